From an optimization exercise on the open Yosys and OpenROAD flow, aimed at small area, a short achievable clock period and few clock cycles; shortcuts taken in it are not production practice. RTL that was checked went through simulation tests only; none was proved equivalent to the original. Order is by start time. A run may have started before the one above it ended, and the first run may already hold edits. Not every run is shown, and edits may drop behaviour that the tests do not exercise. No functional check of the RTL was part of runs 5 to 9, 26 to 28, 31, 33, 42 and 43. The clock cells of runs 18, 19 and 21 to 47 come from the design's own scripts or RTL, not from TritonCTS. The clock port is modelled as an ideal driver, which makes a skipped or thinned clock tree look cheaper than it is; a real chip needs a root buffer or a tree. No activity file was given, so power comes from the tool's default toggle rates.

File: flow/design.v
`timescale 1ns / 1ps
package wnm_pkg;
    localparam int MAX_PATTERN = 32;
    localparam int POS_W       = MAX_PATTERN + 1;
    localparam int LEN_W       = $clog2(MAX_PATTERN + 1);
    localparam logic [7:0] ANY_ONE = 8'd63;
    localparam logic [7:0] ANY_RUN = 8'd42;
    localparam logic CMD_LOAD = 1'b0;
    localparam logic CMD_NAME = 1'b1;
    typedef struct packed {
        logic matched;
        logic pattern_overflow;
    } t_result;
    typedef struct packed {
        logic adv;    
        logic nxt;    
        logic star;   
    } t_cell_link;
endpackage
`timescale 1ns / 1ps
module wnm_cell (
    input  logic                i_clk,
    input  logic                i_wr,
    input  logic [7:0]          i_ch,
    input  logic                i_in_use,
    input  logic                i_cur,
    input  logic                i_adv,
    output wnm_pkg::t_cell_link o_link
);
    logic [7:0] r_byte;
    logic       is_star;
    logic       hit;
    always_ff @(posedge i_clk) begin
        if (i_wr) begin
            r_byte <= i_ch;
        end
    end
    assign is_star = i_in_use && (r_byte == wnm_pkg::ANY_RUN);
    assign hit     = i_in_use && i_cur && !is_star
                     && ((r_byte == wnm_pkg::ANY_ONE) || (r_byte == i_ch));
    assign o_link.adv  = hit;
    assign o_link.nxt  = i_adv | (i_cur & is_star);
    assign o_link.star = is_star;
endmodule
`timescale 1ns / 1ps
module wnm_out_skid (
    input  logic             i_clk,
    input  logic             i_rst_n,
    input  logic             i_push,
    input  wnm_pkg::t_result i_data,
    output logic             o_ready,
    output logic             o_valid,
    input  logic             i_ready,
    output wnm_pkg::t_result o_data
);
    logic    r_out_valid;
    logic    n_out_valid;
    wnm_pkg::t_result r_out;
    wnm_pkg::t_result n_out;
    logic    r_skid_valid;
    logic    n_skid_valid;
    wnm_pkg::t_result r_skid;
    wnm_pkg::t_result n_skid;
    logic    out_free;
    assign out_free = !r_out_valid || i_ready;
    always_comb begin
        n_out_valid  = r_out_valid;
        n_out        = r_out;
        n_skid_valid = r_skid_valid;
        n_skid       = r_skid;
        if (out_free) begin
            if (r_skid_valid) begin
                n_out_valid  = 1'b1;
                n_out        = r_skid;
                n_skid_valid = i_push;
                n_skid       = i_data;
            end else begin
                n_out_valid  = i_push;
                n_out        = i_data;
            end
        end else if (i_push) begin
            n_skid_valid = 1'b1;
            n_skid       = i_data;
        end
    end
    always_ff @(posedge i_clk) begin
        if (!i_rst_n) begin
            r_out_valid  <= 1'b0;
            r_skid_valid <= 1'b0;
        end else begin
            r_out_valid  <= n_out_valid;
            r_skid_valid <= n_skid_valid;
        end
    end
    always_ff @(posedge i_clk) begin
        r_out  <= n_out;
        r_skid <= n_skid;
    end
    assign o_ready = !r_skid_valid;
    assign o_valid = r_out_valid;
    assign o_data  = r_out;
endmodule
`timescale 1ns / 1ps
module wildcard_name_matcher (
    input  logic       i_clk,
    input  logic       i_rst_n,
    input  logic       i_valid,
    output logic       o_ready,
    input  logic       i_cmd,
    input  logic [7:0] i_ch,
    input  logic       i_last,
    output logic       o_valid,
    input  logic       i_ready,
    output logic       o_matched,
    output logic       o_pattern_overflow
);
    logic [wnm_pkg::LEN_W-1:0] r_len;
    logic [wnm_pkg::LEN_W-1:0] n_len;
    logic             r_ovf;
    logic             n_ovf;
    logic             r_load_restart;
    logic             n_load_restart;
    logic [wnm_pkg::POS_W-1:0] r_init;
    logic [wnm_pkg::POS_W-1:0] n_init;
    logic [wnm_pkg::POS_W-1:0] r_act;
    logic [wnm_pkg::POS_W-1:0] n_act;
    logic             r_name_restart;
    logic             n_name_restart;
    logic             in_fire;
    logic             load_wr;
    logic [wnm_pkg::LEN_W-1:0] ld_len;
    logic [wnm_pkg::LEN_W-1:0] ld_next;
    logic [wnm_pkg::POS_W-1:0] ld_init;
    logic [wnm_pkg::POS_W-1:0] cur;
    logic [wnm_pkg::POS_W-1:0] raw;
    logic [wnm_pkg::POS_W-1:0] star_v;
    logic [wnm_pkg::POS_W-1:0] run_sum;
    logic [wnm_pkg::POS_W-1:0] closed;
    logic             push;
    wnm_pkg::t_result          push_data;
    wnm_pkg::t_result          out_data;
    logic [wnm_pkg::MAX_PATTERN-1:0] adv_v;
    assign in_fire = i_valid && o_ready;
    assign ld_len  = r_load_restart ? '0 : r_len;
    assign ld_next = ld_len + wnm_pkg::LEN_W'(1);
    assign ld_init = r_load_restart ? wnm_pkg::POS_W'(1) : r_init;
    assign load_wr = in_fire && (i_cmd == wnm_pkg::CMD_LOAD) && (ld_len < wnm_pkg::LEN_W'(wnm_pkg::MAX_PATTERN));
    assign cur = r_name_restart ? r_init : r_act;
    for (genvar i = 0; i < wnm_pkg::MAX_PATTERN; i++) begin : g_cell
        logic                adv_in;
        wnm_pkg::t_cell_link link;
        if (i == 0) begin : g_first
            assign adv_in = 1'b0;
        end else begin : g_rest
            assign adv_in = adv_v[i-1];
        end
        wnm_cell u_cell (
            .i_clk    (i_clk),
            .i_wr     (load_wr && (ld_len == wnm_pkg::LEN_W'(i))),
            .i_ch     (i_ch),
            .i_in_use (wnm_pkg::LEN_W'(i) < r_len),
            .i_cur    (cur[i]),
            .i_adv    (adv_in),
            .o_link   (link)
        );
        assign adv_v[i]  = link.adv;
        assign raw[i]    = link.nxt;
        assign star_v[i] = link.star;
    end
    assign raw[wnm_pkg::POS_W-1]    = adv_v[wnm_pkg::MAX_PATTERN-1];
    assign star_v[wnm_pkg::POS_W-1] = 1'b0;
    assign run_sum = star_v + (raw & star_v);
    assign closed  = raw | (run_sum ^ star_v);
    always_comb begin
        n_len          = r_len;
        n_ovf          = r_ovf;
        n_load_restart = r_load_restart;
        n_init         = r_init;
        n_act          = r_act;
        n_name_restart = r_name_restart;
        push           = 1'b0;
        if (in_fire) begin
            case (i_cmd)
                wnm_pkg::CMD_LOAD: begin
                    n_ovf  = r_load_restart ? 1'b0 : r_ovf;
                    n_len  = ld_len;
                    n_init = ld_init;
                    if (ld_len < wnm_pkg::LEN_W'(wnm_pkg::MAX_PATTERN)) begin
                        n_len = ld_next;
                        if (ld_init[ld_len] && (i_ch == wnm_pkg::ANY_RUN)) begin
                            n_init[ld_next] = 1'b1;
                        end
                    end else begin
                        n_ovf = 1'b1;
                    end
                    n_load_restart = i_last;
                    n_name_restart = 1'b1;
                end
                wnm_pkg::CMD_NAME: begin
                    n_act          = closed;
                    n_name_restart = i_last;
                    push           = i_last;
                end
                default: begin
                end
            endcase
        end
    end
    assign push_data.matched          = closed[r_len];
    assign push_data.pattern_overflow = r_ovf;
    always_ff @(posedge i_clk) begin
        if (!i_rst_n) begin
            r_len          <= '0;
            r_ovf          <= 1'b0;
            r_load_restart <= 1'b1;
            r_init         <= wnm_pkg::POS_W'(1);
            r_act          <= wnm_pkg::POS_W'(1);
            r_name_restart <= 1'b1;
        end else begin
            r_len          <= n_len;
            r_ovf          <= n_ovf;
            r_load_restart <= n_load_restart;
            r_init         <= n_init;
            r_act          <= n_act;
            r_name_restart <= n_name_restart;
        end
    end
    wnm_out_skid u_out (
        .i_clk   (i_clk),
        .i_rst_n (i_rst_n),
        .i_push  (push),
        .i_data  (push_data),
        .o_ready (o_ready),
        .o_valid (o_valid),
        .i_ready (i_ready),
        .o_data  (out_data)
    );
    assign o_matched          = out_data.matched;
    assign o_pattern_overflow = out_data.pattern_overflow;
endmodule
File: flow/run.sh
#!/bin/bash
# synth_recipe.tcl (not shown) runs the flow's synth.tcl, then flattens the netlist and writes it again
# the make line also repeats each setting of config.mk as NAME=value (left out here)
make -C /OpenROAD-flow-scripts/flow DESIGN_CONFIG=/design/flow/config.mk WORK_HOME=/design/flow/orfs CLKGATE_MAP_FILE= SYNTH_SCRIPT=/design/flow/synth_recipe.tcl finish
File: flow/config.mk
export PLATFORM = sky130hd
export DESIGN_NAME = wildcard_name_matcher
export DESIGN_NICKNAME = wildcard_name_matcher
export VERILOG_FILES = /design/flow/design.v
export SDC_FILE = /design/flow/constraint.sdc
export NUM_CORES = 4
export LEC_CHECK = 0
export CAP_MARGIN = 20
export CORE_MARGIN = 2
export CORE_UTILIZATION = 40
export SLEW_MARGIN = 20
File: flow/constraint.sdc
create_clock -name core_clock -period 5.0 [get_ports {i_clk}]
set_input_delay 1.0000 -clock core_clock [delete_from_list [all_inputs] [get_ports {i_clk}]]
set_output_delay 1.0000 -clock core_clock [all_outputs]
set_load 0.01 [all_outputs]
==> impl_metrics.toml, run 1 <==
[run_status]
status = "timing/DRC/antenna clean"

[worst_setup_path]
reg2reg_from = "g_cell[0].u_cell.r_byte[0]"
ff2ff_path_depth = 14
cp-start-kind = "primary input"
critPathMaxFanout = 14
r2r_slack_ps = 370
cpLargestDelayFamily = "compound AO/OA/AOI/OAI gates"
cp-end-kind = "flop"
slowest_stage = "or4_4"
critPathRequiredTime_ps = 5310
worst_path_largest_cell_delay_ps = 550
critPathKind = "primary input to flop"
r2r-end = "u_out.r_out[1]"
cp_common_cell = "buf_4"
path_cells = "buf_4 > buf_4 > buf_4 > xor2_1 > nor4_1 > a211oi_1 > a211oi_1 > or4_4 > buf_4 > a32o_1 > nor2_1 > buf_4 > o211ai_1 > o31ai_1 > buf_4 > a311oi_1 > nand2_1 > a31oi_2 > mux2_4"
critPathBufInv = 6
cp.arrival_ps = 4950

[final_layout]
final_common_cell = "edfxtp_1"
final_layout_size_suffix_gt1_frac = 0.161
fin_nets = 2155
layout_common_cells = "edfxtp_1 (260), buf_4 (194), nor2_1 (172)"
n_antenna_cell = 0
areaGrowthSynthToFinish_pct = 16.3

[worst_hold_path]
worstHoldStart = "r_init[32]"
hold_depth = 2
hold_path.class = "flop to flop"
hold_path_end = "r_init[32]"

[sta]
hold_slack_ps = 472
slew_violations = 0
finClkSkew_ps = 19.5
tightestPinTransition_ps = 942
slew_headroom = 0.364
fmax_mhz = 215
fin_crit_ps = 4640
fin_crit_sh = 0.929
setup_violations = 0
final_hold_viol_count = 0
rsz0062_at_grt = "no"

[synth]
syn_area_per_cell_sq_um = 10.2
synth-simple-area-share = 0.215
synth_fp_nets = 1988
synth_comb_area_leader = "simple AND/OR/NAND/NOR gates"
synth_edf_count = 260
yosys_warnings = 3
synth-adder-area-share = 0.00438
ys_seq_area_frac = 0.467
ys.flop_type = "edfxtp_1"
muxShareOfSynthArea = 0.0352
synthXorXnorAreaFrac = 0.114
yosys.area.top_type = "edfxtp_1"
synthCells = 1967
synth-seq-cells = 336
synth.top_cell.area_share = 0.391
synth_area_sq_um = 20000
synth.distinct_cells = 101
synth.area.top_cells = "edfxtp_1 (39%), dfxtp_1 (7.6%), xor2_1 (6.1%)"
synth_compound_area_frac = 0.134
async_reset_ff_frac = 0

[placement]
place.gp.congestion = 0.996
io_buffers = 17
dp_hpwl_mm = 51.4

[routing]
initialDrtViolationCount = 1911
routed_wl_mm = 69.1
wl_per_cell_um = 24.5
drt_first_pass_iters = 6
detail-route-antenna-nets = 0
vias = 16900
drcViolationCount = 0
via_per_inst = 5.99

[power_and_ir_drop]
vdd_drop_max_mv = 0.188
powerDensity_nw_per_um2 = 268
p_leak_uw = 0.00782
power_uw = 6240

[global_route]
grt_pass1_vias = 16400
grt_max_degree = 44
grt_pass1_wl_mm = 104
gr-usage-all-layers = 0.269
grt.overflow.total = 0
antenna_found_initial = 0

[clock_network]
htreeDepth = 2
cts-buffers-inserted = 40
cts_max_path_buffers = 3
clkTransAtPathRegs_ps = 50
numClockSinks = 336
insertion_delay_ps = 570
cts_hold_buf = 0
cts_tree = "done"
cts_root_buf = "clkbuf_16"

[die]
ios = 18
die_x_um = 227
core-area_sq_um = 49200
die_area_sq_um = 51800
dieHeight_um = 227
initial_core_util = 0.406
rows = 81

[job]
max_cap_viol_count = 0
==> layer usage <==
layer	vias to the layer above	part of all wire	GRT usage
met5	-	0	0
met4	0	0.036	0.102
met3	141	0.074	0.0475
met2	691	0.44	0.411
met1	8295	0.45	0.381
li1	7780	-	-
==> Yosys cell counts, types with 6 or more instances <==
library cell    n
buf_6          12
xnor2_1       122
a311oi_1        7
nor2_1        172
nand2_1       153
nor3_1         69
nor4bb_1        6
xor2_1        139
inv_1          19
dfxtp_1        76
nand4b_1        6
and3_1         35
o211ai_1       15
nand4_1        71
buf_1           6
mux4_2          9
nand3_1        59
or2_2          19
a21oi_1        75
edfxtp_1      260
nor4b_1        10
buf_4          25
mux2_2         20
a211oi_1       24
or4_1          15
mux2i_1        23
and2_1         22
or3_1          32
a21boi_0        6
buf_2          14
a21o_1         19
clkbuf_1       31
a32o_1          7
nor2b_1        19
nor4_1         60
ha_1            7
o31ai_1        13
a31oi_1        23
and4_1          9
o21bai_1        6
nand2b_1       19
o21ai_0       105
==> cells by family (layout without fill, tap and decap cells) <==
logic type                 count (synthesis)  in the layout
muxes                                     55             55
adders and majority gates                  7              7
AOI/OAI and AO/OA                        392            392
and+or+nand+nor                          809            809
buffers and inverters                    107            298
DFF                                      336            336
xor gates and xnor gates                 261            261
==> worst min-delay path, delay by kind of cell (launching register included) <==
family | cells | cell delay [ps]
flops | 1 | 320
compound gates | 1 | 60
simple gates | 1 | 50
==> through the flow <==
step / setup TNS [ps] / cells / instance area, sq um / worst slack [ps] / util
floorplan: 0 / 1967 / 20000 / 420 / -
finish: 0 / 2822 / 23200 / 356 / 0.473
global route: 0 / 2822 / 23200 / 118 / 0.473
CTS: 0 / 2822 / 23200 / 189 / 0.473
detailed placement: -141 / 2756 / 22000 / -134 / 0.448
global placement: -222 / 2756 / 22000 / -173 / 0.448
==> repair_timing <==
action / in CTS / in global routing
setup buffers: 0 / 0
endpoints found under the setup margin: 0 / 1
gates resized for setup: 0 / 1
==> worst max-delay path by stage <==
| stage | startpoint | slack [ps] | cells after the start | end |
|---|---|---|---|---|
| finish | i_ch[6] | 360 | 19 | u_out.r_out[1] |
| global route | r_len[1] | 120 | 20 | u_out.r_out[1] |
| CTS | r_name_restart | 190 | 17 | u_out.r_out[1] |
| detailed placement | i_ch[2] | -130 | 18 | u_out.r_out[1] |
| global placement | i_ch[2] | -170 | 18 | u_out.r_out[1] |
| floorplan | i_ch[6] | 420 | 18 | u_out.r_out[1] |
==> layout make-up <==
| class | instances | area, sq um |
|---|---|---|
| flip-flops and latches | 336 | 9330 |
| multi-input cells | 1524 | 10100 |
| clock inverters | 20 | 160 |
| well taps | 664 | 831 |
| fillers | 4513 | 25900 |
| inverters | 19 | 71.3 |
| repair buffers | 213 | 1750 |
| clock buffers | 46 | 1040 |
==> sequential cells by signal, summed over array words and instances (netlist names) <==
signal / flops
r_act: 32
r_init: 33
r_load_restart: 1
u_out.r_skid_valid: 1
u_out.r_out_valid: 1
r_len: 6
r_name_restart: 1
u_out.r_skid: 2
r_ovf: 1
g_cell.u_cell.r_byte: 256
u_out.r_out: 2
==> power by group <==
part / internal (uW) / switching (uW)
sequential: 3020 / 16.3
clock: 1590 / 1180
combinational: 149 / 270
Testbench counts, summed over its fixed seeds: cycles 32,674.
==> inputs of run 2 (changes only) <==
==> flow/design.v (replaced) <==
`timescale 1ns / 1ps
package wnm_pkg;
    localparam int MAX_PATTERN = 32;
    localparam int POS_W       = MAX_PATTERN + 1;
    localparam int LEN_W       = $clog2(MAX_PATTERN + 1);
    localparam logic [7:0] ANY_ONE = 8'd63;
    localparam logic [7:0] ANY_RUN = 8'd42;
    localparam logic CMD_LOAD = 1'b0;
    localparam logic CMD_NAME = 1'b1;
    typedef struct packed {
        logic matched;
        logic pattern_overflow;
    } t_result;
endpackage
`timescale 1ns / 1ps
module wnm_cell (
    input  logic       i_clk,
    input  logic       i_shift,
    input  logic [7:0] i_d,
    input  logic [7:0] i_ch,
    output logic [7:0] o_q,
    output logic       o_hit,
    output logic       o_star
);
    logic [7:0] r_byte;
    always_ff @(posedge i_clk) begin
        if (i_shift) begin
            r_byte <= i_d;
        end
    end
    assign o_q    = r_byte;
    assign o_star = (r_byte == wnm_pkg::ANY_RUN);
    assign o_hit  = (r_byte == wnm_pkg::ANY_ONE) || (r_byte == i_ch);
endmodule
`timescale 1ns / 1ps
module wnm_out_skid (
    input  logic             i_clk,
    input  logic             i_rst_n,
    input  logic             i_push,
    input  wnm_pkg::t_result i_data,
    output logic             o_ready,
    output logic             o_valid,
    input  logic             i_ready,
    output wnm_pkg::t_result o_data
);
    logic    r_out_valid;
    logic    n_out_valid;
    wnm_pkg::t_result r_out;
    wnm_pkg::t_result n_out;
    logic    r_skid_valid;
    logic    n_skid_valid;
    wnm_pkg::t_result r_skid;
    wnm_pkg::t_result n_skid;
    logic    out_free;
    assign out_free = !r_out_valid || i_ready;
    always_comb begin
        n_out_valid  = r_out_valid;
        n_out        = r_out;
        n_skid_valid = r_skid_valid;
        n_skid       = r_skid;
        if (out_free) begin
            if (r_skid_valid) begin
                n_out_valid  = 1'b1;
                n_out        = r_skid;
                n_skid_valid = i_push;
                n_skid       = i_data;
            end else begin
                n_out_valid  = i_push;
                n_out        = i_data;
            end
        end else if (i_push) begin
            n_skid_valid = 1'b1;
            n_skid       = i_data;
        end
    end
    always_ff @(posedge i_clk) begin
        if (!i_rst_n) begin
            r_out_valid  <= 1'b0;
            r_skid_valid <= 1'b0;
        end else begin
            r_out_valid  <= n_out_valid;
            r_skid_valid <= n_skid_valid;
        end
    end
    always_ff @(posedge i_clk) begin
        r_out  <= n_out;
        r_skid <= n_skid;
    end
    assign o_ready = !r_skid_valid;
    assign o_valid = r_out_valid;
    assign o_data  = r_out;
endmodule
`timescale 1ns / 1ps
module wildcard_name_matcher (
    input  logic       i_clk,
    input  logic       i_rst_n,
    input  logic       i_valid,
    output logic       o_ready,
    input  logic       i_cmd,
    input  logic [7:0] i_ch,
    input  logic       i_last,
    output logic       o_valid,
    input  logic       i_ready,
    output logic       o_matched,
    output logic       o_pattern_overflow
);
    localparam int N  = wnm_pkg::MAX_PATTERN;
    localparam int LW = wnm_pkg::LEN_W;
    logic [LW-1:0]  r_cnt;            
    logic [LW-1:0]  r_len;            
    logic           r_lstar;          
    logic           r_ovf;
    logic           r_load_restart;
    logic           r_name_restart;
    logic [N:0]     r_act;
    logic           in_fire;
    logic           load_fire;
    logic           name_fire;
    logic           ch_star;
    logic [LW-1:0]  ld_cnt;
    logic [LW-1:0]  ld_len;
    logic           ld_lstar;
    logic           ld_ovf;
    logic           ld_room;
    logic           shift;
    logic [7:0]     d   [N+1];
    logic [N-1:0]   hit;
    logic [N-1:0]   star;
    logic [N:0]     start;
    logic [N:0]     init;
    logic [N:0]     cur;
    logic [N:0]     step;
    logic [N:0]     closed;
    logic           push;
    wnm_pkg::t_result push_data;
    wnm_pkg::t_result out_data;
    assign in_fire   = i_valid && o_ready;
    assign load_fire = in_fire && (i_cmd == wnm_pkg::CMD_LOAD);
    assign name_fire = in_fire && (i_cmd == wnm_pkg::CMD_NAME);
    assign ch_star   = (i_ch == wnm_pkg::ANY_RUN);
    assign ld_cnt   = r_load_restart ? '0 : r_cnt;
    assign ld_len   = r_load_restart ? '0 : r_len;
    assign ld_lstar = !r_load_restart && r_lstar;
    assign ld_ovf   = !r_load_restart && r_ovf;
    assign ld_room  = (ld_cnt < LW'(N));
    assign shift    = load_fire && ld_room && !(ch_star && ld_lstar);
    assign d[0] = i_ch;
    for (genvar i = 0; i < N; i++) begin : g_cell
        wnm_cell u_cell (
            .i_clk   (i_clk),
            .i_shift (shift),
            .i_d     (d[i]),
            .i_ch    (i_ch),
            .o_q     (d[i+1]),
            .o_hit   (hit[i]),
            .o_star  (star[i])
        );
    end
    for (genvar q = 0; q <= N; q++) begin : g_pos
        assign start[q] = (r_len == LW'(q));
        if (q < N) begin : g_lo
            assign init[q] = start[q] || (start[q+1] && star[q]);
        end else begin : g_hi
            assign init[q] = start[q];
        end
    end
    assign cur = r_name_restart ? init : r_act;
    for (genvar q = 0; q <= N; q++) begin : g_step
        logic stay;
        logic move;
        if (q > 0) begin : g_stay
            assign stay = cur[q] && star[q-1];
        end else begin : g_nostay
            assign stay = 1'b0;
        end
        if (q < N) begin : g_move
            assign move = cur[q+1] && hit[q];
        end else begin : g_nomove
            assign move = 1'b0;
        end
        assign step[q] = stay || move;
    end
    for (genvar q = 0; q <= N; q++) begin : g_close
        if (q < N) begin : g_lo
            assign closed[q] = step[q] || (step[q+1] && star[q]);
        end else begin : g_hi
            assign closed[q] = step[q];
        end
    end
    assign push                       = name_fire && i_last;
    assign push_data.matched          = closed[0];
    assign push_data.pattern_overflow = r_ovf;
    always_ff @(posedge i_clk) begin
        if (!i_rst_n) begin
            r_cnt          <= '0;
            r_len          <= '0;
            r_lstar        <= 1'b0;
            r_ovf          <= 1'b0;
            r_load_restart <= 1'b1;
            r_name_restart <= 1'b1;
        end else if (load_fire) begin
            r_cnt          <= ld_room ? ld_cnt + LW'(1) : ld_cnt;
            r_len          <= shift ? ld_len + LW'(1) : ld_len;
            r_lstar        <= shift ? ch_star : ld_lstar;
            r_ovf          <= ld_ovf || !ld_room;
            r_load_restart <= i_last;
            r_name_restart <= 1'b1;
        end else if (name_fire) begin
            r_name_restart <= i_last;
        end
    end
    always_ff @(posedge i_clk) begin
        if (name_fire) begin
            r_act <= closed;
        end
    end
    wnm_out_skid u_out (
        .i_clk   (i_clk),
        .i_rst_n (i_rst_n),
        .i_push  (push),
        .i_data  (push_data),
        .o_ready (o_ready),
        .o_valid (o_valid),
        .i_ready (i_ready),
        .o_data  (out_data)
    );
    assign o_matched          = out_data.matched;
    assign o_pattern_overflow = out_data.pattern_overflow;
endmodule
==> impl_metrics.toml, run 2 <==
[sta]
slew_headroom = 0.346
fin_crit_ps = 2980
finClkSkew_ps = 13.2
rsz0062_at_grt = "no"
setup_violations = 0
fin_crit_sh = 0.595
slew_violations = 0
setup_tns_ps = 0
layout_setup_ws_ps = 2020
fmax_mhz = 336
final_hold_viol_count = 0
hold_slack_ps = 491
tightestPinTransition_ps = 980

[synth]
async_reset_ff_frac = 0
yosys.area.top_type = "edfxtp_1"
synth-adder-area-share = 0.00162
synthCells = 1243
syn_area_per_cell_sq_um = 12.4
synth.most_common_cell = "edfxtp_1"
muxShareOfSynthArea = 0.00211
synth_common_cells = "edfxtp_1 (292), xnor2_1 (240), nand4_1 (98), nor2_1 (61)"
synthXorXnorAreaFrac = 0.145
yosys_warnings = 5
synth_comb_area_leader = "simple AND/OR/NAND/NOR gates"
synth_fp_nets = 1259
synth.distinct_cells = 75
synth_compound_area_frac = 0.0734
synth.area.top_cells = "edfxtp_1 (57%), xnor2_1 (14%), nand4_1 (4.0%)"
synth-seq-cells = 310
synth_area_sq_um = 15400
synth_edf_count = 292
synth.top_cell.area_share = 0.568
ys.flop_type = "edfxtp_1"
synth-simple-area-share = 0.168
ys_seq_area_frac = 0.591

[routing]
detail-route-antenna-nets = 0
drcViolationCount = 0
via_per_inst = 5.64
vias = 10100
initialDrtViolationCount = 953
wl_per_cell_um = 20.8
drt_first_pass_iters = 5
routed_wl_mm = 37.2

[clock_network]
cts_hold_buf = 0
numClockSinks = 310
insertion_delay_ps = 520
cts_resized = 0
htreeDepth = 2
cts_tree = "done"
cts_root_buf = "clkbuf_16"
cts_max_path_buffers = 3
cts-buffers-inserted = 36
post-cts-setup-buffers = 0
clkTransAtPathRegs_ps = 60

[die]
core-area_sq_um = 37800
dieHeight_um = 200
initial_core_util = 0.408
rows = 71
die_area_sq_um = 40200
die_x_um = 200
ios = 18

[final_layout]
top_register = "g_cell.u_cell.r_byte"
largest_register_ffs = 256
final_common_cell = "edfxtp_1"
fin_area_sq_um = 17200
fin_nets = 1274
n_antenna_cell = 0
stdcell_count = 1793
reg_top3 = "g_cell.u_cell.r_byte: 256 flops, r_act: 32 flops"
final_layout_size_suffix_gt1_frac = 0.0710
areaGrowthSynthToFinish_pct = 11.1
layout_common_cells = "edfxtp_1 (292), xnor2_1 (240), nand4_1 (98)"
fill_cells = 3446

[run_status]
status = "timing/DRC/antenna clean"

[worst_setup_path]
slowest_stage = "nor3b_2"
worst_path_largest_cell_delay_ps = 580
critPathBufInv = 2
critPathMaxFanout = 41
ff2ff_path_depth = 5
cp-end-kind = "flop"
path_cells = "clkdlybuf4s50_1 > nor3b_2 > o21a_4 > buf_4"
cp.arrival_ps = 3120
cp.depth = 4
critPathRequiredTime_ps = 5150
cp-start-kind = "primary input"
critPathKind = "primary input to flop"
cpLargestDelayFamily = "buffers and inverters"

[power_and_ir_drop]
p_leak_uw = 0.00510
vdd_drop_max_mv = 0.241
powerDensity_nw_per_um2 = 340

[global_route]
antenna_found_initial = 0
grt_pass1_wl_mm = 58.5
grt_pass1_vias = 10100
grt_max_degree = 77
gr-usage-all-layers = 0.184
grt.overflow.total = 0

[worst_hold_path]
hold_path.class = "flop to flop"
hold_depth = 0

[placement]
pre_cts_ws_ps = 1520
dp_cells = 1731
dp_hpwl_mm = 22.9
io_buffers = 17
place_area_sq_um = 16100
place.gp.congestion = 0.774

[job]
max_cap_viol_count = 0
==> run 2: cell types whose count changed after synthesis, sizes merged, moves of 27 or more <==
cell / before / now
xor2: 139 / 16
xnor2: 122 / 240
nor2: 173 / 61
nand2: 155 / 49
dfxtp: 76 / 18
nor4: 62 / 8
o21ai: 110 / 57
nor3: 70 / 26
edfxtp: 260 / 292
a21oi: 75 / 48
==> run 2: cell type report <==
type	count	area, sq um	area share
flip-flops and latches	310	9130	0.532
multi-input cells	872	6040	0.352
clock buffers	43	948	0.0553
well taps	511	639	0.0373
repair buffers	30	265	0.0155
clock inverters	19	108	0.00627
inverters	8	30.0	0.00175
==> run 2: cell families after synthesis <==
kind of cell / after synthesis
AOI/OAI and AO/OA: 176
DFF: 310
buffers and inverters: 61
muxes: 3
and+or+nand+nor: 435
xor gates and xnor gates: 256
adders and majority gates: 2
==> run 2: per-stage QoR <==
step / total power (uW) / utilization
after global routing: 6040 / 0.454
after detailed placement: 3480 / 0.426
after global placement: 3480 / 0.425
final: 5840 / 0.454
after floorplan: 3360 / -
after CTS: 5890 / 0.453
==> run 2: layer usage <==
layer / global-route usage / part of all wire / vias to the layer above
met2: 0.294 / 0.46 / 263
met5: 0 / 0 / -
met3: 0.0356 / 0.053 / 66
met4: 0.0595 / 0.025 / 0
li1: - / - / 4735
met1: 0.253 / 0.46 / 5053
==> run 2: power by group <==
group          internal (uW)  switching, uW
Clock                   1390           1010
Combinational            162            230
Sequential              2940           98.6
Total                   4500           1340
==> run 2: final timing paths <==
kind | start | slack [ps] | end
worst min-delay path | g_cell[13].u_cell.r_byte[5] | 490 | g_cell[14].u_cell.r_byte[5]
worst max register to register | r_len[0] | 2530 | u_out.r_out[1]
worst max-delay path | i_cmd | 2020 | g_cell[31].u_cell.r_byte[0]
worst min register to register | g_cell[13].u_cell.r_byte[5] | 490 | g_cell[14].u_cell.r_byte[5]
==> run 2: worst register-to-register path, stage by stage, from the launching register on <==
cell and delay [ps]:
dfxtp_1 530, inv_1 530, and3_1 350, a221oi_2 290, o32ai_2 190, mux2_1 320
Testbench counts for the RTL of run 2, summed over its fixed seeds: cycles 32,674.
==> inputs of run 3 (changes only) <==
--- a/flow/config.mk
+++ b/flow/config.mk
@@ -8,4 +8,5 @@
 export CAP_MARGIN = 20
 export CORE_MARGIN = 2
 export CORE_UTILIZATION = 40
+export SETUP_SLACK_MARGIN = 2.9
 export SLEW_MARGIN = 20
==> impl_metrics.toml, run 3 <==
[synth]
synth.top_cell.area_share = 0.568
synth.area.top_cells = "edfxtp_1 (57%), xnor2_1 (14%), nand4_1 (4.0%)"
synth.distinct_cells = 75
synth-simple-area-share = 0.168
synthXorXnorAreaFrac = 0.145
ys_seq_area_frac = 0.591
yosys_warnings = 5
synth_comb_area_leader = "simple AND/OR/NAND/NOR gates"
syn_area_per_cell_sq_um = 12.4
muxShareOfSynthArea = 0.00211
synth-seq-cells = 310
synth_edf_count = 292
synth_compound_area_frac = 0.0734
synthCells = 1243
synth_area_sq_um = 15400
synth_fp_nets = 1259
ys.flop_type = "edfxtp_1"
async_reset_ff_frac = 0
synth.most_common_cell = "edfxtp_1"
synth-adder-area-share = 0.00162
synth_common_cells = "edfxtp_1 (292), xnor2_1 (240), nand4_1 (98), nor2_1 (61)"
yosys.area.top_type = "edfxtp_1"

[final_layout]
fill_cells = 3325
post-route-util = 0.493
areaGrowthSynthToFinish_pct = 20.9
stdcell_count = 1866
n_antenna_cell = 0
fin_nets = 1342
reg_top3 = "g_cell.u_cell.r_byte: 256 flops, r_act: 32 flops"
largest_register_ffs = 256
regArea_sq_um = 9140
top_register = "g_cell.u_cell.r_byte"
layout_common_cells = "edfxtp_1 (292), xnor2_1 (240), nand4_1 (98)"
multi_input_area_sq_um = 6170
final_layout_size_suffix_gt1_frac = 0.142
final_common_cell = "edfxtp_1"

[die]
die_area_sq_um = 40200
initial_core_util = 0.408
rows = 71
die_x_um = 200
ios = 18
core-area_sq_um = 37800
dieHeight_um = 200

[routing]
drt_first_pass_iters = 6
detail-route-antenna-nets = 0
initialDrtViolationCount = 922
routed_wl_mm = 42.4
wl_per_cell_um = 22.7
drcViolationCount = 0
via_per_inst = 5.81
vias = 10800

[placement]
dp_hpwl_mm = 22.8
place.gp.congestion = 0.800
io_buffers = 17
dp_cells = 1731

[power_and_ir_drop]
powerDensity_nw_per_um2 = 335
power_uw = 6260
p_leak_uw = 0.00582
vdd_drop_max_mv = 0.250

[global_route]
antenna_found_initial = 0
grt_pass1_wl_mm = 62.6
grt_max_degree = 38
grt_pass1_vias = 10400
grt-busiest-layer = "met2"
met3_usage = 0.0321
grt.met1_usage = 0.289
met2_usage = 0.316
gr-usage-all-layers = 0.201
grt.overflow.total = 0

[clock_network]
cts_root_buf = "clkbuf_16"
cts_hold_buf = 0
numClockSinks = 310
clkTransAtPathRegs_ps = 60
cts-buffers-inserted = 37
cts_tree = "done"
cts_max_path_buffers = 3
insertion_delay_ps = 520
htreeDepth = 2

[worst_setup_path]
cpLargestDelayFamily = "flip-flops"
ff2ff_path_depth = 5
cp-end-kind = "output pin"
cp.arrival_ps = 1100
critPathRequiredTime_ps = 4000
slowest_stage = "edfxtp_1"
cp-start-kind = "flop"
critPathKind = "flop to output pin"
critPathMaxFanout = 1
worst_path_largest_cell_delay_ps = 410
critPathBufInv = 1
cp.depth = 1
path_cells = "buf_2"

[sta]
slew_headroom = 0.464
setup_violations = 0
final_hold_viol_count = 0
rsz0062_at_grt = "yes"
finClkSkew_ps = 10.1
setup_tns_ps = 0
tightestPinTransition_ps = 803
fin_crit_ps = 2100
fin_crit_sh = 0.420
slew_violations = 0
fmax_mhz = 476

[worst_hold_path]
hold_depth = 0
hold_path.class = "flop to flop"

[job]
max_cap_viol_count = 0

[run_status]
status = "timing/DRC/antenna clean"
[run 3: changes by cell type in the layout (fill, tap and decap cells not counted), moves of 5 or more]
cell	previous run	this run
buf_4	10	36
buf_12	3	19
buf_16	0	13
dfxtp_1	18	10
clkbuf_16	37	44
dfxtp_2	0	7
clkdlybuf4s50_1	9	3
clkinvlp_4	0	6
buf_2	8	3
bufbuf_16	0	5
o21ai_0	43	38
[run 3: cells by family (layout without fill, tap and decap cells)]
| kind of cell | after synthesis | in the layout |
|---|---|---|
| AOI/OAI and AO/OA | 176 | 177 |
| xor gates and xnor gates | 256 | 256 |
| adders and majority gates | 2 | 2 |
| buffers and inverters | 61 | 171 |
| DFF | 310 | 310 |
| muxes | 3 | 3 |
| and+or+nand+nor | 435 | 436 |
[run 3: layout make-up]
cell class,count,share of cell area
Sequential cell,310,0.490
Multi-Input combinational cell,874,0.331
Timing Repair Buffer,93,0.0776
Clock buffer,50,0.0556
Tap cell,511,0.0343
Clock inverter,18,0.00912
Inverter,8,0.00201
Timing Repair inverter,2,0.000805
[run 3: layer usage]
| layer | share of wire | vias up |
|---|---|---|
| met5 | 0 | - |
| met4 | 0.031 | 0 |
| met3 | 0.073 | 86 |
| met2 | 0.46 | 432 |
| met1 | 0.44 | 5424 |
| li1 | - | 4901 |
[run 3: final timing paths]
kind	start	to	slack, ps
max	u_out.r_out[1]	o_matched	2900
min	g_cell[14].u_cell.r_byte[1]	g_cell[15].u_cell.r_byte[1]	490
max reg2reg	r_len[0]	u_out.r_out[1]	2920
min reg2reg	g_cell[14].u_cell.r_byte[1]	g_cell[15].u_cell.r_byte[1]	490
[run 3: what timing repair did]
action | 4_1_cts | 5_1_grt
pin swaps | 5 | 5
resized for setup | 85 | 35
cloned | 16 | 5
setup buffers | 27 | 19
setup endpoints to repair | 305 | 308
[run 3: power breakdown]
| part | switching, uW | total [uW] | leakage [uW] | internal [uW] |
|---|---|---|---|---|
| logic | 276 | 535 | 0.00233 | 259 |
| registers | 102 | 3040 | 0.00290 | 2940 |
| clock network | 1070 | 2680 | 0.000586 | 1610 |
[run 3: metrics by stage]
step           hold slack, ps  instance area, sq um  setup WS (ps)
2_1_floorplan             427                 15600           1100
3_3_place_gp              470                 16100           1640
3_5_place_dp              478                 16100           1580
4_1_cts                   493                 18300           2880
5_1_grt                   501                 18700           2820
6_report                  492                 18700           2900
==> inputs of run 4 (changes only) <==
--- a/flow/config.mk
+++ b/flow/config.mk
@@ -8,5 +8,5 @@
 export CAP_MARGIN = 20
 export CORE_MARGIN = 2
 export CORE_UTILIZATION = 40
-export SETUP_SLACK_MARGIN = 2.9
+export SETUP_SLACK_MARGIN = 2.5
 export SLEW_MARGIN = 20
==> impl_metrics.toml, run 4 <==
[clock_network]
cts-buffers-inserted = 36
insertion_delay_ps = 530
cts_max_path_buffers = 3
cts_root_buf = "clkbuf_16"
clkTransAtPathRegs_ps = 60
cts_tree = "done"
htreeDepth = 2
numClockSinks = 310

[synth]
synth_compound_area_frac = 0.0734
muxShareOfSynthArea = 0.00211
syn_area_per_cell_sq_um = 12.4
ys_seq_area_frac = 0.591
yosys.area.top_type = "edfxtp_1"
synth_edf_count = 292
synthXorXnorAreaFrac = 0.145
synth-seq-cells = 310
ys.flop_type = "edfxtp_1"
synth-adder-area-share = 0.00162
synth_comb_area_leader = "simple AND/OR/NAND/NOR gates"
synth_area_sq_um = 15400
synth-simple-area-share = 0.168
synthCells = 1243
yosys_warnings = 5
synth.top_cell.area_share = 0.568
synth.area.top_cells = "edfxtp_1 (57%), xnor2_1 (14%), nand4_1 (4.0%)"
synth_common_cells = "edfxtp_1 (292), xnor2_1 (240), nand4_1 (98), nor2_1 (61)"
synth_fp_nets = 1259
synth.distinct_cells = 75
async_reset_ff_frac = 0
synth.most_common_cell = "edfxtp_1"

[final_layout]
reg_top3 = "g_cell.u_cell.r_byte: 256 flops, r_act: 32 flops"
fin_nets = 1281
layout_common_cells = "edfxtp_1 (292), xnor2_1 (240), nand4_1 (98)"
largest_register_ffs = 256
top_register = "g_cell.u_cell.r_byte"
areaGrowthSynthToFinish_pct = 12.5
regArea_sq_um = 9130
fill_cells = 3443
n_antenna_cell = 0
final_common_cell = "edfxtp_1"
final_layout_size_suffix_gt1_frac = 0.0804
multi_input_area_sq_um = 6080
post-route-util = 0.459

[die]
core-area_sq_um = 37800
die_x_um = 200
rows = 71
die_area_sq_um = 40200
dieHeight_um = 200
initial_core_util = 0.408
ios = 18

[sta]
slew_headroom = 0.375
finClkSkew_ps = 16.6
fin_crit_sh = 0.495
setup_tns_ps = 0
slew_violations = 0
setup_violations = 0
tightestPinTransition_ps = 936
final_hold_viol_count = 0
rsz0062_at_grt = "yes"
fmax_mhz = 404
fin_crit_ps = 2480

[worst_setup_path]
path_cells = "clkdlybuf4s50_1 > nor3b_4 > o21a_4 > bufbuf_16"
slowest_stage = "clkdlybuf4s50_1"
critPathMaxFanout = 50
critPathRequiredTime_ps = 5200
cp-start-kind = "primary input"
cp-end-kind = "flop"
worst_path_largest_cell_delay_ps = 490
cp.arrival_ps = 2680
r2r_slack_ps = 2710
critPathKind = "primary input to flop"

[routing]
initialDrtViolationCount = 906
via_per_inst = 5.67
dr_wl_met2_mm = 17.5
detail-route-antenna-nets = 0
wl_met1_mm = 16.7
wl_met3_mm = 2.13
drcViolationCount = 0
wl_per_cell_um = 20.6
routed_wl_mm = 37.2
highest_layer = "met4"
drt_first_pass_iters = 7
vias = 10200

[power_and_ir_drop]
p_leak_uw = 0.00518
powerDensity_nw_per_um2 = 343
vdd_drop_max_mv = 0.283

[placement]
place.gp.congestion = 0.767
io_buffers = 17
dp_hpwl_mm = 22.2

[global_route]
grt_pass1_vias = 9929
grt_max_degree = 91
gr-usage-all-layers = 0.184
antenna_found_initial = 0
grt.overflow.total = 0
grt_pass1_wl_mm = 58.1

[worst_hold_path]
hold_path.class = "flop to flop"

[run_status]
status = "timing/DRC/antenna clean"

[job]
max_cap_viol_count = 0
## run 4: cell count changes in the layout (fill, tap and decap cells not counted), sizes merged, moves of 3 or more
cell           before  now
clkinvlp            6    3
bufbuf              5    1
clkdlybuf4s50       3    8
buf                77   23
clkbuf             55   45
inv                 7   10
clkinv             12   16
## run 4: stage by stage
stage	instance area [sq um]	power, uW	hold slack [ps]	setup WS (ps)	std cells
6_report	17400	5960	483	2520	1804
5_1_grt	17400	6170	507	2410	1804
4_1_cts	17300	6000	484	2520	1802
3_5_place_dp	16100	3480	480	1460	1731
3_3_place_gp	16100	3470	474	1510	1731
2_1_floorplan	15500	3360	427	1090	1243
## run 4: path summary, 6_finish.rpt
path,end,from,cells after the start
max,g_cell[0].u_cell.r_byte[6],i_cmd,4
min,g_cell[9].u_cell.r_byte[1],g_cell[8].u_cell.r_byte[1],0
max reg2reg,u_out.r_out[1],r_len[0],5
min reg2reg,g_cell[9].u_cell.r_byte[1],g_cell[8].u_cell.r_byte[1],0
## run 4: logic make-up (layout without fill, tap and decap cells)
| group | Yosys count | in the layout |
|---|---|---|
| AND/OR/NAND/NOR | 435 | 435 |
| flip-flops | 310 | 310 |
| XOR/XNOR | 256 | 256 |
| AO/OA/AOI/OAI | 176 | 178 |
| buffers and inverters | 61 | 109 |
| multiplexers | 3 | 3 |
| adder cells (fa/ha/maj) | 2 | 2 |
## run 4: cell type report
cell class,count,area share
repair buffers,34,0.0204
multi-input cells,874,0.350
flip-flops and latches,310,0.526
repair inverters,1,0.000432
clock buffers,44,0.0548
clock inverters,22,0.00965
well taps,511,0.0368
inverters,8,0.00194
## run 4: power by group
part	switching, uW	total, uW	leakage (uW)	internal, uW
sequential	98.7	3040	0.00290	2940
clock	1050	2510	0.000547	1470
combinational	235	406	0.00173	171
total	1380	5960	0.00518	4580
## run 4: what timing repair did
item | CTS | global route
pin swaps | 1 | 0
hold endpoints to repair | 0 | 0
setup buffers | 2 | 0
resized for setup | 6 | 9
setup endpoints to repair | 226 | 38
hold buffers | 0 | 0
cloned | 3 | 2
## run 4: critical path: cells and delay by family
kind / cells / cell delay (ps)
and+or+nand+nor: 1 / 290
AOI/OAI and AO/OA: 1 / 410
buffers and inverters: 2 / 970
## run 4: per-layer routing
metal,GRT usage,vias to the layer above
met1,0.253,5112
met2,0.299,275
met5,0,-
li1,-,4776
met3,0.0299,73
met4,0.0569,0
==> inputs of run 5 (changes only) <==
--- a/flow/design.v
+++ b/flow/design.v
@@ -37,6 +37,7 @@
     input  logic             i_clk,
     input  logic             i_rst_n,
     input  logic             i_push,
+    input  logic             i_push_next,
     input  wnm_pkg::t_result i_data,
     output logic             o_ready,
     output logic             o_valid,
@@ -52,6 +53,7 @@
     wnm_pkg::t_result r_skid;
     wnm_pkg::t_result n_skid;
     logic    out_free;
+    logic    r_ready;
     assign out_free = !r_out_valid || i_ready;
     always_comb begin
         n_out_valid  = r_out_valid;
@@ -77,16 +79,18 @@
         if (!i_rst_n) begin
             r_out_valid  <= 1'b0;
             r_skid_valid <= 1'b0;
+            r_ready      <= 1'b1;
         end else begin
             r_out_valid  <= n_out_valid;
             r_skid_valid <= n_skid_valid;
+            r_ready      <= !n_out_valid || (!n_skid_valid && !i_push_next);
         end
     end
     always_ff @(posedge i_clk) begin
         r_out  <= n_out;
         r_skid <= n_skid;
     end
-    assign o_ready = !r_skid_valid;
+    assign o_ready = r_ready;
     assign o_valid = r_out_valid;
     assign o_data  = r_out;
 endmodule
@@ -114,6 +118,10 @@
     logic           r_name_restart;
     logic [N:0]     r_act;
     logic           in_fire;
+    logic           r_in_v;
+    logic           r_in_cmd;
+    logic [7:0]     r_in_ch;
+    logic           r_in_last;
     logic           load_fire;
     logic           name_fire;
     logic           ch_star;
@@ -134,23 +142,35 @@
     logic           push;
     wnm_pkg::t_result push_data;
     wnm_pkg::t_result out_data;
-    assign in_fire   = i_valid && o_ready;
-    assign load_fire = in_fire && (i_cmd == wnm_pkg::CMD_LOAD);
-    assign name_fire = in_fire && (i_cmd == wnm_pkg::CMD_NAME);
-    assign ch_star   = (i_ch == wnm_pkg::ANY_RUN);
+    assign in_fire = i_valid && o_ready;
+    always_ff @(posedge i_clk) begin
+        if (!i_rst_n) begin
+            r_in_v <= 1'b0;
+        end else begin
+            r_in_v <= in_fire;
+        end
+    end
+    always_ff @(posedge i_clk) begin
+        r_in_cmd  <= i_cmd;
+        r_in_ch   <= i_ch;
+        r_in_last <= i_last;
+    end
+    assign load_fire = r_in_v && (r_in_cmd == wnm_pkg::CMD_LOAD);
+    assign name_fire = r_in_v && (r_in_cmd == wnm_pkg::CMD_NAME);
+    assign ch_star   = (r_in_ch == wnm_pkg::ANY_RUN);
     assign ld_cnt   = r_load_restart ? '0 : r_cnt;
     assign ld_len   = r_load_restart ? '0 : r_len;
     assign ld_lstar = !r_load_restart && r_lstar;
     assign ld_ovf   = !r_load_restart && r_ovf;
     assign ld_room  = (ld_cnt < LW'(N));
     assign shift    = load_fire && ld_room && !(ch_star && ld_lstar);
-    assign d[0] = i_ch;
+    assign d[0] = r_in_ch;
     for (genvar i = 0; i < N; i++) begin : g_cell
         wnm_cell u_cell (
             .i_clk   (i_clk),
             .i_shift (shift),
             .i_d     (d[i]),
-            .i_ch    (i_ch),
+            .i_ch    (r_in_ch),
             .o_q     (d[i+1]),
             .o_hit   (hit[i]),
             .o_star  (star[i])
@@ -187,7 +207,7 @@
             assign closed[q] = step[q];
         end
     end
-    assign push                       = name_fire && i_last;
+    assign push                       = name_fire && r_in_last;
     assign push_data.matched          = closed[0];
     assign push_data.pattern_overflow = r_ovf;
     always_ff @(posedge i_clk) begin
@@ -203,10 +223,10 @@
             r_len          <= shift ? ld_len + LW'(1) : ld_len;
             r_lstar        <= shift ? ch_star : ld_lstar;
             r_ovf          <= ld_ovf || !ld_room;
-            r_load_restart <= i_last;
+            r_load_restart <= r_in_last;
             r_name_restart <= 1'b1;
         end else if (name_fire) begin
-            r_name_restart <= i_last;
+            r_name_restart <= r_in_last;
         end
     end
     always_ff @(posedge i_clk) begin
@@ -218,6 +238,7 @@
         .i_clk   (i_clk),
         .i_rst_n (i_rst_n),
         .i_push  (push),
+        .i_push_next (in_fire && (i_cmd == wnm_pkg::CMD_NAME) && i_last),
         .i_data  (push_data),
         .o_ready (o_ready),
         .o_valid (o_valid),
--- a/flow/config.mk
+++ b/flow/config.mk
@@ -8,5 +8,5 @@
 export CAP_MARGIN = 20
 export CORE_MARGIN = 2
 export CORE_UTILIZATION = 40
-export SETUP_SLACK_MARGIN = 2.5
+export SETUP_SLACK_MARGIN = 2.9
 export SLEW_MARGIN = 20
==> impl_metrics.toml, run 5 <==
[clock_network]
cts_tree = "done"
cts_hold_buf = 0
numClockSinks = 322
cts-buffers-inserted = 37
insertion_delay_ps = 530
cts_max_path_buffers = 3
clkTransAtPathRegs_ps = 60
cts_root_buf = "clkbuf_16"
htreeDepth = 2

[final_layout]
layout_common_cells = "edfxtp_1 (292), xnor2_1 (248), nand4_1 (86)"
fin_nets = 1293
n_antenna_cell = 0
final_common_cell = "edfxtp_1"
post-route-util = 0.464
fin_area_sq_um = 18000
reg_top3 = "g_cell.u_cell.r_byte: 256 flops, r_act: 32 flops, r_in_ch: 8 flops"
largest_register_ffs = 256
regArea_sq_um = 9390
top_register = "g_cell.u_cell.r_byte"
multi_input_area_sq_um = 6170
final_layout_size_suffix_gt1_frac = 0.136
areaGrowthSynthToFinish_pct = 14.0
fill_cells = 3410
stdcell_count = 1823

[global_route]
grt_pass1_wl_mm = 57.3
grt.overflow.total = 0
antenna_found_initial = 0
gr-usage-all-layers = 0.179
grt_pass1_vias = 9881
grt_max_degree = 84

[worst_setup_path]
slowest_stage = "dfxtp_2"
worst_path_largest_cell_delay_ps = 330
critPathRequiredTime_ps = 4000
cp.arrival_ps = 1060
critPathMaxFanout = 2
path_cells = "clkdlybuf4s15_2"
critPathBufInv = 1
cp-start-kind = "flop"
cp-end-kind = "output pin"
cpLargestDelayFamily = "flip-flops"
critPathKind = "flop to output pin"

[placement]
place.gp.congestion = 0.783
dp_hpwl_mm = 21.5
place_area_sq_um = 16500
io_buffers = 17
dp_cells = 1740

[die]
initial_core_util = 0.407
ios = 18
core-area_sq_um = 38800
rows = 72
die_x_um = 203
die_area_sq_um = 41100
dieHeight_um = 203

[synth]
synth.area.top_cells = "edfxtp_1 (56%), xnor2_1 (14%), dfxtp_1 (3.8%)"
synth_common_cells = "edfxtp_1 (292), xnor2_1 (248), nand4_1 (86), nand2_1 (75), nand3_1 (58)"
synth.top_cell.area_share = 0.555
synth.most_common_cell = "edfxtp_1"
synth_fp_nets = 1256
ys_seq_area_frac = 0.593
synth.distinct_cells = 63
synth_edf_count = 292
ys.flop_type = "edfxtp_1"
yosys_warnings = 5
synth_area_sq_um = 15800
syn_area_per_cell_sq_um = 12.7
yosys.area.top_type = "edfxtp_1"
synthCells = 1240
synth-seq-cells = 322
async_reset_ff_frac = 0

[sta]
fmax_mhz = 486
rsz0062_at_grt = "no"
tightestPinTransition_ps = 681
finClkSkew_ps = 15.4
slew_violations = 0
slew_headroom = 0.544
setup_violations = 0
fin_crit_ps = 2060
final_hold_viol_count = 0
fin_crit_sh = 0.412

[routing]
vias = 10100
drt_first_pass_iters = 5
detail-route-antenna-nets = 0
initialDrtViolationCount = 948
routed_wl_mm = 36.7
drcViolationCount = 0
via_per_inst = 5.54
wl_per_cell_um = 20.2

[power_and_ir_drop]
p_leak_uw = 0.00529
powerDensity_nw_per_um2 = 335
vdd_drop_max_mv = 0.189
power_uw = 6030

[run_status]
status = "timing/DRC/antenna clean"

[job]
max_cap_viol_count = 0

[worst_hold_path]
hold_path.class = "flop to flop"
run 5: changes by cell type after synthesis, moves of 13 or more:
| cell | previous run | this run |
|---|---|---|
| a21oi_1 | 48 | 30 |
| or4_4 | 0 | 13 |
| nor2_1 | 61 | 21 |
| nor4b_1 | 13 | 0 |
| nand2_1 | 48 | 75 |
| or4_1 | 4 | 18 |
| nand4b_1 | 15 | 0 |
| o221ai_1 | 2 | 15 |
run 5: final cells by class:
class	count	area share
multi-input cells	846	0.343
clock inverters	20	0.00890
clock buffers	47	0.0564
repair inverters	4	0.00167
flip-flops and latches	322	0.522
inverters	20	0.00480
well taps	518	0.0360
repair buffers	46	0.0280
run 5: worst paths after layout:
check                    start               to  slack (ps)  depth (start not counted)
max          u_out.r_out_valid          o_valid        2940                          1
min                      r_ovf  u_out.r_skid[0]         490                          0
max reg2reg         r_in_ch[0]   u_out.r_out[1]        2960                          6
min reg2reg              r_ovf  u_out.r_skid[0]         490                          0
run 5: through the flow:
step | hold slack, ps | TNS [ps] | worst slack (ps)
3_5_place_dp | 472 | 0 | 2170
2_1_floorplan | 403 | -93100 | -364
3_3_place_gp | 480 | 0 | 2120
4_1_cts | 488 | 0 | 2410
6_report | 493 | 0 | 2940
5_1_grt | 508 | 0 | 2890
run 5: metal layers:
metal  global-route usage  vias to the layer above  wire length, um  part of all wire
met4               0.0592                        0             1040             0.028
met5                    0                        -                0                 0
li1                     -                     4786                -                 -
met3               0.0289                       67             1840             0.050
met1                0.260                     4987            17600              0.48
met2                0.272                      261            16200              0.44
run 5: kinds of logic after synthesis:
| group | after synthesis | share of synthesized area |
|---|---|---|
| flops | 322 | 0.593 |
| mux | 3 | 0.00198 |
| xor+xnor | 257 | 0.143 |
| fa+ha+maj | 2 | 0.00158 |
| simple gates | 409 | 0.157 |
| buf+inv | 72 | 0.0222 |
| compound gates | 175 | 0.0811 |
run 5: power by group:
| group | internal, uW | leakage, uW | switching [uW] | total (uW) |
|---|---|---|---|---|
| combinational | 152 | 0.00177 | 198 | 350 |
| sequential | 2990 | 0.00295 | 67.3 | 3060 |
| clock | 1540 | 0.000572 | 1080 | 2620 |
run 5: repair_timing:
item / CTS / global route
setup endpoints to repair: 293 / 292
pin swaps: 0 / 2
cloned: 2 / 2
setup buffers: 0 / 12
gates resized for setup: 30 / 39
==> inputs of run 6 (changes only) <==
--- a/flow/config.mk
+++ b/flow/config.mk
@@ -8,5 +8,5 @@
 export CAP_MARGIN = 20
 export CORE_MARGIN = 2
 export CORE_UTILIZATION = 40
-export SETUP_SLACK_MARGIN = 2.9
+export SETUP_SLACK_MARGIN = 2.6
 export SLEW_MARGIN = 20
==> impl_metrics.toml, run 6 <==
[worst_setup_path]
critPathRequiredTime_ps = 4000
cp.depth = 1
critPathBufInv = 1
ff2ff_path_depth = 6
path_cells = "clkdlybuf4s50_1"
critPathMaxFanout = 1
cp-end-kind = "output pin"
cp.arrival_ps = 1360
worst_path_largest_cell_delay_ps = 520
cpLargestDelayFamily = "buffers and inverters"
slowest_stage = "clkdlybuf4s50_1"
critPathKind = "flop to output pin"
cp-start-kind = "flop"

[global_route]
grt_max_degree = 84
grt_pass1_wl_mm = 57.1
gr-usage-all-layers = 0.178
grt.overflow.total = 0
antenna_found_initial = 0
grt_pass1_vias = 9837

[synth]
yosys_warnings = 5
synth_edf_count = 292
async_reset_ff_frac = 0
yosys.area.top_type = "edfxtp_1"
ys.flop_type = "edfxtp_1"
synth.area.top_cells = "edfxtp_1 (56%), xnor2_1 (14%), dfxtp_1 (3.8%)"
synth.top_cell.area_share = 0.555
synth_area_sq_um = 15800
ys_seq_area_frac = 0.593
synth.most_common_cell = "edfxtp_1"
syn_area_per_cell_sq_um = 12.7
synthCells = 1240
synth.distinct_cells = 63
synth-seq-cells = 322
synth_common_cells = "edfxtp_1 (292), xnor2_1 (248), nand4_1 (86), nand2_1 (75), nand3_1 (58)"
synth_fp_nets = 1256

[routing]
routed_wl_mm = 36.5
drt_first_pass_iters = 5
wl_per_cell_um = 20.1
drcViolationCount = 0
detail-route-antenna-nets = 0
via_per_inst = 5.55
initialDrtViolationCount = 871
vias = 10100

[clock_network]
htreeDepth = 2
cts_max_path_buffers = 3
cts_root_buf = "clkbuf_16"
numClockSinks = 322
clkTransAtPathRegs_ps = 60
cts_tree = "done"
cts_hold_buf = 0
cts-buffers-inserted = 37
insertion_delay_ps = 530

[final_layout]
post-route-util = 0.458
n_antenna_cell = 0
fin_area_sq_um = 17800
fin_nets = 1282
reg_top3 = "g_cell.u_cell.r_byte: 256 flops, r_act: 32 flops, r_in_ch: 8 flops"
layout_common_cells = "edfxtp_1 (292), xnor2_1 (248), nand4_1 (86)"
final_common_cell = "edfxtp_1"
areaGrowthSynthToFinish_pct = 12.6
top_register = "g_cell.u_cell.r_byte"
final_layout_size_suffix_gt1_frac = 0.114
largest_register_ffs = 256

[die]
initial_core_util = 0.407
die_x_um = 203
dieHeight_um = 203
core-area_sq_um = 38800
ios = 18
rows = 72
die_area_sq_um = 41100

[sta]
slew_violations = 0
fin_crit_ps = 2360
tightestPinTransition_ps = 902
slew_headroom = 0.396
layout_setup_ws_ps = 2640
fmax_mhz = 424
rsz0062_at_grt = "yes"
setup_violations = 0
final_hold_viol_count = 0
fin_crit_sh = 0.472
finClkSkew_ps = 14.6

[power_and_ir_drop]
p_leak_uw = 0.00522
vdd_drop_max_mv = 0.190
powerDensity_nw_per_um2 = 339

[job]
max_cap_viol_count = 0

[placement]
io_buffers = 17
place_area_sq_um = 16500
place.gp.congestion = 0.783
dp_hpwl_mm = 21.5
pre_cts_ws_ps = 2170

[worst_hold_path]
hold_path.class = "flop to flop"
hold_depth = 0

[run_status]
status = "timing/DRC/antenna clean"
==> run 6: path summary, 6_finish.rpt <==
path                       start              end  slack [ps]
setup / recovery  u_out.r_out[1]        o_matched        2640
hold / removal             r_ovf  u_out.r_skid[0]         490
setup reg to reg      r_in_ch[2]        r_act[13]        2700
hold reg to reg            r_ovf  u_out.r_skid[0]         490
==> run 6: cell families after synthesis <==
kind of cell,after synthesis,share of synthesized area
mux,3,0.00198
compound gates,175,0.0811
fa+ha+maj,2,0.00158
simple gates,409,0.157
buf+inv,72,0.0222
xor+xnor,257,0.143
flops,322,0.593
==> run 6: cell type report <==
class                   instances  area, sq um
repair inverters                3         20.0
clock inverters                20          160
multi-input cells             846         6110
inverters                      20         82.6
fillers                      3434        21000
clock buffers                  47         1020
well taps                     518          648
repair buffers                 36          367
flip-flops and latches        322         9380
==> run 6: where the power goes <==
| part | switching (uW) | internal [uW] |
|---|---|---|
| clock network | 1080 | 1550 |
| logic | 195 | 143 |
| registers | 65.1 | 2990 |
| total | 1340 | 4680 |
==> run 6: per-layer routing <==
metal  part of all wire  wire length, um  GRT usage  vias to the layer above
li1                   -                -          -                     4764
met1               0.48            17700      0.259                     4973
met2               0.44            16200      0.272                      253
met3              0.045             1650     0.0286                       64
met4              0.027              981     0.0574                        0
met5                  0                0          0                        -
==> run 6: stage by stage <==
| step | cells | total power, uW | hold WS (ps) | setup TNS, ps |
|---|---|---|---|---|
| after global placement | 1740 | 3440 | 480 | 0 |
| after detailed placement | 1740 | 3450 | 472 | 0 |
| after floorplan | 1240 | 3360 | 403 | -93100 |
| after global routing | 1812 | 6210 | 507 | 0 |
| final | 1812 | 6020 | 494 | 0 |
| after CTS | 1808 | 6060 | 488 | 0 |
==> run 6: repair_timing <==
action | 4_1_cts | 5_1_grt
gates cloned | 1 | 2
endpoints found under the setup margin | 288 | 261
setup buffers | 0 | 2
resized for setup | 5 | 11
==> inputs of run 7 (changes only) <==
==> flow/design.v (replaced) <==
`timescale 1ns / 1ps
package wnm_pkg;
    localparam int MAX_PATTERN = 32;
    localparam int POS_W       = MAX_PATTERN + 1;
    localparam int LEN_W       = $clog2(MAX_PATTERN + 1);
    localparam logic [7:0] ANY_ONE = 8'd63;
    localparam logic [7:0] ANY_RUN = 8'd42;
    localparam logic CMD_LOAD = 1'b0;
    localparam logic CMD_NAME = 1'b1;
    typedef struct packed {
        logic matched;
        logic pattern_overflow;
    } t_result;
endpackage
`timescale 1ns / 1ps
module wnm_cell (
    input  logic       i_clk,
    input  logic [7:0] i_d,
    input  logic [7:0] i_ch,
    output logic [7:0] o_q,
    output logic       o_hit,
    output logic       o_star
);
    logic [7:0] r_byte;
    always_ff @(posedge i_clk) begin
        r_byte <= i_d;
    end
    assign o_q    = r_byte;
    assign o_star = (r_byte == wnm_pkg::ANY_RUN);
    assign o_hit  = (r_byte == wnm_pkg::ANY_ONE) || (r_byte == i_ch);
endmodule
`timescale 1ns / 1ps
module wnm_out_skid (
    input  logic             i_clk,
    input  logic             i_rst_n,
    input  logic             i_push,
    input  logic             i_push_next,
    input  wnm_pkg::t_result i_data,
    output logic             o_room_next,
    output logic             o_valid,
    input  logic             i_ready,
    output wnm_pkg::t_result o_data
);
    logic    r_out_valid;
    logic    n_out_valid;
    wnm_pkg::t_result r_out;
    wnm_pkg::t_result n_out;
    logic    r_skid_valid;
    logic    n_skid_valid;
    wnm_pkg::t_result r_skid;
    wnm_pkg::t_result n_skid;
    logic    out_free;
    assign out_free = !r_out_valid || i_ready;
    always_comb begin
        n_out_valid  = r_out_valid;
        n_out        = r_out;
        n_skid_valid = r_skid_valid;
        n_skid       = r_skid;
        if (out_free) begin
            if (r_skid_valid) begin
                n_out_valid  = 1'b1;
                n_out        = r_skid;
                n_skid_valid = i_push;
                n_skid       = i_data;
            end else begin
                n_out_valid  = i_push;
                n_out        = i_data;
            end
        end else if (i_push) begin
            n_skid_valid = 1'b1;
            n_skid       = i_data;
        end
    end
    always_ff @(posedge i_clk) begin
        if (!i_rst_n) begin
            r_out_valid  <= 1'b0;
            r_skid_valid <= 1'b0;
        end else begin
            r_out_valid  <= n_out_valid;
            r_skid_valid <= n_skid_valid;
        end
    end
    always_ff @(posedge i_clk) begin
        r_out  <= n_out;
        r_skid <= n_skid;
    end
    assign o_room_next = !n_out_valid || (!n_skid_valid && !i_push_next);
    assign o_valid = r_out_valid;
    assign o_data  = r_out;
endmodule
`timescale 1ns / 1ps
module wildcard_name_matcher (
    input  logic       i_clk,
    input  logic       i_rst_n,
    input  logic       i_valid,
    output logic       o_ready,
    input  logic       i_cmd,
    input  logic [7:0] i_ch,
    input  logic       i_last,
    output logic       o_valid,
    input  logic       i_ready,
    output logic       o_matched,
    output logic       o_pattern_overflow
);
    localparam int N  = wnm_pkg::MAX_PATTERN;
    localparam int R  = N + 1;            
    localparam int LW = wnm_pkg::LEN_W;
    localparam int PW = $clog2(R);
    localparam int E  = 3;                
    logic [LW-1:0]  r_cnt;            
    logic [PW-1:0]  r_ph;             
    logic [PW-1:0]  r_p0;             
    logic           r_lstar;          
    logic           r_ovf;
    logic           r_load_restart;
    logic           r_name_restart;
    logic           r_ready;
    logic           r_nm_v;
    logic           r_nm_first;
    logic           r_nm_last;
    logic [7:0]     r_nm_ch;
    logic [R-1:0]   r_act;
    logic           in_fire;
    logic           load_fire;
    logic           name_fire;
    logic           ch_star;
    logic [LW-1:0]  ld_cnt;
    logic           ld_lstar;
    logic           ld_room;
    logic           store;
    logic [PW-1:0]  wr_cell;
    logic [PW-1:0]  ph_inc;
    logic [PW-1:0]  p0_inc;
    logic [LW-1:0]  n_cnt;
    logic [PW-1:0]  n_ph;
    logic           n_load_restart;
    logic [7:0]     q   [R];
    logic [R-1:0]   hit;
    logic [R-1:0]   star;
    logic [R-1:0]   acc;
    logic [R-1:0]   first;
    logic [R-1:0]   acc_x;
    logic [R-1:0]   cur;
    logic [R-1:0]   step;
    logic [R-1:0]   closed;
    logic           push;
    logic           push_next;
    logic           out_room;
    wnm_pkg::t_result push_data;
    wnm_pkg::t_result out_data;
    assign o_ready   = r_ready;
    assign in_fire   = i_valid && r_ready;
    assign load_fire = in_fire && (i_cmd == wnm_pkg::CMD_LOAD);
    assign name_fire = in_fire && (i_cmd == wnm_pkg::CMD_NAME);
    assign ch_star   = (i_ch == wnm_pkg::ANY_RUN);
    assign ld_cnt   = r_load_restart ? '0 : r_cnt;
    assign ld_lstar = !r_load_restart && r_lstar;
    assign ld_room  = (ld_cnt < LW'(N));
    assign store    = load_fire && ld_room && !(ch_star && ld_lstar);
    assign wr_cell = r_load_restart ? '0 : r_ph;
    for (genvar i = 0; i < R; i++) begin : g_cell
        logic [7:0] d;
        logic       wr;
        logic       mark;
        if (i < E) begin : g_entry
            assign wr = store && (wr_cell == PW'(i));
        end else begin : g_pass
            assign wr = 1'b0;
        end
        if (i < E - 1) begin : g_mark
            assign mark = store && (wr_cell == PW'(i + 1));
        end else if (i == R - 1) begin : g_mark_top
            assign mark = (store && (wr_cell == '0)) || !i_rst_n;
        end else begin : g_nomark
            assign mark = 1'b0;
        end
        assign d = wr ? i_ch : {q[(i+R-1)%R][7:1], q[(i+R-1)%R][0] | mark};
        wnm_cell u_cell (
            .i_clk  (i_clk),
            .i_d    (d),
            .i_ch   (r_nm_ch),
            .o_q    (q[i]),
            .o_hit  (hit[i]),
            .o_star (star[i])
        );
    end
    assign ph_inc = (r_ph == PW'(R-1)) ? '0 : r_ph + PW'(1);
    assign p0_inc = (r_p0 == PW'(R-1)) ? '0 : r_p0 + PW'(1);
    assign n_cnt          = load_fire ? (ld_room ? ld_cnt + LW'(1) : ld_cnt) : r_cnt;
    assign n_ph           = store ? wr_cell : ph_inc;
    assign n_load_restart = load_fire ? i_last : r_load_restart;
    always_ff @(posedge i_clk) begin
        if (!i_rst_n) begin
            r_cnt          <= '0;
            r_ph           <= '0;
            r_p0           <= PW'(R-1);
            r_lstar        <= 1'b0;
            r_ovf          <= 1'b0;
            r_load_restart <= 1'b1;
            r_name_restart <= 1'b1;
            r_ready        <= 1'b1;
        end else begin
            r_cnt          <= n_cnt;
            r_ph           <= n_ph;
            r_p0           <= (store && r_load_restart) ? '0 : p0_inc;
            r_load_restart <= n_load_restart;
            if (load_fire) begin
                r_lstar        <= store ? ch_star : ld_lstar;
                r_ovf          <= (!r_load_restart && r_ovf) || !ld_room;
                r_name_restart <= 1'b1;
            end else if (name_fire) begin
                r_name_restart <= i_last;
            end
            r_ready <= out_room && (n_load_restart || (n_cnt == LW'(N)) || (n_ph < PW'(E)));
        end
    end
    always_ff @(posedge i_clk) begin
        if (!i_rst_n) begin
            r_nm_v <= 1'b0;
        end else begin
            r_nm_v <= name_fire;
        end
    end
    always_ff @(posedge i_clk) begin
        r_nm_first <= r_name_restart;
        r_nm_last  <= i_last;
        r_nm_ch    <= i_ch;
    end
    for (genvar k = 0; k < R; k++) begin : g_pos
        assign acc[k]   = (r_ph == PW'((k + 1) % R));
        assign first[k] = (r_p0 == PW'(k));
        assign acc_x[k] = acc[k] || (acc[(k+R-1)%R] && star[k]);
    end
    assign cur = r_nm_first ? first : r_act;
    for (genvar k = 0; k < R; k++) begin : g_close
        assign closed[k] = cur[k] || (cur[(k+1)%R] && star[(k+1)%R]);
    end
    for (genvar k = 0; k < R; k++) begin : g_step
        logic hit_in;
        assign hit_in  = hit[(k+1)%R] && !acc[(k+1)%R] && r_nm_v;
        assign step[k] = (closed[k] && (star[k] || !r_nm_v)) || (closed[(k+1)%R] && hit_in);
    end
    always_ff @(posedge i_clk) begin
        r_act <= {step[R-2:0], step[R-1]};
    end
    assign push                       = r_nm_v && r_nm_last;
    assign push_next                  = name_fire && i_last;
    assign push_data.matched          = |(step & acc_x);
    assign push_data.pattern_overflow = r_ovf;
    wnm_out_skid u_out (
        .i_clk       (i_clk),
        .i_rst_n     (i_rst_n),
        .i_push      (push),
        .i_push_next (push_next),
        .i_data      (push_data),
        .o_room_next (out_room),
        .o_valid     (o_valid),
        .i_ready     (i_ready),
        .o_data      (out_data)
    );
    assign o_matched          = out_data.matched;
    assign o_pattern_overflow = out_data.pattern_overflow;
endmodule
--- a/flow/config.mk
+++ b/flow/config.mk
@@ -8,5 +8,5 @@
 export CAP_MARGIN = 20
 export CORE_MARGIN = 2
 export CORE_UTILIZATION = 40
-export SETUP_SLACK_MARGIN = 2.6
+export SETUP_SLACK_MARGIN = 2.9
 export SLEW_MARGIN = 20
==> impl_metrics.toml, run 7 <==
[routing]
detail-route-antenna-nets = 0
wl_per_cell_um = 22.0
vias = 12400
initialDrtViolationCount = 1266
drt_first_pass_iters = 6
routed_wl_mm = 46.3
drcViolationCount = 0
via_per_inst = 5.89

[synth]
synth-seq-cells = 337
synthCells = 1533
synth.area.top_cells = "dfxtp_1 (45%), xnor2_1 (12%), xor2_1 (4.0%)"
synth_area_sq_um = 14700
synth_common_cells = "dfxtp_1 (333), xnor2_1 (205), nand2_1 (110), nand3_1 (92), nand4_1 (87)"
synth.top_cell.area_share = 0.453
ys_seq_area_frac = 0.461
synth.distinct_cells = 79
ys.flop_type = "dfxtp_1"
syn_area_per_cell_sq_um = 9.61
synth_fp_nets = 1557
synth_edf_count = 4
async_reset_ff_frac = 0
yosys_warnings = 4
yosys.area.top_type = "dfxtp_1"
synth.most_common_cell = "dfxtp_1"

[worst_setup_path]
worst_path_largest_cell_delay_ps = 390
cp-start-kind = "flop"
cp-end-kind = "flop"
worstSetupStartpoint = "r_ph[4]"
ff2ff_path_depth = 9
crit_end = "u_out.r_out[1]"
slowest_stage = "or3b_1"
cp.arrival_ps = 2990
reg2reg_from = "r_ph[4]"
critPathKind = "flop to flop"
critPathMaxFanout = 16
critPathRequiredTime_ps = 5260
r2r-end = "u_out.r_out[1]"
r2r_slack_ps = 2270
path_cells = "buf_6 > or3b_1 > or2_1 > and2_1 > nand4_1 > o2111ai_4 > nor4_2 > and4_4 > a32oi_2"

[final_layout]
fill_cells = 3303
fin_area_sq_um = 17900
layout_common_cells = "dfxtp_1 (307), xnor2_1 (205), nand2_1 (108)"
fin_nets = 1635
stdcell_count = 2104
final_layout_size_suffix_gt1_frac = 0.200
multi_input_area_sq_um = 8150
regArea_sq_um = 6870
reg_top3 = "g_cell.u_cell.r_byte: 264 flops, r_act: 33 flops, r_nm_ch: 8 flops"
largest_register_ffs = 264
areaGrowthSynthToFinish_pct = 21.9
final_common_cell = "dfxtp_1"
top_register = "g_cell.u_cell.r_byte"
n_antenna_cell = 0

[global_route]
grt.overflow.total = 0
grt_pass1_vias = 11700
antenna_found_initial = 0
grt_pass1_wl_mm = 69.1
grt_max_degree = 47
gr-usage-all-layers = 0.231

[sta]
slew_headroom = 0.567
fin_crit_ps = 2730
fin_crit_sh = 0.546
tightestPinTransition_ps = 641
setup_violations = 0
rsz0062_at_grt = "yes"
finClkSkew_ps = 19.8
setup_tns_ps = 0
slew_violations = 0
hold_slack_ps = 372
final_hold_viol_count = 0
fmax_mhz = 367

[placement]
io_buffers = 17
place_area_sq_um = 15500
dp_cells = 1965
place.gp.congestion = 0.969
dp_hpwl_mm = 30.8

[clock_network]
insertion_delay_ps = 540
clkTransAtPathRegs_ps = 60
htreeDepth = 2
cts_hold_buf = 0
cts_tree = "done"
cts-buffers-inserted = 37
cts_max_path_buffers = 3
numClockSinks = 337
cts_root_buf = "clkbuf_16"

[power_and_ir_drop]
p_switching_uw = 1680
powerDensity_nw_per_um2 = 367
clkPwrFrac = 0.421
p_leak_uw = 0.00636
internal_power_uw = 4900
power_frac_comb = 0.101
vdd_drop_max_mv = 0.218
switching_share = 0.256
sequentialPowerShare = 0.479
power_uw = 6580

[run_status]
status = "timing/DRC/antenna clean"

[die]
die_x_um = 196
rows = 70
ios = 18
dieHeight_um = 196
die_area_sq_um = 38400
core-area_sq_um = 36400
initial_core_util = 0.404

[worst_hold_path]
hold_path.class = "flop to flop"

[job]
max_cap_viol_count = 0
-- run 7: changes by cell type in the layout (fill, tap and decap cells not counted), moves of 15 or more --
cell	change
nand2_1	+33
dfxtp_4	+19
xnor2_1	-43
nand3_1	+33
xor2_1	+58
buf_4	+63
o221ai_1	-15
nor4_1	+19
edfxtp_1	-288
nor2_1	+27
o21a_1	+15
dfxtp_1	+287
-- run 7: power groups by stage --
stage,combinational (uW),clock (uW),sequential [uW]
2_1_floorplan,465,0,3090
3_3_place_gp,532,0,3220
3_5_place_dp,542,0,3210
4_1_cts,580,2800,3160
5_1_grt,715,2910,3170
6_report,664,2770,3150
-- run 7: critical path, delay by kind of cell (launching register included) --
family                 cells  cell delay (ps)
and+or+nand+nor            6             1660
AOI/OAI and AO/OA          2              250
DFF                        1              320
buffers and inverters      1              220
-- run 7: layer usage --
metal	vias to the layer above	share of wire	global-route usage	routed length, um
li1	5751	-	-	-
met1	6032	0.45	0.320	20800
met2	494	0.45	0.368	20800
met3	109	0.069	0.0354	3190
met4	0	0.034	0.0797	1580
met5	-	0	0	0
-- run 7: worst min path at each step --
stage	cells past startpoint	slack [ps]	from	end
3_3_place_gp	0	360	g_cell[29].u_cell.r_byte[6]	g_cell[30].u_cell.r_byte[6]
5_1_grt	0	370	r_name_restart	r_nm_first
2_1_floorplan	0	330	r_name_restart	r_nm_first
4_1_cts	0	370	r_name_restart	r_nm_first
3_5_place_dp	0	360	r_name_restart	r_nm_first
6_report	0	370	g_cell[29].u_cell.r_byte[7]	g_cell[30].u_cell.r_byte[7]
-- run 7: cell families (layout without fill, tap and decap cells) --
group | after synthesis | after routing | share of synthesized area
buf+inv | 91 | 193 | 0.0268
fa+ha+maj | 10 | 10 | 0.00850
flops | 337 | 337 | 0.461
mux | 26 | 26 | 0.0196
xor+xnor | 272 | 272 | 0.162
compound gates | 257 | 257 | 0.117
simple gates | 540 | 541 | 0.206
-- run 7: stage by stage --
step                setup slack, ps   util
finish                         2270  0.492
detailed placement             1500  0.424
floorplan                      2450      -
global route                   2260  0.492
global placement               1560  0.424
CTS                            2300  0.472
-- run 7: layout make-up --
cell class / count / area share
well taps: 468 / 0.0326
repair buffers: 109 / 0.0559
clock buffers: 52 / 0.0621
flip-flops and latches: 337 / 0.383
clock inverters: 12 / 0.00704
inverters: 20 / 0.00509
multi-input cells: 1106 / 0.454
-- run 7: timing repair --
| item | in CTS | in global routing |
|---|---|---|
| endpoints found under the hold margin | 0 | 0 |
| setup buffers | 22 | 52 |
| pin swaps | 25 | 25 |
| cloned | 1 | 0 |
| setup endpoints to repair | 78 | 43 |
| resized for setup | 145 | 82 |
==> inputs of run 8 (changes only) <==
==> flow/design.v: back to that of run 5 <==
--- a/flow/config.mk
+++ b/flow/config.mk
@@ -8,5 +8,8 @@
 export CAP_MARGIN = 20
 export CORE_MARGIN = 2
 export CORE_UTILIZATION = 40
+export CTS_BUF_LIST = sky130_fd_sc_hd__clkbuf_8
+export CTS_CLUSTER_DIAMETER = 60
+export CTS_CLUSTER_SIZE = 18
 export SETUP_SLACK_MARGIN = 2.9
 export SLEW_MARGIN = 20
==> impl_metrics.toml, run 8 <==
[sta]
slew_violations = 0
fin_crit_ps = 2120
final_hold_viol_count = 0
slew_headroom = 0.463
hold_slack_ps = 495
fmax_mhz = 471
setup_tns_ps = 0
setup_violations = 0
fin_crit_sh = 0.424
finClkSkew_ps = 20.1
tightestPinTransition_ps = 798
rsz0062_at_grt = "yes"

[clock_network]
cts-buffers-inserted = 27
cts_tree = "done"
insertion_delay_ps = 610
cts_max_path_buffers = 3
clkTransAtPathRegs_ps = 120
numClockSinks = 322
cts_root_buf = "clkbuf_8"
cts_hold_buf = 0
htreeDepth = 1

[synth]
ys.flop_type = "edfxtp_1"
synthCells = 1240
synth_fp_nets = 1256
synth.distinct_cells = 63
synth-seq-cells = 322
syn_area_per_cell_sq_um = 12.7
yosys_warnings = 5
synth.top_cell.area_share = 0.555
ys_seq_area_frac = 0.593
synth.most_common_cell = "edfxtp_1"
synth_area_sq_um = 15800
synth_edf_count = 292
yosys.area.top_type = "edfxtp_1"
synth.area.top_cells = "edfxtp_1 (56%), xnor2_1 (14%), dfxtp_1 (3.8%)"
synth_common_cells = "edfxtp_1 (292), xnor2_1 (248), nand4_1 (86), nand2_1 (75), nand3_1 (58)"
async_reset_ff_frac = 0

[job]
max_cap_viol_count = 0

[die]
die_area_sq_um = 41100
rows = 72
die_x_um = 203
ios = 18
initial_core_util = 0.407
core-area_sq_um = 38800
dieHeight_um = 203

[worst_setup_path]
cp-end-kind = "output pin"
critPathRequiredTime_ps = 4000
critPathMaxFanout = 1
cp-start-kind = "flop"
worst_path_largest_cell_delay_ps = 370
critPathBufInv = 1
critPathKind = "flop to output pin"
cp.arrival_ps = 1120
slowest_stage = "edfxtp_1"
path_cells = "buf_2"
cpLargestDelayFamily = "flip-flops"

[final_layout]
fin_nets = 1280
n_antenna_cell = 0
top_register = "g_cell.u_cell.r_byte"
final_common_cell = "edfxtp_1"
largest_register_ffs = 256
layout_common_cells = "edfxtp_1 (292), xnor2_1 (248), nand4_1 (86)"
post-route-util = 0.448
final_layout_size_suffix_gt1_frac = 0.129
areaGrowthSynthToFinish_pct = 10.1
reg_top3 = "g_cell.u_cell.r_byte: 256 flops, r_act: 32 flops, r_in_ch: 8 flops"

[routing]
drcViolationCount = 0
drt_first_pass_iters = 5
initialDrtViolationCount = 844
via_per_inst = 5.57
vias = 10000
detail-route-antenna-nets = 0
routed_wl_mm = 36.2
wl_per_cell_um = 20.1

[placement]
dp_hpwl_mm = 21.5
place.gp.congestion = 0.783
io_buffers = 17

[global_route]
gr-usage-all-layers = 0.176
grt_pass1_vias = 9842
grt_pass1_wl_mm = 56.9
grt.overflow.total = 0
grt_max_degree = 84
antenna_found_initial = 0

[worst_hold_path]
hold_path.class = "flop to flop"

[power_and_ir_drop]
p_leak_uw = 0.00502
vdd_drop_max_mv = 0.126
powerDensity_nw_per_um2 = 287

[run_status]
status = "timing/DRC/antenna clean"
[run 8: cell types whose count changed after synthesis, sizes merged, moves of 23 or more]
cell / previous run / this run
nor4: 28 / 5
nor2: 52 / 21
nand2: 111 / 75
dfxtp: 333 / 30
clkbuf: 39 / 10
xnor2: 205 / 248
xor2: 67 / 9
o21ai: 82 / 58
edfxtp: 4 / 292
nand3: 92 / 60
[run 8: path summary, 6_finish.rpt]
check                           cells after the start            endpoint                        from  slack, ps
worst min-delay path                                0     u_out.r_skid[0]                       r_ovf        490
worst max-delay path                                1  o_pattern_overflow              u_out.r_out[0]       2880
worst max register to register                      5            r_act[5]  g_cell[7].u_cell.r_byte[0]       2970
worst min register to register                      0     u_out.r_skid[0]                       r_ovf        490
[run 8: where the power goes]
group	internal [uW]	switching (uW)	total (uW)
combinational	152	197	349
clock	618	967	1590
sequential	2990	66.4	3050
[run 8: cell type report]
class                      count  area [sq um]
fill                        3481         21400
inverter                      20          86.3
tap                          518           648
multi-input combinational    846          6150
sequential                   322          9400
clock buffer                  28           385
clock inverter                20           191
timing repair buffer          44           504
timing repair inverter         3          22.5
[run 8: cell families after synthesis]
logic type,after synthesis,synth area share
AO/OA/AOI/OAI,175,0.0811
XOR/XNOR,257,0.143
multiplexers,3,0.00198
AND/OR/NAND/NOR,409,0.157
adder cells (fa/ha/maj),2,0.00158
flip-flops,322,0.593
buffers and inverters,72,0.0222
[run 8: repair_timing]
action,CTS,global route
cloned,3,0
endpoints found under the setup margin,293,200
resized for setup,48,25
setup buffers,5,5
pin swaps,1,3
endpoints found under the hold margin,0,0
[run 8: per-stage QoR]
stage	power (uW)	std cells	setup slack [ps]	instance area (sq um)
2_1_floorplan	3360	1240	-364	15800
3_3_place_gp	3440	1740	2120	16500
3_5_place_dp	3450	1740	2170	16500
4_1_cts	5020	1796	2840	17300
5_1_grt	5170	1801	2800	17400
6_report	4990	1801	2880	17400
[run 8: layer usage]
layer | share of wire | up-vias | track usage
met5 | 0 | - | 0
met4 | 0.027 | 0 | 0.0532
met3 | 0.047 | 53 | 0.0236
met2 | 0.44 | 266 | 0.273
met1 | 0.48 | 4957 | 0.257
li1 | - | 4750 | -
==> inputs of run 9 (changes only) <==
--- a/flow/config.mk
+++ b/flow/config.mk
@@ -8,8 +8,7 @@
 export CAP_MARGIN = 20
 export CORE_MARGIN = 2
 export CORE_UTILIZATION = 40
-export CTS_BUF_LIST = sky130_fd_sc_hd__clkbuf_8
-export CTS_CLUSTER_DIAMETER = 60
-export CTS_CLUSTER_SIZE = 18
+export CTS_CLUSTER_DIAMETER = 100
+export CTS_CLUSTER_SIZE = 25
 export SETUP_SLACK_MARGIN = 2.9
 export SLEW_MARGIN = 20
==> impl_metrics.toml, run 9 <==
[power_and_ir_drop]
powerDensity_nw_per_um2 = 281
p_leak_uw = 0.00496
p_switching_uw = 1090
power_frac_comb = 0.073
switching_share = 0.225
power_uw = 4860
sequentialPowerShare = 0.628
clkPwrFrac = 0.299
vdd_drop_max_mv = 0.160
internal_power_uw = 3770

[sta]
slew_violations = 0
final_hold_viol_count = 0
slew_headroom = 0.555
rsz0062_at_grt = "yes"
fin_crit_sh = 0.413
setup_violations = 0
layout_setup_ws_ps = 2940
fin_crit_ps = 2060
finClkSkew_ps = 17.4
tightestPinTransition_ps = 665
fmax_mhz = 485

[placement]
io_buffers = 17
place.gp.congestion = 0.783
dp_hpwl_mm = 21.5
pre_cts_ws_ps = 2170
place_area_sq_um = 16500

[final_layout]
regArea_sq_um = 9390
final_layout_size_suffix_gt1_frac = 0.115
n_antenna_cell = 0
final_common_cell = "edfxtp_1"
largest_register_ffs = 256
fin_area_sq_um = 17300
reg_top3 = "g_cell.u_cell.r_byte: 256 flops, r_act: 32 flops, r_in_ch: 8 flops"
fin_nets = 1271
top_register = "g_cell.u_cell.r_byte"
fill_cells = 3481
multi_input_area_sq_um = 6170
areaGrowthSynthToFinish_pct = 9.61
layout_common_cells = "edfxtp_1 (292), xnor2_1 (248), nand4_1 (86)"

[worst_hold_path]
hold_path.class = "flop to flop"
hold_depth = 0
hold_path_end = "g_cell[21].u_cell.r_byte[3]"
worstHoldStart = "g_cell[20].u_cell.r_byte[3]"

[run_status]
status = "timing/DRC/antenna clean"

[synth]
synth.distinct_cells = 63
async_reset_ff_frac = 0
synth_edf_count = 292
synth_fp_nets = 1256
ys_seq_area_frac = 0.593
ys.flop_type = "edfxtp_1"
synth.most_common_cell = "edfxtp_1"
synth-seq-cells = 322
yosys_warnings = 5
synth_common_cells = "edfxtp_1 (292), xnor2_1 (248), nand4_1 (86), nand2_1 (75), nand3_1 (58)"
syn_area_per_cell_sq_um = 12.7
synth.top_cell.area_share = 0.555
yosys.area.top_type = "edfxtp_1"
synthCells = 1240
synth.area.top_cells = "edfxtp_1 (56%), xnor2_1 (14%), dfxtp_1 (3.8%)"
synth_area_sq_um = 15800

[global_route]
gr-usage-all-layers = 0.175
antenna_found_initial = 0
grt.overflow.total = 0
grt_pass1_vias = 9670
grt_pass1_wl_mm = 56.5
grt_max_degree = 84

[routing]
drt_first_pass_iters = 5
detail-route-antenna-nets = 0
routed_wl_mm = 36.1
drcViolationCount = 0
via_per_inst = 5.60
vias = 9965
initialDrtViolationCount = 935
wl_per_cell_um = 20.3

[worst_setup_path]
cp-end-kind = "output pin"
ff2ff_path_depth = 7
reg2reg_from = "r_in_ch[7]"
critPathMaxFanout = 3
slowest_stage = "dfxtp_2"
r2r_slack_ps = 2950
critPathBufInv = 1
critPathKind = "flop to output pin"
cp.arrival_ps = 1060
worst_path_largest_cell_delay_ps = 340
cp-start-kind = "flop"
critPathRequiredTime_ps = 4000
r2r-end = "g_cell[15].u_cell.r_byte[3]"
cpLargestDelayFamily = "flip-flops"
path_cells = "clkdlybuf4s15_2"

[die]
ios = 18
rows = 72
die_x_um = 203
dieHeight_um = 203
initial_core_util = 0.407
die_area_sq_um = 41100
core-area_sq_um = 38800

[clock_network]
htreeDepth = 1
cts_max_path_buffers = 3
numClockSinks = 322
cts_root_buf = "clkbuf_16"
cts_tree = "done"
clkTransAtPathRegs_ps = 110
cts-buffers-inserted = 16
cts_hold_buf = 0
insertion_delay_ps = 520

[job]
max_cap_viol_count = 0
[run 9: layer usage]
| layer | share of wire | global-route usage | vias to the layer above |
|---|---|---|---|
| met4 | 0.024 | 0.0477 | 0 |
| met5 | 0 | 0 | - |
| met2 | 0.45 | 0.272 | 245 |
| met3 | 0.043 | 0.0189 | 47 |
| li1 | - | - | 4712 |
| met1 | 0.49 | 0.260 | 4961 |
[run 9: repair_timing]
action,4_1_cts,5_1_grt
cloned,3,2
setup buffers,4,6
resized for setup,43,26
setup endpoints to repair,293,194
pin swaps,1,1
[run 9: how the worst max path moves through the flow]
stage,slack [ps],from,cells after the start,end
floorplan,-360,r_in_ch[0],5,g_cell[0].u_cell.r_byte[0]
global placement,2120,r_in_ch[7],5,g_cell[17].u_cell.r_byte[0]
detailed placement,2170,r_in_ch[7],5,g_cell[18].u_cell.r_byte[6]
CTS,2900,u_out.r_out_valid,1,o_valid
global route,2850,r_in_ch[3],6,r_act[22]
finish,2940,u_out.r_ready,1,o_ready
[run 9: cell families (layout without fill, tap and decap cells)]
group | after synthesis | in the layout | share of synthesized area
adders and majority gates | 2 | 2 | 0.00158
AOI/OAI and AO/OA | 175 | 175 | 0.0811
DFF | 322 | 322 | 0.593
xor gates and xnor gates | 257 | 257 | 0.143
and+or+nand+nor | 409 | 409 | 0.157
muxes | 3 | 3 | 0.00198
buffers and inverters | 72 | 92 | 0.0222
[run 9: per-stage QoR]
| step | TNS (ps) | utilization | hold WS [ps] | std cells |
|---|---|---|---|---|
| after floorplan | -93100 | - | 403 | 1240 |
| after detailed placement | 0 | 0.426 | 472 | 1740 |
| after CTS | 0 | 0.442 | 495 | 1770 |
| after global placement | 0 | 0.426 | 480 | 1740 |
| after global routing | 0 | 0.446 | 514 | 1778 |
| final | 0 | 0.446 | 495 | 1778 |
[run 9: cell type report]
cell class / count / share of cell area
clock inverter: 1 / 0.000289
inverter: 20 / 0.00499
sequential: 322 / 0.543
tap: 518 / 0.0374
multi-input combinational: 846 / 0.356
timing repair buffer: 45 / 0.0309
clock buffer: 22 / 0.0257
timing repair inverter: 4 / 0.00174
[run 9: power by group through the flow]
stage | sequential [uW] | clock [uW] | combinational, uW
after floorplan | 3100 | 0 | 257
after global placement | 3110 | 0 | 329
after detailed placement | 3110 | 0 | 333
after CTS | 3050 | 1490 | 345
after global routing | 3070 | 1580 | 382
final | 3050 | 1460 | 353
==> inputs of run 10 (changes only) <==
--- a/flow/design.v
+++ b/flow/design.v
@@ -5,6 +5,7 @@
     localparam int LEN_W       = $clog2(MAX_PATTERN + 1);
     localparam logic [7:0] ANY_ONE = 8'd63;
     localparam logic [7:0] ANY_RUN = 8'd42;
+    localparam logic [7:0] CODE_ANY_ONE = 8'h2B;
     localparam logic CMD_LOAD = 1'b0;
     localparam logic CMD_NAME = 1'b1;
     typedef struct packed {
@@ -23,14 +24,16 @@
     output logic       o_star
 );
     logic [7:0] r_byte;
+    logic       wild;
     always_ff @(posedge i_clk) begin
         if (i_shift) begin
             r_byte <= i_d;
         end
     end
+    assign wild   = (r_byte[7:1] == wnm_pkg::ANY_RUN[7:1]);
     assign o_q    = r_byte;
-    assign o_star = (r_byte == wnm_pkg::ANY_RUN);
-    assign o_hit  = (r_byte == wnm_pkg::ANY_ONE) || (r_byte == i_ch);
+    assign o_star = wild && !r_byte[0];
+    assign o_hit  = (wild && r_byte[0]) || (r_byte == i_ch);
 endmodule
 `timescale 1ns / 1ps
 module wnm_out_skid (
@@ -118,6 +121,8 @@
     logic           r_name_restart;
     logic [N:0]     r_act;
     logic           in_fire;
+    logic           ch_swap;
+    logic [7:0]     ch_code;
     logic           r_in_v;
     logic           r_in_cmd;
     logic [7:0]     r_in_ch;
@@ -135,14 +140,15 @@
     logic [N-1:0]   hit;
     logic [N-1:0]   star;
     logic [N:0]     start;
-    logic [N:0]     init;
     logic [N:0]     cur;
+    logic [N:0]     closed;
     logic [N:0]     step;
-    logic [N:0]     closed;
     logic           push;
     wnm_pkg::t_result push_data;
     wnm_pkg::t_result out_data;
     assign in_fire = i_valid && o_ready;
+    assign ch_swap = (i_ch[7:5] == 3'b001) && i_ch[3] && (i_ch[1:0] == 2'b11) && (i_ch[4] == i_ch[2]);
+    assign ch_code = ch_swap ? (i_ch ^ 8'b0001_0100) : i_ch;
     always_ff @(posedge i_clk) begin
         if (!i_rst_n) begin
             r_in_v <= 1'b0;
@@ -152,7 +158,7 @@
     end
     always_ff @(posedge i_clk) begin
         r_in_cmd  <= i_cmd;
-        r_in_ch   <= i_ch;
+        r_in_ch   <= ch_code;
         r_in_last <= i_last;
     end
     assign load_fire = r_in_v && (r_in_cmd == wnm_pkg::CMD_LOAD);
@@ -178,37 +184,35 @@
     end
     for (genvar q = 0; q <= N; q++) begin : g_pos
         assign start[q] = (r_len == LW'(q));
+    end
+    assign cur = r_name_restart ? start : r_act;
+    for (genvar q = 0; q <= N; q++) begin : g_close
         if (q < N) begin : g_lo
-            assign init[q] = start[q] || (start[q+1] && star[q]);
+            assign closed[q] = cur[q] || (cur[q+1] && star[q]);
         end else begin : g_hi
-            assign init[q] = start[q];
-        end
-    end
-    assign cur = r_name_restart ? init : r_act;
+            assign closed[q] = cur[q];
+        end
+    end
     for (genvar q = 0; q <= N; q++) begin : g_step
         logic stay;
         logic move;
         if (q > 0) begin : g_stay
-            assign stay = cur[q] && star[q-1];
+            assign stay = closed[q] && (star[q-1] || !name_fire);
         end else begin : g_nostay
-            assign stay = 1'b0;
+            assign stay = closed[q] && !name_fire;
         end
         if (q < N) begin : g_move
-            assign move = cur[q+1] && hit[q];
+            assign move = closed[q+1] && hit[q] && name_fire;
         end else begin : g_nomove
             assign move = 1'b0;
         end
         assign step[q] = stay || move;
     end
-    for (genvar q = 0; q <= N; q++) begin : g_close
-        if (q < N) begin : g_lo
-            assign closed[q] = step[q] || (step[q+1] && star[q]);
-        end else begin : g_hi
-            assign closed[q] = step[q];
-        end
+    always_ff @(posedge i_clk) begin
+        r_act <= step;
     end
     assign push                       = name_fire && r_in_last;
-    assign push_data.matched          = closed[0];
+    assign push_data.matched          = step[0] || (step[1] && star[0]);
     assign push_data.pattern_overflow = r_ovf;
     always_ff @(posedge i_clk) begin
         if (!i_rst_n) begin
@@ -229,21 +233,16 @@
             r_name_restart <= r_in_last;
         end
     end
-    always_ff @(posedge i_clk) begin
-        if (name_fire) begin
-            r_act <= closed;
-        end
-    end
     wnm_out_skid u_out (
-        .i_clk   (i_clk),
-        .i_rst_n (i_rst_n),
-        .i_push  (push),
+        .i_clk       (i_clk),
+        .i_rst_n     (i_rst_n),
+        .i_push      (push),
         .i_push_next (in_fire && (i_cmd == wnm_pkg::CMD_NAME) && i_last),
-        .i_data  (push_data),
-        .o_ready (o_ready),
-        .o_valid (o_valid),
-        .i_ready (i_ready),
-        .o_data  (out_data)
+        .i_data      (push_data),
+        .o_ready     (o_ready),
+        .o_valid     (o_valid),
+        .i_ready     (i_ready),
+        .o_data      (out_data)
     );
     assign o_matched          = out_data.matched;
     assign o_pattern_overflow = out_data.pattern_overflow;
--- a/flow/config.mk
+++ b/flow/config.mk
@@ -9,6 +9,6 @@
 export CORE_MARGIN = 2
 export CORE_UTILIZATION = 40
 export CTS_CLUSTER_DIAMETER = 100
-export CTS_CLUSTER_SIZE = 25
+export CTS_CLUSTER_SIZE = 20
 export SETUP_SLACK_MARGIN = 2.9
 export SLEW_MARGIN = 20
==> impl_metrics.toml, run 10 <==
[worst_setup_path]
reg2reg_from = "g_cell[1].u_cell.r_byte[6]"
critPathRequiredTime_ps = 5360
cpLargestDelayFamily = "simple AND/OR/NAND/NOR gates"
cp.arrival_ps = 2470
worst_path_largest_cell_delay_ps = 520
slowest_stage = "or4_4"
r2r_slack_ps = 2890
path_cells = "nand4bb_1 > or4_4 > o211a_1 > a2111o_1 > o311ai_1"
cp-start-kind = "flop"
critPathMaxFanout = 3
critPathBufInv = 0
r2r-end = "u_out.r_out[1]"
cp-end-kind = "flop"
ff2ff_path_depth = 5
critPathKind = "flop to flop"

[sta]
fmax_mhz = 473
slew_violations = 0
rsz0062_at_grt = "yes"
setup_violations = 0
finClkSkew_ps = 22.2
final_hold_viol_count = 0
tightestPinTransition_ps = 665
fin_crit_ps = 2110
slew_headroom = 0.556
layout_setup_ws_ps = 2890
fin_crit_sh = 0.423

[global_route]
grt_pass1_vias = 9208
met3_usage = 0.0168
grt_max_degree = 85
grt.overflow.total = 0
grt_pass1_wl_mm = 51.6
grt.met1_usage = 0.227
met2_usage = 0.296
gr-usage-all-layers = 0.170
antenna_found_initial = 0
grt-busiest-layer = "met2"

[final_layout]
largest_register_ffs = 256
layout_common_cells = "edfxtp_1 (260), xnor2_1 (208), nand2_1 (55)"
n_antenna_cell = 0
reg_top3 = "g_cell.u_cell.r_byte: 256 flops, r_act: 33 flops, r_in_ch: 8 flops"
areaGrowthSynthToFinish_pct = 11.5
fill_cells = 3190
final_layout_size_suffix_gt1_frac = 0.0751
top_register = "g_cell.u_cell.r_byte"
fin_nets = 1161
final_common_cell = "edfxtp_1"

[clock_network]
cts_root_buf = "clkbuf_16"
htreeDepth = 1
cts-buffers-inserted = 20
insertion_delay_ps = 530
cts_hold_buf = 0
cts_tree = "done"
clkTransAtPathRegs_ps = 80
numClockSinks = 323
cts_max_path_buffers = 3

[power_and_ir_drop]
power_uw = 5030
vdd_drop_max_mv = 0.219
powerDensity_nw_per_um2 = 305
p_leak_uw = 0.00492

[worst_hold_path]
hold_path_end = "u_out.r_skid[0]"
worstHoldStart = "r_ovf"
hold_path.class = "flop to flop"
hold_depth = 0

[job]
max_cap_viol_count = 0

[placement]
pre_cts_ws_ps = 2290
io_buffers = 17
dp_hpwl_mm = 20.2
place.gp.congestion = 0.745

[routing]
via_per_inst = 5.56
initialDrtViolationCount = 708
drt_first_pass_iters = 5
routed_wl_mm = 33.7
drcViolationCount = 0
vias = 9046
wl_per_cell_um = 20.7
detail-route-antenna-nets = 0

[die]
die_area_sq_um = 38600
rows = 70
initial_core_util = 0.405
die_x_um = 196
core-area_sq_um = 36500
ios = 18
dieHeight_um = 196

[synth]
synth.top_cell.area_share = 0.527
syn_area_per_cell_sq_um = 13.2
ys_seq_area_frac = 0.613
ys.flop_type = "edfxtp_1"
yosys_warnings = 5
synthCells = 1125
synth_common_cells = "edfxtp_1 (260), xnor2_1 (208), dfxtp_1 (63), nand2_1 (55), nand4_1 (54)"
synth_edf_count = 260
synth.distinct_cells = 66
synth-seq-cells = 323
yosys.area.top_type = "edfxtp_1"
synth_area_sq_um = 14800
synth.most_common_cell = "edfxtp_1"
synth.area.top_cells = "edfxtp_1 (53%), xnor2_1 (12%), dfxtp_1 (8.5%)"
async_reset_ff_frac = 0
synth_fp_nets = 1141

[run_status]
status = "timing/DRC/antenna clean"
-- run 10: changes by cell type after synthesis, sizes merged, moves of 23 or more --
cell and delta:
a21oi -24, dfxtp +33, edfxtp -32, nand3 -31
nand4 -32, nor3b +26, o31ai +23, or4 -26
xnor2 -40, xor2 +42
-- run 10: cell type report --
cell class,count,area [sq um],area share
Sequential cell,323,9090,0.550
Inverter,8,33.8,0.00205
Timing Repair Buffer,50,669,0.0405
Tap cell,468,586,0.0355
Clock buffer,34,553,0.0335
Clock inverter,2,36.3,0.00220
Multi-Input combinational cell,742,5550,0.336
-- run 10: logic make-up (layout without fill, tap and decap cells) --
kind of cell	after synthesis	in the layout	share of synthesized area
AO/OA/AOI/OAI	183	183	0.0897
flip-flops	323	323	0.613
AND/OR/NAND/NOR	293	293	0.122
buffers and inverters	60	94	0.0177
multiplexers	5	5	0.00347
XOR/XNOR	259	259	0.153
adder cells (fa/ha/maj)	2	2	0.00169
-- run 10: report_power, final --
part / switching [uW] / leakage [uW] / internal (uW)
Sequential: 62.5 / 0.00291 / 2960
Combinational: 197 / 0.00173 / 161
Clock: 883 / 0.000280 / 774
-- run 10: how the worst max path moves through the flow --
stage / startpoint / endpoint / cells after the start
final: g_cell[1].u_cell.r_byte[6] / u_out.r_out[1] / 5
after global routing: r_len[2] / u_out.r_out[1] / 5
after CTS: r_in_ch[0] / g_cell[8].u_cell.r_byte[5] / 7
after detailed placement: r_in_ch[1] / g_cell[21].u_cell.r_byte[5] / 6
after global placement: r_in_ch[1] / g_cell[18].u_cell.r_byte[1] / 6
after floorplan: r_in_ch[2] / g_cell[0].u_cell.r_byte[0] / 5
-- run 10: metal layers --
| metal | up-vias | part of all wire |
|---|---|---|
| li1 | 4301 | - |
| met1 | 4521 | 0.45 |
| met4 | 0 | 0.023 |
| met3 | 48 | 0.036 |
| met5 | - | 0 |
| met2 | 176 | 0.49 |
-- run 10: metrics by stage --
step	std cells	cell area [sq um]	setup TNS (ps)	hold slack (ps)	utilization
after floorplan	1125	14900	-107310	406	-
after global placement	1568	15500	0	467	0.424
after detailed placement	1568	15500	0	452	0.424
after CTS	1618	16300	0	483	0.446
after global routing	1627	16500	0	501	0.452
final	1627	16500	0	478	0.452
-- run 10: repair_timing --
item | CTS | global route
gates cloned | 3 | 8
setup buffers | 11 | 1
pin swaps | 3 | 1
endpoints found under the setup margin | 277 | 270
resized for setup | 41 | 9
Testbench counts for the RTL of run 10, summed over its fixed seeds: cycles 32,708.
==> inputs of run 11 (changes only) <==
--- a/flow/config.mk
+++ b/flow/config.mk
@@ -9,6 +9,6 @@
 export CORE_MARGIN = 2
 export CORE_UTILIZATION = 40
 export CTS_CLUSTER_DIAMETER = 100
-export CTS_CLUSTER_SIZE = 20
+export CTS_CLUSTER_SIZE = 25
 export SETUP_SLACK_MARGIN = 2.9
 export SLEW_MARGIN = 20
==> impl_metrics.toml, run 11 <==
[run_status]
status = "timing/DRC/antenna clean"

[routing]
drt_first_pass_iters = 5
drcViolationCount = 0
via_per_inst = 5.58
wl_per_cell_um = 21.0
routed_wl_mm = 34.1
vias = 9052
initialDrtViolationCount = 670
detail-route-antenna-nets = 0

[final_layout]
multi_input_area_sq_um = 5590
layout_common_cells = "edfxtp_1 (260), xnor2_1 (208), nand2_1 (55)"
largest_register_ffs = 256
final_layout_size_suffix_gt1_frac = 0.0797
regArea_sq_um = 9090
fill_cells = 3197
n_antenna_cell = 0
stdcell_count = 1622
fin_area_sq_um = 16500
final_common_cell = "edfxtp_1"
top_register = "g_cell.u_cell.r_byte"
fin_nets = 1160
reg_top3 = "g_cell.u_cell.r_byte: 256 flops, r_act: 33 flops, r_in_ch: 8 flops"
areaGrowthSynthToFinish_pct = 11.3

[clock_network]
numClockSinks = 323
htreeDepth = 1
cts_hold_buf = 0
clkTransAtPathRegs_ps = 100
insertion_delay_ps = 520
cts_max_path_buffers = 3
cts_root_buf = "clkbuf_16"
cts_tree = "done"
cts-buffers-inserted = 16

[die]
rows = 70
dieHeight_um = 196
die_x_um = 196
core-area_sq_um = 36500
ios = 18
die_area_sq_um = 38600
initial_core_util = 0.405

[synth]
synth_common_cells = "edfxtp_1 (260), xnor2_1 (208), dfxtp_1 (63), nand2_1 (55), nand4_1 (54)"
async_reset_ff_frac = 0
synth.top_cell.area_share = 0.527
ys_seq_area_frac = 0.613
synth_area_sq_um = 14800
synth.distinct_cells = 66
synth.area.top_cells = "edfxtp_1 (53%), xnor2_1 (12%), dfxtp_1 (8.5%)"
yosys_warnings = 5
synth_fp_nets = 1141
synth-seq-cells = 323
synth_edf_count = 260
synthCells = 1125
synth.most_common_cell = "edfxtp_1"
yosys.area.top_type = "edfxtp_1"
ys.flop_type = "edfxtp_1"
syn_area_per_cell_sq_um = 13.2

[worst_hold_path]
worstHoldStart = "r_ovf"
hold_path.class = "flop to flop"

[worst_setup_path]
cp-end-kind = "flop"
reg2reg_from = "r_in_ch[0]"
critPathKind = "flop to flop"
critPathMaxFanout = 44
worstSetupStartpoint = "r_in_ch[0]"
cp.arrival_ps = 2330
cp-start-kind = "flop"
critPathRequiredTime_ps = 5250

[power_and_ir_drop]
powerDensity_nw_per_um2 = 296
power_uw = 4880
vdd_drop_max_mv = 0.187
p_leak_uw = 0.00489

[placement]
dp_cells = 1568
place.gp.congestion = 0.745
place_area_sq_um = 15500
io_buffers = 17
dp_hpwl_mm = 20.2

[sta]
setup_violations = 0
slew_violations = 0
setup_tns_ps = 0
rsz0062_at_grt = "yes"
fin_crit_sh = 0.417
fmax_mhz = 479
fin_crit_ps = 2090
slew_headroom = 0.533
final_hold_viol_count = 0
finClkSkew_ps = 23.3
tightestPinTransition_ps = 698

[job]
max_cap_viol_count = 0

[global_route]
grt_pass1_vias = 9147
grt_pass1_wl_mm = 51.5
gr-usage-all-layers = 0.170
grt_max_degree = 85
grt.overflow.total = 0
antenna_found_initial = 0
-- run 11: layout make-up --
class                   count  share of cell area
inverters                   8             0.00205
flip-flops and latches    323               0.552
clock buffers              28              0.0289
repair buffers             53              0.0426
multi-input cells         742               0.339
well taps                 468              0.0355
-- run 11: kinds of logic (layout without fill, tap and decap cells) --
| group | count (synthesis) | in the layout | share of synthesized area |
|---|---|---|---|
| flip-flops | 323 | 323 | 0.613 |
| AND/OR/NAND/NOR | 293 | 293 | 0.122 |
| XOR/XNOR | 259 | 259 | 0.153 |
| AO/OA/AOI/OAI | 183 | 183 | 0.0897 |
| buffers and inverters | 60 | 89 | 0.0177 |
| multiplexers | 5 | 5 | 0.00347 |
| adder cells (fa/ha/maj) | 2 | 2 | 0.00169 |
-- run 11: worst max-delay path, cell delays in order (launching register included) --
cell and delay [ps]:
dfxtp_4 360, buf_12 170, nor4bb_4 350, a31oi_4 160, o21ai_4 200, clkinvlp_4 140
buf_6 180, buf_16 210
-- run 11: final timing paths --
kind | slack [ps] | endpoint | cells after the start
max | 2910 | g_cell[18].u_cell.r_byte[0] | 7
min | 490 | u_out.r_skid[0] | 0
min reg2reg | 490 | u_out.r_skid[0] | 0
max reg2reg | 2910 | g_cell[18].u_cell.r_byte[0] | 7
-- run 11: power breakdown --
part / internal (uW) / leakage [uW] / switching (uW) / total, uW
clock: 659 / 0.000228 / 838 / 1500
sequential: 2960 / 0.00291 / 62.8 / 3020
combinational: 163 / 0.00176 / 199 / 362
total: 3780 / 0.00489 / 1100 / 4880
-- run 11: routing by layer --
metal  vias to the layer above  wire, um  track usage
met1                      4533     15200        0.227
met4                         0       895       0.0488
met2                       175     16700        0.293
li1                       4291         -            -
met3                        53      1330       0.0188
met5                         -         0            0
-- run 11: through the flow --
stage	util	worst slack (ps)	hold slack [ps]
final	0.451	2910	486
after global routing	0.451	2830	517
after CTS	0.444	2850	495
after detailed placement	0.424	2290	452
after global placement	0.424	2350	467
after floorplan	-	-419	406
-- run 11: repair_timing --
item,CTS,global route
gates cloned,3,8
setup buffers,11,4
resized for setup,41,18
pin swaps,3,3
endpoints found under the setup margin,277,272
==> inputs of run 12 (changes only) <==
--- a/flow/design.v
+++ b/flow/design.v
@@ -123,10 +123,11 @@
     logic           in_fire;
     logic           ch_swap;
     logic [7:0]     ch_code;
-    logic           r_in_v;
-    logic           r_in_cmd;
+    logic           r_shift;
     logic [7:0]     r_in_ch;
-    logic           r_in_last;
+    logic           r_nm_v;
+    logic           r_nm_first;
+    logic           r_nm_last;
     logic           load_fire;
     logic           name_fire;
     logic           ch_star;
@@ -135,7 +136,7 @@
     logic           ld_lstar;
     logic           ld_ovf;
     logic           ld_room;
-    logic           shift;
+    logic           store;
     logic [7:0]     d   [N+1];
     logic [N-1:0]   hit;
     logic [N-1:0]   star;
@@ -146,74 +147,32 @@
     logic           push;
     wnm_pkg::t_result push_data;
     wnm_pkg::t_result out_data;
-    assign in_fire = i_valid && o_ready;
-    assign ch_swap = (i_ch[7:5] == 3'b001) && i_ch[3] && (i_ch[1:0] == 2'b11) && (i_ch[4] == i_ch[2]);
-    assign ch_code = ch_swap ? (i_ch ^ 8'b0001_0100) : i_ch;
-    always_ff @(posedge i_clk) begin
-        if (!i_rst_n) begin
-            r_in_v <= 1'b0;
-        end else begin
-            r_in_v <= in_fire;
-        end
-    end
-    always_ff @(posedge i_clk) begin
-        r_in_cmd  <= i_cmd;
-        r_in_ch   <= ch_code;
-        r_in_last <= i_last;
-    end
-    assign load_fire = r_in_v && (r_in_cmd == wnm_pkg::CMD_LOAD);
-    assign name_fire = r_in_v && (r_in_cmd == wnm_pkg::CMD_NAME);
-    assign ch_star   = (r_in_ch == wnm_pkg::ANY_RUN);
+    assign in_fire   = i_valid && o_ready;
+    assign load_fire = in_fire && (i_cmd == wnm_pkg::CMD_LOAD);
+    assign name_fire = in_fire && (i_cmd == wnm_pkg::CMD_NAME);
+    assign ch_star   = (i_ch == wnm_pkg::ANY_RUN);
+    assign ch_swap   = (i_ch[7:5] == 3'b001) && i_ch[3] && (i_ch[1:0] == 2'b11) && (i_ch[4] == i_ch[2]);
+    assign ch_code   = ch_swap ? (i_ch ^ 8'b0001_0100) : i_ch;
     assign ld_cnt   = r_load_restart ? '0 : r_cnt;
     assign ld_len   = r_load_restart ? '0 : r_len;
     assign ld_lstar = !r_load_restart && r_lstar;
     assign ld_ovf   = !r_load_restart && r_ovf;
     assign ld_room  = (ld_cnt < LW'(N));
-    assign shift    = load_fire && ld_room && !(ch_star && ld_lstar);
-    assign d[0] = r_in_ch;
-    for (genvar i = 0; i < N; i++) begin : g_cell
-        wnm_cell u_cell (
-            .i_clk   (i_clk),
-            .i_shift (shift),
-            .i_d     (d[i]),
-            .i_ch    (r_in_ch),
-            .o_q     (d[i+1]),
-            .o_hit   (hit[i]),
-            .o_star  (star[i])
-        );
-    end
-    for (genvar q = 0; q <= N; q++) begin : g_pos
-        assign start[q] = (r_len == LW'(q));
-    end
-    assign cur = r_name_restart ? start : r_act;
-    for (genvar q = 0; q <= N; q++) begin : g_close
-        if (q < N) begin : g_lo
-            assign closed[q] = cur[q] || (cur[q+1] && star[q]);
-        end else begin : g_hi
-            assign closed[q] = cur[q];
-        end
-    end
-    for (genvar q = 0; q <= N; q++) begin : g_step
-        logic stay;
-        logic move;
-        if (q > 0) begin : g_stay
-            assign stay = closed[q] && (star[q-1] || !name_fire);
-        end else begin : g_nostay
-            assign stay = closed[q] && !name_fire;
-        end
-        if (q < N) begin : g_move
-            assign move = closed[q+1] && hit[q] && name_fire;
-        end else begin : g_nomove
-            assign move = 1'b0;
-        end
-        assign step[q] = stay || move;
-    end
-    always_ff @(posedge i_clk) begin
-        r_act <= step;
-    end
-    assign push                       = name_fire && r_in_last;
-    assign push_data.matched          = step[0] || (step[1] && star[0]);
-    assign push_data.pattern_overflow = r_ovf;
+    assign store    = load_fire && ld_room && !(ch_star && ld_lstar);
+    always_ff @(posedge i_clk) begin
+        if (!i_rst_n) begin
+            r_shift <= 1'b0;
+            r_nm_v  <= 1'b0;
+        end else begin
+            r_shift <= store;
+            r_nm_v  <= name_fire;
+        end
+    end
+    always_ff @(posedge i_clk) begin
+        r_in_ch     <= ch_code;
+        r_nm_last   <= i_last;
+        r_nm_first  <= r_name_restart;
+    end
     always_ff @(posedge i_clk) begin
         if (!i_rst_n) begin
             r_cnt          <= '0;
@@ -224,20 +183,64 @@
             r_name_restart <= 1'b1;
         end else if (load_fire) begin
             r_cnt          <= ld_room ? ld_cnt + LW'(1) : ld_cnt;
-            r_len          <= shift ? ld_len + LW'(1) : ld_len;
-            r_lstar        <= shift ? ch_star : ld_lstar;
+            r_len          <= store ? ld_len + LW'(1) : ld_len;
+            r_lstar        <= store ? ch_star : ld_lstar;
             r_ovf          <= ld_ovf || !ld_room;
-            r_load_restart <= r_in_last;
+            r_load_restart <= i_last;
             r_name_restart <= 1'b1;
         end else if (name_fire) begin
-            r_name_restart <= r_in_last;
-        end
-    end
+            r_name_restart <= i_last;
+        end
+    end
+    assign d[0] = r_in_ch;
+    for (genvar i = 0; i < N; i++) begin : g_cell
+        wnm_cell u_cell (
+            .i_clk   (i_clk),
+            .i_shift (r_shift),
+            .i_d     (d[i]),
+            .i_ch    (r_in_ch),
+            .o_q     (d[i+1]),
+            .o_hit   (hit[i]),
+            .o_star  (star[i])
+        );
+    end
+    for (genvar q = 0; q <= N; q++) begin : g_pos
+        assign start[q] = (r_len == LW'(q));
+    end
+    assign cur = r_nm_first ? start : r_act;
+    for (genvar q = 0; q <= N; q++) begin : g_close
+        if (q < N) begin : g_lo
+            assign closed[q] = cur[q] || (cur[q+1] && star[q]);
+        end else begin : g_hi
+            assign closed[q] = cur[q];
+        end
+    end
+    for (genvar q = 0; q <= N; q++) begin : g_step
+        logic stay;
+        logic move;
+        if (q > 0) begin : g_stay
+            assign stay = closed[q] && (star[q-1] || !r_nm_v);
+        end else begin : g_nostay
+            assign stay = closed[q] && !r_nm_v;
+        end
+        if (q < N) begin : g_move
+            assign move = closed[q+1] && hit[q] && r_nm_v;
+        end else begin : g_nomove
+            assign move = 1'b0;
+        end
+        assign step[q] = stay || move;
+    end
+    always_ff @(posedge i_clk) begin
+        r_act <= step;
+    end
+    assign push                       = r_nm_v && r_nm_last;
+    assign push_data.matched          = step[0] || (step[1] && star[0]);
+    assign push_data.pattern_overflow = r_ovf;
     wnm_out_skid u_out (
         .i_clk       (i_clk),
         .i_rst_n     (i_rst_n),
         .i_push      (push),
-        .i_push_next (in_fire && (i_cmd == wnm_pkg::CMD_NAME) && i_last),
+        .i_push_next (name_fire && i_last),
         .i_data      (push_data),
         .o_ready     (o_ready),
         .o_valid     (o_valid),
==> impl_metrics.toml, run 12 <==
[clock_network]
cts_max_path_buffers = 3
insertion_delay_ps = 510
numClockSinks = 324
htreeDepth = 1
cts_root_buf = "clkbuf_16"
cts-buffers-inserted = 16
clkTransAtPathRegs_ps = 100
cts_tree = "done"

[routing]
via_per_inst = 5.63
wl_per_cell_um = 20.6
drcViolationCount = 0
initialDrtViolationCount = 829
vias = 9066
detail-route-antenna-nets = 0
routed_wl_mm = 33.2
drt_first_pass_iters = 7

[synth]
synth.area.top_cells = "edfxtp_1 (53%), xnor2_1 (14%), dfxtp_1 (8.6%)"
synth.top_cell.area_share = 0.527
ys.flop_type = "edfxtp_1"
synthCells = 1117
synth_comb_area_leader = "XOR/XNOR gates"
synth_common_cells = "edfxtp_1 (260), xnor2_1 (235), dfxtp_1 (64), nand4_1 (61), o21ai_0 (57)"
yosys.area.top_type = "edfxtp_1"
synth-simple-area-share = 0.116
synth-seq-cells = 324
async_reset_ff_frac = 0
ys_seq_area_frac = 0.613
synth_edf_count = 260
synth-adder-area-share = 0.00169
synthXorXnorAreaFrac = 0.153
synth.most_common_cell = "edfxtp_1"
muxShareOfSynthArea = 0.00346
syn_area_per_cell_sq_um = 13.3
synth.distinct_cells = 69
synth_area_sq_um = 14800
synth_fp_nets = 1133
synth_compound_area_frac = 0.0915
yosys_warnings = 5

[worst_setup_path]
critPathMaxFanout = 4
critPathRequiredTime_ps = 5390
reg2reg_from = "r_len[1]"
critPathKind = "primary input to flop"
cp.arrival_ps = 2510
r2r_slack_ps = 2910
cp-end-kind = "flop"
crit_end = "r_len[5]"
cp-start-kind = "primary input"
worstSetupStartpoint = "i_ch[0]"
r2r-end = "u_out.r_out[1]"
ff2ff_path_depth = 6

[placement]
place.gp.congestion = 0.768
pre_cts_ws_ps = 2260
io_buffers = 17
dp_hpwl_mm = 21.1
place_area_sq_um = 15400

[die]
die_x_um = 196
initial_core_util = 0.406
core-area_sq_um = 36500
rows = 70
dieHeight_um = 196
die_area_sq_um = 38600
ios = 18

[global_route]
grt_pass1_vias = 8990
met3_usage = 0.0180
grt-busiest-layer = "met2"
gr-usage-all-layers = 0.172
grt_max_degree = 166
grt_pass1_wl_mm = 52.2
grt.overflow.total = 0
met2_usage = 0.271
grt.met1_usage = 0.258
antenna_found_initial = 0

[sta]
setup_violations = 0
layout_setup_ws_ps = 2880
slew_violations = 0
finClkSkew_ps = 10.3
fmax_mhz = 471
tightestPinTransition_ps = 938
fin_crit_ps = 2120
rsz0062_at_grt = "yes"
setup_tns_ps = 0
hold_slack_ps = 427
final_hold_viol_count = 0
fin_crit_sh = 0.425
slew_headroom = 0.375

[power_and_ir_drop]
powerDensity_nw_per_um2 = 300
vdd_drop_max_mv = 0.229
p_leak_uw = 0.00475

[final_layout]
multi_input_area_sq_um = 5510
post-route-util = 0.445
fin_area_sq_um = 16200
final_layout_size_suffix_gt1_frac = 0.0875
fill_cells = 3267
largest_register_ffs = 256
reg_top3 = "g_cell.u_cell.r_byte: 256 flops, r_act: 33 flops, r_in_ch: 8 flops"
n_antenna_cell = 0
areaGrowthSynthToFinish_pct = 9.56
layout_common_cells = "edfxtp_1 (260), xnor2_1 (235), nand4_1 (61)"
regArea_sq_um = 9130
top_register = "g_cell.u_cell.r_byte"
final_common_cell = "edfxtp_1"
fin_nets = 1149

[worst_hold_path]
hold_path.class = "flop to flop"

[run_status]
status = "timing/DRC/antenna clean"

[job]
max_cap_viol_count = 0
-- run 12: cell count changes after synthesis, sizes merged, moves of 5 or more --
cell	change
a21boi	-8
a21oi	+8
and2	-6
inv	+5
nand2	-7
nand4	+7
nor4	-6
xnor2	+27
xor2	-27
-- run 12: worst min-delay path by stage --
stage | startpoint | endpoint | slack [ps] | depth (start not counted)
after detailed placement | r_name_restart | r_nm_first | 410 | 0
after floorplan | r_name_restart | r_nm_first | 330 | 0
final | r_name_restart | r_nm_first | 430 | 0
after global routing | r_name_restart | r_nm_first | 410 | 0
after global placement | r_name_restart | r_nm_first | 420 | 0
after CTS | r_name_restart | r_nm_first | 420 | 0
-- run 12: worst max-delay path, stage by stage --
cell and delay, ps:
clkdlybuf4s50_1 480, nor3_4 270, a41oi_4 170, o2111ai_1 250, mux2i_1 250, a21oi_1 100
-- run 12: area by class of cell --
class	instances	area share
sequential	324	0.563
multi-input combinational	728	0.339
tap	468	0.0361
clock buffer	27	0.0285
timing repair buffer	48	0.0284
inverter	14	0.00347
clock inverter	1	0.00108
timing repair inverter	1	0.000462
-- run 12: metal layers --
metal	up-vias	routed length (um)
met1	4555	16200
met4	0	732
met2	203	14900
met3	41	1370
met5	-	0
li1	4267	-
-- run 12: repair_timing --
action / in CTS / in global routing
gates resized for setup: 38 / 16
setup buffers: 8 / 12
pin swaps: 1 / 4
hold buffers: 0 / 0
endpoints found under the setup margin: 33 / 35
gates cloned: 1 / 0
-- run 12: cells by family after synthesis --
family,Yosys count
compound gates,190
xor+xnor,259
fa+ha+maj,2
buf+inv,65
flops,324
mux,5
simple gates,272
-- run 12: per-stage QoR --
step	cells	total power (uW)
global placement	1562	3410
detailed placement	1562	3420
floorplan	1117	3320
finish	1611	4870
CTS	1599	4900
global route	1611	5040
-- run 12: power by group --
| part | internal [uW] | switching (uW) | total [uW] | leakage [uW] |
|---|---|---|---|---|
| clock | 669 | 826 | 1500 | 0.000234 |
| combinational | 153 | 158 | 311 | 0.00159 |
| sequential | 2960 | 103 | 3070 | 0.00292 |
Testbench counts for the RTL of run 12, summed over its fixed seeds: cycles 32,708.
==> inputs of run 13 (changes only) <==
==> flow/design.v: back to that of run 10 <==
==> flow/flow/run.sh (new file) <==
#!/bin/bash
# Standard ORFS layout (standard.sh), with cell resizing during repair
# allowed to change a cell's footprint (the platform default restricts it).
set -euo pipefail
bash standard.sh synth > synth.log 2>&1
bash standard.sh MATCH_CELL_FOOTPRINT=0 finish > layout.log 2>&1
==> flow/standard.sh (new file) <==
#!/bin/bash
# synth_recipe.tcl (not shown) runs the flow's synth.tcl, then flattens the netlist and writes it again
# the make line also repeats each setting of config.mk as NAME=value (left out here)
make -C /OpenROAD-flow-scripts/flow DESIGN_CONFIG=/design/flow/config.mk WORK_HOME=/design/flow/orfs CLKGATE_MAP_FILE= SYNTH_SCRIPT=/design/flow/synth_recipe.tcl "${@:-finish}"
removed: flow/run.sh
==> impl_metrics.toml, run 13 <==
[global_route]
grt_max_degree = 98
grt_pass1_vias = 9401
grt_pass1_wl_mm = 54.6
grt.overflow.total = 0
gr-usage-all-layers = 0.181
antenna_found_initial = 0

[worst_setup_path]
cp-end-kind = "flop"
critPathKind = "flop to flop"
r2r-end = "g_cell[9].u_cell.r_byte[6]"
cp-start-kind = "flop"
r2r_slack_ps = 2870
reg2reg_from = "r_in_ch[0]"
slowest_stage = "dfxtp_4"
critPathRequiredTime_ps = 5280
cp.arrival_ps = 2410
critPathMaxFanout = 26
cp_common_cell = "buf_12"
path_cells = "buf_12 > nor4bb_4 > a31oi_4 > o21ai_4 > clkinvlp_4 > buf_12 > clkbuf_16"
ff2ff_path_depth = 7
worst_path_largest_cell_delay_ps = 360

[routing]
detail-route-antenna-nets = 0
highest_layer = "met4"
wl_per_cell_um = 21.6
vias = 9212
via_per_inst = 5.60
dr_wl_met2_mm = 17.1
drcViolationCount = 0
drt_first_pass_iters = 5
routed_wl_mm = 35.5
wl_met3_mm = 1.20
wl_met1_mm = 16.2
initialDrtViolationCount = 637

[placement]
place_area_sq_um = 15500
place.gp.congestion = 0.776
io_buffers = 17
dp_hpwl_mm = 20.5
dp_cells = 1569

[final_layout]
largest_register_ffs = 256
fin_area_sq_um = 16800
n_antenna_cell = 0
multi_input_area_sq_um = 5580
layout_common_cells = "edfxtp_1 (260), xnor2_1 (208), nand2_1 (55)"
areaGrowthSynthToFinish_pct = 13.4
fill_cells = 3184
stdcell_count = 1645
final_common_cell = "edfxtp_1"
final_layout_size_suffix_gt1_frac = 0.0977
reg_top3 = "g_cell.u_cell.r_byte: 256 flops, r_act: 33 flops, r_in_ch: 8 flops"
top_register = "g_cell.u_cell.r_byte"
fin_nets = 1184
regArea_sq_um = 9090

[clock_network]
cts_max_path_buffers = 3
cts-buffers-inserted = 16
cts_root_buf = "clkbuf_16"
clkTransAtPathRegs_ps = 100
insertion_delay_ps = 530
cts_tree = "done"
numClockSinks = 323
htreeDepth = 1

[synth]
syn_area_per_cell_sq_um = 13.2
synth_common_cells = "edfxtp_1 (260), xnor2_1 (208), dfxtp_1 (63), nand2_1 (55), nand4_1 (54)"
yosys_warnings = 5
synth.top_cell.area_share = 0.527
ys.flop_type = "edfxtp_1"
synth.most_common_cell = "edfxtp_1"
synth.area.top_cells = "edfxtp_1 (53%), xnor2_1 (12%), dfxtp_1 (8.5%)"
synth_edf_count = 260
synth_fp_nets = 1141
async_reset_ff_frac = 0
yosys.area.top_type = "edfxtp_1"
synth-seq-cells = 323
synthCells = 1125
synth_area_sq_um = 14800
ys_seq_area_frac = 0.613
synth.distinct_cells = 66

[sta]
setup_violations = 0
final_hold_viol_count = 0
fin_crit_sh = 0.426
rsz0062_at_grt = "yes"
slew_violations = 0
tightestPinTransition_ps = 694
fmax_mhz = 469
fin_crit_ps = 2130
setup_tns_ps = 0
finClkSkew_ps = 26.6
slew_headroom = 0.536
hold_slack_ps = 486

[power_and_ir_drop]
p_leak_uw = 0.00507
powerDensity_nw_per_um2 = 291
power_uw = 4880
vdd_drop_max_mv = 0.268

[worst_hold_path]
hold_depth = 0
hold_path.class = "flop to flop"
worstHoldStart = "r_ovf"
hold_path_end = "u_out.r_skid[0]"

[die]
ios = 18
dieHeight_um = 196
core-area_sq_um = 36500
initial_core_util = 0.405
die_x_um = 196
die_area_sq_um = 38600
rows = 70

[job]
max_cap_viol_count = 0

[run_status]
status = "timing/DRC/antenna clean"
[run 13: cell count changes in the layout (fill, tap and decap cells not counted), sizes merged, moves of 5 or more]
| cell | before | now |
|---|---|---|
| inv | 12 | 7 |
| a21boi | 0 | 8 |
| xor2 | 24 | 51 |
| a21oi | 14 | 6 |
| clkbuf | 28 | 40 |
| buf | 33 | 49 |
| and2 | 4 | 10 |
| nand2 | 48 | 55 |
| nand4 | 61 | 54 |
| nor4 | 8 | 14 |
| xnor2 | 235 | 208 |
[run 13: worst max-delay path by stage]
stage                         from  slack (ps)                          to  cells after the start
detailed placement      r_in_ch[4]        2350  g_cell[1].u_cell.r_byte[6]                      6
global route            r_in_ch[0]        2810  g_cell[9].u_cell.r_byte[6]                      7
finish                  r_in_ch[0]        2870  g_cell[9].u_cell.r_byte[6]                      7
global placement        r_in_ch[4]        2390  g_cell[0].u_cell.r_byte[5]                      6
floorplan               r_in_ch[2]        -400  g_cell[0].u_cell.r_byte[0]                      5
CTS                 u_out.r_out[1]        2890                   o_matched                      1
[run 13: layer usage]
layer | up-vias | track usage
met4 | 0 | 0.0449
met3 | 58 | 0.0197
met2 | 167 | 0.306
met5 | - | 0
met1 | 4654 | 0.251
li1 | 4333 | -
[run 13: critical path: cells and delay by family (launching register included)]
kind,cells,cell delay (ps)
compound gates,2,340
simple gates,1,350
buf+inv,4,820
flops,1,360
[run 13: timing repair]
item | in CTS | in global routing
endpoints found under the setup margin | 282 | 225
pin swaps | 4 | 3
gates cloned | 7 | 13
hold buffers | 0 | 0
setup buffers | 22 | 7
resized for setup | 39 | 31
[run 13: metrics by stage]
stage,utilization,setup WS [ps]
final,0.460,2870
after global routing,0.460,2810
after CTS,0.449,2890
after detailed placement,0.424,2350
after global placement,0.424,2390
after floorplan,-,-400
[run 13: kinds of logic (layout without fill, tap and decap cells)]
| logic type | after synthesis | in the layout | share of synthesized area |
|---|---|---|---|
| buffers and inverters | 60 | 112 | 0.0177 |
| muxes | 5 | 5 | 0.00347 |
| adders and majority gates | 2 | 2 | 0.00169 |
| xor gates and xnor gates | 259 | 259 | 0.153 |
| AOI/OAI and AO/OA | 183 | 183 | 0.0897 |
| DFF | 323 | 323 | 0.613 |
| and+or+nand+nor | 293 | 293 | 0.122 |
[run 13: layout make-up]
cell class              instances  share of cell area
clock buffers                  26              0.0267
clock inverters                 1            0.000969
inverters                       8             0.00201
multi-input cells             742               0.333
flip-flops and latches        323               0.542
well taps                     468              0.0349
repair buffers                 77              0.0611
[run 13: power breakdown]
part           switching (uW)  internal, uW
logic                     209           183
registers                63.5          2950
clock network             838           629
total                    1110          3770
Testbench counts for the RTL of run 13, summed over its fixed seeds: cycles 32,708.
==> inputs of run 14 (changes only) <==
==> flow/run.sh (new file) <==
#!/bin/bash
# synth_recipe.tcl (not shown) runs the flow's synth.tcl, then flattens the netlist and writes it again
# the make line also repeats each setting of config.mk as NAME=value (left out here)
make -C /OpenROAD-flow-scripts/flow DESIGN_CONFIG=/design/flow/config.mk WORK_HOME=/design/flow/orfs CLKGATE_MAP_FILE= SYNTH_SCRIPT=/design/flow/synth_recipe.tcl finish
--- a/flow/config.mk
+++ b/flow/config.mk
@@ -10,5 +10,5 @@
 export CORE_UTILIZATION = 40
 export CTS_CLUSTER_DIAMETER = 100
 export CTS_CLUSTER_SIZE = 25
-export SETUP_SLACK_MARGIN = 2.9
+export SETUP_SLACK_MARGIN = 3.0
 export SLEW_MARGIN = 20
removed: flow/flow/run.sh
removed: flow/standard.sh
==> impl_metrics.toml, run 14 <==
[run_status]
status = "timing/DRC/antenna clean"

[clock_network]
cts_tree = "done"
cts_root_buf = "clkbuf_16"
clkTransAtPathRegs_ps = 100
cts_max_path_buffers = 3
insertion_delay_ps = 520
htreeDepth = 1
numClockSinks = 323
cts-buffers-inserted = 16

[sta]
slew_violations = 0
final_hold_viol_count = 0
fin_crit_sh = 0.414
rsz0062_at_grt = "yes"
fin_crit_ps = 2070
fmax_mhz = 483
slew_headroom = 0.563
tightestPinTransition_ps = 653
setup_tns_ps = 0
setup_violations = 0
finClkSkew_ps = 23.0

[final_layout]
areaGrowthSynthToFinish_pct = 13.7
n_antenna_cell = 0
layout_common_cells = "edfxtp_1 (260), xnor2_1 (208), nand2_1 (55)"
largest_register_ffs = 256
fin_area_sq_um = 16800
fin_nets = 1174
post-route-util = 0.461
reg_top3 = "g_cell.u_cell.r_byte: 256 flops, r_act: 33 flops, r_in_ch: 8 flops"
final_layout_size_suffix_gt1_frac = 0.0976
final_common_cell = "edfxtp_1"
stdcell_count = 1636
top_register = "g_cell.u_cell.r_byte"

[power_and_ir_drop]
power_frac_comb = 0.079
p_switching_uw = 1110
switching_share = 0.226
sequentialPowerShare = 0.616
internal_power_uw = 3800
p_leak_uw = 0.00505
power_uw = 4900
vdd_drop_max_mv = 0.196
powerDensity_nw_per_um2 = 291
clkPwrFrac = 0.305

[synth]
synth-seq-cells = 323
ys.flop_type = "edfxtp_1"
synth.most_common_cell = "edfxtp_1"
synth_edf_count = 260
synth.area.top_cells = "edfxtp_1 (53%), xnor2_1 (12%), dfxtp_1 (8.5%)"
ys_seq_area_frac = 0.613
async_reset_ff_frac = 0
yosys_warnings = 5
syn_area_per_cell_sq_um = 13.2
synth_fp_nets = 1141
synthCells = 1125
synth.top_cell.area_share = 0.527
synth_common_cells = "edfxtp_1 (260), xnor2_1 (208), dfxtp_1 (63), nand2_1 (55), nand4_1 (54)"
yosys.area.top_type = "edfxtp_1"
synth.distinct_cells = 66
synth_area_sq_um = 14800

[worst_hold_path]
hold_path.class = "flop to flop"
worstHoldStart = "r_ovf"
hold_path_end = "u_out.r_skid[0]"
hold_depth = 0

[worst_setup_path]
worst_path_largest_cell_delay_ps = 400
cp.depth = 1
critPathRequiredTime_ps = 4000
critPathKind = "flop to output pin"
r2r_slack_ps = 2950
ff2ff_path_depth = 7
cp-start-kind = "flop"
cpLargestDelayFamily = "flip-flops"
cp.arrival_ps = 1070
r2r-end = "g_cell[14].u_cell.r_byte[4]"
critPathMaxFanout = 1
cp-end-kind = "output pin"
reg2reg_from = "r_in_ch[0]"
path_cells = "buf_2"
critPathBufInv = 1
slowest_stage = "edfxtp_1"

[die]
rows = 70
core-area_sq_um = 36500
initial_core_util = 0.405
ios = 18
die_x_um = 196
die_area_sq_um = 38600
dieHeight_um = 196

[placement]
place.gp.congestion = 0.745
place_area_sq_um = 15500
dp_cells = 1568
dp_hpwl_mm = 20.2
io_buffers = 17

[routing]
drt_first_pass_iters = 5
vias = 9155
drcViolationCount = 0
wl_per_cell_um = 21.1
initialDrtViolationCount = 732
via_per_inst = 5.60
detail-route-antenna-nets = 0
routed_wl_mm = 34.5

[job]
max_cap_viol_count = 0

[global_route]
antenna_found_initial = 0
grt.overflow.total = 0
grt_pass1_wl_mm = 52.7
gr-usage-all-layers = 0.175
grt_pass1_vias = 9252
grt_max_degree = 57
## run 14: cell type report
type / count / area, sq um
well taps: 468 / 586
clock buffers: 28 / 477
fillers: 3151 / 19700
repair buffers: 67 / 1020
multi-input cells: 742 / 5620
inverters: 8 / 36.3
flip-flops and latches: 323 / 9090
## run 14: cells by family (layout without fill, tap and decap cells)
group / count (synthesis) / after routing / share of synthesized area
AOI/OAI and AO/OA: 183 / 183 / 0.0897
xor gates and xnor gates: 259 / 259 / 0.153
adders and majority gates: 2 / 2 / 0.00169
buffers and inverters: 60 / 103 / 0.0177
DFF: 323 / 323 / 0.613
muxes: 5 / 5 / 0.00347
and+or+nand+nor: 293 / 293 / 0.122
## run 14: per-layer routing
metal / vias to the layer above / GRT usage / part of all wire
met4: 0 / 0.0553 / 0.030
met2: 204 / 0.300 / 0.49
met3: 65 / 0.0188 / 0.039
met5: - / 0 / 0
met1: 4557 / 0.234 / 0.44
li1: 4329 / - / -
## run 14: worst max path at each step
stage	from	end	slack, ps
finish	u_out.r_out[1]	o_matched	2930
global route	r_in_ch[0]	g_cell[12].u_cell.r_byte[0]	2880
CTS	u_out.r_out[1]	o_matched	2900
detailed placement	r_in_ch[1]	g_cell[21].u_cell.r_byte[5]	2290
global placement	r_in_ch[1]	g_cell[18].u_cell.r_byte[1]	2350
floorplan	r_in_ch[2]	g_cell[0].u_cell.r_byte[0]	-420
## run 14: per-stage QoR
stage	hold WS (ps)	setup slack [ps]
after floorplan	406	-419
after global placement	467	2350
after global routing	512	2880
final	495	2930
after detailed placement	452	2290
after CTS	495	2900
## run 14: what timing repair did
| item | 4_1_cts | 5_1_grt |
|---|---|---|
| pin swaps | 5 | 7 |
| endpoints found under the hold margin | 0 | 0 |
| setup buffers | 19 | 2 |
| gates cloned | 7 | 12 |
| setup endpoints to repair | 295 | 253 |
| hold buffers | 0 | 0 |
| gates resized for setup | 62 | 27 |
## run 14: power by group through the flow
stage	sequential, uW	combinational [uW]	clock (uW)
after CTS	3020	365	1530
after floorplan	3060	250	0
after global routing	3030	416	1620
after global placement	3080	314	0
final	3020	388	1500
after detailed placement	3080	319	0
==> inputs of run 15 (changes only) <==
--- a/flow/config.mk
+++ b/flow/config.mk
@@ -8,7 +8,7 @@
 export CAP_MARGIN = 20
 export CORE_MARGIN = 2
 export CORE_UTILIZATION = 40
-export CTS_CLUSTER_DIAMETER = 100
-export CTS_CLUSTER_SIZE = 25
-export SETUP_SLACK_MARGIN = 3.0
+export CTS_CLUSTER_DIAMETER = 150
+export CTS_CLUSTER_SIZE = 30
+export SETUP_SLACK_MARGIN = 2.95
 export SLEW_MARGIN = 20
==> impl_metrics.toml, run 15 <==
[die]
dieHeight_um = 196
core-area_sq_um = 36500
initial_core_util = 0.405
die_area_sq_um = 38600
rows = 70
die_x_um = 196
ios = 18

[synth]
synth.most_common_cell = "edfxtp_1"
synth_comb_area_leader = "XOR/XNOR gates"
synth_common_cells = "edfxtp_1 (260), xnor2_1 (208), dfxtp_1 (63), nand2_1 (55), nand4_1 (54)"
synth.top_cell.area_share = 0.527
muxShareOfSynthArea = 0.00347
yosys.area.top_type = "edfxtp_1"
synth_fp_nets = 1141
ys_seq_area_frac = 0.613
ys.flop_type = "edfxtp_1"
syn_area_per_cell_sq_um = 13.2
async_reset_ff_frac = 0
synth_area_sq_um = 14800
synth-adder-area-share = 0.00169
yosys_warnings = 5
synth-simple-area-share = 0.122
synthCells = 1125
synth-seq-cells = 323
synth_edf_count = 260
synth.area.top_cells = "edfxtp_1 (53%), xnor2_1 (12%), dfxtp_1 (8.5%)"
synth.distinct_cells = 66
synthXorXnorAreaFrac = 0.153
synth_compound_area_frac = 0.0897

[placement]
io_buffers = 17
place.gp.congestion = 0.745
dp_hpwl_mm = 20.2
pre_cts_ws_ps = 2290
dp_cells = 1568

[worst_setup_path]
path_cells = "buf_2"
critPathBufInv = 1
ff2ff_path_depth = 5
critPathRequiredTime_ps = 4000
critPathMaxFanout = 1
slowest_stage = "edfxtp_1"
cp.arrival_ps = 1060
critPathKind = "flop to output pin"
worst_path_largest_cell_delay_ps = 400
cp-start-kind = "flop"
cp-end-kind = "output pin"
cp.depth = 1
cpLargestDelayFamily = "flip-flops"

[global_route]
grt_max_degree = 85
gr-usage-all-layers = 0.174
grt.overflow.total = 0
met2_usage = 0.302
grt-busiest-layer = "met2"
met3_usage = 0.0159
antenna_found_initial = 0
grt_pass1_wl_mm = 52.5
grt.met1_usage = 0.238
grt_pass1_vias = 9143

[run_status]
status = "timing/DRC/antenna clean"

[worst_hold_path]
hold_path.class = "flop to flop"
hold_depth = 0

[sta]
rsz0062_at_grt = "yes"
layout_setup_ws_ps = 2940
slew_headroom = 0.562
hold_slack_ps = 488
finClkSkew_ps = 16.9
slew_violations = 0
tightestPinTransition_ps = 655
fin_crit_ps = 2060
fin_crit_sh = 0.412
setup_tns_ps = 0
final_hold_viol_count = 0
fmax_mhz = 485
setup_violations = 0

[final_layout]
final_layout_size_suffix_gt1_frac = 0.0876
fin_nets = 1161
fill_cells = 3180
reg_top3 = "g_cell.u_cell.r_byte: 256 flops, r_act: 33 flops, r_in_ch: 8 flops"
layout_common_cells = "edfxtp_1 (260), xnor2_1 (208), nand2_1 (55)"
n_antenna_cell = 0
multi_input_area_sq_um = 5610
final_common_cell = "edfxtp_1"
areaGrowthSynthToFinish_pct = 11.3
regArea_sq_um = 9090
stdcell_count = 1621
top_register = "g_cell.u_cell.r_byte"
largest_register_ffs = 256

[clock_network]
cts-buffers-inserted = 14
numClockSinks = 323
cts_root_buf = "clkbuf_16"
htreeDepth = 1
cts_tree = "done"
cts_max_path_buffers = 3
insertion_delay_ps = 510
clkTransAtPathRegs_ps = 110

[job]
max_cap_viol_count = 0

[routing]
vias = 9019
via_per_inst = 5.56
drcViolationCount = 0
drt_first_pass_iters = 5
initialDrtViolationCount = 780
routed_wl_mm = 33.6
wl_per_cell_um = 20.7
detail-route-antenna-nets = 0

[power_and_ir_drop]
vdd_drop_max_mv = 0.280
power_uw = 4770
powerDensity_nw_per_um2 = 290
p_leak_uw = 0.00490
## run 15: timing repair
| item | in CTS | in global routing |
|---|---|---|
| hold buffers | 0 | 0 |
| setup buffers | 17 | 4 |
| endpoints found under the setup margin | 286 | 147 |
| pin swaps | 3 | 9 |
| gates resized for setup | 55 | 24 |
| gates cloned | 6 | 2 |
## run 15: report_power, final
part           switching [uW]  leakage, uW  internal [uW]
clock                     814     0.000199            573
sequential               63.3      0.00291           2960
combinational             198      0.00179            168
## run 15: logic make-up (layout without fill, tap and decap cells)
family | Yosys count | after routing
DFF | 323 | 323
and+or+nand+nor | 293 | 293
xor gates and xnor gates | 259 | 259
AOI/OAI and AO/OA | 183 | 183
adders and majority gates | 2 | 2
muxes | 5 | 5
buffers and inverters | 60 | 88
## run 15: final timing paths
| check | startpoint | end | slack, ps |
|---|---|---|---|
| max | u_out.r_out[1] | o_matched | 2940 |
| min | r_ovf | u_out.r_skid[0] | 490 |
| max reg2reg | g_cell[2].u_cell.r_byte[6] | u_out.r_out[1] | 2990 |
| min reg2reg | r_ovf | u_out.r_skid[0] | 490 |
## run 15: cell type report
type | count | share of cell area
timing repair buffer | 56 | 0.0446
clock buffer | 23 | 0.0246
tap | 468 | 0.0355
sequential | 323 | 0.552
clock inverter | 1 | 0.000532
multi-input combinational | 742 | 0.341
inverter | 8 | 0.00220
## run 15: per-layer routing
metal	vias to the layer above	wire, um
met4	0	475
met3	31	1220
met1	4530	15400
met5	-	0
li1	4292	-
met2	166	16500
## run 15: stage by stage
stage                util  area [sq um]
floorplan               -         14900
CTS                 0.447         16300
finish              0.451         16500
detailed placement  0.424         15500
global route        0.451         16500
global placement    0.424         15500
==> inputs of run 16 (changes only) <==
==> flow/flow/run.sh (new file) <==
#!/bin/bash
# The standard layout (standard.sh), except that the ports are buffered with
# sky130_fd_sc_hd__buf_4 instead of the cell buffer_ports picks by default.
set -euo pipefail
bash standard.sh synth > synth.log 2>&1
bash standard.sh 'BUFFER_PORTS_ARGS=-buffer_cell sky130_fd_sc_hd__buf_4' finish > layout.log 2>&1
==> flow/standard.sh (new file) <==
#!/bin/bash
# synth_recipe.tcl (not shown) runs the flow's synth.tcl, then flattens the netlist and writes it again
# the make line also repeats each setting of config.mk as NAME=value (left out here)
make -C /OpenROAD-flow-scripts/flow DESIGN_CONFIG=/design/flow/config.mk WORK_HOME=/design/flow/orfs CLKGATE_MAP_FILE= SYNTH_SCRIPT=/design/flow/synth_recipe.tcl "${@:-finish}"
--- a/flow/config.mk
+++ b/flow/config.mk
@@ -8,7 +8,7 @@
 export CAP_MARGIN = 20
 export CORE_MARGIN = 2
 export CORE_UTILIZATION = 40
-export CTS_CLUSTER_DIAMETER = 150
-export CTS_CLUSTER_SIZE = 30
-export SETUP_SLACK_MARGIN = 2.95
+export CTS_CLUSTER_DIAMETER = 100
+export CTS_CLUSTER_SIZE = 25
+export SETUP_SLACK_MARGIN = 2.9
 export SLEW_MARGIN = 20
removed: flow/run.sh
==> impl_metrics.toml, run 16 <==
[routing]
initialDrtViolationCount = 600
via_per_inst = 5.63
vias = 9116
drcViolationCount = 0
routed_wl_mm = 33.1
drt_first_pass_iters = 5
detail-route-antenna-nets = 0
wl_per_cell_um = 20.5

[sta]
setup_violations = 0
slew_headroom = 0.547
fin_crit_ps = 2090
final_hold_viol_count = 0
hold_slack_ps = 497
setup_tns_ps = 0
finClkSkew_ps = 16.4
rsz0062_at_grt = "yes"
fin_crit_sh = 0.417
fmax_mhz = 480
slew_violations = 0
tightestPinTransition_ps = 679

[clock_network]
cts_root_buf = "clkbuf_16"
numClockSinks = 323
cts-buffers-inserted = 16
htreeDepth = 1
cts_tree = "done"
clkTransAtPathRegs_ps = 100
insertion_delay_ps = 520
cts_max_path_buffers = 3

[worst_hold_path]
hold_path.class = "flop to flop"
hold_depth = 0

[synth]
synth.distinct_cells = 66
synth-seq-cells = 323
synth_fp_nets = 1141
synth.most_common_cell = "edfxtp_1"
ys_seq_area_frac = 0.613
synth.area.top_cells = "edfxtp_1 (53%), xnor2_1 (12%), dfxtp_1 (8.5%)"
ys.flop_type = "edfxtp_1"
synth_common_cells = "edfxtp_1 (260), xnor2_1 (208), dfxtp_1 (63), nand2_1 (55), nand4_1 (54)"
synth.top_cell.area_share = 0.527
yosys_warnings = 5
yosys.area.top_type = "edfxtp_1"
syn_area_per_cell_sq_um = 13.2
async_reset_ff_frac = 0
synth_edf_count = 260
synthCells = 1125
synth_area_sq_um = 14800

[final_layout]
final_common_cell = "edfxtp_1"
n_antenna_cell = 0
final_layout_size_suffix_gt1_frac = 0.0877
areaGrowthSynthToFinish_pct = 10.5
layout_common_cells = "edfxtp_1 (260), xnor2_1 (208), nand2_1 (55)"
fill_cells = 3262
fin_nets = 1157
reg_top3 = "g_cell.u_cell.r_byte: 256 flops, r_act: 33 flops, r_in_ch: 8 flops"
top_register = "g_cell.u_cell.r_byte"
largest_register_ffs = 256

[worst_setup_path]
crit_end = "o_matched"
critPathKind = "flop to output pin"
r2r-end = "g_cell[20].u_cell.r_byte[2]"
cp.depth = 1
worstSetupStartpoint = "u_out.r_out[1]"
critPathRequiredTime_ps = 4000
cp-start-kind = "flop"
r2r_slack_ps = 2930
cpLargestDelayFamily = "flip-flops"
critPathBufInv = 1
cp.arrival_ps = 1090
slowest_stage = "edfxtp_1"
worst_path_largest_cell_delay_ps = 420
ff2ff_path_depth = 7
cp-end-kind = "output pin"
path_cells = "buf_6"
critPathMaxFanout = 1
reg2reg_from = "r_in_ch[0]"

[global_route]
met2_usage = 0.290
grt.met1_usage = 0.237
grt_max_degree = 58
grt-busiest-layer = "met2"
gr-usage-all-layers = 0.172
antenna_found_initial = 0
met3_usage = 0.0183
grt_pass1_wl_mm = 52.3
grt_pass1_vias = 9273
grt.overflow.total = 0

[power_and_ir_drop]
vdd_drop_max_mv = 0.217
powerDensity_nw_per_um2 = 298
p_leak_uw = 0.00488

[placement]
dp_hpwl_mm = 19.8
place.gp.congestion = 0.745
io_buffers = 17

[die]
ios = 18
die_x_um = 196
dieHeight_um = 196
rows = 70
initial_core_util = 0.405
core-area_sq_um = 36500
die_area_sq_um = 38600

[run_status]
status = "timing/DRC/antenna clean"

[job]
max_cap_viol_count = 0
## run 16: logic make-up after synthesis
family	share of synthesized area
DFF	0.613
and+or+nand+nor	0.122
xor gates and xnor gates	0.153
AOI/OAI and AO/OA	0.0897
buffers and inverters	0.0177
muxes	0.00347
adders and majority gates	0.00169
## run 16: worst min path at each step
stage / startpoint / to / slack, ps
finish: g_cell[10].u_cell.r_byte[3] / g_cell[11].u_cell.r_byte[3] / 500
global route: g_cell[10].u_cell.r_byte[7] / g_cell[11].u_cell.r_byte[7] / 510
CTS: r_ovf / u_out.r_skid[0] / 490
detailed placement: r_ovf / u_out.r_skid[0] / 470
global placement: r_ovf / u_out.r_skid[0] / 470
floorplan: r_in_ch[4] / g_cell[0].u_cell.r_byte[4] / 410
## run 16: stage by stage
step | power [uW] | instances | utilization | area, sq um | setup WS (ps)
final | 4880 | 1619 | 0.448 | 16400 | 2910
after global routing | 5040 | 1619 | 0.448 | 16400 | 2850
after CTS | 4910 | 1612 | 0.444 | 16200 | 2860
after detailed placement | 3400 | 1569 | 0.423 | 15400 | 2350
after global placement | 3390 | 1569 | 0.423 | 15400 | 2380
after floorplan | 3310 | 1125 | - | 14900 | -419
## run 16: layer usage
| layer | share of wire | wire, um |
|---|---|---|
| met5 | 0 | 0 |
| met3 | 0.036 | 1180 |
| met4 | 0.024 | 779 |
| met1 | 0.46 | 15200 |
| met2 | 0.48 | 15900 |
## run 16: cell type report
cell class	count	area, sq um	share of cell area
well taps	468	586	0.0358
repair buffers	50	614	0.0376
inverters	8	33.8	0.00207
flip-flops and latches	323	9080	0.555
clock buffers	28	477	0.0291
multi-input cells	742	5560	0.340
## run 16: timing repair
| item | 4_1_cts | 5_1_grt |
|---|---|---|
| gates resized for setup | 25 | 19 |
| setup buffers | 12 | 4 |
| hold endpoints to repair | 0 | 0 |
| hold buffers | 0 | 0 |
| pin swaps | 3 | 2 |
| gates cloned | 3 | 3 |
| setup endpoints to repair | 273 | 279 |
## run 16: power breakdown
part	total [uW]	internal, uW	switching [uW]
clock	1510	659	849
sequential	3020	2960	61.0
combinational	351	157	194
total	4880	3770	1100
==> inputs of run 17 (changes only) <==
==> flow/run.sh (new file) <==
#!/bin/bash
# synth_recipe.tcl (not shown) runs the flow's synth.tcl, then flattens the netlist and writes it again
# the make line also repeats each setting of config.mk as NAME=value (left out here)
make -C /OpenROAD-flow-scripts/flow DESIGN_CONFIG=/design/flow/config.mk WORK_HOME=/design/flow/orfs CLKGATE_MAP_FILE= SYNTH_SCRIPT=/design/flow/synth_recipe.tcl finish
--- a/flow/config.mk
+++ b/flow/config.mk
@@ -10,5 +10,5 @@
 export CORE_UTILIZATION = 40
 export CTS_CLUSTER_DIAMETER = 100
 export CTS_CLUSTER_SIZE = 25
-export SETUP_SLACK_MARGIN = 2.9
+export SETUP_SLACK_MARGIN = 2.95
 export SLEW_MARGIN = 20
removed: flow/flow/run.sh
removed: flow/standard.sh
==> impl_metrics.toml, run 17 <==
[run_status]
status = "timing/DRC/antenna clean"

[clock_network]
htreeDepth = 1
cts_hold_buf = 0
cts_max_path_buffers = 3
cts_tree = "done"
clkTransAtPathRegs_ps = 100
numClockSinks = 323
cts-buffers-inserted = 16
cts_root_buf = "clkbuf_16"
insertion_delay_ps = 520

[routing]
drt_first_pass_iters = 5
detail-route-antenna-nets = 0
drcViolationCount = 0
initialDrtViolationCount = 668
wl_per_cell_um = 20.9
vias = 9047
via_per_inst = 5.56
routed_wl_mm = 34.1

[die]
core-area_sq_um = 36500
die_area_sq_um = 38600
rows = 70
ios = 18
initial_core_util = 0.405
die_x_um = 196
dieHeight_um = 196

[final_layout]
layout_common_cells = "edfxtp_1 (260), xnor2_1 (208), nand2_1 (55)"
multi_input_area_sq_um = 5610
post-route-util = 0.455
areaGrowthSynthToFinish_pct = 12.2
final_layout_size_suffix_gt1_frac = 0.0897
reg_top3 = "g_cell.u_cell.r_byte: 256 flops, r_act: 33 flops, r_in_ch: 8 flops"
n_antenna_cell = 0
fin_nets = 1165
top_register = "g_cell.u_cell.r_byte"
regArea_sq_um = 9090
fill_cells = 3167
final_common_cell = "edfxtp_1"
largest_register_ffs = 256

[worst_setup_path]
critPathRequiredTime_ps = 4000
cpLargestDelayFamily = "flip-flops"
slowest_stage = "edfxtp_1"
critPathKind = "flop to output pin"
cp-end-kind = "output pin"
cp-start-kind = "flop"
cp.arrival_ps = 1070
worst_path_largest_cell_delay_ps = 400
critPathBufInv = 1
path_cells = "buf_2"
critPathMaxFanout = 1

[global_route]
grt.overflow.total = 0
grt.met1_usage = 0.233
antenna_found_initial = 0
grt-busiest-layer = "met2"
gr-usage-all-layers = 0.175
grt_pass1_wl_mm = 52.6
grt_pass1_vias = 9249
met3_usage = 0.0204
met2_usage = 0.301
grt_max_degree = 85

[synth]
synthCells = 1125
ys_seq_area_frac = 0.613
synth_edf_count = 260
synth.distinct_cells = 66
yosys.area.top_type = "edfxtp_1"
synth.top_cell.area_share = 0.527
synth.most_common_cell = "edfxtp_1"
synth_area_sq_um = 14800
yosys_warnings = 5
async_reset_ff_frac = 0
synth.area.top_cells = "edfxtp_1 (53%), xnor2_1 (12%), dfxtp_1 (8.5%)"
syn_area_per_cell_sq_um = 13.2
ys.flop_type = "edfxtp_1"
synth_common_cells = "edfxtp_1 (260), xnor2_1 (208), dfxtp_1 (63), nand2_1 (55), nand4_1 (54)"
synth-seq-cells = 323
synth_fp_nets = 1141

[sta]
final_hold_viol_count = 0
setup_violations = 0
tightestPinTransition_ps = 660
fmax_mhz = 483
slew_headroom = 0.559
slew_violations = 0
rsz0062_at_grt = "yes"
finClkSkew_ps = 22.9
fin_crit_sh = 0.414
fin_crit_ps = 2070

[placement]
place.gp.congestion = 0.745
dp_hpwl_mm = 20.2
io_buffers = 17

[power_and_ir_drop]
vdd_drop_max_mv = 0.197
power_uw = 4890
powerDensity_nw_per_um2 = 294
p_leak_uw = 0.00495

[worst_hold_path]
hold_path.class = "flop to flop"

[job]
max_cap_viol_count = 0
==> run 17: cell counts after synthesis <==
No cell type changed its count.
==> run 17: through the flow <==
stage | cell area, sq um | setup TNS [ps] | hold WS, ps | std cells | setup slack, ps
finish | 16600 | 0 | 495 | 1627 | 2930
global placement | 15500 | 0 | 467 | 1568 | 2350
floorplan | 14900 | -107310 | 406 | 1125 | -419
global route | 16600 | 0 | 520 | 1627 | 2880
CTS | 16400 | 0 | 495 | 1618 | 2900
detailed placement | 15500 | 0 | 452 | 1568 | 2290
==> run 17: power by group <==
part	internal [uW]	switching, uW
logic	172	199
registers	2960	63.3
clock network	659	838
==> run 17: area by class of cell <==
cell class | instances | area share
timing repair buffer | 58 | 0.0483
multi-input combinational | 742 | 0.338
clock buffer | 28 | 0.0287
sequential | 323 | 0.548
inverter | 8 | 0.00219
tap | 468 | 0.0353
==> run 17: routing by layer <==
metal	routed length, um	up-vias
met4	886	0
met2	16700	166
met3	1270	51
li1	-	4310
met1	15200	4520
met5	0	-
==> run 17: cell families after synthesis <==
group           synth area share
xor+xnor                   0.153
buf+inv                   0.0177
fa+ha+maj                0.00169
compound gates            0.0897
mux                      0.00347
flops                      0.613
simple gates               0.122
==> run 17: worst paths after layout <==
path / from / cells after the start / to / slack (ps)
max reg2reg: r_in_ch[0] / 7 / g_cell[8].u_cell.r_byte[6] / 2980
min reg2reg: r_ovf / 0 / u_out.r_skid[0] / 490
min: r_ovf / 0 / u_out.r_skid[0] / 490
max: u_out.r_out[1] / 1 / o_matched / 2930
==> run 17: repair_timing <==
action / 4_1_cts / 5_1_grt
cloned: 6 / 5
endpoints found under the hold margin: 0 / 0
gates resized for setup: 53 / 25
setup buffers: 16 / 4
pin swaps: 3 / 8
endpoints found under the setup margin: 289 / 254
==> inputs of run 18 (changes only) <==
==> flow/flow/run.sh (new file) <==
#!/bin/bash
# The standard layout (standard.sh), except that the clock tree is built by
# flow/clock_tree.tcl (a root buffer driving one leaf buffer per group of about
# 25 flip-flops) in place of clock_tree_synthesis.
set -euo pipefail
bash standard.sh synth > synth.log 2>&1
bash standard.sh "PRE_CTS_TCL=$PWD/flow/clock_tree.tcl" finish > layout.log 2>&1
==> flow/flow/clock_tree.tcl (new file) <==
# Two-level clock tree built by hand in place of clock_tree_synthesis: the
# flip-flops are split into groups of about GROUP sinks by location (vertical
# strips, cut along y), each group gets a clkbuf_16 leaf at its centroid, and
# one clkbuf_16 root next to the clock port drives every leaf.
set group 25
set block [ord::get_db_block]
set db [ord::get_db]
set clknet [$block findNet i_clk]
set master [$db findMaster sky130_fd_sc_hd__clkbuf_16]
set rootnet [odb::dbNet_create $block "mcts_root"]
$rootnet setSigType CLOCK
set root [odb::dbInst_create $block $master "mcts_root_buf"]
set pbb [[lindex [[$block findBTerm i_clk] getBPins] 0] getBBox]
set core [$block getCoreArea]
set rx [expr {min(max(([$pbb xMin]+[$pbb xMax])/2, [$core xMin]), [$core xMax] - 10000)}]
set ry [expr {min(max(([$pbb yMin]+[$pbb yMax])/2, [$core yMin]), [$core yMax] - 10000)}]
set sinks {}
foreach it [$clknet getITerms] {
  set inst [$it getInst]
  if {[[$inst getMaster] isSequential] || [$it getMTerm] ne "" && [[$it getMTerm] getName] eq "CLK"} {
    set bb [$inst getBBox]
    lappend sinks [list $it [expr {([$bb xMin]+[$bb xMax])/2}] [expr {([$bb yMin]+[$bb yMax])/2}]]
  }
}
set n [llength $sinks]
set ngroups [expr {int(ceil(double($n)/$group))}]
set nstrips [expr {max(1, int(round(sqrt($ngroups))))}]
set sinks [lsort -integer -index 1 $sinks]
set per_strip [expr {int(ceil(double($n)/$nstrips))}]
set gi 0
for {set s 0} {$s < $nstrips} {incr s} {
  set strip [lrange $sinks [expr {$s*$per_strip}] [expr {($s+1)*$per_strip-1}]]
  set strip [lsort -integer -index 2 $strip]
  set m [llength $strip]
  set ng [expr {max(1, int(round(double($m)/$group)))}]
  set per [expr {int(ceil(double($m)/$ng))}]
  for {set g 0} {$g < $ng} {incr g} {
    set mem [lrange $strip [expr {$g*$per}] [expr {($g+1)*$per-1}]]
    if {[llength $mem] == 0} continue
    set sx 0; set sy 0
    foreach e $mem { incr sx [lindex $e 1]; incr sy [lindex $e 2] }
    set cx [expr {$sx / [llength $mem]}]
    set cy [expr {$sy / [llength $mem]}]
    set buf [odb::dbInst_create $block $master "mcts_leaf_$gi"]
    $buf setLocation $cx $cy
    $buf setPlacementStatus PLACED
    set net [odb::dbNet_create $block "mcts_net_$gi"]
    $net setSigType CLOCK
    [$buf findITerm A] connect $rootnet
    [$buf findITerm X] connect $net
    foreach e $mem {
      set it [lindex $e 0]
      $it disconnect
      $it connect $net
    }
    puts "mcts leaf $gi: [llength $mem] sinks at $cx $cy"
    incr gi
  }
}
# the root sits at the middle of its leaves, pulled towards the clock port
set lx 0; set ly 0
for {set i 0} {$i < $gi} {incr i} {
  set bb [[$block findInst "mcts_leaf_$i"] getBBox]
  incr lx [$bb xMin]; incr ly [$bb yMin]
}
set rx [expr {($lx / $gi + $rx) / 2}]
set ry [expr {($ly / $gi + $ry) / 2}]
$root setLocation $rx $ry
$root setPlacementStatus PLACED
[$root findITerm A] connect $clknet
[$root findITerm X] connect $rootnet
puts "mcts root at $rx $ry driving $gi leaves"
detailed_placement

# the tree is built: clock_tree_synthesis only marks the clock propagated
rename clock_tree_synthesis mcts_unused_clock_tree_synthesis
proc clock_tree_synthesis {args} {
  set_propagated_clock [all_clocks]
}
==> flow/standard.sh (new file) <==
#!/bin/bash
# synth_recipe.tcl (not shown) runs the flow's synth.tcl, then flattens the netlist and writes it again
# the make line also repeats each setting of config.mk as NAME=value (left out here)
make -C /OpenROAD-flow-scripts/flow DESIGN_CONFIG=/design/flow/config.mk WORK_HOME=/design/flow/orfs CLKGATE_MAP_FILE= SYNTH_SCRIPT=/design/flow/synth_recipe.tcl "${@:-finish}"
--- a/flow/config.mk
+++ b/flow/config.mk
@@ -8,7 +8,5 @@
 export CAP_MARGIN = 20
 export CORE_MARGIN = 2
 export CORE_UTILIZATION = 40
-export CTS_CLUSTER_DIAMETER = 100
-export CTS_CLUSTER_SIZE = 25
-export SETUP_SLACK_MARGIN = 2.95
+export SETUP_SLACK_MARGIN = 3.05
 export SLEW_MARGIN = 20
removed: flow/run.sh
==> impl_metrics.toml, run 18 <==
[routing]
detail-route-antenna-nets = 0
vias = 9409
initialDrtViolationCount = 703
wl_per_cell_um = 22.1
via_per_inst = 5.65
drcViolationCount = 0
routed_wl_mm = 36.8
drt_first_pass_iters = 5

[sta]
fin_crit_ps = 2130
final_hold_viol_count = 0
tightestPinTransition_ps = 659
setup_tns_ps = 0
fin_crit_sh = 0.427
hold_slack_ps = 479
finClkSkew_ps = 17.8
slew_headroom = 0.559
rsz0062_at_grt = "yes"
setup_violations = 0
layout_setup_ws_ps = 2870
slew_violations = 0
fmax_mhz = 469

[die]
die_area_sq_um = 38600
dieHeight_um = 196
die_x_um = 196
initial_core_util = 0.405
rows = 70
core-area_sq_um = 36500
ios = 18

[synth]
async_reset_ff_frac = 0
yosys.area.top_type = "edfxtp_1"
synthCells = 1125
synth.distinct_cells = 66
synth-seq-cells = 323
synth.area.top_cells = "edfxtp_1 (53%), xnor2_1 (12%), dfxtp_1 (8.5%)"
ys_seq_area_frac = 0.613
synth.top_cell.area_share = 0.527
syn_area_per_cell_sq_um = 13.2
synth_area_sq_um = 14800
synth_edf_count = 260
synth.most_common_cell = "edfxtp_1"
synth_fp_nets = 1141
synth_common_cells = "edfxtp_1 (260), xnor2_1 (208), dfxtp_1 (63), nand2_1 (55), nand4_1 (54)"
ys.flop_type = "edfxtp_1"
yosys_warnings = 5

[power_and_ir_drop]
vdd_drop_max_mv = 0.267
p_leak_uw = 0.00540
powerDensity_nw_per_um2 = 270

[worst_hold_path]
hold_depth = 0
hold_path.class = "flop to flop"
worstHoldStart = "r_ovf"
hold_path_end = "u_out.r_skid[0]"

[worst_setup_path]
critPathMaxFanout = 5
reg2reg_from = "r_in_ch[7]"
ff2ff_path_depth = 8
cp-end-kind = "flop"
cp-start-kind = "flop"
critPathKind = "flop to flop"
r2r-end = "g_cell[0].u_cell.r_byte[5]"
critPathRequiredTime_ps = 5250
cp.arrival_ps = 2380
r2r_slack_ps = 2870

[final_layout]
largest_register_ffs = 256
final_layout_size_suffix_gt1_frac = 0.131
final_common_cell = "edfxtp_1"
layout_common_cells = "edfxtp_1 (260), xnor2_1 (208), nand2_1 (54), nand4_1 (54)"
reg_top3 = "g_cell.u_cell.r_byte: 256 flops, r_act: 33 flops, r_in_ch: 8 flops"
n_antenna_cell = 0
fill_cells = 3078
fin_nets = 1215
top_register = "g_cell.u_cell.r_byte"
areaGrowthSynthToFinish_pct = 19.1

[placement]
pre_cts_ws_ps = 2290
dp_hpwl_mm = 20.2
place.gp.congestion = 0.745
io_buffers = 17

[clock_network]
clkTransAtPathRegs_ps = 110
cts_hold_buf = 0
insertion_delay_ps = 490

[global_route]
grt_pass1_wl_mm = 55.4
grt_max_degree = 57
grt.overflow.total = 0
antenna_found_initial = 0
gr-usage-all-layers = 0.183
grt_pass1_vias = 9631

[job]
max_cap_viol_count = 0

[run_status]
status = "timing/DRC/antenna clean"
==> run 18: cell families after synthesis <==
| logic type | share of synthesized area |
|---|---|
| compound gates | 0.0897 |
| xor+xnor | 0.153 |
| fa+ha+maj | 0.00169 |
| buf+inv | 0.0177 |
| flops | 0.613 |
| mux | 0.00347 |
| simple gates | 0.122 |
==> run 18: report_power, final <==
part / internal (uW) / switching, uW / total (uW)
Clock: 467 / 804 / 1270
Sequential: 2960 / 64.5 / 3020
Combinational: 237 / 225 / 462
Total: 3660 / 1090 / 4750
==> run 18: layer usage <==
metal / share of wire / track usage / vias up
met1: 0.44 / 0.248 / 4755
met3: 0.036 / 0.0125 / 52
met5: 0 / 0 / -
met4: 0.023 / 0.0426 / 0
li1: - / - / 4396
met2: 0.50 / 0.322 / 206
==> run 18: stage by stage <==
stage / instance area, sq um / std cells / util / power, uW
final: 17600 / 1665 / 0.483 / 4750
after global placement: 15500 / 1568 / 0.424 / 3400
after detailed placement: 15500 / 1568 / 0.424 / 3400
after CTS: 17200 / 1644 / 0.470 / 4740
after global routing: 17600 / 1665 / 0.483 / 4900
after floorplan: 14900 / 1125 / - / 3310
==> run 18: repair_timing <==
item / 4_1_cts / 5_1_grt
setup endpoints to repair: 298 / 283
gates resized for setup: 104 / 20
endpoints found under the hold margin: 0 / 0
pin swaps: 9 / 5
gates cloned: 26 / 15
setup buffers: 37 / 6
==> run 18: worst max-delay path, cell delays in order (launching register included) <==
cell and delay, ps:
dfxtp_2 360, nor4b_4 450, a31oi_4 170, o21ai_4 200, clkinvlp_4 150, buf_8 160, buf_6 120, buf_12 130
clkbuf_16 150
==> run 18: area by class of cell <==
class	count	area [sq um]	share of cell area
plain buffers	13	325	0.0185
inverters	8	36.3	0.00206
multi-input cells	743	5650	0.320
flip-flops and latches	323	9090	0.516
well taps	468	586	0.0332
repair buffers	110	1940	0.110
==> run 18: worst max-delay path by stage <==
| stage | from | depth (start not counted) | end | slack (ps) |
|---|---|---|---|---|
| after global placement | r_in_ch[1] | 6 | g_cell[18].u_cell.r_byte[1] | 2350 |
| after global routing | r_in_ch[0] | 9 | g_cell[1].u_cell.r_byte[6] | 2810 |
| after floorplan | r_in_ch[2] | 5 | g_cell[0].u_cell.r_byte[0] | -420 |
| final | r_in_ch[7] | 8 | g_cell[0].u_cell.r_byte[5] | 2870 |
| after CTS | r_in_ch[1] | 9 | g_cell[1].u_cell.r_byte[3] | 2870 |
| after detailed placement | r_in_ch[1] | 6 | g_cell[21].u_cell.r_byte[5] | 2290 |
==> inputs of run 19 (changes only) <==
--- a/flow/config.mk
+++ b/flow/config.mk
@@ -8,5 +8,5 @@
 export CAP_MARGIN = 20
 export CORE_MARGIN = 2
 export CORE_UTILIZATION = 40
-export SETUP_SLACK_MARGIN = 3.05
+export SETUP_SLACK_MARGIN = 2.95
 export SLEW_MARGIN = 20
==> impl_metrics.toml, run 19 <==
[synth]
synth.most_common_cell = "edfxtp_1"
async_reset_ff_frac = 0
ys.flop_type = "edfxtp_1"
ys_seq_area_frac = 0.613
synth_fp_nets = 1141
synth.distinct_cells = 66
synth.area.top_cells = "edfxtp_1 (53%), xnor2_1 (12%), dfxtp_1 (8.5%)"
synth_common_cells = "edfxtp_1 (260), xnor2_1 (208), dfxtp_1 (63), nand2_1 (55), nand4_1 (54)"
yosys.area.top_type = "edfxtp_1"
synth-seq-cells = 323
synth_edf_count = 260
synth.top_cell.area_share = 0.527
synth_area_sq_um = 14800
synthCells = 1125
yosys_warnings = 5
syn_area_per_cell_sq_um = 13.2

[global_route]
gr-usage-all-layers = 0.168
grt.overflow.total = 0
grt_pass1_wl_mm = 51.6
grt_pass1_vias = 9140
antenna_found_initial = 0
grt_max_degree = 57

[placement]
pre_cts_ws_ps = 2290
dp_cells = 1568
place.gp.congestion = 0.745
dp_hpwl_mm = 20.2
io_buffers = 17

[power_and_ir_drop]
vdd_drop_max_mv = 0.263
internal_power_uw = 3610
powerDensity_nw_per_um2 = 280
clkPwrFrac = 0.270
switching_share = 0.228
p_switching_uw = 1060
p_leak_uw = 0.00499
power_uw = 4670
power_frac_comb = 0.083
sequentialPowerShare = 0.647

[sta]
setup_violations = 0
setup_tns_ps = 0
fmax_mhz = 491
finClkSkew_ps = 20.7
layout_setup_ws_ps = 2970
slew_violations = 0
hold_slack_ps = 478
rsz0062_at_grt = "yes"
final_hold_viol_count = 0
tightestPinTransition_ps = 654
fin_crit_sh = 0.407
fin_crit_ps = 2030
slew_headroom = 0.563

[final_layout]
final_common_cell = "edfxtp_1"
reg_top3 = "g_cell.u_cell.r_byte: 256 flops, r_act: 33 flops, r_in_ch: 8 flops"
largest_register_ffs = 256
areaGrowthSynthToFinish_pct = 12.7
fill_cells = 3166
fin_nets = 1178
final_layout_size_suffix_gt1_frac = 0.0974
stdcell_count = 1628
top_register = "g_cell.u_cell.r_byte"
layout_common_cells = "edfxtp_1 (260), xnor2_1 (208), nand2_1 (55)"
n_antenna_cell = 0

[die]
die_x_um = 196
core-area_sq_um = 36500
ios = 18
die_area_sq_um = 38600
initial_core_util = 0.405
rows = 70
dieHeight_um = 196

[routing]
wl_per_cell_um = 21.2
detail-route-antenna-nets = 0
via_per_inst = 5.55
initialDrtViolationCount = 635
drcViolationCount = 0
routed_wl_mm = 34.5
vias = 9043
drt_first_pass_iters = 5

[clock_network]
clkTransAtPathRegs_ps = 110
insertion_delay_ps = 490

[worst_setup_path]
critPathBufInv = 1
worst_path_largest_cell_delay_ps = 400
cpLargestDelayFamily = "flip-flops"
cp-end-kind = "output pin"
critPathKind = "flop to output pin"
critPathRequiredTime_ps = 4000
cp-start-kind = "flop"
critPathMaxFanout = 1
cp.arrival_ps = 1030
slowest_stage = "edfxtp_1"
path_cells = "buf_2"

[worst_hold_path]
hold_path.class = "flop to flop"

[job]
max_cap_viol_count = 0

[run_status]
status = "timing/DRC/antenna clean"
==> run 19: layer usage <==
layer	routed length, um	track usage	up-vias
met1	15500	0.227	4517
met5	0	0	-
li1	-	-	4320
met2	17000	0.298	159
met3	1170	0.0115	47
met4	847	0.0356	0
==> run 19: power by group through the flow <==
stage,logic [uW],registers [uW],clock network (uW)
after floorplan,250,3060,0
after global placement,314,3080,0
after detailed placement,319,3080,0
after CTS,350,3020,1290
after global routing,416,3030,1370
final,387,3020,1260
==> run 19: cell families after synthesis <==
kind of cell / share of synthesized area
DFF: 0.613
and+or+nand+nor: 0.122
xor gates and xnor gates: 0.153
AOI/OAI and AO/OA: 0.0897
buffers and inverters: 0.0177
muxes: 0.00347
adders and majority gates: 0.00169
==> run 19: final cells by class <==
type | count | area (sq um) | area share
plain buffers | 13 | 325 | 0.0195
inverters | 8 | 36.3 | 0.00218
multi-input cells | 742 | 5610 | 0.336
flip-flops and latches | 323 | 9090 | 0.545
well taps | 468 | 586 | 0.0351
repair buffers | 74 | 1030 | 0.0620
==> run 19: final timing paths <==
check / startpoint / to / slack (ps) / cells past startpoint
worst max-delay path: u_out.r_out[1] / o_matched / 2970 / 1
worst min-delay path: r_ovf / u_out.r_skid[0] / 480 / 0
worst max register to register: r_in_ch[7] / g_cell[6].u_cell.r_byte[5] / 3000 / 6
worst min register to register: r_ovf / u_out.r_skid[0] / 480 / 0
==> run 19: repair_timing <==
item	in CTS	in global routing
endpoints found under the hold margin	0	0
setup buffers	12	14
pin swaps	3	5
gates cloned	5	16
hold buffers	0	0
gates resized for setup	39	38
setup endpoints to repair	286	276
==> run 19: per-stage QoR <==
stage / area, sq um / util
floorplan: 14900 / -
finish: 16700 / 0.457
global placement: 15500 / 0.424
global route: 16700 / 0.457
CTS: 16100 / 0.441
detailed placement: 15500 / 0.424
==> inputs of run 20 (changes only) <==
==> flow/run.sh (new file) <==
#!/bin/bash
# synth_recipe.tcl (not shown) runs the flow's synth.tcl, then flattens the netlist and writes it again
# the make line also repeats each setting of config.mk as NAME=value (left out here)
make -C /OpenROAD-flow-scripts/flow DESIGN_CONFIG=/design/flow/config.mk WORK_HOME=/design/flow/orfs CLKGATE_MAP_FILE= SYNTH_SCRIPT=/design/flow/synth_recipe.tcl finish
--- a/flow/config.mk
+++ b/flow/config.mk
@@ -7,6 +7,9 @@
 export LEC_CHECK = 0
 export CAP_MARGIN = 20
 export CORE_MARGIN = 2
-export CORE_UTILIZATION = 40
+export CORE_UTILIZATION = 65
+export CTS_CLUSTER_DIAMETER = 100
+export CTS_CLUSTER_SIZE = 25
+export PLACE_DENSITY = 0.75
 export SETUP_SLACK_MARGIN = 2.95
 export SLEW_MARGIN = 20
removed: flow/flow/run.sh
removed: flow/flow/clock_tree.tcl
removed: flow/standard.sh
==> impl_metrics.toml, run 20 <==
[sta]
final_hold_viol_count = 0
rsz0062_at_grt = "yes"
layout_setup_ws_ps = 2900
fin_crit_sh = 0.420
fmax_mhz = 476
tightestPinTransition_ps = 693
setup_violations = 0
slew_headroom = 0.534
fin_crit_ps = 2100
finClkSkew_ps = 12.1
slew_violations = 0

[worst_setup_path]
cp.arrival_ps = 2370
cp-end-kind = "flop"
critPathRequiredTime_ps = 5270
cp-start-kind = "flop"
critPathKind = "flop to flop"
critPathMaxFanout = 13

[placement]
dp_cells = 1388
dp_hpwl_mm = 19.2
pre_cts_ws_ps = 2050
place.gp.congestion = 0.815
io_buffers = 17

[global_route]
grt.met1_usage = 0.350
gr-usage-all-layers = 0.256
grt_max_degree = 63
met3_usage = 0.0320
grt_pass1_vias = 8901
met2_usage = 0.443
antenna_found_initial = 0
grt_pass1_wl_mm = 48.3
grt-busiest-layer = "met2"
grt.overflow.total = 0

[synth]
syn_area_per_cell_sq_um = 13.2
synth.distinct_cells = 66
synth.most_common_cell = "edfxtp_1"
yosys.area.top_type = "edfxtp_1"
synth_fp_nets = 1141
synth_edf_count = 260
synth.top_cell.area_share = 0.527
synth.area.top_cells = "edfxtp_1 (53%), xnor2_1 (12%), dfxtp_1 (8.5%)"
ys_seq_area_frac = 0.613
async_reset_ff_frac = 0
synth-seq-cells = 323
synth_area_sq_um = 14800
yosys_warnings = 5
ys.flop_type = "edfxtp_1"
synthCells = 1125
synth_common_cells = "edfxtp_1 (260), xnor2_1 (208), dfxtp_1 (63), nand2_1 (55), nand4_1 (54)"

[routing]
detail-route-antenna-nets = 0
wl_per_cell_um = 22.1
drt_first_pass_iters = 5
vias = 9285
initialDrtViolationCount = 772
routed_wl_mm = 32.2
drcViolationCount = 0
via_per_inst = 6.38

[die]
ios = 18
die_x_um = 155
core-area_sq_um = 22500
die_area_sq_um = 24000
rows = 55
initial_core_util = 0.658
dieHeight_um = 155

[final_layout]
fin_nets = 1176
post-route-util = 0.734
areaGrowthSynthToFinish_pct = 11.6
regArea_sq_um = 9080
multi_input_area_sq_um = 5560
top_register = "g_cell.u_cell.r_byte"
fill_cells = 1459
reg_top3 = "g_cell.u_cell.r_byte: 256 flops, r_act: 33 flops, r_in_ch: 8 flops"
layout_common_cells = "edfxtp_1 (260), xnor2_1 (208), nand2_1 (55)"
largest_register_ffs = 256
n_antenna_cell = 0
stdcell_count = 1455
final_common_cell = "edfxtp_1"
final_layout_size_suffix_gt1_frac = 0.0906

[job]
max_cap_viol_count = 0

[clock_network]
cts_max_path_buffers = 3
cts-buffers-inserted = 16
insertion_delay_ps = 510
htreeDepth = 1
cts_hold_buf = 0
clkTransAtPathRegs_ps = 100
numClockSinks = 323
cts_tree = "done"
cts_root_buf = "clkbuf_16"

[power_and_ir_drop]
vdd_drop_max_mv = 0.295
p_leak_uw = 0.00501
powerDensity_nw_per_um2 = 294

[worst_hold_path]
hold_path.class = "flop to flop"

[run_status]
status = "timing/DRC/antenna clean"
-- run 20: worst max-delay path, cell delays in order, from the launching register on --
cell	delay (ps)
dfxtp_4	360
nor4bb_4	380
a31oi_4	190
o21ai_4	220
clkinvlp_4	280
buf_12	250
clkbuf_16	180
-- run 20: worst paths after layout --
path / start / to / slack, ps / depth (start not counted)
worst max register to register: r_in_ch[0] / g_cell[17].u_cell.r_byte[3] / 2900 / 6
worst max-delay path: r_in_ch[0] / g_cell[17].u_cell.r_byte[3] / 2900 / 6
worst min register to register: g_cell[17].u_cell.r_byte[5] / g_cell[18].u_cell.r_byte[5] / 490 / 0
worst min-delay path: g_cell[17].u_cell.r_byte[5] / g_cell[18].u_cell.r_byte[5] / 490 / 0
-- run 20: area by class of cell --
cell class,count,area share
timing repair inverter,3,0.00136
timing repair buffer,66,0.0594
clock buffer,28,0.0289
inverter,8,0.00205
tap,285,0.0216
multi-input combinational,742,0.337
sequential,323,0.550
-- run 20: cell families after synthesis --
kind of cell / synth area share
xor+xnor: 0.153
simple gates: 0.122
buf+inv: 0.0177
flops: 0.613
compound gates: 0.0897
fa+ha+maj: 0.00169
mux: 0.00347
-- run 20: timing repair --
action	in CTS	in global routing
cloned	3	21
hold endpoints to repair	0	0
setup buffers	10	5
endpoints found under the setup margin	274	242
gates resized for setup	42	23
pin swaps	3	3
-- run 20: stage by stage --
stage | hold slack (ps) | power [uW] | setup TNS, ps | cell area [sq um]
floorplan | 406 | 3310 | -107310 | 14900
global placement | 463 | 3390 | 0 | 15300
detailed placement | 465 | 3400 | 0 | 15300
CTS | 490 | 4830 | 0 | 15900
global route | 511 | 5000 | 0 | 16500
finish | 491 | 4850 | 0 | 16500
-- run 20: routing by layer --
| metal | up-vias | routed length (um) | part of all wire |
|---|---|---|---|
| met1 | 4620 | 13500 | 0.42 |
| met2 | 297 | 16200 | 0.50 |
| li1 | 4315 | - | - |
| met5 | - | 0 | 0 |
| met3 | 53 | 1720 | 0.053 |
| met4 | 0 | 741 | 0.023 |
-- run 20: report_power, final --
| part | internal (uW) | switching (uW) |
|---|---|---|
| Sequential | 2960 | 61.0 |
| Combinational | 177 | 200 |
| Clock | 657 | 801 |
| Total | 3790 | 1060 |
==> inputs of run 21 (changes only) <==
==> flow/flow/run.sh (new file) <==
#!/bin/bash
# The standard layout (standard.sh), except that the clock tree is built by
# flow/clock_tree.tcl (a root buffer driving one leaf buffer per group of about
# 25 flip-flops) in place of clock_tree_synthesis.
set -euo pipefail
bash standard.sh synth > synth.log 2>&1
bash standard.sh "PRE_CTS_TCL=$PWD/flow/clock_tree.tcl" finish > layout.log 2>&1
==> flow/flow/clock_tree.tcl: back to that of run 18 <==
==> flow/standard.sh (new file) <==
#!/bin/bash
# synth_recipe.tcl (not shown) runs the flow's synth.tcl, then flattens the netlist and writes it again
# the make line also repeats each setting of config.mk as NAME=value (left out here)
make -C /OpenROAD-flow-scripts/flow DESIGN_CONFIG=/design/flow/config.mk WORK_HOME=/design/flow/orfs CLKGATE_MAP_FILE= SYNTH_SCRIPT=/design/flow/synth_recipe.tcl "${@:-finish}"
--- a/flow/config.mk
+++ b/flow/config.mk
@@ -8,8 +8,6 @@
 export CAP_MARGIN = 20
 export CORE_MARGIN = 2
 export CORE_UTILIZATION = 65
-export CTS_CLUSTER_DIAMETER = 100
-export CTS_CLUSTER_SIZE = 25
 export PLACE_DENSITY = 0.75
 export SETUP_SLACK_MARGIN = 2.95
 export SLEW_MARGIN = 20
removed: flow/run.sh
==> impl_metrics.toml, run 21 <==
[synth]
synth-simple-area-share = 0.122
syn_area_per_cell_sq_um = 13.2
ys.flop_type = "edfxtp_1"
ys_seq_area_frac = 0.613
synthCells = 1125
synth_area_sq_um = 14800
muxShareOfSynthArea = 0.00347
synth_compound_area_frac = 0.0897
yosys_warnings = 5
synth_common_cells = "edfxtp_1 (260), xnor2_1 (208), dfxtp_1 (63), nand2_1 (55), nand4_1 (54)"
synthXorXnorAreaFrac = 0.153
synth.most_common_cell = "edfxtp_1"
synth-seq-cells = 323
synth-adder-area-share = 0.00169
yosys.area.top_type = "edfxtp_1"
synth.distinct_cells = 66
synth.top_cell.area_share = 0.527
synth_edf_count = 260
synth_comb_area_leader = "XOR/XNOR gates"
synth_fp_nets = 1141
synth.area.top_cells = "edfxtp_1 (53%), xnor2_1 (12%), dfxtp_1 (8.5%)"
async_reset_ff_frac = 0

[job]
max_cap_viol_count = 0

[placement]
dp_hpwl_mm = 19.2
io_buffers = 17
place.gp.congestion = 0.815
dp_cells = 1388

[routing]
drt_first_pass_iters = 5
routed_wl_mm = 30.8
vias = 9066
initialDrtViolationCount = 751
drcViolationCount = 0
via_per_inst = 6.38
wl_per_cell_um = 21.6
detail-route-antenna-nets = 0

[die]
die_x_um = 155
ios = 18
core-area_sq_um = 22500
die_area_sq_um = 24000
dieHeight_um = 155
rows = 55
initial_core_util = 0.658

[final_layout]
multi_input_area_sq_um = 5600
top_register = "g_cell.u_cell.r_byte"
final_common_cell = "edfxtp_1"
layout_common_cells = "edfxtp_1 (260), xnor2_1 (208), nand2_1 (55)"
fill_cells = 1533
regArea_sq_um = 9080
stdcell_count = 1422
areaGrowthSynthToFinish_pct = 8.11
fin_nets = 1155
largest_register_ffs = 256
reg_top3 = "g_cell.u_cell.r_byte: 256 flops, r_act: 33 flops, r_in_ch: 8 flops"
post-route-util = 0.711
n_antenna_cell = 0
final_layout_size_suffix_gt1_frac = 0.0774

[sta]
slew_headroom = 0.579
fmax_mhz = 489
fin_crit_sh = 0.409
slew_violations = 0
rsz0062_at_grt = "yes"
final_hold_viol_count = 0
finClkSkew_ps = 13.8
setup_violations = 0
tightestPinTransition_ps = 630
fin_crit_ps = 2050
setup_tns_ps = 0

[power_and_ir_drop]
p_leak_uw = 0.00477
powerDensity_nw_per_um2 = 286
power_uw = 4580
vdd_drop_max_mv = 0.299

[global_route]
grt.overflow.total = 0
grt_max_degree = 63
grt_pass1_vias = 8994
grt_pass1_wl_mm = 48.0
antenna_found_initial = 0
gr-usage-all-layers = 0.250

[clock_network]
clkTransAtPathRegs_ps = 110
insertion_delay_ps = 460

[worst_hold_path]
hold_path.class = "flop to flop"

[worst_setup_path]
cp-start-kind = "flop"
cp-end-kind = "flop"
cp.arrival_ps = 2330
critPathRequiredTime_ps = 5280
critPathMaxFanout = 4
critPathKind = "flop to flop"

[run_status]
status = "timing/DRC/antenna clean"
==> run 21: worst paths after layout <==
| path | start | end | slack (ps) | depth (start not counted) |
|---|---|---|---|---|
| max | g_cell[0].u_cell.r_byte[7] | u_out.r_out[1] | 2950 | 5 |
| max reg2reg | g_cell[0].u_cell.r_byte[7] | u_out.r_out[1] | 2950 | 5 |
| min | g_cell[9].u_cell.r_byte[6] | g_cell[10].u_cell.r_byte[6] | 490 | 0 |
| min reg2reg | g_cell[9].u_cell.r_byte[6] | g_cell[10].u_cell.r_byte[6] | 490 | 0 |
==> run 21: cell families (layout without fill, tap and decap cells) <==
logic type / after synthesis / in the layout
buffers and inverters: 60 / 72
flip-flops: 323 / 323
adder cells (fa/ha/maj): 2 / 2
AND/OR/NAND/NOR: 293 / 293
multiplexers: 5 / 5
AO/OA/AOI/OAI: 183 / 183
XOR/XNOR: 259 / 259
==> run 21: worst max-delay path: stages, from the launching register on <==
cell and delay [ps]:
edfxtp_1 460, nor4bb_1 550, nand2_1 230, o21a_1 250, a2111o_1 300, o311ai_2 90
==> run 21: stage by stage <==
stage	setup slack (ps)	cell area, sq um	hold WS, ps
after global placement	2100	15300	463
after CTS	2950	15800	491
after detailed placement	2050	15300	465
after floorplan	-419	14900	406
final	2950	16000	493
after global routing	2890	16000	513
==> run 21: layout make-up <==
class	count	area share
Buffer	13	0.0203
Inverter	8	0.00211
Multi-Input combinational cell	742	0.350
Sequential cell	323	0.568
Tap cell	285	0.0223
Timing Repair Buffer	48	0.0366
Timing Repair inverter	3	0.00141
==> run 21: report_power, final <==
group	switching, uW	internal [uW]	total, uW
Sequential	60.9	2960	3020
Combinational	191	155	346
Clock	752	467	1220
==> run 21: layer usage <==
layer  global-route usage  vias to the layer above  wire length [um]
met5                    0                        -                 0
met2                0.440                      261             15500
met3               0.0209                       56              1450
li1                     -                     4256                 -
met1                0.344                     4493             13200
met4               0.0538                        0               648
==> run 21: repair_timing <==
action | 4_1_cts | 5_1_grt
hold buffers | 0 | 0
gates cloned | 3 | 6
setup buffers | 10 | 2
setup endpoints to repair | 275 | 237
endpoints found under the hold margin | 0 | 0
pin swaps | 3 | 4
gates resized for setup | 38 | 17
==> inputs of run 22 (changes only) <==
==> flow/flow/run.sh (replaced) <==
#!/bin/bash
# The standard layout (standard.sh), except that the clock tree is built by
# flow/clock_tree.tcl in place of clock_tree_synthesis: four root buffers on the
# clock port, each driving the leaf buffers of the flip-flop groups near it.
set -euo pipefail
bash standard.sh synth > synth.log 2>&1
bash standard.sh "PRE_CTS_TCL=$PWD/flow/clock_tree.tcl" finish > layout.log 2>&1
==> flow/flow/clock_tree.tcl (replaced) <==
# Two-level clock tree built by hand in place of clock_tree_synthesis. The
# flip-flops are split into groups of about GROUP sinks by location (vertical
# strips, cut along y); each group gets a clkbuf_16 leaf at its centroid. The
# leaves are split the same way among ROOTS clkbuf_16 roots, each at the
# centroid of its leaves and driven by the clock port.
set group 25
set roots 4
set block [ord::get_db_block]
set db [ord::get_db]
set clknet [$block findNet i_clk]
set master [$db findMaster sky130_fd_sc_hd__clkbuf_16]

# split items {obj x y} into about n groups of nearby items
proc mcts_split {items n} {
  set cnt [llength $items]
  set nstrips [expr {max(1, int(round(sqrt($n))))}]
  set items [lsort -integer -index 1 $items]
  set per_strip [expr {int(ceil(double($cnt)/$nstrips))}]
  set groups {}
  for {set s 0} {$s < $nstrips} {incr s} {
    set strip [lrange $items [expr {$s*$per_strip}] [expr {($s+1)*$per_strip-1}]]
    set m [llength $strip]
    if {$m == 0} continue
    set strip [lsort -integer -index 2 $strip]
    set ng [expr {max(1, int(round(double($m) * $n / $cnt)))}]
    set per [expr {int(ceil(double($m)/$ng))}]
    for {set g 0} {$g < $ng} {incr g} {
      set mem [lrange $strip [expr {$g*$per}] [expr {($g+1)*$per-1}]]
      if {[llength $mem]} { lappend groups $mem }
    }
  }
  return $groups
}

proc mcts_centroid {mem} {
  set sx 0; set sy 0
  foreach e $mem { incr sx [lindex $e 1]; incr sy [lindex $e 2] }
  return [list [expr {$sx / [llength $mem]}] [expr {$sy / [llength $mem]}]]
}

proc mcts_buffer {block master name x y in_net out_net} {
  set buf [odb::dbInst_create $block $master $name]
  $buf setLocation $x $y
  $buf setPlacementStatus PLACED
  [$buf findITerm A] connect $in_net
  [$buf findITerm X] connect $out_net
  return $buf
}

set sinks {}
foreach it [$clknet getITerms] {
  set inst [$it getInst]
  set bb [$inst getBBox]
  lappend sinks [list $it [expr {([$bb xMin]+[$bb xMax])/2}] [expr {([$bb yMin]+[$bb yMax])/2}]]
}
set n [llength $sinks]
set leaf_groups [mcts_split $sinks [expr {int(ceil(double($n)/$group))}]]

# leaves: each group's clock pins move to a new net driven by its leaf
set leaves {}
set gi 0
foreach mem $leaf_groups {
  set net [odb::dbNet_create $block "mcts_leaf_net_$gi"]
  $net setSigType CLOCK
  foreach e $mem {
    set it [lindex $e 0]
    $it disconnect
    $it connect $net
  }
  lassign [mcts_centroid $mem] cx cy
  lappend leaves [list $gi $cx $cy $net]
  incr gi
}

# roots: each drives the leaves nearest to it and hangs on the clock net
set ri 0
foreach mem [mcts_split $leaves $roots] {
  set rnet [odb::dbNet_create $block "mcts_root_net_$ri"]
  $rnet setSigType CLOCK
  foreach e $mem {
    lassign $e li lx ly lnet
    mcts_buffer $block $master "mcts_leaf_$li" $lx $ly $rnet $lnet
  }
  lassign [mcts_centroid $mem] rx ry
  mcts_buffer $block $master "mcts_root_$ri" $rx $ry $clknet $rnet
  puts "mcts root $ri at $rx $ry drives [llength $mem] leaves"
  incr ri
}
puts "mcts: $n sinks, $gi leaves, $ri roots"
detailed_placement

# the tree is built: clock_tree_synthesis only marks the clock propagated
rename clock_tree_synthesis mcts_unused_clock_tree_synthesis
proc clock_tree_synthesis {args} {
  set_propagated_clock [all_clocks]
}
--- a/flow/config.mk
+++ b/flow/config.mk
@@ -7,7 +7,6 @@
 export LEC_CHECK = 0
 export CAP_MARGIN = 20
 export CORE_MARGIN = 2
-export CORE_UTILIZATION = 65
-export PLACE_DENSITY = 0.75
+export CORE_UTILIZATION = 40
 export SETUP_SLACK_MARGIN = 2.95
 export SLEW_MARGIN = 20
==> impl_metrics.toml, run 22 <==
[final_layout]
top_register = "g_cell.u_cell.r_byte"
final_common_cell = "edfxtp_1"
layout_common_cells = "edfxtp_1 (260), xnor2_1 (208), nand2_1 (55)"
reg_top3 = "g_cell.u_cell.r_byte: 256 flops, r_act: 33 flops, r_in_ch: 8 flops"
fill_cells = 3187
largest_register_ffs = 256
stdcell_count = 1619
post-route-util = 0.455
areaGrowthSynthToFinish_pct = 12.2
final_layout_size_suffix_gt1_frac = 0.0886
fin_area_sq_um = 16600
n_antenna_cell = 0
fin_nets = 1169

[worst_setup_path]
cp.arrival_ps = 2240
cp-start-kind = "primary input"
cp-end-kind = "flop"
critPathKind = "primary input to flop"
critPathMaxFanout = 3
critPathRequiredTime_ps = 5210

[global_route]
grt_pass1_vias = 9235
grt.overflow.total = 0
antenna_found_initial = 0
grt_pass1_wl_mm = 53.0
grt_max_degree = 57
gr-usage-all-layers = 0.174

[die]
core-area_sq_um = 36500
die_x_um = 196
ios = 18
rows = 70
initial_core_util = 0.405
die_area_sq_um = 38600
dieHeight_um = 196

[routing]
drt_first_pass_iters = 5
via_per_inst = 5.54
initialDrtViolationCount = 544
wl_per_cell_um = 21.1
drcViolationCount = 0
routed_wl_mm = 34.1
vias = 8972
detail-route-antenna-nets = 0

[sta]
slew_violations = 0
tightestPinTransition_ps = 666
fin_crit_ps = 2030
finClkSkew_ps = 15.2
setup_violations = 0
fmax_mhz = 493
rsz0062_at_grt = "yes"
final_hold_viol_count = 0
slew_headroom = 0.555
fin_crit_sh = 0.406

[power_and_ir_drop]
p_leak_uw = 0.00497
vdd_drop_max_mv = 0.266
powerDensity_nw_per_um2 = 287

[synth]
ys_seq_area_frac = 0.613
synth.top_cell.area_share = 0.527
synth_area_sq_um = 14800
yosys_warnings = 5
synth.most_common_cell = "edfxtp_1"
synth_common_cells = "edfxtp_1 (260), xnor2_1 (208), dfxtp_1 (63), nand2_1 (55), nand4_1 (54)"
yosys.area.top_type = "edfxtp_1"
synth_fp_nets = 1141
syn_area_per_cell_sq_um = 13.2
synth_edf_count = 260
ys.flop_type = "edfxtp_1"
synth.area.top_cells = "edfxtp_1 (53%), xnor2_1 (12%), dfxtp_1 (8.5%)"
synthCells = 1125
synth.distinct_cells = 66
async_reset_ff_frac = 0
synth-seq-cells = 323

[clock_network]
clkTransAtPathRegs_ps = 100
cts_hold_buf = 0
insertion_delay_ps = 330

[placement]
io_buffers = 17
place_area_sq_um = 15500
dp_cells = 1568
dp_hpwl_mm = 20.2
place.gp.congestion = 0.745

[run_status]
status = "timing/DRC/antenna clean"

[job]
max_cap_viol_count = 0

[worst_hold_path]
hold_path.class = "flop to flop"
## run 22: cell counts after synthesis
No cell type changed its count.
## run 22: cells by family (layout without fill, tap and decap cells)
family,Yosys count,count (layout),share of synthesized area
xor gates and xnor gates,259,259,0.153
muxes,5,5,0.00347
and+or+nand+nor,293,293,0.122
adders and majority gates,2,2,0.00169
DFF,323,323,0.613
buffers and inverters,60,86,0.0177
AOI/OAI and AO/OA,183,183,0.0897
## run 22: routing by layer
layer | vias to the layer above | wire (um) | GRT usage
met5 | - | 0 | 0
met4 | 0 | 861 | 0.0390
met3 | 55 | 950 | 0.0118
met2 | 145 | 16900 | 0.308
met1 | 4469 | 15500 | 0.235
li1 | 4303 | - | -
## run 22: layout make-up
class	count	area [sq um]	share of cell area
Buffer	16	400	0.0241
Multi-Input combinational cell	742	5620	0.338
Timing Repair Buffer	62	873	0.0526
Sequential cell	323	9090	0.547
Tap cell	468	586	0.0353
Inverter	8	36.3	0.00219
## run 22: report_power, final
group,leakage (uW),switching (uW),internal [uW],total [uW]
Clock,0.000197,780,582,1360
Sequential,0.00291,63.3,2960,3020
Combinational,0.00186,202,175,377
## run 22: metrics by stage
| stage | power, uW | worst slack (ps) | hold WS (ps) | TNS (ps) |
|---|---|---|---|---|
| finish | 4760 | 2970 | 485 | 0 |
| global route | 4910 | 2920 | 518 | 0 |
| global placement | 3400 | 2350 | 467 | 0 |
| CTS | 4770 | 2910 | 488 | 0 |
| floorplan | 3310 | -419 | 406 | -107310 |
| detailed placement | 3400 | 2290 | 452 | 0 |
## run 22: critical path, stage by stage
cell             delay, ps
clkdlybuf4s50_1        480
nand4b_1               120
nor3b_2                280
mux2i_2                350
## run 22: what timing repair did
action | in CTS | in global routing
cloned | 8 | 4
pin swaps | 3 | 11
hold endpoints to repair | 0 | 0
setup buffers | 16 | 7
resized for setup | 43 | 27
setup endpoints to repair | 287 | 204
## run 22: worst paths after layout
kind	start	end	slack, ps	depth (start not counted)
worst max-delay path	i_ch[0]	r_in_ch[2]	2970	4
worst max register to register	r_in_ch[1]	u_out.r_out[1]	2990	7
worst min register to register	r_ovf	u_out.r_skid[0]	490	0
worst min-delay path	r_ovf	u_out.r_skid[0]	490	0
==> inputs of run 23 (changes only) <==
--- a/flow/config.mk
+++ b/flow/config.mk
@@ -8,5 +8,5 @@
 export CAP_MARGIN = 20
 export CORE_MARGIN = 2
 export CORE_UTILIZATION = 40
-export SETUP_SLACK_MARGIN = 2.95
+export SETUP_SLACK_MARGIN = 3.05
 export SLEW_MARGIN = 20
==> impl_metrics.toml, run 23 <==
[synth]
synth.distinct_cells = 66
synth_fp_nets = 1141
ys_seq_area_frac = 0.613
ys.flop_type = "edfxtp_1"
synth_area_sq_um = 14800
synth_edf_count = 260
synthCells = 1125
synth.most_common_cell = "edfxtp_1"
syn_area_per_cell_sq_um = 13.2
async_reset_ff_frac = 0
yosys_warnings = 5
synth-seq-cells = 323
synth_common_cells = "edfxtp_1 (260), xnor2_1 (208), dfxtp_1 (63), nand2_1 (55), nand4_1 (54)"
yosys.area.top_type = "edfxtp_1"
synth.area.top_cells = "edfxtp_1 (53%), xnor2_1 (12%), dfxtp_1 (8.5%)"
synth.top_cell.area_share = 0.527

[clock_network]
insertion_delay_ps = 330
clkTransAtPathRegs_ps = 100
cts_hold_buf = 0

[final_layout]
areaGrowthSynthToFinish_pct = 17.9
fin_area_sq_um = 17500
fill_cells = 3096
post-route-util = 0.478
top_register = "g_cell.u_cell.r_byte"
stdcell_count = 1656
final_layout_size_suffix_gt1_frac = 0.125
fin_nets = 1206
n_antenna_cell = 0
reg_top3 = "g_cell.u_cell.r_byte: 256 flops, r_act: 33 flops, r_in_ch: 8 flops"
layout_common_cells = "edfxtp_1 (260), xnor2_1 (208), nand2_1 (54), nand4_1 (54)"
final_common_cell = "edfxtp_1"
largest_register_ffs = 256

[power_and_ir_drop]
vdd_drop_max_mv = 0.263
internal_power_uw = 3760
powerDensity_nw_per_um2 = 276
clkPwrFrac = 0.282
switching_share = 0.221
p_switching_uw = 1060
p_leak_uw = 0.00537
power_frac_comb = 0.091
sequentialPowerShare = 0.626

[worst_hold_path]
hold_path.class = "flop to flop"
worstHoldStart = "r_ovf"
hold_depth = 0
hold_path_end = "u_out.r_skid[0]"

[die]
die_x_um = 196
core-area_sq_um = 36500
rows = 70
ios = 18
dieHeight_um = 196
die_area_sq_um = 38600
initial_core_util = 0.405

[routing]
drt_first_pass_iters = 5
via_per_inst = 5.62
routed_wl_mm = 36.1
initialDrtViolationCount = 616
detail-route-antenna-nets = 0
drcViolationCount = 0
vias = 9302
wl_per_cell_um = 21.8

[worst_setup_path]
cp.arrival_ps = 2180
ff2ff_path_depth = 8
r2r_slack_ps = 2910
cp-start-kind = "flop"
reg2reg_from = "r_in_ch[7]"
critPathBufInv = 5
r2r-end = "g_cell[7].u_cell.r_byte[0]"
path_cells = "nor4b_4 > a31oi_4 > o21ai_4 > clkinvlp_4 > buf_4 > buf_6 > buf_12 > clkbuf_16"
critPathMaxFanout = 8
cpLargestDelayFamily = "buffers and inverters"
worst_path_largest_cell_delay_ps = 450
slowest_stage = "nor4b_4"
critPathRequiredTime_ps = 5090
critPathKind = "flop to flop"
cp-end-kind = "flop"

[placement]
place.gp.congestion = 0.745
dp_hpwl_mm = 20.2
dp_cells = 1568
place_area_sq_um = 15500
io_buffers = 17

[job]
max_cap_viol_count = 0

[global_route]
gr-usage-all-layers = 0.180
grt_pass1_vias = 9493
grt_max_degree = 85
grt.overflow.total = 0
grt_pass1_wl_mm = 54.6
antenna_found_initial = 0

[sta]
slew_violations = 0
fmax_mhz = 477
tightestPinTransition_ps = 667
hold_slack_ps = 481
finClkSkew_ps = 16.7
final_hold_viol_count = 0
fin_crit_ps = 2090
fin_crit_sh = 0.419
setup_violations = 0
slew_headroom = 0.555
rsz0062_at_grt = "yes"

[run_status]
status = "timing/DRC/antenna clean"
-- run 23: area by class of cell --
cell class	count	area, sq um	share of cell area
flip-flops and latches	323	9090	0.521
multi-input cells	743	5670	0.325
repair buffers	98	1670	0.0959
well taps	468	586	0.0335
plain buffers	16	400	0.0229
inverters	8	36.3	0.00208
-- run 23: worst max-delay path by stage --
stage,start,endpoint,slack [ps],depth (start not counted)
6_report,r_in_ch[7],g_cell[7].u_cell.r_byte[0],2910,8
5_1_grt,r_in_ch[0],g_cell[20].u_cell.r_byte[5],2860,9
4_1_cts,r_in_ch[1],g_cell[25].u_cell.r_byte[4],2900,9
3_5_place_dp,r_in_ch[1],g_cell[21].u_cell.r_byte[5],2290,6
3_3_place_gp,r_in_ch[1],g_cell[18].u_cell.r_byte[1],2350,6
2_1_floorplan,r_in_ch[2],g_cell[0].u_cell.r_byte[0],-420,5
-- run 23: cell families (layout without fill, tap and decap cells) --
| logic type | count (synthesis) | in the layout | share of synthesized area |
|---|---|---|---|
| flip-flops | 323 | 323 | 0.613 |
| adder cells (fa/ha/maj) | 2 | 2 | 0.00169 |
| multiplexers | 5 | 5 | 0.00347 |
| XOR/XNOR | 259 | 259 | 0.153 |
| buffers and inverters | 60 | 122 | 0.0177 |
| AND/OR/NAND/NOR | 293 | 294 | 0.122 |
| AO/OA/AOI/OAI | 183 | 183 | 0.0897 |
-- run 23: metal layers --
metal / vias up / global-route usage / routed length (um)
met5: - / 0 / 0
met3: 66 / 0.0139 / 1190
met4: 0 / 0.0488 / 1160
li1: 4384 / - / -
met2: 178 / 0.317 / 17900
met1: 4674 / 0.240 / 15800
-- run 23: power groups by stage --
stage	Sequential (uW)	Combinational, uW	Clock (uW)
after floorplan	3060	250	0
after global placement	3080	314	0
after detailed placement	3080	319	0
after CTS	3020	416	1380
after global routing	3030	470	1470
final	3020	441	1360
-- run 23: per-stage QoR --
step / total power (uW) / setup WS, ps / setup TNS, ps
5_1_grt: 4970 / 2860 / 0
4_1_cts: 4820 / 2900 / 0
3_5_place_dp: 3400 / 2290 / 0
6_report: 4820 / 2910 / 0
3_3_place_gp: 3400 / 2350 / 0
2_1_floorplan: 3310 / -419 / -107310
-- run 23: timing repair --
| action | in CTS | in global routing |
|---|---|---|
| setup buffers | 32 | 5 |
| resized for setup | 91 | 35 |
| endpoints found under the setup margin | 299 | 282 |
| pin swaps | 10 | 5 |
| cloned | 23 | 12 |
-- run 23: worst register-to-register path, stage by stage (launching register included) --
cell        delay (ps)
dfxtp_2            360
nor4b_4            450
a31oi_4            170
o21ai_4            190
clkinvlp_4         130
buf_4              150
buf_6              110
buf_12             140
clkbuf_16          180
==> inputs of run 24 (changes only) <==
==> flow/design.v: back to that of run 12 <==
==> flow/flow/run.sh (replaced) <==
#!/bin/bash
# The standard layout (standard.sh), except that
# - the ports are buffered with sky130_fd_sc_hd__buf_4, not the cell
#   buffer_ports picks by default;
# - the clock tree is built by flow/clock_tree.tcl in place of
#   clock_tree_synthesis: four root buffers on the clock port, each driving the
#   leaf buffers of the flip-flop groups near it.
set -euo pipefail
bash standard.sh synth > synth.log 2>&1
bash standard.sh 'BUFFER_PORTS_ARGS=-buffer_cell sky130_fd_sc_hd__buf_4' "PRE_CTS_TCL=$PWD/flow/clock_tree.tcl" finish > layout.log 2>&1
--- a/flow/config.mk
+++ b/flow/config.mk
@@ -8,5 +8,5 @@
 export CAP_MARGIN = 20
 export CORE_MARGIN = 2
 export CORE_UTILIZATION = 40
-export SETUP_SLACK_MARGIN = 3.05
+export SETUP_SLACK_MARGIN = 3.1
 export SLEW_MARGIN = 20
==> impl_metrics.toml, run 24 <==
[placement]
place_area_sq_um = 15500
place.gp.congestion = 0.791
dp_hpwl_mm = 21.1
pre_cts_ws_ps = 2620
dp_cells = 1562
io_buffers = 17

[sta]
rsz0062_at_grt = "yes"
setup_violations = 0
tightestPinTransition_ps = 641
layout_setup_ws_ps = 3020
slew_headroom = 0.572
final_hold_viol_count = 0
fmax_mhz = 504
finClkSkew_ps = 11.7
setup_tns_ps = 0
fin_crit_sh = 0.397
fin_crit_ps = 1980
slew_violations = 0
hold_slack_ps = 407

[routing]
vias = 9059
drt_first_pass_iters = 5
initialDrtViolationCount = 764
via_per_inst = 5.61
wl_per_cell_um = 20.3
routed_wl_mm = 32.7
detail-route-antenna-nets = 0
drcViolationCount = 0

[die]
dieHeight_um = 196
die_x_um = 196
rows = 70
ios = 18
die_area_sq_um = 38600
core-area_sq_um = 36500
initial_core_util = 0.406

[final_layout]
regArea_sq_um = 9140
fill_cells = 3199
n_antenna_cell = 0
fin_nets = 1165
areaGrowthSynthToFinish_pct = 10.8
layout_common_cells = "edfxtp_1 (260), xnor2_1 (235), nand4_1 (61)"
top_register = "g_cell.u_cell.r_byte"
stdcell_count = 1615
multi_input_area_sq_um = 5670
largest_register_ffs = 256
final_common_cell = "edfxtp_1"
fin_area_sq_um = 16400
reg_top3 = "g_cell.u_cell.r_byte: 256 flops, r_act: 33 flops, r_in_ch: 8 flops"
final_layout_size_suffix_gt1_frac = 0.131

[synth]
synth_edf_count = 260
synth.top_cell.area_share = 0.527
synth_fp_nets = 1133
synth.area.top_cells = "edfxtp_1 (53%), xnor2_1 (14%), dfxtp_1 (8.6%)"
ys.flop_type = "edfxtp_1"
synthCells = 1117
syn_area_per_cell_sq_um = 13.3
synth.most_common_cell = "edfxtp_1"
synth_common_cells = "edfxtp_1 (260), xnor2_1 (235), dfxtp_1 (64), nand4_1 (61), o21ai_0 (57)"
synth.distinct_cells = 69
async_reset_ff_frac = 0
synth_area_sq_um = 14800
synth-seq-cells = 324
yosys.area.top_type = "edfxtp_1"
ys_seq_area_frac = 0.613
yosys_warnings = 5

[worst_hold_path]
hold_path_end = "r_nm_first"
hold_path.class = "flop to flop"
worstHoldStart = "r_name_restart"
hold_depth = 0

[worst_setup_path]
cp-end-kind = "flop"
cp.arrival_ps = 2190
critPathRequiredTime_ps = 5200
critPathMaxFanout = 4
cp-start-kind = "primary input"
r2r-end = "u_out.r_out[1]"
r2r_slack_ps = 3070
critPathKind = "primary input to flop"
reg2reg_from = "r_in_ch[1]"
ff2ff_path_depth = 6

[global_route]
grt.overflow.total = 0
grt_pass1_vias = 9112
antenna_found_initial = 0
gr-usage-all-layers = 0.167
grt_pass1_wl_mm = 52.0
grt_max_degree = 119

[clock_network]
insertion_delay_ps = 320
clkTransAtPathRegs_ps = 100

[power_and_ir_drop]
vdd_drop_max_mv = 0.198
p_leak_uw = 0.00486
powerDensity_nw_per_um2 = 288

[run_status]
status = "timing/DRC/antenna clean"

[job]
max_cap_viol_count = 0
[run 24: cell types whose count changed after synthesis, moves of 6 or more]
cell / previous run / this run
xor2_1: 51 / 24
and2_1: 10 / 2
inv_1: 7 / 13
a21boi_1: 6 / 0
o21ai_0: 51 / 57
a21oi_1: 6 / 14
xnor2_1: 208 / 235
nand4_1: 54 / 61
nand2_1: 55 / 48
nor4_1: 14 / 8
[run 24: worst max-delay path by stage]
stage	start	end	slack, ps
6_report	i_ch[7]	r_len[5]	3020
5_1_grt	r_in_ch[1]	u_out.r_out[1]	2940
4_1_cts	r_len[1]	u_out.r_out[1]	3000
3_5_place_dp	i_ch[6]	r_len[1]	2620
3_3_place_gp	i_ch[6]	r_len[1]	2650
2_1_floorplan	r_shift	g_cell[0].u_cell.r_byte[0]	2570
[run 24: layout make-up]
type	instances	area share
inverters	14	0.00366
flip-flops and latches	324	0.556
repair inverters	1	0.000457
well taps	468	0.0357
plain buffers	16	0.0244
multi-input cells	728	0.345
repair buffers	64	0.0342
[run 24: report_power, final]
group | switching, uW | leakage (uW) | internal (uW) | total (uW)
sequential | 78.7 | 0.00292 | 2960 | 3040
clock | 756 | 0.000197 | 581 | 1340
combinational | 184 | 0.00175 | 160 | 345
[run 24: kinds of logic (layout without fill, tap and decap cells)]
kind of cell / count (synthesis) / count (layout) / share of synthesized area
compound gates: 190 / 190 / 0.0915
xor+xnor: 259 / 259 / 0.153
fa+ha+maj: 2 / 2 / 0.00169
buf+inv: 65 / 95 / 0.0208
flops: 324 / 324 / 0.613
mux: 5 / 5 / 0.00346
simple gates: 272 / 272 / 0.116
[run 24: repair_timing]
item / 4_1_cts / 5_1_grt
setup buffers: 18 / 18
setup endpoints to repair: 242 / 36
hold buffers: 0 / 0
cloned: 1 / 0
pin swaps: 5 / 7
gates resized for setup: 38 / 32
[run 24: metal layers]
metal	up-vias	GRT usage	routed length (um)	share of wire
li1	4280	-	-	-
met1	4540	0.258	16100	0.49
met2	204	0.265	14800	0.45
met3	35	0.0110	1320	0.040
met4	0	0.0219	486	0.015
met5	-	0	0	0
[run 24: stage by stage]
stage | utilization | total power (uW)
2_1_floorplan | - | 3330
3_3_place_gp | 0.423 | 3410
3_5_place_dp | 0.423 | 3420
4_1_cts | 0.442 | 4740
5_1_grt | 0.450 | 4870
6_report | 0.450 | 4720
[run 24: critical path, cell delays in order]
cell and delay, ps:
buf_6 90, and4bb_2 330, a41oi_4 190, o2111ai_2 260, mux2i_1 230, a21oi_1 80
Testbench counts for the RTL of run 24, summed over its fixed seeds: cycles 32,708.
==> inputs of run 25 (changes only) <==
--- a/flow/config.mk
+++ b/flow/config.mk
@@ -8,5 +8,5 @@
 export CAP_MARGIN = 20
 export CORE_MARGIN = 2
 export CORE_UTILIZATION = 40
-export SETUP_SLACK_MARGIN = 3.1
+export SETUP_SLACK_MARGIN = 3.0
 export SLEW_MARGIN = 20
==> impl_metrics.toml, run 25 <==
[final_layout]
fin_area_sq_um = 16300
layout_common_cells = "edfxtp_1 (260), xnor2_1 (235), nand4_1 (61)"
top_register = "g_cell.u_cell.r_byte"
regArea_sq_um = 9130
fill_cells = 3247
stdcell_count = 1611
final_common_cell = "edfxtp_1"
reg_top3 = "g_cell.u_cell.r_byte: 256 flops, r_act: 33 flops, r_in_ch: 8 flops"
largest_register_ffs = 256
multi_input_area_sq_um = 5590
n_antenna_cell = 0
final_layout_size_suffix_gt1_frac = 0.111
fin_nets = 1161
areaGrowthSynthToFinish_pct = 9.76

[synth]
synth.top_cell.area_share = 0.527
synth_area_sq_um = 14800
async_reset_ff_frac = 0
synth_common_cells = "edfxtp_1 (260), xnor2_1 (235), dfxtp_1 (64), nand4_1 (61), o21ai_0 (57)"
yosys_warnings = 5
ys_seq_area_frac = 0.613
ys.flop_type = "edfxtp_1"
synth.area.top_cells = "edfxtp_1 (53%), xnor2_1 (14%), dfxtp_1 (8.6%)"
synth-seq-cells = 324
synth.distinct_cells = 69
yosys.area.top_type = "edfxtp_1"
synthCells = 1117
syn_area_per_cell_sq_um = 13.3
synth.most_common_cell = "edfxtp_1"
synth_fp_nets = 1133
synth_edf_count = 260

[die]
initial_core_util = 0.406
die_x_um = 196
core-area_sq_um = 36500
dieHeight_um = 196
ios = 18
rows = 70
die_area_sq_um = 38600

[job]
max_cap_viol_count = 0

[worst_setup_path]
worst_path_largest_cell_delay_ps = 500
critPathKind = "flop to output pin"
cp.arrival_ps = 990
slowest_stage = "edfxtp_1"
critPathBufInv = 1
critPathMaxFanout = 1
cp-start-kind = "flop"
path_cells = "buf_6"
worstSetupStartpoint = "u_out.r_out[1]"
cpLargestDelayFamily = "flip-flops"
reg2reg_from = "r_nm_first"
cp-end-kind = "output pin"
critPathRequiredTime_ps = 4000

[power_and_ir_drop]
powerDensity_nw_per_um2 = 290
p_switching_uw = 1020
power_frac_comb = 0.072
vdd_drop_max_mv = 0.220
sequentialPowerShare = 0.644
clkPwrFrac = 0.284
p_leak_uw = 0.00481
switching_share = 0.216
power_uw = 4720
internal_power_uw = 3700

[clock_network]
clkTransAtPathRegs_ps = 110
insertion_delay_ps = 320
cts_hold_buf = 0

[sta]
rsz0062_at_grt = "yes"
setup_violations = 0
slew_violations = 0
finClkSkew_ps = 19.4
slew_headroom = 0.495
setup_tns_ps = 0
fin_crit_ps = 1990
fin_crit_sh = 0.398
fmax_mhz = 503
hold_slack_ps = 377
final_hold_viol_count = 0
tightestPinTransition_ps = 756

[routing]
detail-route-antenna-nets = 0
drcViolationCount = 0
drt_first_pass_iters = 4
via_per_inst = 5.56
initialDrtViolationCount = 819
wl_per_cell_um = 20.0
routed_wl_mm = 32.2
vias = 8965

[global_route]
grt_pass1_vias = 8905
gr-usage-all-layers = 0.164
grt.overflow.total = 0
grt_pass1_wl_mm = 50.7
antenna_found_initial = 0
grt_max_degree = 96

[worst_hold_path]
hold_path.class = "flop to flop"
worstHoldStart = "r_name_restart"

[run_status]
status = "timing/DRC/antenna clean"

[placement]
dp_hpwl_mm = 20.4
place_area_sq_um = 15400
dp_cells = 1562
io_buffers = 17
place.gp.congestion = 0.763
## run 25: cells by family (layout without fill, tap and decap cells)
logic type,after synthesis,count (layout),synth area share
DFF,324,324,0.613
AOI/OAI and AO/OA,190,190,0.0915
muxes,5,5,0.00346
xor gates and xnor gates,259,259,0.153
buffers and inverters,65,91,0.0208
and+or+nand+nor,272,272,0.116
adders and majority gates,2,2,0.00169
## run 25: repair_timing
| action | CTS | global route |
|---|---|---|
| hold endpoints to repair | 0 | 0 |
| gates resized for setup | 19 | 27 |
| cloned | 1 | 0 |
| setup buffers | 4 | 28 |
| pin swaps | 0 | 8 |
| endpoints found under the setup margin | 36 | 51 |
## run 25: final timing paths
kind / cells after the start / slack [ps] / endpoint
worst max-delay path: 1 / 3010 / o_matched
worst min-delay path: 0 / 380 / r_nm_first
worst max register to register: 6 / 3040 / u_out.r_out[1]
worst min register to register: 0 / 380 / r_nm_first
## run 25: layer usage
metal	wire length, um	GRT usage	vias to the layer above
li1	-	-	4279
met1	16100	0.256	4454
met2	14100	0.250	191
met3	1320	0.0157	41
met4	678	0.0325	0
met5	0	0	-
## run 25: layout make-up
class / instances / share of cell area
inverters: 14 / 0.00346
repair buffers: 60 / 0.0310
repair inverters: 1 / 0.000462
multi-input cells: 728 / 0.343
flip-flops and latches: 324 / 0.561
plain buffers: 16 / 0.0246
well taps: 468 / 0.0360
## run 25: metrics by stage
stage	util	worst slack (ps)
floorplan	-	2570
global placement	0.423	2660
detailed placement	0.423	2590
CTS	0.436	2880
global route	0.445	2930
finish	0.445	3010
## run 25: power groups by stage
stage               combinational (uW)  sequential, uW  clock [uW]
floorplan                          237            3090           0
global placement                   298            3110           0
detailed placement                 302            3110           0
CTS                                308            3050        1370
global route                       373            3050        1450
finish                             341            3040        1340
==> inputs of run 26 (changes only) <==
--- a/flow/design.v
+++ b/flow/design.v
@@ -50,6 +50,7 @@
     logic    r_out_valid;
     logic    n_out_valid;
     wnm_pkg::t_result r_out;
+    wnm_pkg::t_result r_out_n;
     wnm_pkg::t_result n_out;
     logic    r_skid_valid;
     logic    n_skid_valid;
@@ -60,7 +61,7 @@
     assign out_free = !r_out_valid || i_ready;
     always_comb begin
         n_out_valid  = r_out_valid;
-        n_out        = r_out;
+        n_out        = ~r_out_n;
         n_skid_valid = r_skid_valid;
         n_skid       = r_skid;
         if (out_free) begin
@@ -90,8 +91,9 @@
         end
     end
     always_ff @(posedge i_clk) begin
-        r_out  <= n_out;
-        r_skid <= n_skid;
+        r_out   <= n_out;
+        r_out_n <= ~n_out;
+        r_skid  <= n_skid;
     end
     assign o_ready = r_ready;
     assign o_valid = r_out_valid;
--- a/flow/config.mk
+++ b/flow/config.mk
@@ -8,5 +8,5 @@
 export CAP_MARGIN = 20
 export CORE_MARGIN = 2
 export CORE_UTILIZATION = 40
-export SETUP_SLACK_MARGIN = 3.0
+export SETUP_SLACK_MARGIN = 3.15
 export SLEW_MARGIN = 20
==> impl_metrics.toml, run 26 <==
[run_status]
status = "timing/DRC/antenna clean"

[sta]
slew_headroom = 0.338
slew_violations = 0
final_hold_viol_count = 0
tightestPinTransition_ps = 993
finClkSkew_ps = 31.2
layout_setup_ws_ps = 2760
fin_crit_sh = 0.448
fin_crit_ps = 2240
setup_violations = 0
fmax_mhz = 446
setup_tns_ps = 0
rsz0062_at_grt = "yes"

[worst_setup_path]
critPathBufInv = 0
cp.depth = 6
path_cells = "nor4bb_2 > nand2_1 > or3_4 > a221o_1 > o211ai_2 > o21ai_1"
slowest_stage = "edfxtp_1"
cpLargestDelayFamily = "simple AND/OR/NAND/NOR gates"
cp-start-kind = "flop"
critPathRequiredTime_ps = 5070
cp.arrival_ps = 2310
critPathKind = "flop to flop"
ff2ff_path_depth = 6
worst_path_largest_cell_delay_ps = 410
cp-end-kind = "flop"
critPathMaxFanout = 3

[placement]
pre_cts_ws_ps = 2390
place.gp.congestion = 0.783
io_buffers = 17
dp_cells = 1580
dp_hpwl_mm = 21.2

[final_layout]
n_antenna_cell = 0
areaGrowthSynthToFinish_pct = 12.4
layout_common_cells = "edfxtp_1 (259), xnor2_1 (240), nand4_1 (63)"
top_register = "g_cell.u_cell.r_byte"
final_common_cell = "edfxtp_1"
reg_top3 = "g_cell.u_cell.r_byte: 256 flops, r_act: 33 flops, r_in_ch: 8 flops"
fin_nets = 1195
final_layout_size_suffix_gt1_frac = 0.142
largest_register_ffs = 256
stdcell_count = 1645

[routing]
wl_per_cell_um = 19.9
routed_wl_mm = 32.8
initialDrtViolationCount = 837
vias = 9181
via_per_inst = 5.58
detail-route-antenna-nets = 0
drt_first_pass_iters = 5
drcViolationCount = 0

[die]
core-area_sq_um = 36500
ios = 18
die_area_sq_um = 38600
initial_core_util = 0.406
dieHeight_um = 196
die_x_um = 196
rows = 70

[global_route]
grt.overflow.total = 0
grt_max_degree = 163
met2_usage = 0.280
grt-busiest-layer = "met2"
antenna_found_initial = 0
grt.met1_usage = 0.234
grt_pass1_wl_mm = 51.7
met3_usage = 0.0188
gr-usage-all-layers = 0.167
grt_pass1_vias = 9129

[synth]
synthXorXnorAreaFrac = 0.151
synth.area.top_cells = "edfxtp_1 (53%), xnor2_1 (14%), dfxtp_1 (9.1%)"
synth_area_sq_um = 14800
synth-seq-cells = 326
synth.most_common_cell = "edfxtp_1"
async_reset_ff_frac = 0
ys_seq_area_frac = 0.616
synth_compound_area_frac = 0.0940
synth_common_cells = "edfxtp_1 (259), xnor2_1 (240), dfxtp_1 (67), nand4_1 (63), nand2_1 (52)"
synth.top_cell.area_share = 0.525
synth.distinct_cells = 55
synth_edf_count = 259
synth_comb_area_leader = "XOR/XNOR gates"
muxShareOfSynthArea = 0.00270
synth-adder-area-share = 0.00169
synth-simple-area-share = 0.113
synth_fp_nets = 1154
ys.flop_type = "edfxtp_1"
syn_area_per_cell_sq_um = 13.0
yosys.area.top_type = "edfxtp_1"
yosys_warnings = 5
synthCells = 1138

[power_and_ir_drop]
powerDensity_nw_per_um2 = 294
vdd_drop_max_mv = 0.160
p_leak_uw = 0.00502

[clock_network]
clkTransAtPathRegs_ps = 90
insertion_delay_ps = 330
cts_hold_buf = 0

[worst_hold_path]
hold_path.class = "flop to flop"
hold_depth = 0

[job]
max_cap_viol_count = 0
run 26: cell families (layout without fill, tap and decap cells):
group                    Yosys count  after routing
flip-flops                       326            326
AND/OR/NAND/NOR                  268            268
XOR/XNOR                         256            256
AO/OA/AOI/OAI                    196            196
buffers and inverters             86            125
multiplexers                       4              4
adder cells (fa/ha/maj)            2              2
run 26: what timing repair did:
item / in CTS / in global routing
setup buffers: 17 / 28
pin swaps: 11 / 13
resized for setup: 51 / 39
endpoints found under the setup margin: 47 / 43
cloned: 1 / 0
run 26: power breakdown:
| group | internal [uW] | switching, uW | leakage (uW) |
|---|---|---|---|
| Combinational | 163 | 183 | 0.00186 |
| Clock | 685 | 804 | 0.000234 |
| Sequential | 2980 | 80.5 | 0.00293 |
run 26: final timing paths:
kind / startpoint / end / slack, ps
max: g_cell[2].u_cell.r_byte[6] / flop / 2760
min: r_name_restart / r_nm_first / 400
max reg2reg: g_cell[2].u_cell.r_byte[6] / flop / 2760
min reg2reg: r_name_restart / r_nm_first / 400
run 26: layout make-up:
| type | count | area (sq um) |
|---|---|---|
| Buffer | 19 | 475 |
| Fill cell | 3177 | 19900 |
| Inverter | 33 | 128 |
| Multi-Input combinational cell | 726 | 5650 |
| Sequential cell | 326 | 9180 |
| Tap cell | 468 | 586 |
| Timing Repair Buffer | 72 | 626 |
| Timing Repair inverter | 1 | 7.51 |
run 26: per-stage QoR:
stage               instance area [sq um]  total power [uW]  utilization  hold WS [ps]
finish                              16600              4900        0.456           400
global route                        16600              5060        0.456           402
CTS                                 16300              4900        0.445           402
detailed placement                  15500              3440        0.424           403
global placement                    15500              3440        0.424           414
floorplan                           14900              3340            -           331
run 26: worst reg2reg max path: cells and delay by family, from the launching register on:
family / cells / cell delay [ps]
AND/OR/NAND/NOR: 3 / 860
AO/OA/AOI/OAI: 3 / 720
flip-flops: 1 / 410
run 26: per-layer routing:
layer,wire (um),part of all wire,vias to the layer above
met5,0,0,-
met4,769,0.023,0
met3,1430,0.044,54
met2,15600,0.48,190
met1,15000,0.46,4594
li1,-,-,4343
==> inputs of run 27 (changes only) <==
--- a/flow/design.v
+++ b/flow/design.v
@@ -47,18 +47,24 @@
     input  logic             i_ready,
     output wnm_pkg::t_result o_data
 );
-    logic    r_out_valid;
-    logic    n_out_valid;
+    logic             r_res_valid;
+    logic             n_res_valid;
+    wnm_pkg::t_result r_res;
+    logic             r_out_valid;
+    logic             n_out_valid;
     wnm_pkg::t_result r_out;
     wnm_pkg::t_result r_out_n;
     wnm_pkg::t_result n_out;
-    logic    r_skid_valid;
-    logic    n_skid_valid;
+    logic             r_skid_valid;
+    logic             n_skid_valid;
     wnm_pkg::t_result r_skid;
     wnm_pkg::t_result n_skid;
-    logic    out_free;
-    logic    r_ready;
+    logic             out_free;
+    logic             res_move;
+    logic             r_ready;
+    logic [1:0]       n_count;
     assign out_free = !r_out_valid || i_ready;
+    assign res_move = r_res_valid && (out_free || !r_skid_valid);
     always_comb begin
         n_out_valid  = r_out_valid;
         n_out        = ~r_out_n;
@@ -68,32 +74,40 @@
             if (r_skid_valid) begin
                 n_out_valid  = 1'b1;
                 n_out        = r_skid;
-                n_skid_valid = i_push;
-                n_skid       = i_data;
+                n_skid_valid = r_res_valid;
+                n_skid       = r_res;
             end else begin
-                n_out_valid  = i_push;
-                n_out        = i_data;
+                n_out_valid  = r_res_valid;
+                n_out        = r_res;
             end
-        end else if (i_push) begin
+        end else if (r_res_valid && !r_skid_valid) begin
             n_skid_valid = 1'b1;
-            n_skid       = i_data;
-        end
-    end
+            n_skid       = r_res;
+        end
+    end
+    assign n_res_valid = i_push || (r_res_valid && !res_move);
+    assign n_count     = 2'(n_res_valid) + 2'(n_skid_valid) + 2'(n_out_valid);
     always_ff @(posedge i_clk) begin
         if (!i_rst_n) begin
+            r_res_valid  <= 1'b0;
             r_out_valid  <= 1'b0;
             r_skid_valid <= 1'b0;
             r_ready      <= 1'b1;
         end else begin
+            r_res_valid  <= n_res_valid;
             r_out_valid  <= n_out_valid;
             r_skid_valid <= n_skid_valid;
-            r_ready      <= !n_out_valid || (!n_skid_valid && !i_push_next);
+            r_ready      <= (n_count == 2'd0) || (n_count == 2'd1)
+                            || ((n_count == 2'd2) && !i_push_next);
         end
     end
     always_ff @(posedge i_clk) begin
         r_out   <= n_out;
         r_out_n <= ~n_out;
         r_skid  <= n_skid;
+        if (i_push) begin
+            r_res <= i_data;
+        end
     end
     assign o_ready = r_ready;
     assign o_valid = r_out_valid;
@@ -126,6 +140,7 @@
     logic           ch_swap;
     logic [7:0]     ch_code;
     logic           r_shift;
+    logic           r_shift_new;      
     logic [7:0]     r_in_ch;
     logic           r_nm_v;
     logic           r_nm_first;
@@ -134,7 +149,6 @@
     logic           name_fire;
     logic           ch_star;
     logic [LW-1:0]  ld_cnt;
-    logic [LW-1:0]  ld_len;
     logic           ld_lstar;
     logic           ld_ovf;
     logic           ld_room;
@@ -156,7 +170,6 @@
     assign ch_swap   = (i_ch[7:5] == 3'b001) && i_ch[3] && (i_ch[1:0] == 2'b11) && (i_ch[4] == i_ch[2]);
     assign ch_code   = ch_swap ? (i_ch ^ 8'b0001_0100) : i_ch;
     assign ld_cnt   = r_load_restart ? '0 : r_cnt;
-    assign ld_len   = r_load_restart ? '0 : r_len;
     assign ld_lstar = !r_load_restart && r_lstar;
     assign ld_ovf   = !r_load_restart && r_ovf;
     assign ld_room  = (ld_cnt < LW'(N));
@@ -164,28 +177,31 @@
     always_ff @(posedge i_clk) begin
         if (!i_rst_n) begin
             r_shift <= 1'b0;
+            r_len   <= '0;
             r_nm_v  <= 1'b0;
         end else begin
             r_shift <= store;
+            if (r_shift) begin
+                r_len <= r_shift_new ? LW'(1) : r_len + LW'(1);
+            end
             r_nm_v  <= name_fire;
         end
     end
     always_ff @(posedge i_clk) begin
         r_in_ch     <= ch_code;
+        r_shift_new <= r_load_restart;
         r_nm_last   <= i_last;
         r_nm_first  <= r_name_restart;
     end
     always_ff @(posedge i_clk) begin
         if (!i_rst_n) begin
             r_cnt          <= '0;
-            r_len          <= '0;
             r_lstar        <= 1'b0;
             r_ovf          <= 1'b0;
             r_load_restart <= 1'b1;
             r_name_restart <= 1'b1;
         end else if (load_fire) begin
             r_cnt          <= ld_room ? ld_cnt + LW'(1) : ld_cnt;
-            r_len          <= store ? ld_len + LW'(1) : ld_len;
             r_lstar        <= store ? ch_star : ld_lstar;
             r_ovf          <= ld_ovf || !ld_room;
             r_load_restart <= i_last;
--- a/flow/config.mk
+++ b/flow/config.mk
@@ -8,5 +8,5 @@
 export CAP_MARGIN = 20
 export CORE_MARGIN = 2
 export CORE_UTILIZATION = 40
-export SETUP_SLACK_MARGIN = 3.15
+export SETUP_SLACK_MARGIN = 3.1
 export SLEW_MARGIN = 20
==> impl_metrics.toml, run 27 <==
[sta]
fin_crit_sh = 0.402
setup_violations = 0
finClkSkew_ps = 39.4
fin_crit_ps = 2010
tightestPinTransition_ps = 670
slew_violations = 0
layout_setup_ws_ps = 2990
final_hold_viol_count = 0
fmax_mhz = 498
hold_slack_ps = 386
setup_tns_ps = 0
rsz0062_at_grt = "yes"
slew_headroom = 0.553

[global_route]
grt.overflow.total = 0
gr-usage-all-layers = 0.156
antenna_found_initial = 0
met3_usage = 0.00954
grt-busiest-layer = "met2"
grt.met1_usage = 0.235
grt_pass1_vias = 8825
grt_max_degree = 118
grt_pass1_wl_mm = 49.5
met2_usage = 0.256

[synth]
synth.area.top_cells = "edfxtp_1 (52%), xnor2_1 (14%), dfxtp_1 (9.3%)"
synth.top_cell.area_share = 0.519
synth_area_sq_um = 15000
yosys_warnings = 5
yosys.area.top_type = "edfxtp_1"
ys.flop_type = "edfxtp_1"
async_reset_ff_frac = 0
synth.most_common_cell = "edfxtp_1"
synth-seq-cells = 330
synth_fp_nets = 1167
synth_edf_count = 260
synthCells = 1147
ys_seq_area_frac = 0.612
syn_area_per_cell_sq_um = 13.1
synth.distinct_cells = 61
synth_common_cells = "edfxtp_1 (260), xnor2_1 (248), dfxtp_1 (70), nand4_1 (66), nor2_1 (50)"

[power_and_ir_drop]
vdd_drop_max_mv = 0.212
power_frac_comb = 0.067
clkPwrFrac = 0.304
internal_power_uw = 3850
sequentialPowerShare = 0.630
p_leak_uw = 0.00512
p_switching_uw = 1050
powerDensity_nw_per_um2 = 292
switching_share = 0.215

[final_layout]
largest_register_ffs = 256
layout_common_cells = "edfxtp_1 (260), xnor2_1 (248), nand4_1 (66)"
top_register = "g_cell.u_cell.r_byte"
reg_top3 = "g_cell.u_cell.r_byte: 256 flops, r_act: 33 flops, r_in_ch: 8 flops"
n_antenna_cell = 0
final_common_cell = "edfxtp_1"
fill_cells = 3369
fin_nets = 1199
final_layout_size_suffix_gt1_frac = 0.129
areaGrowthSynthToFinish_pct = 11.2

[worst_setup_path]
cp-end-kind = "flop"
critPathRequiredTime_ps = 5190
slowest_stage = "fa_1"
cp.arrival_ps = 2200
worst_path_largest_cell_delay_ps = 440
critPathKind = "primary input to flop"
critPathMaxFanout = 6
path_cells = "buf_6 > nor2b_4 > o21a_1 > a21oi_2 > fa_1 > a211o_1"
cp-start-kind = "primary input"

[routing]
drcViolationCount = 0
wl_per_cell_um = 18.2
initialDrtViolationCount = 631
routed_wl_mm = 30.8
vias = 8957
detail-route-antenna-nets = 0
via_per_inst = 5.31
drt_first_pass_iters = 5

[die]
ios = 18
initial_core_util = 0.402
rows = 71
die_area_sq_um = 39200
dieHeight_um = 198
die_x_um = 198
core-area_sq_um = 37400

[placement]
dp_hpwl_mm = 20.1
io_buffers = 17
place.gp.congestion = 0.777
pre_cts_ws_ps = 2420

[job]
max_cap_viol_count = 0

[clock_network]
insertion_delay_ps = 340
cts_hold_buf = 0
clkTransAtPathRegs_ps = 90

[run_status]
status = "timing/DRC/antenna clean"

[worst_hold_path]
hold_path.class = "flop to flop"
-- run 27: cell types whose count changed after synthesis, moves of 20 or more --
| cell | change |
|---|---|
| nor4bb_1 | -26 |
| nor3b_1 | -20 |
| buf_1 | -21 |
| nand4bb_1 | +23 |
| buf_2 | +25 |
| nor2_1 | +31 |
| o2bb2ai_1 | +21 |
| o31ai_1 | -23 |
-- run 27: metal layers --
metal,routed length (um),vias up
met1,15100,4477
li1,-,4312
met2,14300,137
met4,436,0
met5,0,-
met3,971,31
-- run 27: area by class of cell --
class / count / area [sq um] / share of cell area
well taps: 511 / 639 / 0.0382
flip-flops and latches: 330 / 9240 / 0.552
inverters: 32 / 124 / 0.00740
plain buffers: 19 / 475 / 0.0284
repair buffers: 62 / 524 / 0.0313
repair inverters: 1 / 7.51 / 0.000448
multi-input cells: 733 / 5730 / 0.342
-- run 27: power groups by stage --
stage	clock, uW	sequential [uW]	combinational, uW
finish	1490	3080	326
global route	1600	3090	355
CTS	1520	3080	317
detailed placement	0	3160	297
global placement	0	3150	294
floorplan	0	3140	231
-- run 27: cell families after synthesis --
family / count (synthesis) / share of synthesized area
AO/OA/AOI/OAI: 183 / 0.0866
multiplexers: 5 / 0.00333
flip-flops: 330 / 0.612
XOR/XNOR: 257 / 0.150
AND/OR/NAND/NOR: 282 / 0.119
buffers and inverters: 84 / 0.0235
adder cells (fa/ha/maj): 6 / 0.00549
-- run 27: worst max-delay path: cells and delay by family --
family          cells  cell delay [ps]
compound gates      3              450
fa+ha+maj           1              440
simple gates        1              190
buf+inv             1              100
-- run 27: what timing repair did --
action / CTS / global route
resized for setup: 21 / 38
pin swaps: 0 / 0
setup buffers: 10 / 23
endpoints found under the setup margin: 226 / 35
gates cloned: 1 / 0
-- run 27: final timing paths --
kind	start	endpoint	slack, ps	depth (start not counted)
setup / recovery	i_ready	u_out.r_ready	2990	6
setup reg to reg	g_cell[4].u_cell.r_byte[6]	r_act[4]	3170	4
hold reg to reg	r_name_restart	r_nm_first	390	0
hold / removal	r_name_restart	r_nm_first	390	0
-- run 27: per-stage QoR --
stage,utilization,std cells,cell area [sq um],power [uW]
2_1_floorplan,-,1147,15100,3370
6_report,0.448,1688,16700,4900
4_1_cts,0.438,1665,16400,4920
3_5_place_dp,0.420,1635,15700,3450
5_1_grt,0.448,1688,16700,5050
3_3_place_gp,0.420,1635,15700,3450
==> inputs of run 28 (changes only) <==
--- a/flow/config.mk
+++ b/flow/config.mk
@@ -8,5 +8,5 @@
 export CAP_MARGIN = 20
 export CORE_MARGIN = 2
 export CORE_UTILIZATION = 40
-export SETUP_SLACK_MARGIN = 3.1
+export SETUP_SLACK_MARGIN = 3.2
 export SLEW_MARGIN = 20
==> impl_metrics.toml, run 28 <==
[synth]
syn_area_per_cell_sq_um = 13.1
synth.most_common_cell = "edfxtp_1"
synth.top_cell.area_share = 0.519
synth_fp_nets = 1167
ys_seq_area_frac = 0.612
synth_comb_area_leader = "XOR/XNOR gates"
synthXorXnorAreaFrac = 0.150
synth-simple-area-share = 0.119
ys.flop_type = "edfxtp_1"
synth-seq-cells = 330
yosys_warnings = 5
synthCells = 1147
synth.distinct_cells = 61
synth_common_cells = "edfxtp_1 (260), xnor2_1 (248), dfxtp_1 (70), nand4_1 (66), nor2_1 (50)"
muxShareOfSynthArea = 0.00333
synth.area.top_cells = "edfxtp_1 (52%), xnor2_1 (14%), dfxtp_1 (9.3%)"
yosys.area.top_type = "edfxtp_1"
async_reset_ff_frac = 0
synth_edf_count = 260
synth_area_sq_um = 15000
synth-adder-area-share = 0.00549
synth_compound_area_frac = 0.0866

[final_layout]
areaGrowthSynthToFinish_pct = 13.9
n_antenna_cell = 0
final_layout_size_suffix_gt1_frac = 0.162
final_common_cell = "edfxtp_1"
largest_register_ffs = 256
fin_area_sq_um = 17100
top_register = "g_cell.u_cell.r_byte"
layout_common_cells = "edfxtp_1 (260), xnor2_1 (248), buf_4 (68)"
fin_nets = 1220
reg_top3 = "g_cell.u_cell.r_byte: 256 flops, r_act: 33 flops, r_in_ch: 8 flops"

[sta]
fmax_mhz = 500
setup_tns_ps = 0
final_hold_viol_count = 0
fin_crit_sh = 0.400
layout_setup_ws_ps = 3000
tightestPinTransition_ps = 579
slew_violations = 0
slew_headroom = 0.614
rsz0062_at_grt = "yes"
fin_crit_ps = 2000
setup_violations = 0
finClkSkew_ps = 36.3

[routing]
wl_per_cell_um = 18.6
drt_first_pass_iters = 5
vias = 9082
drcViolationCount = 0
via_per_inst = 5.31
routed_wl_mm = 31.7
detail-route-antenna-nets = 0
initialDrtViolationCount = 641

[worst_setup_path]
cp-end-kind = "flop"
critPathKind = "primary input to flop"
worst_path_largest_cell_delay_ps = 440
cp.arrival_ps = 2190
path_cells = "buf_4 > nor2b_4 > o21a_1 > a21oi_2 > fa_1 > a211o_1"
cpLargestDelayFamily = "compound AO/OA/AOI/OAI gates"
critPathBufInv = 1
cp.depth = 6
ff2ff_path_depth = 7
critPathMaxFanout = 6
critPathRequiredTime_ps = 5190
slowest_stage = "fa_1"
cp-start-kind = "primary input"

[die]
ios = 18
die_x_um = 198
die_area_sq_um = 39200
core-area_sq_um = 37400
initial_core_util = 0.402
dieHeight_um = 198
rows = 71

[clock_network]
insertion_delay_ps = 330
clkTransAtPathRegs_ps = 80

[worst_hold_path]
hold_depth = 0
hold_path.class = "flop to flop"

[power_and_ir_drop]
p_leak_uw = 0.00529
vdd_drop_max_mv = 0.198
sequentialPowerShare = 0.625
p_switching_uw = 1060
power_frac_comb = 0.072
internal_power_uw = 3860
clkPwrFrac = 0.303
powerDensity_nw_per_um2 = 287
switching_share = 0.216

[placement]
place.gp.congestion = 0.799
place_area_sq_um = 15700
io_buffers = 17
pre_cts_ws_ps = 2450
dp_hpwl_mm = 19.9

[global_route]
gr-usage-all-layers = 0.158
antenna_found_initial = 0
grt_max_degree = 106
grt_pass1_vias = 8992
grt_pass1_wl_mm = 50.0
grt.overflow.total = 0

[job]
max_cap_viol_count = 0

[run_status]
status = "timing/DRC/antenna clean"
-- run 28: repair_timing --
action | 4_1_cts | 5_1_grt
pin swaps | 0 | 4
hold buffers | 0 | 0
setup endpoints to repair | 228 | 37
cloned | 1 | 0
gates resized for setup | 41 | 64
setup buffers | 42 | 14
-- run 28: cell families after synthesis --
logic type      Yosys count
buf+inv                  84
flops                   330
simple gates            282
mux                       5
fa+ha+maj                 6
compound gates          183
xor+xnor                257
-- run 28: power groups by stage --
stage               Clock, uW  Combinational, uW  Sequential (uW)
floorplan                   0                231             3140
global placement            0                291             3160
detailed placement          0                295             3160
CTS                      1530                343             3080
global route             1620                383             3090
finish                   1490                353             3080
-- run 28: per-stage QoR --
step | util | total power (uW) | hold slack, ps | std cells
detailed placement | 0.421 | 3450 | 376 | 1633
CTS | 0.448 | 4950 | 401 | 1695
global placement | 0.421 | 3450 | 376 | 1633
global route | 0.458 | 5090 | 403 | 1709
floorplan | - | 3370 | 329 | 1147
finish | 0.458 | 4920 | 385 | 1709
-- run 28: metal layers --
metal / global-route usage / vias to the layer above / wire, um / part of all wire
li1: - / 4363 / - / -
met2: 0.261 / 146 / 15000 / 0.47
met3: 0.00835 / 39 / 922 / 0.029
met4: 0.0292 / 0 / 762 / 0.024
met5: 0 / - / 0 / 0
met1: 0.233 / 4534 / 15100 / 0.47
-- run 28: final timing paths --
kind / from / endpoint / slack, ps
worst max-delay path: i_ready / u_out.r_ready / 3000
worst min-delay path: r_name_restart / r_nm_first / 380
worst max register to register: r_len[0] / u_out.r_res[1] / 3220
worst min register to register: r_name_restart / r_nm_first / 380
-- run 28: cell type report --
| type | instances | area [sq um] |
|---|---|---|
| Fill cell | 3348 | 20300 |
| Sequential cell | 330 | 9250 |
| Multi-Input combinational cell | 733 | 5880 |
| Timing Repair Buffer | 83 | 759 |
| Tap cell | 511 | 639 |
| Buffer | 19 | 475 |
| Inverter | 32 | 130 |
| Timing Repair inverter | 1 | 7.51 |
==> inputs of run 29 (changes only) <==
--- a/flow/design.v
+++ b/flow/design.v
@@ -62,7 +62,8 @@
     logic             out_free;
     logic             res_move;
     logic             r_ready;
-    logic [1:0]       n_count;
+    logic             n_two;
+    logic             n_three;
     assign out_free = !r_out_valid || i_ready;
     assign res_move = r_res_valid && (out_free || !r_skid_valid);
     always_comb begin
@@ -86,7 +87,9 @@
         end
     end
     assign n_res_valid = i_push || (r_res_valid && !res_move);
-    assign n_count     = 2'(n_res_valid) + 2'(n_skid_valid) + 2'(n_out_valid);
+    assign n_two   = (n_res_valid && n_skid_valid) || (n_res_valid && n_out_valid)
+                     || (n_skid_valid && n_out_valid);
+    assign n_three = n_res_valid && n_skid_valid && n_out_valid;
     always_ff @(posedge i_clk) begin
         if (!i_rst_n) begin
             r_res_valid  <= 1'b0;
@@ -97,8 +100,7 @@
             r_res_valid  <= n_res_valid;
             r_out_valid  <= n_out_valid;
             r_skid_valid <= n_skid_valid;
-            r_ready      <= (n_count == 2'd0) || (n_count == 2'd1)
-                            || ((n_count == 2'd2) && !i_push_next);
+            r_ready      <= !n_two || (!n_three && !i_push_next);
         end
     end
     always_ff @(posedge i_clk) begin
--- a/flow/config.mk
+++ b/flow/config.mk
@@ -8,5 +8,5 @@
 export CAP_MARGIN = 20
 export CORE_MARGIN = 2
 export CORE_UTILIZATION = 40
-export SETUP_SLACK_MARGIN = 3.2
+export SETUP_SLACK_MARGIN = 3.0
 export SLEW_MARGIN = 20
==> impl_metrics.toml, run 29 <==
[run_status]
status = "timing/DRC/antenna clean"

[final_layout]
areaGrowthSynthToFinish_pct = 8.29
stdcell_count = 1690
largest_register_ffs = 256
post-route-util = 0.438
top_register = "g_cell.u_cell.r_byte"
n_antenna_cell = 0
fill_cells = 3343
final_layout_size_suffix_gt1_frac = 0.0696
final_common_cell = "edfxtp_1"
fin_nets = 1200
layout_common_cells = "edfxtp_1 (260), xnor2_1 (225), nand4_1 (60)"
reg_top3 = "g_cell.u_cell.r_byte: 256 flops, r_act: 33 flops, r_in_ch: 8 flops"

[routing]
via_per_inst = 5.27
routed_wl_mm = 31.3
vias = 8901
wl_per_cell_um = 18.5
drt_first_pass_iters = 4
detail-route-antenna-nets = 0
initialDrtViolationCount = 704
drcViolationCount = 0

[synth]
synth.distinct_cells = 63
synth-seq-cells = 330
yosys.area.top_type = "edfxtp_1"
synth.area.top_cells = "edfxtp_1 (51%), xnor2_1 (13%), dfxtp_1 (9.2%)"
synth_edf_count = 260
synth_common_cells = "edfxtp_1 (260), xnor2_1 (225), dfxtp_1 (70), nand4_1 (60), nand2_1 (53)"
yosys_warnings = 5
synthCells = 1179
async_reset_ff_frac = 0
synth.most_common_cell = "edfxtp_1"
synth_area_sq_um = 15200
syn_area_per_cell_sq_um = 12.9
ys.flop_type = "edfxtp_1"
synth.top_cell.area_share = 0.514
ys_seq_area_frac = 0.606
synth_fp_nets = 1198

[placement]
dp_hpwl_mm = 20.3
io_buffers = 17
place.gp.congestion = 0.856
dp_cells = 1667

[power_and_ir_drop]
clkPwrFrac = 0.304
p_switching_uw = 1050
p_leak_uw = 0.00491
power_uw = 4890
switching_share = 0.215
sequentialPowerShare = 0.634
vdd_drop_max_mv = 0.238
internal_power_uw = 3840
power_frac_comb = 0.062
powerDensity_nw_per_um2 = 297

[die]
core-area_sq_um = 37600
rows = 71
die_area_sq_um = 39600
die_x_um = 199
dieHeight_um = 199
ios = 18
initial_core_util = 0.404

[clock_network]
clkTransAtPathRegs_ps = 90
insertion_delay_ps = 340

[sta]
fin_crit_ps = 1960
setup_tns_ps = 0
fin_crit_sh = 0.392
setup_violations = 0
slew_headroom = 0.446
rsz0062_at_grt = "yes"
tightestPinTransition_ps = 830
fmax_mhz = 511
final_hold_viol_count = 0
finClkSkew_ps = 37.7
slew_violations = 0

[worst_setup_path]
worstSetupStartpoint = "r_len[0]"
critPathKind = "flop to flop"
cp-end-kind = "flop"
cp.arrival_ps = 2230
critPathMaxFanout = 5
critPathRequiredTime_ps = 5270
cp-start-kind = "flop"
reg2reg_from = "r_len[0]"

[global_route]
grt_pass1_wl_mm = 49.6
grt_max_degree = 140
grt.overflow.total = 0
antenna_found_initial = 0
gr-usage-all-layers = 0.156
grt_pass1_vias = 8936

[worst_hold_path]
worstHoldStart = "r_name_restart"
hold_path.class = "flop to flop"

[job]
max_cap_viol_count = 0
run 29: power by group through the flow:
stage / combinational, uW / sequential (uW) / clock [uW]
floorplan: 232 / 3140 / 0
finish: 303 / 3100 / 1490
global placement: 286 / 3170 / 0
CTS: 293 / 3100 / 1530
global route: 331 / 3110 / 1600
detailed placement: 290 / 3170 / 0
run 29: critical path, cell delays in order (launching register included):
cell     delay (ps)
dfxtp_1         360
inv_1           120
ha_2            270
or3b_4          440
nor3b_2         200
mux2i_1         130
o21ai_1         200
a32o_1          190
run 29: logic make-up after synthesis:
kind of cell,synth area share
AOI/OAI and AO/OA,0.0795
xor gates and xnor gates,0.148
adders and majority gates,0.00412
buffers and inverters,0.0277
DFF,0.606
muxes,0.00469
and+or+nand+nor,0.130
run 29: cell type report:
type	instances	area, sq um	area share
Multi-Input combinational cell	753	5620	0.341
Inverter	44	165	0.0100
Buffer	19	475	0.0289
Tap cell	511	639	0.0389
Timing Repair Buffer	33	318	0.0193
Sequential cell	330	9240	0.561
run 29: metal layers:
layer  part of all wire  GRT usage  vias to the layer above
met2               0.47      0.260                      126
met5                  0          0                        -
met4              0.015     0.0235                        0
met3              0.036     0.0164                       30
met1               0.48      0.226                     4411
li1                   -          -                     4334
run 29: final timing paths:
check,to,slack (ps),depth (start not counted)
setup / recovery,r_act[30],3040,7
hold reg to reg,r_nm_first,400,0
hold / removal,r_nm_first,400,0
setup reg to reg,r_act[30],3040,7
run 29: stage by stage:
| stage | cell area, sq um | hold WS (ps) | worst slack (ps) |
|---|---|---|---|
| 4_1_cts | 16300 | 414 | 3010 |
| 5_1_grt | 16500 | 409 | 2950 |
| 2_1_floorplan | 15200 | 331 | 2200 |
| 3_3_place_gp | 15800 | 416 | 2750 |
| 6_report | 16500 | 401 | 3040 |
| 3_5_place_dp | 15800 | 410 | 2690 |
run 29: what timing repair did:
| item | 4_1_cts | 5_1_grt |
|---|---|---|
| resized for setup | 12 | 12 |
| setup endpoints to repair | 31 | 27 |
| setup buffers | 0 | 4 |
| hold buffers | 0 | 0 |
Testbench counts for the RTL of run 29, summed over its fixed seeds: cycles 32,693.
==> inputs of run 30 (changes only) <==
--- a/flow/config.mk
+++ b/flow/config.mk
@@ -8,5 +8,5 @@
 export CAP_MARGIN = 20
 export CORE_MARGIN = 2
 export CORE_UTILIZATION = 40
-export SETUP_SLACK_MARGIN = 3.0
+export SETUP_SLACK_MARGIN = 3.1
 export SLEW_MARGIN = 20
==> impl_metrics.toml, run 30 <==
[final_layout]
multi_input_area_sq_um = 5700
areaGrowthSynthToFinish_pct = 9.14
fin_area_sq_um = 16600
fill_cells = 3428
layout_common_cells = "edfxtp_1 (260), xnor2_1 (225), nand4_1 (60)"
largest_register_ffs = 256
reg_top3 = "g_cell.u_cell.r_byte: 256 flops, r_act: 33 flops, r_in_ch: 8 flops"
regArea_sq_um = 9250
top_register = "g_cell.u_cell.r_byte"
n_antenna_cell = 0
final_layout_size_suffix_gt1_frac = 0.0829
fin_nets = 1203
final_common_cell = "edfxtp_1"

[synth]
synth.most_common_cell = "edfxtp_1"
synthCells = 1179
synth.top_cell.area_share = 0.514
synth_common_cells = "edfxtp_1 (260), xnor2_1 (225), dfxtp_1 (70), nand4_1 (60), nand2_1 (53)"
synth.distinct_cells = 63
synth_area_sq_um = 15200
synth.area.top_cells = "edfxtp_1 (51%), xnor2_1 (13%), dfxtp_1 (9.2%)"
yosys.area.top_type = "edfxtp_1"
synth_fp_nets = 1198
async_reset_ff_frac = 0
yosys_warnings = 5
syn_area_per_cell_sq_um = 12.9
synth_edf_count = 260
ys.flop_type = "edfxtp_1"
synth-seq-cells = 330
ys_seq_area_frac = 0.606

[power_and_ir_drop]
p_switching_uw = 1050
internal_power_uw = 3840
switching_share = 0.215
power_frac_comb = 0.065
clkPwrFrac = 0.303
power_uw = 4900
powerDensity_nw_per_um2 = 295
vdd_drop_max_mv = 0.209
p_leak_uw = 0.00494
sequentialPowerShare = 0.632

[routing]
initialDrtViolationCount = 828
drt_first_pass_iters = 5
via_per_inst = 5.33
detail-route-antenna-nets = 0
routed_wl_mm = 31.7
vias = 9021
wl_per_cell_um = 18.7
drcViolationCount = 0

[worst_setup_path]
critPathKind = "flop to flop"
ff2ff_path_depth = 6
cp.arrival_ps = 2080
cp-end-kind = "flop"
critPathRequiredTime_ps = 5170
cp-start-kind = "flop"
r2r-end = "u_out.r_res[1]"
critPathMaxFanout = 20
r2r_slack_ps = 3090
reg2reg_from = "r_in_ch[5]"

[global_route]
antenna_found_initial = 0
grt_pass1_vias = 9243
grt_max_degree = 121
grt.overflow.total = 0
gr-usage-all-layers = 0.160
grt_pass1_wl_mm = 50.8

[run_status]
status = "timing/DRC/antenna clean"

[die]
ios = 18
die_area_sq_um = 39600
initial_core_util = 0.404
dieHeight_um = 199
rows = 71
core-area_sq_um = 37600
die_x_um = 199

[sta]
layout_setup_ws_ps = 3090
setup_violations = 0
fmax_mhz = 524
rsz0062_at_grt = "yes"
setup_tns_ps = 0
slew_headroom = 0.546
finClkSkew_ps = 31.1
fin_crit_sh = 0.382
slew_violations = 0
final_hold_viol_count = 0
tightestPinTransition_ps = 681
fin_crit_ps = 1910

[clock_network]
clkTransAtPathRegs_ps = 90
insertion_delay_ps = 330
cts_hold_buf = 0

[placement]
dp_hpwl_mm = 20.5
place.gp.congestion = 0.794
place_area_sq_um = 15800
pre_cts_ws_ps = 2760
io_buffers = 17

[worst_hold_path]
hold_depth = 0
worstHoldStart = "r_name_restart"
hold_path_end = "r_nm_first"
hold_path.class = "flop to flop"

[job]
max_cap_viol_count = 0
==> run 30: cell families (layout without fill, tap and decap cells) <==
kind of cell | count (synthesis) | in the layout | share of synthesized area
fa+ha+maj | 5 | 5 | 0.00412
buf+inv | 96 | 99 | 0.0277
simple gates | 306 | 306 | 0.130
flops | 330 | 330 | 0.606
xor+xnor | 257 | 257 | 0.148
compound gates | 178 | 178 | 0.0795
mux | 7 | 7 | 0.00469
==> run 30: how the worst max path moves through the flow <==
stage / startpoint / end
2_1_floorplan: r_shift / r_len[2]
3_3_place_gp: r_in_ch[3] / u_out.r_res[1]
3_5_place_dp: r_nm_first / u_out.r_res[1]
4_1_cts: r_len[1] / u_out.r_res[1]
5_1_grt: r_in_ch[5] / u_out.r_res[1]
6_report: r_in_ch[5] / u_out.r_res[1]
==> run 30: power groups by stage <==
| stage | sequential, uW | clock, uW | combinational (uW) |
|---|---|---|---|
| after floorplan | 3140 | 0 | 234 |
| after global placement | 3170 | 0 | 286 |
| after detailed placement | 3170 | 0 | 291 |
| after CTS | 3100 | 1530 | 311 |
| after global routing | 3110 | 1600 | 347 |
| final | 3090 | 1490 | 317 |
==> run 30: through the flow <==
stage	instances	utilization	hold slack (ps)
after CTS	1690	0.439	418
after global placement	1668	0.422	434
after global routing	1693	0.441	417
final	1693	0.441	428
after detailed placement	1668	0.422	418
after floorplan	1179	-	331
==> run 30: routing by layer <==
metal | track usage | vias up | wire (um)
met1 | 0.228 | 4484 | 15100
met4 | 0.0216 | 0 | 497
met3 | 0.0105 | 27 | 1120
li1 | - | 4349 | -
met5 | 0 | - | 0
met2 | 0.274 | 161 | 14900
==> run 30: layout make-up <==
type                       instances  area share
sequential                       330       0.558
multi-input combinational        753       0.344
tap                              511      0.0385
inverter                          44     0.00996
buffer                            19      0.0287
timing repair buffer              36      0.0213
==> run 30: critical path, cell delays in order, from the launching register on <==
cell	delay [ps]
dfxtp_4	530
buf_6	340
xor2_1	110
nor4_1	300
a22o_1	210
nand3_2	90
o211ai_2	160
==> run 30: repair_timing <==
item | CTS | global route
pin swaps | 0 | 2
resized for setup | 28 | 19
setup buffers | 3 | 3
endpoints found under the setup margin | 207 | 45
==> inputs of run 31 (changes only) <==
--- a/flow/design.v
+++ b/flow/design.v
@@ -131,8 +131,12 @@
 );
     localparam int N  = wnm_pkg::MAX_PATTERN;
     localparam int LW = wnm_pkg::LEN_W;
+    localparam int C  = 2;                
+    assign ch_key[0] = 8'h00;
+    assign ch_key[1] = 8'hFF;
     logic [LW-1:0]  r_cnt;            
-    logic [LW-1:0]  r_len;            
+    logic [4:0]     r_len_hi;         
+    logic [7:0]     r_len_lo;         
     logic           r_lstar;          
     logic           r_ovf;
     logic           r_load_restart;
@@ -143,7 +147,8 @@
     logic [7:0]     ch_code;
     logic           r_shift;
     logic           r_shift_new;      
-    logic [7:0]     r_in_ch;
+    logic [7:0]     r_in_ch  [C];     
+    logic [7:0]     ch_key   [C];
     logic           r_nm_v;
     logic           r_nm_first;
     logic           r_nm_last;
@@ -179,18 +184,29 @@
     always_ff @(posedge i_clk) begin
         if (!i_rst_n) begin
             r_shift <= 1'b0;
-            r_len   <= '0;
+            r_len_hi <= 5'b00001;
+            r_len_lo <= 8'b0000_0001;
             r_nm_v  <= 1'b0;
         end else begin
             r_shift <= store;
             if (r_shift) begin
-                r_len <= r_shift_new ? LW'(1) : r_len + LW'(1);
+                if (r_shift_new) begin
+                    r_len_hi <= 5'b00001;
+                    r_len_lo <= 8'b0000_0010;
+                end else begin
+                    if (r_len_lo[7]) begin
+                        r_len_hi <= {r_len_hi[3:0], 1'b0};
+                    end
+                    r_len_lo <= {r_len_lo[6:0], r_len_lo[7]};
+                end
             end
             r_nm_v  <= name_fire;
         end
     end
     always_ff @(posedge i_clk) begin
-        r_in_ch     <= ch_code;
+        for (int j = 0; j < C; j++) begin
+            r_in_ch[j] <= ch_code ^ ch_key[j];
+        end
         r_shift_new <= r_load_restart;
         r_nm_last   <= i_last;
         r_nm_first  <= r_name_restart;
@@ -212,20 +228,20 @@
             r_name_restart <= i_last;
         end
     end
-    assign d[0] = r_in_ch;
+    assign d[0] = r_in_ch[0];
     for (genvar i = 0; i < N; i++) begin : g_cell
         wnm_cell u_cell (
             .i_clk   (i_clk),
             .i_shift (r_shift),
             .i_d     (d[i]),
-            .i_ch    (r_in_ch),
+            .i_ch    (r_in_ch[i / (N / C)] ^ ch_key[i / (N / C)]),
             .o_q     (d[i+1]),
             .o_hit   (hit[i]),
             .o_star  (star[i])
         );
     end
     for (genvar q = 0; q <= N; q++) begin : g_pos
-        assign start[q] = (r_len == LW'(q));
+        assign start[q] = r_len_hi[q / 8] && r_len_lo[q % 8];
     end
     assign cur = r_nm_first ? start : r_act;
     for (genvar q = 0; q <= N; q++) begin : g_close
--- a/flow/config.mk
+++ b/flow/config.mk
@@ -8,5 +8,5 @@
 export CAP_MARGIN = 20
 export CORE_MARGIN = 2
 export CORE_UTILIZATION = 40
-export SETUP_SLACK_MARGIN = 3.1
+export SETUP_SLACK_MARGIN = 3.15
 export SLEW_MARGIN = 20
==> impl_metrics.toml, run 31 <==
[final_layout]
fin_nets = 1260
final_layout_size_suffix_gt1_frac = 0.0821
layout_common_cells = "edfxtp_1 (260), xnor2_1 (152), xor2_1 (104)"
multi_input_area_sq_um = 5710
reg_top3 = "g_cell.u_cell.r_byte: 256 flops, r_act: 33 flops, r_in_ch: 16 flops"
n_antenna_cell = 0
final_common_cell = "edfxtp_1"
post-route-util = 0.439
fill_cells = 3524
regArea_sq_um = 9530
areaGrowthSynthToFinish_pct = 8.16
top_register = "g_cell.u_cell.r_byte"
largest_register_ffs = 256

[sta]
fmax_mhz = 527
rsz0062_at_grt = "yes"
slew_headroom = 0.559
setup_violations = 0
slew_violations = 0
tightestPinTransition_ps = 661
hold_slack_ps = 354
setup_tns_ps = 0
final_hold_viol_count = 0
finClkSkew_ps = 39.6
fin_crit_ps = 1900
fin_crit_sh = 0.379

[die]
core-area_sq_um = 38600
rows = 72
ios = 18
die_area_sq_um = 40800
initial_core_util = 0.406
dieHeight_um = 202
die_x_um = 202

[synth]
synth.distinct_cells = 62
synth_edf_count = 260
yosys_warnings = 9
synth-seq-cells = 345
ys.flop_type = "edfxtp_1"
async_reset_ff_frac = 0
ys_seq_area_frac = 0.606
synth.area.top_cells = "edfxtp_1 (50%), dfxtp_1 (11%), xnor2_1 (8.5%)"
syn_area_per_cell_sq_um = 12.6
synth.most_common_cell = "edfxtp_1"
yosys.area.top_type = "edfxtp_1"
synth_common_cells = "edfxtp_1 (260), xnor2_1 (152), xor2_1 (104), dfxtp_1 (85), nor2_1 (75)"
synth.top_cell.area_share = 0.498
synth_fp_nets = 1258
synthCells = 1243
synth_area_sq_um = 15700

[power_and_ir_drop]
p_switching_uw = 1090
power_frac_comb = 0.060
p_leak_uw = 0.00521
powerDensity_nw_per_um2 = 297
sequentialPowerShare = 0.639
switching_share = 0.216
vdd_drop_max_mv = 0.167
clkPwrFrac = 0.302
internal_power_uw = 3950

[worst_hold_path]
hold_path.class = "flop to flop"

[placement]
io_buffers = 17
dp_hpwl_mm = 21.4
place.gp.congestion = 0.742

[routing]
wl_per_cell_um = 18.4
routed_wl_mm = 32.5
via_per_inst = 5.35
initialDrtViolationCount = 688
drt_first_pass_iters = 5
detail-route-antenna-nets = 0
drcViolationCount = 0
vias = 9428

[worst_setup_path]
cp-start-kind = "flop"
worst_path_largest_cell_delay_ps = 520
cpLargestDelayFamily = "simple AND/OR/NAND/NOR gates"
critPathRequiredTime_ps = 5130
critPathMaxFanout = 3
cp-end-kind = "flop"
critPathBufInv = 0
path_cells = "or2b_1 > or4_4 > o21ai_4 > o211ai_2 > o211ai_2"
cp.arrival_ps = 2030
cp_common_cell = "o211ai_2"
slowest_stage = "or4_4"
critPathKind = "flop to flop"

[global_route]
grt_pass1_vias = 9421
grt_max_degree = 101
grt_pass1_wl_mm = 52.2
gr-usage-all-layers = 0.155
grt.overflow.total = 0
antenna_found_initial = 0

[clock_network]
clkTransAtPathRegs_ps = 90
insertion_delay_ps = 340
cts_hold_buf = 0

[run_status]
status = "timing/DRC/antenna clean"

[job]
max_cap_viol_count = 0
-- run 31: path summary, 6_finish.rpt --
check,from,endpoint,slack (ps),depth (start not counted)
worst max-delay path,g_cell[2].u_cell.r_byte[4],u_out.r_res[1],3100,5
worst min-delay path,r_name_restart,r_nm_first,350,0
worst max register to register,g_cell[2].u_cell.r_byte[4],u_out.r_res[1],3100,5
worst min register to register,r_name_restart,r_nm_first,350,0
-- run 31: cells by family after synthesis --
| group | synth area share |
|---|---|
| flops | 0.606 |
| simple gates | 0.125 |
| xor+xnor | 0.143 |
| compound gates | 0.0832 |
| buf+inv | 0.0376 |
| mux | 0.00319 |
| fa+ha+maj | 0.00144 |
-- run 31: what timing repair did --
item / CTS / global route
cloned: 0 / 0
setup buffers: 1 / 5
setup endpoints to repair: 220 / 76
hold endpoints to repair: 0 / 0
pin swaps: 0 / 5
resized for setup: 9 / 16
-- run 31: power by group through the flow --
stage / Sequential [uW] / Clock (uW) / Combinational (uW)
2_1_floorplan: 3260 / 0 / 233
3_3_place_gp: 3290 / 0 / 279
3_5_place_dp: 3290 / 0 / 291
4_1_cts: 3220 / 1550 / 297
5_1_grt: 3230 / 1650 / 333
6_report: 3220 / 1520 / 301
-- run 31: stage by stage --
step                      setup WS [ps]  cell area, sq um  instances  total power (uW)
after detailed placement           2710             16300       1736              3580
after CTS                          3030             16800       1756              5070
after global routing               3010             17000       1761              5220
final                              3100             17000       1761              5040
after global placement             2710             16300       1735              3570
after floorplan                    2000             15700       1243              3500
-- run 31: worst register-to-register path, stage by stage, from the launching register on --
cell,delay (ps)
edfxtp_1,430
or2b_1,260
or4_4,520
o21ai_4,160
o211ai_2,130
o211ai_2,230
-- run 31: layer usage --
metal	wire length, um	global-route usage	up-vias
met5	0	0	-
met4	538	0.0234	0
met3	974	0.0108	38
met2	15500	0.263	138
met1	15400	0.224	4684
li1	-	-	4568
-- run 31: cell type report --
type | count | share of cell area
flip-flops and latches | 345 | 0.562
multi-input cells | 782 | 0.337
well taps | 518 | 0.0382
plain buffers | 19 | 0.0280
repair buffers | 39 | 0.0225
inverters | 58 | 0.0131
==> inputs of run 32 (changes only) <==
==> flow/design.v: back to that of run 29 <==
--- a/flow/config.mk
+++ b/flow/config.mk
@@ -8,5 +8,5 @@
 export CAP_MARGIN = 20
 export CORE_MARGIN = 2
 export CORE_UTILIZATION = 40
-export SETUP_SLACK_MARGIN = 3.15
+export SETUP_SLACK_MARGIN = 3.05
 export SLEW_MARGIN = 20
==> impl_metrics.toml, run 32 <==
[power_and_ir_drop]
powerDensity_nw_per_um2 = 296
p_switching_uw = 1050
clkPwrFrac = 0.304
p_leak_uw = 0.00494
sequentialPowerShare = 0.632
power_uw = 4900
internal_power_uw = 3840
power_frac_comb = 0.064
switching_share = 0.215
vdd_drop_max_mv = 0.265

[global_route]
grt.met1_usage = 0.226
grt_pass1_vias = 8936
grt_max_degree = 140
grt-busiest-layer = "met2"
met3_usage = 0.0164
antenna_found_initial = 0
grt_pass1_wl_mm = 49.6
grt.overflow.total = 0
gr-usage-all-layers = 0.156
met2_usage = 0.260

[routing]
initialDrtViolationCount = 707
routed_wl_mm = 31.8
drcViolationCount = 0
drt_first_pass_iters = 5
detail-route-antenna-nets = 0
wl_per_cell_um = 18.8
vias = 8967
via_per_inst = 5.30

[sta]
fin_crit_sh = 0.378
slew_headroom = 0.482
final_hold_viol_count = 0
slew_violations = 0
rsz0062_at_grt = "yes"
setup_violations = 0
fmax_mhz = 529
fin_crit_ps = 1890
tightestPinTransition_ps = 778
finClkSkew_ps = 35.6
setup_tns_ps = 0
layout_setup_ws_ps = 3110

[final_layout]
reg_top3 = "g_cell.u_cell.r_byte: 256 flops, r_act: 33 flops, r_in_ch: 8 flops"
areaGrowthSynthToFinish_pct = 9.00
regArea_sq_um = 9250
n_antenna_cell = 0
post-route-util = 0.441
multi_input_area_sq_um = 5670
layout_common_cells = "edfxtp_1 (260), xnor2_1 (225), nand4_1 (60)"
fin_nets = 1202
final_layout_size_suffix_gt1_frac = 0.0771
final_common_cell = "edfxtp_1"
largest_register_ffs = 256
fill_cells = 3330
top_register = "g_cell.u_cell.r_byte"

[synth]
syn_area_per_cell_sq_um = 12.9
synth-simple-area-share = 0.130
synthXorXnorAreaFrac = 0.148
synth_compound_area_frac = 0.0795
synth-adder-area-share = 0.00412
synth.top_cell.area_share = 0.514
synth.most_common_cell = "edfxtp_1"
synth.distinct_cells = 63
ys_seq_area_frac = 0.606
synth-seq-cells = 330
synth_comb_area_leader = "XOR/XNOR gates"
yosys_warnings = 5
synthCells = 1179
synth_common_cells = "edfxtp_1 (260), xnor2_1 (225), dfxtp_1 (70), nand4_1 (60), nand2_1 (53)"
synth_area_sq_um = 15200
synth_fp_nets = 1198
synth_edf_count = 260
yosys.area.top_type = "edfxtp_1"
muxShareOfSynthArea = 0.00469
async_reset_ff_frac = 0
ys.flop_type = "edfxtp_1"
synth.area.top_cells = "edfxtp_1 (51%), xnor2_1 (13%), dfxtp_1 (9.2%)"

[clock_network]
clkTransAtPathRegs_ps = 90
insertion_delay_ps = 330
cts_hold_buf = 0

[job]
max_cap_viol_count = 0

[die]
rows = 71
initial_core_util = 0.404
dieHeight_um = 199
die_x_um = 199
die_area_sq_um = 39600
core-area_sq_um = 37600
ios = 18

[worst_setup_path]
cp-end-kind = "flop"
critPathMaxFanout = 18
cp.arrival_ps = 2060
critPathKind = "flop to flop"
critPathRequiredTime_ps = 5170
cp-start-kind = "flop"

[worst_hold_path]
hold_path.class = "flop to flop"

[placement]
io_buffers = 17
dp_hpwl_mm = 20.3
pre_cts_ws_ps = 2690
place.gp.congestion = 0.856

[run_status]
status = "timing/DRC/antenna clean"
[run 32: changes by cell type in the layout (fill, tap and decap cells not counted), sizes merged, moves of 25 or more]
cell,previous run,this run
a32o,1,27
a41oi,25,0
nand3,35,8
nor2,75,33
xnor2,152,225
xor2,104,32
[run 32: worst paths after layout]
path | startpoint | endpoint | slack (ps) | depth (start not counted)
max reg2reg | r_in_ch[6] | u_out.r_res[1] | 3110 | 6
min reg2reg | r_name_restart | r_nm_first | 410 | 0
max | r_in_ch[6] | u_out.r_res[1] | 3110 | 6
min | r_name_restart | r_nm_first | 410 | 0
[run 32: final cells by class]
cell class / count / share of cell area
flip-flops and latches: 330 / 0.558
multi-input cells: 753 / 0.342
well taps: 511 / 0.0386
plain buffers: 19 / 0.0287
repair buffers: 35 / 0.0221
inverters: 44 / 0.00997
[run 32: through the flow]
step,cells,hold WS [ps],cell area (sq um)
finish,1692,408,16600
global route,1692,409,16600
CTS,1686,414,16300
detailed placement,1667,410,15800
global placement,1667,416,15800
floorplan,1179,331,15200
[run 32: logic make-up (layout without fill, tap and decap cells)]
| family | count (synthesis) | count (layout) |
|---|---|---|
| compound gates | 178 | 178 |
| fa+ha+maj | 5 | 5 |
| xor+xnor | 257 | 257 |
| buf+inv | 96 | 98 |
| mux | 7 | 7 |
| simple gates | 306 | 306 |
| flops | 330 | 330 |
[run 32: routing by layer]
| layer | part of all wire | wire length [um] |
|---|---|---|
| met1 | 0.47 | 14900 |
| met5 | 0 | 0 |
| met3 | 0.039 | 1230 |
| met4 | 0.015 | 462 |
| met2 | 0.48 | 15200 |
[run 32: power by group through the flow]
stage	clock network, uW	registers (uW)	logic [uW]
after floorplan	0	3140	232
after global placement	0	3170	286
after detailed placement	0	3170	290
after CTS	1530	3100	293
after global routing	1600	3110	344
final	1490	3100	315
[run 32: critical path, cell delays in order (launching register included)]
cell      delay [ps]
dfxtp_4          570
buf_8            310
xor2_1           110
nor4_1           270
a22o_1           210
nand3_2           90
o211ai_2         170
[run 32: timing repair]
item	CTS	global route
hold endpoints to repair	0	0
endpoints found under the setup margin	33	164
pin swaps	0	1
gates resized for setup	12	23
setup buffers	0	6
Testbench counts for the RTL of run 32, summed over its fixed seeds: cycles 32,693.
==> inputs of run 33 (changes only) <==
--- a/flow/design.v
+++ b/flow/design.v
@@ -40,6 +40,7 @@
     input  logic             i_clk,
     input  logic             i_rst_n,
     input  logic             i_push,
+    input  logic             i_push_soon,
     input  logic             i_push_next,
     input  wnm_pkg::t_result i_data,
     output logic             o_ready,
@@ -62,7 +63,7 @@
     logic             out_free;
     logic             res_move;
     logic             r_ready;
-    logic             n_two;
+    logic [4:0]       due;
     logic             n_three;
     assign out_free = !r_out_valid || i_ready;
     assign res_move = r_res_valid && (out_free || !r_skid_valid);
@@ -87,9 +88,17 @@
         end
     end
     assign n_res_valid = i_push || (r_res_valid && !res_move);
-    assign n_two   = (n_res_valid && n_skid_valid) || (n_res_valid && n_out_valid)
-                     || (n_skid_valid && n_out_valid);
-    assign n_three = n_res_valid && n_skid_valid && n_out_valid;
+    assign due = {n_res_valid, n_skid_valid, n_out_valid, i_push_soon, i_push_next};
+    always_comb begin
+        n_three = 1'b0;
+        for (int a = 0; a < 5; a++) begin
+            for (int b = a + 1; b < 5; b++) begin
+                for (int c = b + 1; c < 5; c++) begin
+                    n_three = n_three || (due[a] && due[b] && due[c]);
+                end
+            end
+        end
+    end
     always_ff @(posedge i_clk) begin
         if (!i_rst_n) begin
             r_res_valid  <= 1'b0;
@@ -100,7 +109,7 @@
             r_res_valid  <= n_res_valid;
             r_out_valid  <= n_out_valid;
             r_skid_valid <= n_skid_valid;
-            r_ready      <= !n_two || (!n_three && !i_push_next);
+            r_ready      <= !n_three;
         end
     end
     always_ff @(posedge i_clk) begin
@@ -163,6 +172,8 @@
     logic [N:0]     closed;
     logic [N:0]     step;
     logic           push;
+    logic           r_push;
+    logic           r_push_ovf;
     wnm_pkg::t_result push_data;
     wnm_pkg::t_result out_data;
     assign in_fire   = i_valid && o_ready;
@@ -253,13 +264,24 @@
     always_ff @(posedge i_clk) begin
         r_act <= step;
     end
-    assign push                       = r_nm_v && r_nm_last;
-    assign push_data.matched          = step[0] || (step[1] && star[0]);
-    assign push_data.pattern_overflow = r_ovf;
+    assign push = r_nm_v && r_nm_last;
+    always_ff @(posedge i_clk) begin
+        if (!i_rst_n) begin
+            r_push <= 1'b0;
+        end else begin
+            r_push <= push;
+        end
+    end
+    always_ff @(posedge i_clk) begin
+        r_push_ovf <= r_ovf;
+    end
+    assign push_data.matched          = r_act[0] || (r_act[1] && star[0]);
+    assign push_data.pattern_overflow = r_push_ovf;
     wnm_out_skid u_out (
         .i_clk       (i_clk),
         .i_rst_n     (i_rst_n),
-        .i_push      (push),
+        .i_push      (r_push),
+        .i_push_soon (push),
         .i_push_next (name_fire && i_last),
         .i_data      (push_data),
         .o_ready     (o_ready),
--- a/flow/config.mk
+++ b/flow/config.mk
@@ -8,5 +8,6 @@
 export CAP_MARGIN = 20
 export CORE_MARGIN = 2
 export CORE_UTILIZATION = 40
-export SETUP_SLACK_MARGIN = 3.05
+export SETUP_SLACK_MARGIN = 3.1
 export SLEW_MARGIN = 20
+export TNS_END_PERCENT = 50
==> impl_metrics.toml, run 33 <==
[worst_setup_path]
critPathRequiredTime_ps = 4000
worstSetupStartpoint = "u_out.r_ready"
cpLargestDelayFamily = "flip-flops"
critPathBufInv = 1
path_cells = "buf_4"
slowest_stage = "dfxtp_1"
reg2reg_from = "g_cell[10].u_cell.r_byte[6]"
critPathMaxFanout = 4
cp-start-kind = "flop"
worst_path_largest_cell_delay_ps = 400
cp-end-kind = "output pin"
critPathKind = "flop to output pin"
cp.arrival_ps = 860

[routing]
wl_per_cell_um = 19.0
drcViolationCount = 0
initialDrtViolationCount = 815
drt_first_pass_iters = 5
via_per_inst = 5.48
routed_wl_mm = 32.4
detail-route-antenna-nets = 0
vias = 9368

[sta]
fin_crit_ps = 1860
setup_tns_ps = 0
fmax_mhz = 537
slew_headroom = 0.610
final_hold_viol_count = 0
tightestPinTransition_ps = 585
hold_slack_ps = 360
setup_violations = 0
finClkSkew_ps = 17.3
fin_crit_sh = 0.372
rsz0062_at_grt = "yes"
layout_setup_ws_ps = 3140
slew_violations = 0

[power_and_ir_drop]
p_leak_uw = 0.00510
power_uw = 4950
powerDensity_nw_per_um2 = 296
vdd_drop_max_mv = 0.183

[synth]
synthXorXnorAreaFrac = 0.147
synth_comb_area_leader = "XOR/XNOR gates"
ys.flop_type = "edfxtp_1"
synth_area_sq_um = 15300
synth.most_common_cell = "edfxtp_1"
async_reset_ff_frac = 0
synth-simple-area-share = 0.136
synth.distinct_cells = 64
synth-adder-area-share = 0.00408
synthCells = 1192
yosys.area.top_type = "edfxtp_1"
muxShareOfSynthArea = 0.00327
syn_area_per_cell_sq_um = 12.9
synth.top_cell.area_share = 0.510
synth-seq-cells = 332
yosys_warnings = 5
synth_edf_count = 260
ys_seq_area_frac = 0.604
synth_fp_nets = 1211
synth.area.top_cells = "edfxtp_1 (51%), xnor2_1 (11%), dfxtp_1 (9.4%)"
synth_common_cells = "edfxtp_1 (260), xnor2_1 (193), dfxtp_1 (72), xor2_1 (64), nand4_1 (54)"
synth_compound_area_frac = 0.0842

[clock_network]
insertion_delay_ps = 320
clkTransAtPathRegs_ps = 80
cts_hold_buf = 0

[global_route]
gr-usage-all-layers = 0.159
grt_pass1_vias = 9217
grt_max_degree = 162
grt.overflow.total = 0
antenna_found_initial = 0
grt_pass1_wl_mm = 50.6

[job]
max_cap_viol_count = 0

[final_layout]
fill_cells = 3423
multi_input_area_sq_um = 5840
final_common_cell = "edfxtp_1"
final_layout_size_suffix_gt1_frac = 0.103
stdcell_count = 1710
layout_common_cells = "edfxtp_1 (260), xnor2_1 (193), xor2_1 (64)"
n_antenna_cell = 0
largest_register_ffs = 256
areaGrowthSynthToFinish_pct = 9.20
reg_top3 = "g_cell.u_cell.r_byte: 256 flops, r_act: 33 flops, r_in_ch: 8 flops"
regArea_sq_um = 9280
top_register = "g_cell.u_cell.r_byte"
fin_nets = 1220

[die]
rows = 71
core-area_sq_um = 37700
ios = 18
dieHeight_um = 200
die_x_um = 200
initial_core_util = 0.407
die_area_sq_um = 39900

[placement]
io_buffers = 17
place.gp.congestion = 0.767
pre_cts_ws_ps = 2530
dp_hpwl_mm = 20.3
dp_cells = 1676

[worst_hold_path]
hold_path.class = "flop to flop"
worstHoldStart = "r_ovf"

[run_status]
status = "timing/DRC/antenna clean"
## run 33: cell count changes after synthesis, sizes merged, moves of 10 or more
cell	delta
xnor2	-32
o22ai	-23
xor2	+32
nand4b	+13
nand4bb	-19
clkbuf	+10
nor4bb	+10
nor2	+17
inv	-27
nor4b	-18
## run 33: stage by stage
step / util / instance area (sq um)
after CTS: 0.439 / 16500
after global routing: 0.444 / 16700
after global placement: 0.423 / 15900
after floorplan: - / 15300
final: 0.444 / 16700
after detailed placement: 0.423 / 15900
## run 33: metal layers
layer / wire length, um / up-vias / track usage / part of all wire
met5: 0 / - / 0 / 0
met4: 690 / 0 / 0.0329 / 0.021
met3: 1340 / 51 / 0.0140 / 0.041
met2: 14800 / 204 / 0.256 / 0.46
met1: 15600 / 4672 / 0.235 / 0.48
li1: - / 4441 / - / -
## run 33: cells by family (layout without fill, tap and decap cells)
group / after synthesis / in the layout
AO/OA/AOI/OAI: 185 / 185
XOR/XNOR: 257 / 257
adder cells (fa/ha/maj): 5 / 5
AND/OR/NAND/NOR: 336 / 336
multiplexers: 5 / 5
flip-flops: 332 / 332
buffers and inverters: 72 / 79
## run 33: final timing paths
path | endpoint | slack, ps | cells after the start
min reg2reg | r_push_ovf | 360 | 0
max | o_ready | 3140 | 1
max reg2reg | r_act[11] | 3170 | 4
min | r_push_ovf | 360 | 0
## run 33: layout make-up
cell class | instances | area share
Inverter | 17 | 0.00404
Timing Repair Buffer | 41 | 0.0236
Tap cell | 511 | 0.0382
Multi-Input combinational cell | 788 | 0.349
Timing Repair inverter | 1 | 0.000449
Sequential cell | 332 | 0.555
Buffer | 20 | 0.0299
## run 33: repair_timing
item,in CTS,in global routing
pin swaps,0,1
setup endpoints to repair,29,40
cloned,1,1
setup buffers,5,7
gates resized for setup,17,27
## run 33: where the power goes
group	internal (uW)	total, uW	switching (uW)
registers	3030	3090	63.7
clock network	719	1530	814
logic	140	326	186
total	3890	4950	1060
==> inputs of run 34 (changes only) <==
==> flow/design.v: back to that of run 29 <==
--- a/flow/config.mk
+++ b/flow/config.mk
@@ -8,6 +8,6 @@
 export CAP_MARGIN = 20
 export CORE_MARGIN = 2
 export CORE_UTILIZATION = 40
-export SETUP_SLACK_MARGIN = 3.1
+export SETUP_SLACK_MARGIN = 3.15
 export SLEW_MARGIN = 20
 export TNS_END_PERCENT = 50
==> impl_metrics.toml, run 34 <==
[placement]
dp_hpwl_mm = 20.3
io_buffers = 17
dp_cells = 1667
place.gp.congestion = 0.856

[routing]
wl_per_cell_um = 18.7
drt_first_pass_iters = 5
initialDrtViolationCount = 742
detail-route-antenna-nets = 0
drcViolationCount = 0
routed_wl_mm = 31.8
via_per_inst = 5.32
vias = 9036

[worst_setup_path]
cp-end-kind = "flop"
cp.arrival_ps = 2100
critPathKind = "flop to flop"
path_cells = "inv_2 > ha_4 > or3b_4 > nor3b_2 > mux2i_1 > o21ai_1 > a32o_1"
critPathRequiredTime_ps = 5270
slowest_stage = "or3b_4"
cp-start-kind = "flop"
critPathMaxFanout = 5
worst_path_largest_cell_delay_ps = 430

[synth]
yosys.area.top_type = "edfxtp_1"
syn_area_per_cell_sq_um = 12.9
synth_edf_count = 260
ys_seq_area_frac = 0.606
synth.area.top_cells = "edfxtp_1 (51%), xnor2_1 (13%), dfxtp_1 (9.2%)"
ys.flop_type = "edfxtp_1"
synthCells = 1179
synth.top_cell.area_share = 0.514
synth_fp_nets = 1198
synth_area_sq_um = 15200
synth_common_cells = "edfxtp_1 (260), xnor2_1 (225), dfxtp_1 (70), nand4_1 (60), nand2_1 (53)"
synth.most_common_cell = "edfxtp_1"
synth-seq-cells = 330
yosys_warnings = 5
async_reset_ff_frac = 0
synth.distinct_cells = 63

[final_layout]
n_antenna_cell = 0
reg_top3 = "g_cell.u_cell.r_byte: 256 flops, r_act: 33 flops, r_in_ch: 8 flops"
top_register = "g_cell.u_cell.r_byte"
fill_cells = 3324
fin_nets = 1208
multi_input_area_sq_um = 5730
stdcell_count = 1698
largest_register_ffs = 256
final_layout_size_suffix_gt1_frac = 0.0885
regArea_sq_um = 9250
layout_common_cells = "edfxtp_1 (260), xnor2_1 (225), nand4_1 (60)"
final_common_cell = "edfxtp_1"
areaGrowthSynthToFinish_pct = 9.86

[die]
dieHeight_um = 199
die_area_sq_um = 39600
initial_core_util = 0.404
rows = 71
die_x_um = 199
core-area_sq_um = 37600
ios = 18

[sta]
finClkSkew_ps = 34.7
rsz0062_at_grt = "yes"
final_hold_viol_count = 0
setup_tns_ps = 0
fmax_mhz = 546
fin_crit_ps = 1830
slew_violations = 0
tightestPinTransition_ps = 781
fin_crit_sh = 0.366
slew_headroom = 0.479
setup_violations = 0
hold_slack_ps = 410

[clock_network]
clkTransAtPathRegs_ps = 90
insertion_delay_ps = 330

[worst_hold_path]
hold_path.class = "flop to flop"

[global_route]
gr-usage-all-layers = 0.159
grt_pass1_vias = 9010
grt_pass1_wl_mm = 50.2
grt.overflow.total = 0
grt_max_degree = 140
antenna_found_initial = 0

[power_and_ir_drop]
vdd_drop_max_mv = 0.268
powerDensity_nw_per_um2 = 294
p_leak_uw = 0.00499

[job]
max_cap_viol_count = 0

[run_status]
status = "timing/DRC/antenna clean"
## run 34: cell count changes in the layout (fill, tap and decap cells not counted), moves of 13 or more
cell	delta
o22ai_1	+23
nor4b_1	+13
inv_1	+26
nand4b_1	-13
nand4bb_1	+17
o21ai_1	+15
xnor2_1	+32
nor2_1	-16
xor2_1	-32
## run 34: area by class of cell
| class | count | share of cell area |
|---|---|---|
| plain buffers | 19 | 0.0285 |
| inverters | 44 | 0.0100 |
| multi-input cells | 753 | 0.343 |
| flip-flops and latches | 330 | 0.554 |
| well taps | 511 | 0.0383 |
| repair buffers | 41 | 0.0262 |
## run 34: timing repair
action                                  4_1_cts  5_1_grt
pin swaps                                     1        4
hold buffers                                  0        0
resized for setup                            34       26
setup buffers                                 3        9
endpoints found under the setup margin      176      221
## run 34: final timing paths
check | startpoint | endpoint | slack, ps | cells past startpoint
max | r_len[1] | r_act[30] | 3170 | 7
min reg2reg | r_name_restart | r_nm_first | 410 | 0
max reg2reg | r_len[1] | r_act[30] | 3170 | 7
min | r_name_restart | r_nm_first | 410 | 0
## run 34: worst max-delay path, delay by kind of cell (launching register included)
| kind | cells | cell delay (ps) |
|---|---|---|
| flip-flops | 1 | 370 |
| AND/OR/NAND/NOR | 2 | 630 |
| AO/OA/AOI/OAI | 2 | 360 |
| buffers and inverters | 1 | 110 |
| adder cells (fa/ha/maj) | 1 | 180 |
| multiplexers | 1 | 130 |
## run 34: cell families after synthesis
group                    Yosys count  share of synthesized area
adder cells (fa/ha/maj)            5                    0.00412
flip-flops                       330                      0.606
XOR/XNOR                         257                      0.148
multiplexers                       7                    0.00469
AO/OA/AOI/OAI                    178                     0.0795
buffers and inverters             96                     0.0277
AND/OR/NAND/NOR                  306                      0.130
## run 34: layer usage
| layer | wire (um) | vias up | GRT usage |
|---|---|---|---|
| li1 | - | 4354 | - |
| met1 | 14600 | 4456 | 0.227 |
| met2 | 15000 | 182 | 0.263 |
| met3 | 1560 | 44 | 0.0209 |
| met4 | 652 | 0 | 0.0290 |
| met5 | 0 | - | 0 |
## run 34: report_power, final
group	internal [uW]	switching (uW)	leakage [uW]	total [uW]
clock	685	802	0.000234	1490
sequential	3010	79.7	0.00296	3090
combinational	152	175	0.00180	327
total	3850	1060	0.00499	4910
## run 34: stage by stage
stage	worst slack, ps	utilization	instance area, sq um	total power (uW)
6_report	3170	0.444	16700	4910
3_5_place_dp	2690	0.421	15800	3460
4_1_cts	3120	0.439	16500	4940
2_1_floorplan	2200	-	15200	3370
3_3_place_gp	2750	0.421	15800	3450
5_1_grt	3080	0.444	16700	5060
Testbench counts for the RTL of run 34, summed over its fixed seeds: cycles 32,693.
==> inputs of run 35 (changes only) <==
--- a/flow/config.mk
+++ b/flow/config.mk
@@ -8,6 +8,6 @@
 export CAP_MARGIN = 20
 export CORE_MARGIN = 2
 export CORE_UTILIZATION = 40
-export SETUP_SLACK_MARGIN = 3.15
+export SETUP_SLACK_MARGIN = 3.1
 export SLEW_MARGIN = 20
 export TNS_END_PERCENT = 50
==> impl_metrics.toml, run 35 <==
[worst_setup_path]
cp-end-kind = "flop"
slowest_stage = "or3b_4"
worst_path_largest_cell_delay_ps = 420
path_cells = "inv_4 > ha_4 > or3b_4 > nor3b_2 > mux2i_1 > o21ai_1 > a32o_1"
cpLargestDelayFamily = "simple AND/OR/NAND/NOR gates"
r2r_slack_ps = 3170
critPathMaxFanout = 5
cp-start-kind = "flop"
critPathKind = "flop to flop"
critPathRequiredTime_ps = 5270
critPathBufInv = 1
cp.arrival_ps = 2100

[power_and_ir_drop]
switching_share = 0.215
power_uw = 4890
clkPwrFrac = 0.303
internal_power_uw = 3840
sequentialPowerShare = 0.632
p_switching_uw = 1050
vdd_drop_max_mv = 0.266
p_leak_uw = 0.00495
power_frac_comb = 0.065
powerDensity_nw_per_um2 = 295

[synth]
synthCells = 1179
yosys.area.top_type = "edfxtp_1"
syn_area_per_cell_sq_um = 12.9
synth-seq-cells = 330
synth_fp_nets = 1198
ys_seq_area_frac = 0.606
synth.top_cell.area_share = 0.514
async_reset_ff_frac = 0
synth_area_sq_um = 15200
synth.area.top_cells = "edfxtp_1 (51%), xnor2_1 (13%), dfxtp_1 (9.2%)"
ys.flop_type = "edfxtp_1"
synth_edf_count = 260
synth.most_common_cell = "edfxtp_1"
yosys_warnings = 5
synth.distinct_cells = 63
synth_common_cells = "edfxtp_1 (260), xnor2_1 (225), dfxtp_1 (70), nand4_1 (60), nand2_1 (53)"

[final_layout]
final_layout_size_suffix_gt1_frac = 0.0802
areaGrowthSynthToFinish_pct = 9.02
largest_register_ffs = 256
regArea_sq_um = 9250
post-route-util = 0.441
final_common_cell = "edfxtp_1"
fin_nets = 1205
reg_top3 = "g_cell.u_cell.r_byte: 256 flops, r_act: 33 flops, r_in_ch: 8 flops"
top_register = "g_cell.u_cell.r_byte"
multi_input_area_sq_um = 5660
n_antenna_cell = 0
layout_common_cells = "edfxtp_1 (260), xnor2_1 (225), nand4_1 (60)"
fill_cells = 3327

[routing]
drt_first_pass_iters = 5
via_per_inst = 5.29
routed_wl_mm = 31.6
drcViolationCount = 0
detail-route-antenna-nets = 0
wl_per_cell_um = 18.7
initialDrtViolationCount = 685
vias = 8969

[sta]
fin_crit_sh = 0.366
fmax_mhz = 546
rsz0062_at_grt = "yes"
finClkSkew_ps = 36.3
fin_crit_ps = 1830
final_hold_viol_count = 0
slew_violations = 0
tightestPinTransition_ps = 796
hold_slack_ps = 401
setup_tns_ps = 0
setup_violations = 0
slew_headroom = 0.469

[die]
initial_core_util = 0.404
ios = 18
core-area_sq_um = 37600
die_area_sq_um = 39600
die_x_um = 199
rows = 71
dieHeight_um = 199

[global_route]
grt_pass1_vias = 8981
gr-usage-all-layers = 0.159
grt_max_degree = 140
grt.overflow.total = 0
grt_pass1_wl_mm = 50.2
antenna_found_initial = 0

[placement]
place.gp.congestion = 0.856
dp_hpwl_mm = 20.3
io_buffers = 17

[job]
max_cap_viol_count = 0

[clock_network]
clkTransAtPathRegs_ps = 90
insertion_delay_ps = 340
cts_hold_buf = 0

[worst_hold_path]
hold_path.class = "flop to flop"

[run_status]
status = "timing/DRC/antenna clean"
==> run 35: cell count changes in the layout (fill, tap and decap cells not counted), moves of 2 or more <==
cell,previous run,this run
nor4b_1,15,18
nor4b_2,6,3
buf_12,3,1
buf_6,2,4
buf_8,5,3
nand4bb_4,3,1
o21ai_0,35,37
==> run 35: per-stage QoR <==
| step | worst slack [ps] | cells | cell area [sq um] |
|---|---|---|---|
| after floorplan | 2200 | 1179 | 15200 |
| after global placement | 2750 | 1667 | 15800 |
| after detailed placement | 2690 | 1667 | 15800 |
| after CTS | 3090 | 1688 | 16400 |
| after global routing | 3040 | 1695 | 16600 |
| final | 3170 | 1695 | 16600 |
==> run 35: routing by layer <==
layer / up-vias / track usage / wire [um] / share of wire
met5: - / 0 / 0 / 0
met4: 0 / 0.0249 / 554 / 0.018
met3: 37 / 0.0158 / 1200 / 0.038
met2: 138 / 0.265 / 14900 / 0.47
met1: 4444 / 0.229 / 14900 / 0.47
li1: 4350 / - / - / -
==> run 35: final cells by class <==
| class | instances | area share |
|---|---|---|
| Buffer | 19 | 0.0287 |
| Inverter | 44 | 0.0101 |
| Multi-Input combinational cell | 753 | 0.342 |
| Sequential cell | 330 | 0.558 |
| Tap cell | 511 | 0.0386 |
| Timing Repair Buffer | 38 | 0.0227 |
==> run 35: power by group through the flow <==
stage                     registers (uW)  logic [uW]  clock network [uW]
final                               3090         319                1490
after global placement              3170         286                   0
after detailed placement            3170         290                   0
after global routing                3100         348                1600
after CTS                           3100         305                1530
after floorplan                     3140         232                   0
==> run 35: cells by family (layout without fill, tap and decap cells) <==
group                    count (synthesis)  count (layout)  share of synthesized area
buffers and inverters                   96             101                     0.0277
AO/OA/AOI/OAI                          178             178                     0.0795
flip-flops                             330             330                      0.606
multiplexers                             7               7                    0.00469
adder cells (fa/ha/maj)                  5               5                    0.00412
AND/OR/NAND/NOR                        306             306                      0.130
XOR/XNOR                               257             257                      0.148
==> run 35: worst paths after layout <==
kind	startpoint	end	cells after the start
hold / removal	r_name_restart	r_nm_first	0
setup reg to reg	r_len[0]	r_act[30]	7
hold reg to reg	r_name_restart	r_nm_first	0
setup / recovery	r_len[0]	r_act[30]	7
==> run 35: repair_timing <==
action	CTS	global route
setup endpoints to repair	57	215
pin swaps	0	1
resized for setup	26	13
setup buffers	2	7
==> inputs of run 36 (changes only) <==
--- a/flow/design.v
+++ b/flow/design.v
@@ -43,6 +43,7 @@
     input  logic             i_push_next,
     input  wnm_pkg::t_result i_data,
     output logic             o_ready,
+    output logic             o_busy,
     output logic             o_valid,
     input  logic             i_ready,
     output wnm_pkg::t_result o_data
@@ -62,12 +63,14 @@
     logic             out_free;
     logic             res_move;
     logic             r_ready;
+    logic             r_busy;
+    logic             r_out_empty;
     logic             n_two;
     logic             n_three;
-    assign out_free = !r_out_valid || i_ready;
+    assign out_free = r_out_empty || i_ready;
     assign res_move = r_res_valid && (out_free || !r_skid_valid);
     always_comb begin
-        n_out_valid  = r_out_valid;
+        n_out_valid  = !r_out_empty;
         n_out        = ~r_out_n;
         n_skid_valid = r_skid_valid;
         n_skid       = r_skid;
@@ -94,13 +97,17 @@
         if (!i_rst_n) begin
             r_res_valid  <= 1'b0;
             r_out_valid  <= 1'b0;
+            r_out_empty  <= 1'b1;
             r_skid_valid <= 1'b0;
             r_ready      <= 1'b1;
+            r_busy       <= 1'b0;
         end else begin
             r_res_valid  <= n_res_valid;
             r_out_valid  <= n_out_valid;
+            r_out_empty  <= !n_out_valid;
             r_skid_valid <= n_skid_valid;
             r_ready      <= !n_two || (!n_three && !i_push_next);
+            r_busy       <= n_two && (n_three || i_push_next);
         end
     end
     always_ff @(posedge i_clk) begin
@@ -112,6 +119,7 @@
         end
     end
     assign o_ready = r_ready;
+    assign o_busy  = r_busy;
     assign o_valid = r_out_valid;
     assign o_data  = r_out;
 endmodule
@@ -139,6 +147,7 @@
     logic           r_name_restart;
     logic [N:0]     r_act;
     logic           in_fire;
+    logic           out_busy;         
     logic           ch_swap;
     logic [7:0]     ch_code;
     logic           r_shift;
@@ -165,7 +174,7 @@
     logic           push;
     wnm_pkg::t_result push_data;
     wnm_pkg::t_result out_data;
-    assign in_fire   = i_valid && o_ready;
+    assign in_fire   = i_valid && !out_busy;
     assign load_fire = in_fire && (i_cmd == wnm_pkg::CMD_LOAD);
     assign name_fire = in_fire && (i_cmd == wnm_pkg::CMD_NAME);
     assign ch_star   = (i_ch == wnm_pkg::ANY_RUN);
@@ -263,6 +272,7 @@
         .i_push_next (name_fire && i_last),
         .i_data      (push_data),
         .o_ready     (o_ready),
+        .o_busy      (out_busy),
         .o_valid     (o_valid),
         .i_ready     (i_ready),
         .o_data      (out_data)
==> impl_metrics.toml, run 36 <==
[routing]
drcViolationCount = 0
vias = 9011
initialDrtViolationCount = 642
detail-route-antenna-nets = 0
routed_wl_mm = 31.9
via_per_inst = 5.31
wl_per_cell_um = 18.8
drt_first_pass_iters = 5

[sta]
setup_tns_ps = 0
slew_violations = 0
slew_headroom = 0.550
finClkSkew_ps = 22.4
tightestPinTransition_ps = 666
setup_violations = 0
hold_slack_ps = 370
fmax_mhz = 546
final_hold_viol_count = 0
fin_crit_sh = 0.367
fin_crit_ps = 1830
rsz0062_at_grt = "yes"

[synth]
synth-seq-cells = 332
ys.flop_type = "edfxtp_1"
synth.distinct_cells = 60
synth.top_cell.area_share = 0.513
synthCells = 1176
synth_edf_count = 260
synth_common_cells = "edfxtp_1 (260), xnor2_1 (240), dfxtp_1 (72), nand4_1 (62), nand2_1 (51)"
async_reset_ff_frac = 0
syn_area_per_cell_sq_um = 12.9
synth_area_sq_um = 15200
yosys_warnings = 5
synth_fp_nets = 1195
synth.area.top_cells = "edfxtp_1 (51%), xnor2_1 (14%), dfxtp_1 (9.5%)"
yosys.area.top_type = "edfxtp_1"
synth.most_common_cell = "edfxtp_1"
ys_seq_area_frac = 0.607

[worst_setup_path]
critPathKind = "flop to flop"
r2r_slack_ps = 3170
cp.arrival_ps = 2090
path_cells = "inv_2 > ha_4 > or3b_4 > nor3b_4 > mux2i_2 > o21ai_1 > a32o_1"
critPathBufInv = 1
cpLargestDelayFamily = "simple AND/OR/NAND/NOR gates"
slowest_stage = "or3b_4"
cp-start-kind = "flop"
critPathRequiredTime_ps = 5260
cp-end-kind = "flop"
critPathMaxFanout = 5
ff2ff_path_depth = 7
worst_path_largest_cell_delay_ps = 430
reg2reg_from = "r_len[0]"
r2r-end = "r_act[30]"

[worst_hold_path]
hold_path_end = "r_nm_first"
hold_depth = 0
worstHoldStart = "r_name_restart"
hold_path.class = "flop to flop"

[final_layout]
regArea_sq_um = 9290
multi_input_area_sq_um = 5720
n_antenna_cell = 0
fill_cells = 3338
reg_top3 = "g_cell.u_cell.r_byte: 256 flops, r_act: 33 flops, r_in_ch: 8 flops"
largest_register_ffs = 256
layout_common_cells = "edfxtp_1 (260), xnor2_1 (240), nand4_1 (62)"
top_register = "g_cell.u_cell.r_byte"
final_layout_size_suffix_gt1_frac = 0.0894
fin_nets = 1207
areaGrowthSynthToFinish_pct = 9.77
final_common_cell = "edfxtp_1"

[die]
initial_core_util = 0.405
core-area_sq_um = 37600
die_area_sq_um = 39600
dieHeight_um = 199
rows = 71
die_x_um = 199
ios = 18

[global_route]
gr-usage-all-layers = 0.160
grt_pass1_wl_mm = 50.5
grt_pass1_vias = 8849
antenna_found_initial = 0
grt.overflow.total = 0
grt_max_degree = 82

[job]
max_cap_viol_count = 0

[placement]
place.gp.congestion = 0.765
io_buffers = 17
dp_hpwl_mm = 20.5

[power_and_ir_drop]
internal_power_uw = 3900
power_frac_comb = 0.066
sequentialPowerShare = 0.625
vdd_drop_max_mv = 0.175
clkPwrFrac = 0.309
switching_share = 0.214
p_leak_uw = 0.00497
p_switching_uw = 1060
powerDensity_nw_per_um2 = 297

[clock_network]
insertion_delay_ps = 320
clkTransAtPathRegs_ps = 80

[run_status]
status = "timing/DRC/antenna clean"
## run 36: logic make-up after synthesis
group | synth area share
xor gates and xnor gates | 0.148
muxes | 0.00468
buffers and inverters | 0.0286
and+or+nand+nor | 0.129
AOI/OAI and AO/OA | 0.0780
adders and majority gates | 0.00477
DFF | 0.607
## run 36: layout make-up
cell class | count | area share
timing repair buffer | 43 | 0.0243
inverter | 44 | 0.00988
buffer | 20 | 0.0299
sequential | 332 | 0.556
tap | 511 | 0.0383
multi-input combinational | 747 | 0.342
## run 36: worst max-delay path by stage
stage	from	end	slack, ps	depth (start not counted)
2_1_floorplan	r_shift	r_len[5]	2180	4
3_3_place_gp	i_cmd	r_cnt[0]	2130	5
3_5_place_dp	i_cmd	r_cnt[0]	2070	5
4_1_cts	r_len[0]	r_act[30]	3050	7
5_1_grt	r_len[0]	u_out.r_res[1]	3080	7
6_report	r_len[0]	r_act[30]	3170	7
## run 36: per-layer routing
layer | vias to the layer above | part of all wire | wire (um) | GRT usage
li1 | 4346 | - | - | -
met1 | 4497 | 0.48 | 15200 | 0.232
met2 | 128 | 0.48 | 15300 | 0.268
met3 | 40 | 0.025 | 803 | 0.00878
met4 | 0 | 0.018 | 580 | 0.0263
met5 | - | 0 | 0 | 0
## run 36: worst register-to-register path: cells and delay by family (launching register included)
family                   cells  cell delay [ps]
flip-flops                   1              380
buffers and inverters        1              110
multiplexers                 1              110
AO/OA/AOI/OAI                2              350
adder cells (fa/ha/maj)      1              190
AND/OR/NAND/NOR              2              640
## run 36: stage by stage
stage / utilization / total power [uW] / std cells / worst slack [ps] / cell area [sq um]
global placement: 0.422 / 3470 / 1664 / 2130 / 15800
finish: 0.445 / 4960 / 1697 / 3170 / 16700
global route: 0.445 / 5120 / 1697 / 3080 / 16700
CTS: 0.441 / 4990 / 1692 / 3050 / 16600
detailed placement: 0.422 / 3470 / 1664 / 2070 / 15800
floorplan: - / 3390 / 1176 / 2180 / 15200
## run 36: repair_timing
item / CTS / global route
setup endpoints to repair: 213 / 77
setup buffers: 8 / 5
resized for setup: 30 / 24
pin swaps: 1 / 1
hold buffers: 0 / 0
## run 36: power by group through the flow
stage	clock (uW)	sequential [uW]	combinational, uW
6_report	1530	3100	326
5_1_grt	1650	3110	356
4_1_cts	1570	3110	317
3_5_place_dp	0	3180	289
3_3_place_gp	0	3180	285
2_1_floorplan	0	3150	233
Testbench counts for the RTL of run 36, summed over its fixed seeds: cycles 32,693.
==> inputs of run 37 (changes only) <==
--- a/flow/config.mk
+++ b/flow/config.mk
@@ -8,6 +8,6 @@
 export CAP_MARGIN = 20
 export CORE_MARGIN = 2
 export CORE_UTILIZATION = 40
-export SETUP_SLACK_MARGIN = 3.1
+export SETUP_SLACK_MARGIN = 3.2
 export SLEW_MARGIN = 20
-export TNS_END_PERCENT = 50
+export TNS_END_PERCENT = 30
==> impl_metrics.toml, run 37 <==
[run_status]
status = "timing/DRC/antenna clean"

[synth]
async_reset_ff_frac = 0
yosys_warnings = 5
synth.area.top_cells = "edfxtp_1 (51%), xnor2_1 (14%), dfxtp_1 (9.5%)"
synth_edf_count = 260
ys.flop_type = "edfxtp_1"
synth_common_cells = "edfxtp_1 (260), xnor2_1 (240), dfxtp_1 (72), nand4_1 (62), nand2_1 (51)"
synth_fp_nets = 1195
synth_area_sq_um = 15200
synth.most_common_cell = "edfxtp_1"
synth.distinct_cells = 60
synthCells = 1176
synth-seq-cells = 332
syn_area_per_cell_sq_um = 12.9
synth.top_cell.area_share = 0.513
ys_seq_area_frac = 0.607
yosys.area.top_type = "edfxtp_1"

[final_layout]
top_register = "g_cell.u_cell.r_byte"
layout_common_cells = "edfxtp_1 (260), xnor2_1 (240), nand4_1 (62)"
fill_cells = 3304
fin_nets = 1225
multi_input_area_sq_um = 5880
regArea_sq_um = 9290
n_antenna_cell = 0
final_layout_size_suffix_gt1_frac = 0.122
reg_top3 = "g_cell.u_cell.r_byte: 256 flops, r_act: 33 flops, r_in_ch: 8 flops"
largest_register_ffs = 256
areaGrowthSynthToFinish_pct = 12.3
final_common_cell = "edfxtp_1"

[sta]
slew_headroom = 0.597
finClkSkew_ps = 21.9
slew_violations = 0
hold_slack_ps = 361
setup_violations = 0
tightestPinTransition_ps = 604
rsz0062_at_grt = "yes"
fin_crit_ps = 1770
layout_setup_ws_ps = 3230
fin_crit_sh = 0.355
fmax_mhz = 563
setup_tns_ps = 0
final_hold_viol_count = 0

[die]
core-area_sq_um = 37600
ios = 18
rows = 71
initial_core_util = 0.405
die_area_sq_um = 39600
die_x_um = 199
dieHeight_um = 199

[worst_setup_path]
cp-end-kind = "flop"
cp.arrival_ps = 1950
critPathMaxFanout = 3
critPathKind = "primary input to flop"
cp-start-kind = "primary input"
critPathRequiredTime_ps = 5170

[routing]
wl_per_cell_um = 18.8
initialDrtViolationCount = 621
vias = 9073
detail-route-antenna-nets = 0
routed_wl_mm = 32.2
drt_first_pass_iters = 5
via_per_inst = 5.29
drcViolationCount = 0

[worst_hold_path]
hold_path.class = "flop to flop"

[placement]
place.gp.congestion = 0.765
pre_cts_ws_ps = 2070
io_buffers = 17
dp_hpwl_mm = 20.5

[power_and_ir_drop]
p_leak_uw = 0.00513
vdd_drop_max_mv = 0.177
powerDensity_nw_per_um2 = 291

[global_route]
grt.overflow.total = 0
grt_pass1_vias = 8902
gr-usage-all-layers = 0.159
grt_pass1_wl_mm = 50.5
antenna_found_initial = 0
grt_max_degree = 82

[clock_network]
cts_hold_buf = 0
insertion_delay_ps = 320
clkTransAtPathRegs_ps = 80

[job]
max_cap_viol_count = 0
==> run 37: cell counts after synthesis <==
No cell type changed its count.
==> run 37: what timing repair did <==
| action | 4_1_cts | 5_1_grt |
|---|---|---|
| gates resized for setup | 45 | 52 |
| setup endpoints to repair | 224 | 78 |
| gates cloned | 0 | 2 |
| setup buffers | 11 | 18 |
| pin swaps | 3 | 16 |
==> run 37: power breakdown <==
group | internal [uW] | switching, uW
Combinational | 161 | 181
Sequential | 3030 | 76.2
Clock | 719 | 811
==> run 37: kinds of logic (layout without fill, tap and decap cells) <==
kind of cell / Yosys count / count (layout) / synth area share
xor gates and xnor gates: 257 / 257 / 0.148
muxes: 7 / 7 / 0.00468
adders and majority gates: 6 / 6 / 0.00477
AOI/OAI and AO/OA: 178 / 178 / 0.0780
and+or+nand+nor: 299 / 299 / 0.129
DFF: 332 / 332 / 0.607
buffers and inverters: 97 / 125 / 0.0286
==> run 37: routing by layer <==
metal,routed length [um],track usage,up-vias
li1,-,-,4393
met1,15200,0.232,4528
met2,15400,0.262,112
met3,853,0.0106,40
met4,741,0.0348,0
met5,0,0,-
==> run 37: critical path: stages <==
cell and delay (ps):
buf_4 110, and4b_2 250, maj3_2 320, o21ai_1 140, a31oi_1 120
==> run 37: metrics by stage <==
| stage | area [sq um] | util | total power (uW) | cells |
|---|---|---|---|---|
| after floorplan | 15200 | - | 3390 | 1176 |
| after global placement | 15800 | 0.422 | 3470 | 1664 |
| after detailed placement | 15800 | 0.422 | 3470 | 1664 |
| after CTS | 16700 | 0.443 | 5000 | 1695 |
| after global routing | 17100 | 0.455 | 5140 | 1715 |
| final | 17100 | 0.455 | 4970 | 1715 |
==> run 37: final cells by class <==
cell class / instances / area share
buffer: 20 / 0.0293
inverter: 44 / 0.00995
multi-input combinational: 747 / 0.344
sequential: 332 / 0.544
tap: 511 / 0.0374
timing repair buffer: 61 / 0.0360
==> run 37: worst paths after layout <==
path,from,endpoint,slack (ps),depth (start not counted)
hold reg to reg,r_name_restart,r_nm_first,360,0
setup / recovery,i_valid,u_out.r_busy,3230,5
hold / removal,r_name_restart,r_nm_first,360,0
setup reg to reg,r_len[1],r_act[30],3240,7
==> inputs of run 38 (changes only) <==
--- a/flow/config.mk
+++ b/flow/config.mk
@@ -8,6 +8,6 @@
 export CAP_MARGIN = 20
 export CORE_MARGIN = 2
 export CORE_UTILIZATION = 40
-export SETUP_SLACK_MARGIN = 3.2
+export SETUP_SLACK_MARGIN = 3.15
 export SLEW_MARGIN = 20
-export TNS_END_PERCENT = 30
+export TNS_END_PERCENT = 50
==> impl_metrics.toml, run 38 <==
[synth]
synth.distinct_cells = 60
ys.flop_type = "edfxtp_1"
synthCells = 1176
yosys.area.top_type = "edfxtp_1"
synth_common_cells = "edfxtp_1 (260), xnor2_1 (240), dfxtp_1 (72), nand4_1 (62), nand2_1 (51)"
synth.most_common_cell = "edfxtp_1"
ys_seq_area_frac = 0.607
async_reset_ff_frac = 0
synth_edf_count = 260
yosys_warnings = 5
synth_area_sq_um = 15200
synth.area.top_cells = "edfxtp_1 (51%), xnor2_1 (14%), dfxtp_1 (9.5%)"
synth.top_cell.area_share = 0.513
synth_fp_nets = 1195
syn_area_per_cell_sq_um = 12.9
synth-seq-cells = 332

[final_layout]
top_register = "g_cell.u_cell.r_byte"
reg_top3 = "g_cell.u_cell.r_byte: 256 flops, r_act: 33 flops, r_in_ch: 8 flops"
fill_cells = 3322
n_antenna_cell = 0
post-route-util = 0.448
areaGrowthSynthToFinish_pct = 10.6
final_common_cell = "edfxtp_1"
fin_nets = 1214
regArea_sq_um = 9290
final_layout_size_suffix_gt1_frac = 0.0989
layout_common_cells = "edfxtp_1 (260), xnor2_1 (240), nand4_1 (62)"
largest_register_ffs = 256
multi_input_area_sq_um = 5750

[die]
die_area_sq_um = 39600
die_x_um = 199
initial_core_util = 0.405
dieHeight_um = 199
rows = 71
core-area_sq_um = 37600
ios = 18

[sta]
setup_tns_ps = 0
layout_setup_ws_ps = 3190
slew_headroom = 0.553
setup_violations = 0
finClkSkew_ps = 19.9
fmax_mhz = 552
fin_crit_sh = 0.363
fin_crit_ps = 1810
slew_violations = 0
tightestPinTransition_ps = 661
final_hold_viol_count = 0
rsz0062_at_grt = "yes"

[routing]
via_per_inst = 5.32
detail-route-antenna-nets = 0
drcViolationCount = 0
wl_per_cell_um = 18.8
vias = 9059
routed_wl_mm = 32.0
drt_first_pass_iters = 5
initialDrtViolationCount = 637

[worst_hold_path]
hold_path_end = "r_nm_first"
worstHoldStart = "r_name_restart"
hold_depth = 0
hold_path.class = "flop to flop"

[worst_setup_path]
cp-start-kind = "flop"
cp-end-kind = "flop"
r2r-end = "u_out.r_res[1]"
reg2reg_from = "g_cell[0].u_cell.r_byte[4]"
cp.arrival_ps = 1980
critPathMaxFanout = 4
r2r_slack_ps = 3190
ff2ff_path_depth = 5
critPathRequiredTime_ps = 5170
critPathKind = "flop to flop"

[power_and_ir_drop]
vdd_drop_max_mv = 0.175
power_uw = 4960
p_leak_uw = 0.00503
powerDensity_nw_per_um2 = 295

[global_route]
grt-busiest-layer = "met2"
grt.overflow.total = 0
grt.met1_usage = 0.232
grt_max_degree = 82
met2_usage = 0.268
grt_pass1_wl_mm = 50.5
met3_usage = 0.00878
gr-usage-all-layers = 0.160
grt_pass1_vias = 8862
antenna_found_initial = 0

[placement]
dp_hpwl_mm = 20.5
io_buffers = 17
place.gp.congestion = 0.765
pre_cts_ws_ps = 2070

[clock_network]
clkTransAtPathRegs_ps = 80
insertion_delay_ps = 320

[job]
max_cap_viol_count = 0

[run_status]
status = "timing/DRC/antenna clean"
[run 38: cell counts after synthesis]
Identical to the previous run, type by type.
[run 38: timing repair]
item	CTS	global route
setup buffers	9	10
hold buffers	0	0
endpoints found under the setup margin	219	81
cloned	0	1
resized for setup	36	30
hold endpoints to repair	0	0
pin swaps	1	9
[run 38: worst max-delay path, stage by stage (launching register included)]
cell	delay, ps
edfxtp_1	460
nand4bb_1	220
nor4b_1	580
a21o_1	210
o211ai_1	100
o211ai_2	100
[run 38: stage by stage]
stage	instance area (sq um)	cells	hold WS (ps)
6_report	16800	1704	363
5_1_grt	16800	1704	366
4_1_cts	16600	1693	376
3_5_place_dp	15800	1664	365
3_3_place_gp	15800	1664	369
2_1_floorplan	15200	1176	331
[run 38: where the power goes]
| part | internal [uW] | total [uW] | switching (uW) |
|---|---|---|---|
| Combinational | 154 | 332 | 178 |
| Clock | 719 | 1530 | 808 |
| Sequential | 3030 | 3100 | 75.2 |
| Total | 3900 | 4960 | 1060 |
[run 38: cell type report]
class | instances | share of cell area
flip-flops and latches | 332 | 0.552
multi-input cells | 747 | 0.342
well taps | 511 | 0.0380
plain buffers | 20 | 0.0297
repair buffers | 50 | 0.0290
inverters | 44 | 0.00996
[run 38: metal layers]
metal	wire length, um	vias to the layer above	share of wire
met4	538	0	0.017
met2	15500	103	0.48
li1	-	4363	-
met1	15300	4555	0.48
met3	667	38	0.021
met5	0	-	0
[run 38: cell families (layout without fill, tap and decap cells)]
logic type	count (synthesis)	count (layout)	synth area share
buffers and inverters	97	114	0.0286
xor gates and xnor gates	257	257	0.148
adders and majority gates	6	6	0.00477
DFF	332	332	0.607
and+or+nand+nor	299	299	0.129
muxes	7	7	0.00468
AOI/OAI and AO/OA	178	178	0.0780
[run 38: worst max path at each step]
stage | start | end | slack (ps) | depth (start not counted)
global route | g_cell[27].u_cell.r_byte[6] | r_act[26] | 3120 | 5
CTS | g_cell[24].u_cell.r_byte[6] | r_act[23] | 3120 | 5
floorplan | r_shift | r_len[5] | 2180 | 4
detailed placement | i_cmd | r_cnt[0] | 2070 | 5
global placement | i_cmd | r_cnt[0] | 2130 | 5
finish | g_cell[0].u_cell.r_byte[4] | u_out.r_res[1] | 3190 | 5
==> inputs of run 39 (changes only) <==
--- a/flow/config.mk
+++ b/flow/config.mk
@@ -8,6 +8,6 @@
 export CAP_MARGIN = 20
 export CORE_MARGIN = 2
 export CORE_UTILIZATION = 40
-export SETUP_SLACK_MARGIN = 3.15
+export SETUP_SLACK_MARGIN = 3.2
 export SLEW_MARGIN = 20
 export TNS_END_PERCENT = 50
==> impl_metrics.toml, run 39 <==
[worst_setup_path]
critPathKind = "primary input to flop"
worst_path_largest_cell_delay_ps = 310
cp-end-kind = "flop"
slowest_stage = "maj3_2"
critPathMaxFanout = 4
cp-start-kind = "primary input"
path_cells = "buf_4 > and4b_2 > maj3_2 > o21ai_2 > a31oi_1"
cp.arrival_ps = 1930
critPathRequiredTime_ps = 5170

[job]
max_cap_viol_count = 0

[routing]
initialDrtViolationCount = 614
vias = 9075
detail-route-antenna-nets = 0
wl_per_cell_um = 18.8
drt_first_pass_iters = 5
routed_wl_mm = 32.3
drcViolationCount = 0
via_per_inst = 5.29

[final_layout]
final_layout_size_suffix_gt1_frac = 0.125
final_common_cell = "edfxtp_1"
fin_nets = 1225
areaGrowthSynthToFinish_pct = 12.5
layout_common_cells = "edfxtp_1 (260), xnor2_1 (240), nand4_1 (62)"
reg_top3 = "g_cell.u_cell.r_byte: 256 flops, r_act: 33 flops, r_in_ch: 8 flops"
n_antenna_cell = 0
fin_area_sq_um = 17100
largest_register_ffs = 256
top_register = "g_cell.u_cell.r_byte"

[sta]
fin_crit_ps = 1760
final_hold_viol_count = 0
slew_violations = 0
fmax_mhz = 568
rsz0062_at_grt = "yes"
finClkSkew_ps = 20.3
hold_slack_ps = 358
fin_crit_sh = 0.352
slew_headroom = 0.596
setup_tns_ps = 0
tightestPinTransition_ps = 606
setup_violations = 0

[power_and_ir_drop]
power_uw = 4970
p_leak_uw = 0.00514
vdd_drop_max_mv = 0.177
powerDensity_nw_per_um2 = 291

[die]
initial_core_util = 0.405
die_x_um = 199
die_area_sq_um = 39600
core-area_sq_um = 37600
dieHeight_um = 199
rows = 71
ios = 18

[placement]
place_area_sq_um = 15800
dp_hpwl_mm = 20.5
io_buffers = 17
place.gp.congestion = 0.765

[synth]
synth.area.top_cells = "edfxtp_1 (51%), xnor2_1 (14%), dfxtp_1 (9.5%)"
synth.top_cell.area_share = 0.513
synth_edf_count = 260
synth_fp_nets = 1195
ys.flop_type = "edfxtp_1"
async_reset_ff_frac = 0
synth_area_sq_um = 15200
synth.distinct_cells = 60
synth_common_cells = "edfxtp_1 (260), xnor2_1 (240), dfxtp_1 (72), nand4_1 (62), nand2_1 (51)"
syn_area_per_cell_sq_um = 12.9
synthCells = 1176
synth-seq-cells = 332
yosys.area.top_type = "edfxtp_1"
yosys_warnings = 5
ys_seq_area_frac = 0.607
synth.most_common_cell = "edfxtp_1"

[global_route]
grt_max_degree = 82
met2_usage = 0.262
grt_pass1_vias = 8904
gr-usage-all-layers = 0.159
grt_pass1_wl_mm = 50.5
grt.met1_usage = 0.232
grt-busiest-layer = "met2"
met3_usage = 0.0106
antenna_found_initial = 0
grt.overflow.total = 0

[run_status]
status = "timing/DRC/antenna clean"

[clock_network]
clkTransAtPathRegs_ps = 80
insertion_delay_ps = 320

[worst_hold_path]
hold_path.class = "flop to flop"
run 39: cell counts after synthesis:
Identical to the previous run, type by type.
run 39: final cells by class:
class / instances / area (sq um)
flip-flops and latches: 332 / 9290
repair buffers: 61 / 623
well taps: 511 / 639
fillers: 3301 / 20500
multi-input cells: 747 / 5900
plain buffers: 20 / 500
inverters: 44 / 170
run 39: cell families after synthesis:
kind of cell,Yosys count,share of synthesized area
mux,7,0.00468
compound gates,178,0.0780
fa+ha+maj,6,0.00477
xor+xnor,257,0.148
flops,332,0.607
simple gates,299,0.129
buf+inv,97,0.0286
run 39: per-layer routing:
metal / vias up / part of all wire
li1: 4387 / -
met1: 4519 / 0.47
met2: 127 / 0.48
met3: 42 / 0.027
met4: 0 / 0.023
met5: - / 0
run 39: per-stage QoR:
stage               setup WS [ps]  std cells   util
finish                       3240       1715  0.456
global route                 3160       1715  0.456
CTS                          3120       1695  0.444
detailed placement           2070       1664  0.422
global placement             2130       1664  0.422
floorplan                    2180       1176      -
run 39: path summary, 6_finish.rpt:
check	from	endpoint	slack [ps]	cells after the start
worst max-delay path	i_cmd	u_out.r_busy	3240	5
worst min-delay path	r_name_restart	r_nm_first	360	0
worst max register to register	r_len[1]	r_act[30]	3240	7
worst min register to register	r_name_restart	r_nm_first	360	0
run 39: repair_timing:
action / CTS / global route
resized for setup: 46 / 57
setup endpoints to repair: 224 / 76
gates cloned: 0 / 2
hold buffers: 0 / 0
setup buffers: 11 / 18
pin swaps: 5 / 17
run 39: where the power goes:
| part | internal [uW] | switching (uW) |
|---|---|---|
| Sequential | 3030 | 76.4 |
| Combinational | 162 | 181 |
| Clock | 719 | 810 |
run 39: critical path: cells and delay by family:
| kind | cells | cell delay [ps] |
|---|---|---|
| adder cells (fa/ha/maj) | 1 | 310 |
| buffers and inverters | 1 | 130 |
| AO/OA/AOI/OAI | 2 | 250 |
| AND/OR/NAND/NOR | 1 | 240 |
==> inputs of run 40 (changes only) <==
--- a/flow/config.mk
+++ b/flow/config.mk
@@ -7,7 +7,8 @@
 export LEC_CHECK = 0
 export CAP_MARGIN = 20
 export CORE_MARGIN = 2
-export CORE_UTILIZATION = 40
+export CORE_UTILIZATION = 55
+export PLACE_DENSITY = 0.7
 export SETUP_SLACK_MARGIN = 3.2
 export SLEW_MARGIN = 20
 export TNS_END_PERCENT = 50
==> impl_metrics.toml, run 40 <==
[sta]
fmax_mhz = 555
setup_violations = 0
fin_crit_ps = 1800
finClkSkew_ps = 15.4
slew_headroom = 0.580
layout_setup_ws_ps = 3200
setup_tns_ps = 0
final_hold_viol_count = 0
tightestPinTransition_ps = 631
fin_crit_sh = 0.360
rsz0062_at_grt = "yes"
slew_violations = 0

[synth]
synth_fp_nets = 1195
synth-seq-cells = 332
synth_common_cells = "edfxtp_1 (260), xnor2_1 (240), dfxtp_1 (72), nand4_1 (62), nand2_1 (51)"
synth.distinct_cells = 60
ys.flop_type = "edfxtp_1"
syn_area_per_cell_sq_um = 12.9
synthCells = 1176
async_reset_ff_frac = 0
synth.area.top_cells = "edfxtp_1 (51%), xnor2_1 (14%), dfxtp_1 (9.5%)"
yosys.area.top_type = "edfxtp_1"
synth_edf_count = 260
synth.most_common_cell = "edfxtp_1"
synth.top_cell.area_share = 0.513
synth_area_sq_um = 15200
yosys_warnings = 5
ys_seq_area_frac = 0.607

[placement]
dp_cells = 1525
place.gp.congestion = 0.775
pre_cts_ws_ps = 2600
dp_hpwl_mm = 18.9
io_buffers = 17

[routing]
drcViolationCount = 0
initialDrtViolationCount = 752
drt_first_pass_iters = 5
wl_per_cell_um = 19.6
routed_wl_mm = 31.1
via_per_inst = 5.84
detail-route-antenna-nets = 0
vias = 9243

[power_and_ir_drop]
vdd_drop_max_mv = 0.224
powerDensity_nw_per_um2 = 293
p_leak_uw = 0.00516
power_uw = 4970

[global_route]
grt.overflow.total = 0
grt_max_degree = 121
grt_pass1_vias = 8910
grt_pass1_wl_mm = 48.3
antenna_found_initial = 0
gr-usage-all-layers = 0.207

[final_layout]
n_antenna_cell = 0
reg_top3 = "g_cell.u_cell.r_byte: 256 flops, r_act: 33 flops, r_in_ch: 8 flops"
layout_common_cells = "edfxtp_1 (260), xnor2_1 (240), nand4_1 (62)"
final_layout_size_suffix_gt1_frac = 0.128
top_register = "g_cell.u_cell.r_byte"
fin_nets = 1231
final_common_cell = "edfxtp_1"
largest_register_ffs = 256
areaGrowthSynthToFinish_pct = 11.3
stdcell_count = 1582

[worst_setup_path]
slowest_stage = "or3b_4"
cp-start-kind = "flop"
critPathKind = "flop to flop"
cp-end-kind = "flop"
critPathRequiredTime_ps = 5150
cp.arrival_ps = 1960
worst_path_largest_cell_delay_ps = 430
critPathMaxFanout = 5
path_cells = "inv_4 > ha_4 > or3b_4 > o221ai_2 > a21o_1 > o211ai_1 > o211ai_2"

[die]
ios = 18
die_x_um = 170
die_area_sq_um = 29000
core-area_sq_um = 27100
initial_core_util = 0.562
dieHeight_um = 170
rows = 60

[clock_network]
insertion_delay_ps = 320
cts_hold_buf = 0
clkTransAtPathRegs_ps = 90

[worst_hold_path]
hold_path.class = "flop to flop"

[job]
max_cap_viol_count = 0

[run_status]
status = "timing/DRC/antenna clean"
[run 40: kinds of logic after synthesis]
| kind of cell | count (synthesis) | share of synthesized area |
|---|---|---|
| AOI/OAI and AO/OA | 178 | 0.0780 |
| xor gates and xnor gates | 257 | 0.148 |
| muxes | 7 | 0.00468 |
| DFF | 332 | 0.607 |
| and+or+nand+nor | 299 | 0.129 |
| buffers and inverters | 97 | 0.0286 |
| adders and majority gates | 6 | 0.00477 |
[run 40: path summary, 6_finish.rpt]
kind                   from             end  slack, ps  depth (start not counted)
max                r_len[1]  u_out.r_res[1]       3200                          7
min          r_name_restart      r_nm_first        340                          0
max reg2reg        r_len[1]  u_out.r_res[1]       3200                          7
min reg2reg  r_name_restart      r_nm_first        340                          0
[run 40: stage by stage]
| stage | util | hold WS, ps | area, sq um |
|---|---|---|---|
| 2_1_floorplan | - | 331 | 15200 |
| 3_3_place_gp | 0.578 | 358 | 15700 |
| 3_5_place_dp | 0.578 | 356 | 15700 |
| 4_1_cts | 0.601 | 356 | 16300 |
| 5_1_grt | 0.625 | 350 | 16900 |
| 6_report | 0.625 | 345 | 16900 |
[run 40: worst max-delay path, delay by kind of cell, from the launching register on]
family,cells,cell delay [ps]
AOI/OAI and AO/OA,4,560
DFF,1,380
and+or+nand+nor,1,430
adders and majority gates,1,170
buffers and inverters,1,80
[run 40: cell type report]
| cell class | count | area [sq um] |
|---|---|---|
| multi-input combinational | 747 | 5870 |
| buffer | 20 | 500 |
| fill | 2061 | 10200 |
| tap | 372 | 465 |
| timing repair buffer | 67 | 647 |
| sequential | 332 | 9290 |
| inverter | 44 | 170 |
[run 40: routing by layer]
layer | GRT usage | vias to the layer above | part of all wire
met5 | 0 | - | 0
met4 | 0.0275 | 0 | 0.014
met3 | 0.0158 | 38 | 0.046
met2 | 0.345 | 223 | 0.48
met1 | 0.308 | 4584 | 0.46
li1 | - | 4398 | -
[run 40: where the power goes]
group | switching [uW] | leakage, uW | total, uW | internal (uW)
registers | 68.6 | 0.00298 | 3100 | 3030
clock network | 807 | 0.000246 | 1530 | 719
logic | 185 | 0.00193 | 348 | 163
[run 40: what timing repair did]
action                     4_1_cts  5_1_grt
setup endpoints to repair      229       94
pin swaps                        0       17
cloned                           0        2
resized for setup               14       80
setup buffers                    1       34
==> inputs of run 41 (changes only) <==
--- a/flow/config.mk
+++ b/flow/config.mk
@@ -7,8 +7,7 @@
 export LEC_CHECK = 0
 export CAP_MARGIN = 20
 export CORE_MARGIN = 2
-export CORE_UTILIZATION = 55
-export PLACE_DENSITY = 0.7
-export SETUP_SLACK_MARGIN = 3.2
+export CORE_UTILIZATION = 40
+export SETUP_SLACK_MARGIN = 3.25
 export SLEW_MARGIN = 20
 export TNS_END_PERCENT = 50
==> impl_metrics.toml, run 41 <==
[power_and_ir_drop]
sequentialPowerShare = 0.623
p_switching_uw = 1070
p_leak_uw = 0.00530
internal_power_uw = 3910
vdd_drop_max_mv = 0.177
powerDensity_nw_per_um2 = 286
switching_share = 0.214
power_frac_comb = 0.071
clkPwrFrac = 0.306

[synth]
muxShareOfSynthArea = 0.00468
synthXorXnorAreaFrac = 0.148
synth.most_common_cell = "edfxtp_1"
synth_fp_nets = 1195
async_reset_ff_frac = 0
synth_compound_area_frac = 0.0780
synth.area.top_cells = "edfxtp_1 (51%), xnor2_1 (14%), dfxtp_1 (9.5%)"
synth_comb_area_leader = "XOR/XNOR gates"
synth.top_cell.area_share = 0.513
yosys.area.top_type = "edfxtp_1"
synth_area_sq_um = 15200
synth_common_cells = "edfxtp_1 (260), xnor2_1 (240), dfxtp_1 (72), nand4_1 (62), nand2_1 (51)"
ys.flop_type = "edfxtp_1"
synthCells = 1176
ys_seq_area_frac = 0.607
synth.distinct_cells = 60
yosys_warnings = 5
syn_area_per_cell_sq_um = 12.9
synth_edf_count = 260
synth-seq-cells = 332
synth-simple-area-share = 0.129
synth-adder-area-share = 0.00477

[sta]
setup_tns_ps = 0
finClkSkew_ps = 23.4
fin_crit_ps = 1760
layout_setup_ws_ps = 3240
setup_violations = 0
fin_crit_sh = 0.351
slew_headroom = 0.596
slew_violations = 0
fmax_mhz = 570
hold_slack_ps = 360
tightestPinTransition_ps = 605
final_hold_viol_count = 0
rsz0062_at_grt = "yes"

[routing]
drcViolationCount = 0
drt_first_pass_iters = 7
routed_wl_mm = 32.6
initialDrtViolationCount = 669
wl_per_cell_um = 18.8
vias = 9203
via_per_inst = 5.30
detail-route-antenna-nets = 0

[die]
die_area_sq_um = 39600
dieHeight_um = 199
ios = 18
core-area_sq_um = 37600
die_x_um = 199
initial_core_util = 0.405
rows = 71

[placement]
io_buffers = 17
pre_cts_ws_ps = 2070
dp_cells = 1664
dp_hpwl_mm = 20.5
place.gp.congestion = 0.765

[final_layout]
reg_top3 = "g_cell.u_cell.r_byte: 256 flops, r_act: 33 flops, r_in_ch: 8 flops"
areaGrowthSynthToFinish_pct = 14.4
final_common_cell = "edfxtp_1"
n_antenna_cell = 0
top_register = "g_cell.u_cell.r_byte"
fin_nets = 1248
layout_common_cells = "edfxtp_1 (260), xnor2_1 (240), buf_4 (66)"
largest_register_ffs = 256
stdcell_count = 1738
final_layout_size_suffix_gt1_frac = 0.152

[global_route]
grt.overflow.total = 0
grt_max_degree = 82
grt_pass1_wl_mm = 51.0
antenna_found_initial = 0
gr-usage-all-layers = 0.161
grt_pass1_vias = 8960

[worst_setup_path]
slowest_stage = "or3b_4"
reg2reg_from = "r_len[0]"
critPathKind = "flop to flop"
r2r-end = "r_act[30]"
critPathMaxFanout = 5
r2r_slack_ps = 3240
worst_path_largest_cell_delay_ps = 430
cp-start-kind = "flop"
critPathRequiredTime_ps = 5260
path_cells = "inv_4 > ha_4 > or3b_4 > nor3b_4 > mux2i_2 > o21ai_1 > a32o_1"
ff2ff_path_depth = 7
cp-end-kind = "flop"
cp.arrival_ps = 2020

[worst_hold_path]
hold_path_end = "r_nm_first"
hold_depth = 0
hold_path.class = "flop to flop"
worstHoldStart = "r_name_restart"

[clock_network]
clkTransAtPathRegs_ps = 80
insertion_delay_ps = 320
cts_hold_buf = 0

[run_status]
status = "timing/DRC/antenna clean"

[job]
max_cap_viol_count = 0
## run 41: worst max-delay path, delay by kind of cell, from the launching register on
| family | cells | cell delay, ps |
|---|---|---|
| adder cells (fa/ha/maj) | 1 | 140 |
| flip-flops | 1 | 390 |
| multiplexers | 1 | 110 |
| AO/OA/AOI/OAI | 2 | 340 |
| buffers and inverters | 1 | 80 |
| AND/OR/NAND/NOR | 2 | 630 |
## run 41: area by class of cell
class / count / area, sq um
Tap cell: 511 / 639
Sequential cell: 332 / 9290
Timing Repair Buffer: 84 / 810
Inverter: 44 / 170
Buffer: 20 / 500
Fill cell: 3290 / 20200
Multi-Input combinational cell: 747 / 6000
## run 41: per-layer routing
| layer | share of wire | global-route usage | vias up | wire (um) |
|---|---|---|---|---|
| li1 | - | - | 4431 | - |
| met1 | 0.47 | 0.235 | 4591 | 15400 |
| met2 | 0.48 | 0.266 | 140 | 15600 |
| met3 | 0.028 | 0.00895 | 41 | 919 |
| met4 | 0.021 | 0.0312 | 0 | 681 |
| met5 | 0 | 0 | - | 0 |
## run 41: stage by stage
stage	power, uW	utilization	instance area [sq um]
floorplan	3390	-	15200
global placement	3470	0.422	15800
detailed placement	3470	0.422	15800
CTS	5000	0.445	16700
global route	5150	0.464	17400
finish	4980	0.464	17400
## run 41: power by group through the flow
stage	Sequential, uW	Combinational [uW]	Clock (uW)
2_1_floorplan	3150	233	0
3_3_place_gp	3180	285	0
3_5_place_dp	3180	289	0
4_1_cts	3100	331	1570
5_1_grt	3110	384	1650
6_report	3100	353	1520
## run 41: cells by family after synthesis
family / after synthesis
buffers and inverters: 97
adder cells (fa/ha/maj): 6
flip-flops: 332
XOR/XNOR: 257
multiplexers: 7
AND/OR/NAND/NOR: 299
AO/OA/AOI/OAI: 178
## run 41: how the worst max path moves through the flow
stage,end,cells past startpoint,slack (ps),from
final,r_act[30],7,3240,r_len[0]
after global routing,r_act[30],7,3170,r_len[0]
after CTS,r_act[23],5,3120,g_cell[24].u_cell.r_byte[6]
after detailed placement,r_cnt[0],5,2070,i_cmd
after global placement,r_cnt[0],5,2130,i_cmd
after floorplan,r_len[5],4,2180,r_shift
## run 41: what timing repair did
| item | CTS | global route |
|---|---|---|
| gates resized for setup | 52 | 71 |
| setup endpoints to repair | 243 | 87 |
| setup buffers | 12 | 40 |
| endpoints found under the hold margin | 0 | 0 |
| pin swaps | 6 | 28 |
| cloned | 0 | 2 |
==> inputs of run 42 (changes only) <==
--- a/flow/design.v
+++ b/flow/design.v
@@ -139,6 +139,9 @@
 );
     localparam int N  = wnm_pkg::MAX_PATTERN;
     localparam int LW = wnm_pkg::LEN_W;
+    localparam int C  = 2;                
+    assign ch_key[0] = 8'h00;
+    assign ch_key[1] = 8'hFF;
     logic [LW-1:0]  r_cnt;            
     logic [LW-1:0]  r_len;            
     logic           r_lstar;          
@@ -152,7 +155,8 @@
     logic [7:0]     ch_code;
     logic           r_shift;
     logic           r_shift_new;      
-    logic [7:0]     r_in_ch;
+    logic [7:0]     r_in_ch  [C];     
+    logic [7:0]     ch_key   [C];
     logic           r_nm_v;
     logic           r_nm_first;
     logic           r_nm_last;
@@ -199,7 +203,9 @@
         end
     end
     always_ff @(posedge i_clk) begin
-        r_in_ch     <= ch_code;
+        for (int j = 0; j < C; j++) begin
+            r_in_ch[j] <= ch_code ^ ch_key[j];
+        end
         r_shift_new <= r_load_restart;
         r_nm_last   <= i_last;
         r_nm_first  <= r_name_restart;
@@ -221,13 +227,13 @@
             r_name_restart <= i_last;
         end
     end
-    assign d[0] = r_in_ch;
+    assign d[0] = r_in_ch[0];
     for (genvar i = 0; i < N; i++) begin : g_cell
         wnm_cell u_cell (
             .i_clk   (i_clk),
             .i_shift (r_shift),
             .i_d     (d[i]),
-            .i_ch    (r_in_ch),
+            .i_ch    (r_in_ch[i / (N / C)] ^ ch_key[i / (N / C)]),
             .o_q     (d[i+1]),
             .o_hit   (hit[i]),
             .o_star  (star[i])
--- a/flow/config.mk
+++ b/flow/config.mk
@@ -8,6 +8,6 @@
 export CAP_MARGIN = 20
 export CORE_MARGIN = 2
 export CORE_UTILIZATION = 40
-export SETUP_SLACK_MARGIN = 3.25
+export SETUP_SLACK_MARGIN = 3.2
 export SLEW_MARGIN = 20
 export TNS_END_PERCENT = 50
==> impl_metrics.toml, run 42 <==
[global_route]
grt_pass1_vias = 9174
grt_max_degree = 113
antenna_found_initial = 0
grt.overflow.total = 0
gr-usage-all-layers = 0.158
grt_pass1_wl_mm = 50.6

[final_layout]
fill_cells = 3404
n_antenna_cell = 0
reg_top3 = "g_cell.u_cell.r_byte: 256 flops, r_act: 33 flops, r_in_ch: 16 flops"
regArea_sq_um = 9430
multi_input_area_sq_um = 5710
layout_common_cells = "edfxtp_1 (260), xor2_1 (145), xnor2_1 (112)"
areaGrowthSynthToFinish_pct = 10.0
largest_register_ffs = 256
final_common_cell = "edfxtp_1"
final_layout_size_suffix_gt1_frac = 0.111
post-route-util = 0.448
fin_nets = 1200
top_register = "g_cell.u_cell.r_byte"

[sta]
setup_violations = 0
fmax_mhz = 536
slew_headroom = 0.613
tightestPinTransition_ps = 580
rsz0062_at_grt = "yes"
final_hold_viol_count = 0
fin_crit_ps = 1870
fin_crit_sh = 0.373
finClkSkew_ps = 21.3
setup_tns_ps = 0
slew_violations = 0

[synth]
ys.flop_type = "edfxtp_1"
synth_fp_nets = 1179
synth_edf_count = 260
synthCells = 1160
yosys_warnings = 9
synth.area.top_cells = "edfxtp_1 (51%), dfxtp_1 (10%), xor2_1 (8.3%)"
synth-seq-cells = 340
syn_area_per_cell_sq_um = 13.2
synth.most_common_cell = "edfxtp_1"
async_reset_ff_frac = 0
synth.distinct_cells = 70
ys_seq_area_frac = 0.613
synth_common_cells = "edfxtp_1 (260), xor2_1 (145), xnor2_1 (112), dfxtp_1 (80), nand4_1 (60)"
yosys.area.top_type = "edfxtp_1"
synth.top_cell.area_share = 0.508
synth_area_sq_um = 15400

[placement]
dp_hpwl_mm = 20.9
io_buffers = 17
place.gp.congestion = 0.783

[worst_setup_path]
cp-start-kind = "flop"
critPathKind = "flop to flop"
cp.arrival_ps = 2130
path_cells = "inv_2 > ha_4 > nor3b_4 > and3_1 > a211o_1 > or3b_1 > a22oi_2"
critPathRequiredTime_ps = 5260
cp-end-kind = "flop"
slowest_stage = "or3b_1"
critPathMaxFanout = 7
worst_path_largest_cell_delay_ps = 390

[power_and_ir_drop]
vdd_drop_max_mv = 0.171
powerDensity_nw_per_um2 = 297
power_uw = 5020
p_leak_uw = 0.00548

[routing]
detail-route-antenna-nets = 0
vias = 9095
drt_first_pass_iters = 5
initialDrtViolationCount = 528
routed_wl_mm = 32.1
via_per_inst = 5.38
drcViolationCount = 0
wl_per_cell_um = 19.0

[die]
die_x_um = 200
rows = 71
initial_core_util = 0.407
dieHeight_um = 200
die_area_sq_um = 40000
ios = 18
core-area_sq_um = 37800

[run_status]
status = "timing/DRC/antenna clean"

[job]
max_cap_viol_count = 0

[clock_network]
clkTransAtPathRegs_ps = 100
insertion_delay_ps = 330
cts_hold_buf = 0

[worst_hold_path]
hold_path.class = "flop to flop"
[run 42: what timing repair did]
action,CTS,global route
gates resized for setup,25,33
pin swaps,4,8
endpoints found under the setup margin,238,138
setup buffers,8,12
[run 42: power breakdown]
part	switching [uW]	internal, uW
combinational	181	132
clock	827	720
sequential	70.6	3090
[run 42: critical path, delay by kind of cell, from the launching register on]
family | cells | cell delay [ps]
adders and majority gates | 1 | 200
and+or+nand+nor | 3 | 810
AOI/OAI and AO/OA | 2 | 320
DFF | 1 | 370
buffers and inverters | 1 | 100
[run 42: logic make-up (layout without fill, tap and decap cells)]
group                      after synthesis  count (layout)  synth area share
DFF                                    340             340             0.613
and+or+nand+nor                        272             272             0.116
xor gates and xnor gates               257             257             0.147
AOI/OAI and AO/OA                      185             185            0.0886
buffers and inverters                   96             115            0.0284
adders and majority gates                6               6           0.00473
muxes                                    4               4           0.00261
[run 42: per-layer routing]
metal | track usage | routed length [um] | vias to the layer above | part of all wire
met5 | 0 | 0 | - | 0
met4 | 0.0252 | 581 | 0 | 0.018
li1 | - | - | 4362 | -
met1 | 0.224 | 15000 | 4566 | 0.47
met2 | 0.271 | 15500 | 128 | 0.48
met3 | 0.0106 | 1070 | 39 | 0.033
[run 42: path summary, 6_finish.rpt]
path	startpoint	to	slack (ps)	depth (start not counted)
min reg2reg	r_name_restart	r_nm_first	380	0
min	r_name_restart	r_nm_first	380	0
max	r_len[0]	r_act[0]	3130	7
max reg2reg	r_len[0]	r_act[0]	3130	7
[run 42: area by class of cell]
class,instances,area share
plain buffers,20,0.0296
multi-input cells,724,0.338
flip-flops and latches,340,0.558
repair buffers,55,0.0275
inverters,40,0.00888
well taps,511,0.0378
[run 42: metrics by stage]
step / cell area (sq um) / instances / setup slack [ps] / hold WS [ps]
final: 16900 / 1690 / 3130 / 384
after CTS: 16600 / 1678 / 3070 / 379
after floorplan: 15400 / 1160 / 2180 / 331
after detailed placement: 16000 / 1650 / 2310 / 380
after global placement: 16000 / 1650 / 2340 / 393
after global routing: 16900 / 1690 / 3060 / 379
==> inputs of run 43 (changes only) <==
--- a/flow/design.v
+++ b/flow/design.v
@@ -143,7 +143,8 @@
     assign ch_key[0] = 8'h00;
     assign ch_key[1] = 8'hFF;
     logic [LW-1:0]  r_cnt;            
-    logic [LW-1:0]  r_len;            
+    logic [4:0]     r_len_hi;         
+    logic [7:0]     r_len_lo;         
     logic           r_lstar;          
     logic           r_ovf;
     logic           r_load_restart;
@@ -192,12 +193,21 @@
     always_ff @(posedge i_clk) begin
         if (!i_rst_n) begin
             r_shift <= 1'b0;
-            r_len   <= '0;
+            r_len_hi <= 5'b00001;
+            r_len_lo <= 8'b0000_0001;
             r_nm_v  <= 1'b0;
         end else begin
             r_shift <= store;
             if (r_shift) begin
-                r_len <= r_shift_new ? LW'(1) : r_len + LW'(1);
+                if (r_shift_new) begin
+                    r_len_hi <= 5'b00001;
+                    r_len_lo <= 8'b0000_0010;
+                end else begin
+                    if (r_len_lo[7]) begin
+                        r_len_hi <= {r_len_hi[3:0], 1'b0};
+                    end
+                    r_len_lo <= {r_len_lo[6:0], r_len_lo[7]};
+                end
             end
             r_nm_v  <= name_fire;
         end
@@ -240,7 +250,7 @@
         );
     end
     for (genvar q = 0; q <= N; q++) begin : g_pos
-        assign start[q] = (r_len == LW'(q));
+        assign start[q] = r_len_hi[q / 8] && r_len_lo[q % 8];
     end
     assign cur = r_nm_first ? start : r_act;
     for (genvar q = 0; q <= N; q++) begin : g_close
==> impl_metrics.toml, run 43 <==
[worst_setup_path]
cp-end-kind = "flop"
critPathRequiredTime_ps = 5130
cp.arrival_ps = 1950
critPathMaxFanout = 2
slowest_stage = "or4_4"
path_cells = "nand4bb_1 > or4_4 > o21ai_2 > o211ai_1 > o211ai_2"
worst_path_largest_cell_delay_ps = 450
cp-start-kind = "flop"
cpLargestDelayFamily = "simple AND/OR/NAND/NOR gates"
critPathBufInv = 0
critPathKind = "flop to flop"

[routing]
routed_wl_mm = 33.9
drt_first_pass_iters = 4
drcViolationCount = 0
vias = 9677
via_per_inst = 5.41
initialDrtViolationCount = 647
detail-route-antenna-nets = 0
wl_per_cell_um = 19.0

[global_route]
met3_usage = 0.0116
grt-busiest-layer = "met2"
gr-usage-all-layers = 0.159
grt.overflow.total = 0
grt_max_degree = 97
grt_pass1_wl_mm = 53.0
grt.met1_usage = 0.229
met2_usage = 0.268
antenna_found_initial = 0
grt_pass1_vias = 9609

[sta]
fmax_mhz = 551
tightestPinTransition_ps = 901
fin_crit_sh = 0.363
slew_headroom = 0.399
finClkSkew_ps = 42.4
fin_crit_ps = 1820
setup_violations = 0
setup_tns_ps = 0
slew_violations = 0
final_hold_viol_count = 0
rsz0062_at_grt = "yes"
hold_slack_ps = 366

[synth]
synth-seq-cells = 347
syn_area_per_cell_sq_um = 12.5
synth_edf_count = 260
synthXorXnorAreaFrac = 0.142
yosys_warnings = 9
muxShareOfSynthArea = 0.00191
ys.flop_type = "edfxtp_1"
synth.distinct_cells = 68
synth_fp_nets = 1276
async_reset_ff_frac = 0
yosys.area.top_type = "edfxtp_1"
synthCells = 1261
synth_comb_area_leader = "XOR/XNOR gates"
synth_compound_area_frac = 0.0770
synth.top_cell.area_share = 0.496
synth-adder-area-share = 0.00143
ys_seq_area_frac = 0.606
synth.most_common_cell = "edfxtp_1"
synth_common_cells = "edfxtp_1 (260), xnor2_1 (138), xor2_1 (118), dfxtp_1 (87), nor2_1 (73)"
synth-simple-area-share = 0.136
synth.area.top_cells = "edfxtp_1 (50%), dfxtp_1 (11%), xnor2_1 (7.7%)"
synth_area_sq_um = 15800

[placement]
place_area_sq_um = 16300
dp_cells = 1753
dp_hpwl_mm = 21.4
io_buffers = 17
place.gp.congestion = 0.771

[worst_hold_path]
hold_path.class = "flop to flop"

[clock_network]
clkTransAtPathRegs_ps = 90
insertion_delay_ps = 340

[die]
initial_core_util = 0.407
die_area_sq_um = 41000
die_x_um = 202
ios = 18
rows = 72
core-area_sq_um = 38700
dieHeight_um = 202

[final_layout]
stdcell_count = 1788
areaGrowthSynthToFinish_pct = 8.60
fin_nets = 1287
top_register = "g_cell.u_cell.r_byte"
regArea_sq_um = 9570
final_layout_size_suffix_gt1_frac = 0.0890
largest_register_ffs = 256
layout_common_cells = "edfxtp_1 (260), xnor2_1 (138), xor2_1 (118)"
fill_cells = 3563
n_antenna_cell = 0
fin_area_sq_um = 17100
multi_input_area_sq_um = 5760
final_common_cell = "edfxtp_1"
reg_top3 = "g_cell.u_cell.r_byte: 256 flops, r_act: 33 flops, r_in_ch: 16 flops"

[power_and_ir_drop]
power_uw = 5060
vdd_drop_max_mv = 0.244
powerDensity_nw_per_um2 = 296
p_leak_uw = 0.00540

[job]
max_cap_viol_count = 0

[run_status]
status = "timing/DRC/antenna clean"
## run 43: area by class of cell
cell class / count / share of cell area
Sequential cell: 347 / 0.559
Multi-Input combinational cell: 802 / 0.337
Tap cell: 518 / 0.0379
Buffer: 19 / 0.0278
Timing Repair Buffer: 50 / 0.0263
Inverter: 51 / 0.0114
Timing Repair inverter: 1 / 0.000439
## run 43: metal layers
metal  up-vias  part of all wire
met5         -                 0
met4         0             0.020
met3        51             0.039
met2       190              0.47
met1      4818              0.47
li1       4618                 -
## run 43: where the power goes
part / leakage, uW / switching [uW] / internal (uW)
combinational: 0.00207 / 186 / 132
clock: 0.000234 / 838 / 687
sequential: 0.00310 / 73.0 / 3150
total: 0.00540 / 1100 / 3970
## run 43: cell families after synthesis
| kind of cell | after synthesis |
|---|---|
| compound gates | 184 |
| xor+xnor | 256 |
| fa+ha+maj | 2 |
| buf+inv | 112 |
| flops | 347 |
| mux | 3 |
| simple gates | 357 |
## run 43: worst paths after layout
check | startpoint | to | slack (ps) | cells past startpoint
hold / removal | r_name_restart | r_nm_first | 370 | 0
setup reg to reg | g_cell[2].u_cell.r_byte[6] | u_out.r_res[1] | 3180 | 5
hold reg to reg | r_name_restart | r_nm_first | 370 | 0
setup / recovery | g_cell[2].u_cell.r_byte[6] | u_out.r_res[1] | 3180 | 5
## run 43: through the flow
stage,utilization,worst slack (ps)
4_1_cts,0.438,3070
6_report,0.442,3180
3_5_place_dp,0.421,2280
2_1_floorplan,-,2090
5_1_grt,0.442,3080
3_3_place_gp,0.421,2370
## run 43: timing repair
| action | 4_1_cts | 5_1_grt |
|---|---|---|
| resized for setup | 22 | 17 |
| endpoints found under the setup margin | 53 | 102 |
| endpoints found under the hold margin | 0 | 0 |
| hold buffers | 0 | 0 |
| gates cloned | 1 | 0 |
| pin swaps | 6 | 6 |
| setup buffers | 7 | 8 |
## run 43: worst register-to-register path, stage by stage, from the launching register on
cell,delay [ps]
edfxtp_1,420
nand4bb_1,240
or4_4,450
o21ai_2,170
o211ai_1,130
o211ai_2,220
==> inputs of run 44 (changes only) <==
==> flow/design.v: back to that of run 36 <==
--- a/flow/flow/run.sh
+++ b/flow/flow/run.sh
@@ -4,7 +4,10 @@
 #   buffer_ports picks by default;
 # - the clock tree is built by flow/clock_tree.tcl in place of
 #   clock_tree_synthesis: four root buffers on the clock port, each driving the
-#   leaf buffers of the flip-flop groups near it.
+#   leaf buffers of the flip-flop groups near it;
+# - floorplan and placement repair timing with a setup margin of 2.0 ns, the
+#   later steps with the margin in config.mk.
 set -euo pipefail
 bash standard.sh synth > synth.log 2>&1
+bash standard.sh 'BUFFER_PORTS_ARGS=-buffer_cell sky130_fd_sc_hd__buf_4' "PRE_CTS_TCL=$PWD/flow/clock_tree.tcl" SETUP_SLACK_MARGIN=2.0 place > place.log 2>&1
 bash standard.sh 'BUFFER_PORTS_ARGS=-buffer_cell sky130_fd_sc_hd__buf_4' "PRE_CTS_TCL=$PWD/flow/clock_tree.tcl" finish > layout.log 2>&1
==> impl_metrics.toml, run 44 <==
[global_route]
antenna_found_initial = 0
grt.overflow.total = 0
grt_pass1_wl_mm = 50.6
grt_max_degree = 86
grt_pass1_vias = 9124
gr-usage-all-layers = 0.160

[final_layout]
areaGrowthSynthToFinish_pct = 12.2
final_layout_size_suffix_gt1_frac = 0.117
top_register = "g_cell.u_cell.r_byte"
reg_top3 = "g_cell.u_cell.r_byte: 256 flops, r_act: 33 flops, r_in_ch: 8 flops"
n_antenna_cell = 0
final_common_cell = "edfxtp_1"
fin_nets = 1223
layout_common_cells = "edfxtp_1 (260), xnor2_1 (240), nand4_1 (62)"
post-route-util = 0.455
largest_register_ffs = 256
fin_area_sq_um = 17100

[sta]
hold_slack_ps = 373
setup_violations = 0
slew_headroom = 0.600
tightestPinTransition_ps = 600
setup_tns_ps = 0
rsz0062_at_grt = "yes"
slew_violations = 0
fin_crit_ps = 1840
finClkSkew_ps = 16.5
final_hold_viol_count = 0
fmax_mhz = 545
fin_crit_sh = 0.367

[routing]
drcViolationCount = 0
via_per_inst = 5.32
vias = 9106
wl_per_cell_um = 18.6
drt_first_pass_iters = 5
detail-route-antenna-nets = 0
routed_wl_mm = 31.9
initialDrtViolationCount = 721

[die]
dieHeight_um = 199
initial_core_util = 0.405
ios = 18
rows = 71
core-area_sq_um = 37600
die_x_um = 199
die_area_sq_um = 39600

[worst_setup_path]
ff2ff_path_depth = 5
critPathKind = "primary input to flop"
r2r-end = "r_act[15]"
reg2reg_from = "g_cell[16].u_cell.r_byte[6]"
critPathMaxFanout = 4
cp-start-kind = "primary input"
cp.arrival_ps = 2000
cp-end-kind = "flop"
r2r_slack_ps = 3210
critPathRequiredTime_ps = 5170

[placement]
place.gp.congestion = 0.773
dp_hpwl_mm = 20.3
io_buffers = 17
place_area_sq_um = 15800

[job]
max_cap_viol_count = 0

[synth]
yosys.area.top_type = "edfxtp_1"
async_reset_ff_frac = 0
synth_area_sq_um = 15200
synth.area.top_cells = "edfxtp_1 (51%), xnor2_1 (14%), dfxtp_1 (9.5%)"
synth.distinct_cells = 60
synth.most_common_cell = "edfxtp_1"
synth.top_cell.area_share = 0.513
ys.flop_type = "edfxtp_1"
synthCells = 1176
synth_fp_nets = 1195
synth_edf_count = 260
synth_common_cells = "edfxtp_1 (260), xnor2_1 (240), dfxtp_1 (72), nand4_1 (62), nand2_1 (51)"
yosys_warnings = 5
syn_area_per_cell_sq_um = 12.9
ys_seq_area_frac = 0.607
synth-seq-cells = 332

[worst_hold_path]
hold_path_end = "r_nm_first"
hold_path.class = "flop to flop"
hold_depth = 0
worstHoldStart = "r_name_restart"

[clock_network]
insertion_delay_ps = 320
clkTransAtPathRegs_ps = 80

[power_and_ir_drop]
p_leak_uw = 0.00513
powerDensity_nw_per_um2 = 292
power_uw = 4990
vdd_drop_max_mv = 0.236

[run_status]
status = "timing/DRC/antenna clean"
[run 44: cell count changes after synthesis, moves of 29 or more]
cell | previous run | this run
xnor2_1 | 138 | 240
nand4_1 | 33 | 62
nand3_1 | 47 | 7
xor2_1 | 118 | 17
nor2_1 | 73 | 34
nor4_1 | 38 | 7
[run 44: stage by stage]
stage | setup WS (ps) | std cells
3_3_place_gp | 2110 | 1663
2_1_floorplan | 2180 | 1176
3_5_place_dp | 2090 | 1663
5_1_grt | 3110 | 1713
4_1_cts | 3130 | 1694
6_report | 3160 | 1713
[run 44: layout make-up]
cell class	count	area, sq um
Fill cell	3352	20500
Sequential cell	332	9290
Multi-Input combinational cell	747	5860
Tap cell	511	639
Timing Repair Buffer	59	624
Buffer	20	500
Inverter	44	173
[run 44: worst max-delay path, cell delays in order]
cell and delay, ps:
buf_4 120, and4b_1 230, maj3_1 380, o21ai_1 150, a31oi_1 110
[run 44: worst max-delay path by stage]
| stage | start | to | slack (ps) | cells after the start |
|---|---|---|---|---|
| floorplan | r_shift | r_len[2] | 2180 | 5 |
| global placement | i_cmd | r_cnt[0] | 2110 | 5 |
| detailed placement | i_cmd | r_cnt[0] | 2090 | 5 |
| CTS | g_cell[24].u_cell.r_byte[6] | r_act[23] | 3130 | 5 |
| global route | i_ch[7] | r_shift | 3110 | 5 |
| finish | i_last | u_out.r_busy | 3160 | 5 |
[run 44: cells by family after synthesis]
group	Yosys count	share of synthesized area
adders and majority gates	6	0.00477
DFF	332	0.607
muxes	7	0.00468
and+or+nand+nor	299	0.129
xor gates and xnor gates	257	0.148
AOI/OAI and AO/OA	178	0.0780
buffers and inverters	97	0.0286
[run 44: report_power, final]
| group | switching [uW] | internal [uW] |
|---|---|---|
| logic | 186 | 162 |
| clock network | 822 | 720 |
| registers | 68.3 | 3030 |
| total | 1080 | 3910 |
[run 44: repair_timing]
item                       CTS  global route
resized for setup           51            39
hold buffers                 0             0
setup endpoints to repair  172            32
setup buffers               10            19
pin swaps                    3            13
cloned                       1             0
[run 44: routing by layer]
| metal | vias up | track usage | wire length, um |
|---|---|---|---|
| met2 | 129 | 0.264 | 15000 |
| li1 | 4375 | - | - |
| met1 | 4561 | 0.233 | 15200 |
| met4 | 0 | 0.0285 | 661 |
| met5 | - | 0 | 0 |
| met3 | 41 | 0.0115 | 982 |
Testbench counts for the RTL of run 44, summed over its fixed seeds: cycles 32,693.
==> inputs of run 45 (changes only) <==
==> flow/flow/run.sh (replaced) <==
#!/bin/bash
# The standard layout (standard.sh), except that
# - the ports are buffered with sky130_fd_sc_hd__buf_4, not the cell
#   buffer_ports picks by default;
# - the clock tree is built by flow/clock_tree.tcl in place of
#   clock_tree_synthesis: four root buffers on the clock port, each driving the
#   leaf buffers of the flip-flop groups near it;
# - floorplan and placement repair timing with a setup margin of 2.8 ns, the
#   later steps with the margin in config.mk.
set -euo pipefail
bash standard.sh synth > synth.log 2>&1
bash standard.sh 'BUFFER_PORTS_ARGS=-buffer_cell sky130_fd_sc_hd__buf_4' "PRE_CTS_TCL=$PWD/flow/clock_tree.tcl" SETUP_SLACK_MARGIN=2.8 place > place.log 2>&1
bash standard.sh 'BUFFER_PORTS_ARGS=-buffer_cell sky130_fd_sc_hd__buf_4' "PRE_CTS_TCL=$PWD/flow/clock_tree.tcl" finish > layout.log 2>&1
==> impl_metrics.toml, run 45 <==
[run_status]
status = "timing/DRC/antenna clean"

[global_route]
grt_pass1_vias = 8904
gr-usage-all-layers = 0.159
antenna_found_initial = 0
grt_max_degree = 82
grt.overflow.total = 0
grt_pass1_wl_mm = 50.5

[final_layout]
layout_common_cells = "edfxtp_1 (260), xnor2_1 (240), nand4_1 (62)"
post-route-util = 0.456
largest_register_ffs = 256
fill_cells = 3301
n_antenna_cell = 0
areaGrowthSynthToFinish_pct = 12.5
final_common_cell = "edfxtp_1"
top_register = "g_cell.u_cell.r_byte"
final_layout_size_suffix_gt1_frac = 0.125
fin_nets = 1225
reg_top3 = "g_cell.u_cell.r_byte: 256 flops, r_act: 33 flops, r_in_ch: 8 flops"

[worst_setup_path]
cp-start-kind = "primary input"
cp-end-kind = "flop"
critPathMaxFanout = 4
cp.arrival_ps = 1930
worst_path_largest_cell_delay_ps = 310
slowest_stage = "maj3_2"
critPathKind = "primary input to flop"
critPathRequiredTime_ps = 5170
path_cells = "buf_4 > and4b_2 > maj3_2 > o21ai_2 > a31oi_1"

[power_and_ir_drop]
p_leak_uw = 0.00514
powerDensity_nw_per_um2 = 291
vdd_drop_max_mv = 0.177

[synth]
synth.most_common_cell = "edfxtp_1"
muxShareOfSynthArea = 0.00468
synth_area_sq_um = 15200
synth.distinct_cells = 60
synth-adder-area-share = 0.00477
synth.top_cell.area_share = 0.513
ys.flop_type = "edfxtp_1"
syn_area_per_cell_sq_um = 12.9
synth.area.top_cells = "edfxtp_1 (51%), xnor2_1 (14%), dfxtp_1 (9.5%)"
yosys.area.top_type = "edfxtp_1"
synthCells = 1176
ys_seq_area_frac = 0.607
yosys_warnings = 5
synth_comb_area_leader = "XOR/XNOR gates"
synthXorXnorAreaFrac = 0.148
synth_compound_area_frac = 0.0780
synth-simple-area-share = 0.129
synth-seq-cells = 332
async_reset_ff_frac = 0
synth_common_cells = "edfxtp_1 (260), xnor2_1 (240), dfxtp_1 (72), nand4_1 (62), nand2_1 (51)"
synth_fp_nets = 1195
synth_edf_count = 260

[die]
ios = 18
initial_core_util = 0.405
rows = 71
dieHeight_um = 199
die_x_um = 199
die_area_sq_um = 39600
core-area_sq_um = 37600

[sta]
finClkSkew_ps = 20.3
fmax_mhz = 568
setup_tns_ps = 0
hold_slack_ps = 358
final_hold_viol_count = 0
tightestPinTransition_ps = 606
fin_crit_ps = 1760
layout_setup_ws_ps = 3240
slew_headroom = 0.596
setup_violations = 0
fin_crit_sh = 0.352
rsz0062_at_grt = "yes"
slew_violations = 0

[clock_network]
clkTransAtPathRegs_ps = 80
insertion_delay_ps = 320
cts_hold_buf = 0

[routing]
wl_per_cell_um = 18.8
drt_first_pass_iters = 5
detail-route-antenna-nets = 0
vias = 9075
routed_wl_mm = 32.3
via_per_inst = 5.29
drcViolationCount = 0
initialDrtViolationCount = 614

[placement]
pre_cts_ws_ps = 2070
io_buffers = 17
dp_hpwl_mm = 20.5
place.gp.congestion = 0.765

[job]
max_cap_viol_count = 0

[worst_hold_path]
hold_path.class = "flop to flop"
==> run 45: cell counts after synthesis <==
No cell type changed its count.
==> run 45: what timing repair did <==
action                     CTS  global route
setup endpoints to repair  224            76
gates cloned                 0             2
gates resized for setup     46            57
setup buffers               11            18
pin swaps                    5            17
==> run 45: worst paths after layout <==
check	start	endpoint	slack, ps	cells past startpoint
worst min-delay path	r_name_restart	r_nm_first	360	0
worst max-delay path	i_cmd	u_out.r_busy	3240	5
worst max register to register	r_len[1]	r_act[30]	3240	7
worst min register to register	r_name_restart	r_nm_first	360	0
==> run 45: kinds of logic after synthesis <==
family / Yosys count
adder cells (fa/ha/maj): 6
flip-flops: 332
XOR/XNOR: 257
AND/OR/NAND/NOR: 299
AO/OA/AOI/OAI: 178
buffers and inverters: 97
multiplexers: 7
==> run 45: per-layer routing <==
metal,share of wire,GRT usage,vias up
li1,-,-,4387
met1,0.47,0.232,4519
met2,0.48,0.262,127
met3,0.027,0.0106,42
met4,0.023,0.0348,0
met5,0,0,-
==> run 45: critical path, delay by kind of cell <==
family	cells	cell delay (ps)
simple gates	1	240
buf+inv	1	130
fa+ha+maj	1	310
compound gates	2	250
==> run 45: metrics by stage <==
step           instances  area, sq um  power [uW]
4_1_cts             1695        16700        5000
6_report            1715        17100        4970
5_1_grt             1715        17100        5140
3_5_place_dp        1664        15800        3470
2_1_floorplan       1176        15200        3390
3_3_place_gp        1664        15800        3470
==> run 45: final cells by class <==
class	count	area [sq um]	share of cell area
buffer	20	500	0.0292
inverter	44	170	0.00994
multi-input combinational	747	5900	0.344
sequential	332	9290	0.543
tap	511	639	0.0373
timing repair buffer	61	623	0.0364
==> run 45: report_power, final <==
group          switching (uW)  leakage, uW  internal (uW)
logic                     181      0.00191            162
registers                76.4      0.00298           3030
clock network             810     0.000246            719
==> inputs of run 46 (changes only) <==
==> flow/flow/run.sh (replaced) <==
#!/bin/bash
# The standard layout (standard.sh), except that
# - the ports are buffered with sky130_fd_sc_hd__buf_4, not the cell
#   buffer_ports picks by default;
# - the clock tree is built by flow/clock_tree.tcl in place of
#   clock_tree_synthesis: four root buffers on the clock port, each driving the
#   leaf buffers of the flip-flop groups near it.
set -euo pipefail
bash standard.sh synth > synth.log 2>&1
bash standard.sh 'BUFFER_PORTS_ARGS=-buffer_cell sky130_fd_sc_hd__buf_4' "PRE_CTS_TCL=$PWD/flow/clock_tree.tcl" finish > layout.log 2>&1
--- a/flow/config.mk
+++ b/flow/config.mk
@@ -10,4 +10,4 @@
 export CORE_UTILIZATION = 40
 export SETUP_SLACK_MARGIN = 3.2
 export SLEW_MARGIN = 20
-export TNS_END_PERCENT = 50
+export TNS_END_PERCENT = 70
==> impl_metrics.toml, run 46 <==
[run_status]
status = "timing/DRC/antenna clean"

[worst_setup_path]
critPathKind = "flop to flop"
crit_end = "r_act[30]"
reg2reg_from = "r_len[1]"
cp-start-kind = "flop"
cp-end-kind = "flop"
critPathRequiredTime_ps = 5260
r2r_slack_ps = 3240
critPathMaxFanout = 4
ff2ff_path_depth = 7
cp.arrival_ps = 2020
worstSetupStartpoint = "r_len[1]"
r2r-end = "r_act[30]"

[die]
dieHeight_um = 199
ios = 18
die_x_um = 199
die_area_sq_um = 39600
initial_core_util = 0.405
rows = 71
core-area_sq_um = 37600

[routing]
drcViolationCount = 0
drt_first_pass_iters = 7
initialDrtViolationCount = 605
via_per_inst = 5.30
wl_per_cell_um = 18.8
detail-route-antenna-nets = 0
vias = 9092
routed_wl_mm = 32.2

[final_layout]
reg_top3 = "g_cell.u_cell.r_byte: 256 flops, r_act: 33 flops, r_in_ch: 8 flops"
areaGrowthSynthToFinish_pct = 12.3
largest_register_ffs = 256
final_layout_size_suffix_gt1_frac = 0.123
n_antenna_cell = 0
final_common_cell = "edfxtp_1"
fin_nets = 1224
layout_common_cells = "edfxtp_1 (260), xnor2_1 (240), nand4_1 (62)"
top_register = "g_cell.u_cell.r_byte"
fill_cells = 3303
fin_area_sq_um = 17100

[sta]
fin_crit_ps = 1760
setup_tns_ps = 0
tightestPinTransition_ps = 612
finClkSkew_ps = 21.3
slew_violations = 0
slew_headroom = 0.592
rsz0062_at_grt = "yes"
final_hold_viol_count = 0
fin_crit_sh = 0.352
setup_violations = 0
fmax_mhz = 568

[clock_network]
insertion_delay_ps = 320
clkTransAtPathRegs_ps = 80
cts_hold_buf = 0

[synth]
synth.area.top_cells = "edfxtp_1 (51%), xnor2_1 (14%), dfxtp_1 (9.5%)"
synth_common_cells = "edfxtp_1 (260), xnor2_1 (240), dfxtp_1 (72), nand4_1 (62), nand2_1 (51)"
synth.top_cell.area_share = 0.513
synth_area_sq_um = 15200
yosys.area.top_type = "edfxtp_1"
ys_seq_area_frac = 0.607
synthCells = 1176
async_reset_ff_frac = 0
yosys_warnings = 5
syn_area_per_cell_sq_um = 12.9
synth.most_common_cell = "edfxtp_1"
synth-seq-cells = 332
synth.distinct_cells = 60
ys.flop_type = "edfxtp_1"
synth_fp_nets = 1195
synth_edf_count = 260

[power_and_ir_drop]
clkPwrFrac = 0.307
p_switching_uw = 1070
vdd_drop_max_mv = 0.177
powerDensity_nw_per_um2 = 291
power_frac_comb = 0.069
sequentialPowerShare = 0.624
switching_share = 0.214
p_leak_uw = 0.00513
internal_power_uw = 3910

[placement]
dp_hpwl_mm = 20.5
place.gp.congestion = 0.765
io_buffers = 17
place_area_sq_um = 15800

[job]
max_cap_viol_count = 0

[global_route]
antenna_found_initial = 0
grt_max_degree = 82
grt_pass1_wl_mm = 50.5
grt_pass1_vias = 8904
gr-usage-all-layers = 0.159
grt.overflow.total = 0

[worst_hold_path]
worstHoldStart = "r_name_restart"
hold_path.class = "flop to flop"
run 46: cell counts after synthesis:
Identical to the previous run, type by type.
run 46: logic make-up after synthesis:
kind of cell,after synthesis,synth area share
xor gates and xnor gates,257,0.148
and+or+nand+nor,299,0.129
adders and majority gates,6,0.00477
buffers and inverters,97,0.0286
muxes,7,0.00468
DFF,332,0.607
AOI/OAI and AO/OA,178,0.0780
run 46: worst min path at each step:
| stage | end | slack, ps | cells after the start |
|---|---|---|---|
| detailed placement | r_nm_first | 360 | 0 |
| floorplan | r_nm_first | 330 | 0 |
| finish | r_nm_first | 360 | 0 |
| CTS | r_nm_first | 380 | 0 |
| global route | r_nm_first | 360 | 0 |
| global placement | r_nm_first | 370 | 0 |
run 46: stage by stage:
stage                     setup WS, ps  hold WS [ps]  power [uW]  utilization  cells
after detailed placement          2070           365        3470        0.422   1664
after CTS                         3120           376        5000        0.444   1696
after global placement            2130           369        3470        0.422   1664
final                             3240           362        4970        0.455   1714
after floorplan                   2180           331        3390            -   1176
after global routing              3150           365        5140        0.455   1714
run 46: what timing repair did:
item	in CTS	in global routing
setup endpoints to repair	224	74
resized for setup	50	48
pin swaps	9	8
setup buffers	12	16
cloned	0	2
hold endpoints to repair	0	0
run 46: final cells by class:
cell class,instances,area [sq um],share of cell area
inverters,44,170,0.00995
repair buffers,60,603,0.0353
multi-input cells,747,5890,0.344
well taps,511,639,0.0374
flip-flops and latches,332,9290,0.544
plain buffers,20,500,0.0293
run 46: metal layers:
| metal | share of wire | global-route usage | routed length [um] |
|---|---|---|---|
| met1 | 0.48 | 0.232 | 15300 |
| met5 | 0 | 0 | 0 |
| met4 | 0.026 | 0.0348 | 831 |
| met2 | 0.47 | 0.261 | 15300 |
| met3 | 0.024 | 0.0106 | 789 |
run 46: worst max-delay path, cell delays in order (launching register included):
cell	delay, ps
dfxtp_4	380
inv_4	90
ha_4	150
or3b_4	430
nor3b_4	200
mux2i_2	110
o21ai_1	160
a32o_1	180
run 46: power groups by stage:
| stage | Sequential [uW] | Combinational (uW) | Clock (uW) |
|---|---|---|---|
| after global placement | 3180 | 285 | 0 |
| after global routing | 3110 | 371 | 1650 |
| after detailed placement | 3180 | 289 | 0 |
| after CTS | 3100 | 326 | 1570 |
| final | 3100 | 341 | 1530 |
| after floorplan | 3150 | 233 | 0 |
==> inputs of run 47 (changes only) <==
--- a/flow/config.mk
+++ b/flow/config.mk
@@ -10,4 +10,3 @@
 export CORE_UTILIZATION = 40
 export SETUP_SLACK_MARGIN = 3.2
 export SLEW_MARGIN = 20
-export TNS_END_PERCENT = 70
==> impl_metrics.toml, run 47 <==
[run_status]
status = "timing/DRC/antenna clean"

[synth]
synth.area.top_cells = "edfxtp_1 (51%), xnor2_1 (14%), dfxtp_1 (9.5%)"
synth.distinct_cells = 60
synth_edf_count = 260
synth_fp_nets = 1195
ys.flop_type = "edfxtp_1"
synth-seq-cells = 332
synth.top_cell.area_share = 0.513
synth.most_common_cell = "edfxtp_1"
synth_area_sq_um = 15200
yosys.area.top_type = "edfxtp_1"
synth_common_cells = "edfxtp_1 (260), xnor2_1 (240), dfxtp_1 (72), nand4_1 (62), nand2_1 (51)"
ys_seq_area_frac = 0.607
synthCells = 1176
yosys_warnings = 5
async_reset_ff_frac = 0
syn_area_per_cell_sq_um = 12.9

[final_layout]
areaGrowthSynthToFinish_pct = 11.9
fin_nets = 1222
largest_register_ffs = 256
post-route-util = 0.454
n_antenna_cell = 0
fin_area_sq_um = 17000
reg_top3 = "g_cell.u_cell.r_byte: 256 flops, r_act: 33 flops, r_in_ch: 8 flops"
final_layout_size_suffix_gt1_frac = 0.122
layout_common_cells = "edfxtp_1 (260), xnor2_1 (240), nand4_1 (62)"
stdcell_count = 1712
final_common_cell = "edfxtp_1"
top_register = "g_cell.u_cell.r_byte"

[worst_setup_path]
cp-end-kind = "flop"
critPathMaxFanout = 3
worst_path_largest_cell_delay_ps = 540
cp.arrival_ps = 1980
ff2ff_path_depth = 5
cpLargestDelayFamily = "simple AND/OR/NAND/NOR gates"
critPathKind = "flop to flop"
path_cells = "nand4bb_1 > or4_4 > o21ai_1 > o211ai_1 > o211ai_2"
reg2reg_from = "g_cell[1].u_cell.r_byte[7]"
r2r_slack_ps = 3190
worstSetupStartpoint = "g_cell[1].u_cell.r_byte[7]"
critPathBufInv = 0
r2r-end = "u_out.r_res[1]"
slowest_stage = "or4_4"
cp-start-kind = "flop"
critPathRequiredTime_ps = 5170

[die]
die_area_sq_um = 39600
dieHeight_um = 199
die_x_um = 199
core-area_sq_um = 37600
initial_core_util = 0.405
ios = 18
rows = 71

[placement]
place_area_sq_um = 15900
io_buffers = 17
place.gp.congestion = 0.751
dp_cells = 1663
dp_hpwl_mm = 20.2

[sta]
rsz0062_at_grt = "yes"
setup_violations = 0
fin_crit_ps = 1810
tightestPinTransition_ps = 589
fmax_mhz = 551
finClkSkew_ps = 21.9
slew_violations = 0
final_hold_viol_count = 0
setup_tns_ps = 0
fin_crit_sh = 0.363
slew_headroom = 0.607

[global_route]
antenna_found_initial = 0
grt_pass1_wl_mm = 50.4
gr-usage-all-layers = 0.159
grt_max_degree = 94
grt.overflow.total = 0
grt_pass1_vias = 9033

[routing]
vias = 9093
routed_wl_mm = 32.3
wl_per_cell_um = 18.9
drcViolationCount = 0
drt_first_pass_iters = 5
detail-route-antenna-nets = 0
via_per_inst = 5.31
initialDrtViolationCount = 653

[clock_network]
clkTransAtPathRegs_ps = 90
cts_hold_buf = 0
insertion_delay_ps = 320

[worst_hold_path]
hold_depth = 0
worstHoldStart = "r_name_restart"
hold_path_end = "r_nm_first"
hold_path.class = "flop to flop"

[power_and_ir_drop]
powerDensity_nw_per_um2 = 292
p_leak_uw = 0.00510
vdd_drop_max_mv = 0.164

[job]
max_cap_viol_count = 0
==> run 47: per-stage QoR <==
stage / worst slack, ps / power (uW) / hold slack, ps
after global routing: 3120 / 5140 / 373
final: 3190 / 4980 / 364
after detailed placement: 2610 / 3470 / 371
after global placement: 2680 / 3470 / 371
after CTS: 3070 / 4990 / 369
after floorplan: 2180 / 3390 / 331
==> run 47: per-layer routing <==
layer,global-route usage,part of all wire,vias to the layer above
li1,-,-,4369
met1,0.224,0.47,4547
met2,0.273,0.48,136
met3,0.0110,0.026,41
met4,0.0282,0.019,0
met5,0,0,-
==> run 47: kinds of logic (layout without fill, tap and decap cells) <==
family,count (synthesis),count (layout),share of synthesized area
AO/OA/AOI/OAI,178,178,0.0780
XOR/XNOR,257,257,0.148
adder cells (fa/ha/maj),6,6,0.00477
buffers and inverters,97,122,0.0286
flip-flops,332,332,0.607
multiplexers,7,7,0.00468
AND/OR/NAND/NOR,299,299,0.129
==> run 47: where the power goes <==
| part | internal (uW) | switching (uW) |
|---|---|---|
| Combinational | 162 | 185 |
| Clock | 720 | 818 |
| Sequential | 3030 | 69.3 |
==> run 47: worst max path at each step <==
stage,end,cells after the start
2_1_floorplan,r_len[5],4
3_3_place_gp,u_out.r_res[1],6
3_5_place_dp,u_out.r_res[1],6
4_1_cts,u_out.r_res[1],6
5_1_grt,u_out.r_res[1],5
6_report,u_out.r_res[1],5
==> run 47: cell type report <==
cell class              count  area (sq um)
plain buffers              20           500
fillers                  3345         20500
inverters                  44           170
multi-input cells         747          5860
flip-flops and latches    332          9290
well taps                 511           639
repair buffers             58           587
==> run 47: repair_timing <==
action / CTS / global route
pin swaps: 4 / 8
setup buffers: 11 / 18
setup endpoints to repair: 232 / 131
cloned: 0 / 0
gates resized for setup: 39 / 51

[re-timing with driven ports]
How much do the figures lean on ideal ports? The routed layouts below were timed once more, with nothing changed but the port constraints.
Step 1 assumes that a clkbuf_16 drives the clock port and a buf_2 every other input.
Step 2, shift: input delay + t, output delay - t, t = (earliest + latest rising clock arrival at the registers) / 2. This alone moves slack from input paths to output paths.
Three values: ideal ports, drivers, drivers and shift; two values: the first two.
| run | t, ns | slack for setup (ns) | slew at the worst register clock pin (ns) | cell pins on the clock port's net |
|---|---|---|---|---|
| run 1 | 0.619 | 0.356 / 0.374 / -0.235 | 0.06 / 0.06 | 1 |
| run 2 | 0.566 | 2.025 / 2.053 / 1.487 | 0.06 / 0.06 | 1 |
| run 3 | 0.576 | 2.899 / 2.843 / 2.340 | 0.06 / 0.06 | 1 |
| run 4 | 0.573 | 2.524 / 2.517 / 1.976 | 0.06 / 0.06 | 1 |
| run 5 | 0.573 | 2.941 / 2.890 / 2.535 | 0.06 / 0.06 | 1 |
| run 6 | 0.573 | 2.640 / 2.589 / 2.531 | 0.06 / 0.06 | 1 |
| run 7 | 0.581 | 2.272 / 2.272 / 2.101 | 0.07 / 0.07 | 1 |
| run 8 | 0.651 | 2.878 / 2.828 / 2.560 | 0.12 / 0.12 | 1 |
| run 9 | 0.567 | 2.936 / 2.885 / 2.539 | 0.11 / 0.11 | 1 |
| run 10 | 0.574 | 2.887 / 2.870 / 2.426 | 0.09 / 0.09 | 1 |
| run 11 | 0.565 | 2.914 / 2.881 / 2.433 | 0.11 / 0.11 | 1 |
| run 12 | 0.556 | 2.875 / 2.880 / 2.347 | 0.10 / 0.10 | 1 |
| run 13 | 0.565 | 2.868 / 2.860 / 2.638 | 0.10 / 0.10 | 1 |
| run 14 | 0.564 | 2.932 / 2.878 / 2.579 | 0.11 / 0.11 | 1 |
| run 15 | 0.555 | 2.940 / 2.889 / 2.583 | 0.12 / 0.12 | 1 |
| run 16 | 0.566 | 2.915 / 2.860 / 2.804 | 0.11 / 0.11 | 1 |
| run 17 | 0.564 | 2.929 / 2.876 / 2.550 | 0.11 / 0.11 | 1 |
| run 18 | 0.514 | 2.867 / 2.867 / 2.620 | 0.11 / 0.11 | 1 |
| run 19 | 0.508 | 2.965 / 2.932 / 2.549 | 0.11 / 0.11 | 1 |
| run 20 | 0.551 | 2.900 / 2.900 / 2.681 | 0.10 / 0.10 | 1 |
| run 21 | 0.489 | 2.954 / 2.954 / 2.680 | 0.11 / 0.11 | 1 |
| run 22 | 0.428 | 2.972 / 2.908 / 2.631 | 0.11 / 0.11 | 4 |
| run 23 | 0.427 | 2.905 / 2.905 / 2.774 | 0.11 / 0.11 | 4 |
| run 24 | 0.413 | 3.016 / 3.019 / 2.673 | 0.11 / 0.11 | 4 |
| run 25 | 0.417 | 3.011 / 2.907 / 2.703 | 0.11 / 0.11 | 4 |
| run 26 | 0.423 | 2.759 / 2.759 / 2.488 | 0.10 / 0.10 | 4 |
| run 27 | 0.414 | 2.991 / 3.008 / 2.644 | 0.11 / 0.11 | 4 |
| run 28 | 0.416 | 2.999 / 3.081 / 2.665 | 0.10 / 0.10 | 4 |
| run 29 | 0.420 | 3.042 / 3.042 / 2.884 | 0.10 / 0.10 | 4 |
| run 30 | 0.419 | 3.091 / 3.084 / 2.899 | 0.11 / 0.11 | 4 |
| run 31 | 0.417 | 3.103 / 3.102 / 2.850 | 0.11 / 0.11 | 4 |
| run 32 | 0.419 | 3.111 / 3.078 / 2.876 | 0.11 / 0.11 | 4 |
| run 33 | 0.418 | 3.138 / 3.030 / 2.818 | 0.09 / 0.09 | 4 |
| run 34 | 0.420 | 3.170 / 3.078 / 2.873 | 0.11 / 0.11 | 4 |
| run 35 | 0.422 | 3.170 / 3.078 / 2.876 | 0.11 / 0.11 | 4 |
| run 36 | 0.421 | 3.167 / 3.140 / 2.844 | 0.10 / 0.10 | 4 |
| run 37 | 0.419 | 3.225 / 3.143 / 2.886 | 0.09 / 0.09 | 4 |
| run 38 | 0.420 | 3.187 / 3.145 / 2.853 | 0.09 / 0.09 | 4 |
| run 39 | 0.418 | 3.240 / 3.146 / 2.907 | 0.09 / 0.09 | 4 |
| run 40 | 0.407 | 3.199 / 3.150 / 2.874 | 0.09 / 0.09 | 4 |
| run 41 | 0.417 | 3.244 / 3.144 / 2.914 | 0.09 / 0.09 | 4 |
| run 42 | 0.423 | 3.133 / 3.133 / 2.928 | 0.10 / 0.10 | 4 |
| run 43 | 0.418 | 3.184 / 3.169 / 2.863 | 0.11 / 0.11 | 4 |
| run 44 | 0.425 | 3.165 / 3.147 / 2.828 | 0.09 / 0.09 | 4 |
| run 45 | 0.418 | 3.240 / 3.146 / 2.907 | 0.09 / 0.09 | 4 |
| run 46 | 0.419 | 3.241 / 3.147 / 2.908 | 0.09 / 0.09 | 4 |
| run 47 | 0.420 | 3.185 / 3.147 / 2.880 | 0.09 / 0.09 | 4 |
With both steps, setup timing fails in run 1, where it was met with ideal ports. The setup slack of run 1, which loses most, moves by +0.018 ns with the drivers and by -0.591 ns with both steps.
